This design comes from an exercise in tuning for small area on the open sky130 flow, not from production work. Where RTL was checked, it was by simulation tests only, not by an equivalence proof against the original. Order is by start time. A run may have started before the one above it ended, and the first run may already hold edits. The series may have gaps, and a smaller design here may also do less where the tests do not look. Only the layout flow was run in run 2; the RTL was not checked for function there.

**flow/run.sh**
```bash
#!/bin/bash
# synth_recipe.tcl (not shown) runs the flow's synth.tcl, then flattens the netlist and writes it again
# the make line also repeats each setting of config.mk as NAME=value (left out here)
make -C /OpenROAD-flow-scripts/flow DESIGN_CONFIG=/design/flow/config.mk WORK_HOME=/design/flow/orfs CLKGATE_MAP_FILE= SYNTH_SCRIPT=/design/flow/synth_recipe.tcl finish
```
**flow/config.mk**
```make
export PLATFORM = sky130hd
export DESIGN_NAME = dft_bin_acc
export DESIGN_NICKNAME = dft_bin_acc
export VERILOG_FILES = /design/flow/design.v
export SDC_FILE = /design/flow/constraint.sdc
export NUM_CORES = 4
export LEC_CHECK = 0
export CAP_MARGIN = 20
export CORE_MARGIN = 2
export CORE_UTILIZATION = 40
export SLEW_MARGIN = 20
```
**flow/design.v**
```verilog
package dft_pkg;
    localparam int SMP_W     = 18;
    localparam int PH_W      = 18;
    localparam int ADDR_W    = 9;
    localparam int ACC_W_DEF = 48;
endpackage
module cplx_mac
#(
    parameter bit NEG = 1'b0
) (
    input  logic [17:0] x,
    input  logic [17:0] c,
    input  logic [43:0] fb,
    input  logic [1:0] pc_in,
    output logic [43:0] acc_nxt,
    output logic [1:0] pc_out
);
    logic [8:0] one, two, neg;
    logic pp0_0;
    logic pp0_1;
    logic pp0_2;
    logic pp0_3;
    logic pp0_4;
    logic pp0_5;
    logic pp0_6;
    logic pp0_7;
    logic pp0_8;
    logic pp0_9;
    logic pp0_10;
    logic pp0_11;
    logic pp0_12;
    logic pp0_13;
    logic pp0_14;
    logic pp0_15;
    logic pp0_16;
    logic pp0_17;
    logic pp0_18;
    logic pp1_0;
    logic pp1_1;
    logic pp1_2;
    logic pp1_3;
    logic pp1_4;
    logic pp1_5;
    logic pp1_6;
    logic pp1_7;
    logic pp1_8;
    logic pp1_9;
    logic pp1_10;
    logic pp1_11;
    logic pp1_12;
    logic pp1_13;
    logic pp1_14;
    logic pp1_15;
    logic pp1_16;
    logic pp1_17;
    logic pp1_18;
    logic pp2_0;
    logic pp2_1;
    logic pp2_2;
    logic pp2_3;
    logic pp2_4;
    logic pp2_5;
    logic pp2_6;
    logic pp2_7;
    logic pp2_8;
    logic pp2_9;
    logic pp2_10;
    logic pp2_11;
    logic pp2_12;
    logic pp2_13;
    logic pp2_14;
    logic pp2_15;
    logic pp2_16;
    logic pp2_17;
    logic pp2_18;
    logic pp3_0;
    logic pp3_1;
    logic pp3_2;
    logic pp3_3;
    logic pp3_4;
    logic pp3_5;
    logic pp3_6;
    logic pp3_7;
    logic pp3_8;
    logic pp3_9;
    logic pp3_10;
    logic pp3_11;
    logic pp3_12;
    logic pp3_13;
    logic pp3_14;
    logic pp3_15;
    logic pp3_16;
    logic pp3_17;
    logic pp3_18;
    logic pp4_0;
    logic pp4_1;
    logic pp4_2;
    logic pp4_3;
    logic pp4_4;
    logic pp4_5;
    logic pp4_6;
    logic pp4_7;
    logic pp4_8;
    logic pp4_9;
    logic pp4_10;
    logic pp4_11;
    logic pp4_12;
    logic pp4_13;
    logic pp4_14;
    logic pp4_15;
    logic pp4_16;
    logic pp4_17;
    logic pp4_18;
    logic pp5_0;
    logic pp5_1;
    logic pp5_2;
    logic pp5_3;
    logic pp5_4;
    logic pp5_5;
    logic pp5_6;
    logic pp5_7;
    logic pp5_8;
    logic pp5_9;
    logic pp5_10;
    logic pp5_11;
    logic pp5_12;
    logic pp5_13;
    logic pp5_14;
    logic pp5_15;
    logic pp5_16;
    logic pp5_17;
    logic pp5_18;
    logic pp6_0;
    logic pp6_1;
    logic pp6_2;
    logic pp6_3;
    logic pp6_4;
    logic pp6_5;
    logic pp6_6;
    logic pp6_7;
    logic pp6_8;
    logic pp6_9;
    logic pp6_10;
    logic pp6_11;
    logic pp6_12;
    logic pp6_13;
    logic pp6_14;
    logic pp6_15;
    logic pp6_16;
    logic pp6_17;
    logic pp6_18;
    logic pp7_0;
    logic pp7_1;
    logic pp7_2;
    logic pp7_3;
    logic pp7_4;
    logic pp7_5;
    logic pp7_6;
    logic pp7_7;
    logic pp7_8;
    logic pp7_9;
    logic pp7_10;
    logic pp7_11;
    logic pp7_12;
    logic pp7_13;
    logic pp7_14;
    logic pp7_15;
    logic pp7_16;
    logic pp7_17;
    logic pp7_18;
    logic pp8_0;
    logic pp8_1;
    logic pp8_2;
    logic pp8_3;
    logic pp8_4;
    logic pp8_5;
    logic pp8_6;
    logic pp8_7;
    logic pp8_8;
    logic pp8_9;
    logic pp8_10;
    logic pp8_11;
    logic pp8_12;
    logic pp8_13;
    logic pp8_14;
    logic pp8_15;
    logic pp8_16;
    logic pp8_17;
    logic pp8_18;
    logic fs1;
    logic fc1;
    logic fs2;
    logic fc2;
    logic fs3;
    logic fc3;
    logic fs4;
    logic fc4;
    logic fs5;
    logic fc5;
    logic fs6;
    logic fc6;
    logic fs7;
    logic fc7;
    logic fs8;
    logic fc8;
    logic fs9;
    logic fc9;
    logic fs10;
    logic fc10;
    logic fs11;
    logic fc11;
    logic fs12;
    logic fc12;
    logic fs13;
    logic fc13;
    logic fs14;
    logic fc14;
    logic fs15;
    logic fc15;
    logic fs16;
    logic fc16;
    logic fs17;
    logic fc17;
    logic fs18;
    logic fc18;
    logic fs19;
    logic fc19;
    logic fs20;
    logic fc20;
    logic fs21;
    logic fc21;
    logic fs22;
    logic fc22;
    logic fs23;
    logic fc23;
    logic fs24;
    logic fc24;
    logic fs25;
    logic fc25;
    logic fs26;
    logic fc26;
    logic fs27;
    logic fc27;
    logic fs28;
    logic fc28;
    logic fs29;
    logic fc29;
    logic fs30;
    logic fc30;
    logic fs31;
    logic fc31;
    logic fs32;
    logic fc32;
    logic fs33;
    logic fc33;
    logic fs34;
    logic fc34;
    logic fs35;
    logic fc35;
    logic fs36;
    logic fc36;
    logic fs37;
    logic fc37;
    logic fs38;
    logic fc38;
    logic fs39;
    logic fc39;
    logic fs40;
    logic fc40;
    logic fs41;
    logic fc41;
    logic fs42;
    logic fc42;
    logic fs43;
    logic fc43;
    logic fs44;
    logic fc44;
    logic fs45;
    logic fc45;
    logic fs46;
    logic fc46;
    logic fs47;
    logic fc47;
    logic fs48;
    logic fc48;
    logic fs49;
    logic fc49;
    logic fs50;
    logic fc50;
    logic fs51;
    logic fc51;
    logic fs52;
    logic fc52;
    logic fs53;
    logic fc53;
    logic fs54;
    logic fc54;
    logic fs55;
    logic fc55;
    logic fs56;
    logic fc56;
    logic fs57;
    logic fc57;
    logic fs58;
    logic fc58;
    logic fs59;
    logic fc59;
    logic fs60;
    logic fc60;
    logic fs61;
    logic fc61;
    logic fs62;
    logic fc62;
    logic fs63;
    logic fc63;
    logic fs64;
    logic fc64;
    logic fs65;
    logic fc65;
    logic fs66;
    logic fc66;
    logic fs67;
    logic fc67;
    logic fs68;
    logic fc68;
    logic fs69;
    logic fc69;
    logic fs70;
    logic fc70;
    logic fs71;
    logic fc71;
    logic fs72;
    logic fc72;
    logic fs73;
    logic fc73;
    logic fs74;
    logic fc74;
    logic fs75;
    logic fc75;
    logic fs76;
    logic fc76;
    logic fs77;
    logic fc77;
    logic fs78;
    logic fc78;
    logic fs79;
    logic fc79;
    logic fs80;
    logic fc80;
    logic fs81;
    logic fc81;
    logic fs82;
    logic fc82;
    logic fs83;
    logic fc83;
    logic fs84;
    logic fc84;
    logic fs85;
    logic fc85;
    logic fs86;
    logic fc86;
    logic fs87;
    logic fc87;
    logic fs88;
    logic fc88;
    logic fs89;
    logic fc89;
    logic fs90;
    logic fc90;
    logic fs91;
    logic fc91;
    logic fs92;
    logic fc92;
    logic fs93;
    logic fc93;
    logic fs94;
    logic fc94;
    logic fs95;
    logic fc95;
    logic fs96;
    logic fc96;
    logic fs97;
    logic fc97;
    logic fs98;
    logic fc98;
    logic fs99;
    logic fc99;
    logic fs100;
    logic fc100;
    logic fs101;
    logic fc101;
    logic fs102;
    logic fc102;
    logic fs103;
    logic fc103;
    logic fs104;
    logic fc104;
    logic fs105;
    logic fc105;
    logic fs106;
    logic fc106;
    logic fs107;
    logic fc107;
    logic fs108;
    logic fc108;
    logic fs109;
    logic fc109;
    logic fs110;
    logic fc110;
    logic fs111;
    logic fc111;
    logic fs112;
    logic fc112;
    logic fs113;
    logic fc113;
    logic fs114;
    logic fc114;
    logic fs115;
    logic fc115;
    logic fs116;
    logic fc116;
    logic fs117;
    logic fc117;
    logic fs118;
    logic fc118;
    logic fs119;
    logic fc119;
    logic fs120;
    logic fc120;
    logic fs121;
    logic fc121;
    logic fs122;
    logic fc122;
    logic fs123;
    logic fc123;
    logic fs124;
    logic fc124;
    logic fs125;
    logic fc125;
    logic fs126;
    logic fc126;
    logic fs127;
    logic fc127;
    logic fs128;
    logic fc128;
    logic fs129;
    logic fc129;
    logic fs130;
    logic fc130;
    logic fs131;
    logic fc131;
    logic fs132;
    logic fc132;
    logic fs133;
    logic fc133;
    logic fs134;
    logic fc134;
    logic fs135;
    logic fc135;
    logic fs136;
    logic fc136;
    logic fs137;
    logic fc137;
    logic fs138;
    logic fc138;
    logic fs139;
    logic fc139;
    logic fs140;
    logic fc140;
    logic fs141;
    logic fc141;
    logic fs142;
    logic fc142;
    logic fs143;
    logic fc143;
    logic fs144;
    logic fc144;
    logic fs145;
    logic fc145;
    logic fs146;
    logic fc146;
    logic fs147;
    logic fc147;
    logic fs148;
    logic fc148;
    logic fs149;
    logic fc149;
    logic fs150;
    logic fc150;
    logic fs151;
    logic fc151;
    logic fs152;
    logic fc152;
    logic fs153;
    logic fc153;
    logic fs154;
    logic fc154;
    logic fs155;
    logic fc155;
    logic fs156;
    logic fc156;
    logic fs157;
    logic fc157;
    logic fs158;
    logic fc158;
    logic fs159;
    logic fc159;
    logic fs160;
    logic fc160;
    logic fs161;
    logic fc161;
    logic fs162;
    logic fc162;
    logic fs163;
    logic fc163;
    logic fs164;
    logic fc164;
    logic fs165;
    logic fc165;
    logic fs166;
    logic fc166;
    logic fs167;
    logic fc167;
    logic fs168;
    logic fc168;
    logic fs169;
    logic fc169;
    logic fs170;
    logic fc170;
    logic fs171;
    logic fc171;
    logic fs172;
    logic fc172;
    logic fs173;
    logic fc173;
    logic fs174;
    logic fc174;
    logic fs175;
    logic fc175;
    logic fs176;
    logic fc176;
    logic fs177;
    logic fc177;
    logic fs178;
    logic fc178;
    logic fs179;
    logic fc179;
    logic fs180;
    logic fc180;
    logic fs181;
    logic fc181;
    logic fs182;
    logic fc182;
    logic fs183;
    logic fc183;
    logic fs184;
    logic fc184;
    logic fs185;
    logic fc185;
    logic fs186;
    logic fc186;
    logic fs187;
    logic fc187;
    logic fs188;
    logic fc188;
    logic fs189;
    logic fc189;
    logic fs190;
    logic fc190;
    logic hs1;
    logic hc1;
    logic hs2;
    logic hc2;
    logic hs3;
    logic hc3;
    logic fs191;
    logic fc191;
    logic hs4;
    logic hc4;
    logic fs192;
    logic fc192;
    logic hs5;
    logic hc5;
    logic fs193;
    logic fc193;
    logic hs6;
    logic hc6;
    logic fs194;
    logic fc194;
    logic hs7;
    logic hc7;
    logic fs195;
    logic fc195;
    logic hs8;
    logic hc8;
    logic fs196;
    logic fc196;
    logic hs9;
    logic hc9;
    logic hs10;
    logic hc10;
    logic hs11;
    logic hc11;
    logic hs12;
    logic hc12;
    logic hs13;
    logic hc13;
    logic hs14;
    logic hc14;
    logic hs15;
    logic hc15;
    logic hs16;
    logic hc16;
    logic hs17;
    logic hc17;
    logic hs18;
    logic hc18;
    assign one[0] = c[0] ^ 1'b0;
    assign two[0] = (c[1] & ~c[0] & ~1'b0) | (~c[1] & c[0] & 1'b0);
    assign neg[0] = c[1] ^ NEG;
    assign one[1] = c[2] ^ c[1];
    assign two[1] = (c[3] & ~c[2] & ~c[1]) | (~c[3] & c[2] & c[1]);
    assign neg[1] = c[3] ^ NEG;
    assign one[2] = c[4] ^ c[3];
    assign two[2] = (c[5] & ~c[4] & ~c[3]) | (~c[5] & c[4] & c[3]);
    assign neg[2] = c[5] ^ NEG;
    assign one[3] = c[6] ^ c[5];
    assign two[3] = (c[7] & ~c[6] & ~c[5]) | (~c[7] & c[6] & c[5]);
    assign neg[3] = c[7] ^ NEG;
    assign one[4] = c[8] ^ c[7];
    assign two[4] = (c[9] & ~c[8] & ~c[7]) | (~c[9] & c[8] & c[7]);
    assign neg[4] = c[9] ^ NEG;
    assign one[5] = c[10] ^ c[9];
    assign two[5] = (c[11] & ~c[10] & ~c[9]) | (~c[11] & c[10] & c[9]);
    assign neg[5] = c[11] ^ NEG;
    assign one[6] = c[12] ^ c[11];
    assign two[6] = (c[13] & ~c[12] & ~c[11]) | (~c[13] & c[12] & c[11]);
    assign neg[6] = c[13] ^ NEG;
    assign one[7] = c[14] ^ c[13];
    assign two[7] = (c[15] & ~c[14] & ~c[13]) | (~c[15] & c[14] & c[13]);
    assign neg[7] = c[15] ^ NEG;
    assign one[8] = c[16] ^ c[15];
    assign two[8] = (c[17] & ~c[16] & ~c[15]) | (~c[17] & c[16] & c[15]);
    assign neg[8] = c[17] ^ NEG;
    assign pp0_0 = (one[0] & x[0]) ^ neg[0];
    assign pp0_1 = ((one[0] & x[1]) | (two[0] & x[0])) ^ neg[0];
    assign pp0_2 = ((one[0] & x[2]) | (two[0] & x[1])) ^ neg[0];
    assign pp0_3 = ((one[0] & x[3]) | (two[0] & x[2])) ^ neg[0];
    assign pp0_4 = ((one[0] & x[4]) | (two[0] & x[3])) ^ neg[0];
    assign pp0_5 = ((one[0] & x[5]) | (two[0] & x[4])) ^ neg[0];
    assign pp0_6 = ((one[0] & x[6]) | (two[0] & x[5])) ^ neg[0];
    assign pp0_7 = ((one[0] & x[7]) | (two[0] & x[6])) ^ neg[0];
    assign pp0_8 = ((one[0] & x[8]) | (two[0] & x[7])) ^ neg[0];
    assign pp0_9 = ((one[0] & x[9]) | (two[0] & x[8])) ^ neg[0];
    assign pp0_10 = ((one[0] & x[10]) | (two[0] & x[9])) ^ neg[0];
    assign pp0_11 = ((one[0] & x[11]) | (two[0] & x[10])) ^ neg[0];
    assign pp0_12 = ((one[0] & x[12]) | (two[0] & x[11])) ^ neg[0];
    assign pp0_13 = ((one[0] & x[13]) | (two[0] & x[12])) ^ neg[0];
    assign pp0_14 = ((one[0] & x[14]) | (two[0] & x[13])) ^ neg[0];
    assign pp0_15 = ((one[0] & x[15]) | (two[0] & x[14])) ^ neg[0];
    assign pp0_16 = ((one[0] & x[16]) | (two[0] & x[15])) ^ neg[0];
    assign pp0_17 = ((one[0] & x[17]) | (two[0] & x[16])) ^ neg[0];
    assign pp0_18 = ~(((one[0] & x[17]) | (two[0] & x[17])) ^ neg[0]);
    assign pp1_0 = (one[1] & x[0]) ^ neg[1];
    assign pp1_1 = ((one[1] & x[1]) | (two[1] & x[0])) ^ neg[1];
    assign pp1_2 = ((one[1] & x[2]) | (two[1] & x[1])) ^ neg[1];
    assign pp1_3 = ((one[1] & x[3]) | (two[1] & x[2])) ^ neg[1];
    assign pp1_4 = ((one[1] & x[4]) | (two[1] & x[3])) ^ neg[1];
    assign pp1_5 = ((one[1] & x[5]) | (two[1] & x[4])) ^ neg[1];
    assign pp1_6 = ((one[1] & x[6]) | (two[1] & x[5])) ^ neg[1];
    assign pp1_7 = ((one[1] & x[7]) | (two[1] & x[6])) ^ neg[1];
    assign pp1_8 = ((one[1] & x[8]) | (two[1] & x[7])) ^ neg[1];
    assign pp1_9 = ((one[1] & x[9]) | (two[1] & x[8])) ^ neg[1];
    assign pp1_10 = ((one[1] & x[10]) | (two[1] & x[9])) ^ neg[1];
    assign pp1_11 = ((one[1] & x[11]) | (two[1] & x[10])) ^ neg[1];
    assign pp1_12 = ((one[1] & x[12]) | (two[1] & x[11])) ^ neg[1];
    assign pp1_13 = ((one[1] & x[13]) | (two[1] & x[12])) ^ neg[1];
    assign pp1_14 = ((one[1] & x[14]) | (two[1] & x[13])) ^ neg[1];
    assign pp1_15 = ((one[1] & x[15]) | (two[1] & x[14])) ^ neg[1];
    assign pp1_16 = ((one[1] & x[16]) | (two[1] & x[15])) ^ neg[1];
    assign pp1_17 = ((one[1] & x[17]) | (two[1] & x[16])) ^ neg[1];
    assign pp1_18 = ~(((one[1] & x[17]) | (two[1] & x[17])) ^ neg[1]);
    assign pp2_0 = (one[2] & x[0]) ^ neg[2];
    assign pp2_1 = ((one[2] & x[1]) | (two[2] & x[0])) ^ neg[2];
    assign pp2_2 = ((one[2] & x[2]) | (two[2] & x[1])) ^ neg[2];
    assign pp2_3 = ((one[2] & x[3]) | (two[2] & x[2])) ^ neg[2];
    assign pp2_4 = ((one[2] & x[4]) | (two[2] & x[3])) ^ neg[2];
    assign pp2_5 = ((one[2] & x[5]) | (two[2] & x[4])) ^ neg[2];
    assign pp2_6 = ((one[2] & x[6]) | (two[2] & x[5])) ^ neg[2];
    assign pp2_7 = ((one[2] & x[7]) | (two[2] & x[6])) ^ neg[2];
    assign pp2_8 = ((one[2] & x[8]) | (two[2] & x[7])) ^ neg[2];
    assign pp2_9 = ((one[2] & x[9]) | (two[2] & x[8])) ^ neg[2];
    assign pp2_10 = ((one[2] & x[10]) | (two[2] & x[9])) ^ neg[2];
    assign pp2_11 = ((one[2] & x[11]) | (two[2] & x[10])) ^ neg[2];
    assign pp2_12 = ((one[2] & x[12]) | (two[2] & x[11])) ^ neg[2];
    assign pp2_13 = ((one[2] & x[13]) | (two[2] & x[12])) ^ neg[2];
    assign pp2_14 = ((one[2] & x[14]) | (two[2] & x[13])) ^ neg[2];
    assign pp2_15 = ((one[2] & x[15]) | (two[2] & x[14])) ^ neg[2];
    assign pp2_16 = ((one[2] & x[16]) | (two[2] & x[15])) ^ neg[2];
    assign pp2_17 = ((one[2] & x[17]) | (two[2] & x[16])) ^ neg[2];
    assign pp2_18 = ~(((one[2] & x[17]) | (two[2] & x[17])) ^ neg[2]);
    assign pp3_0 = (one[3] & x[0]) ^ neg[3];
    assign pp3_1 = ((one[3] & x[1]) | (two[3] & x[0])) ^ neg[3];
    assign pp3_2 = ((one[3] & x[2]) | (two[3] & x[1])) ^ neg[3];
    assign pp3_3 = ((one[3] & x[3]) | (two[3] & x[2])) ^ neg[3];
    assign pp3_4 = ((one[3] & x[4]) | (two[3] & x[3])) ^ neg[3];
    assign pp3_5 = ((one[3] & x[5]) | (two[3] & x[4])) ^ neg[3];
    assign pp3_6 = ((one[3] & x[6]) | (two[3] & x[5])) ^ neg[3];
    assign pp3_7 = ((one[3] & x[7]) | (two[3] & x[6])) ^ neg[3];
    assign pp3_8 = ((one[3] & x[8]) | (two[3] & x[7])) ^ neg[3];
    assign pp3_9 = ((one[3] & x[9]) | (two[3] & x[8])) ^ neg[3];
    assign pp3_10 = ((one[3] & x[10]) | (two[3] & x[9])) ^ neg[3];
    assign pp3_11 = ((one[3] & x[11]) | (two[3] & x[10])) ^ neg[3];
    assign pp3_12 = ((one[3] & x[12]) | (two[3] & x[11])) ^ neg[3];
    assign pp3_13 = ((one[3] & x[13]) | (two[3] & x[12])) ^ neg[3];
    assign pp3_14 = ((one[3] & x[14]) | (two[3] & x[13])) ^ neg[3];
    assign pp3_15 = ((one[3] & x[15]) | (two[3] & x[14])) ^ neg[3];
    assign pp3_16 = ((one[3] & x[16]) | (two[3] & x[15])) ^ neg[3];
    assign pp3_17 = ((one[3] & x[17]) | (two[3] & x[16])) ^ neg[3];
    assign pp3_18 = ~(((one[3] & x[17]) | (two[3] & x[17])) ^ neg[3]);
    assign pp4_0 = (one[4] & x[0]) ^ neg[4];
    assign pp4_1 = ((one[4] & x[1]) | (two[4] & x[0])) ^ neg[4];
    assign pp4_2 = ((one[4] & x[2]) | (two[4] & x[1])) ^ neg[4];
    assign pp4_3 = ((one[4] & x[3]) | (two[4] & x[2])) ^ neg[4];
    assign pp4_4 = ((one[4] & x[4]) | (two[4] & x[3])) ^ neg[4];
    assign pp4_5 = ((one[4] & x[5]) | (two[4] & x[4])) ^ neg[4];
    assign pp4_6 = ((one[4] & x[6]) | (two[4] & x[5])) ^ neg[4];
    assign pp4_7 = ((one[4] & x[7]) | (two[4] & x[6])) ^ neg[4];
    assign pp4_8 = ((one[4] & x[8]) | (two[4] & x[7])) ^ neg[4];
    assign pp4_9 = ((one[4] & x[9]) | (two[4] & x[8])) ^ neg[4];
    assign pp4_10 = ((one[4] & x[10]) | (two[4] & x[9])) ^ neg[4];
    assign pp4_11 = ((one[4] & x[11]) | (two[4] & x[10])) ^ neg[4];
    assign pp4_12 = ((one[4] & x[12]) | (two[4] & x[11])) ^ neg[4];
    assign pp4_13 = ((one[4] & x[13]) | (two[4] & x[12])) ^ neg[4];
    assign pp4_14 = ((one[4] & x[14]) | (two[4] & x[13])) ^ neg[4];
    assign pp4_15 = ((one[4] & x[15]) | (two[4] & x[14])) ^ neg[4];
    assign pp4_16 = ((one[4] & x[16]) | (two[4] & x[15])) ^ neg[4];
    assign pp4_17 = ((one[4] & x[17]) | (two[4] & x[16])) ^ neg[4];
    assign pp4_18 = ~(((one[4] & x[17]) | (two[4] & x[17])) ^ neg[4]);
    assign pp5_0 = (one[5] & x[0]) ^ neg[5];
    assign pp5_1 = ((one[5] & x[1]) | (two[5] & x[0])) ^ neg[5];
    assign pp5_2 = ((one[5] & x[2]) | (two[5] & x[1])) ^ neg[5];
    assign pp5_3 = ((one[5] & x[3]) | (two[5] & x[2])) ^ neg[5];
    assign pp5_4 = ((one[5] & x[4]) | (two[5] & x[3])) ^ neg[5];
    assign pp5_5 = ((one[5] & x[5]) | (two[5] & x[4])) ^ neg[5];
    assign pp5_6 = ((one[5] & x[6]) | (two[5] & x[5])) ^ neg[5];
    assign pp5_7 = ((one[5] & x[7]) | (two[5] & x[6])) ^ neg[5];
    assign pp5_8 = ((one[5] & x[8]) | (two[5] & x[7])) ^ neg[5];
    assign pp5_9 = ((one[5] & x[9]) | (two[5] & x[8])) ^ neg[5];
    assign pp5_10 = ((one[5] & x[10]) | (two[5] & x[9])) ^ neg[5];
    assign pp5_11 = ((one[5] & x[11]) | (two[5] & x[10])) ^ neg[5];
    assign pp5_12 = ((one[5] & x[12]) | (two[5] & x[11])) ^ neg[5];
    assign pp5_13 = ((one[5] & x[13]) | (two[5] & x[12])) ^ neg[5];
    assign pp5_14 = ((one[5] & x[14]) | (two[5] & x[13])) ^ neg[5];
    assign pp5_15 = ((one[5] & x[15]) | (two[5] & x[14])) ^ neg[5];
    assign pp5_16 = ((one[5] & x[16]) | (two[5] & x[15])) ^ neg[5];
    assign pp5_17 = ((one[5] & x[17]) | (two[5] & x[16])) ^ neg[5];
    assign pp5_18 = ~(((one[5] & x[17]) | (two[5] & x[17])) ^ neg[5]);
    assign pp6_0 = (one[6] & x[0]) ^ neg[6];
    assign pp6_1 = ((one[6] & x[1]) | (two[6] & x[0])) ^ neg[6];
    assign pp6_2 = ((one[6] & x[2]) | (two[6] & x[1])) ^ neg[6];
    assign pp6_3 = ((one[6] & x[3]) | (two[6] & x[2])) ^ neg[6];
    assign pp6_4 = ((one[6] & x[4]) | (two[6] & x[3])) ^ neg[6];
    assign pp6_5 = ((one[6] & x[5]) | (two[6] & x[4])) ^ neg[6];
    assign pp6_6 = ((one[6] & x[6]) | (two[6] & x[5])) ^ neg[6];
    assign pp6_7 = ((one[6] & x[7]) | (two[6] & x[6])) ^ neg[6];
    assign pp6_8 = ((one[6] & x[8]) | (two[6] & x[7])) ^ neg[6];
    assign pp6_9 = ((one[6] & x[9]) | (two[6] & x[8])) ^ neg[6];
    assign pp6_10 = ((one[6] & x[10]) | (two[6] & x[9])) ^ neg[6];
    assign pp6_11 = ((one[6] & x[11]) | (two[6] & x[10])) ^ neg[6];
    assign pp6_12 = ((one[6] & x[12]) | (two[6] & x[11])) ^ neg[6];
    assign pp6_13 = ((one[6] & x[13]) | (two[6] & x[12])) ^ neg[6];
    assign pp6_14 = ((one[6] & x[14]) | (two[6] & x[13])) ^ neg[6];
    assign pp6_15 = ((one[6] & x[15]) | (two[6] & x[14])) ^ neg[6];
    assign pp6_16 = ((one[6] & x[16]) | (two[6] & x[15])) ^ neg[6];
    assign pp6_17 = ((one[6] & x[17]) | (two[6] & x[16])) ^ neg[6];
    assign pp6_18 = ~(((one[6] & x[17]) | (two[6] & x[17])) ^ neg[6]);
    assign pp7_0 = (one[7] & x[0]) ^ neg[7];
    assign pp7_1 = ((one[7] & x[1]) | (two[7] & x[0])) ^ neg[7];
    assign pp7_2 = ((one[7] & x[2]) | (two[7] & x[1])) ^ neg[7];
    assign pp7_3 = ((one[7] & x[3]) | (two[7] & x[2])) ^ neg[7];
    assign pp7_4 = ((one[7] & x[4]) | (two[7] & x[3])) ^ neg[7];
    assign pp7_5 = ((one[7] & x[5]) | (two[7] & x[4])) ^ neg[7];
    assign pp7_6 = ((one[7] & x[6]) | (two[7] & x[5])) ^ neg[7];
    assign pp7_7 = ((one[7] & x[7]) | (two[7] & x[6])) ^ neg[7];
    assign pp7_8 = ((one[7] & x[8]) | (two[7] & x[7])) ^ neg[7];
    assign pp7_9 = ((one[7] & x[9]) | (two[7] & x[8])) ^ neg[7];
    assign pp7_10 = ((one[7] & x[10]) | (two[7] & x[9])) ^ neg[7];
    assign pp7_11 = ((one[7] & x[11]) | (two[7] & x[10])) ^ neg[7];
    assign pp7_12 = ((one[7] & x[12]) | (two[7] & x[11])) ^ neg[7];
    assign pp7_13 = ((one[7] & x[13]) | (two[7] & x[12])) ^ neg[7];
    assign pp7_14 = ((one[7] & x[14]) | (two[7] & x[13])) ^ neg[7];
    assign pp7_15 = ((one[7] & x[15]) | (two[7] & x[14])) ^ neg[7];
    assign pp7_16 = ((one[7] & x[16]) | (two[7] & x[15])) ^ neg[7];
    assign pp7_17 = ((one[7] & x[17]) | (two[7] & x[16])) ^ neg[7];
    assign pp7_18 = ~(((one[7] & x[17]) | (two[7] & x[17])) ^ neg[7]);
    assign pp8_0 = (one[8] & x[0]) ^ neg[8];
    assign pp8_1 = ((one[8] & x[1]) | (two[8] & x[0])) ^ neg[8];
    assign pp8_2 = ((one[8] & x[2]) | (two[8] & x[1])) ^ neg[8];
    assign pp8_3 = ((one[8] & x[3]) | (two[8] & x[2])) ^ neg[8];
    assign pp8_4 = ((one[8] & x[4]) | (two[8] & x[3])) ^ neg[8];
    assign pp8_5 = ((one[8] & x[5]) | (two[8] & x[4])) ^ neg[8];
    assign pp8_6 = ((one[8] & x[6]) | (two[8] & x[5])) ^ neg[8];
    assign pp8_7 = ((one[8] & x[7]) | (two[8] & x[6])) ^ neg[8];
    assign pp8_8 = ((one[8] & x[8]) | (two[8] & x[7])) ^ neg[8];
    assign pp8_9 = ((one[8] & x[9]) | (two[8] & x[8])) ^ neg[8];
    assign pp8_10 = ((one[8] & x[10]) | (two[8] & x[9])) ^ neg[8];
    assign pp8_11 = ((one[8] & x[11]) | (two[8] & x[10])) ^ neg[8];
    assign pp8_12 = ((one[8] & x[12]) | (two[8] & x[11])) ^ neg[8];
    assign pp8_13 = ((one[8] & x[13]) | (two[8] & x[12])) ^ neg[8];
    assign pp8_14 = ((one[8] & x[14]) | (two[8] & x[13])) ^ neg[8];
    assign pp8_15 = ((one[8] & x[15]) | (two[8] & x[14])) ^ neg[8];
    assign pp8_16 = ((one[8] & x[16]) | (two[8] & x[15])) ^ neg[8];
    assign pp8_17 = ((one[8] & x[17]) | (two[8] & x[16])) ^ neg[8];
    assign pp8_18 = ~(((one[8] & x[17]) | (two[8] & x[17])) ^ neg[8]);
    assign fs1 = fb[0] ^ neg[0] ^ pp0_0;
    assign fc1 = (fb[0] & neg[0]) | (fb[0] & pp0_0) | (neg[0] & pp0_0);
    assign fs2 = fb[1] ^ pp0_1 ^ fc1;
    assign fc2 = (fb[1] & pp0_1) | (fb[1] & fc1) | (pp0_1 & fc1);
    assign fs3 = fb[2] ^ neg[1] ^ pp0_2;
    assign fc3 = (fb[2] & neg[1]) | (fb[2] & pp0_2) | (neg[1] & pp0_2);
    assign fs4 = pp1_0 ^ fs3 ^ fc2;
    assign fc4 = (pp1_0 & fs3) | (pp1_0 & fc2) | (fs3 & fc2);
    assign fs5 = fb[3] ^ pp0_3 ^ pp1_1;
    assign fc5 = (fb[3] & pp0_3) | (fb[3] & pp1_1) | (pp0_3 & pp1_1);
    assign fs6 = fc3 ^ fs5 ^ fc4;
    assign fc6 = (fc3 & fs5) | (fc3 & fc4) | (fs5 & fc4);
    assign fs7 = fb[4] ^ neg[2] ^ pp0_4;
    assign fc7 = (fb[4] & neg[2]) | (fb[4] & pp0_4) | (neg[2] & pp0_4);
    assign fs8 = pp1_2 ^ pp2_0 ^ fc5;
    assign fc8 = (pp1_2 & pp2_0) | (pp1_2 & fc5) | (pp2_0 & fc5);
    assign fs9 = fs7 ^ fs8 ^ fc6;
    assign fc9 = (fs7 & fs8) | (fs7 & fc6) | (fs8 & fc6);
    assign fs10 = fb[5] ^ pp0_5 ^ pp1_3;
    assign fc10 = (fb[5] & pp0_5) | (fb[5] & pp1_3) | (pp0_5 & pp1_3);
    assign fs11 = pp2_1 ^ fc7 ^ fs10;
    assign fc11 = (pp2_1 & fc7) | (pp2_1 & fs10) | (fc7 & fs10);
    assign fs12 = fc8 ^ fs11 ^ fc9;
    assign fc12 = (fc8 & fs11) | (fc8 & fc9) | (fs11 & fc9);
    assign fs13 = fb[6] ^ neg[3] ^ pp0_6;
    assign fc13 = (fb[6] & neg[3]) | (fb[6] & pp0_6) | (neg[3] & pp0_6);
    assign fs14 = pp1_4 ^ pp2_2 ^ pp3_0;
    assign fc14 = (pp1_4 & pp2_2) | (pp1_4 & pp3_0) | (pp2_2 & pp3_0);
    assign fs15 = fc10 ^ fs13 ^ fs14;
    assign fc15 = (fc10 & fs13) | (fc10 & fs14) | (fs13 & fs14);
    assign fs16 = fc11 ^ fs15 ^ fc12;
    assign fc16 = (fc11 & fs15) | (fc11 & fc12) | (fs15 & fc12);
    assign fs17 = fb[7] ^ pp0_7 ^ pp1_5;
    assign fc17 = (fb[7] & pp0_7) | (fb[7] & pp1_5) | (pp0_7 & pp1_5);
    assign fs18 = pp2_3 ^ pp3_1 ^ fc13;
    assign fc18 = (pp2_3 & pp3_1) | (pp2_3 & fc13) | (pp3_1 & fc13);
    assign fs19 = fc14 ^ fs17 ^ fs18;
    assign fc19 = (fc14 & fs17) | (fc14 & fs18) | (fs17 & fs18);
    assign fs20 = fc15 ^ fs19 ^ fc16;
    assign fc20 = (fc15 & fs19) | (fc15 & fc16) | (fs19 & fc16);
    assign fs21 = fb[8] ^ neg[4] ^ pp0_8;
    assign fc21 = (fb[8] & neg[4]) | (fb[8] & pp0_8) | (neg[4] & pp0_8);
    assign fs22 = pp1_6 ^ pp2_4 ^ pp3_2;
    assign fc22 = (pp1_6 & pp2_4) | (pp1_6 & pp3_2) | (pp2_4 & pp3_2);
    assign fs23 = pp4_0 ^ fc17 ^ fs21;
    assign fc23 = (pp4_0 & fc17) | (pp4_0 & fs21) | (fc17 & fs21);
    assign fs24 = fs22 ^ fc18 ^ fs23;
    assign fc24 = (fs22 & fc18) | (fs22 & fs23) | (fc18 & fs23);
    assign fs25 = fc19 ^ fs24 ^ fc20;
    assign fc25 = (fc19 & fs24) | (fc19 & fc20) | (fs24 & fc20);
    assign fs26 = fb[9] ^ pp0_9 ^ pp1_7;
    assign fc26 = (fb[9] & pp0_9) | (fb[9] & pp1_7) | (pp0_9 & pp1_7);
    assign fs27 = pp2_5 ^ pp3_3 ^ pp4_1;
    assign fc27 = (pp2_5 & pp3_3) | (pp2_5 & pp4_1) | (pp3_3 & pp4_1);
    assign fs28 = fc21 ^ fc22 ^ fs26;
    assign fc28 = (fc21 & fc22) | (fc21 & fs26) | (fc22 & fs26);
    assign fs29 = fs27 ^ fc23 ^ fs28;
    assign fc29 = (fs27 & fc23) | (fs27 & fs28) | (fc23 & fs28);
    assign fs30 = fc24 ^ fs29 ^ fc25;
    assign fc30 = (fc24 & fs29) | (fc24 & fc25) | (fs29 & fc25);
    assign fs31 = fb[10] ^ neg[5] ^ pp0_10;
    assign fc31 = (fb[10] & neg[5]) | (fb[10] & pp0_10) | (neg[5] & pp0_10);
    assign fs32 = pp1_8 ^ pp2_6 ^ pp3_4;
    assign fc32 = (pp1_8 & pp2_6) | (pp1_8 & pp3_4) | (pp2_6 & pp3_4);
    assign fs33 = pp4_2 ^ pp5_0 ^ fc26;
    assign fc33 = (pp4_2 & pp5_0) | (pp4_2 & fc26) | (pp5_0 & fc26);
    assign fs34 = fc27 ^ fs31 ^ fs32;
    assign fc34 = (fc27 & fs31) | (fc27 & fs32) | (fs31 & fs32);
    assign fs35 = fs33 ^ fc28 ^ fs34;
    assign fc35 = (fs33 & fc28) | (fs33 & fs34) | (fc28 & fs34);
    assign fs36 = fc29 ^ fs35 ^ fc30;
    assign fc36 = (fc29 & fs35) | (fc29 & fc30) | (fs35 & fc30);
    assign fs37 = fb[11] ^ pp0_11 ^ pp1_9;
    assign fc37 = (fb[11] & pp0_11) | (fb[11] & pp1_9) | (pp0_11 & pp1_9);
    assign fs38 = pp2_7 ^ pp3_5 ^ pp4_3;
    assign fc38 = (pp2_7 & pp3_5) | (pp2_7 & pp4_3) | (pp3_5 & pp4_3);
    assign fs39 = pp5_1 ^ fc31 ^ fc32;
    assign fc39 = (pp5_1 & fc31) | (pp5_1 & fc32) | (fc31 & fc32);
    assign fs40 = fs37 ^ fs38 ^ fc33;
    assign fc40 = (fs37 & fs38) | (fs37 & fc33) | (fs38 & fc33);
    assign fs41 = fs39 ^ fc34 ^ fs40;
    assign fc41 = (fs39 & fc34) | (fs39 & fs40) | (fc34 & fs40);
    assign fs42 = fc35 ^ fs41 ^ fc36;
    assign fc42 = (fc35 & fs41) | (fc35 & fc36) | (fs41 & fc36);
    assign fs43 = fb[12] ^ neg[6] ^ pp0_12;
    assign fc43 = (fb[12] & neg[6]) | (fb[12] & pp0_12) | (neg[6] & pp0_12);
    assign fs44 = pp1_10 ^ pp2_8 ^ pp3_6;
    assign fc44 = (pp1_10 & pp2_8) | (pp1_10 & pp3_6) | (pp2_8 & pp3_6);
    assign fs45 = pp4_4 ^ pp5_2 ^ pp6_0;
    assign fc45 = (pp4_4 & pp5_2) | (pp4_4 & pp6_0) | (pp5_2 & pp6_0);
    assign fs46 = fc37 ^ fc38 ^ fs43;
    assign fc46 = (fc37 & fc38) | (fc37 & fs43) | (fc38 & fs43);
    assign fs47 = fs44 ^ fs45 ^ fc39;
    assign fc47 = (fs44 & fs45) | (fs44 & fc39) | (fs45 & fc39);
    assign fs48 = fs46 ^ fc40 ^ fs47;
    assign fc48 = (fs46 & fc40) | (fs46 & fs47) | (fc40 & fs47);
    assign fs49 = fc41 ^ fs48 ^ fc42;
    assign fc49 = (fc41 & fs48) | (fc41 & fc42) | (fs48 & fc42);
    assign fs50 = fb[13] ^ pp0_13 ^ pp1_11;
    assign fc50 = (fb[13] & pp0_13) | (fb[13] & pp1_11) | (pp0_13 & pp1_11);
    assign fs51 = pp2_9 ^ pp3_7 ^ pp4_5;
    assign fc51 = (pp2_9 & pp3_7) | (pp2_9 & pp4_5) | (pp3_7 & pp4_5);
    assign fs52 = pp5_3 ^ pp6_1 ^ fc43;
    assign fc52 = (pp5_3 & pp6_1) | (pp5_3 & fc43) | (pp6_1 & fc43);
    assign fs53 = fc44 ^ fc45 ^ fs50;
    assign fc53 = (fc44 & fc45) | (fc44 & fs50) | (fc45 & fs50);
    assign fs54 = fs51 ^ fs52 ^ fc46;
    assign fc54 = (fs51 & fs52) | (fs51 & fc46) | (fs52 & fc46);
    assign fs55 = fs53 ^ fc47 ^ fs54;
    assign fc55 = (fs53 & fc47) | (fs53 & fs54) | (fc47 & fs54);
    assign fs56 = fc48 ^ fs55 ^ fc49;
    assign fc56 = (fc48 & fs55) | (fc48 & fc49) | (fs55 & fc49);
    assign fs57 = fb[14] ^ neg[7] ^ pp0_14;
    assign fc57 = (fb[14] & neg[7]) | (fb[14] & pp0_14) | (neg[7] & pp0_14);
    assign fs58 = pp1_12 ^ pp2_10 ^ pp3_8;
    assign fc58 = (pp1_12 & pp2_10) | (pp1_12 & pp3_8) | (pp2_10 & pp3_8);
    assign fs59 = pp4_6 ^ pp5_4 ^ pp6_2;
    assign fc59 = (pp4_6 & pp5_4) | (pp4_6 & pp6_2) | (pp5_4 & pp6_2);
    assign fs60 = pp7_0 ^ fc50 ^ fc51;
    assign fc60 = (pp7_0 & fc50) | (pp7_0 & fc51) | (fc50 & fc51);
    assign fs61 = fs57 ^ fs58 ^ fs59;
    assign fc61 = (fs57 & fs58) | (fs57 & fs59) | (fs58 & fs59);
    assign fs62 = fc52 ^ fs60 ^ fc53;
    assign fc62 = (fc52 & fs60) | (fc52 & fc53) | (fs60 & fc53);
    assign fs63 = fs61 ^ fc54 ^ fs62;
    assign fc63 = (fs61 & fc54) | (fs61 & fs62) | (fc54 & fs62);
    assign fs64 = fc55 ^ fs63 ^ fc56;
    assign fc64 = (fc55 & fs63) | (fc55 & fc56) | (fs63 & fc56);
    assign fs65 = fb[15] ^ pp0_15 ^ pp1_13;
    assign fc65 = (fb[15] & pp0_15) | (fb[15] & pp1_13) | (pp0_15 & pp1_13);
    assign fs66 = pp2_11 ^ pp3_9 ^ pp4_7;
    assign fc66 = (pp2_11 & pp3_9) | (pp2_11 & pp4_7) | (pp3_9 & pp4_7);
    assign fs67 = pp5_5 ^ pp6_3 ^ pp7_1;
    assign fc67 = (pp5_5 & pp6_3) | (pp5_5 & pp7_1) | (pp6_3 & pp7_1);
    assign fs68 = fc57 ^ fc58 ^ fc59;
    assign fc68 = (fc57 & fc58) | (fc57 & fc59) | (fc58 & fc59);
    assign fs69 = fs65 ^ fs66 ^ fs67;
    assign fc69 = (fs65 & fs66) | (fs65 & fs67) | (fs66 & fs67);
    assign fs70 = fc60 ^ fs68 ^ fc61;
    assign fc70 = (fc60 & fs68) | (fc60 & fc61) | (fs68 & fc61);
    assign fs71 = fs69 ^ fc62 ^ fs70;
    assign fc71 = (fs69 & fc62) | (fs69 & fs70) | (fc62 & fs70);
    assign fs72 = fc63 ^ fs71 ^ fc64;
    assign fc72 = (fc63 & fs71) | (fc63 & fc64) | (fs71 & fc64);
    assign fs73 = fb[16] ^ neg[8] ^ pp0_16;
    assign fc73 = (fb[16] & neg[8]) | (fb[16] & pp0_16) | (neg[8] & pp0_16);
    assign fs74 = pp1_14 ^ pp2_12 ^ pp3_10;
    assign fc74 = (pp1_14 & pp2_12) | (pp1_14 & pp3_10) | (pp2_12 & pp3_10);
    assign fs75 = pp4_8 ^ pp5_6 ^ pp6_4;
    assign fc75 = (pp4_8 & pp5_6) | (pp4_8 & pp6_4) | (pp5_6 & pp6_4);
    assign fs76 = pp7_2 ^ pp8_0 ^ fc65;
    assign fc76 = (pp7_2 & pp8_0) | (pp7_2 & fc65) | (pp8_0 & fc65);
    assign fs77 = fc66 ^ fc67 ^ fs73;
    assign fc77 = (fc66 & fc67) | (fc66 & fs73) | (fc67 & fs73);
    assign fs78 = fs74 ^ fs75 ^ fc68;
    assign fc78 = (fs74 & fs75) | (fs74 & fc68) | (fs75 & fc68);
    assign fs79 = fs76 ^ fc69 ^ fs77;
    assign fc79 = (fs76 & fc69) | (fs76 & fs77) | (fc69 & fs77);
    assign fs80 = fc70 ^ fs78 ^ fs79;
    assign fc80 = (fc70 & fs78) | (fc70 & fs79) | (fs78 & fs79);
    assign fs81 = fc71 ^ fs80 ^ fc72;
    assign fc81 = (fc71 & fs80) | (fc71 & fc72) | (fs80 & fc72);
    assign fs82 = fb[17] ^ pp0_17 ^ pp1_15;
    assign fc82 = (fb[17] & pp0_17) | (fb[17] & pp1_15) | (pp0_17 & pp1_15);
    assign fs83 = pp2_13 ^ pp3_11 ^ pp4_9;
    assign fc83 = (pp2_13 & pp3_11) | (pp2_13 & pp4_9) | (pp3_11 & pp4_9);
    assign fs84 = pp5_7 ^ pp6_5 ^ pp7_3;
    assign fc84 = (pp5_7 & pp6_5) | (pp5_7 & pp7_3) | (pp6_5 & pp7_3);
    assign fs85 = pp8_1 ^ fc73 ^ fc74;
    assign fc85 = (pp8_1 & fc73) | (pp8_1 & fc74) | (fc73 & fc74);
    assign fs86 = fc75 ^ fs82 ^ fs83;
    assign fc86 = (fc75 & fs82) | (fc75 & fs83) | (fs82 & fs83);
    assign fs87 = fs84 ^ fc76 ^ fs85;
    assign fc87 = (fs84 & fc76) | (fs84 & fs85) | (fc76 & fs85);
    assign fs88 = fc77 ^ fs86 ^ fc78;
    assign fc88 = (fc77 & fs86) | (fc77 & fc78) | (fs86 & fc78);
    assign fs89 = fc79 ^ fs87 ^ fs88;
    assign fc89 = (fc79 & fs87) | (fc79 & fs88) | (fs87 & fs88);
    assign fs90 = fc80 ^ fs89 ^ fc81;
    assign fc90 = (fc80 & fs89) | (fc80 & fc81) | (fs89 & fc81);
    assign fs91 = 1'b1 ^ fb[18] ^ pp0_18;
    assign fc91 = (1'b1 & fb[18]) | (1'b1 & pp0_18) | (fb[18] & pp0_18);
    assign fs92 = pp1_16 ^ pp2_14 ^ pp3_12;
    assign fc92 = (pp1_16 & pp2_14) | (pp1_16 & pp3_12) | (pp2_14 & pp3_12);
    assign fs93 = pp4_10 ^ pp5_8 ^ pp6_6;
    assign fc93 = (pp4_10 & pp5_8) | (pp4_10 & pp6_6) | (pp5_8 & pp6_6);
    assign fs94 = pp7_4 ^ pp8_2 ^ fc82;
    assign fc94 = (pp7_4 & pp8_2) | (pp7_4 & fc82) | (pp8_2 & fc82);
    assign fs95 = fc83 ^ fc84 ^ fs91;
    assign fc95 = (fc83 & fc84) | (fc83 & fs91) | (fc84 & fs91);
    assign fs96 = fs92 ^ fs93 ^ fc85;
    assign fc96 = (fs92 & fs93) | (fs92 & fc85) | (fs93 & fc85);
    assign fs97 = fs94 ^ fc86 ^ fs95;
    assign fc97 = (fs94 & fc86) | (fs94 & fs95) | (fc86 & fs95);
    assign fs98 = fc87 ^ fs96 ^ fs97;
    assign fc98 = (fc87 & fs96) | (fc87 & fs97) | (fs96 & fs97);
    assign fs99 = fc88 ^ fs98 ^ fc89;
    assign fc99 = (fc88 & fs98) | (fc88 & fc89) | (fs98 & fc89);
    assign fs100 = 1'b1 ^ fb[19] ^ pp1_17;
    assign fc100 = (1'b1 & fb[19]) | (1'b1 & pp1_17) | (fb[19] & pp1_17);
    assign fs101 = pp2_15 ^ pp3_13 ^ pp4_11;
    assign fc101 = (pp2_15 & pp3_13) | (pp2_15 & pp4_11) | (pp3_13 & pp4_11);
    assign fs102 = pp5_9 ^ pp6_7 ^ pp7_5;
    assign fc102 = (pp5_9 & pp6_7) | (pp5_9 & pp7_5) | (pp6_7 & pp7_5);
    assign fs103 = pp8_3 ^ fc91 ^ fc92;
    assign fc103 = (pp8_3 & fc91) | (pp8_3 & fc92) | (fc91 & fc92);
    assign fs104 = fc93 ^ fs100 ^ fs101;
    assign fc104 = (fc93 & fs100) | (fc93 & fs101) | (fs100 & fs101);
    assign fs105 = fs102 ^ fc94 ^ fs103;
    assign fc105 = (fs102 & fc94) | (fs102 & fs103) | (fc94 & fs103);
    assign fs106 = fc95 ^ fs104 ^ fc96;
    assign fc106 = (fc95 & fs104) | (fc95 & fc96) | (fs104 & fc96);
    assign fs107 = fc97 ^ fs105 ^ fs106;
    assign fc107 = (fc97 & fs105) | (fc97 & fs106) | (fs105 & fs106);
    assign fs108 = fc98 ^ fs107 ^ fc99;
    assign fc108 = (fc98 & fs107) | (fc98 & fc99) | (fs107 & fc99);
    assign fs109 = fb[20] ^ pc_in[0] ^ pp1_18;
    assign fc109 = (fb[20] & pc_in[0]) | (fb[20] & pp1_18) | (pc_in[0] & pp1_18);
    assign fs110 = pp2_16 ^ pp3_14 ^ pp4_12;
    assign fc110 = (pp2_16 & pp3_14) | (pp2_16 & pp4_12) | (pp3_14 & pp4_12);
    assign fs111 = pp5_10 ^ pp6_8 ^ pp7_6;
    assign fc111 = (pp5_10 & pp6_8) | (pp5_10 & pp7_6) | (pp6_8 & pp7_6);
    assign fs112 = pp8_4 ^ fc100 ^ fc101;
    assign fc112 = (pp8_4 & fc100) | (pp8_4 & fc101) | (fc100 & fc101);
    assign fs113 = fc102 ^ fs109 ^ fs110;
    assign fc113 = (fc102 & fs109) | (fc102 & fs110) | (fs109 & fs110);
    assign fs114 = fs111 ^ fc103 ^ fs112;
    assign fc114 = (fs111 & fc103) | (fs111 & fs112) | (fc103 & fs112);
    assign fs115 = fc104 ^ fs113 ^ fc105;
    assign fc115 = (fc104 & fs113) | (fc104 & fc105) | (fs113 & fc105);
    assign fs116 = fs114 ^ fc106 ^ fs115;
    assign fc116 = (fs114 & fc106) | (fs114 & fs115) | (fc106 & fs115);
    assign fs117 = fc107 ^ fs116 ^ fc108;
    assign fc117 = (fc107 & fs116) | (fc107 & fc108) | (fs116 & fc108);
    assign fs118 = 1'b1 ^ fb[21] ^ pp2_17;
    assign fc118 = (1'b1 & fb[21]) | (1'b1 & pp2_17) | (fb[21] & pp2_17);
    assign fs119 = pp3_15 ^ pp4_13 ^ pp5_11;
    assign fc119 = (pp3_15 & pp4_13) | (pp3_15 & pp5_11) | (pp4_13 & pp5_11);
    assign fs120 = pp6_9 ^ pp7_7 ^ pp8_5;
    assign fc120 = (pp6_9 & pp7_7) | (pp6_9 & pp8_5) | (pp7_7 & pp8_5);
    assign fs121 = fc109 ^ fc110 ^ fc111;
    assign fc121 = (fc109 & fc110) | (fc109 & fc111) | (fc110 & fc111);
    assign fs122 = fs118 ^ fs119 ^ fs120;
    assign fc122 = (fs118 & fs119) | (fs118 & fs120) | (fs119 & fs120);
    assign fs123 = fc112 ^ fs121 ^ fc113;
    assign fc123 = (fc112 & fs121) | (fc112 & fc113) | (fs121 & fc113);
    assign fs124 = fs122 ^ fc114 ^ fs123;
    assign fc124 = (fs122 & fc114) | (fs122 & fs123) | (fc114 & fs123);
    assign fs125 = fc115 ^ fs124 ^ fc116;
    assign fc125 = (fc115 & fs124) | (fc115 & fc116) | (fs124 & fc116);
    assign fs126 = fb[22] ^ pp2_18 ^ pp3_16;
    assign fc126 = (fb[22] & pp2_18) | (fb[22] & pp3_16) | (pp2_18 & pp3_16);
    assign fs127 = pp4_14 ^ pp5_12 ^ pp6_10;
    assign fc127 = (pp4_14 & pp5_12) | (pp4_14 & pp6_10) | (pp5_12 & pp6_10);
    assign fs128 = pp7_8 ^ pp8_6 ^ fc118;
    assign fc128 = (pp7_8 & pp8_6) | (pp7_8 & fc118) | (pp8_6 & fc118);
    assign fs129 = fc119 ^ fc120 ^ fs126;
    assign fc129 = (fc119 & fc120) | (fc119 & fs126) | (fc120 & fs126);
    assign fs130 = fs127 ^ fc121 ^ fs128;
    assign fc130 = (fs127 & fc121) | (fs127 & fs128) | (fc121 & fs128);
    assign fs131 = fc122 ^ fs129 ^ fc123;
    assign fc131 = (fc122 & fs129) | (fc122 & fc123) | (fs129 & fc123);
    assign fs132 = fs130 ^ fc124 ^ fs131;
    assign fc132 = (fs130 & fc124) | (fs130 & fs131) | (fc124 & fs131);
    assign fs133 = 1'b1 ^ fb[23] ^ pp3_17;
    assign fc133 = (1'b1 & fb[23]) | (1'b1 & pp3_17) | (fb[23] & pp3_17);
    assign fs134 = pp4_15 ^ pp5_13 ^ pp6_11;
    assign fc134 = (pp4_15 & pp5_13) | (pp4_15 & pp6_11) | (pp5_13 & pp6_11);
    assign fs135 = pp7_9 ^ pp8_7 ^ fc126;
    assign fc135 = (pp7_9 & pp8_7) | (pp7_9 & fc126) | (pp8_7 & fc126);
    assign fs136 = fc127 ^ fs133 ^ fs134;
    assign fc136 = (fc127 & fs133) | (fc127 & fs134) | (fs133 & fs134);
    assign fs137 = fc128 ^ fs135 ^ fc129;
    assign fc137 = (fc128 & fs135) | (fc128 & fc129) | (fs135 & fc129);
    assign fs138 = fs136 ^ fc130 ^ fs137;
    assign fc138 = (fs136 & fc130) | (fs136 & fs137) | (fc130 & fs137);
    assign fs139 = fc131 ^ fs138 ^ fc132;
    assign fc139 = (fc131 & fs138) | (fc131 & fc132) | (fs138 & fc132);
    assign fs140 = fb[24] ^ pp3_18 ^ pp4_16;
    assign fc140 = (fb[24] & pp3_18) | (fb[24] & pp4_16) | (pp3_18 & pp4_16);
    assign fs141 = pp5_14 ^ pp6_12 ^ pp7_10;
    assign fc141 = (pp5_14 & pp6_12) | (pp5_14 & pp7_10) | (pp6_12 & pp7_10);
    assign fs142 = pp8_8 ^ fc133 ^ fc134;
    assign fc142 = (pp8_8 & fc133) | (pp8_8 & fc134) | (fc133 & fc134);
    assign fs143 = fs140 ^ fs141 ^ fc135;
    assign fc143 = (fs140 & fs141) | (fs140 & fc135) | (fs141 & fc135);
    assign fs144 = fs142 ^ fc136 ^ fc137;
    assign fc144 = (fs142 & fc136) | (fs142 & fc137) | (fc136 & fc137);
    assign fs145 = fs143 ^ fc138 ^ fs144;
    assign fc145 = (fs143 & fc138) | (fs143 & fs144) | (fc138 & fs144);
    assign fs146 = 1'b1 ^ fb[25] ^ pp4_17;
    assign fc146 = (1'b1 & fb[25]) | (1'b1 & pp4_17) | (fb[25] & pp4_17);
    assign fs147 = pp5_15 ^ pp6_13 ^ pp7_11;
    assign fc147 = (pp5_15 & pp6_13) | (pp5_15 & pp7_11) | (pp6_13 & pp7_11);
    assign fs148 = pp8_9 ^ fc140 ^ fc141;
    assign fc148 = (pp8_9 & fc140) | (pp8_9 & fc141) | (fc140 & fc141);
    assign fs149 = fs146 ^ fs147 ^ fc142;
    assign fc149 = (fs146 & fs147) | (fs146 & fc142) | (fs147 & fc142);
    assign fs150 = fs148 ^ fc143 ^ fs149;
    assign fc150 = (fs148 & fc143) | (fs148 & fs149) | (fc143 & fs149);
    assign fs151 = fc144 ^ fs150 ^ fc145;
    assign fc151 = (fc144 & fs150) | (fc144 & fc145) | (fs150 & fc145);
    assign fs152 = fb[26] ^ pp4_18 ^ pp5_16;
    assign fc152 = (fb[26] & pp4_18) | (fb[26] & pp5_16) | (pp4_18 & pp5_16);
    assign fs153 = pp6_14 ^ pp7_12 ^ pp8_10;
    assign fc153 = (pp6_14 & pp7_12) | (pp6_14 & pp8_10) | (pp7_12 & pp8_10);
    assign fs154 = fc146 ^ fc147 ^ fs152;
    assign fc154 = (fc146 & fc147) | (fc146 & fs152) | (fc147 & fs152);
    assign fs155 = fs153 ^ fc148 ^ fs154;
    assign fc155 = (fs153 & fc148) | (fs153 & fs154) | (fc148 & fs154);
    assign fs156 = fc149 ^ fs155 ^ fc150;
    assign fc156 = (fc149 & fs155) | (fc149 & fc150) | (fs155 & fc150);
    assign fs157 = 1'b1 ^ fb[27] ^ pp5_17;
    assign fc157 = (1'b1 & fb[27]) | (1'b1 & pp5_17) | (fb[27] & pp5_17);
    assign fs158 = pp6_15 ^ pp7_13 ^ pp8_11;
    assign fc158 = (pp6_15 & pp7_13) | (pp6_15 & pp8_11) | (pp7_13 & pp8_11);
    assign fs159 = fc152 ^ fc153 ^ fs157;
    assign fc159 = (fc152 & fc153) | (fc152 & fs157) | (fc153 & fs157);
    assign fs160 = fs158 ^ fc154 ^ fs159;
    assign fc160 = (fs158 & fc154) | (fs158 & fs159) | (fc154 & fs159);
    assign fs161 = fc155 ^ fs160 ^ fc156;
    assign fc161 = (fc155 & fs160) | (fc155 & fc156) | (fs160 & fc156);
    assign fs162 = fb[28] ^ pp5_18 ^ pp6_16;
    assign fc162 = (fb[28] & pp5_18) | (fb[28] & pp6_16) | (pp5_18 & pp6_16);
    assign fs163 = pp7_14 ^ pp8_12 ^ fc157;
    assign fc163 = (pp7_14 & pp8_12) | (pp7_14 & fc157) | (pp8_12 & fc157);
    assign fs164 = fc158 ^ fs162 ^ fs163;
    assign fc164 = (fc158 & fs162) | (fc158 & fs163) | (fs162 & fs163);
    assign fs165 = fc159 ^ fc160 ^ fs164;
    assign fc165 = (fc159 & fc160) | (fc159 & fs164) | (fc160 & fs164);
    assign fs166 = 1'b1 ^ fb[29] ^ pp6_17;
    assign fc166 = (1'b1 & fb[29]) | (1'b1 & pp6_17) | (fb[29] & pp6_17);
    assign fs167 = pp7_15 ^ pp8_13 ^ fc162;
    assign fc167 = (pp7_15 & pp8_13) | (pp7_15 & fc162) | (pp8_13 & fc162);
    assign fs168 = fs166 ^ fc163 ^ fs167;
    assign fc168 = (fs166 & fc163) | (fs166 & fs167) | (fc163 & fs167);
    assign fs169 = fc164 ^ fs168 ^ fc165;
    assign fc169 = (fc164 & fs168) | (fc164 & fc165) | (fs168 & fc165);
    assign fs170 = fb[30] ^ pp6_18 ^ pp7_16;
    assign fc170 = (fb[30] & pp6_18) | (fb[30] & pp7_16) | (pp6_18 & pp7_16);
    assign fs171 = pp8_14 ^ fc166 ^ fs170;
    assign fc171 = (pp8_14 & fc166) | (pp8_14 & fs170) | (fc166 & fs170);
    assign fs172 = fc167 ^ fs171 ^ fc168;
    assign fc172 = (fc167 & fs171) | (fc167 & fc168) | (fs171 & fc168);
    assign fs173 = 1'b1 ^ fb[31] ^ pp7_17;
    assign fc173 = (1'b1 & fb[31]) | (1'b1 & pp7_17) | (fb[31] & pp7_17);
    assign fs174 = pp8_15 ^ fc170 ^ fs173;
    assign fc174 = (pp8_15 & fc170) | (pp8_15 & fs173) | (fc170 & fs173);
    assign fs175 = fc171 ^ fs174 ^ fc172;
    assign fc175 = (fc171 & fs174) | (fc171 & fc172) | (fs174 & fc172);
    assign fs176 = fb[32] ^ pp7_18 ^ pp8_16;
    assign fc176 = (fb[32] & pp7_18) | (fb[32] & pp8_16) | (pp7_18 & pp8_16);
    assign fs177 = fc173 ^ fs176 ^ fc174;
    assign fc177 = (fc173 & fs176) | (fc173 & fc174) | (fs176 & fc174);
    assign fs178 = 1'b1 ^ fb[33] ^ pp8_17;
    assign fc178 = (1'b1 & fb[33]) | (1'b1 & pp8_17) | (fb[33] & pp8_17);
    assign fs179 = fc176 ^ fs178 ^ fc177;
    assign fc179 = (fc176 & fs178) | (fc176 & fc177) | (fs178 & fc177);
    assign fs180 = fb[34] ^ pc_in[1] ^ pp8_18;
    assign fc180 = (fb[34] & pc_in[1]) | (fb[34] & pp8_18) | (pc_in[1] & pp8_18);
    assign fs181 = fc178 ^ fs180 ^ fc179;
    assign fc181 = (fc178 & fs180) | (fc178 & fc179) | (fs180 & fc179);
    assign fs182 = 1'b1 ^ fb[35] ^ fc180;
    assign fc182 = (1'b1 & fb[35]) | (1'b1 & fc180) | (fb[35] & fc180);
    assign fs183 = 1'b1 ^ fb[36] ^ fc182;
    assign fc183 = (1'b1 & fb[36]) | (1'b1 & fc182) | (fb[36] & fc182);
    assign fs184 = 1'b1 ^ fb[37] ^ fc183;
    assign fc184 = (1'b1 & fb[37]) | (1'b1 & fc183) | (fb[37] & fc183);
    assign fs185 = 1'b1 ^ fb[38] ^ fc184;
    assign fc185 = (1'b1 & fb[38]) | (1'b1 & fc184) | (fb[38] & fc184);
    assign fs186 = 1'b1 ^ fb[39] ^ fc185;
    assign fc186 = (1'b1 & fb[39]) | (1'b1 & fc185) | (fb[39] & fc185);
    assign fs187 = 1'b1 ^ fb[40] ^ fc186;
    assign fc187 = (1'b1 & fb[40]) | (1'b1 & fc186) | (fb[40] & fc186);
    assign fs188 = 1'b1 ^ fb[41] ^ fc187;
    assign fc188 = (1'b1 & fb[41]) | (1'b1 & fc187) | (fb[41] & fc187);
    assign fs189 = 1'b1 ^ fb[42] ^ fc188;
    assign fc189 = (1'b1 & fb[42]) | (1'b1 & fc188) | (fb[42] & fc188);
    assign fs190 = 1'b1 ^ fb[43] ^ fc189;
    assign fc190 = (1'b1 & fb[43]) | (1'b1 & fc189) | (fb[43] & fc189);
    assign hs1 = fs99 ^ fc90;
    assign hc1 = fs99 & fc90;
    assign hs2 = fs108 ^ hc1;
    assign hc2 = fs108 & hc1;
    assign hs3 = fs125 ^ fc117;
    assign hc3 = fs125 & fc117;
    assign fs191 = fs132 ^ fc125 ^ hc3;
    assign fc191 = (fs132 & fc125) | (fs132 & hc3) | (fc125 & hc3);
    assign hs4 = fs139 ^ fc191;
    assign hc4 = fs139 & fc191;
    assign fs192 = fs145 ^ fc139 ^ hc4;
    assign fc192 = (fs145 & fc139) | (fs145 & hc4) | (fc139 & hc4);
    assign hs5 = fs151 ^ fc192;
    assign hc5 = fs151 & fc192;
    assign fs193 = fs156 ^ fc151 ^ hc5;
    assign fc193 = (fs156 & fc151) | (fs156 & hc5) | (fc151 & hc5);
    assign hs6 = fs161 ^ fc193;
    assign hc6 = fs161 & fc193;
    assign fs194 = fs165 ^ fc161 ^ hc6;
    assign fc194 = (fs165 & fc161) | (fs165 & hc6) | (fc161 & hc6);
    assign hs7 = fs169 ^ fc194;
    assign hc7 = fs169 & fc194;
    assign fs195 = fs172 ^ fc169 ^ hc7;
    assign fc195 = (fs172 & fc169) | (fs172 & hc7) | (fc169 & hc7);
    assign hs8 = fs175 ^ fc195;
    assign hc8 = fs175 & fc195;
    assign fs196 = fs177 ^ fc175 ^ hc8;
    assign fc196 = (fs177 & fc175) | (fs177 & hc8) | (fc175 & hc8);
    assign hs9 = fs179 ^ fc196;
    assign hc9 = fs179 & fc196;
    assign hs10 = fs182 ^ fc181;
    assign hc10 = fs182 & fc181;
    assign hs11 = fs183 ^ hc10;
    assign hc11 = fs183 & hc10;
    assign hs12 = fs184 ^ hc11;
    assign hc12 = fs184 & hc11;
    assign hs13 = fs185 ^ hc12;
    assign hc13 = fs185 & hc12;
    assign hs14 = fs186 ^ hc13;
    assign hc14 = fs186 & hc13;
    assign hs15 = fs187 ^ hc14;
    assign hc15 = fs187 & hc14;
    assign hs16 = fs188 ^ hc15;
    assign hc16 = fs188 & hc15;
    assign hs17 = fs189 ^ hc16;
    assign hc17 = fs189 & hc16;
    assign hs18 = fs190 ^ hc17;
    assign hc18 = fs190 & hc17;
    assign acc_nxt[0] = fs1;
    assign acc_nxt[1] = fs2;
    assign acc_nxt[2] = fs4;
    assign acc_nxt[3] = fs6;
    assign acc_nxt[4] = fs9;
    assign acc_nxt[5] = fs12;
    assign acc_nxt[6] = fs16;
    assign acc_nxt[7] = fs20;
    assign acc_nxt[8] = fs25;
    assign acc_nxt[9] = fs30;
    assign acc_nxt[10] = fs36;
    assign acc_nxt[11] = fs42;
    assign acc_nxt[12] = fs49;
    assign acc_nxt[13] = fs56;
    assign acc_nxt[14] = fs64;
    assign acc_nxt[15] = fs72;
    assign acc_nxt[16] = fs81;
    assign acc_nxt[17] = fs90;
    assign acc_nxt[18] = hs1;
    assign acc_nxt[19] = hs2;
    assign acc_nxt[20] = fs117;
    assign acc_nxt[21] = hs3;
    assign acc_nxt[22] = fs191;
    assign acc_nxt[23] = hs4;
    assign acc_nxt[24] = fs192;
    assign acc_nxt[25] = hs5;
    assign acc_nxt[26] = fs193;
    assign acc_nxt[27] = hs6;
    assign acc_nxt[28] = fs194;
    assign acc_nxt[29] = hs7;
    assign acc_nxt[30] = fs195;
    assign acc_nxt[31] = hs8;
    assign acc_nxt[32] = fs196;
    assign acc_nxt[33] = hs9;
    assign acc_nxt[34] = fs181;
    assign acc_nxt[35] = hs10;
    assign acc_nxt[36] = hs11;
    assign acc_nxt[37] = hs12;
    assign acc_nxt[38] = hs13;
    assign acc_nxt[39] = hs14;
    assign acc_nxt[40] = hs15;
    assign acc_nxt[41] = hs16;
    assign acc_nxt[42] = hs17;
    assign acc_nxt[43] = hs18;
    assign pc_out[0] = hc2;
    assign pc_out[1] = hc9;
endmodule
module acc_res (
    input  logic [43:0] r,
    input  logic [1:0] pc,
    output logic [47:0] y
);
    logic [44:0] k;
    assign k[20:0] = '0;
    assign y[0] = r[0];
    assign y[1] = r[1];
    assign y[2] = r[2];
    assign y[3] = r[3];
    assign y[4] = r[4];
    assign y[5] = r[5];
    assign y[6] = r[6];
    assign y[7] = r[7];
    assign y[8] = r[8];
    assign y[9] = r[9];
    assign y[10] = r[10];
    assign y[11] = r[11];
    assign y[12] = r[12];
    assign y[13] = r[13];
    assign y[14] = r[14];
    assign y[15] = r[15];
    assign y[16] = r[16];
    assign y[17] = r[17];
    assign y[18] = r[18];
    assign y[19] = r[19];
    assign y[20] = r[20] ^ pc[0];
    assign k[21] = r[20] & pc[0];
    assign y[21] = r[21] ^ k[21];
    assign k[22] = r[21] & k[21];
    assign y[22] = r[22] ^ k[22];
    assign k[23] = r[22] & k[22];
    assign y[23] = r[23] ^ k[23];
    assign k[24] = r[23] & k[23];
    assign y[24] = r[24] ^ k[24];
    assign k[25] = r[24] & k[24];
    assign y[25] = r[25] ^ k[25];
    assign k[26] = r[25] & k[25];
    assign y[26] = r[26] ^ k[26];
    assign k[27] = r[26] & k[26];
    assign y[27] = r[27] ^ k[27];
    assign k[28] = r[27] & k[27];
    assign y[28] = r[28] ^ k[28];
    assign k[29] = r[28] & k[28];
    assign y[29] = r[29] ^ k[29];
    assign k[30] = r[29] & k[29];
    assign y[30] = r[30] ^ k[30];
    assign k[31] = r[30] & k[30];
    assign y[31] = r[31] ^ k[31];
    assign k[32] = r[31] & k[31];
    assign y[32] = r[32] ^ k[32];
    assign k[33] = r[32] & k[32];
    assign y[33] = r[33] ^ k[33];
    assign k[34] = r[33] & k[33];
    assign y[34] = r[34] ^ k[34] ^ pc[1];
    assign k[35] = (r[34] & k[34]) | (r[34] & pc[1]) | (k[34] & pc[1]);
    assign y[35] = r[35] ^ k[35];
    assign k[36] = r[35] & k[35];
    assign y[36] = r[36] ^ k[36];
    assign k[37] = r[36] & k[36];
    assign y[37] = r[37] ^ k[37];
    assign k[38] = r[37] & k[37];
    assign y[38] = r[38] ^ k[38];
    assign k[39] = r[38] & k[38];
    assign y[39] = r[39] ^ k[39];
    assign k[40] = r[39] & k[39];
    assign y[40] = r[40] ^ k[40];
    assign k[41] = r[40] & k[40];
    assign y[41] = r[41] ^ k[41];
    assign k[42] = r[41] & k[41];
    assign y[42] = r[42] ^ k[42];
    assign k[43] = r[42] & k[42];
    assign y[43] = r[43] ^ k[43];
    assign k[44] = 1'b0;
    assign y[47:44] = {4{y[43]}};
endmodule
module dft_bin_acc
#(
    parameter int N      = 256,
    parameter int PH_LAT = 6,
    parameter int ACC_W  = dft_pkg::ACC_W_DEF
) (
    input  logic                     CK,
    input  logic                     RST,
    input  logic                     START,
    input  logic signed [dft_pkg::PH_W-1:0]   cos0,
    input  logic signed [dft_pkg::PH_W-1:0]   sin0,
    input  logic signed [dft_pkg::PH_W-1:0]   cos1,
    input  logic signed [dft_pkg::PH_W-1:0]   sin1,
    output logic [dft_pkg::ADDR_W-1:0]        smp_addr,
    input  logic signed [dft_pkg::SMP_W-1:0]  smp_data,
    output logic signed [ACC_W-1:0]  re0,
    output logic signed [ACC_W-1:0]  im0,
    output logic signed [ACC_W-1:0]  re1,
    output logic signed [ACC_W-1:0]  im1,
    output logic                     busy,
    output logic                     done
);
    localparam int AW = 44;
    localparam int NC = 2;
    logic [8:0] cnt;
    logic       busy_r;
    logic       last, en, first;
    always_ff @(posedge CK) begin
        if (START) cnt <= 9'd508;
        else       cnt <= cnt + 9'd1;
    end
    assign last  = cnt[8] & ~cnt[7] & cnt[0];
    assign en    = busy_r & ((~cnt[8] & (cnt[7:0] != 8'd0)) | (cnt[8] & ~cnt[7] & ~cnt[0]));
    assign first = busy_r & (cnt == 9'd1);
    always_ff @(posedge CK or posedge RST) begin
        if (RST) busy_r <= 1'b0;
        else     busy_r <= START | (busy_r & ~last);
    end
    assign busy     = busy_r;
    assign done     = busy_r & last & ~START;
    assign smp_addr = cnt;
    logic [17:0] xg;
    assign xg = smp_data & {18{en}};
    logic [AW-1:0] a_re0, a_im0, a_re1, a_im1;
    logic [AW-1:0] n_re0, n_im0, n_re1, n_im1;
    logic [NC-1:0] p_re0, p_im0, p_re1, p_im1;
    logic [NC-1:0] q_re0, q_im0, q_re1, q_im1;
    logic [AW-1:0] fbm;
    logic [NC-1:0] pcm;
    assign fbm = {AW{~first}};
    assign pcm = {NC{~first}};
    cplx_mac #(.NEG(1'b0)) u_re0 (.x(xg), .c(cos0), .fb(a_re0 & fbm), .pc_in(p_re0 & pcm), .acc_nxt(n_re0), .pc_out(q_re0));
    cplx_mac #(.NEG(1'b1)) u_im0 (.x(xg), .c(sin0), .fb(a_im0 & fbm), .pc_in(p_im0 & pcm), .acc_nxt(n_im0), .pc_out(q_im0));
    cplx_mac #(.NEG(1'b0)) u_re1 (.x(xg), .c(cos1), .fb(a_re1 & fbm), .pc_in(p_re1 & pcm), .acc_nxt(n_re1), .pc_out(q_re1));
    cplx_mac #(.NEG(1'b1)) u_im1 (.x(xg), .c(sin1), .fb(a_im1 & fbm), .pc_in(p_im1 & pcm), .acc_nxt(n_im1), .pc_out(q_im1));
    always_ff @(posedge CK or posedge RST) begin
        if (RST) begin
            a_re0 <= '0; a_im0 <= '0; a_re1 <= '0; a_im1 <= '0;
            p_re0 <= '0; p_im0 <= '0; p_re1 <= '0; p_im1 <= '0;
        end else begin
            a_re0 <= n_re0; a_im0 <= n_im0; a_re1 <= n_re1; a_im1 <= n_im1;
            p_re0 <= q_re0; p_im0 <= q_im0; p_re1 <= q_re1; p_im1 <= q_im1;
        end
    end
    acc_res u_o_re0 (.r(a_re0), .pc(p_re0), .y(re0));
    acc_res u_o_im0 (.r(a_im0), .pc(p_im0), .y(im0));
    acc_res u_o_re1 (.r(a_re1), .pc(p_re1), .y(re1));
    acc_res u_o_im1 (.r(a_im1), .pc(p_im1), .y(im1));
endmodule
```
**flow/constraint.sdc**
```tcl
create_clock -name core_clock -period 11.0 [get_ports {CK}]
set_input_delay 2.2000 -clock core_clock [delete_from_list [all_inputs] [get_ports {CK}]]
set_output_delay 2.2000 -clock core_clock [all_outputs]
set_load 0.01 [all_outputs]
```
==> results of run 1 <==
==> layout make-up <==
cell class	count	area, µm²	area share [%]
inverters	795	2992	5.314
clock inverters	13	152.6	0.2711
clock buffers	19	454.2	0.8068
multi-input cells	4607	39300	69.81
repair buffers	751	6491	11.53
flip-flops and latches	194	4810	8.543
diodes	7	17.52	0.03112
well taps	1662	2079	3.694
==> worst max-delay path, delay by kind of cell, from the launching register on <==
family	cells	cell delay (ps)
compound gates	1	600
fa+ha+maj	20	7120
buf+inv	3	220
flops	1	600
mux	1	170
simple gates	3	1510
==> sequential cells by signal (all words and copies together), names as in the netlist <==
signal / count
a_re0: 44
a_im0: 44
cnt: 9
a_re1: 44
p_re0: 2
p_im1: 2
a_im1: 44
busy_r: 1
p_re1: 2
p_im0: 2
==> cells by family (layout without fill, tap and decap cells) <==
| logic type | Yosys count | count (layout) | synth area share, % |
|---|---|---|---|
| AO/OA/AOI/OAI | 2233 | 2233 | 28.18 |
| XOR/XNOR | 94 | 94 | 1.604 |
| other | 0 | 7 | 0 |
| buffers and inverters | 1718 | 1578 | 14.28 |
| AND/OR/NAND/NOR | 1261 | 1261 | 11.71 |
| multiplexers | 5 | 5 | 0.09995 |
| adder cells (fa/ha/maj) | 1014 | 1014 | 34.77 |
| flip-flops | 194 | 194 | 9.371 |
==> metal layers <==
metal,vias to the layer above,share of wire (%),GRT usage [%]
met4,16,7.8,21.93
met1,25270,37,42.14
li1,22230,-,-
met5,-,0.044,0.7029
met2,3468,44,50.37
met3,828,11,7.992
==> how the worst max path moves through the flow <==
stage | end | depth (start not counted)
final | a_im1[19] | 28
after global routing | a_im1[19] | 28
after CTS | a_im1[19] | 28
after detailed placement | a_re1[19] | 26
after global placement | a_re1[19] | 26
after floorplan | a_im0[19] | 28
==> layout by cell type (no fill, tap or decap), types with 47 or more instances in the layout <==
master | Yosys | final
xnor2_1 | 68 | 68
nand3_1 | 136 | 135
ha_1 | 227 | 227
fa_1 | 712 | 712
inv_1 | 787 | 786
clkdlybuf4s50_1 | 0 | 263
buf_4 | 147 | 434
or3_1 | 108 | 108
o221ai_1 | 163 | 163
nor2b_1 | 53 | 53
o22ai_1 | 594 | 594
maj3_1 | 75 | 75
a22oi_1 | 199 | 199
o211ai_1 | 158 | 158
nor3_1 | 128 | 128
nand2b_1 | 65 | 65
a31oi_1 | 66 | 66
and2_1 | 86 | 85
dfrtp_1 | 185 | 185
a21oi_1 | 668 | 668
o21ai_0 | 136 | 136
a211o_1 | 47 | 47
nor2_1 | 154 | 154
nand2_1 | 482 | 482
==> through the flow <==
step | cell area [µm²] | utilization (%) | instances | setup slack, ps | hold slack (ps)
floorplan | 51330 | - | 6519 | 723.7 | 530.1
global placement | 55670 | 43.66 | 8009 | 242.7 | 542.9
detailed placement | 55670 | 43.66 | 8009 | 175.8 | 549.0
CTS | 56280 | 44.13 | 8041 | 652.5 | 562.1
global route | 56290 | 44.14 | 8044 | 334.9 | 573.2
finish | 56300 | 44.15 | 8048 | 612.2 | 553.7
==> impl_metrics.py, run 1 <==
metrics = {
    "status": {
        "status": "complete, no violations",
    },
    "timing": {
        "tns_ps": 0,
        "finClkSkew_ps": 33.45,
        "finalMaxSlewViolations": 0,
        "layout_min_cycle_time_ps": 10390,
        "relSlewSlack_pct": 15.10,
        "hold_viol": 0,
        "worst_slew_pin_slew_ps": 1267,
        "clock.fmax_ghz": 0.09627,
        "rsz0062_at_grt": "no",
        "fin_crit_sh_pct": 94.43,
        "setup_viol": 0,
    },
    "grt": {
        "grt_pass1_vias": 49780,
        "overflow": 0,
        "grt_max_degree": 88,
        "grt_usage_pct": 33.25,
        "grt_pass1_wl_mm": 329.0,
        "antenna_found_initial": 17,
    },
    "die": {
        "die_area_mm2": 0.1312,
        "die_w_um": 362.2,
        "die_y_um": 362.2,
        "rows": 131,
        "core_mm2": 0.1275,
        "io_pins": 296,
        "start_util_pct": 40.25,
    },
    "worst_setup_path": {
        "r2r_cells": 28,
        "r2r_slack_ps": 610,
        "critPathLaunchType": "flip-flop",
        "slowest_stage": "and2_2",
        "worst-setup-path-type": "reg -> reg",
        "path_common_cell": "fa_1",
        "crit_start": "cnt[0]",
        "r2r-start": "cnt[0]",
        "r2r_end": "a_im1[19]",
        "crit_arrival_ps": 10840,
        "cp_max_fo": 20,
        "crit_required_ps": 11450,
        "slowest_delay_ps": 680,
        "endpoint_kind": "flip-flop",
    },
    "clocking": {
        "cts_made_buffers": 17,
        "clk_latency_ps": 600,
        "cts_hold_buf": 0,
        "post_cts_buffers": 0,
        "clk_pin_slew_ps": 90,
        "htreeDepth": 4,
        "cts_resized": 0,
        "clock_path_buffers": 2,
        "clock_sinks": 194,
        "cts-root-buf": "clkbuf_16",
        "cts_tree": "done",
    },
    "route": {
        "dr.pass1.iters": 10,
        "drcViolationCount": 0,
        "wl_per_cell_um": 27.58,
        "postRouteAntennaNets": 0,
        "post_drt_via_cell_ratio": 6.437,
        "vias": 51810,
        "drt-initial-drc-count": 7295,
        "wl_mm": 221.9,
    },
    "synthesis": {
        "yosysTopAreaCellShare_pct": 27.77,
        "ys_ff_latch": 194,
        "yosys-top-cells-count": "inv_1 (787), fa_1 (712), a21oi_1 (668), o22ai_1 (594), clkbuf_1 (525)",
        "synth.distinct_cells": 62,
        "synth_area_mm2": 0.05133,
        "synth_area_leaders": "fa_1 (28%), dfrtp_1 (9.0%), o22ai_1 (7.2%), a21oi_1 (6.5%), inv_1 (5.8%)",
        "synth_edf_count": 0,
        "syn_inst": 6519,
        "postSynthAreaPerCell_um2": 7.873,
        "synth.most_common_cell": "inv_1",
        "synth.net_count": 7551,
        "yosys.area.top_type": "fa_1",
        "async_flop_share_pct": 95.36,
        "synth-seq-area-share_pct": 9.371,
        "synthFlopType": "dfrtp_1",
        "synth_warnings": 1,
    },
    "layout": {
        "syn_to_final_growth_pct": 9.683,
        "fillCellCount": 12790,
        "nets": 7398,
        "drive_gt1_share_pct": 9.327,
    },
    "job": {
        "drv_cap": 0,
    },
    "min_path": {
        "worstHoldEndpoint": "a_re0[43]",
        "min_from": "a_re0[43]",
        "holdPathStages": 2,
        "holdCritPathClass": "reg -> reg",
    },
    "place": {
        "portBuffers": 295,
        "hpwlAfterDp_mm": 164.5,
        "routabilityCongestion": 1.014,
    },
}
Power of run 1 is not shown: the default activity estimate is doubtful for this run.
==> run 2, diff against run 1 <==
--- a/flow/design.v
+++ b/flow/design.v
@@ -3,6 +3,9 @@
     localparam int PH_W      = 18;
     localparam int ADDR_W    = 9;
     localparam int ACC_W_DEF = 48;
+    localparam int AW        = 44;      
+    localparam int NC        = 2;       
+    localparam int RADIX     = 4;       
 endpackage
 module cplx_mac
 #(
@@ -15,7 +18,6 @@
     output logic [43:0] acc_nxt,
     output logic [1:0] pc_out
 );
-    logic [8:0] one, two, neg;
     logic pp0_0;
     logic pp0_1;
     logic pp0_2;
@@ -563,40 +565,40 @@
     logic fc187;
     logic fs188;
     logic fc188;
-    logic fs189;
-    logic fc189;
-    logic fs190;
-    logic fc190;
     logic hs1;
     logic hc1;
     logic hs2;
     logic hc2;
+    logic fs189;
+    logic fc189;
     logic hs3;
     logic hc3;
-    logic fs191;
-    logic fc191;
+    logic fs190;
+    logic fc190;
     logic hs4;
     logic hc4;
-    logic fs192;
-    logic fc192;
+    logic fs191;
+    logic fc191;
     logic hs5;
     logic hc5;
-    logic fs193;
-    logic fc193;
+    logic fs192;
+    logic fc192;
     logic hs6;
     logic hc6;
-    logic fs194;
-    logic fc194;
+    logic fs193;
+    logic fc193;
     logic hs7;
     logic hc7;
-    logic fs195;
-    logic fc195;
+    logic fs194;
+    logic fc194;
     logic hs8;
     logic hc8;
-    logic fs196;
-    logic fc196;
+    logic fs195;
+    logic fc195;
     logic hs9;
     logic hc9;
+    logic fs196;
+    logic fc196;
     logic hs10;
     logic hc10;
     logic hs11;
@@ -615,34 +617,11 @@
     logic hc17;
     logic hs18;
     logic hc18;
+    logic [8:0] one, two, neg;
     assign one[0] = c[0] ^ 1'b0;
     assign two[0] = (c[1] & ~c[0] & ~1'b0) | (~c[1] & c[0] & 1'b0);
     assign neg[0] = c[1] ^ NEG;
-    assign one[1] = c[2] ^ c[1];
-    assign two[1] = (c[3] & ~c[2] & ~c[1]) | (~c[3] & c[2] & c[1]);
-    assign neg[1] = c[3] ^ NEG;
-    assign one[2] = c[4] ^ c[3];
-    assign two[2] = (c[5] & ~c[4] & ~c[3]) | (~c[5] & c[4] & c[3]);
-    assign neg[2] = c[5] ^ NEG;
-    assign one[3] = c[6] ^ c[5];
-    assign two[3] = (c[7] & ~c[6] & ~c[5]) | (~c[7] & c[6] & c[5]);
-    assign neg[3] = c[7] ^ NEG;
-    assign one[4] = c[8] ^ c[7];
-    assign two[4] = (c[9] & ~c[8] & ~c[7]) | (~c[9] & c[8] & c[7]);
-    assign neg[4] = c[9] ^ NEG;
-    assign one[5] = c[10] ^ c[9];
-    assign two[5] = (c[11] & ~c[10] & ~c[9]) | (~c[11] & c[10] & c[9]);
-    assign neg[5] = c[11] ^ NEG;
-    assign one[6] = c[12] ^ c[11];
-    assign two[6] = (c[13] & ~c[12] & ~c[11]) | (~c[13] & c[12] & c[11]);
-    assign neg[6] = c[13] ^ NEG;
-    assign one[7] = c[14] ^ c[13];
-    assign two[7] = (c[15] & ~c[14] & ~c[13]) | (~c[15] & c[14] & c[13]);
-    assign neg[7] = c[15] ^ NEG;
-    assign one[8] = c[16] ^ c[15];
-    assign two[8] = (c[17] & ~c[16] & ~c[15]) | (~c[17] & c[16] & c[15]);
-    assign neg[8] = c[17] ^ NEG;
-    assign pp0_0 = (one[0] & x[0]) ^ neg[0];
+    assign pp0_0 = ((one[0] & x[0])) ^ neg[0];
     assign pp0_1 = ((one[0] & x[1]) | (two[0] & x[0])) ^ neg[0];
     assign pp0_2 = ((one[0] & x[2]) | (two[0] & x[1])) ^ neg[0];
     assign pp0_3 = ((one[0] & x[3]) | (two[0] & x[2])) ^ neg[0];
@@ -661,7 +640,10 @@
     assign pp0_16 = ((one[0] & x[16]) | (two[0] & x[15])) ^ neg[0];
     assign pp0_17 = ((one[0] & x[17]) | (two[0] & x[16])) ^ neg[0];
     assign pp0_18 = ~(((one[0] & x[17]) | (two[0] & x[17])) ^ neg[0]);
-    assign pp1_0 = (one[1] & x[0]) ^ neg[1];
+    assign one[1] = c[2] ^ c[1];
+    assign two[1] = (c[3] & ~c[2] & ~c[1]) | (~c[3] & c[2] & c[1]);
+    assign neg[1] = c[3] ^ NEG;
+    assign pp1_0 = ((one[1] & x[0])) ^ neg[1];
     assign pp1_1 = ((one[1] & x[1]) | (two[1] & x[0])) ^ neg[1];
     assign pp1_2 = ((one[1] & x[2]) | (two[1] & x[1])) ^ neg[1];
     assign pp1_3 = ((one[1] & x[3]) | (two[1] & x[2])) ^ neg[1];
@@ -680,7 +662,10 @@
     assign pp1_16 = ((one[1] & x[16]) | (two[1] & x[15])) ^ neg[1];
     assign pp1_17 = ((one[1] & x[17]) | (two[1] & x[16])) ^ neg[1];
     assign pp1_18 = ~(((one[1] & x[17]) | (two[1] & x[17])) ^ neg[1]);
-    assign pp2_0 = (one[2] & x[0]) ^ neg[2];
+    assign one[2] = c[4] ^ c[3];
+    assign two[2] = (c[5] & ~c[4] & ~c[3]) | (~c[5] & c[4] & c[3]);
+    assign neg[2] = c[5] ^ NEG;
+    assign pp2_0 = ((one[2] & x[0])) ^ neg[2];
     assign pp2_1 = ((one[2] & x[1]) | (two[2] & x[0])) ^ neg[2];
     assign pp2_2 = ((one[2] & x[2]) | (two[2] & x[1])) ^ neg[2];
     assign pp2_3 = ((one[2] & x[3]) | (two[2] & x[2])) ^ neg[2];
@@ -699,7 +684,10 @@
     assign pp2_16 = ((one[2] & x[16]) | (two[2] & x[15])) ^ neg[2];
     assign pp2_17 = ((one[2] & x[17]) | (two[2] & x[16])) ^ neg[2];
     assign pp2_18 = ~(((one[2] & x[17]) | (two[2] & x[17])) ^ neg[2]);
-    assign pp3_0 = (one[3] & x[0]) ^ neg[3];
+    assign one[3] = c[6] ^ c[5];
+    assign two[3] = (c[7] & ~c[6] & ~c[5]) | (~c[7] & c[6] & c[5]);
+    assign neg[3] = c[7] ^ NEG;
+    assign pp3_0 = ((one[3] & x[0])) ^ neg[3];
     assign pp3_1 = ((one[3] & x[1]) | (two[3] & x[0])) ^ neg[3];
     assign pp3_2 = ((one[3] & x[2]) | (two[3] & x[1])) ^ neg[3];
     assign pp3_3 = ((one[3] & x[3]) | (two[3] & x[2])) ^ neg[3];
@@ -718,7 +706,10 @@
     assign pp3_16 = ((one[3] & x[16]) | (two[3] & x[15])) ^ neg[3];
     assign pp3_17 = ((one[3] & x[17]) | (two[3] & x[16])) ^ neg[3];
     assign pp3_18 = ~(((one[3] & x[17]) | (two[3] & x[17])) ^ neg[3]);
-    assign pp4_0 = (one[4] & x[0]) ^ neg[4];
+    assign one[4] = c[8] ^ c[7];
+    assign two[4] = (c[9] & ~c[8] & ~c[7]) | (~c[9] & c[8] & c[7]);
+    assign neg[4] = c[9] ^ NEG;
+    assign pp4_0 = ((one[4] & x[0])) ^ neg[4];
     assign pp4_1 = ((one[4] & x[1]) | (two[4] & x[0])) ^ neg[4];
     assign pp4_2 = ((one[4] & x[2]) | (two[4] & x[1])) ^ neg[4];
     assign pp4_3 = ((one[4] & x[3]) | (two[4] & x[2])) ^ neg[4];
@@ -737,7 +728,10 @@
     assign pp4_16 = ((one[4] & x[16]) | (two[4] & x[15])) ^ neg[4];
     assign pp4_17 = ((one[4] & x[17]) | (two[4] & x[16])) ^ neg[4];
     assign pp4_18 = ~(((one[4] & x[17]) | (two[4] & x[17])) ^ neg[4]);
-    assign pp5_0 = (one[5] & x[0]) ^ neg[5];
+    assign one[5] = c[10] ^ c[9];
+    assign two[5] = (c[11] & ~c[10] & ~c[9]) | (~c[11] & c[10] & c[9]);
+    assign neg[5] = c[11] ^ NEG;
+    assign pp5_0 = ((one[5] & x[0])) ^ neg[5];
     assign pp5_1 = ((one[5] & x[1]) | (two[5] & x[0])) ^ neg[5];
     assign pp5_2 = ((one[5] & x[2]) | (two[5] & x[1])) ^ neg[5];
     assign pp5_3 = ((one[5] & x[3]) | (two[5] & x[2])) ^ neg[5];
@@ -756,7 +750,10 @@
     assign pp5_16 = ((one[5] & x[16]) | (two[5] & x[15])) ^ neg[5];
     assign pp5_17 = ((one[5] & x[17]) | (two[5] & x[16])) ^ neg[5];
     assign pp5_18 = ~(((one[5] & x[17]) | (two[5] & x[17])) ^ neg[5]);
-    assign pp6_0 = (one[6] & x[0]) ^ neg[6];
+    assign one[6] = c[12] ^ c[11];
+    assign two[6] = (c[13] & ~c[12] & ~c[11]) | (~c[13] & c[12] & c[11]);
+    assign neg[6] = c[13] ^ NEG;
+    assign pp6_0 = ((one[6] & x[0])) ^ neg[6];
     assign pp6_1 = ((one[6] & x[1]) | (two[6] & x[0])) ^ neg[6];
     assign pp6_2 = ((one[6] & x[2]) | (two[6] & x[1])) ^ neg[6];
     assign pp6_3 = ((one[6] & x[3]) | (two[6] & x[2])) ^ neg[6];
@@ -775,7 +772,10 @@
     assign pp6_16 = ((one[6] & x[16]) | (two[6] & x[15])) ^ neg[6];
     assign pp6_17 = ((one[6] & x[17]) | (two[6] & x[16])) ^ neg[6];
     assign pp6_18 = ~(((one[6] & x[17]) | (two[6] & x[17])) ^ neg[6]);
-    assign pp7_0 = (one[7] & x[0]) ^ neg[7];
+    assign one[7] = c[14] ^ c[13];
+    assign two[7] = (c[15] & ~c[14] & ~c[13]) | (~c[15] & c[14] & c[13]);
+    assign neg[7] = c[15] ^ NEG;
+    assign pp7_0 = ((one[7] & x[0])) ^ neg[7];
     assign pp7_1 = ((one[7] & x[1]) | (two[7] & x[0])) ^ neg[7];
     assign pp7_2 = ((one[7] & x[2]) | (two[7] & x[1])) ^ neg[7];
     assign pp7_3 = ((one[7] & x[3]) | (two[7] & x[2])) ^ neg[7];
@@ -794,7 +794,10 @@
     assign pp7_16 = ((one[7] & x[16]) | (two[7] & x[15])) ^ neg[7];
     assign pp7_17 = ((one[7] & x[17]) | (two[7] & x[16])) ^ neg[7];
     assign pp7_18 = ~(((one[7] & x[17]) | (two[7] & x[17])) ^ neg[7]);
-    assign pp8_0 = (one[8] & x[0]) ^ neg[8];
+    assign one[8] = c[16] ^ c[15];
+    assign two[8] = (c[17] & ~c[16] & ~c[15]) | (~c[17] & c[16] & c[15]);
+    assign neg[8] = c[17] ^ NEG;
+    assign pp8_0 = ((one[8] & x[0])) ^ neg[8];
     assign pp8_1 = ((one[8] & x[1]) | (two[8] & x[0])) ^ neg[8];
     assign pp8_2 = ((one[8] & x[2]) | (two[8] & x[1])) ^ neg[8];
     assign pp8_3 = ((one[8] & x[3]) | (two[8] & x[2])) ^ neg[8];
@@ -849,10 +852,10 @@
     assign fc17 = (fb[7] & pp0_7) | (fb[7] & pp1_5) | (pp0_7 & pp1_5);
     assign fs18 = pp2_3 ^ pp3_1 ^ fc13;
     assign fc18 = (pp2_3 & pp3_1) | (pp2_3 & fc13) | (pp3_1 & fc13);
-    assign fs19 = fc14 ^ fs17 ^ fs18;
-    assign fc19 = (fc14 & fs17) | (fc14 & fs18) | (fs17 & fs18);
-    assign fs20 = fc15 ^ fs19 ^ fc16;
-    assign fc20 = (fc15 & fs19) | (fc15 & fc16) | (fs19 & fc16);
+    assign fs19 = fc14 ^ fs17 ^ fc15;
+    assign fc19 = (fc14 & fs17) | (fc14 & fc15) | (fs17 & fc15);
+    assign fs20 = fs18 ^ fs19 ^ fc16;
+    assign fc20 = (fs18 & fs19) | (fs18 & fc16) | (fs19 & fc16);
     assign fs21 = fb[8] ^ neg[4] ^ pp0_8;
     assign fc21 = (fb[8] & neg[4]) | (fb[8] & pp0_8) | (neg[4] & pp0_8);
     assign fs22 = pp1_6 ^ pp2_4 ^ pp3_2;
@@ -881,8 +884,8 @@
     assign fc33 = (pp4_2 & pp5_0) | (pp4_2 & fc26) | (pp5_0 & fc26);
     assign fs34 = fc27 ^ fs31 ^ fs32;
     assign fc34 = (fc27 & fs31) | (fc27 & fs32) | (fs31 & fs32);
-    assign fs35 = fs33 ^ fc28 ^ fs34;
-    assign fc35 = (fs33 & fc28) | (fs33 & fs34) | (fc28 & fs34);
+    assign fs35 = fc28 ^ fs33 ^ fs34;
+    assign fc35 = (fc28 & fs33) | (fc28 & fs34) | (fs33 & fs34);
     assign fs36 = fc29 ^ fs35 ^ fc30;
     assign fc36 = (fc29 & fs35) | (fc29 & fc30) | (fs35 & fc30);
     assign fs37 = fb[11] ^ pp0_11 ^ pp1_9;
@@ -893,8 +896,8 @@
     assign fc39 = (pp5_1 & fc31) | (pp5_1 & fc32) | (fc31 & fc32);
     assign fs40 = fs37 ^ fs38 ^ fc33;
     assign fc40 = (fs37 & fs38) | (fs37 & fc33) | (fs38 & fc33);
-    assign fs41 = fs39 ^ fc34 ^ fs40;
-    assign fc41 = (fs39 & fc34) | (fs39 & fs40) | (fc34 & fs40);
+    assign fs41 = fc34 ^ fs39 ^ fs40;
+    assign fc41 = (fc34 & fs39) | (fc34 & fs40) | (fs39 & fs40);
     assign fs42 = fc35 ^ fs41 ^ fc36;
     assign fc42 = (fc35 & fs41) | (fc35 & fc36) | (fs41 & fc36);
     assign fs43 = fb[12] ^ neg[6] ^ pp0_12;
@@ -919,8 +922,8 @@
     assign fc52 = (pp5_3 & pp6_1) | (pp5_3 & fc43) | (pp6_1 & fc43);
     assign fs53 = fc44 ^ fc45 ^ fs50;
     assign fc53 = (fc44 & fc45) | (fc44 & fs50) | (fc45 & fs50);
-    assign fs54 = fs51 ^ fs52 ^ fc46;
-    assign fc54 = (fs51 & fs52) | (fs51 & fc46) | (fs52 & fc46);
+    assign fs54 = fs51 ^ fc46 ^ fs52;
+    assign fc54 = (fs51 & fc46) | (fs51 & fs52) | (fc46 & fs52);
     assign fs55 = fs53 ^ fc47 ^ fs54;
     assign fc55 = (fs53 & fc47) | (fs53 & fs54) | (fc47 & fs54);
     assign fs56 = fc48 ^ fs55 ^ fc49;
@@ -935,8 +938,8 @@
     assign fc60 = (pp7_0 & fc50) | (pp7_0 & fc51) | (fc50 & fc51);
     assign fs61 = fs57 ^ fs58 ^ fs59;
     assign fc61 = (fs57 & fs58) | (fs57 & fs59) | (fs58 & fs59);
-    assign fs62 = fc52 ^ fs60 ^ fc53;
-    assign fc62 = (fc52 & fs60) | (fc52 & fc53) | (fs60 & fc53);
+    assign fs62 = fc52 ^ fc53 ^ fs60;
+    assign fc62 = (fc52 & fc53) | (fc52 & fs60) | (fc53 & fs60);
     assign fs63 = fs61 ^ fc54 ^ fs62;
     assign fc63 = (fs61 & fc54) | (fs61 & fs62) | (fc54 & fs62);
     assign fs64 = fc55 ^ fs63 ^ fc56;
@@ -951,8 +954,8 @@
     assign fc68 = (fc57 & fc58) | (fc57 & fc59) | (fc58 & fc59);
     assign fs69 = fs65 ^ fs66 ^ fs67;
     assign fc69 = (fs65 & fs66) | (fs65 & fs67) | (fs66 & fs67);
-    assign fs70 = fc60 ^ fs68 ^ fc61;
-    assign fc70 = (fc60 & fs68) | (fc60 & fc61) | (fs68 & fc61);
+    assign fs70 = fc60 ^ fc61 ^ fs68;
+    assign fc70 = (fc60 & fc61) | (fc60 & fs68) | (fc61 & fs68);
     assign fs71 = fs69 ^ fc62 ^ fs70;
     assign fc71 = (fs69 & fc62) | (fs69 & fs70) | (fc62 & fs70);
     assign fs72 = fc63 ^ fs71 ^ fc64;
@@ -969,8 +972,8 @@
     assign fc77 = (fc66 & fc67) | (fc66 & fs73) | (fc67 & fs73);
     assign fs78 = fs74 ^ fs75 ^ fc68;
     assign fc78 = (fs74 & fs75) | (fs74 & fc68) | (fs75 & fc68);
-    assign fs79 = fs76 ^ fc69 ^ fs77;
-    assign fc79 = (fs76 & fc69) | (fs76 & fs77) | (fc69 & fs77);
+    assign fs79 = fc69 ^ fs76 ^ fs77;
+    assign fc79 = (fc69 & fs76) | (fc69 & fs77) | (fs76 & fs77);
     assign fs80 = fc70 ^ fs78 ^ fs79;
     assign fc80 = (fc70 & fs78) | (fc70 & fs79) | (fs78 & fs79);
     assign fs81 = fc71 ^ fs80 ^ fc72;
@@ -985,16 +988,16 @@
     assign fc85 = (pp8_1 & fc73) | (pp8_1 & fc74) | (fc73 & fc74);
     assign fs86 = fc75 ^ fs82 ^ fs83;
     assign fc86 = (fc75 & fs82) | (fc75 & fs83) | (fs82 & fs83);
-    assign fs87 = fs84 ^ fc76 ^ fs85;
-    assign fc87 = (fs84 & fc76) | (fs84 & fs85) | (fc76 & fs85);
-    assign fs88 = fc77 ^ fs86 ^ fc78;
-    assign fc88 = (fc77 & fs86) | (fc77 & fc78) | (fs86 & fc78);
+    assign fs87 = fs84 ^ fc76 ^ fc77;
+    assign fc87 = (fs84 & fc76) | (fs84 & fc77) | (fc76 & fc77);
+    assign fs88 = fs85 ^ fs86 ^ fc78;
+    assign fc88 = (fs85 & fs86) | (fs85 & fc78) | (fs86 & fc78);
     assign fs89 = fc79 ^ fs87 ^ fs88;
     assign fc89 = (fc79 & fs87) | (fc79 & fs88) | (fs87 & fs88);
     assign fs90 = fc80 ^ fs89 ^ fc81;
     assign fc90 = (fc80 & fs89) | (fc80 & fc81) | (fs89 & fc81);
-    assign fs91 = 1'b1 ^ fb[18] ^ pp0_18;
-    assign fc91 = (1'b1 & fb[18]) | (1'b1 & pp0_18) | (fb[18] & pp0_18);
+    assign fs91 = ~(fb[18] ^ pp0_18);
+    assign fc91 = fb[18] | pp0_18;
     assign fs92 = pp1_16 ^ pp2_14 ^ pp3_12;
     assign fc92 = (pp1_16 & pp2_14) | (pp1_16 & pp3_12) | (pp2_14 & pp3_12);
     assign fs93 = pp4_10 ^ pp5_8 ^ pp6_6;
@@ -1005,14 +1008,14 @@
     assign fc95 = (fc83 & fc84) | (fc83 & fs91) | (fc84 & fs91);
     assign fs96 = fs92 ^ fs93 ^ fc85;
     assign fc96 = (fs92 & fs93) | (fs92 & fc85) | (fs93 & fc85);
-    assign fs97 = fs94 ^ fc86 ^ fs95;
-    assign fc97 = (fs94 & fc86) | (fs94 & fs95) | (fc86 & fs95);
+    assign fs97 = fc86 ^ fs94 ^ fs95;
+    assign fc97 = (fc86 & fs94) | (fc86 & fs95) | (fs94 & fs95);
     assign fs98 = fc87 ^ fs96 ^ fs97;
     assign fc98 = (fc87 & fs96) | (fc87 & fs97) | (fs96 & fs97);
     assign fs99 = fc88 ^ fs98 ^ fc89;
     assign fc99 = (fc88 & fs98) | (fc88 & fc89) | (fs98 & fc89);
-    assign fs100 = 1'b1 ^ fb[19] ^ pp1_17;
-    assign fc100 = (1'b1 & fb[19]) | (1'b1 & pp1_17) | (fb[19] & pp1_17);
+    assign fs100 = ~(fb[19] ^ pp1_17);
+    assign fc100 = fb[19] | pp1_17;
     assign fs101 = pp2_15 ^ pp3_13 ^ pp4_11;
     assign fc101 = (pp2_15 & pp3_13) | (pp2_15 & pp4_11) | (pp3_13 & pp4_11);
     assign fs102 = pp5_9 ^ pp6_7 ^ pp7_5;
@@ -1021,226 +1024,226 @@
     assign fc103 = (pp8_3 & fc91) | (pp8_3 & fc92) | (fc91 & fc92);
     assign fs104 = fc93 ^ fs100 ^ fs101;
     assign fc104 = (fc93 & fs100) | (fc93 & fs101) | (fs100 & fs101);
-    assign fs105 = fs102 ^ fc94 ^ fs103;
-    assign fc105 = (fs102 & fc94) | (fs102 & fs103) | (fc94 & fs103);
-    assign fs106 = fc95 ^ fs104 ^ fc96;
-    assign fc106 = (fc95 & fs104) | (fc95 & fc96) | (fs104 & fc96);
+    assign fs105 = fs102 ^ fc94 ^ fc95;
+    assign fc105 = (fs102 & fc94) | (fs102 & fc95) | (fc94 & fc95);
+    assign fs106 = fs103 ^ fs104 ^ fc96;
+    assign fc106 = (fs103 & fs104) | (fs103 & fc96) | (fs104 & fc96);
     assign fs107 = fc97 ^ fs105 ^ fs106;
     assign fc107 = (fc97 & fs105) | (fc97 & fs106) | (fs105 & fs106);
     assign fs108 = fc98 ^ fs107 ^ fc99;
     assign fc108 = (fc98 & fs107) | (fc98 & fc99) | (fs107 & fc99);
-    assign fs109 = fb[20] ^ pc_in[0] ^ pp1_18;
-    assign fc109 = (fb[20] & pc_in[0]) | (fb[20] & pp1_18) | (pc_in[0] & pp1_18);
-    assign fs110 = pp2_16 ^ pp3_14 ^ pp4_12;
-    assign fc110 = (pp2_16 & pp3_14) | (pp2_16 & pp4_12) | (pp3_14 & pp4_12);
-    assign fs111 = pp5_10 ^ pp6_8 ^ pp7_6;
-    assign fc111 = (pp5_10 & pp6_8) | (pp5_10 & pp7_6) | (pp6_8 & pp7_6);
-    assign fs112 = pp8_4 ^ fc100 ^ fc101;
-    assign fc112 = (pp8_4 & fc100) | (pp8_4 & fc101) | (fc100 & fc101);
-    assign fs113 = fc102 ^ fs109 ^ fs110;
-    assign fc113 = (fc102 & fs109) | (fc102 & fs110) | (fs109 & fs110);
-    assign fs114 = fs111 ^ fc103 ^ fs112;
-    assign fc114 = (fs111 & fc103) | (fs111 & fs112) | (fc103 & fs112);
-    assign fs115 = fc104 ^ fs113 ^ fc105;
-    assign fc115 = (fc104 & fs113) | (fc104 & fc105) | (fs113 & fc105);
-    assign fs116 = fs114 ^ fc106 ^ fs115;
-    assign fc116 = (fs114 & fc106) | (fs114 & fs115) | (fc106 & fs115);
-    assign fs117 = fc107 ^ fs116 ^ fc108;
-    assign fc117 = (fc107 & fs116) | (fc107 & fc108) | (fs116 & fc108);
-    assign fs118 = 1'b1 ^ fb[21] ^ pp2_17;
-    assign fc118 = (1'b1 & fb[21]) | (1'b1 & pp2_17) | (fb[21] & pp2_17);
-    assign fs119 = pp3_15 ^ pp4_13 ^ pp5_11;
-    assign fc119 = (pp3_15 & pp4_13) | (pp3_15 & pp5_11) | (pp4_13 & pp5_11);
-    assign fs120 = pp6_9 ^ pp7_7 ^ pp8_5;
-    assign fc120 = (pp6_9 & pp7_7) | (pp6_9 & pp8_5) | (pp7_7 & pp8_5);
-    assign fs121 = fc109 ^ fc110 ^ fc111;
-    assign fc121 = (fc109 & fc110) | (fc109 & fc111) | (fc110 & fc111);
-    assign fs122 = fs118 ^ fs119 ^ fs120;
-    assign fc122 = (fs118 & fs119) | (fs118 & fs120) | (fs119 & fs120);
-    assign fs123 = fc112 ^ fs121 ^ fc113;
-    assign fc123 = (fc112 & fs121) | (fc112 & fc113) | (fs121 & fc113);
-    assign fs124 = fs122 ^ fc114 ^ fs123;
-    assign fc124 = (fs122 & fc114) | (fs122 & fs123) | (fc114 & fs123);
-    assign fs125 = fc115 ^ fs124 ^ fc116;
-    assign fc125 = (fc115 & fs124) | (fc115 & fc116) | (fs124 & fc116);
-    assign fs126 = fb[22] ^ pp2_18 ^ pp3_16;
-    assign fc126 = (fb[22] & pp2_18) | (fb[22] & pp3_16) | (pp2_18 & pp3_16);
-    assign fs127 = pp4_14 ^ pp5_12 ^ pp6_10;
-    assign fc127 = (pp4_14 & pp5_12) | (pp4_14 & pp6_10) | (pp5_12 & pp6_10);
-    assign fs128 = pp7_8 ^ pp8_6 ^ fc118;
-    assign fc128 = (pp7_8 & pp8_6) | (pp7_8 & fc118) | (pp8_6 & fc118);
-    assign fs129 = fc119 ^ fc120 ^ fs126;
-    assign fc129 = (fc119 & fc120) | (fc119 & fs126) | (fc120 & fs126);
-    assign fs130 = fs127 ^ fc121 ^ fs128;
-    assign fc130 = (fs127 & fc121) | (fs127 & fs128) | (fc121 & fs128);
-    assign fs131 = fc122 ^ fs129 ^ fc123;
-    assign fc131 = (fc122 & fs129) | (fc122 & fc123) | (fs129 & fc123);
-    assign fs132 = fs130 ^ fc124 ^ fs131;
-    assign fc132 = (fs130 & fc124) | (fs130 & fs131) | (fc124 & fs131);
-    assign fs133 = 1'b1 ^ fb[23] ^ pp3_17;
-    assign fc133 = (1'b1 & fb[23]) | (1'b1 & pp3_17) | (fb[23] & pp3_17);
-    assign fs134 = pp4_15 ^ pp5_13 ^ pp6_11;
-    assign fc134 = (pp4_15 & pp5_13) | (pp4_15 & pp6_11) | (pp5_13 & pp6_11);
-    assign fs135 = pp7_9 ^ pp8_7 ^ fc126;
-    assign fc135 = (pp7_9 & pp8_7) | (pp7_9 & fc126) | (pp8_7 & fc126);
+    assign fs109 = fb[20] ^ pp1_18 ^ pp2_16;
+    assign fc109 = (fb[20] & pp1_18) | (fb[20] & pp2_16) | (pp1_18 & pp2_16);
+    assign fs110 = pp3_14 ^ pp4_12 ^ pp5_10;
+    assign fc110 = (pp3_14 & pp4_12) | (pp3_14 & pp5_10) | (pp4_12 & pp5_10);
+    assign fs111 = pp6_8 ^ pp7_6 ^ pp8_4;
+    assign fc111 = (pp6_8 & pp7_6) | (pp6_8 & pp8_4) | (pp7_6 & pp8_4);
+    assign fs112 = fc100 ^ fc101 ^ fc102;
+    assign fc112 = (fc100 & fc101) | (fc100 & fc102) | (fc101 & fc102);
+    assign fs113 = fs109 ^ fs110 ^ fs111;
+    assign fc113 = (fs109 & fs110) | (fs109 & fs111) | (fs110 & fs111);
+    assign fs114 = fc103 ^ fc104 ^ fs112;
+    assign fc114 = (fc103 & fc104) | (fc103 & fs112) | (fc104 & fs112);
+    assign fs115 = fs113 ^ fc105 ^ fs114;
+    assign fc115 = (fs113 & fc105) | (fs113 & fs114) | (fc105 & fs114);
+    assign fs116 = fc106 ^ fs115 ^ fc107;
+    assign fc116 = (fc106 & fs115) | (fc106 & fc107) | (fs115 & fc107);
+    assign fs117 = ~(fb[21] ^ pc_in[0]);
+    assign fc117 = fb[21] | pc_in[0];
+    assign fs118 = fs117 ^ pp2_17 ^ pp3_15;
+    assign fc118 = (fs117 & pp2_17) | (fs117 & pp3_15) | (pp2_17 & pp3_15);
+    assign fs119 = pp4_13 ^ pp5_11 ^ pp6_9;
+    assign fc119 = (pp4_13 & pp5_11) | (pp4_13 & pp6_9) | (pp5_11 & pp6_9);
+    assign fs120 = pp7_7 ^ pp8_5 ^ fc109;
+    assign fc120 = (pp7_7 & pp8_5) | (pp7_7 & fc109) | (pp8_5 & fc109);
+    assign fs121 = fc110 ^ fc111 ^ fs118;
+    assign fc121 = (fc110 & fc111) | (fc110 & fs118) | (fc111 & fs118);
+    assign fs122 = fs119 ^ fc112 ^ fc113;
+    assign fc122 = (fs119 & fc112) | (fs119 & fc113) | (fc112 & fc113);
+    assign fs123 = fs120 ^ fs121 ^ fc114;
+    assign fc123 = (fs120 & fs121) | (fs120 & fc114) | (fs121 & fc114);
+    assign fs124 = fs122 ^ fc115 ^ fs123;
+    assign fc124 = (fs122 & fc115) | (fs122 & fs123) | (fc115 & fs123);
+    assign fs125 = fb[22] ^ fc117 ^ pp2_18;
+    assign fc125 = (fb[22] & fc117) | (fb[22] & pp2_18) | (fc117 & pp2_18);
+    assign fs126 = pp3_16 ^ pp4_14 ^ pp5_12;
+    assign fc126 = (pp3_16 & pp4_14) | (pp3_16 & pp5_12) | (pp4_14 & pp5_12);
+    assign fs127 = pp6_10 ^ pp7_8 ^ pp8_6;
+    assign fc127 = (pp6_10 & pp7_8) | (pp6_10 & pp8_6) | (pp7_8 & pp8_6);
+    assign fs128 = fc118 ^ fc119 ^ fs125;
+    assign fc128 = (fc118 & fc119) | (fc118 & fs125) | (fc119 & fs125);
+    assign fs129 = fs126 ^ fs127 ^ fc120;
+    assign fc129 = (fs126 & fs127) | (fs126 & fc120) | (fs127 & fc120);
+    assign fs130 = fc121 ^ fs128 ^ fc122;
+    assign fc130 = (fc121 & fs128) | (fc121 & fc122) | (fs128 & fc122);
+    assign fs131 = fs129 ^ fc123 ^ fs130;
+    assign fc131 = (fs129 & fc123) | (fs129 & fs130) | (fc123 & fs130);
+    assign fs132 = ~(fb[23] ^ pc_in[1]);
+    assign fc132 = fb[23] | pc_in[1];
+    assign fs133 = fs132 ^ pp3_17 ^ pp4_15;
+    assign fc133 = (fs132 & pp3_17) | (fs132 & pp4_15) | (pp3_17 & pp4_15);
+    assign fs134 = pp5_13 ^ pp6_11 ^ pp7_9;
+    assign fc134 = (pp5_13 & pp6_11) | (pp5_13 & pp7_9) | (pp6_11 & pp7_9);
+    assign fs135 = pp8_7 ^ fc125 ^ fc126;
+    assign fc135 = (pp8_7 & fc125) | (pp8_7 & fc126) | (fc125 & fc126);
     assign fs136 = fc127 ^ fs133 ^ fs134;
     assign fc136 = (fc127 & fs133) | (fc127 & fs134) | (fs133 & fs134);
-    assign fs137 = fc128 ^ fs135 ^ fc129;
-    assign fc137 = (fc128 & fs135) | (fc128 & fc129) | (fs135 & fc129);
-    assign fs138 = fs136 ^ fc130 ^ fs137;
-    assign fc138 = (fs136 & fc130) | (fs136 & fs137) | (fc130 & fs137);
-    assign fs139 = fc131 ^ fs138 ^ fc132;
-    assign fc139 = (fc131 & fs138) | (fc131 & fc132) | (fs138 & fc132);
-    assign fs140 = fb[24] ^ pp3_18 ^ pp4_16;
-    assign fc140 = (fb[24] & pp3_18) | (fb[24] & pp4_16) | (pp3_18 & pp4_16);
-    assign fs141 = pp5_14 ^ pp6_12 ^ pp7_10;
-    assign fc141 = (pp5_14 & pp6_12) | (pp5_14 & pp7_10) | (pp6_12 & pp7_10);
-    assign fs142 = pp8_8 ^ fc133 ^ fc134;
-    assign fc142 = (pp8_8 & fc133) | (pp8_8 & fc134) | (fc133 & fc134);
-    assign fs143 = fs140 ^ fs141 ^ fc135;
-    assign fc143 = (fs140 & fs141) | (fs140 & fc135) | (fs141 & fc135);
-    assign fs144 = fs142 ^ fc136 ^ fc137;
-    assign fc144 = (fs142 & fc136) | (fs142 & fc137) | (fc136 & fc137);
-    assign fs145 = fs143 ^ fc138 ^ fs144;
-    assign fc145 = (fs143 & fc138) | (fs143 & fs144) | (fc138 & fs144);
-    assign fs146 = 1'b1 ^ fb[25] ^ pp4_17;
-    assign fc146 = (1'b1 & fb[25]) | (1'b1 & pp4_17) | (fb[25] & pp4_17);
-    assign fs147 = pp5_15 ^ pp6_13 ^ pp7_11;
-    assign fc147 = (pp5_15 & pp6_13) | (pp5_15 & pp7_11) | (pp6_13 & pp7_11);
-    assign fs148 = pp8_9 ^ fc140 ^ fc141;
-    assign fc148 = (pp8_9 & fc140) | (pp8_9 & fc141) | (fc140 & fc141);
-    assign fs149 = fs146 ^ fs147 ^ fc142;
-    assign fc149 = (fs146 & fs147) | (fs146 & fc142) | (fs147 & fc142);
-    assign fs150 = fs148 ^ fc143 ^ fs149;
-    assign fc150 = (fs148 & fc143) | (fs148 & fs149) | (fc143 & fs149);
-    assign fs151 = fc144 ^ fs150 ^ fc145;
-    assign fc151 = (fc144 & fs150) | (fc144 & fc145) | (fs150 & fc145);
-    assign fs152 = fb[26] ^ pp4_18 ^ pp5_16;
-    assign fc152 = (fb[26] & pp4_18) | (fb[26] & pp5_16) | (pp4_18 & pp5_16);
-    assign fs153 = pp6_14 ^ pp7_12 ^ pp8_10;
-    assign fc153 = (pp6_14 & pp7_12) | (pp6_14 & pp8_10) | (pp7_12 & pp8_10);
-    assign fs154 = fc146 ^ fc147 ^ fs152;
-    assign fc154 = (fc146 & fc147) | (fc146 & fs152) | (fc147 & fs152);
-    assign fs155 = fs153 ^ fc148 ^ fs154;
-    assign fc155 = (fs153 & fc148) | (fs153 & fs154) | (fc148 & fs154);
-    assign fs156 = fc149 ^ fs155 ^ fc150;
-    assign fc156 = (fc149 & fs155) | (fc149 & fc150) | (fs155 & fc150);
-    assign fs157 = 1'b1 ^ fb[27] ^ pp5_17;
-    assign fc157 = (1'b1 & fb[27]) | (1'b1 & pp5_17) | (fb[27] & pp5_17);
-    assign fs158 = pp6_15 ^ pp7_13 ^ pp8_11;
-    assign fc158 = (pp6_15 & pp7_13) | (pp6_15 & pp8_11) | (pp7_13 & pp8_11);
-    assign fs159 = fc152 ^ fc153 ^ fs157;
-    assign fc159 = (fc152 & fc153) | (fc152 & fs157) | (fc153 & fs157);
-    assign fs160 = fs158 ^ fc154 ^ fs159;
-    assign fc160 = (fs158 & fc154) | (fs158 & fs159) | (fc154 & fs159);
-    assign fs161 = fc155 ^ fs160 ^ fc156;
-    assign fc161 = (fc155 & fs160) | (fc155 & fc156) | (fs160 & fc156);
-    assign fs162 = fb[28] ^ pp5_18 ^ pp6_16;
-    assign fc162 = (fb[28] & pp5_18) | (fb[28] & pp6_16) | (pp5_18 & pp6_16);
-    assign fs163 = pp7_14 ^ pp8_12 ^ fc157;
-    assign fc163 = (pp7_14 & pp8_12) | (pp7_14 & fc157) | (pp8_12 & fc157);
-    assign fs164 = fc158 ^ fs162 ^ fs163;
-    assign fc164 = (fc158 & fs162) | (fc158 & fs163) | (fs162 & fs163);
-    assign fs165 = fc159 ^ fc160 ^ fs164;
-    assign fc165 = (fc159 & fc160) | (fc159 & fs164) | (fc160 & fs164);
-    assign fs166 = 1'b1 ^ fb[29] ^ pp6_17;
-    assign fc166 = (1'b1 & fb[29]) | (1'b1 & pp6_17) | (fb[29] & pp6_17);
-    assign fs167 = pp7_15 ^ pp8_13 ^ fc162;
-    assign fc167 = (pp7_15 & pp8_13) | (pp7_15 & fc162) | (pp8_13 & fc162);
-    assign fs168 = fs166 ^ fc163 ^ fs167;
-    assign fc168 = (fs166 & fc163) | (fs166 & fs167) | (fc163 & fs167);
-    assign fs169 = fc164 ^ fs168 ^ fc165;
-    assign fc169 = (fc164 & fs168) | (fc164 & fc165) | (fs168 & fc165);
-    assign fs170 = fb[30] ^ pp6_18 ^ pp7_16;
-    assign fc170 = (fb[30] & pp6_18) | (fb[30] & pp7_16) | (pp6_18 & pp7_16);
-    assign fs171 = pp8_14 ^ fc166 ^ fs170;
-    assign fc171 = (pp8_14 & fc166) | (pp8_14 & fs170) | (fc166 & fs170);
-    assign fs172 = fc167 ^ fs171 ^ fc168;
-    assign fc172 = (fc167 & fs171) | (fc167 & fc168) | (fs171 & fc168);
-    assign fs173 = 1'b1 ^ fb[31] ^ pp7_17;
-    assign fc173 = (1'b1 & fb[31]) | (1'b1 & pp7_17) | (fb[31] & pp7_17);
-    assign fs174 = pp8_15 ^ fc170 ^ fs173;
-    assign fc174 = (pp8_15 & fc170) | (pp8_15 & fs173) | (fc170 & fs173);
-    assign fs175 = fc171 ^ fs174 ^ fc172;
-    assign fc175 = (fc171 & fs174) | (fc171 & fc172) | (fs174 & fc172);
-    assign fs176 = fb[32] ^ pp7_18 ^ pp8_16;
-    assign fc176 = (fb[32] & pp7_18) | (fb[32] & pp8_16) | (pp7_18 & pp8_16);
-    assign fs177 = fc173 ^ fs176 ^ fc174;
-    assign fc177 = (fc173 & fs176) | (fc173 & fc174) | (fs176 & fc174);
-    assign fs178 = 1'b1 ^ fb[33] ^ pp8_17;
-    assign fc178 = (1'b1 & fb[33]) | (1'b1 & pp8_17) | (fb[33] & pp8_17);
-    assign fs179 = fc176 ^ fs178 ^ fc177;
-    assign fc179 = (fc176 & fs178) | (fc176 & fc177) | (fs178 & fc177);
-    assign fs180 = fb[34] ^ pc_in[1] ^ pp8_18;
-    assign fc180 = (fb[34] & pc_in[1]) | (fb[34] & pp8_18) | (pc_in[1] & pp8_18);
-    assign fs181 = fc178 ^ fs180 ^ fc179;
-    assign fc181 = (fc178 & fs180) | (fc178 & fc179) | (fs180 & fc179);
-    assign fs182 = 1'b1 ^ fb[35] ^ fc180;
-    assign fc182 = (1'b1 & fb[35]) | (1'b1 & fc180) | (fb[35] & fc180);
-    assign fs183 = 1'b1 ^ fb[36] ^ fc182;
-    assign fc183 = (1'b1 & fb[36]) | (1'b1 & fc182) | (fb[36] & fc182);
-    assign fs184 = 1'b1 ^ fb[37] ^ fc183;
-    assign fc184 = (1'b1 & fb[37]) | (1'b1 & fc183) | (fb[37] & fc183);
-    assign fs185 = 1'b1 ^ fb[38] ^ fc184;
-    assign fc185 = (1'b1 & fb[38]) | (1'b1 & fc184) | (fb[38] & fc184);
-    assign fs186 = 1'b1 ^ fb[39] ^ fc185;
-    assign fc186 = (1'b1 & fb[39]) | (1'b1 & fc185) | (fb[39] & fc185);
-    assign fs187 = 1'b1 ^ fb[40] ^ fc186;
-    assign fc187 = (1'b1 & fb[40]) | (1'b1 & fc186) | (fb[40] & fc186);
-    assign fs188 = 1'b1 ^ fb[41] ^ fc187;
-    assign fc188 = (1'b1 & fb[41]) | (1'b1 & fc187) | (fb[41] & fc187);
-    assign fs189 = 1'b1 ^ fb[42] ^ fc188;
-    assign fc189 = (1'b1 & fb[42]) | (1'b1 & fc188) | (fb[42] & fc188);
-    assign fs190 = 1'b1 ^ fb[43] ^ fc189;
-    assign fc190 = (1'b1 & fb[43]) | (1'b1 & fc189) | (fb[43] & fc189);
+    assign fs137 = fc128 ^ fs135 ^ fs136;
+    assign fc137 = (fc128 & fs135) | (fc128 & fs136) | (fs135 & fs136);
+    assign fs138 = fc129 ^ fs137 ^ fc130;
+    assign fc138 = (fc129 & fs137) | (fc129 & fc130) | (fs137 & fc130);
+    assign fs139 = fb[24] ^ fc132 ^ pp3_18;
+    assign fc139 = (fb[24] & fc132) | (fb[24] & pp3_18) | (fc132 & pp3_18);
+    assign fs140 = pp4_16 ^ pp5_14 ^ pp6_12;
+    assign fc140 = (pp4_16 & pp5_14) | (pp4_16 & pp6_12) | (pp5_14 & pp6_12);
+    assign fs141 = pp7_10 ^ pp8_8 ^ fc133;
+    assign fc141 = (pp7_10 & pp8_8) | (pp7_10 & fc133) | (pp8_8 & fc133);
+    assign fs142 = fc134 ^ fs139 ^ fs140;
+    assign fc142 = (fc134 & fs139) | (fc134 & fs140) | (fs139 & fs140);
+    assign fs143 = fc135 ^ fc136 ^ fs141;
+    assign fc143 = (fc135 & fc136) | (fc135 & fs141) | (fc136 & fs141);
+    assign fs144 = fs142 ^ fc137 ^ fs143;
+    assign fc144 = (fs142 & fc137) | (fs142 & fs143) | (fc137 & fs143);
+    assign fs145 = ~(fb[25] ^ pp4_17);
+    assign fc145 = fb[25] | pp4_17;
+    assign fs146 = pp5_15 ^ pp6_13 ^ pp7_11;
+    assign fc146 = (pp5_15 & pp6_13) | (pp5_15 & pp7_11) | (pp6_13 & pp7_11);
+    assign fs147 = pp8_9 ^ fc139 ^ fc140;
+    assign fc147 = (pp8_9 & fc139) | (pp8_9 & fc140) | (fc139 & fc140);
+    assign fs148 = fs145 ^ fs146 ^ fc141;
+    assign fc148 = (fs145 & fs146) | (fs145 & fc141) | (fs146 & fc141);
+    assign fs149 = fc142 ^ fs147 ^ fc143;
+    assign fc149 = (fc142 & fs147) | (fc142 & fc143) | (fs147 & fc143);
+    assign fs150 = fs148 ^ fc144 ^ fs149;
+    assign fc150 = (fs148 & fc144) | (fs148 & fs149) | (fc144 & fs149);
+    assign fs151 = fb[26] ^ pp4_18 ^ pp5_16;
+    assign fc151 = (fb[26] & pp4_18) | (fb[26] & pp5_16) | (pp4_18 & pp5_16);
+    assign fs152 = pp6_14 ^ pp7_12 ^ pp8_10;
+    assign fc152 = (pp6_14 & pp7_12) | (pp6_14 & pp8_10) | (pp7_12 & pp8_10);
+    assign fs153 = fc145 ^ fc146 ^ fs151;
+    assign fc153 = (fc145 & fc146) | (fc145 & fs151) | (fc146 & fs151);
+    assign fs154 = fs152 ^ fc147 ^ fs153;
+    assign fc154 = (fs152 & fc147) | (fs152 & fs153) | (fc147 & fs153);
+    assign fs155 = fc148 ^ fs154 ^ fc149;
+    assign fc155 = (fc148 & fs154) | (fc148 & fc149) | (fs154 & fc149);
+    assign fs156 = ~(fb[27] ^ pp5_17);
+    assign fc156 = fb[27] | pp5_17;
+    assign fs157 = pp6_15 ^ pp7_13 ^ pp8_11;
+    assign fc157 = (pp6_15 & pp7_13) | (pp6_15 & pp8_11) | (pp7_13 & pp8_11);
+    assign fs158 = fc151 ^ fc152 ^ fs156;
+    assign fc158 = (fc151 & fc152) | (fc151 & fs156) | (fc152 & fs156);
+    assign fs159 = fs157 ^ fc153 ^ fs158;
+    assign fc159 = (fs157 & fc153) | (fs157 & fs158) | (fc153 & fs158);
+    assign fs160 = fc154 ^ fs159 ^ fc155;
+    assign fc160 = (fc154 & fs159) | (fc154 & fc155) | (fs159 & fc155);
+    assign fs161 = fb[28] ^ pp5_18 ^ pp6_16;
+    assign fc161 = (fb[28] & pp5_18) | (fb[28] & pp6_16) | (pp5_18 & pp6_16);
+    assign fs162 = pp7_14 ^ pp8_12 ^ fc156;
+    assign fc162 = (pp7_14 & pp8_12) | (pp7_14 & fc156) | (pp8_12 & fc156);
+    assign fs163 = fc157 ^ fs161 ^ fc158;
+    assign fc163 = (fc157 & fs161) | (fc157 & fc158) | (fs161 & fc158);
+    assign fs164 = fs162 ^ fc159 ^ fs163;
+    assign fc164 = (fs162 & fc159) | (fs162 & fs163) | (fc159 & fs163);
+    assign fs165 = ~(fb[29] ^ pp6_17);
+    assign fc165 = fb[29] | pp6_17;
+    assign fs166 = pp7_15 ^ pp8_13 ^ fc161;
+    assign fc166 = (pp7_15 & pp8_13) | (pp7_15 & fc161) | (pp8_13 & fc161);
+    assign fs167 = fs165 ^ fc162 ^ fs166;
+    assign fc167 = (fs165 & fc162) | (fs165 & fs166) | (fc162 & fs166);
+    assign fs168 = fc163 ^ fs167 ^ fc164;
+    assign fc168 = (fc163 & fs167) | (fc163 & fc164) | (fs167 & fc164);
+    assign fs169 = fb[30] ^ pp6_18 ^ pp7_16;
+    assign fc169 = (fb[30] & pp6_18) | (fb[30] & pp7_16) | (pp6_18 & pp7_16);
+    assign fs170 = pp8_14 ^ fc165 ^ fs169;
+    assign fc170 = (pp8_14 & fc165) | (pp8_14 & fs169) | (fc165 & fs169);
+    assign fs171 = fc166 ^ fs170 ^ fc167;
+    assign fc171 = (fc166 & fs170) | (fc166 & fc167) | (fs170 & fc167);
+    assign fs172 = ~(fb[31] ^ pp7_17);
+    assign fc172 = fb[31] | pp7_17;
+    assign fs173 = pp8_15 ^ fc169 ^ fs172;
+    assign fc173 = (pp8_15 & fc169) | (pp8_15 & fs172) | (fc169 & fs172);
+    assign fs174 = fc170 ^ fs173 ^ fc171;
+    assign fc174 = (fc170 & fs173) | (fc170 & fc171) | (fs173 & fc171);
+    assign fs175 = fb[32] ^ pp7_18 ^ pp8_16;
+    assign fc175 = (fb[32] & pp7_18) | (fb[32] & pp8_16) | (pp7_18 & pp8_16);
+    assign fs176 = fc172 ^ fs175 ^ fc173;
+    assign fc176 = (fc172 & fs175) | (fc172 & fc173) | (fs175 & fc173);
+    assign fs177 = ~(fb[33] ^ pp8_17);
+    assign fc177 = fb[33] | pp8_17;
+    assign fs178 = fc175 ^ fs177 ^ fc176;
+    assign fc178 = (fc175 & fs177) | (fc175 & fc176) | (fs177 & fc176);
+    assign fs179 = fb[34] ^ pp8_18 ^ fc177;
+    assign fc179 = (fb[34] & pp8_18) | (fb[34] & fc177) | (pp8_18 & fc177);
+    assign fs180 = ~(fb[35] ^ fc179);
+    assign fc180 = fb[35] | fc179;
+    assign fs181 = ~(fb[36] ^ fc180);
+    assign fc181 = fb[36] | fc180;
+    assign fs182 = ~(fb[37] ^ fc181);
+    assign fc182 = fb[37] | fc181;
+    assign fs183 = ~(fb[38] ^ fc182);
+    assign fc183 = fb[38] | fc182;
+    assign fs184 = ~(fb[39] ^ fc183);
+    assign fc184 = fb[39] | fc183;
+    assign fs185 = ~(fb[40] ^ fc184);
+    assign fc185 = fb[40] | fc184;
+    assign fs186 = ~(fb[41] ^ fc185);
+    assign fc186 = fb[41] | fc185;
+    assign fs187 = ~(fb[42] ^ fc186);
+    assign fc187 = fb[42] | fc186;
+    assign fs188 = ~(fb[43] ^ fc187);
+    assign fc188 = fb[43] | fc187;
     assign hs1 = fs99 ^ fc90;
     assign hc1 = fs99 & fc90;
     assign hs2 = fs108 ^ hc1;
     assign hc2 = fs108 & hc1;
-    assign hs3 = fs125 ^ fc117;
-    assign hc3 = fs125 & fc117;
-    assign fs191 = fs132 ^ fc125 ^ hc3;
-    assign fc191 = (fs132 & fc125) | (fs132 & hc3) | (fc125 & hc3);
-    assign hs4 = fs139 ^ fc191;
-    assign hc4 = fs139 & fc191;
-    assign fs192 = fs145 ^ fc139 ^ hc4;
-    assign fc192 = (fs145 & fc139) | (fs145 & hc4) | (fc139 & hc4);
-    assign hs5 = fs151 ^ fc192;
-    assign hc5 = fs151 & fc192;
-    assign fs193 = fs156 ^ fc151 ^ hc5;
-    assign fc193 = (fs156 & fc151) | (fs156 & hc5) | (fc151 & hc5);
-    assign hs6 = fs161 ^ fc193;
-    assign hc6 = fs161 & fc193;
-    assign fs194 = fs165 ^ fc161 ^ hc6;
-    assign fc194 = (fs165 & fc161) | (fs165 & hc6) | (fc161 & hc6);
-    assign hs7 = fs169 ^ fc194;
-    assign hc7 = fs169 & fc194;
-    assign fs195 = fs172 ^ fc169 ^ hc7;
-    assign fc195 = (fs172 & fc169) | (fs172 & hc7) | (fc169 & hc7);
-    assign hs8 = fs175 ^ fc195;
-    assign hc8 = fs175 & fc195;
-    assign fs196 = fs177 ^ fc175 ^ hc8;
-    assign fc196 = (fs177 & fc175) | (fs177 & hc8) | (fc175 & hc8);
-    assign hs9 = fs179 ^ fc196;
-    assign hc9 = fs179 & fc196;
-    assign hs10 = fs182 ^ fc181;
-    assign hc10 = fs182 & fc181;
-    assign hs11 = fs183 ^ hc10;
-    assign hc11 = fs183 & hc10;
-    assign hs12 = fs184 ^ hc11;
-    assign hc12 = fs184 & hc11;
-    assign hs13 = fs185 ^ hc12;
-    assign hc13 = fs185 & hc12;
-    assign hs14 = fs186 ^ hc13;
-    assign hc14 = fs186 & hc13;
-    assign hs15 = fs187 ^ hc14;
-    assign hc15 = fs187 & hc14;
-    assign hs16 = fs188 ^ hc15;
-    assign hc16 = fs188 & hc15;
-    assign hs17 = fs189 ^ hc16;
-    assign hc17 = fs189 & hc16;
-    assign hs18 = fs190 ^ hc17;
-    assign hc18 = fs190 & hc17;
+    assign fs189 = fs116 ^ fc108 ^ hc2;
+    assign fc189 = (fs116 & fc108) | (fs116 & hc2) | (fc108 & hc2);
+    assign hs3 = fs124 ^ fc116;
+    assign hc3 = fs124 & fc116;
+    assign fs190 = fc124 ^ fs131 ^ hc3;
+    assign fc190 = (fc124 & fs131) | (fc124 & hc3) | (fs131 & hc3);
+    assign hs4 = fc131 ^ fs138;
+    assign hc4 = fc131 & fs138;
+    assign fs191 = fs144 ^ fc138 ^ hc4;
+    assign fc191 = (fs144 & fc138) | (fs144 & hc4) | (fc138 & hc4);
+    assign hs5 = fs150 ^ fc191;
+    assign hc5 = fs150 & fc191;
+    assign fs192 = fc150 ^ fs155 ^ hc5;
+    assign fc192 = (fc150 & fs155) | (fc150 & hc5) | (fs155 & hc5);
+    assign hs6 = fs160 ^ fc192;
+    assign hc6 = fs160 & fc192;
+    assign fs193 = fs164 ^ fc160 ^ hc6;
+    assign fc193 = (fs164 & fc160) | (fs164 & hc6) | (fc160 & hc6);
+    assign hs7 = fs168 ^ fc193;
+    assign hc7 = fs168 & fc193;
+    assign fs194 = fs171 ^ fc168 ^ hc7;
+    assign fc194 = (fs171 & fc168) | (fs171 & hc7) | (fc168 & hc7);
+    assign hs8 = fs174 ^ fc194;
+    assign hc8 = fs174 & fc194;
+    assign fs195 = fs176 ^ fc174 ^ hc8;
+    assign fc195 = (fs176 & fc174) | (fs176 & hc8) | (fc174 & hc8);
+    assign hs9 = fs178 ^ fc195;
+    assign hc9 = fs178 & fc195;
+    assign fs196 = fs179 ^ fc178 ^ hc9;
+    assign fc196 = (fs179 & fc178) | (fs179 & hc9) | (fc178 & hc9);
+    assign hs10 = fs180 ^ fc196;
+    assign hc10 = fs180 & fc196;
+    assign hs11 = fs181 ^ hc10;
+    assign hc11 = fs181 & hc10;
+    assign hs12 = fs182 ^ hc11;
+    assign hc12 = fs182 & hc11;
+    assign hs13 = fs183 ^ hc12;
+    assign hc13 = fs183 & hc12;
+    assign hs14 = fs184 ^ hc13;
+    assign hc14 = fs184 & hc13;
+    assign hs15 = fs185 ^ hc14;
+    assign hc15 = fs185 & hc14;
+    assign hs16 = fs186 ^ hc15;
+    assign hc16 = fs186 & hc15;
+    assign hs17 = fs187 ^ hc16;
+    assign hc17 = fs187 & hc16;
+    assign hs18 = fs188 ^ hc17;
+    assign hc18 = fs188 & hc17;
     assign acc_nxt[0] = fs1;
     assign acc_nxt[1] = fs2;
     assign acc_nxt[2] = fs4;
@@ -1261,21 +1264,21 @@
     assign acc_nxt[17] = fs90;
     assign acc_nxt[18] = hs1;
     assign acc_nxt[19] = hs2;
-    assign acc_nxt[20] = fs117;
+    assign acc_nxt[20] = fs189;
     assign acc_nxt[21] = hs3;
-    assign acc_nxt[22] = fs191;
+    assign acc_nxt[22] = fs190;
     assign acc_nxt[23] = hs4;
-    assign acc_nxt[24] = fs192;
+    assign acc_nxt[24] = fs191;
     assign acc_nxt[25] = hs5;
-    assign acc_nxt[26] = fs193;
+    assign acc_nxt[26] = fs192;
     assign acc_nxt[27] = hs6;
-    assign acc_nxt[28] = fs194;
+    assign acc_nxt[28] = fs193;
     assign acc_nxt[29] = hs7;
-    assign acc_nxt[30] = fs195;
+    assign acc_nxt[30] = fs194;
     assign acc_nxt[31] = hs8;
-    assign acc_nxt[32] = fs196;
+    assign acc_nxt[32] = fs195;
     assign acc_nxt[33] = hs9;
-    assign acc_nxt[34] = fs181;
+    assign acc_nxt[34] = fs196;
     assign acc_nxt[35] = hs10;
     assign acc_nxt[36] = hs11;
     assign acc_nxt[37] = hs12;
@@ -1285,16 +1288,16 @@
     assign acc_nxt[41] = hs16;
     assign acc_nxt[42] = hs17;
     assign acc_nxt[43] = hs18;
-    assign pc_out[0] = hc2;
-    assign pc_out[1] = hc9;
+    assign pc_out[0] = fc189;
+    assign pc_out[1] = fc190;
 endmodule
 module acc_res (
     input  logic [43:0] r,
     input  logic [1:0] pc,
     output logic [47:0] y
 );
-    logic [44:0] k;
-    assign k[20:0] = '0;
+    logic [44:21] k;
+    assign k[21] = 1'b0;
     assign y[0] = r[0];
     assign y[1] = r[1];
     assign y[2] = r[2];
@@ -1315,14 +1318,13 @@
     assign y[17] = r[17];
     assign y[18] = r[18];
     assign y[19] = r[19];
-    assign y[20] = r[20] ^ pc[0];
-    assign k[21] = r[20] & pc[0];
-    assign y[21] = r[21] ^ k[21];
-    assign k[22] = r[21] & k[21];
+    assign y[20] = r[20];
+    assign y[21] = r[21] ^ pc[0];
+    assign k[22] = r[21] & pc[0];
     assign y[22] = r[22] ^ k[22];
     assign k[23] = r[22] & k[22];
-    assign y[23] = r[23] ^ k[23];
-    assign k[24] = r[23] & k[23];
+    assign y[23] = r[23] ^ k[23] ^ pc[1];
+    assign k[24] = (r[23] & k[23]) | (r[23] & pc[1]) | (k[23] & pc[1]);
     assign y[24] = r[24] ^ k[24];
     assign k[25] = r[24] & k[24];
     assign y[25] = r[25] ^ k[25];
@@ -1343,8 +1345,8 @@
     assign k[33] = r[32] & k[32];
     assign y[33] = r[33] ^ k[33];
     assign k[34] = r[33] & k[33];
-    assign y[34] = r[34] ^ k[34] ^ pc[1];
-    assign k[35] = (r[34] & k[34]) | (r[34] & pc[1]) | (k[34] & pc[1]);
+    assign y[34] = r[34] ^ k[34];
+    assign k[35] = r[34] & k[34];
     assign y[35] = r[35] ^ k[35];
     assign k[36] = r[35] & k[35];
     assign y[36] = r[36] ^ k[36];
@@ -1362,7 +1364,7 @@
     assign y[42] = r[42] ^ k[42];
     assign k[43] = r[42] & k[42];
     assign y[43] = r[43] ^ k[43];
-    assign k[44] = 1'b0;
+    assign k[44] = r[43] & k[43];
     assign y[47:44] = {4{y[43]}};
 endmodule
 module dft_bin_acc
@@ -1387,21 +1389,28 @@
     output logic                     busy,
     output logic                     done
 );
-    localparam int AW = 44;
-    localparam int NC = 2;
+    localparam int AW = dft_pkg::AW;
+    localparam int NC = dft_pkg::NC;
     logic [8:0] cnt;
     logic       busy_r;
-    logic       last, en, first;
+    logic       last;
+    logic       en;       
+    logic       first;    
     always_ff @(posedge CK) begin
         if (START) cnt <= 9'd508;
         else       cnt <= cnt + 9'd1;
     end
-    assign last  = cnt[8] & ~cnt[7] & cnt[0];
-    assign en    = busy_r & ((~cnt[8] & (cnt[7:0] != 8'd0)) | (cnt[8] & ~cnt[7] & ~cnt[0]));
-    assign first = busy_r & (cnt == 9'd1);
+    assign last = cnt[8] & ~cnt[7] & cnt[0];
     always_ff @(posedge CK or posedge RST) begin
-        if (RST) busy_r <= 1'b0;
-        else     busy_r <= START | (busy_r & ~last);
+        if (RST) begin
+            busy_r <= 1'b0;
+            en     <= 1'b0;
+            first  <= 1'b0;
+        end else begin
+            busy_r <= START | (busy_r & ~last);
+            en     <= ~START & busy_r & ~cnt[8];
+            first  <= ~START & busy_r & (cnt == 9'd0);
+        end
     end
     assign busy     = busy_r;
     assign done     = busy_r & last & ~START;
==> flow/flow/run.sh (new file) <==
#!/bin/bash
# Standard layout, with an area-oriented synthesis: the standard flow's synthesis script
# with Yosys synth's generic "abc -fast" skipped (so the hand-built adder
# cells survive to extract_fa) and the final ABC mapping done with
# flow/abc_area.script instead of ORFS's delay-oriented script. Ports get
# the smallest buffer cell.
set -euo pipefail
W=$(pwd)
{
  echo 'proc synth {args} { if {[lsearch $args fine:] >= 0} { yosys synth -nofsm -noshare -noabc {*}$args } else { yosys synth -nofsm -noshare {*}$args } }'
  echo "proc abc {args} { set i [lsearch \$args -script]; if {\$i >= 0} { lset args [expr {\$i + 1}] $W/flow/abc_area.script }; yosys abc {*}\$args }"
  tail -n +2 synth_recipe.tcl
} > my_synth.tcl
sed "s#SYNTH_SCRIPT=[^ ]*#SYNTH_SCRIPT=$W/my_synth.tcl#" standard.sh > my_standard.sh
export BUFFER_PORTS_ARGS="-buffer_cell sky130_fd_sc_hd__buf_1"
bash my_standard.sh > flow.log 2>&1
==> flow/flow/abc_area.script (new file) <==
&get -n
&st
&dch
&nf -a
&put
topo
==> flow/standard.sh (new file) <==
#!/bin/bash
# synth_recipe.tcl (not shown) runs the flow's synth.tcl, then flattens the netlist and writes it again
# the make line also repeats each setting of config.mk as NAME=value (left out here)
make -C /OpenROAD-flow-scripts/flow DESIGN_CONFIG=/design/flow/config.mk WORK_HOME=/design/flow/orfs CLKGATE_MAP_FILE= SYNTH_SCRIPT=/design/flow/synth_recipe.tcl "${@:-finish}"
--- a/flow/config.mk
+++ b/flow/config.mk
@@ -8,4 +8,5 @@
 export CAP_MARGIN = 20
 export CORE_MARGIN = 2
 export CORE_UTILIZATION = 40
+export GPL_TIMING_DRIVEN = 0
 export SLEW_MARGIN = 20
removed: flow/run.sh
==> impl_metrics.py, run 2 <==
metrics = {
    "layout": {
        "nets": 4982,
        "drive_gt1_share_pct": 18.01,
        "stdcell_area_mm2": 0.04511,
        "syn_to_final_growth_pct": 24.27,
        "mostFrequentLayoutCells": "fa_1 (665), o22ai_1 (528), buf_4 (324)",
        "fillCellCount": 8225,
        "final_common_cell": "fa_1",
        "final_util_pct": 50.11,
    },
    "synthesis": {
        "synth_fa_ha_area_share_pct": 47.28,
        "ys_ff_latch": 196,
        "async_flop_share_pct": 95.41,
        "yosys.area.top_type": "fa_1",
        "synth_comb_area_leader": "adder cells",
        "syn_inst": 3310,
        "synth_area_leaders": "fa_1 (39%), dfrtp_1 (13%), o22ai_1 (9.4%), xnor2_1 (8.6%), xor2_1 (7.9%)",
        "synth_xor_area_share_pct": 16.58,
        "synthFlopType": "dfrtp_1",
        "synthMuxAreaShare_pct": 0,
        "yosys.area_share.simple_pct": 5.460,
        "yosys-top-cells-count": "fa_1 (716), o22ai_1 (544), xnor2_1 (358), xor2_1 (329), clkinv_1 (260)",
        "synth.net_count": 4345,
        "synth_area_mm2": 0.03630,
        "postSynthAreaPerCell_um2": 10.97,
        "synth_warnings": 1,
        "synth-seq-area-share_pct": 13.39,
        "yosysTopAreaCellShare_pct": 39.49,
        "synth_edf_count": 0,
        "synth_compound_area_share_pct": 12.54,
        "synth.most_common_cell": "fa_1",
        "synth.distinct_cells": 25,
    },
    "clocking": {
        "clk_latency_ps": 540,
        "clk_pin_slew_ps": 90,
        "cts-root-buf": "clkbuf_16",
        "cts_hold_buf": 0,
        "clock_path_buffers": 2,
        "cts_tree": "done",
        "cts_made_buffers": 17,
        "clock_sinks": 196,
        "htreeDepth": 4,
    },
    "place": {
        "placed_area_mm2": 0.04058,
        "place_ws_ps": -1905,
        "portBuffers": 295,
        "hpwlAfterDp_mm": 77.41,
        "routabilityCongestion": 0.8497,
    },
    "timing": {
        "worst_slew_pin_slew_ps": 899.8,
        "finalMaxSlewViolations": 0,
        "layout_min_cycle_time_ps": 10770,
        "fin_crit_sh_pct": 97.88,
        "rsz0062_at_grt": "yes",
        "finClkSkew_ps": 15.65,
        "finalWorstSetupSlack_ps": 233.3,
        "hold_viol": 0,
        "relSlewSlack_pct": 40.01,
        "setup_viol": 0,
        "clock.fmax_ghz": 0.09288,
    },
    "status": {
        "status": "complete, no violations",
    },
    "die": {
        "die_area_mm2": 0.09317,
        "start_util_pct": 40.33,
        "die_y_um": 305.2,
        "io_pins": 296,
        "rows": 110,
        "core_mm2": 0.09001,
        "die_w_um": 305.2,
    },
    "grt": {
        "overflow": 0,
        "antenna_found_initial": 8,
        "grt_usage_pct": 27.95,
        "grt_pass1_vias": 30870,
        "grt_pass1_wl_mm": 195.5,
        "grt_max_degree": 69,
    },
    "route": {
        "dr.pass1.iters": 6,
        "vias": 30030,
        "drt-initial-drc-count": 2598,
        "drcViolationCount": 0,
        "wl_mm": 134.9,
        "post_drt_via_cell_ratio": 5.848,
        "wl_per_cell_um": 26.27,
        "postRouteAntennaNets": 0,
    },
    "worst_setup_path": {
        "crit_arrival_ps": 11200,
        "critPathLaunchType": "input pin",
        "cp_max_fo": 6,
        "endpoint_kind": "flip-flop",
        "crit_required_ps": 11440,
        "path_common_cell": "ha_1",
        "worst-setup-path-type": "in -> reg",
        "slowest_stage": "fa_1",
        "slowest_delay_ps": 480,
        "r2r_slack_ps": 540,
    },
    "job": {
        "drv_cap": 0,
    },
    "min_path": {
        "holdCritPathClass": "reg -> reg",
    },
}
-- run 2: final timing paths --
kind / from / to / cells after the start
setup / recovery: sin0[13] / a_im0[43] / 33
hold / removal: cnt[0] / cnt[0] / 1
setup reg to reg: en / a_re1[20] / 26
hold reg to reg: cnt[0] / cnt[0] / 1
max in group asynchronous: RST / a_im1[23] / 4
min in group asynchronous: RST / a_re1[43] / 2
-- run 2: critical path, delay by kind of cell --
kind                     cells  cell delay (ps)
adder cells (fa/ha/maj)     25             7760
XOR/XNOR                     4              630
buffers and inverters        2              320
AO/OA/AOI/OAI                1              190
AND/OR/NAND/NOR              1              120
-- run 2: final cells by class --
cell class	count	area (µm²)	area share, %
Buffer	100	750.7	1.664
Clock inverter	11	150.1	0.3329
Multi-Input combinational cell	2794	31830	70.56
Timing Repair Buffer	578	4604	10.21
Tap cell	1176	1471	3.262
Antenna cell	1	2.502	0.005548
Sequential cell	196	4867	10.79
Inverter	260	991.0	2.197
Clock buffer	19	442.9	0.9820
-- run 2: what timing repair did --
item,in CTS,in global routing
setup buffers,115,106
cloned,38,25
endpoints found under the setup margin,33,18
pin swaps,57,47
resized for setup,146,139
-- run 2: cell families after synthesis --
logic type               Yosys count
AO/OA/AOI/OAI                    740
XOR/XNOR                         687
adder cells (fa/ha/maj)          942
buffers and inverters            360
flip-flops                       196
AND/OR/NAND/NOR                  385
-- run 2: metrics by stage --
step / setup TNS [ps] / hold slack [ps] / instances
global placement: -148530 / 476.5 / 4781
finish: 0 / 499.6 / 5135
CTS: 0 / 501.0 / 5002
detailed placement: -43360 / 476.9 / 4819
global route: -66.26 / 538.5 / 5134
floorplan: -51.47 / 480.5 / 3310
-- run 2: metal layers --
metal  global-route usage, %  vias to the layer above  wire length (µm)
met5                       0                        -                92
li1                        -                    12580                 -
met1                   37.02                    15340             52650
met3                   7.848                      342             14710
met4                   10.16                       12              6166
met2                   43.80                     1753             61280
Power of run 2 is not shown: the default activity estimate is doubtful for this run.
==> run 3, diff against run 2 <==
==> flow/design.v: back to that of run 1 <==
--- a/flow/flow/run.sh
+++ b/flow/flow/run.sh
@@ -2,8 +2,7 @@
 # Standard layout, with an area-oriented synthesis: the standard flow's synthesis script
 # with Yosys synth's generic "abc -fast" skipped (so the hand-built adder
 # cells survive to extract_fa) and the final ABC mapping done with
-# flow/abc_area.script instead of ORFS's delay-oriented script. Ports get
-# the smallest buffer cell.
+# flow/abc_area.script instead of ORFS's delay-oriented script.
 set -euo pipefail
 W=$(pwd)
 {
@@ -12,5 +11,4 @@
   tail -n +2 synth_recipe.tcl
 } > my_synth.tcl
 sed "s#SYNTH_SCRIPT=[^ ]*#SYNTH_SCRIPT=$W/my_synth.tcl#" standard.sh > my_standard.sh
-export BUFFER_PORTS_ARGS="-buffer_cell sky130_fd_sc_hd__buf_1"
 bash my_standard.sh > flow.log 2>&1
--- a/flow/config.mk
+++ b/flow/config.mk
@@ -8,5 +8,4 @@
 export CAP_MARGIN = 20
 export CORE_MARGIN = 2
 export CORE_UTILIZATION = 40
-export GPL_TIMING_DRIVEN = 0
 export SLEW_MARGIN = 20
==> impl_metrics.py, run 3 <==
metrics = {
    "min_path": {
        "holdPathStages": 1,
        "worstHoldEndpoint": "cnt[5]",
        "holdCritPathClass": "reg -> reg",
        "min_from": "cnt[5]",
    },
    "worst_setup_path": {
        "r2r_end": "a_im1[33]",
        "path_common_cell": "fa_2",
        "endpoint_kind": "flip-flop",
        "r2r_slack_ps": 1640,
        "r2r_cells": 29,
        "critPathLaunchType": "input pin",
        "slowest_delay_ps": 570,
        "crit_arrival_ps": 10860,
        "slowest_stage": "clkdlybuf4s50_1",
        "worst-setup-path-type": "in -> reg",
        "r2r-start": "cnt[0]",
        "crit_required_ps": 11470,
        "cp_max_fo": 22,
    },
    "route": {
        "wl_mm": 115.0,
        "drt-initial-drc-count": 2172,
        "post_drt_via_cell_ratio": 5.678,
        "wl_per_cell_um": 24.04,
        "drcViolationCount": 0,
        "postRouteAntennaNets": 0,
        "dr.pass1.iters": 24,
        "vias": 27160,
    },
    "clocking": {
        "clk_pin_slew_ps": 80,
        "cts-root-buf": "clkbuf_16",
        "clk_latency_ps": 540,
        "htreeDepth": 4,
        "clock_path_buffers": 2,
        "post_cts_buffers": 0,
        "clock_sinks": 194,
        "cts_made_buffers": 17,
        "cts_hold_buf": 0,
        "cts_resized": 0,
        "cts_tree": "done",
    },
    "die": {
        "start_util_pct": 40.39,
        "die_y_um": 303.0,
        "core_mm2": 0.08851,
        "rows": 109,
        "die_area_mm2": 0.09179,
        "die_w_um": 303.0,
        "io_pins": 296,
    },
    "timing": {
        "finClkSkew_ps": 23.02,
        "relSlewSlack_pct": 22.63,
        "tns_ps": 0,
        "rsz0062_at_grt": "no",
        "fin_crit_sh_pct": 94.48,
        "finalMaxSlewViolations": 0,
        "layout_min_cycle_time_ps": 10390,
        "worst_slew_pin_slew_ps": 1152,
        "worst_hold_slack_ps": 526.7,
        "setup_viol": 0,
        "clock.fmax_ghz": 0.09622,
        "hold_viol": 0,
    },
    "synthesis": {
        "synth_area_leaders": "fa_1 (40%), dfrtp_1 (13%), o22ai_1 (11%), xnor2_1 (9.2%), xor2_1 (8.9%)",
        "synth_fa_ha_area_share_pct": 48.32,
        "async_flop_share_pct": 95.36,
        "yosys-top-cells-count": "fa_1 (716), o22ai_1 (610), xnor2_1 (374), xor2_1 (365), ha_1 (235)",
        "synth_area_mm2": 0.03575,
        "synth.net_count": 4234,
        "synth_compound_area_share_pct": 12.40,
        "synth.most_common_cell": "fa_1",
        "yosys.area.top_type": "fa_1",
        "synth_xor_area_share_pct": 18.10,
        "synthMuxAreaShare_pct": 0.02800,
        "synth.distinct_cells": 29,
        "syn_inst": 3190,
        "synth_edf_count": 0,
        "synthFlopType": "dfrtp_1",
        "synth-seq-area-share_pct": 13.45,
        "postSynthAreaPerCell_um2": 11.21,
        "synth_warnings": 1,
        "yosysTopAreaCellShare_pct": 40.09,
        "synth_comb_area_leader": "adder cells",
        "yosys.area_share.simple_pct": 3.402,
        "ys_ff_latch": 194,
    },
    "grt": {
        "overflow": 0,
        "grt_usage_pct": 25.83,
        "antenna_found_initial": 0,
        "grt_pass1_wl_mm": 178.7,
        "grt_max_degree": 75,
        "grt_pass1_vias": 29420,
    },
    "layout": {
        "antenna_cells": 0,
        "syn_to_final_growth_pct": 18.98,
        "drive_gt1_share_pct": 10.97,
        "fillCellCount": 8096,
        "final_common_cell": "o22ai_1",
        "mostFrequentLayoutCells": "o22ai_1 (610), fa_1 (594), xnor2_1 (371)",
        "nets": 4649,
    },
    "place": {
        "routabilityCongestion": 0.8929,
        "portBuffers": 295,
        "hpwlAfterDp_mm": 84.91,
    },
    "job": {
        "drv_cap": 0,
    },
    "status": {
        "status": "complete, no violations",
    },
}
==> run 3: through the flow <==
step	std cells	area [µm²]	setup WS [ps]	util (%)
after floorplan	3190	36480	-898.5	-
after global placement	4751	41930	140.5	47.37
after detailed placement	4751	41930	54.74	47.37
after CTS	4783	42540	660.2	48.06
after global routing	4783	42540	299.1	48.06
final	4783	42540	607.2	48.06
==> run 3: worst max-delay path: cells and delay by family <==
kind / cells / cell delay [ps]
and+or+nand+nor: 1 / 450
buffers and inverters: 2 / 1030
adders and majority gates: 20 / 6400
AOI/OAI and AO/OA: 1 / 320
xor gates and xnor gates: 2 / 430
==> run 3: per-layer routing <==
metal	part of all wire, %	vias up	wire [µm]	track usage [%]
li1	-	11790	-	-
met1	42	14060	48320	35.10
met2	48	1150	55040	41.49
met3	6.9	167	7954	4.783
met4	3.2	0	3679	9.102
met5	0	-	0	0
==> run 3: cell families (layout without fill, tap and decap cells) <==
| kind of cell | count (synthesis) | after routing |
|---|---|---|
| xor+xnor | 739 | 739 |
| buf+inv | 313 | 741 |
| mux | 1 | 1 |
| compound gates | 713 | 713 |
| flops | 194 | 194 |
| simple gates | 279 | 279 |
| fa+ha+maj | 951 | 951 |
==> run 3: worst max-delay path by stage <==
stage	endpoint	slack, ps	start	cells after the start
detailed placement	a_re1[33]	50	cos1[3]	25
finish	a_re0[33]	610	cos0[9]	26
global placement	a_re0[33]	140	cos0[9]	27
global route	a_re0[33]	300	cos0[9]	27
floorplan	a_re0[19]	-900	busy_r	23
CTS	a_re1[33]	660	cos1[3]	25
==> run 3: area by class of cell <==
cell class / count / area, µm² / area share (%)
Tap cell: 1165 / 1458 / 3.427
Timing Repair Buffer: 492 / 4669 / 10.98
Multi-Input combinational cell: 2683 / 30160 / 70.91
Sequential cell: 194 / 4813 / 11.32
Inverter: 217 / 822.0 / 1.932
Clock buffer: 17 / 425.4 / 1.000
Clock inverter: 15 / 187.7 / 0.4412
Power of run 3 is not shown: the default activity estimate is doubtful for this run.
==> run 4, diff against run 3 <==
--- a/flow/design.v
+++ b/flow/design.v
@@ -3,6 +3,9 @@
     localparam int PH_W      = 18;
     localparam int ADDR_W    = 9;
     localparam int ACC_W_DEF = 48;
+    localparam int AW        = 44;      
+    localparam int NC        = 3;       
+    localparam int RADIX     = 4;       
 endpackage
 module cplx_mac
 #(
@@ -11,11 +14,10 @@
     input  logic [17:0] x,
     input  logic [17:0] c,
     input  logic [43:0] fb,
-    input  logic [1:0] pc_in,
+    input  logic [2:0] pc_in,
     output logic [43:0] acc_nxt,
-    output logic [1:0] pc_out
+    output logic [2:0] pc_out
 );
-    logic [8:0] one, two, neg;
     logic pp0_0;
     logic pp0_1;
     logic pp0_2;
@@ -563,44 +565,46 @@
     logic fc187;
     logic fs188;
     logic fc188;
-    logic fs189;
-    logic fc189;
-    logic fs190;
-    logic fc190;
     logic hs1;
     logic hc1;
     logic hs2;
     logic hc2;
     logic hs3;
     logic hc3;
-    logic fs191;
-    logic fc191;
+    logic fs189;
+    logic fc189;
     logic hs4;
     logic hc4;
-    logic fs192;
-    logic fc192;
+    logic fs190;
+    logic fc190;
     logic hs5;
     logic hc5;
-    logic fs193;
-    logic fc193;
+    logic fs191;
+    logic fc191;
     logic hs6;
     logic hc6;
-    logic fs194;
-    logic fc194;
+    logic fs192;
+    logic fc192;
     logic hs7;
     logic hc7;
-    logic fs195;
-    logic fc195;
+    logic fs193;
+    logic fc193;
     logic hs8;
     logic hc8;
-    logic fs196;
-    logic fc196;
+    logic fs194;
+    logic fc194;
     logic hs9;
     logic hc9;
+    logic fs195;
+    logic fc195;
     logic hs10;
     logic hc10;
+    logic fs196;
+    logic fc196;
     logic hs11;
     logic hc11;
+    logic fs197;
+    logic fc197;
     logic hs12;
     logic hc12;
     logic hs13;
@@ -615,34 +619,15 @@
     logic hc17;
     logic hs18;
     logic hc18;
+    logic hs19;
+    logic hc19;
+    logic hs20;
+    logic hc20;
+    logic [8:0] one, two, neg;
     assign one[0] = c[0] ^ 1'b0;
     assign two[0] = (c[1] & ~c[0] & ~1'b0) | (~c[1] & c[0] & 1'b0);
     assign neg[0] = c[1] ^ NEG;
-    assign one[1] = c[2] ^ c[1];
-    assign two[1] = (c[3] & ~c[2] & ~c[1]) | (~c[3] & c[2] & c[1]);
-    assign neg[1] = c[3] ^ NEG;
-    assign one[2] = c[4] ^ c[3];
-    assign two[2] = (c[5] & ~c[4] & ~c[3]) | (~c[5] & c[4] & c[3]);
-    assign neg[2] = c[5] ^ NEG;
-    assign one[3] = c[6] ^ c[5];
-    assign two[3] = (c[7] & ~c[6] & ~c[5]) | (~c[7] & c[6] & c[5]);
-    assign neg[3] = c[7] ^ NEG;
-    assign one[4] = c[8] ^ c[7];
-    assign two[4] = (c[9] & ~c[8] & ~c[7]) | (~c[9] & c[8] & c[7]);
-    assign neg[4] = c[9] ^ NEG;
-    assign one[5] = c[10] ^ c[9];
-    assign two[5] = (c[11] & ~c[10] & ~c[9]) | (~c[11] & c[10] & c[9]);
-    assign neg[5] = c[11] ^ NEG;
-    assign one[6] = c[12] ^ c[11];
-    assign two[6] = (c[13] & ~c[12] & ~c[11]) | (~c[13] & c[12] & c[11]);
-    assign neg[6] = c[13] ^ NEG;
-    assign one[7] = c[14] ^ c[13];
-    assign two[7] = (c[15] & ~c[14] & ~c[13]) | (~c[15] & c[14] & c[13]);
-    assign neg[7] = c[15] ^ NEG;
-    assign one[8] = c[16] ^ c[15];
-    assign two[8] = (c[17] & ~c[16] & ~c[15]) | (~c[17] & c[16] & c[15]);
-    assign neg[8] = c[17] ^ NEG;
-    assign pp0_0 = (one[0] & x[0]) ^ neg[0];
+    assign pp0_0 = ((one[0] & x[0])) ^ neg[0];
     assign pp0_1 = ((one[0] & x[1]) | (two[0] & x[0])) ^ neg[0];
     assign pp0_2 = ((one[0] & x[2]) | (two[0] & x[1])) ^ neg[0];
     assign pp0_3 = ((one[0] & x[3]) | (two[0] & x[2])) ^ neg[0];
@@ -661,7 +646,10 @@
     assign pp0_16 = ((one[0] & x[16]) | (two[0] & x[15])) ^ neg[0];
     assign pp0_17 = ((one[0] & x[17]) | (two[0] & x[16])) ^ neg[0];
     assign pp0_18 = ~(((one[0] & x[17]) | (two[0] & x[17])) ^ neg[0]);
-    assign pp1_0 = (one[1] & x[0]) ^ neg[1];
+    assign one[1] = c[2] ^ c[1];
+    assign two[1] = (c[3] & ~c[2] & ~c[1]) | (~c[3] & c[2] & c[1]);
+    assign neg[1] = c[3] ^ NEG;
+    assign pp1_0 = ((one[1] & x[0])) ^ neg[1];
     assign pp1_1 = ((one[1] & x[1]) | (two[1] & x[0])) ^ neg[1];
     assign pp1_2 = ((one[1] & x[2]) | (two[1] & x[1])) ^ neg[1];
     assign pp1_3 = ((one[1] & x[3]) | (two[1] & x[2])) ^ neg[1];
@@ -680,7 +668,10 @@
     assign pp1_16 = ((one[1] & x[16]) | (two[1] & x[15])) ^ neg[1];
     assign pp1_17 = ((one[1] & x[17]) | (two[1] & x[16])) ^ neg[1];
     assign pp1_18 = ~(((one[1] & x[17]) | (two[1] & x[17])) ^ neg[1]);
-    assign pp2_0 = (one[2] & x[0]) ^ neg[2];
+    assign one[2] = c[4] ^ c[3];
+    assign two[2] = (c[5] & ~c[4] & ~c[3]) | (~c[5] & c[4] & c[3]);
+    assign neg[2] = c[5] ^ NEG;
+    assign pp2_0 = ((one[2] & x[0])) ^ neg[2];
     assign pp2_1 = ((one[2] & x[1]) | (two[2] & x[0])) ^ neg[2];
     assign pp2_2 = ((one[2] & x[2]) | (two[2] & x[1])) ^ neg[2];
     assign pp2_3 = ((one[2] & x[3]) | (two[2] & x[2])) ^ neg[2];
@@ -699,7 +690,10 @@
     assign pp2_16 = ((one[2] & x[16]) | (two[2] & x[15])) ^ neg[2];
     assign pp2_17 = ((one[2] & x[17]) | (two[2] & x[16])) ^ neg[2];
     assign pp2_18 = ~(((one[2] & x[17]) | (two[2] & x[17])) ^ neg[2]);
-    assign pp3_0 = (one[3] & x[0]) ^ neg[3];
+    assign one[3] = c[6] ^ c[5];
+    assign two[3] = (c[7] & ~c[6] & ~c[5]) | (~c[7] & c[6] & c[5]);
+    assign neg[3] = c[7] ^ NEG;
+    assign pp3_0 = ((one[3] & x[0])) ^ neg[3];
     assign pp3_1 = ((one[3] & x[1]) | (two[3] & x[0])) ^ neg[3];
     assign pp3_2 = ((one[3] & x[2]) | (two[3] & x[1])) ^ neg[3];
     assign pp3_3 = ((one[3] & x[3]) | (two[3] & x[2])) ^ neg[3];
@@ -718,7 +712,10 @@
     assign pp3_16 = ((one[3] & x[16]) | (two[3] & x[15])) ^ neg[3];
     assign pp3_17 = ((one[3] & x[17]) | (two[3] & x[16])) ^ neg[3];
     assign pp3_18 = ~(((one[3] & x[17]) | (two[3] & x[17])) ^ neg[3]);
-    assign pp4_0 = (one[4] & x[0]) ^ neg[4];
+    assign one[4] = c[8] ^ c[7];
+    assign two[4] = (c[9] & ~c[8] & ~c[7]) | (~c[9] & c[8] & c[7]);
+    assign neg[4] = c[9] ^ NEG;
+    assign pp4_0 = ((one[4] & x[0])) ^ neg[4];
     assign pp4_1 = ((one[4] & x[1]) | (two[4] & x[0])) ^ neg[4];
     assign pp4_2 = ((one[4] & x[2]) | (two[4] & x[1])) ^ neg[4];
     assign pp4_3 = ((one[4] & x[3]) | (two[4] & x[2])) ^ neg[4];
@@ -737,7 +734,10 @@
     assign pp4_16 = ((one[4] & x[16]) | (two[4] & x[15])) ^ neg[4];
     assign pp4_17 = ((one[4] & x[17]) | (two[4] & x[16])) ^ neg[4];
     assign pp4_18 = ~(((one[4] & x[17]) | (two[4] & x[17])) ^ neg[4]);
-    assign pp5_0 = (one[5] & x[0]) ^ neg[5];
+    assign one[5] = c[10] ^ c[9];
+    assign two[5] = (c[11] & ~c[10] & ~c[9]) | (~c[11] & c[10] & c[9]);
+    assign neg[5] = c[11] ^ NEG;
+    assign pp5_0 = ((one[5] & x[0])) ^ neg[5];
     assign pp5_1 = ((one[5] & x[1]) | (two[5] & x[0])) ^ neg[5];
     assign pp5_2 = ((one[5] & x[2]) | (two[5] & x[1])) ^ neg[5];
     assign pp5_3 = ((one[5] & x[3]) | (two[5] & x[2])) ^ neg[5];
@@ -756,7 +756,10 @@
     assign pp5_16 = ((one[5] & x[16]) | (two[5] & x[15])) ^ neg[5];
     assign pp5_17 = ((one[5] & x[17]) | (two[5] & x[16])) ^ neg[5];
     assign pp5_18 = ~(((one[5] & x[17]) | (two[5] & x[17])) ^ neg[5]);
-    assign pp6_0 = (one[6] & x[0]) ^ neg[6];
+    assign one[6] = c[12] ^ c[11];
+    assign two[6] = (c[13] & ~c[12] & ~c[11]) | (~c[13] & c[12] & c[11]);
+    assign neg[6] = c[13] ^ NEG;
+    assign pp6_0 = ((one[6] & x[0])) ^ neg[6];
     assign pp6_1 = ((one[6] & x[1]) | (two[6] & x[0])) ^ neg[6];
     assign pp6_2 = ((one[6] & x[2]) | (two[6] & x[1])) ^ neg[6];
     assign pp6_3 = ((one[6] & x[3]) | (two[6] & x[2])) ^ neg[6];
@@ -775,7 +778,10 @@
     assign pp6_16 = ((one[6] & x[16]) | (two[6] & x[15])) ^ neg[6];
     assign pp6_17 = ((one[6] & x[17]) | (two[6] & x[16])) ^ neg[6];
     assign pp6_18 = ~(((one[6] & x[17]) | (two[6] & x[17])) ^ neg[6]);
-    assign pp7_0 = (one[7] & x[0]) ^ neg[7];
+    assign one[7] = c[14] ^ c[13];
+    assign two[7] = (c[15] & ~c[14] & ~c[13]) | (~c[15] & c[14] & c[13]);
+    assign neg[7] = c[15] ^ NEG;
+    assign pp7_0 = ((one[7] & x[0])) ^ neg[7];
     assign pp7_1 = ((one[7] & x[1]) | (two[7] & x[0])) ^ neg[7];
     assign pp7_2 = ((one[7] & x[2]) | (two[7] & x[1])) ^ neg[7];
     assign pp7_3 = ((one[7] & x[3]) | (two[7] & x[2])) ^ neg[7];
@@ -794,7 +800,10 @@
     assign pp7_16 = ((one[7] & x[16]) | (two[7] & x[15])) ^ neg[7];
     assign pp7_17 = ((one[7] & x[17]) | (two[7] & x[16])) ^ neg[7];
     assign pp7_18 = ~(((one[7] & x[17]) | (two[7] & x[17])) ^ neg[7]);
-    assign pp8_0 = (one[8] & x[0]) ^ neg[8];
+    assign one[8] = c[16] ^ c[15];
+    assign two[8] = (c[17] & ~c[16] & ~c[15]) | (~c[17] & c[16] & c[15]);
+    assign neg[8] = c[17] ^ NEG;
+    assign pp8_0 = ((one[8] & x[0])) ^ neg[8];
     assign pp8_1 = ((one[8] & x[1]) | (two[8] & x[0])) ^ neg[8];
     assign pp8_2 = ((one[8] & x[2]) | (two[8] & x[1])) ^ neg[8];
     assign pp8_3 = ((one[8] & x[3]) | (two[8] & x[2])) ^ neg[8];
@@ -941,306 +950,312 @@
     assign fc63 = (fs61 & fc54) | (fs61 & fs62) | (fc54 & fs62);
     assign fs64 = fc55 ^ fs63 ^ fc56;
     assign fc64 = (fc55 & fs63) | (fc55 & fc56) | (fs63 & fc56);
-    assign fs65 = fb[15] ^ pp0_15 ^ pp1_13;
-    assign fc65 = (fb[15] & pp0_15) | (fb[15] & pp1_13) | (pp0_15 & pp1_13);
-    assign fs66 = pp2_11 ^ pp3_9 ^ pp4_7;
-    assign fc66 = (pp2_11 & pp3_9) | (pp2_11 & pp4_7) | (pp3_9 & pp4_7);
-    assign fs67 = pp5_5 ^ pp6_3 ^ pp7_1;
-    assign fc67 = (pp5_5 & pp6_3) | (pp5_5 & pp7_1) | (pp6_3 & pp7_1);
-    assign fs68 = fc57 ^ fc58 ^ fc59;
-    assign fc68 = (fc57 & fc58) | (fc57 & fc59) | (fc58 & fc59);
-    assign fs69 = fs65 ^ fs66 ^ fs67;
-    assign fc69 = (fs65 & fs66) | (fs65 & fs67) | (fs66 & fs67);
-    assign fs70 = fc60 ^ fs68 ^ fc61;
-    assign fc70 = (fc60 & fs68) | (fc60 & fc61) | (fs68 & fc61);
-    assign fs71 = fs69 ^ fc62 ^ fs70;
-    assign fc71 = (fs69 & fc62) | (fs69 & fs70) | (fc62 & fs70);
-    assign fs72 = fc63 ^ fs71 ^ fc64;
-    assign fc72 = (fc63 & fs71) | (fc63 & fc64) | (fs71 & fc64);
-    assign fs73 = fb[16] ^ neg[8] ^ pp0_16;
-    assign fc73 = (fb[16] & neg[8]) | (fb[16] & pp0_16) | (neg[8] & pp0_16);
-    assign fs74 = pp1_14 ^ pp2_12 ^ pp3_10;
-    assign fc74 = (pp1_14 & pp2_12) | (pp1_14 & pp3_10) | (pp2_12 & pp3_10);
-    assign fs75 = pp4_8 ^ pp5_6 ^ pp6_4;
-    assign fc75 = (pp4_8 & pp5_6) | (pp4_8 & pp6_4) | (pp5_6 & pp6_4);
-    assign fs76 = pp7_2 ^ pp8_0 ^ fc65;
-    assign fc76 = (pp7_2 & pp8_0) | (pp7_2 & fc65) | (pp8_0 & fc65);
-    assign fs77 = fc66 ^ fc67 ^ fs73;
-    assign fc77 = (fc66 & fc67) | (fc66 & fs73) | (fc67 & fs73);
-    assign fs78 = fs74 ^ fs75 ^ fc68;
-    assign fc78 = (fs74 & fs75) | (fs74 & fc68) | (fs75 & fc68);
-    assign fs79 = fs76 ^ fc69 ^ fs77;
-    assign fc79 = (fs76 & fc69) | (fs76 & fs77) | (fc69 & fs77);
-    assign fs80 = fc70 ^ fs78 ^ fs79;
-    assign fc80 = (fc70 & fs78) | (fc70 & fs79) | (fs78 & fs79);
-    assign fs81 = fc71 ^ fs80 ^ fc72;
-    assign fc81 = (fc71 & fs80) | (fc71 & fc72) | (fs80 & fc72);
-    assign fs82 = fb[17] ^ pp0_17 ^ pp1_15;
-    assign fc82 = (fb[17] & pp0_17) | (fb[17] & pp1_15) | (pp0_17 & pp1_15);
-    assign fs83 = pp2_13 ^ pp3_11 ^ pp4_9;
-    assign fc83 = (pp2_13 & pp3_11) | (pp2_13 & pp4_9) | (pp3_11 & pp4_9);
-    assign fs84 = pp5_7 ^ pp6_5 ^ pp7_3;
-    assign fc84 = (pp5_7 & pp6_5) | (pp5_7 & pp7_3) | (pp6_5 & pp7_3);
-    assign fs85 = pp8_1 ^ fc73 ^ fc74;
-    assign fc85 = (pp8_1 & fc73) | (pp8_1 & fc74) | (fc73 & fc74);
-    assign fs86 = fc75 ^ fs82 ^ fs83;
-    assign fc86 = (fc75 & fs82) | (fc75 & fs83) | (fs82 & fs83);
-    assign fs87 = fs84 ^ fc76 ^ fs85;
-    assign fc87 = (fs84 & fc76) | (fs84 & fs85) | (fc76 & fs85);
-    assign fs88 = fc77 ^ fs86 ^ fc78;
-    assign fc88 = (fc77 & fs86) | (fc77 & fc78) | (fs86 & fc78);
+    assign fs65 = fb[15] ^ pc_in[0] ^ pp0_15;
+    assign fc65 = (fb[15] & pc_in[0]) | (fb[15] & pp0_15) | (pc_in[0] & pp0_15);
+    assign fs66 = pp1_13 ^ pp2_11 ^ pp3_9;
+    assign fc66 = (pp1_13 & pp2_11) | (pp1_13 & pp3_9) | (pp2_11 & pp3_9);
+    assign fs67 = pp4_7 ^ pp5_5 ^ pp6_3;
+    assign fc67 = (pp4_7 & pp5_5) | (pp4_7 & pp6_3) | (pp5_5 & pp6_3);
+    assign fs68 = pp7_1 ^ fc57 ^ fc58;
+    assign fc68 = (pp7_1 & fc57) | (pp7_1 & fc58) | (fc57 & fc58);
+    assign fs69 = fc59 ^ fs65 ^ fs66;
+    assign fc69 = (fc59 & fs65) | (fc59 & fs66) | (fs65 & fs66);
+    assign fs70 = fs67 ^ fc60 ^ fs68;
+    assign fc70 = (fs67 & fc60) | (fs67 & fs68) | (fc60 & fs68);
+    assign fs71 = fc61 ^ fs69 ^ fc62;
+    assign fc71 = (fc61 & fs69) | (fc61 & fc62) | (fs69 & fc62);
+    assign fs72 = fs70 ^ fc63 ^ fs71;
+    assign fc72 = (fs70 & fc63) | (fs70 & fs71) | (fc63 & fs71);
+    assign fs73 = fb[16] ^ pc_in[1] ^ neg[8];
+    assign fc73 = (fb[16] & pc_in[1]) | (fb[16] & neg[8]) | (pc_in[1] & neg[8]);
+    assign fs74 = fs73 ^ pp0_16 ^ pp1_14;
+    assign fc74 = (fs73 & pp0_16) | (fs73 & pp1_14) | (pp0_16 & pp1_14);
+    assign fs75 = pp2_12 ^ pp3_10 ^ pp4_8;
+    assign fc75 = (pp2_12 & pp3_10) | (pp2_12 & pp4_8) | (pp3_10 & pp4_8);
+    assign fs76 = pp5_6 ^ pp6_4 ^ pp7_2;
+    assign fc76 = (pp5_6 & pp6_4) | (pp5_6 & pp7_2) | (pp6_4 & pp7_2);
+    assign fs77 = pp8_0 ^ fc65 ^ fc66;
+    assign fc77 = (pp8_0 & fc65) | (pp8_0 & fc66) | (fc65 & fc66);
+    assign fs78 = fc67 ^ fs74 ^ fs75;
+    assign fc78 = (fc67 & fs74) | (fc67 & fs75) | (fs74 & fs75);
+    assign fs79 = fs76 ^ fc68 ^ fs77;
+    assign fc79 = (fs76 & fc68) | (fs76 & fs77) | (fc68 & fs77);
+    assign fs80 = fc69 ^ fs78 ^ fc70;
+    assign fc80 = (fc69 & fs78) | (fc69 & fc70) | (fs78 & fc70);
+    assign fs81 = fs79 ^ fc71 ^ fs80;
+    assign fc81 = (fs79 & fc71) | (fs79 & fs80) | (fc71 & fs80);
+    assign fs82 = fb[17] ^ fc73 ^ pp0_17;
+    assign fc82 = (fb[17] & fc73) | (fb[17] & pp0_17) | (fc73 & pp0_17);
+    assign fs83 = pp1_15 ^ pp2_13 ^ pp3_11;
+    assign fc83 = (pp1_15 & pp2_13) | (pp1_15 & pp3_11) | (pp2_13 & pp3_11);
+    assign fs84 = pp4_9 ^ pp5_7 ^ pp6_5;
+    assign fc84 = (pp4_9 & pp5_7) | (pp4_9 & pp6_5) | (pp5_7 & pp6_5);
+    assign fs85 = pp7_3 ^ pp8_1 ^ fc74;
+    assign fc85 = (pp7_3 & pp8_1) | (pp7_3 & fc74) | (pp8_1 & fc74);
+    assign fs86 = fc75 ^ fc76 ^ fs82;
+    assign fc86 = (fc75 & fc76) | (fc75 & fs82) | (fc76 & fs82);
+    assign fs87 = fs83 ^ fs84 ^ fc77;
+    assign fc87 = (fs83 & fs84) | (fs83 & fc77) | (fs84 & fc77);
+    assign fs88 = fs85 ^ fc78 ^ fs86;
+    assign fc88 = (fs85 & fc78) | (fs85 & fs86) | (fc78 & fs86);
     assign fs89 = fc79 ^ fs87 ^ fs88;
     assign fc89 = (fc79 & fs87) | (fc79 & fs88) | (fs87 & fs88);
     assign fs90 = fc80 ^ fs89 ^ fc81;
     assign fc90 = (fc80 & fs89) | (fc80 & fc81) | (fs89 & fc81);
-    assign fs91 = 1'b1 ^ fb[18] ^ pp0_18;
-    assign fc91 = (1'b1 & fb[18]) | (1'b1 & pp0_18) | (fb[18] & pp0_18);
+    assign fs91 = ~(fb[18] ^ pp0_18);
+    assign fc91 = fb[18] | pp0_18;
     assign fs92 = pp1_16 ^ pp2_14 ^ pp3_12;
     assign fc92 = (pp1_16 & pp2_14) | (pp1_16 & pp3_12) | (pp2_14 & pp3_12);
     assign fs93 = pp4_10 ^ pp5_8 ^ pp6_6;
     assign fc93 = (pp4_10 & pp5_8) | (pp4_10 & pp6_6) | (pp5_8 & pp6_6);
-    assign fs94 = pp7_4 ^ pp8_2 ^ fc82;
-    assign fc94 = (pp7_4 & pp8_2) | (pp7_4 & fc82) | (pp8_2 & fc82);
-    assign fs95 = fc83 ^ fc84 ^ fs91;
-    assign fc95 = (fc83 & fc84) | (fc83 & fs91) | (fc84 & fs91);
-    assign fs96 = fs92 ^ fs93 ^ fc85;
-    assign fc96 = (fs92 & fs93) | (fs92 & fc85) | (fs93 & fc85);
-    assign fs97 = fs94 ^ fc86 ^ fs95;
-    assign fc97 = (fs94 & fc86) | (fs94 & fs95) | (fc86 & fs95);
-    assign fs98 = fc87 ^ fs96 ^ fs97;
-    assign fc98 = (fc87 & fs96) | (fc87 & fs97) | (fs96 & fs97);
-    assign fs99 = fc88 ^ fs98 ^ fc89;
-    assign fc99 = (fc88 & fs98) | (fc88 & fc89) | (fs98 & fc89);
-    assign fs100 = 1'b1 ^ fb[19] ^ pp1_17;
-    assign fc100 = (1'b1 & fb[19]) | (1'b1 & pp1_17) | (fb[19] & pp1_17);
+    assign fs94 = pp7_4 ^ pp8_2 ^ fs91;
+    assign fc94 = (pp7_4 & pp8_2) | (pp7_4 & fs91) | (pp8_2 & fs91);
+    assign fs95 = fc82 ^ fc83 ^ fc84;
+    assign fc95 = (fc82 & fc83) | (fc82 & fc84) | (fc83 & fc84);
+    assign fs96 = fs92 ^ fs93 ^ fs94;
+    assign fc96 = (fs92 & fs93) | (fs92 & fs94) | (fs93 & fs94);
+    assign fs97 = fc85 ^ fs95 ^ fc86;
+    assign fc97 = (fc85 & fs95) | (fc85 & fc86) | (fs95 & fc86);
+    assign fs98 = fs96 ^ fc87 ^ fc88;
+    assign fc98 = (fs96 & fc87) | (fs96 & fc88) | (fc87 & fc88);
+    assign fs99 = fs97 ^ fc89 ^ fs98;
+    assign fc99 = (fs97 & fc89) | (fs97 & fs98) | (fc89 & fs98);
+    assign fs100 = ~(fb[19] ^ pp1_17);
+    assign fc100 = fb[19] | pp1_17;
     assign fs101 = pp2_15 ^ pp3_13 ^ pp4_11;
     assign fc101 = (pp2_15 & pp3_13) | (pp2_15 & pp4_11) | (pp3_13 & pp4_11);
     assign fs102 = pp5_9 ^ pp6_7 ^ pp7_5;
     assign fc102 = (pp5_9 & pp6_7) | (pp5_9 & pp7_5) | (pp6_7 & pp7_5);
-    assign fs103 = pp8_3 ^ fc91 ^ fc92;
-    assign fc103 = (pp8_3 & fc91) | (pp8_3 & fc92) | (fc91 & fc92);
-    assign fs104 = fc93 ^ fs100 ^ fs101;
-    assign fc104 = (fc93 & fs100) | (fc93 & fs101) | (fs100 & fs101);
+    assign fs103 = pp8_3 ^ fc91 ^ fs100;
+    assign fc103 = (pp8_3 & fc91) | (pp8_3 & fs100) | (fc91 & fs100);
+    assign fs104 = fc92 ^ fc93 ^ fs101;
+    assign fc104 = (fc92 & fc93) | (fc92 & fs101) | (fc93 & fs101);
     assign fs105 = fs102 ^ fc94 ^ fs103;
     assign fc105 = (fs102 & fc94) | (fs102 & fs103) | (fc94 & fs103);
     assign fs106 = fc95 ^ fs104 ^ fc96;
     assign fc106 = (fc95 & fs104) | (fc95 & fc96) | (fs104 & fc96);
-    assign fs107 = fc97 ^ fs105 ^ fs106;
-    assign fc107 = (fc97 & fs105) | (fc97 & fs106) | (fs105 & fs106);
+    assign fs107 = fs105 ^ fc97 ^ fs106;
+    assign fc107 = (fs105 & fc97) | (fs105 & fs106) | (fc97 & fs106);
     assign fs108 = fc98 ^ fs107 ^ fc99;
     assign fc108 = (fc98 & fs107) | (fc98 & fc99) | (fs107 & fc99);
-    assign fs109 = fb[20] ^ pc_in[0] ^ pp1_18;
-    assign fc109 = (fb[20] & pc_in[0]) | (fb[20] & pp1_18) | (pc_in[0] & pp1_18);
-    assign fs110 = pp2_16 ^ pp3_14 ^ pp4_12;
-    assign fc110 = (pp2_16 & pp3_14) | (pp2_16 & pp4_12) | (pp3_14 & pp4_12);
-    assign fs111 = pp5_10 ^ pp6_8 ^ pp7_6;
-    assign fc111 = (pp5_10 & pp6_8) | (pp5_10 & pp7_6) | (pp6_8 & pp7_6);
-    assign fs112 = pp8_4 ^ fc100 ^ fc101;
-    assign fc112 = (pp8_4 & fc100) | (pp8_4 & fc101) | (fc100 & fc101);
-    assign fs113 = fc102 ^ fs109 ^ fs110;
-    assign fc113 = (fc102 & fs109) | (fc102 & fs110) | (fs109 & fs110);
-    assign fs114 = fs111 ^ fc103 ^ fs112;
-    assign fc114 = (fs111 & fc103) | (fs111 & fs112) | (fc103 & fs112);
-    assign fs115 = fc104 ^ fs113 ^ fc105;
-    assign fc115 = (fc104 & fs113) | (fc104 & fc105) | (fs113 & fc105);
-    assign fs116 = fs114 ^ fc106 ^ fs115;
-    assign fc116 = (fs114 & fc106) | (fs114 & fs115) | (fc106 & fs115);
-    assign fs117 = fc107 ^ fs116 ^ fc108;
-    assign fc117 = (fc107 & fs116) | (fc107 & fc108) | (fs116 & fc108);
-    assign fs118 = 1'b1 ^ fb[21] ^ pp2_17;
-    assign fc118 = (1'b1 & fb[21]) | (1'b1 & pp2_17) | (fb[21] & pp2_17);
-    assign fs119 = pp3_15 ^ pp4_13 ^ pp5_11;
-    assign fc119 = (pp3_15 & pp4_13) | (pp3_15 & pp5_11) | (pp4_13 & pp5_11);
-    assign fs120 = pp6_9 ^ pp7_7 ^ pp8_5;
-    assign fc120 = (pp6_9 & pp7_7) | (pp6_9 & pp8_5) | (pp7_7 & pp8_5);
-    assign fs121 = fc109 ^ fc110 ^ fc111;
-    assign fc121 = (fc109 & fc110) | (fc109 & fc111) | (fc110 & fc111);
-    assign fs122 = fs118 ^ fs119 ^ fs120;
-    assign fc122 = (fs118 & fs119) | (fs118 & fs120) | (fs119 & fs120);
-    assign fs123 = fc112 ^ fs121 ^ fc113;
-    assign fc123 = (fc112 & fs121) | (fc112 & fc113) | (fs121 & fc113);
-    assign fs124 = fs122 ^ fc114 ^ fs123;
-    assign fc124 = (fs122 & fc114) | (fs122 & fs123) | (fc114 & fs123);
-    assign fs125 = fc115 ^ fs124 ^ fc116;
-    assign fc125 = (fc115 & fs124) | (fc115 & fc116) | (fs124 & fc116);
-    assign fs126 = fb[22] ^ pp2_18 ^ pp3_16;
-    assign fc126 = (fb[22] & pp2_18) | (fb[22] & pp3_16) | (pp2_18 & pp3_16);
-    assign fs127 = pp4_14 ^ pp5_12 ^ pp6_10;
-    assign fc127 = (pp4_14 & pp5_12) | (pp4_14 & pp6_10) | (pp5_12 & pp6_10);
-    assign fs128 = pp7_8 ^ pp8_6 ^ fc118;
-    assign fc128 = (pp7_8 & pp8_6) | (pp7_8 & fc118) | (pp8_6 & fc118);
-    assign fs129 = fc119 ^ fc120 ^ fs126;
-    assign fc129 = (fc119 & fc120) | (fc119 & fs126) | (fc120 & fs126);
-    assign fs130 = fs127 ^ fc121 ^ fs128;
-    assign fc130 = (fs127 & fc121) | (fs127 & fs128) | (fc121 & fs128);
-    assign fs131 = fc122 ^ fs129 ^ fc123;
-    assign fc131 = (fc122 & fs129) | (fc122 & fc123) | (fs129 & fc123);
-    assign fs132 = fs130 ^ fc124 ^ fs131;
-    assign fc132 = (fs130 & fc124) | (fs130 & fs131) | (fc124 & fs131);
-    assign fs133 = 1'b1 ^ fb[23] ^ pp3_17;
-    assign fc133 = (1'b1 & fb[23]) | (1'b1 & pp3_17) | (fb[23] & pp3_17);
-    assign fs134 = pp4_15 ^ pp5_13 ^ pp6_11;
-    assign fc134 = (pp4_15 & pp5_13) | (pp4_15 & pp6_11) | (pp5_13 & pp6_11);
-    assign fs135 = pp7_9 ^ pp8_7 ^ fc126;
-    assign fc135 = (pp7_9 & pp8_7) | (pp7_9 & fc126) | (pp8_7 & fc126);
-    assign fs136 = fc127 ^ fs133 ^ fs134;
-    assign fc136 = (fc127 & fs133) | (fc127 & fs134) | (fs133 & fs134);
-    assign fs137 = fc128 ^ fs135 ^ fc129;
-    assign fc137 = (fc128 & fs135) | (fc128 & fc129) | (fs135 & fc129);
-    assign fs138 = fs136 ^ fc130 ^ fs137;
-    assign fc138 = (fs136 & fc130) | (fs136 & fs137) | (fc130 & fs137);
-    assign fs139 = fc131 ^ fs138 ^ fc132;
-    assign fc139 = (fc131 & fs138) | (fc131 & fc132) | (fs138 & fc132);
-    assign fs140 = fb[24] ^ pp3_18 ^ pp4_16;
-    assign fc140 = (fb[24] & pp3_18) | (fb[24] & pp4_16) | (pp3_18 & pp4_16);
-    assign fs141 = pp5_14 ^ pp6_12 ^ pp7_10;
-    assign fc141 = (pp5_14 & pp6_12) | (pp5_14 & pp7_10) | (pp6_12 & pp7_10);
-    assign fs142 = pp8_8 ^ fc133 ^ fc134;
-    assign fc142 = (pp8_8 & fc133) | (pp8_8 & fc134) | (fc133 & fc134);
-    assign fs143 = fs140 ^ fs141 ^ fc135;
-    assign fc143 = (fs140 & fs141) | (fs140 & fc135) | (fs141 & fc135);
-    assign fs144 = fs142 ^ fc136 ^ fc137;
-    assign fc144 = (fs142 & fc136) | (fs142 & fc137) | (fc136 & fc137);
-    assign fs145 = fs143 ^ fc138 ^ fs144;
-    assign fc145 = (fs143 & fc138) | (fs143 & fs144) | (fc138 & fs144);
-    assign fs146 = 1'b1 ^ fb[25] ^ pp4_17;
-    assign fc146 = (1'b1 & fb[25]) | (1'b1 & pp4_17) | (fb[25] & pp4_17);
-    assign fs147 = pp5_15 ^ pp6_13 ^ pp7_11;
-    assign fc147 = (pp5_15 & pp6_13) | (pp5_15 & pp7_11) | (pp6_13 & pp7_11);
-    assign fs148 = pp8_9 ^ fc140 ^ fc141;
-    assign fc148 = (pp8_9 & fc140) | (pp8_9 & fc141) | (fc140 & fc141);
-    assign fs149 = fs146 ^ fs147 ^ fc142;
-    assign fc149 = (fs146 & fs147) | (fs146 & fc142) | (fs147 & fc142);
-    assign fs150 = fs148 ^ fc143 ^ fs149;
-    assign fc150 = (fs148 & fc143) | (fs148 & fs149) | (fc143 & fs149);
-    assign fs151 = fc144 ^ fs150 ^ fc145;
-    assign fc151 = (fc144 & fs150) | (fc144 & fc145) | (fs150 & fc145);
-    assign fs152 = fb[26] ^ pp4_18 ^ pp5_16;
-    assign fc152 = (fb[26] & pp4_18) | (fb[26] & pp5_16) | (pp4_18 & pp5_16);
-    assign fs153 = pp6_14 ^ pp7_12 ^ pp8_10;
-    assign fc153 = (pp6_14 & pp7_12) | (pp6_14 & pp8_10) | (pp7_12 & pp8_10);
-    assign fs154 = fc146 ^ fc147 ^ fs152;
-    assign fc154 = (fc146 & fc147) | (fc146 & fs152) | (fc147 & fs152);
-    assign fs155 = fs153 ^ fc148 ^ fs154;
-    assign fc155 = (fs153 & fc148) | (fs153 & fs154) | (fc148 & fs154);
-    assign fs156 = fc149 ^ fs155 ^ fc150;
-    assign fc156 = (fc149 & fs155) | (fc149 & fc150) | (fs155 & fc150);
-    assign fs157 = 1'b1 ^ fb[27] ^ pp5_17;
-    assign fc157 = (1'b1 & fb[27]) | (1'b1 & pp5_17) | (fb[27] & pp5_17);
-    assign fs158 = pp6_15 ^ pp7_13 ^ pp8_11;
-    assign fc158 = (pp6_15 & pp7_13) | (pp6_15 & pp8_11) | (pp7_13 & pp8_11);
-    assign fs159 = fc152 ^ fc153 ^ fs157;
-    assign fc159 = (fc152 & fc153) | (fc152 & fs157) | (fc153 & fs157);
-    assign fs160 = fs158 ^ fc154 ^ fs159;
-    assign fc160 = (fs158 & fc154) | (fs158 & fs159) | (fc154 & fs159);
-    assign fs161 = fc155 ^ fs160 ^ fc156;
-    assign fc161 = (fc155 & fs160) | (fc155 & fc156) | (fs160 & fc156);
-    assign fs162 = fb[28] ^ pp5_18 ^ pp6_16;
-    assign fc162 = (fb[28] & pp5_18) | (fb[28] & pp6_16) | (pp5_18 & pp6_16);
-    assign fs163 = pp7_14 ^ pp8_12 ^ fc157;
-    assign fc163 = (pp7_14 & pp8_12) | (pp7_14 & fc157) | (pp8_12 & fc157);
-    assign fs164 = fc158 ^ fs162 ^ fs163;
-    assign fc164 = (fc158 & fs162) | (fc158 & fs163) | (fs162 & fs163);
-    assign fs165 = fc159 ^ fc160 ^ fs164;
-    assign fc165 = (fc159 & fc160) | (fc159 & fs164) | (fc160 & fs164);
-    assign fs166 = 1'b1 ^ fb[29] ^ pp6_17;
-    assign fc166 = (1'b1 & fb[29]) | (1'b1 & pp6_17) | (fb[29] & pp6_17);
-    assign fs167 = pp7_15 ^ pp8_13 ^ fc162;
-    assign fc167 = (pp7_15 & pp8_13) | (pp7_15 & fc162) | (pp8_13 & fc162);
-    assign fs168 = fs166 ^ fc163 ^ fs167;
-    assign fc168 = (fs166 & fc163) | (fs166 & fs167) | (fc163 & fs167);
-    assign fs169 = fc164 ^ fs168 ^ fc165;
-    assign fc169 = (fc164 & fs168) | (fc164 & fc165) | (fs168 & fc165);
-    assign fs170 = fb[30] ^ pp6_18 ^ pp7_16;
-    assign fc170 = (fb[30] & pp6_18) | (fb[30] & pp7_16) | (pp6_18 & pp7_16);
-    assign fs171 = pp8_14 ^ fc166 ^ fs170;
-    assign fc171 = (pp8_14 & fc166) | (pp8_14 & fs170) | (fc166 & fs170);
-    assign fs172 = fc167 ^ fs171 ^ fc168;
-    assign fc172 = (fc167 & fs171) | (fc167 & fc168) | (fs171 & fc168);
-    assign fs173 = 1'b1 ^ fb[31] ^ pp7_17;
-    assign fc173 = (1'b1 & fb[31]) | (1'b1 & pp7_17) | (fb[31] & pp7_17);
-    assign fs174 = pp8_15 ^ fc170 ^ fs173;
-    assign fc174 = (pp8_15 & fc170) | (pp8_15 & fs173) | (fc170 & fs173);
-    assign fs175 = fc171 ^ fs174 ^ fc172;
-    assign fc175 = (fc171 & fs174) | (fc171 & fc172) | (fs174 & fc172);
-    assign fs176 = fb[32] ^ pp7_18 ^ pp8_16;
-    assign fc176 = (fb[32] & pp7_18) | (fb[32] & pp8_16) | (pp7_18 & pp8_16);
-    assign fs177 = fc173 ^ fs176 ^ fc174;
-    assign fc177 = (fc173 & fs176) | (fc173 & fc174) | (fs176 & fc174);
-    assign fs178 = 1'b1 ^ fb[33] ^ pp8_17;
-    assign fc178 = (1'b1 & fb[33]) | (1'b1 & pp8_17) | (fb[33] & pp8_17);
-    assign fs179 = fc176 ^ fs178 ^ fc177;
-    assign fc179 = (fc176 & fs178) | (fc176 & fc177) | (fs178 & fc177);
-    assign fs180 = fb[34] ^ pc_in[1] ^ pp8_18;
-    assign fc180 = (fb[34] & pc_in[1]) | (fb[34] & pp8_18) | (pc_in[1] & pp8_18);
-    assign fs181 = fc178 ^ fs180 ^ fc179;
-    assign fc181 = (fc178 & fs180) | (fc178 & fc179) | (fs180 & fc179);
-    assign fs182 = 1'b1 ^ fb[35] ^ fc180;
-    assign fc182 = (1'b1 & fb[35]) | (1'b1 & fc180) | (fb[35] & fc180);
-    assign fs183 = 1'b1 ^ fb[36] ^ fc182;
-    assign fc183 = (1'b1 & fb[36]) | (1'b1 & fc182) | (fb[36] & fc182);
-    assign fs184 = 1'b1 ^ fb[37] ^ fc183;
-    assign fc184 = (1'b1 & fb[37]) | (1'b1 & fc183) | (fb[37] & fc183);
-    assign fs185 = 1'b1 ^ fb[38] ^ fc184;
-    assign fc185 = (1'b1 & fb[38]) | (1'b1 & fc184) | (fb[38] & fc184);
-    assign fs186 = 1'b1 ^ fb[39] ^ fc185;
-    assign fc186 = (1'b1 & fb[39]) | (1'b1 & fc185) | (fb[39] & fc185);
-    assign fs187 = 1'b1 ^ fb[40] ^ fc186;
-    assign fc187 = (1'b1 & fb[40]) | (1'b1 & fc186) | (fb[40] & fc186);
-    assign fs188 = 1'b1 ^ fb[41] ^ fc187;
-    assign fc188 = (1'b1 & fb[41]) | (1'b1 & fc187) | (fb[41] & fc187);
-    assign fs189 = 1'b1 ^ fb[42] ^ fc188;
-    assign fc189 = (1'b1 & fb[42]) | (1'b1 & fc188) | (fb[42] & fc188);
-    assign fs190 = 1'b1 ^ fb[43] ^ fc189;
-    assign fc190 = (1'b1 & fb[43]) | (1'b1 & fc189) | (fb[43] & fc189);
-    assign hs1 = fs99 ^ fc90;
-    assign hc1 = fs99 & fc90;
-    assign hs2 = fs108 ^ hc1;
-    assign hc2 = fs108 & hc1;
-    assign hs3 = fs125 ^ fc117;
-    assign hc3 = fs125 & fc117;
-    assign fs191 = fs132 ^ fc125 ^ hc3;
-    assign fc191 = (fs132 & fc125) | (fs132 & hc3) | (fc125 & hc3);
-    assign hs4 = fs139 ^ fc191;
-    assign hc4 = fs139 & fc191;
-    assign fs192 = fs145 ^ fc139 ^ hc4;
-    assign fc192 = (fs145 & fc139) | (fs145 & hc4) | (fc139 & hc4);
-    assign hs5 = fs151 ^ fc192;
-    assign hc5 = fs151 & fc192;
-    assign fs193 = fs156 ^ fc151 ^ hc5;
-    assign fc193 = (fs156 & fc151) | (fs156 & hc5) | (fc151 & hc5);
-    assign hs6 = fs161 ^ fc193;
-    assign hc6 = fs161 & fc193;
-    assign fs194 = fs165 ^ fc161 ^ hc6;
-    assign fc194 = (fs165 & fc161) | (fs165 & hc6) | (fc161 & hc6);
-    assign hs7 = fs169 ^ fc194;
-    assign hc7 = fs169 & fc194;
-    assign fs195 = fs172 ^ fc169 ^ hc7;
-    assign fc195 = (fs172 & fc169) | (fs172 & hc7) | (fc169 & hc7);
-    assign hs8 = fs175 ^ fc195;
-    assign hc8 = fs175 & fc195;
-    assign fs196 = fs177 ^ fc175 ^ hc8;
-    assign fc196 = (fs177 & fc175) | (fs177 & hc8) | (fc175 & hc8);
-    assign hs9 = fs179 ^ fc196;
-    assign hc9 = fs179 & fc196;
-    assign hs10 = fs182 ^ fc181;
-    assign hc10 = fs182 & fc181;
-    assign hs11 = fs183 ^ hc10;
-    assign hc11 = fs183 & hc10;
-    assign hs12 = fs184 ^ hc11;
-    assign hc12 = fs184 & hc11;
-    assign hs13 = fs185 ^ hc12;
-    assign hc13 = fs185 & hc12;
-    assign hs14 = fs186 ^ hc13;
-    assign hc14 = fs186 & hc13;
-    assign hs15 = fs187 ^ hc14;
-    assign hc15 = fs187 & hc14;
-    assign hs16 = fs188 ^ hc15;
-    assign hc16 = fs188 & hc15;
-    assign hs17 = fs189 ^ hc16;
-    assign hc17 = fs189 & hc16;
-    assign hs18 = fs190 ^ hc17;
-    assign hc18 = fs190 & hc17;
+    assign fs109 = fb[20] ^ pp1_18 ^ pp2_16;
+    assign fc109 = (fb[20] & pp1_18) | (fb[20] & pp2_16) | (pp1_18 & pp2_16);
+    assign fs110 = pp3_14 ^ pp4_12 ^ pp5_10;
+    assign fc110 = (pp3_14 & pp4_12) | (pp3_14 & pp5_10) | (pp4_12 & pp5_10);
+    assign fs111 = pp6_8 ^ pp7_6 ^ pp8_4;
+    assign fc111 = (pp6_8 & pp7_6) | (pp6_8 & pp8_4) | (pp7_6 & pp8_4);
+    assign fs112 = fc100 ^ fc101 ^ fc102;
+    assign fc112 = (fc100 & fc101) | (fc100 & fc102) | (fc101 & fc102);
+    assign fs113 = fs109 ^ fs110 ^ fs111;
+    assign fc113 = (fs109 & fs110) | (fs109 & fs111) | (fs110 & fs111);
+    assign fs114 = fc103 ^ fs112 ^ fc104;
+    assign fc114 = (fc103 & fs112) | (fc103 & fc104) | (fs112 & fc104);
+    assign fs115 = fs113 ^ fc105 ^ fs114;
+    assign fc115 = (fs113 & fc105) | (fs113 & fs114) | (fc105 & fs114);
+    assign fs116 = fc106 ^ fs115 ^ fc107;
+    assign fc116 = (fc106 & fs115) | (fc106 & fc107) | (fs115 & fc107);
+    assign fs117 = ~(fb[21] ^ pp2_17);
+    assign fc117 = fb[21] | pp2_17;
+    assign fs118 = pp3_15 ^ pp4_13 ^ pp5_11;
+    assign fc118 = (pp3_15 & pp4_13) | (pp3_15 & pp5_11) | (pp4_13 & pp5_11);
+    assign fs119 = pp6_9 ^ pp7_7 ^ pp8_5;
+    assign fc119 = (pp6_9 & pp7_7) | (pp6_9 & pp8_5) | (pp7_7 & pp8_5);
+    assign fs120 = fs117 ^ fc109 ^ fc110;
+    assign fc120 = (fs117 & fc109) | (fs117 & fc110) | (fc109 & fc110);
+    assign fs121 = fc111 ^ fs118 ^ fs119;
+    assign fc121 = (fc111 & fs118) | (fc111 & fs119) | (fs118 & fs119);
+    assign fs122 = fc112 ^ fs120 ^ fc113;
+    assign fc122 = (fc112 & fs120) | (fc112 & fc113) | (fs120 & fc113);
+    assign fs123 = fs121 ^ fc114 ^ fs122;
+    assign fc123 = (fs121 & fc114) | (fs121 & fs122) | (fc114 & fs122);
+    assign fs124 = fc115 ^ fs123 ^ fc116;
+    assign fc124 = (fc115 & fs123) | (fc115 & fc116) | (fs123 & fc116);
+    assign fs125 = fb[22] ^ pp2_18 ^ pp3_16;
+    assign fc125 = (fb[22] & pp2_18) | (fb[22] & pp3_16) | (pp2_18 & pp3_16);
+    assign fs126 = pp4_14 ^ pp5_12 ^ pp6_10;
+    assign fc126 = (pp4_14 & pp5_12) | (pp4_14 & pp6_10) | (pp5_12 & pp6_10);
+    assign fs127 = pp7_8 ^ pp8_6 ^ fc117;
+    assign fc127 = (pp7_8 & pp8_6) | (pp7_8 & fc117) | (pp8_6 & fc117);
+    assign fs128 = fc118 ^ fc119 ^ fs125;
+    assign fc128 = (fc118 & fc119) | (fc118 & fs125) | (fc119 & fs125);
+    assign fs129 = fs126 ^ fs127 ^ fc120;
+    assign fc129 = (fs126 & fs127) | (fs126 & fc120) | (fs127 & fc120);
+    assign fs130 = fc121 ^ fs128 ^ fc122;
+    assign fc130 = (fc121 & fs128) | (fc121 & fc122) | (fs128 & fc122);
+    assign fs131 = fs129 ^ fc123 ^ fs130;
+    assign fc131 = (fs129 & fc123) | (fs129 & fs130) | (fc123 & fs130);
+    assign fs132 = ~(fb[23] ^ pp3_17);
+    assign fc132 = fb[23] | pp3_17;
+    assign fs133 = pp4_15 ^ pp5_13 ^ pp6_11;
+    assign fc133 = (pp4_15 & pp5_13) | (pp4_15 & pp6_11) | (pp5_13 & pp6_11);
+    assign fs134 = pp7_9 ^ pp8_7 ^ fs132;
+    assign fc134 = (pp7_9 & pp8_7) | (pp7_9 & fs132) | (pp8_7 & fs132);
+    assign fs135 = fc125 ^ fc126 ^ fs133;
+    assign fc135 = (fc125 & fc126) | (fc125 & fs133) | (fc126 & fs133);
+    assign fs136 = fc127 ^ fs134 ^ fc128;
+    assign fc136 = (fc127 & fs134) | (fc127 & fc128) | (fs134 & fc128);
+    assign fs137 = fs135 ^ fc129 ^ fs136;
+    assign fc137 = (fs135 & fc129) | (fs135 & fs136) | (fc129 & fs136);
+    assign fs138 = fc130 ^ fs137 ^ fc131;
+    assign fc138 = (fc130 & fs137) | (fc130 & fc131) | (fs137 & fc131);
+    assign fs139 = fb[24] ^ pp3_18 ^ pp4_16;
+    assign fc139 = (fb[24] & pp3_18) | (fb[24] & pp4_16) | (pp3_18 & pp4_16);
+    assign fs140 = pp5_14 ^ pp6_12 ^ pp7_10;
+    assign fc140 = (pp5_14 & pp6_12) | (pp5_14 & pp7_10) | (pp6_12 & pp7_10);
+    assign fs141 = pp8_8 ^ fc132 ^ fc133;
+    assign fc141 = (pp8_8 & fc132) | (pp8_8 & fc133) | (fc132 & fc133);
+    assign fs142 = fs139 ^ fs140 ^ fc134;
+    assign fc142 = (fs139 & fs140) | (fs139 & fc134) | (fs140 & fc134);
+    assign fs143 = fs141 ^ fc135 ^ fs142;
+    assign fc143 = (fs141 & fc135) | (fs141 & fs142) | (fc135 & fs142);
+    assign fs144 = fc136 ^ fs143 ^ fc137;
+    assign fc144 = (fc136 & fs143) | (fc136 & fc137) | (fs143 & fc137);
+    assign fs145 = ~(fb[25] ^ pp4_17);
+    assign fc145 = fb[25] | pp4_17;
+    assign fs146 = pp5_15 ^ pp6_13 ^ pp7_11;
+    assign fc146 = (pp5_15 & pp6_13) | (pp5_15 & pp7_11) | (pp6_13 & pp7_11);
+    assign fs147 = pp8_9 ^ fs145 ^ fc139;
+    assign fc147 = (pp8_9 & fs145) | (pp8_9 & fc139) | (fs145 & fc139);
+    assign fs148 = fc140 ^ fs146 ^ fc141;
+    assign fc148 = (fc140 & fs146) | (fc140 & fc141) | (fs146 & fc141);
+    assign fs149 = fs147 ^ fc142 ^ fs148;
+    assign fc149 = (fs147 & fc142) | (fs147 & fs148) | (fc142 & fs148);
+    assign fs150 = fc143 ^ fs149 ^ fc144;
+    assign fc150 = (fc143 & fs149) | (fc143 & fc144) | (fs149 & fc144);
+    assign fs151 = fb[26] ^ pp4_18 ^ pp5_16;
+    assign fc151 = (fb[26] & pp4_18) | (fb[26] & pp5_16) | (pp4_18 & pp5_16);
+    assign fs152 = pp6_14 ^ pp7_12 ^ pp8_10;
+    assign fc152 = (pp6_14 & pp7_12) | (pp6_14 & pp8_10) | (pp7_12 & pp8_10);
+    assign fs153 = fc145 ^ fc146 ^ fs151;
+    assign fc153 = (fc145 & fc146) | (fc145 & fs151) | (fc146 & fs151);
+    assign fs154 = fs152 ^ fc147 ^ fs153;
+    assign fc154 = (fs152 & fc147) | (fs152 & fs153) | (fc147 & fs153);
+    assign fs155 = fc148 ^ fs154 ^ fc149;
+    assign fc155 = (fc148 & fs154) | (fc148 & fc149) | (fs154 & fc149);
+    assign fs156 = ~(fb[27] ^ pc_in[2]);
+    assign fc156 = fb[27] | pc_in[2];
+    assign fs157 = fs156 ^ pp5_17 ^ pp6_15;
+    assign fc157 = (fs156 & pp5_17) | (fs156 & pp6_15) | (pp5_17 & pp6_15);
+    assign fs158 = pp7_13 ^ pp8_11 ^ fc151;
+    assign fc158 = (pp7_13 & pp8_11) | (pp7_13 & fc151) | (pp8_11 & fc151);
+    assign fs159 = fc152 ^ fs157 ^ fs158;
+    assign fc159 = (fc152 & fs157) | (fc152 & fs158) | (fs157 & fs158);
+    assign fs160 = fc153 ^ fs159 ^ fc154;
+    assign fc160 = (fc153 & fs159) | (fc153 & fc154) | (fs159 & fc154);
+    assign fs161 = fb[28] ^ fc156 ^ pp5_18;
+    assign fc161 = (fb[28] & fc156) | (fb[28] & pp5_18) | (fc156 & pp5_18);
+    assign fs162 = pp6_16 ^ pp7_14 ^ pp8_12;
+    assign fc162 = (pp6_16 & pp7_14) | (pp6_16 & pp8_12) | (pp7_14 & pp8_12);
+    assign fs163 = fc157 ^ fs161 ^ fs162;
+    assign fc163 = (fc157 & fs161) | (fc157 & fs162) | (fs161 & fs162);
+    assign fs164 = fc158 ^ fs163 ^ fc159;
+    assign fc164 = (fc158 & fs163) | (fc158 & fc159) | (fs163 & fc159);
+    assign fs165 = ~(fb[29] ^ pp6_17);
+    assign fc165 = fb[29] | pp6_17;
+    assign fs166 = pp7_15 ^ pp8_13 ^ fs165;
+    assign fc166 = (pp7_15 & pp8_13) | (pp7_15 & fs165) | (pp8_13 & fs165);
+    assign fs167 = fc161 ^ fc162 ^ fs166;
+    assign fc167 = (fc161 & fc162) | (fc161 & fs166) | (fc162 & fs166);
+    assign fs168 = fc163 ^ fs167 ^ fc164;
+    assign fc168 = (fc163 & fs167) | (fc163 & fc164) | (fs167 & fc164);
+    assign fs169 = fb[30] ^ pp6_18 ^ pp7_16;
+    assign fc169 = (fb[30] & pp6_18) | (fb[30] & pp7_16) | (pp6_18 & pp7_16);
+    assign fs170 = pp8_14 ^ fc165 ^ fs169;
+    assign fc170 = (pp8_14 & fc165) | (pp8_14 & fs169) | (fc165 & fs169);
+    assign fs171 = fc166 ^ fs170 ^ fc167;
+    assign fc171 = (fc166 & fs170) | (fc166 & fc167) | (fs170 & fc167);
+    assign fs172 = ~(fb[31] ^ pp7_17);
+    assign fc172 = fb[31] | pp7_17;
+    assign fs173 = pp8_15 ^ fs172 ^ fc169;
+    assign fc173 = (pp8_15 & fs172) | (pp8_15 & fc169) | (fs172 & fc169);
+    assign fs174 = fs173 ^ fc170 ^ fc171;
+    assign fc174 = (fs173 & fc170) | (fs173 & fc171) | (fc170 & fc171);
+    assign fs175 = fb[32] ^ pp7_18 ^ pp8_16;
+    assign fc175 = (fb[32] & pp7_18) | (fb[32] & pp8_16) | (pp7_18 & pp8_16);
+    assign fs176 = fc172 ^ fs175 ^ fc173;
+    assign fc176 = (fc172 & fs175) | (fc172 & fc173) | (fs175 & fc173);
+    assign fs177 = ~(fb[33] ^ pp8_17);
+    assign fc177 = fb[33] | pp8_17;
+    assign fs178 = fs177 ^ fc175 ^ fc176;
+    assign fc178 = (fs177 & fc175) | (fs177 & fc176) | (fc175 & fc176);
+    assign fs179 = fb[34] ^ pp8_18 ^ fc177;
+    assign fc179 = (fb[34] & pp8_18) | (fb[34] & fc177) | (pp8_18 & fc177);
+    assign fs180 = ~(fb[35] ^ fc179);
+    assign fc180 = fb[35] | fc179;
+    assign fs181 = ~(fb[36] ^ fc180);
+    assign fc181 = fb[36] | fc180;
+    assign fs182 = ~(fb[37] ^ fc181);
+    assign fc182 = fb[37] | fc181;
+    assign fs183 = ~(fb[38] ^ fc182);
+    assign fc183 = fb[38] | fc182;
+    assign fs184 = ~(fb[39] ^ fc183);
+    assign fc184 = fb[39] | fc183;
+    assign fs185 = ~(fb[40] ^ fc184);
+    assign fc185 = fb[40] | fc184;
+    assign fs186 = ~(fb[41] ^ fc185);
+    assign fc186 = fb[41] | fc185;
+    assign fs187 = ~(fb[42] ^ fc186);
+    assign fc187 = fb[42] | fc186;
+    assign fs188 = ~(fb[43] ^ fc187);
+    assign fc188 = fb[43] | fc187;
+    assign hs1 = fs72 ^ fc64;
+    assign hc1 = fs72 & fc64;
+    assign hs2 = fc72 ^ fs81;
+    assign hc2 = fc72 & fs81;
+    assign hs3 = hc2 ^ fs90;
+    assign hc3 = hc2 & fs90;
+    assign fs189 = fs99 ^ fc90 ^ hc3;
+    assign fc189 = (fs99 & fc90) | (fs99 & hc3) | (fc90 & hc3);
+    assign hs4 = fs108 ^ fc189;
+    assign hc4 = fs108 & fc189;
+    assign fs190 = fs116 ^ fc108 ^ hc4;
+    assign fc190 = (fs116 & fc108) | (fs116 & hc4) | (fc108 & hc4);
+    assign hs5 = fs124 ^ fc190;
+    assign hc5 = fs124 & fc190;
+    assign fs191 = fs131 ^ fc124 ^ hc5;
+    assign fc191 = (fs131 & fc124) | (fs131 & hc5) | (fc124 & hc5);
+    assign hs6 = fs138 ^ fc191;
+    assign hc6 = fs138 & fc191;
+    assign fs192 = fs144 ^ fc138 ^ hc6;
+    assign fc192 = (fs144 & fc138) | (fs144 & hc6) | (fc138 & hc6);
+    assign hs7 = fs150 ^ fc192;
+    assign hc7 = fs150 & fc192;
+    assign fs193 = fs155 ^ fc150 ^ hc7;
+    assign fc193 = (fs155 & fc150) | (fs155 & hc7) | (fc150 & hc7);
+    assign hs8 = fs160 ^ fc155;
+    assign hc8 = fs160 & fc155;
+    assign fs194 = fs164 ^ fc160 ^ hc8;
+    assign fc194 = (fs164 & fc160) | (fs164 & hc8) | (fc160 & hc8);
+    assign hs9 = fs168 ^ fc194;
+    assign hc9 = fs168 & fc194;
+    assign fs195 = fs171 ^ fc168 ^ hc9;
+    assign fc195 = (fs171 & fc168) | (fs171 & hc9) | (fc168 & hc9);
+    assign hs10 = fs174 ^ fc195;
+    assign hc10 = fs174 & fc195;
+    assign fs196 = fs176 ^ fc174 ^ hc10;
+    assign fc196 = (fs176 & fc174) | (fs176 & hc10) | (fc174 & hc10);
+    assign hs11 = fs178 ^ fc196;
+    assign hc11 = fs178 & fc196;
+    assign fs197 = fs179 ^ fc178 ^ hc11;
+    assign fc197 = (fs179 & fc178) | (fs179 & hc11) | (fc178 & hc11);
+    assign hs12 = fs180 ^ fc197;
+    assign hc12 = fs180 & fc197;
+    assign hs13 = fs181 ^ hc12;
+    assign hc13 = fs181 & hc12;
+    assign hs14 = fs182 ^ hc13;
+    assign hc14 = fs182 & hc13;
+    assign hs15 = fs183 ^ hc14;
+    assign hc15 = fs183 & hc14;
+    assign hs16 = fs184 ^ hc15;
+    assign hc16 = fs184 & hc15;
+    assign hs17 = fs185 ^ hc16;
+    assign hc17 = fs185 & hc16;
+    assign hs18 = fs186 ^ hc17;
+    assign hc18 = fs186 & hc17;
+    assign hs19 = fs187 ^ hc18;
+    assign hc19 = fs187 & hc18;
+    assign hs20 = fs188 ^ hc19;
+    assign hc20 = fs188 & hc19;
     assign acc_nxt[0] = fs1;
     assign acc_nxt[1] = fs2;
     assign acc_nxt[2] = fs4;
@@ -1256,45 +1271,46 @@
     assign acc_nxt[12] = fs49;
     assign acc_nxt[13] = fs56;
     assign acc_nxt[14] = fs64;
-    assign acc_nxt[15] = fs72;
-    assign acc_nxt[16] = fs81;
-    assign acc_nxt[17] = fs90;
-    assign acc_nxt[18] = hs1;
-    assign acc_nxt[19] = hs2;
-    assign acc_nxt[20] = fs117;
-    assign acc_nxt[21] = hs3;
+    assign acc_nxt[15] = hs1;
+    assign acc_nxt[16] = hs2;
+    assign acc_nxt[17] = hs3;
+    assign acc_nxt[18] = fs189;
+    assign acc_nxt[19] = hs4;
+    assign acc_nxt[20] = fs190;
+    assign acc_nxt[21] = hs5;
     assign acc_nxt[22] = fs191;
-    assign acc_nxt[23] = hs4;
+    assign acc_nxt[23] = hs6;
     assign acc_nxt[24] = fs192;
-    assign acc_nxt[25] = hs5;
+    assign acc_nxt[25] = hs7;
     assign acc_nxt[26] = fs193;
-    assign acc_nxt[27] = hs6;
+    assign acc_nxt[27] = hs8;
     assign acc_nxt[28] = fs194;
-    assign acc_nxt[29] = hs7;
+    assign acc_nxt[29] = hs9;
     assign acc_nxt[30] = fs195;
-    assign acc_nxt[31] = hs8;
+    assign acc_nxt[31] = hs10;
     assign acc_nxt[32] = fs196;
-    assign acc_nxt[33] = hs9;
-    assign acc_nxt[34] = fs181;
-    assign acc_nxt[35] = hs10;
-    assign acc_nxt[36] = hs11;
-    assign acc_nxt[37] = hs12;
-    assign acc_nxt[38] = hs13;
-    assign acc_nxt[39] = hs14;
-    assign acc_nxt[40] = hs15;
-    assign acc_nxt[41] = hs16;
-    assign acc_nxt[42] = hs17;
-    assign acc_nxt[43] = hs18;
-    assign pc_out[0] = hc2;
-    assign pc_out[1] = hc9;
+    assign acc_nxt[33] = hs11;
+    assign acc_nxt[34] = fs197;
+    assign acc_nxt[35] = hs12;
+    assign acc_nxt[36] = hs13;
+    assign acc_nxt[37] = hs14;
+    assign acc_nxt[38] = hs15;
+    assign acc_nxt[39] = hs16;
+    assign acc_nxt[40] = hs17;
+    assign acc_nxt[41] = hs18;
+    assign acc_nxt[42] = hs19;
+    assign acc_nxt[43] = hs20;
+    assign pc_out[0] = 1'b0;
+    assign pc_out[1] = hc1;
+    assign pc_out[2] = fc193;
 endmodule
 module acc_res (
     input  logic [43:0] r,
-    input  logic [1:0] pc,
+    input  logic [2:0] pc,
     output logic [47:0] y
 );
-    logic [44:0] k;
-    assign k[20:0] = '0;
+    logic [44:15] k;
+    assign k[15] = 1'b0;
     assign y[0] = r[0];
     assign y[1] = r[1];
     assign y[2] = r[2];
@@ -1310,13 +1326,18 @@
     assign y[12] = r[12];
     assign y[13] = r[13];
     assign y[14] = r[14];
-    assign y[15] = r[15];
-    assign y[16] = r[16];
-    assign y[17] = r[17];
-    assign y[18] = r[18];
-    assign y[19] = r[19];
-    assign y[20] = r[20] ^ pc[0];
-    assign k[21] = r[20] & pc[0];
+    assign y[15] = r[15] ^ pc[0];
+    assign k[16] = r[15] & pc[0];
+    assign y[16] = r[16] ^ k[16] ^ pc[1];
+    assign k[17] = (r[16] & k[16]) | (r[16] & pc[1]) | (k[16] & pc[1]);
+    assign y[17] = r[17] ^ k[17];
+    assign k[18] = r[17] & k[17];
+    assign y[18] = r[18] ^ k[18];
+    assign k[19] = r[18] & k[18];
+    assign y[19] = r[19] ^ k[19];
+    assign k[20] = r[19] & k[19];
+    assign y[20] = r[20] ^ k[20];
+    assign k[21] = r[20] & k[20];
     assign y[21] = r[21] ^ k[21];
     assign k[22] = r[21] & k[21];
     assign y[22] = r[22] ^ k[22];
@@ -1329,8 +1350,8 @@
     assign k[26] = r[25] & k[25];
     assign y[26] = r[26] ^ k[26];
     assign k[27] = r[26] & k[26];
-    assign y[27] = r[27] ^ k[27];
-    assign k[28] = r[27] & k[27];
+    assign y[27] = r[27] ^ k[27] ^ pc[2];
+    assign k[28] = (r[27] & k[27]) | (r[27] & pc[2]) | (k[27] & pc[2]);
     assign y[28] = r[28] ^ k[28];
     assign k[29] = r[28] & k[28];
     assign y[29] = r[29] ^ k[29];
@@ -1343,8 +1364,8 @@
     assign k[33] = r[32] & k[32];
     assign y[33] = r[33] ^ k[33];
     assign k[34] = r[33] & k[33];
-    assign y[34] = r[34] ^ k[34] ^ pc[1];
-    assign k[35] = (r[34] & k[34]) | (r[34] & pc[1]) | (k[34] & pc[1]);
+    assign y[34] = r[34] ^ k[34];
+    assign k[35] = r[34] & k[34];
     assign y[35] = r[35] ^ k[35];
     assign k[36] = r[35] & k[35];
     assign y[36] = r[36] ^ k[36];
@@ -1362,7 +1383,7 @@
     assign y[42] = r[42] ^ k[42];
     assign k[43] = r[42] & k[42];
     assign y[43] = r[43] ^ k[43];
-    assign k[44] = 1'b0;
+    assign k[44] = r[43] & k[43];
     assign y[47:44] = {4{y[43]}};
 endmodule
 module dft_bin_acc
@@ -1387,21 +1408,28 @@
     output logic                     busy,
     output logic                     done
 );
-    localparam int AW = 44;
-    localparam int NC = 2;
+    localparam int AW = dft_pkg::AW;
+    localparam int NC = dft_pkg::NC;
     logic [8:0] cnt;
     logic       busy_r;
-    logic       last, en, first;
+    logic       last;
+    logic       en;       
+    logic       first;    
     always_ff @(posedge CK) begin
         if (START) cnt <= 9'd508;
         else       cnt <= cnt + 9'd1;
     end
-    assign last  = cnt[8] & ~cnt[7] & cnt[0];
-    assign en    = busy_r & ((~cnt[8] & (cnt[7:0] != 8'd0)) | (cnt[8] & ~cnt[7] & ~cnt[0]));
-    assign first = busy_r & (cnt == 9'd1);
+    assign last = cnt[8] & ~cnt[7] & cnt[0];
     always_ff @(posedge CK or posedge RST) begin
-        if (RST) busy_r <= 1'b0;
-        else     busy_r <= START | (busy_r & ~last);
+        if (RST) begin
+            busy_r <= 1'b0;
+            en     <= 1'b0;
+            first  <= 1'b0;
+        end else begin
+            busy_r <= START | (busy_r & ~last);
+            en     <= ~START & busy_r & ~cnt[8];
+            first  <= ~START & busy_r & (cnt == 9'd0);
+        end
     end
     assign busy     = busy_r;
     assign done     = busy_r & last & ~START;
--- a/flow/flow/run.sh
+++ b/flow/flow/run.sh
@@ -2,7 +2,8 @@
 # Standard layout, with an area-oriented synthesis: the standard flow's synthesis script
 # with Yosys synth's generic "abc -fast" skipped (so the hand-built adder
 # cells survive to extract_fa) and the final ABC mapping done with
-# flow/abc_area.script instead of ORFS's delay-oriented script.
+# flow/abc_area.script instead of ORFS's delay-oriented script. Ports get
+# the smallest buffer cell.
 set -euo pipefail
 W=$(pwd)
 {
@@ -11,4 +12,5 @@
   tail -n +2 synth_recipe.tcl
 } > my_synth.tcl
 sed "s#SYNTH_SCRIPT=[^ ]*#SYNTH_SCRIPT=$W/my_synth.tcl#" standard.sh > my_standard.sh
+export BUFFER_PORTS_ARGS="-buffer_cell sky130_fd_sc_hd__buf_1"
 bash my_standard.sh > flow.log 2>&1
--- a/flow/config.mk
+++ b/flow/config.mk
@@ -8,4 +8,5 @@
 export CAP_MARGIN = 20
 export CORE_MARGIN = 2
 export CORE_UTILIZATION = 40
+export GPL_TIMING_DRIVEN = 0
 export SLEW_MARGIN = 20
==> impl_metrics.py, run 4 <==
metrics = {
    "timing": {
        "layout_min_cycle_time_ps": 10590,
        "relSlewSlack_pct": 36.21,
        "hold_viol": 0,
        "worst_slew_pin_slew_ps": 954.5,
        "fin_crit_sh_pct": 96.31,
        "finClkSkew_ps": 22.64,
        "setup_viol": 0,
        "clock.fmax_ghz": 0.09440,
        "rsz0062_at_grt": "no",
        "finalMaxSlewViolations": 0,
        "worst_hold_slack_ps": 491.6,
    },
    "route": {
        "drt-initial-drc-count": 2271,
        "wl_per_cell_um": 23.80,
        "drcViolationCount": 0,
        "vias": 27870,
        "dr.pass1.iters": 5,
        "wl_mm": 115.9,
        "postRouteAntennaNets": 0,
        "post_drt_via_cell_ratio": 5.725,
    },
    "min_path": {
        "worstHoldEndpoint": "cnt[0]",
        "holdCritPathClass": "reg -> reg",
        "min_from": "cnt[0]",
        "holdPathStages": 1,
    },
    "clocking": {
        "clock_path_buffers": 2,
        "clk_latency_ps": 540,
        "clk_pin_slew_ps": 90,
        "cts-root-buf": "clkbuf_16",
        "post_cts_buffers": 0,
        "cts_made_buffers": 17,
        "clock_sinks": 196,
        "htreeDepth": 4,
        "cts_hold_buf": 0,
        "cts_resized": 0,
        "cts_tree": "done",
    },
    "layout": {
        "stdcell_area_mm2": 0.04153,
        "final_common_cell": "fa_1",
        "drive_gt1_share_pct": 7.746,
        "nets": 4746,
        "syn_to_final_growth_pct": 14.06,
        "mostFrequentLayoutCells": "fa_1 (716), o22ai_1 (544), xor2_1 (332)",
    },
    "synthesis": {
        "synth_warnings": 1,
        "yosysTopAreaCellShare_pct": 39.37,
        "synth.distinct_cells": 26,
        "synth_area_leaders": "fa_1 (39%), dfrtp_1 (13%), o22ai_1 (9.3%), ha_1 (8.9%), xnor2_1 (8.6%)",
        "yosys.area_share.simple_pct": 5.447,
        "ys_ff_latch": 196,
        "synth_fa_ha_area_share_pct": 48.23,
        "synth.net_count": 4350,
        "synthMuxAreaShare_pct": 0,
        "async_flop_share_pct": 95.41,
        "postSynthAreaPerCell_um2": 11.09,
        "synthFlopType": "dfrtp_1",
        "synth.most_common_cell": "fa_1",
        "yosys-top-cells-count": "fa_1 (716), o22ai_1 (544), xnor2_1 (359), xor2_1 (332), ha_1 (258)",
        "synth-seq-area-share_pct": 13.35,
        "syn_inst": 3283,
        "synth_comb_area_leader": "adder cells",
        "synth_xor_area_share_pct": 16.62,
        "synth_compound_area_share_pct": 12.39,
        "synth_edf_count": 0,
        "synth_area_mm2": 0.03641,
        "yosys.area.top_type": "fa_1",
    },
    "grt": {
        "grt_pass1_vias": 29970,
        "antenna_found_initial": 13,
        "overflow": 0,
        "grt_usage_pct": 25.43,
        "grt_pass1_wl_mm": 182.0,
        "grt_max_degree": 63,
    },
    "worst_setup_path": {
        "slowest_stage": "nand2_1",
        "slowest_delay_ps": 680,
        "r2r_cells": 27,
        "cp_max_fo": 18,
        "critPathLaunchType": "input pin",
        "crit_arrival_ps": 11010,
        "endpoint_kind": "flip-flop",
        "worst-setup-path-type": "in -> reg",
        "r2r_slack_ps": 2070,
        "r2r_end": "a_im1[43]",
        "path_common_cell": "ha_1",
        "r2r-start": "en",
        "crit_required_ps": 11420,
    },
    "die": {
        "die_area_mm2": 0.09346,
        "die_w_um": 305.7,
        "rows": 110,
        "io_pins": 296,
        "die_y_um": 305.7,
        "start_util_pct": 40.39,
        "core_mm2": 0.09015,
    },
    "place": {
        "placed_area_mm2": 0.04093,
        "hpwlAfterDp_mm": 83.51,
        "portBuffers": 295,
        "routabilityCongestion": 0.8449,
    },
    "job": {
        "drv_cap": 0,
    },
    "status": {
        "status": "complete, no violations",
    },
}
[run 4: cell families (layout without fill, tap and decap cells)]
kind of cell	count (synthesis)	after routing
xor gates and xnor gates	691	691
other	0	1
and+or+nand+nor	384	384
buffers and inverters	304	713
DFF	196	196
AOI/OAI and AO/OA	734	734
adders and majority gates	974	974
[run 4: area by class of cell]
type | count | area [µm²]
clock buffers | 18 | 429.2
diodes | 1 | 2.502
multi-input cells | 2783 | 30480
flip-flops and latches | 196 | 4867
inverters | 224 | 845.8
fillers | 8397 | 48620
clock inverters | 14 | 163.9
repair buffers | 377 | 2665
plain buffers | 80 | 600.6
well taps | 1176 | 1471
[run 4: worst max path at each step]
stage          startpoint   endpoint  cells after the start  slack, ps
6_report         sin0[11]  a_im0[43]                     29        410
5_1_grt          sin0[11]  a_im0[43]                     29         90
4_1_cts           sin0[1]  a_im0[15]                     20        410
3_5_place_dp      sin0[1]  a_im0[15]                     20       -190
3_3_place_gp      cos0[7]  a_re0[43]                     28      -2710
2_1_floorplan    cos0[11]  a_re0[43]                     27        480
[run 4: per-stage QoR]
step,worst slack (ps),utilization [%],setup TNS [ps],instances
6_report,406.4,46.07,0,4869
5_1_grt,88.39,46.07,0,4868
4_1_cts,405.9,46.06,0,4868
3_5_place_dp,-193.8,45.40,-623.8,4836
3_3_place_gp,-2711,43.25,-113970,4754
2_1_floorplan,478.7,-,0,3283
[run 4: per-layer routing]
| metal | vias up | global-route usage, % | share of wire (%) |
|---|---|---|---|
| li1 | 12050 | - | - |
| met1 | 14410 | 35.91 | 43 |
| met2 | 1212 | 39.76 | 47 |
| met3 | 180 | 5.054 | 7.6 |
| met4 | 24 | 7.126 | 2.3 |
| met5 | - | 0 | 0.13 |
[run 4: critical path: cells and delay by family]
kind | cells | cell delay (ps)
adders and majority gates | 21 | 6350
AOI/OAI and AO/OA | 1 | 340
and+or+nand+nor | 1 | 680
xor gates and xnor gates | 4 | 950
buffers and inverters | 2 | 440
Power of run 4 is not shown: the default activity estimate is doubtful for this run.
==> run 5, diff against run 4 <==
--- a/flow/flow/run.sh
+++ b/flow/flow/run.sh
@@ -13,4 +13,5 @@
 } > my_synth.tcl
 sed "s#SYNTH_SCRIPT=[^ ]*#SYNTH_SCRIPT=$W/my_synth.tcl#" standard.sh > my_standard.sh
 export BUFFER_PORTS_ARGS="-buffer_cell sky130_fd_sc_hd__buf_1"
+export SYNTH_INSBUF=0
 bash my_standard.sh > flow.log 2>&1
==> flow/config.mk (replaced) <==
export PLATFORM = sky130hd
export DESIGN_NAME = dft_bin_acc
export DESIGN_NICKNAME = dft_bin_acc
export VERILOG_FILES = /design/flow/design.v
export SDC_FILE = /design/flow/constraint.sdc
export NUM_CORES = 4
export LEC_CHECK = 0
export CAP_MARGIN = 5
export CORE_MARGIN = 2
export CORE_UTILIZATION = 65
export GPL_TIMING_DRIVEN = 0
export SLEW_MARGIN = 5
==> impl_metrics.py, run 5 <==
metrics = {
    "status": {
        "status": "complete, no violations",
    },
    "synthesis": {
        "synth_area_mm2": 0.03581,
        "async_flop_share_pct": 95.41,
        "ys_ff_latch": 196,
        "synth.most_common_cell": "fa_1",
        "synth.distinct_cells": 25,
        "syn_inst": 3203,
        "postSynthAreaPerCell_um2": 11.18,
        "synth_warnings": 1,
        "synthFlopType": "dfrtp_1",
        "synth.net_count": 4270,
        "synth_edf_count": 0,
        "synth-seq-area-share_pct": 13.57,
        "synth_area_leaders": "fa_1 (40%), dfrtp_1 (13%), o22ai_1 (9.5%), ha_1 (9.0%), xnor2_1 (8.8%)",
        "yosys.area.top_type": "fa_1",
        "yosys-top-cells-count": "fa_1 (716), o22ai_1 (544), xnor2_1 (359), xor2_1 (332), ha_1 (258)",
        "yosysTopAreaCellShare_pct": 40.03,
    },
    "route": {
        "wl_mm": 108.5,
        "drcViolationCount": 0,
        "vias": 28580,
        "wl_per_cell_um": 25.30,
        "drt-initial-drc-count": 2789,
        "post_drt_via_cell_ratio": 6.662,
        "dr.pass1.iters": 8,
        "postRouteAntennaNets": 0,
    },
    "grt": {
        "grt_usage_pct": 39.40,
        "grt_pass1_wl_mm": 171.9,
        "antenna_found_initial": 3,
        "overflow": 0,
        "grt_max_degree": 89,
        "grt_pass1_vias": 30830,
    },
    "worst_setup_path": {
        "worst-setup-path-type": "in -> reg",
        "cp_max_fo": 23,
        "r2r_slack_ps": 1510,
        "crit_required_ps": 11410,
        "critPathLaunchType": "input pin",
        "r2r-start": "en",
        "r2r_cells": 27,
        "endpoint_kind": "flip-flop",
        "crit_arrival_ps": 11170,
        "r2r_end": "a_im0[43]",
    },
    "die": {
        "start_util_pct": 65.38,
        "rows": 86,
        "io_pins": 296,
        "die_area_mm2": 0.05698,
        "die_y_um": 238.7,
        "core_mm2": 0.05477,
        "die_w_um": 238.7,
    },
    "clocking": {
        "cts_made_buffers": 17,
        "clock_path_buffers": 2,
        "htreeDepth": 4,
        "cts_tree": "done",
        "clk_pin_slew_ps": 80,
        "cts-root-buf": "clkbuf_16",
        "post_cts_buffers": 0,
        "clk_latency_ps": 530,
        "clock_sinks": 196,
    },
    "place": {
        "placedCellCount": 4255,
        "hpwlAfterDp_mm": 75.45,
        "routabilityCongestion": 0.9085,
        "portBuffers": 295,
    },
    "layout": {
        "nets": 4637,
        "instances_no_fill": 4290,
        "drive_gt1_share_pct": 4.940,
        "syn_to_final_growth_pct": 10.97,
        "fillCellCount": 3968,
        "mostFrequentLayoutCells": "fa_1 (716), o22ai_1 (544), xor2_1 (332)",
        "final_common_cell": "fa_1",
    },
    "min_path": {
        "worstHoldEndpoint": "cnt[0]",
        "holdCritPathClass": "reg -> reg",
        "holdPathStages": 1,
        "min_from": "cnt[0]",
    },
    "timing": {
        "fin_crit_sh_pct": 97.75,
        "layout_min_cycle_time_ps": 10750,
        "finalMaxSlewViolations": 0,
        "clock.fmax_ghz": 0.09300,
        "worst_hold_slack_ps": 499.9,
        "relSlewSlack_pct": 17.12,
        "finClkSkew_ps": 14.72,
        "hold_viol": 0,
        "rsz0062_at_grt": "no",
        "setup_viol": 0,
        "worst_slew_pin_slew_ps": 1243,
        "tns_ps": 0,
    },
    "job": {
        "drv_cap": 0,
    },
}
## run 5: cell count changes after synthesis, sizes merged
cell	change
buf	-80
## run 5: what timing repair did
action	CTS	global route
hold buffers	0	0
endpoints found under the setup margin	0	5
resized for setup	0	6
## run 5: how the worst max path moves through the flow
| stage | start | to |
|---|---|---|
| floorplan | cos0[11] | a_re0[43] |
| global placement | sin0[7] | a_im0[43] |
| detailed placement | sin0[7] | a_im0[43] |
| CTS | sin0[7] | a_im0[43] |
| global route | cos1[7] | a_re1[43] |
| finish | cos1[7] | a_re1[43] |
## run 5: through the flow
step / instance area, µm² / utilization (%) / worst slack (ps)
after global routing: 39740 / 72.55 / 8.543
after detailed placement: 39130 / 71.44 / -404.9
final: 39740 / 72.55 / 247.5
after CTS: 39700 / 72.48 / 121.5
after global placement: 37800 / 69.01 / -2416
after floorplan: 35810 / - / 478.7
## run 5: layer usage
| layer | vias up | GRT usage [%] | routed length (µm) |
|---|---|---|---|
| li1 | 11820 | - | - |
| met1 | 14670 | 52.53 | 41550 |
| met2 | 1769 | 61.89 | 51140 |
| met3 | 317 | 10.18 | 11680 |
| met4 | 2 | 16.25 | 4161 |
| met5 | - | 0 | 13 |
## run 5: cell families after synthesis
logic type,count (synthesis),synth area share [%]
DFF,196,13.57
adders and majority gates,974,49.04
xor gates and xnor gates,691,16.90
AOI/OAI and AO/OA,734,12.60
and+or+nand+nor,384,5.538
buffers and inverters,224,2.348
## run 5: final cells by class
type	count	area (µm²)	share of cell area [%]
repair buffers	348	2063	5.192
clock inverters	12	111.4	0.2802
diodes	3	7.507	0.01889
flip-flops and latches	196	4865	12.24
well taps	704	880.8	2.217
clock buffers	20	456.7	1.149
inverters	224	853.3	2.147
multi-input cells	2783	30500	76.75
## run 5: critical path, stage by stage
cell     delay, ps
buf_2          340
xnor2_2        680
nand2_1        720
o22ai_1        400
xor2_1         130
fa_1           440
fa_1           460
fa_1           490
fa_1           460
fa_1           410
ha_1           230
fa_1           440
ha_1           240
fa_1           430
ha_1           230
fa_1           440
ha_1           230
fa_1           420
ha_1           190
ha_1           180
ha_1           180
ha_1           180
ha_1           190
ha_1           180
ha_1           180
ha_1           180
xor2_1         150
xnor2_1        120
Power of run 5 is not shown: the default activity estimate is doubtful for this run.
==> run 6, diff against run 5 <==
--- a/flow/design.v
+++ b/flow/design.v
@@ -6,6 +6,7 @@
     localparam int AW        = 44;      
     localparam int NC        = 3;       
     localparam int RADIX     = 4;       
+    localparam logic [AW-1:0] FB_INIT = 44'haaaac000000;
 endpackage
 module cplx_mac
 #(
@@ -13,6 +14,7 @@
 ) (
     input  logic [17:0] x,
     input  logic [17:0] c,
+    input  logic en,           
     input  logic [43:0] fb,
     input  logic [2:0] pc_in,
     output logic [43:0] acc_nxt,
@@ -531,82 +533,48 @@
     logic fc170;
     logic fs171;
     logic fc171;
-    logic fs172;
-    logic fc172;
-    logic fs173;
-    logic fc173;
-    logic fs174;
-    logic fc174;
-    logic fs175;
-    logic fc175;
-    logic fs176;
-    logic fc176;
-    logic fs177;
-    logic fc177;
-    logic fs178;
-    logic fc178;
-    logic fs179;
-    logic fc179;
-    logic fs180;
-    logic fc180;
-    logic fs181;
-    logic fc181;
-    logic fs182;
-    logic fc182;
-    logic fs183;
-    logic fc183;
-    logic fs184;
-    logic fc184;
-    logic fs185;
-    logic fc185;
-    logic fs186;
-    logic fc186;
-    logic fs187;
-    logic fc187;
-    logic fs188;
-    logic fc188;
     logic hs1;
     logic hc1;
     logic hs2;
     logic hc2;
     logic hs3;
     logic hc3;
-    logic fs189;
-    logic fc189;
     logic hs4;
     logic hc4;
-    logic fs190;
-    logic fc190;
+    logic fs172;
+    logic fc172;
     logic hs5;
     logic hc5;
-    logic fs191;
-    logic fc191;
+    logic fs173;
+    logic fc173;
     logic hs6;
     logic hc6;
-    logic fs192;
-    logic fc192;
+    logic fs174;
+    logic fc174;
     logic hs7;
     logic hc7;
-    logic fs193;
-    logic fc193;
+    logic fs175;
+    logic fc175;
     logic hs8;
     logic hc8;
-    logic fs194;
-    logic fc194;
+    logic fs176;
+    logic fc176;
     logic hs9;
     logic hc9;
-    logic fs195;
-    logic fc195;
+    logic fs177;
+    logic fc177;
     logic hs10;
     logic hc10;
-    logic fs196;
-    logic fc196;
+    logic fs178;
+    logic fc178;
     logic hs11;
     logic hc11;
-    logic fs197;
-    logic fc197;
+    logic fs179;
+    logic fc179;
     logic hs12;
     logic hc12;
+    logic fs180;
+    logic fc180;
     logic hs13;
     logic hc13;
     logic hs14;
@@ -623,10 +591,11 @@
     logic hc19;
     logic hs20;
     logic hc20;
-    logic [8:0] one, two, neg;
+    logic [8:0] one, two, neg, negt;
     assign one[0] = c[0] ^ 1'b0;
     assign two[0] = (c[1] & ~c[0] & ~1'b0) | (~c[1] & c[0] & 1'b0);
-    assign neg[0] = c[1] ^ NEG;
+    assign neg[0] = (c[1] ^ NEG) & en;
+    assign negt[0] = ~(c[1] ^ NEG) & en;
     assign pp0_0 = ((one[0] & x[0])) ^ neg[0];
     assign pp0_1 = ((one[0] & x[1]) | (two[0] & x[0])) ^ neg[0];
     assign pp0_2 = ((one[0] & x[2]) | (two[0] & x[1])) ^ neg[0];
@@ -645,10 +614,11 @@
     assign pp0_15 = ((one[0] & x[15]) | (two[0] & x[14])) ^ neg[0];
     assign pp0_16 = ((one[0] & x[16]) | (two[0] & x[15])) ^ neg[0];
     assign pp0_17 = ((one[0] & x[17]) | (two[0] & x[16])) ^ neg[0];
-    assign pp0_18 = ~(((one[0] & x[17]) | (two[0] & x[17])) ^ neg[0]);
+    assign pp0_18 = ((one[0] & x[17]) | (two[0] & x[17])) ^ negt[0];
     assign one[1] = c[2] ^ c[1];
     assign two[1] = (c[3] & ~c[2] & ~c[1]) | (~c[3] & c[2] & c[1]);
-    assign neg[1] = c[3] ^ NEG;
+    assign neg[1] = (c[3] ^ NEG) & en;
+    assign negt[1] = ~(c[3] ^ NEG) & en;
     assign pp1_0 = ((one[1] & x[0])) ^ neg[1];
     assign pp1_1 = ((one[1] & x[1]) | (two[1] & x[0])) ^ neg[1];
     assign pp1_2 = ((one[1] & x[2]) | (two[1] & x[1])) ^ neg[1];
@@ -667,10 +637,11 @@
     assign pp1_15 = ((one[1] & x[15]) | (two[1] & x[14])) ^ neg[1];
     assign pp1_16 = ((one[1] & x[16]) | (two[1] & x[15])) ^ neg[1];
     assign pp1_17 = ((one[1] & x[17]) | (two[1] & x[16])) ^ neg[1];
-    assign pp1_18 = ~(((one[1] & x[17]) | (two[1] & x[17])) ^ neg[1]);
+    assign pp1_18 = ((one[1] & x[17]) | (two[1] & x[17])) ^ negt[1];
     assign one[2] = c[4] ^ c[3];
     assign two[2] = (c[5] & ~c[4] & ~c[3]) | (~c[5] & c[4] & c[3]);
-    assign neg[2] = c[5] ^ NEG;
+    assign neg[2] = (c[5] ^ NEG) & en;
+    assign negt[2] = ~(c[5] ^ NEG) & en;
     assign pp2_0 = ((one[2] & x[0])) ^ neg[2];
     assign pp2_1 = ((one[2] & x[1]) | (two[2] & x[0])) ^ neg[2];
     assign pp2_2 = ((one[2] & x[2]) | (two[2] & x[1])) ^ neg[2];
@@ -689,10 +660,11 @@
     assign pp2_15 = ((one[2] & x[15]) | (two[2] & x[14])) ^ neg[2];
     assign pp2_16 = ((one[2] & x[16]) | (two[2] & x[15])) ^ neg[2];
     assign pp2_17 = ((one[2] & x[17]) | (two[2] & x[16])) ^ neg[2];
-    assign pp2_18 = ~(((one[2] & x[17]) | (two[2] & x[17])) ^ neg[2]);
+    assign pp2_18 = ((one[2] & x[17]) | (two[2] & x[17])) ^ negt[2];
     assign one[3] = c[6] ^ c[5];
     assign two[3] = (c[7] & ~c[6] & ~c[5]) | (~c[7] & c[6] & c[5]);
-    assign neg[3] = c[7] ^ NEG;
+    assign neg[3] = (c[7] ^ NEG) & en;
+    assign negt[3] = ~(c[7] ^ NEG) & en;
     assign pp3_0 = ((one[3] & x[0])) ^ neg[3];
     assign pp3_1 = ((one[3] & x[1]) | (two[3] & x[0])) ^ neg[3];
     assign pp3_2 = ((one[3] & x[2]) | (two[3] & x[1])) ^ neg[3];
@@ -711,10 +683,11 @@
     assign pp3_15 = ((one[3] & x[15]) | (two[3] & x[14])) ^ neg[3];
     assign pp3_16 = ((one[3] & x[16]) | (two[3] & x[15])) ^ neg[3];
     assign pp3_17 = ((one[3] & x[17]) | (two[3] & x[16])) ^ neg[3];
-    assign pp3_18 = ~(((one[3] & x[17]) | (two[3] & x[17])) ^ neg[3]);
+    assign pp3_18 = ((one[3] & x[17]) | (two[3] & x[17])) ^ negt[3];
     assign one[4] = c[8] ^ c[7];
     assign two[4] = (c[9] & ~c[8] & ~c[7]) | (~c[9] & c[8] & c[7]);
-    assign neg[4] = c[9] ^ NEG;
+    assign neg[4] = (c[9] ^ NEG) & en;
+    assign negt[4] = ~(c[9] ^ NEG) & en;
     assign pp4_0 = ((one[4] & x[0])) ^ neg[4];
     assign pp4_1 = ((one[4] & x[1]) | (two[4] & x[0])) ^ neg[4];
     assign pp4_2 = ((one[4] & x[2]) | (two[4] & x[1])) ^ neg[4];
@@ -733,10 +706,11 @@
     assign pp4_15 = ((one[4] & x[15]) | (two[4] & x[14])) ^ neg[4];
     assign pp4_16 = ((one[4] & x[16]) | (two[4] & x[15])) ^ neg[4];
     assign pp4_17 = ((one[4] & x[17]) | (two[4] & x[16])) ^ neg[4];
-    assign pp4_18 = ~(((one[4] & x[17]) | (two[4] & x[17])) ^ neg[4]);
+    assign pp4_18 = ((one[4] & x[17]) | (two[4] & x[17])) ^ negt[4];
     assign one[5] = c[10] ^ c[9];
     assign two[5] = (c[11] & ~c[10] & ~c[9]) | (~c[11] & c[10] & c[9]);
-    assign neg[5] = c[11] ^ NEG;
+    assign neg[5] = (c[11] ^ NEG) & en;
+    assign negt[5] = ~(c[11] ^ NEG) & en;
     assign pp5_0 = ((one[5] & x[0])) ^ neg[5];
     assign pp5_1 = ((one[5] & x[1]) | (two[5] & x[0])) ^ neg[5];
     assign pp5_2 = ((one[5] & x[2]) | (two[5] & x[1])) ^ neg[5];
@@ -755,10 +729,11 @@
     assign pp5_15 = ((one[5] & x[15]) | (two[5] & x[14])) ^ neg[5];
     assign pp5_16 = ((one[5] & x[16]) | (two[5] & x[15])) ^ neg[5];
     assign pp5_17 = ((one[5] & x[17]) | (two[5] & x[16])) ^ neg[5];
-    assign pp5_18 = ~(((one[5] & x[17]) | (two[5] & x[17])) ^ neg[5]);
+    assign pp5_18 = ((one[5] & x[17]) | (two[5] & x[17])) ^ negt[5];
     assign one[6] = c[12] ^ c[11];
     assign two[6] = (c[13] & ~c[12] & ~c[11]) | (~c[13] & c[12] & c[11]);
-    assign neg[6] = c[13] ^ NEG;
+    assign neg[6] = (c[13] ^ NEG) & en;
+    assign negt[6] = ~(c[13] ^ NEG) & en;
     assign pp6_0 = ((one[6] & x[0])) ^ neg[6];
     assign pp6_1 = ((one[6] & x[1]) | (two[6] & x[0])) ^ neg[6];
     assign pp6_2 = ((one[6] & x[2]) | (two[6] & x[1])) ^ neg[6];
@@ -777,10 +752,11 @@
     assign pp6_15 = ((one[6] & x[15]) | (two[6] & x[14])) ^ neg[6];
     assign pp6_16 = ((one[6] & x[16]) | (two[6] & x[15])) ^ neg[6];
     assign pp6_17 = ((one[6] & x[17]) | (two[6] & x[16])) ^ neg[6];
-    assign pp6_18 = ~(((one[6] & x[17]) | (two[6] & x[17])) ^ neg[6]);
+    assign pp6_18 = ((one[6] & x[17]) | (two[6] & x[17])) ^ negt[6];
     assign one[7] = c[14] ^ c[13];
     assign two[7] = (c[15] & ~c[14] & ~c[13]) | (~c[15] & c[14] & c[13]);
-    assign neg[7] = c[15] ^ NEG;
+    assign neg[7] = (c[15] ^ NEG) & en;
+    assign negt[7] = ~(c[15] ^ NEG) & en;
     assign pp7_0 = ((one[7] & x[0])) ^ neg[7];
     assign pp7_1 = ((one[7] & x[1]) | (two[7] & x[0])) ^ neg[7];
     assign pp7_2 = ((one[7] & x[2]) | (two[7] & x[1])) ^ neg[7];
@@ -799,10 +775,11 @@
     assign pp7_15 = ((one[7] & x[15]) | (two[7] & x[14])) ^ neg[7];
     assign pp7_16 = ((one[7] & x[16]) | (two[7] & x[15])) ^ neg[7];
     assign pp7_17 = ((one[7] & x[17]) | (two[7] & x[16])) ^ neg[7];
-    assign pp7_18 = ~(((one[7] & x[17]) | (two[7] & x[17])) ^ neg[7]);
+    assign pp7_18 = ((one[7] & x[17]) | (two[7] & x[17])) ^ negt[7];
     assign one[8] = c[16] ^ c[15];
     assign two[8] = (c[17] & ~c[16] & ~c[15]) | (~c[17] & c[16] & c[15]);
-    assign neg[8] = c[17] ^ NEG;
+    assign neg[8] = (c[17] ^ NEG) & en;
+    assign negt[8] = ~(c[17] ^ NEG) & en;
     assign pp8_0 = ((one[8] & x[0])) ^ neg[8];
     assign pp8_1 = ((one[8] & x[1]) | (two[8] & x[0])) ^ neg[8];
     assign pp8_2 = ((one[8] & x[2]) | (two[8] & x[1])) ^ neg[8];
@@ -821,7 +798,7 @@
     assign pp8_15 = ((one[8] & x[15]) | (two[8] & x[14])) ^ neg[8];
     assign pp8_16 = ((one[8] & x[16]) | (two[8] & x[15])) ^ neg[8];
     assign pp8_17 = ((one[8] & x[17]) | (two[8] & x[16])) ^ neg[8];
-    assign pp8_18 = ~(((one[8] & x[17]) | (two[8] & x[17])) ^ neg[8]);
+    assign pp8_18 = ((one[8] & x[17]) | (two[8] & x[17])) ^ negt[8];
     assign fs1 = fb[0] ^ neg[0] ^ pp0_0;
     assign fc1 = (fb[0] & neg[0]) | (fb[0] & pp0_0) | (neg[0] & pp0_0);
     assign fs2 = fb[1] ^ pp0_1 ^ fc1;
@@ -1002,260 +979,226 @@
     assign fc89 = (fc79 & fs87) | (fc79 & fs88) | (fs87 & fs88);
     assign fs90 = fc80 ^ fs89 ^ fc81;
     assign fc90 = (fc80 & fs89) | (fc80 & fc81) | (fs89 & fc81);
-    assign fs91 = ~(fb[18] ^ pp0_18);
-    assign fc91 = fb[18] | pp0_18;
-    assign fs92 = pp1_16 ^ pp2_14 ^ pp3_12;
-    assign fc92 = (pp1_16 & pp2_14) | (pp1_16 & pp3_12) | (pp2_14 & pp3_12);
-    assign fs93 = pp4_10 ^ pp5_8 ^ pp6_6;
-    assign fc93 = (pp4_10 & pp5_8) | (pp4_10 & pp6_6) | (pp5_8 & pp6_6);
-    assign fs94 = pp7_4 ^ pp8_2 ^ fs91;
-    assign fc94 = (pp7_4 & pp8_2) | (pp7_4 & fs91) | (pp8_2 & fs91);
-    assign fs95 = fc82 ^ fc83 ^ fc84;
-    assign fc95 = (fc82 & fc83) | (fc82 & fc84) | (fc83 & fc84);
-    assign fs96 = fs92 ^ fs93 ^ fs94;
-    assign fc96 = (fs92 & fs93) | (fs92 & fs94) | (fs93 & fs94);
-    assign fs97 = fc85 ^ fs95 ^ fc86;
-    assign fc97 = (fc85 & fs95) | (fc85 & fc86) | (fs95 & fc86);
-    assign fs98 = fs96 ^ fc87 ^ fc88;
-    assign fc98 = (fs96 & fc87) | (fs96 & fc88) | (fc87 & fc88);
-    assign fs99 = fs97 ^ fc89 ^ fs98;
-    assign fc99 = (fs97 & fc89) | (fs97 & fs98) | (fc89 & fs98);
-    assign fs100 = ~(fb[19] ^ pp1_17);
-    assign fc100 = fb[19] | pp1_17;
-    assign fs101 = pp2_15 ^ pp3_13 ^ pp4_11;
-    assign fc101 = (pp2_15 & pp3_13) | (pp2_15 & pp4_11) | (pp3_13 & pp4_11);
-    assign fs102 = pp5_9 ^ pp6_7 ^ pp7_5;
-    assign fc102 = (pp5_9 & pp6_7) | (pp5_9 & pp7_5) | (pp6_7 & pp7_5);
-    assign fs103 = pp8_3 ^ fc91 ^ fs100;
-    assign fc103 = (pp8_3 & fc91) | (pp8_3 & fs100) | (fc91 & fs100);
-    assign fs104 = fc92 ^ fc93 ^ fs101;
-    assign fc104 = (fc92 & fc93) | (fc92 & fs101) | (fc93 & fs101);
-    assign fs105 = fs102 ^ fc94 ^ fs103;
-    assign fc105 = (fs102 & fc94) | (fs102 & fs103) | (fc94 & fs103);
-    assign fs106 = fc95 ^ fs104 ^ fc96;
-    assign fc106 = (fc95 & fs104) | (fc95 & fc96) | (fs104 & fc96);
-    assign fs107 = fs105 ^ fc97 ^ fs106;
-    assign fc107 = (fs105 & fc97) | (fs105 & fs106) | (fc97 & fs106);
-    assign fs108 = fc98 ^ fs107 ^ fc99;
-    assign fc108 = (fc98 & fs107) | (fc98 & fc99) | (fs107 & fc99);
-    assign fs109 = fb[20] ^ pp1_18 ^ pp2_16;
-    assign fc109 = (fb[20] & pp1_18) | (fb[20] & pp2_16) | (pp1_18 & pp2_16);
-    assign fs110 = pp3_14 ^ pp4_12 ^ pp5_10;
-    assign fc110 = (pp3_14 & pp4_12) | (pp3_14 & pp5_10) | (pp4_12 & pp5_10);
-    assign fs111 = pp6_8 ^ pp7_6 ^ pp8_4;
-    assign fc111 = (pp6_8 & pp7_6) | (pp6_8 & pp8_4) | (pp7_6 & pp8_4);
-    assign fs112 = fc100 ^ fc101 ^ fc102;
-    assign fc112 = (fc100 & fc101) | (fc100 & fc102) | (fc101 & fc102);
-    assign fs113 = fs109 ^ fs110 ^ fs111;
-    assign fc113 = (fs109 & fs110) | (fs109 & fs111) | (fs110 & fs111);
-    assign fs114 = fc103 ^ fs112 ^ fc104;
-    assign fc114 = (fc103 & fs112) | (fc103 & fc104) | (fs112 & fc104);
-    assign fs115 = fs113 ^ fc105 ^ fs114;
-    assign fc115 = (fs113 & fc105) | (fs113 & fs114) | (fc105 & fs114);
-    assign fs116 = fc106 ^ fs115 ^ fc107;
-    assign fc116 = (fc106 & fs115) | (fc106 & fc107) | (fs115 & fc107);
-    assign fs117 = ~(fb[21] ^ pp2_17);
-    assign fc117 = fb[21] | pp2_17;
-    assign fs118 = pp3_15 ^ pp4_13 ^ pp5_11;
-    assign fc118 = (pp3_15 & pp4_13) | (pp3_15 & pp5_11) | (pp4_13 & pp5_11);
-    assign fs119 = pp6_9 ^ pp7_7 ^ pp8_5;
-    assign fc119 = (pp6_9 & pp7_7) | (pp6_9 & pp8_5) | (pp7_7 & pp8_5);
-    assign fs120 = fs117 ^ fc109 ^ fc110;
-    assign fc120 = (fs117 & fc109) | (fs117 & fc110) | (fc109 & fc110);
-    assign fs121 = fc111 ^ fs118 ^ fs119;
-    assign fc121 = (fc111 & fs118) | (fc111 & fs119) | (fs118 & fs119);
-    assign fs122 = fc112 ^ fs120 ^ fc113;
-    assign fc122 = (fc112 & fs120) | (fc112 & fc113) | (fs120 & fc113);
-    assign fs123 = fs121 ^ fc114 ^ fs122;
-    assign fc123 = (fs121 & fc114) | (fs121 & fs122) | (fc114 & fs122);
-    assign fs124 = fc115 ^ fs123 ^ fc116;
-    assign fc124 = (fc115 & fs123) | (fc115 & fc116) | (fs123 & fc116);
-    assign fs125 = fb[22] ^ pp2_18 ^ pp3_16;
-    assign fc125 = (fb[22] & pp2_18) | (fb[22] & pp3_16) | (pp2_18 & pp3_16);
-    assign fs126 = pp4_14 ^ pp5_12 ^ pp6_10;
-    assign fc126 = (pp4_14 & pp5_12) | (pp4_14 & pp6_10) | (pp5_12 & pp6_10);
-    assign fs127 = pp7_8 ^ pp8_6 ^ fc117;
-    assign fc127 = (pp7_8 & pp8_6) | (pp7_8 & fc117) | (pp8_6 & fc117);
-    assign fs128 = fc118 ^ fc119 ^ fs125;
-    assign fc128 = (fc118 & fc119) | (fc118 & fs125) | (fc119 & fs125);
-    assign fs129 = fs126 ^ fs127 ^ fc120;
-    assign fc129 = (fs126 & fs127) | (fs126 & fc120) | (fs127 & fc120);
-    assign fs130 = fc121 ^ fs128 ^ fc122;
-    assign fc130 = (fc121 & fs128) | (fc121 & fc122) | (fs128 & fc122);
-    assign fs131 = fs129 ^ fc123 ^ fs130;
-    assign fc131 = (fs129 & fc123) | (fs129 & fs130) | (fc123 & fs130);
-    assign fs132 = ~(fb[23] ^ pp3_17);
-    assign fc132 = fb[23] | pp3_17;
-    assign fs133 = pp4_15 ^ pp5_13 ^ pp6_11;
-    assign fc133 = (pp4_15 & pp5_13) | (pp4_15 & pp6_11) | (pp5_13 & pp6_11);
-    assign fs134 = pp7_9 ^ pp8_7 ^ fs132;
-    assign fc134 = (pp7_9 & pp8_7) | (pp7_9 & fs132) | (pp8_7 & fs132);
-    assign fs135 = fc125 ^ fc126 ^ fs133;
-    assign fc135 = (fc125 & fc126) | (fc125 & fs133) | (fc126 & fs133);
-    assign fs136 = fc127 ^ fs134 ^ fc128;
-    assign fc136 = (fc127 & fs134) | (fc127 & fc128) | (fs134 & fc128);
-    assign fs137 = fs135 ^ fc129 ^ fs136;
-    assign fc137 = (fs135 & fc129) | (fs135 & fs136) | (fc129 & fs136);
-    assign fs138 = fc130 ^ fs137 ^ fc131;
-    assign fc138 = (fc130 & fs137) | (fc130 & fc131) | (fs137 & fc131);
-    assign fs139 = fb[24] ^ pp3_18 ^ pp4_16;
-    assign fc139 = (fb[24] & pp3_18) | (fb[24] & pp4_16) | (pp3_18 & pp4_16);
-    assign fs140 = pp5_14 ^ pp6_12 ^ pp7_10;
-    assign fc140 = (pp5_14 & pp6_12) | (pp5_14 & pp7_10) | (pp6_12 & pp7_10);
-    assign fs141 = pp8_8 ^ fc132 ^ fc133;
-    assign fc141 = (pp8_8 & fc132) | (pp8_8 & fc133) | (fc132 & fc133);
-    assign fs142 = fs139 ^ fs140 ^ fc134;
-    assign fc142 = (fs139 & fs140) | (fs139 & fc134) | (fs140 & fc134);
-    assign fs143 = fs141 ^ fc135 ^ fs142;
-    assign fc143 = (fs141 & fc135) | (fs141 & fs142) | (fc135 & fs142);
-    assign fs144 = fc136 ^ fs143 ^ fc137;
-    assign fc144 = (fc136 & fs143) | (fc136 & fc137) | (fs143 & fc137);
-    assign fs145 = ~(fb[25] ^ pp4_17);
-    assign fc145 = fb[25] | pp4_17;
-    assign fs146 = pp5_15 ^ pp6_13 ^ pp7_11;
-    assign fc146 = (pp5_15 & pp6_13) | (pp5_15 & pp7_11) | (pp6_13 & pp7_11);
-    assign fs147 = pp8_9 ^ fs145 ^ fc139;
-    assign fc147 = (pp8_9 & fs145) | (pp8_9 & fc139) | (fs145 & fc139);
-    assign fs148 = fc140 ^ fs146 ^ fc141;
-    assign fc148 = (fc140 & fs146) | (fc140 & fc141) | (fs146 & fc141);
-    assign fs149 = fs147 ^ fc142 ^ fs148;
-    assign fc149 = (fs147 & fc142) | (fs147 & fs148) | (fc142 & fs148);
-    assign fs150 = fc143 ^ fs149 ^ fc144;
-    assign fc150 = (fc143 & fs149) | (fc143 & fc144) | (fs149 & fc144);
-    assign fs151 = fb[26] ^ pp4_18 ^ pp5_16;
-    assign fc151 = (fb[26] & pp4_18) | (fb[26] & pp5_16) | (pp4_18 & pp5_16);
-    assign fs152 = pp6_14 ^ pp7_12 ^ pp8_10;
-    assign fc152 = (pp6_14 & pp7_12) | (pp6_14 & pp8_10) | (pp7_12 & pp8_10);
-    assign fs153 = fc145 ^ fc146 ^ fs151;
-    assign fc153 = (fc145 & fc146) | (fc145 & fs151) | (fc146 & fs151);
-    assign fs154 = fs152 ^ fc147 ^ fs153;
-    assign fc154 = (fs152 & fc147) | (fs152 & fs153) | (fc147 & fs153);
-    assign fs155 = fc148 ^ fs154 ^ fc149;
-    assign fc155 = (fc148 & fs154) | (fc148 & fc149) | (fs154 & fc149);
-    assign fs156 = ~(fb[27] ^ pc_in[2]);
-    assign fc156 = fb[27] | pc_in[2];
-    assign fs157 = fs156 ^ pp5_17 ^ pp6_15;
-    assign fc157 = (fs156 & pp5_17) | (fs156 & pp6_15) | (pp5_17 & pp6_15);
-    assign fs158 = pp7_13 ^ pp8_11 ^ fc151;
-    assign fc158 = (pp7_13 & pp8_11) | (pp7_13 & fc151) | (pp8_11 & fc151);
-    assign fs159 = fc152 ^ fs157 ^ fs158;
-    assign fc159 = (fc152 & fs157) | (fc152 & fs158) | (fs157 & fs158);
-    assign fs160 = fc153 ^ fs159 ^ fc154;
-    assign fc160 = (fc153 & fs159) | (fc153 & fc154) | (fs159 & fc154);
-    assign fs161 = fb[28] ^ fc156 ^ pp5_18;
-    assign fc161 = (fb[28] & fc156) | (fb[28] & pp5_18) | (fc156 & pp5_18);
-    assign fs162 = pp6_16 ^ pp7_14 ^ pp8_12;
-    assign fc162 = (pp6_16 & pp7_14) | (pp6_16 & pp8_12) | (pp7_14 & pp8_12);
-    assign fs163 = fc157 ^ fs161 ^ fs162;
-    assign fc163 = (fc157 & fs161) | (fc157 & fs162) | (fs161 & fs162);
-    assign fs164 = fc158 ^ fs163 ^ fc159;
-    assign fc164 = (fc158 & fs163) | (fc158 & fc159) | (fs163 & fc159);
-    assign fs165 = ~(fb[29] ^ pp6_17);
-    assign fc165 = fb[29] | pp6_17;
-    assign fs166 = pp7_15 ^ pp8_13 ^ fs165;
-    assign fc166 = (pp7_15 & pp8_13) | (pp7_15 & fs165) | (pp8_13 & fs165);
-    assign fs167 = fc161 ^ fc162 ^ fs166;
-    assign fc167 = (fc161 & fc162) | (fc161 & fs166) | (fc162 & fs166);
-    assign fs168 = fc163 ^ fs167 ^ fc164;
-    assign fc168 = (fc163 & fs167) | (fc163 & fc164) | (fs167 & fc164);
-    assign fs169 = fb[30] ^ pp6_18 ^ pp7_16;
-    assign fc169 = (fb[30] & pp6_18) | (fb[30] & pp7_16) | (pp6_18 & pp7_16);
-    assign fs170 = pp8_14 ^ fc165 ^ fs169;
-    assign fc170 = (pp8_14 & fc165) | (pp8_14 & fs169) | (fc165 & fs169);
-    assign fs171 = fc166 ^ fs170 ^ fc167;
-    assign fc171 = (fc166 & fs170) | (fc166 & fc167) | (fs170 & fc167);
-    assign fs172 = ~(fb[31] ^ pp7_17);
-    assign fc172 = fb[31] | pp7_17;
-    assign fs173 = pp8_15 ^ fs172 ^ fc169;
-    assign fc173 = (pp8_15 & fs172) | (pp8_15 & fc169) | (fs172 & fc169);
-    assign fs174 = fs173 ^ fc170 ^ fc171;
-    assign fc174 = (fs173 & fc170) | (fs173 & fc171) | (fc170 & fc171);
-    assign fs175 = fb[32] ^ pp7_18 ^ pp8_16;
-    assign fc175 = (fb[32] & pp7_18) | (fb[32] & pp8_16) | (pp7_18 & pp8_16);
-    assign fs176 = fc172 ^ fs175 ^ fc173;
-    assign fc176 = (fc172 & fs175) | (fc172 & fc173) | (fs175 & fc173);
-    assign fs177 = ~(fb[33] ^ pp8_17);
-    assign fc177 = fb[33] | pp8_17;
-    assign fs178 = fs177 ^ fc175 ^ fc176;
-    assign fc178 = (fs177 & fc175) | (fs177 & fc176) | (fc175 & fc176);
-    assign fs179 = fb[34] ^ pp8_18 ^ fc177;
-    assign fc179 = (fb[34] & pp8_18) | (fb[34] & fc177) | (pp8_18 & fc177);
-    assign fs180 = ~(fb[35] ^ fc179);
-    assign fc180 = fb[35] | fc179;
-    assign fs181 = ~(fb[36] ^ fc180);
-    assign fc181 = fb[36] | fc180;
-    assign fs182 = ~(fb[37] ^ fc181);
-    assign fc182 = fb[37] | fc181;
-    assign fs183 = ~(fb[38] ^ fc182);
-    assign fc183 = fb[38] | fc182;
-    assign fs184 = ~(fb[39] ^ fc183);
-    assign fc184 = fb[39] | fc183;
-    assign fs185 = ~(fb[40] ^ fc184);
-    assign fc185 = fb[40] | fc184;
-    assign fs186 = ~(fb[41] ^ fc185);
-    assign fc186 = fb[41] | fc185;
-    assign fs187 = ~(fb[42] ^ fc186);
-    assign fc187 = fb[42] | fc186;
-    assign fs188 = ~(fb[43] ^ fc187);
-    assign fc188 = fb[43] | fc187;
+    assign fs91 = fb[18] ^ pp0_18 ^ pp1_16;
+    assign fc91 = (fb[18] & pp0_18) | (fb[18] & pp1_16) | (pp0_18 & pp1_16);
+    assign fs92 = pp2_14 ^ pp3_12 ^ pp4_10;
+    assign fc92 = (pp2_14 & pp3_12) | (pp2_14 & pp4_10) | (pp3_12 & pp4_10);
+    assign fs93 = pp5_8 ^ pp6_6 ^ pp7_4;
+    assign fc93 = (pp5_8 & pp6_6) | (pp5_8 & pp7_4) | (pp6_6 & pp7_4);
+    assign fs94 = pp8_2 ^ fc82 ^ fc83;
+    assign fc94 = (pp8_2 & fc82) | (pp8_2 & fc83) | (fc82 & fc83);
+    assign fs95 = fc84 ^ fs91 ^ fs92;
+    assign fc95 = (fc84 & fs91) | (fc84 & fs92) | (fs91 & fs92);
+    assign fs96 = fs93 ^ fc85 ^ fs94;
+    assign fc96 = (fs93 & fc85) | (fs93 & fs94) | (fc85 & fs94);
+    assign fs97 = fc86 ^ fs95 ^ fc87;
+    assign fc97 = (fc86 & fs95) | (fc86 & fc87) | (fs95 & fc87);
+    assign fs98 = fs96 ^ fc88 ^ fs97;
+    assign fc98 = (fs96 & fc88) | (fs96 & fs97) | (fc88 & fs97);
+    assign fs99 = fc89 ^ fs98 ^ fc90;
+    assign fc99 = (fc89 & fs98) | (fc89 & fc90) | (fs98 & fc90);
+    assign fs100 = fb[19] ^ pp1_17 ^ pp2_15;
+    assign fc100 = (fb[19] & pp1_17) | (fb[19] & pp2_15) | (pp1_17 & pp2_15);
+    assign fs101 = pp3_13 ^ pp4_11 ^ pp5_9;
+    assign fc101 = (pp3_13 & pp4_11) | (pp3_13 & pp5_9) | (pp4_11 & pp5_9);
+    assign fs102 = pp6_7 ^ pp7_5 ^ pp8_3;
+    assign fc102 = (pp6_7 & pp7_5) | (pp6_7 & pp8_3) | (pp7_5 & pp8_3);
+    assign fs103 = fc91 ^ fc92 ^ fc93;
+    assign fc103 = (fc91 & fc92) | (fc91 & fc93) | (fc92 & fc93);
+    assign fs104 = fs100 ^ fs101 ^ fs102;
+    assign fc104 = (fs100 & fs101) | (fs100 & fs102) | (fs101 & fs102);
+    assign fs105 = fc94 ^ fs103 ^ fc95;
+    assign fc105 = (fc94 & fs103) | (fc94 & fc95) | (fs103 & fc95);
+    assign fs106 = fs104 ^ fc96 ^ fs105;
+    assign fc106 = (fs104 & fc96) | (fs104 & fs105) | (fc96 & fs105);
+    assign fs107 = fc97 ^ fs106 ^ fc98;
+    assign fc107 = (fc97 & fs106) | (fc97 & fc98) | (fs106 & fc98);
+    assign fs108 = fb[20] ^ pp1_18 ^ pp2_16;
+    assign fc108 = (fb[20] & pp1_18) | (fb[20] & pp2_16) | (pp1_18 & pp2_16);
+    assign fs109 = pp3_14 ^ pp4_12 ^ pp5_10;
+    assign fc109 = (pp3_14 & pp4_12) | (pp3_14 & pp5_10) | (pp4_12 & pp5_10);
+    assign fs110 = pp6_8 ^ pp7_6 ^ pp8_4;
+    assign fc110 = (pp6_8 & pp7_6) | (pp6_8 & pp8_4) | (pp7_6 & pp8_4);
+    assign fs111 = fc100 ^ fc101 ^ fc102;
+    assign fc111 = (fc100 & fc101) | (fc100 & fc102) | (fc101 & fc102);
+    assign fs112 = fs108 ^ fs109 ^ fs110;
+    assign fc112 = (fs108 & fs109) | (fs108 & fs110) | (fs109 & fs110);
+    assign fs113 = fc103 ^ fs111 ^ fc104;
+    assign fc113 = (fc103 & fs111) | (fc103 & fc104) | (fs111 & fc104);
+    assign fs114 = fs112 ^ fc105 ^ fs113;
+    assign fc114 = (fs112 & fc105) | (fs112 & fs113) | (fc105 & fs113);
+    assign fs115 = fc106 ^ fs114 ^ fc107;
+    assign fc115 = (fc106 & fs114) | (fc106 & fc107) | (fs114 & fc107);
+    assign fs116 = fb[21] ^ pp2_17 ^ pp3_15;
+    assign fc116 = (fb[21] & pp2_17) | (fb[21] & pp3_15) | (pp2_17 & pp3_15);
+    assign fs117 = pp4_13 ^ pp5_11 ^ pp6_9;
+    assign fc117 = (pp4_13 & pp5_11) | (pp4_13 & pp6_9) | (pp5_11 & pp6_9);
+    assign fs118 = pp7_7 ^ pp8_5 ^ fc108;
+    assign fc118 = (pp7_7 & pp8_5) | (pp7_7 & fc108) | (pp8_5 & fc108);
+    assign fs119 = fc109 ^ fc110 ^ fs116;
+    assign fc119 = (fc109 & fc110) | (fc109 & fs116) | (fc110 & fs116);
+    assign fs120 = fs117 ^ fc111 ^ fs118;
+    assign fc120 = (fs117 & fc111) | (fs117 & fs118) | (fc111 & fs118);
+    assign fs121 = fc112 ^ fs119 ^ fc113;
+    assign fc121 = (fc112 & fs119) | (fc112 & fc113) | (fs119 & fc113);
+    assign fs122 = fs120 ^ fc114 ^ fs121;
+    assign fc122 = (fs120 & fc114) | (fs120 & fs121) | (fc114 & fs121);
+    assign fs123 = fb[22] ^ pp2_18 ^ pp3_16;
+    assign fc123 = (fb[22] & pp2_18) | (fb[22] & pp3_16) | (pp2_18 & pp3_16);
+    assign fs124 = pp4_14 ^ pp5_12 ^ pp6_10;
+    assign fc124 = (pp4_14 & pp5_12) | (pp4_14 & pp6_10) | (pp5_12 & pp6_10);
+    assign fs125 = pp7_8 ^ pp8_6 ^ fc116;
+    assign fc125 = (pp7_8 & pp8_6) | (pp7_8 & fc116) | (pp8_6 & fc116);
+    assign fs126 = fc117 ^ fs123 ^ fs124;
+    assign fc126 = (fc117 & fs123) | (fc117 & fs124) | (fs123 & fs124);
+    assign fs127 = fc118 ^ fs125 ^ fc119;
+    assign fc127 = (fc118 & fs125) | (fc118 & fc119) | (fs125 & fc119);
+    assign fs128 = fs126 ^ fc120 ^ fs127;
+    assign fc128 = (fs126 & fc120) | (fs126 & fs127) | (fc120 & fs127);
+    assign fs129 = fc121 ^ fs128 ^ fc122;
+    assign fc129 = (fc121 & fs128) | (fc121 & fc122) | (fs128 & fc122);
+    assign fs130 = fb[23] ^ pp3_17 ^ pp4_15;
+    assign fc130 = (fb[23] & pp3_17) | (fb[23] & pp4_15) | (pp3_17 & pp4_15);
+    assign fs131 = pp5_13 ^ pp6_11 ^ pp7_9;
+    assign fc131 = (pp5_13 & pp6_11) | (pp5_13 & pp7_9) | (pp6_11 & pp7_9);
+    assign fs132 = pp8_7 ^ fc123 ^ fc124;
+    assign fc132 = (pp8_7 & fc123) | (pp8_7 & fc124) | (fc123 & fc124);
+    assign fs133 = fs130 ^ fs131 ^ fc125;
+    assign fc133 = (fs130 & fs131) | (fs130 & fc125) | (fs131 & fc125);
+    assign fs134 = fs132 ^ fc126 ^ fc127;
+    assign fc134 = (fs132 & fc126) | (fs132 & fc127) | (fc126 & fc127);
+    assign fs135 = fs133 ^ fc128 ^ fs134;
+    assign fc135 = (fs133 & fc128) | (fs133 & fs134) | (fc128 & fs134);
+    assign fs136 = fb[24] ^ pp3_18 ^ pp4_16;
+    assign fc136 = (fb[24] & pp3_18) | (fb[24] & pp4_16) | (pp3_18 & pp4_16);
+    assign fs137 = pp5_14 ^ pp6_12 ^ pp7_10;
+    assign fc137 = (pp5_14 & pp6_12) | (pp5_14 & pp7_10) | (pp6_12 & pp7_10);
+    assign fs138 = pp8_8 ^ fc130 ^ fc131;
+    assign fc138 = (pp8_8 & fc130) | (pp8_8 & fc131) | (fc130 & fc131);
+    assign fs139 = fs136 ^ fs137 ^ fc132;
+    assign fc139 = (fs136 & fs137) | (fs136 & fc132) | (fs137 & fc132);
+    assign fs140 = fs138 ^ fc133 ^ fs139;
+    assign fc140 = (fs138 & fc133) | (fs138 & fs139) | (fc133 & fs139);
+    assign fs141 = fc134 ^ fs140 ^ fc135;
+    assign fc141 = (fc134 & fs140) | (fc134 & fc135) | (fs140 & fc135);
+    assign fs142 = fb[25] ^ pp4_17 ^ pp5_15;
+    assign fc142 = (fb[25] & pp4_17) | (fb[25] & pp5_15) | (pp4_17 & pp5_15);
+    assign fs143 = pp6_13 ^ pp7_11 ^ pp8_9;
+    assign fc143 = (pp6_13 & pp7_11) | (pp6_13 & pp8_9) | (pp7_11 & pp8_9);
+    assign fs144 = fc136 ^ fc137 ^ fs142;
+    assign fc144 = (fc136 & fc137) | (fc136 & fs142) | (fc137 & fs142);
+    assign fs145 = fs143 ^ fc138 ^ fs144;
+    assign fc145 = (fs143 & fc138) | (fs143 & fs144) | (fc138 & fs144);
+    assign fs146 = fc139 ^ fs145 ^ fc140;
+    assign fc146 = (fc139 & fs145) | (fc139 & fc140) | (fs145 & fc140);
+    assign fs147 = fb[26] ^ pp4_18 ^ pp5_16;
+    assign fc147 = (fb[26] & pp4_18) | (fb[26] & pp5_16) | (pp4_18 & pp5_16);
+    assign fs148 = pp6_14 ^ pp7_12 ^ pp8_10;
+    assign fc148 = (pp6_14 & pp7_12) | (pp6_14 & pp8_10) | (pp7_12 & pp8_10);
+    assign fs149 = fc142 ^ fc143 ^ fs147;
+    assign fc149 = (fc142 & fc143) | (fc142 & fs147) | (fc143 & fs147);
+    assign fs150 = fs148 ^ fc144 ^ fs149;
+    assign fc150 = (fs148 & fc144) | (fs148 & fs149) | (fc144 & fs149);
+    assign fs151 = fc145 ^ fs150 ^ fc146;
+    assign fc151 = (fc145 & fs150) | (fc145 & fc146) | (fs150 & fc146);
+    assign fs152 = fb[27] ^ pp5_17 ^ pp6_15;
+    assign fc152 = (fb[27] & pp5_17) | (fb[27] & pp6_15) | (pp5_17 & pp6_15);
+    assign fs153 = pp7_13 ^ pp8_11 ^ fc147;
+    assign fc153 = (pp7_13 & pp8_11) | (pp7_13 & fc147) | (pp8_11 & fc147);
+    assign fs154 = fc148 ^ fs152 ^ fs153;
+    assign fc154 = (fc148 & fs152) | (fc148 & fs153) | (fs152 & fs153);
+    assign fs155 = fc149 ^ fs154 ^ fc150;
+    assign fc155 = (fc149 & fs154) | (fc149 & fc150) | (fs154 & fc150);
+    assign fs156 = fb[28] ^ pc_in[2] ^ pp5_18;
+    assign fc156 = (fb[28] & pc_in[2]) | (fb[28] & pp5_18) | (pc_in[2] & pp5_18);
+    assign fs157 = pp6_16 ^ pp7_14 ^ pp8_12;
+    assign fc157 = (pp6_16 & pp7_14) | (pp6_16 & pp8_12) | (pp7_14 & pp8_12);
+    assign fs158 = fc152 ^ fs156 ^ fs157;
+    assign fc158 = (fc152 & fs156) | (fc152 & fs157) | (fs156 & fs157);
+    assign fs159 = fc153 ^ fs158 ^ fc154;
+    assign fc159 = (fc153 & fs158) | (fc153 & fc154) | (fs158 & fc154);
+    assign fs160 = fb[29] ^ pp6_17 ^ pp7_15;
+    assign fc160 = (fb[29] & pp6_17) | (fb[29] & pp7_15) | (pp6_17 & pp7_15);
+    assign fs161 = pp8_13 ^ fc156 ^ fc157;
+    assign fc161 = (pp8_13 & fc156) | (pp8_13 & fc157) | (fc156 & fc157);
+    assign fs162 = fs160 ^ fs161 ^ fc158;
+    assign fc162 = (fs160 & fs161) | (fs160 & fc158) | (fs161 & fc158);
+    assign fs163 = fb[30] ^ pp6_18 ^ pp7_16;
+    assign fc163 = (fb[30] & pp6_18) | (fb[30] & pp7_16) | (pp6_18 & pp7_16);
+    assign fs164 = pp8_14 ^ fc160 ^ fs163;
+    assign fc164 = (pp8_14 & fc160) | (pp8_14 & fs163) | (fc160 & fs163);
+    assign fs165 = fc161 ^ fs164 ^ fc162;
+    assign fc165 = (fc161 & fs164) | (fc161 & fc162) | (fs164 & fc162);
+    assign fs166 = fb[31] ^ pp7_17 ^ pp8_15;
+    assign fc166 = (fb[31] & pp7_17) | (fb[31] & pp8_15) | (pp7_17 & pp8_15);
+    assign fs167 = fc163 ^ fs166 ^ fc164;
+    assign fc167 = (fc163 & fs166) | (fc163 & fc164) | (fs166 & fc164);
+    assign fs168 = fb[32] ^ pp7_18 ^ pp8_16;
+    assign fc168 = (fb[32] & pp7_18) | (fb[32] & pp8_16) | (pp7_18 & pp8_16);
+    assign fs169 = fc166 ^ fs168 ^ fc167;
+    assign fc169 = (fc166 & fs168) | (fc166 & fc167) | (fs168 & fc167);
+    assign fs170 = fb[33] ^ pp8_17 ^ fc168;
+    assign fc170 = (fb[33] & pp8_17) | (fb[33] & fc168) | (pp8_17 & fc168);
+    assign fs171 = fb[34] ^ pp8_18 ^ fc170;
+    assign fc171 = (fb[34] & pp8_18) | (fb[34] & fc170) | (pp8_18 & fc170);
     assign hs1 = fs72 ^ fc64;
     assign hc1 = fs72 & fc64;
     assign hs2 = fc72 ^ fs81;
     assign hc2 = fc72 & fs81;
     assign hs3 = hc2 ^ fs90;
     assign hc3 = hc2 & fs90;
-    assign fs189 = fs99 ^ fc90 ^ hc3;
-    assign fc189 = (fs99 & fc90) | (fs99 & hc3) | (fc90 & hc3);
-    assign hs4 = fs108 ^ fc189;
-    assign hc4 = fs108 & fc189;
-    assign fs190 = fs116 ^ fc108 ^ hc4;
-    assign fc190 = (fs116 & fc108) | (fs116 & hc4) | (fc108 & hc4);
-    assign hs5 = fs124 ^ fc190;
-    assign hc5 = fs124 & fc190;
-    assign fs191 = fs131 ^ fc124 ^ hc5;
-    assign fc191 = (fs131 & fc124) | (fs131 & hc5) | (fc124 & hc5);
-    assign hs6 = fs138 ^ fc191;
-    assign hc6 = fs138 & fc191;
-    assign fs192 = fs144 ^ fc138 ^ hc6;
-    assign fc192 = (fs144 & fc138) | (fs144 & hc6) | (fc138 & hc6);
-    assign hs7 = fs150 ^ fc192;
-    assign hc7 = fs150 & fc192;
-    assign fs193 = fs155 ^ fc150 ^ hc7;
-    assign fc193 = (fs155 & fc150) | (fs155 & hc7) | (fc150 & hc7);
-    assign hs8 = fs160 ^ fc155;
-    assign hc8 = fs160 & fc155;
-    assign fs194 = fs164 ^ fc160 ^ hc8;
-    assign fc194 = (fs164 & fc160) | (fs164 & hc8) | (fc160 & hc8);
-    assign hs9 = fs168 ^ fc194;
-    assign hc9 = fs168 & fc194;
-    assign fs195 = fs171 ^ fc168 ^ hc9;
-    assign fc195 = (fs171 & fc168) | (fs171 & hc9) | (fc168 & hc9);
-    assign hs10 = fs174 ^ fc195;
-    assign hc10 = fs174 & fc195;
-    assign fs196 = fs176 ^ fc174 ^ hc10;
-    assign fc196 = (fs176 & fc174) | (fs176 & hc10) | (fc174 & hc10);
-    assign hs11 = fs178 ^ fc196;
-    assign hc11 = fs178 & fc196;
-    assign fs197 = fs179 ^ fc178 ^ hc11;
-    assign fc197 = (fs179 & fc178) | (fs179 & hc11) | (fc178 & hc11);
-    assign hs12 = fs180 ^ fc197;
-    assign hc12 = fs180 & fc197;
-    assign hs13 = fs181 ^ hc12;
-    assign hc13 = fs181 & hc12;
-    assign hs14 = fs182 ^ hc13;
-    assign hc14 = fs182 & hc13;
-    assign hs15 = fs183 ^ hc14;
-    assign hc15 = fs183 & hc14;
-    assign hs16 = fs184 ^ hc15;
-    assign hc16 = fs184 & hc15;
-    assign hs17 = fs185 ^ hc16;
-    assign hc17 = fs185 & hc16;
-    assign hs18 = fs186 ^ hc17;
-    assign hc18 = fs186 & hc17;
-    assign hs19 = fs187 ^ hc18;
-    assign hc19 = fs187 & hc18;
-    assign hs20 = fs188 ^ hc19;
-    assign hc20 = fs188 & hc19;
+    assign hs4 = hc3 ^ fs99;
+    assign hc4 = hc3 & fs99;
+    assign fs172 = fs107 ^ fc99 ^ hc4;
+    assign fc172 = (fs107 & fc99) | (fs107 & hc4) | (fc99 & hc4);
+    assign hs5 = fs115 ^ fc172;
+    assign hc5 = fs115 & fc172;
+    assign fs173 = fs122 ^ fc115 ^ hc5;
+    assign fc173 = (fs122 & fc115) | (fs122 & hc5) | (fc115 & hc5);
+    assign hs6 = fs129 ^ fc173;
+    assign hc6 = fs129 & fc173;
+    assign fs174 = fs135 ^ fc129 ^ hc6;
+    assign fc174 = (fs135 & fc129) | (fs135 & hc6) | (fc129 & hc6);
+    assign hs7 = fs141 ^ fc174;
+    assign hc7 = fs141 & fc174;
+    assign fs175 = fs146 ^ fc141 ^ hc7;
+    assign fc175 = (fs146 & fc141) | (fs146 & hc7) | (fc141 & hc7);
+    assign hs8 = fs151 ^ fc175;
+    assign hc8 = fs151 & fc175;
+    assign fs176 = fs155 ^ fc151 ^ hc8;
+    assign fc176 = (fs155 & fc151) | (fs155 & hc8) | (fc151 & hc8);
+    assign hs9 = fs159 ^ fc155;
+    assign hc9 = fs159 & fc155;
+    assign fs177 = fs162 ^ fc159 ^ hc9;
+    assign fc177 = (fs162 & fc159) | (fs162 & hc9) | (fc159 & hc9);
+    assign hs10 = fs165 ^ fc177;
+    assign hc10 = fs165 & fc177;
+    assign fs178 = fs167 ^ fc165 ^ hc10;
+    assign fc178 = (fs167 & fc165) | (fs167 & hc10) | (fc165 & hc10);
+    assign hs11 = fs169 ^ fc178;
+    assign hc11 = fs169 & fc178;
+    assign fs179 = fs170 ^ fc169 ^ hc11;
+    assign fc179 = (fs170 & fc169) | (fs170 & hc11) | (fc169 & hc11);
+    assign hs12 = fs171 ^ fc179;
+    assign hc12 = fs171 & fc179;
+    assign fs180 = fb[35] ^ fc171 ^ hc12;
+    assign fc180 = (fb[35] & fc171) | (fb[35] & hc12) | (fc171 & hc12);
+    assign hs13 = fb[36] ^ fc180;
+    assign hc13 = fb[36] & fc180;
+    assign hs14 = fb[37] ^ hc13;
+    assign hc14 = fb[37] & hc13;
+    assign hs15 = fb[38] ^ hc14;
+    assign hc15 = fb[38] & hc14;
+    assign hs16 = fb[39] ^ hc15;
+    assign hc16 = fb[39] & hc15;
+    assign hs17 = fb[40] ^ hc16;
+    assign hc17 = fb[40] & hc16;
+    assign hs18 = fb[41] ^ hc17;
+    assign hc18 = fb[41] & hc17;
+    assign hs19 = fb[42] ^ hc18;
+    assign hc19 = fb[42] & hc18;
+    assign hs20 = fb[43] ^ hc19;
+    assign hc20 = fb[43] & hc19;
     assign acc_nxt[0] = fs1;
     assign acc_nxt[1] = fs2;
     assign acc_nxt[2] = fs4;
@@ -1274,24 +1217,24 @@
     assign acc_nxt[15] = hs1;
     assign acc_nxt[16] = hs2;
     assign acc_nxt[17] = hs3;
-    assign acc_nxt[18] = fs189;
-    assign acc_nxt[19] = hs4;
-    assign acc_nxt[20] = fs190;
-    assign acc_nxt[21] = hs5;
-    assign acc_nxt[22] = fs191;
-    assign acc_nxt[23] = hs6;
-    assign acc_nxt[24] = fs192;
-    assign acc_nxt[25] = hs7;
-    assign acc_nxt[26] = fs193;
-    assign acc_nxt[27] = hs8;
-    assign acc_nxt[28] = fs194;
-    assign acc_nxt[29] = hs9;
-    assign acc_nxt[30] = fs195;
-    assign acc_nxt[31] = hs10;
-    assign acc_nxt[32] = fs196;
-    assign acc_nxt[33] = hs11;
-    assign acc_nxt[34] = fs197;
-    assign acc_nxt[35] = hs12;
+    assign acc_nxt[18] = hs4;
+    assign acc_nxt[19] = fs172;
+    assign acc_nxt[20] = hs5;
+    assign acc_nxt[21] = fs173;
+    assign acc_nxt[22] = hs6;
+    assign acc_nxt[23] = fs174;
+    assign acc_nxt[24] = hs7;
+    assign acc_nxt[25] = fs175;
+    assign acc_nxt[26] = hs8;
+    assign acc_nxt[27] = fs176;
+    assign acc_nxt[28] = hs9;
+    assign acc_nxt[29] = fs177;
+    assign acc_nxt[30] = hs10;
+    assign acc_nxt[31] = fs178;
+    assign acc_nxt[32] = hs11;
+    assign acc_nxt[33] = fs179;
+    assign acc_nxt[34] = hs12;
+    assign acc_nxt[35] = fs180;
     assign acc_nxt[36] = hs13;
     assign acc_nxt[37] = hs14;
     assign acc_nxt[38] = hs15;
@@ -1302,7 +1245,7 @@
     assign acc_nxt[43] = hs20;
     assign pc_out[0] = 1'b0;
     assign pc_out[1] = hc1;
-    assign pc_out[2] = fc193;
+    assign pc_out[2] = fc176;
 endmodule
 module acc_res (
     input  logic [43:0] r,
@@ -1350,10 +1293,10 @@
     assign k[26] = r[25] & k[25];
     assign y[26] = r[26] ^ k[26];
     assign k[27] = r[26] & k[26];
-    assign y[27] = r[27] ^ k[27] ^ pc[2];
-    assign k[28] = (r[27] & k[27]) | (r[27] & pc[2]) | (k[27] & pc[2]);
-    assign y[28] = r[28] ^ k[28];
-    assign k[29] = r[28] & k[28];
+    assign y[27] = r[27] ^ k[27];
+    assign k[28] = r[27] & k[27];
+    assign y[28] = r[28] ^ k[28] ^ pc[2];
+    assign k[29] = (r[28] & k[28]) | (r[28] & pc[2]) | (k[28] & pc[2]);
     assign y[29] = r[29] ^ k[29];
     assign k[30] = r[29] & k[29];
     assign y[30] = r[30] ^ k[30];
@@ -1440,14 +1383,14 @@
     logic [AW-1:0] n_re0, n_im0, n_re1, n_im1;
     logic [NC-1:0] p_re0, p_im0, p_re1, p_im1;
     logic [NC-1:0] q_re0, q_im0, q_re1, q_im1;
-    logic [AW-1:0] fbm;
+    logic [AW-1:0] fbm;       
     logic [NC-1:0] pcm;
     assign fbm = {AW{~first}};
     assign pcm = {NC{~first}};
-    cplx_mac #(.NEG(1'b0)) u_re0 (.x(xg), .c(cos0), .fb(a_re0 & fbm), .pc_in(p_re0 & pcm), .acc_nxt(n_re0), .pc_out(q_re0));
-    cplx_mac #(.NEG(1'b1)) u_im0 (.x(xg), .c(sin0), .fb(a_im0 & fbm), .pc_in(p_im0 & pcm), .acc_nxt(n_im0), .pc_out(q_im0));
-    cplx_mac #(.NEG(1'b0)) u_re1 (.x(xg), .c(cos1), .fb(a_re1 & fbm), .pc_in(p_re1 & pcm), .acc_nxt(n_re1), .pc_out(q_re1));
-    cplx_mac #(.NEG(1'b1)) u_im1 (.x(xg), .c(sin1), .fb(a_im1 & fbm), .pc_in(p_im1 & pcm), .acc_nxt(n_im1), .pc_out(q_im1));
+    cplx_mac #(.NEG(1'b0)) u_re0 (.x(xg), .c(cos0), .en(en), .fb((a_re0 & fbm) | (dft_pkg::FB_INIT & ~fbm)), .pc_in(p_re0 & pcm), .acc_nxt(n_re0), .pc_out(q_re0));
+    cplx_mac #(.NEG(1'b1)) u_im0 (.x(xg), .c(sin0), .en(en), .fb((a_im0 & fbm) | (dft_pkg::FB_INIT & ~fbm)), .pc_in(p_im0 & pcm), .acc_nxt(n_im0), .pc_out(q_im0));
+    cplx_mac #(.NEG(1'b0)) u_re1 (.x(xg), .c(cos1), .en(en), .fb((a_re1 & fbm) | (dft_pkg::FB_INIT & ~fbm)), .pc_in(p_re1 & pcm), .acc_nxt(n_re1), .pc_out(q_re1));
+    cplx_mac #(.NEG(1'b1)) u_im1 (.x(xg), .c(sin1), .en(en), .fb((a_im1 & fbm) | (dft_pkg::FB_INIT & ~fbm)), .pc_in(p_im1 & pcm), .acc_nxt(n_im1), .pc_out(q_im1));
     always_ff @(posedge CK or posedge RST) begin
         if (RST) begin
             a_re0 <= '0; a_im0 <= '0; a_re1 <= '0; a_im1 <= '0;
==> impl_metrics.py, run 6 <==
metrics = {
    "status": {
        "status": "complete, no violations",
    },
    "synthesis": {
        "synth_fa_ha_area_share_pct": 48.49,
        "yosys-top-cells-count": "fa_1 (720), xnor2_1 (624), o22ai_1 (544), ha_1 (190), dfrtp_1 (187)",
        "synth.most_common_cell": "fa_1",
        "synth_area_mm2": 0.03463,
        "yosys.area_share.simple_pct": 5.901,
        "synth_warnings": 1,
        "synthFlopType": "dfrtp_1",
        "syn_inst": 2950,
        "synth_comb_area_leader": "adder cells",
        "synthMuxAreaShare_pct": 0,
        "yosys.area.top_type": "fa_1",
        "synth_compound_area_share_pct": 12.43,
        "synth.net_count": 3953,
        "yosysTopAreaCellShare_pct": 41.63,
        "synth_xor_area_share_pct": 18.69,
        "synth.distinct_cells": 25,
        "postSynthAreaPerCell_um2": 11.74,
        "ys_ff_latch": 196,
        "synth_edf_count": 0,
        "synth_area_leaders": "fa_1 (42%), xnor2_1 (16%), dfrtp_1 (14%), o22ai_1 (9.8%), ha_1 (6.9%)",
        "async_flop_share_pct": 95.41,
        "synth-seq-area-share_pct": 14.03,
    },
    "clocking": {
        "htreeDepth": 4,
        "clock_sinks": 196,
        "cts-root-buf": "clkbuf_16",
        "cts_made_buffers": 17,
        "clk_latency_ps": 530,
        "clock_path_buffers": 2,
        "clk_pin_slew_ps": 90,
        "cts_tree": "done",
        "post_cts_buffers": 0,
        "cts_resized": 0,
        "cts_hold_buf": 0,
    },
    "layout": {
        "nets": 4322,
        "mostFrequentLayoutCells": "fa_1 (720), xnor2_1 (592), o22ai_1 (544)",
        "final_util_pct": 73.07,
        "final_common_cell": "fa_1",
        "fillCellCount": 3819,
        "drive_gt1_share_pct": 4.352,
        "syn_to_final_growth_pct": 11.12,
    },
    "timing": {
        "finClkSkew_ps": 13.71,
        "finalMaxSlewViolations": 0,
        "fin_crit_sh_pct": 96.70,
        "tns_ps": 0,
        "rsz0062_at_grt": "no",
        "hold_viol": 0,
        "relSlewSlack_pct": 5.839,
        "clock.fmax_ghz": 0.09401,
        "worst_hold_slack_ps": 497.3,
        "layout_min_cycle_time_ps": 10640,
        "setup_viol": 0,
        "worst_slew_pin_slew_ps": 1412,
    },
    "job": {
        "drv_cap": 0,
    },
    "worst_setup_path": {
        "slowest_stage": "nand2_1",
        "crit_buf_inv": 1,
        "r2r_end": "a_im1[15]",
        "cp_max_fo": 18,
        "crit_arrival_ps": 11040,
        "slowest_delay_ps": 730,
        "crit_required_ps": 11410,
        "cp.depth": 22,
        "path_common_cell": "fa_1",
        "r2r_slack_ps": 1220,
        "worst-setup-path-type": "in -> reg",
        "path_cells": "buf_1 -> xnor2_2 -> nand2_1 -> o22ai_1 -> xnor2_1 -> fa_1 -> fa_1 -> fa_1 -> fa_1 -> fa_1 -> fa_1 -> fa_1 -> ha_1 -> fa_1 -> ha_1 -> fa_1 -> ha_1 -> fa_1 -> ha_1 -> fa_1 -> ha_1 -> fa_1",
        "endpoint_kind": "flip-flop",
        "critPathLaunchType": "input pin",
        "r2r_cells": 21,
        "r2r-start": "en",
        "cp_top_family": "adder cells",
    },
    "grt": {
        "grt_max_degree": 82,
        "grt_pass1_wl_mm": 170.3,
        "grt_usage_pct": 39.93,
        "overflow": 0,
        "antenna_found_initial": 2,
        "grt_pass1_vias": 30330,
    },
    "route": {
        "routed-wl-met2_mm": 50.99,
        "dr.max_layer_used": "met4",
        "vias": 27490,
        "wl_mm": 107.0,
        "met1_length_mm": 39.77,
        "wl_per_cell_um": 26.62,
        "drt-initial-drc-count": 3027,
        "post_drt_via_cell_ratio": 6.836,
        "wl_met3_mm": 11.77,
        "dr.pass1.iters": 8,
        "drcViolationCount": 0,
        "postRouteAntennaNets": 0,
    },
    "place": {
        "portBuffers": 295,
        "hpwlAfterDp_mm": 74.01,
        "routabilityCongestion": 0.9104,
    },
    "die": {
        "rows": 84,
        "start_util_pct": 65.76,
        "io_pins": 296,
        "core_mm2": 0.05266,
        "die_y_um": 234.8,
        "die_w_um": 234.8,
        "die_area_mm2": 0.05513,
    },
    "min_path": {
        "min_from": "cnt[0]",
        "holdCritPathClass": "reg -> reg",
        "holdPathStages": 1,
        "worstHoldEndpoint": "cnt[0]",
    },
}
[run 6: routing by layer]
layer  vias up  GRT usage [%]
met5         -              0
li1      11160              -
met4         0          17.53
met1     14130          53.07
met2      1834          62.55
met3       358          10.24
[run 6: worst max path at each step]
stage	end	from
6_report	a_re1[27]	cos1[5]
3_5_place_dp	a_re1[27]	cos1[5]
4_1_cts	a_re0[15]	cos0[1]
2_1_floorplan	a_im0[27]	sin0[5]
5_1_grt	a_re1[27]	cos1[5]
3_3_place_gp	a_im0[27]	en
[run 6: cells by family (layout without fill, tap and decap cells)]
family / after synthesis / count (layout)
compound gates: 682 / 682
xor+xnor: 739 / 739
fa+ha+maj: 910 / 910
buf+inv: 41 / 423
flops: 196 / 196
other cells: 0 / 1
simple gates: 382 / 382
[run 6: worst register-to-register path: stages (launching register included)]
cell and delay [ps]:
dfrtp_4 740, buf_16 330, nand2b_1 240, clkinv_1 740
ha_1 640, clkinv_1 80, fa_1 420, fa_1 460
fa_1 430, fa_1 440, fa_1 420, fa_1 430
fa_1 430, fa_1 430, fa_1 450, fa_1 440
fa_1 430, fa_1 440, fa_1 430, fa_1 500
fa_1 470, ha_1 290
[run 6: through the flow]
step / setup WS, ps / area (µm²) / instances
after floorplan: 409.7 / 34630 / 2950
after global placement: -3005 / 36590 / 3933
after detailed placement: -161.7 / 37880 / 3987
after CTS: 431.9 / 38440 / 4019
after global routing: 44.25 / 38470 / 4021
final: 362.8 / 38470 / 4021
[run 6: layout make-up]
type | count | area (µm²) | area share [%]
multi-input combinational | 2713 | 30000 | 77.98
sequential | 196 | 4867 | 12.65
timing repair buffer | 350 | 2016 | 5.239
tap | 688 | 860.8 | 2.237
clock buffer | 18 | 429.2 | 1.115
inverter | 41 | 158.9 | 0.4130
clock inverter | 14 | 137.6 | 0.3577
antenna | 1 | 2.502 | 0.006504
Power of run 6 is not shown: the default activity estimate is doubtful for this run.
==> run 7, diff against run 6 <==
--- a/flow/flow/run.sh
+++ b/flow/flow/run.sh
@@ -3,7 +3,8 @@
 # with Yosys synth's generic "abc -fast" skipped (so the hand-built adder
 # cells survive to extract_fa) and the final ABC mapping done with
 # flow/abc_area.script instead of ORFS's delay-oriented script. Ports get
-# the smallest buffer cell.
+# the smallest buffer cell; no buffers for pass-through wires from synthesis
+# (the port buffers replace them); a clock tree of small buffers.
 set -euo pipefail
 W=$(pwd)
 {
@@ -14,4 +15,6 @@
 sed "s#SYNTH_SCRIPT=[^ ]*#SYNTH_SCRIPT=$W/my_synth.tcl#" standard.sh > my_standard.sh
 export BUFFER_PORTS_ARGS="-buffer_cell sky130_fd_sc_hd__buf_1"
 export SYNTH_INSBUF=0
+# Clock tree from small clock buffers, without dummy balancing loads.
+export CTS_ARGS="-buf_list sky130_fd_sc_hd__clkbuf_8 -dont_use_dummy_load"
 bash my_standard.sh > flow.log 2>&1
--- a/flow/config.mk
+++ b/flow/config.mk
@@ -7,6 +7,7 @@
 export LEC_CHECK = 0
 export CAP_MARGIN = 5
 export CORE_MARGIN = 2
-export CORE_UTILIZATION = 65
+export CORE_UTILIZATION = 75
 export GPL_TIMING_DRIVEN = 0
+export PLACE_DENSITY = 0.85
 export SLEW_MARGIN = 5
==> impl_metrics.py, run 7 <==
metrics = {
    "clocking": {
        "clock_sinks": 196,
        "cts-root-buf": "clkbuf_8",
        "post_cts_buffers": 0,
        "clock_path_buffers": 2,
        "clk_latency_ps": 620,
        "cts_resized": 0,
        "cts_hold_buf": 0,
        "cts_made_buffers": 17,
        "htreeDepth": 4,
        "clk_pin_slew_ps": 100,
        "cts_tree": "done",
    },
    "route": {
        "drt-initial-drc-count": 3679,
        "dr.pass1.iters": 9,
        "postRouteAntennaNets": 0,
        "vias": 28710,
        "post_drt_via_cell_ratio": 7.347,
        "wl_per_cell_um": 27.68,
        "wl_mm": 108.2,
        "drcViolationCount": 0,
    },
    "min_path": {
        "holdCritPathClass": "reg -> reg",
        "min_from": "cnt[0]",
        "worstHoldEndpoint": "cnt[0]",
        "holdPathStages": 1,
    },
    "grt": {
        "overflow": 0,
        "grt_pass1_wl_mm": 170.2,
        "grt_pass1_vias": 31470,
        "antenna_found_initial": 1,
        "grt_max_degree": 89,
        "grt_usage_pct": 46.94,
    },
    "worst_setup_path": {
        "crit_required_ps": 11500,
        "path_common_cell": "fa_1",
        "path_cells": "buf_1 -> nand2_1 -> clkinv_1 -> ha_1 -> clkinv_1 -> fa_1 -> fa_1 -> fa_1 -> fa_1 -> fa_1 -> fa_1 -> fa_1 -> fa_1 -> fa_1 -> fa_1 -> fa_1 -> fa_1 -> fa_1 -> fa_1 -> fa_1 -> ha_1",
        "worst-setup-path-type": "in -> reg",
        "cp_max_fo": 19,
        "slowest_stage": "clkinv_1",
        "r2r-start": "en",
        "slowest_delay_ps": 880,
        "crit_arrival_ps": 11160,
        "endpoint_kind": "flip-flop",
        "r2r_end": "a_re0[15]",
        "r2r_cells": 20,
        "critPathLaunchType": "input pin",
        "r2r_slack_ps": 1170,
    },
    "die": {
        "rows": 78,
        "die_y_um": 218.9,
        "io_pins": 296,
        "die_w_um": 218.9,
        "die_area_mm2": 0.04790,
        "core_mm2": 0.04548,
        "start_util_pct": 76.14,
    },
    "timing": {
        "fin_crit_sh_pct": 96.87,
        "hold_viol": 0,
        "finalMaxSlewViolations": 0,
        "finClkSkew_ps": 19.05,
        "clock.fmax_ghz": 0.09384,
        "rsz0062_at_grt": "no",
        "layout_min_cycle_time_ps": 10660,
        "worst_slew_pin_slew_ps": 1405,
        "relSlewSlack_pct": 6.337,
        "setup_viol": 0,
    },
    "place": {
        "hpwlAfterDp_mm": 73.79,
        "routabilityCongestion": 0.9370,
        "placedCellCount": 3888,
        "portBuffers": 295,
    },
    "layout": {
        "instances_no_fill": 3907,
        "syn_to_final_growth_pct": 9.164,
        "multiInputGateArea_mm2": 0.03001,
        "regArea_mm2": 0.004867,
        "nets": 4310,
        "drive_gt1_share_pct": 3.631,
        "final_util_pct": 83.11,
        "fillCellCount": 2625,
        "mostFrequentLayoutCells": "fa_1 (720), xnor2_1 (592), o22ai_1 (544)",
        "final_common_cell": "fa_1",
    },
    "status": {
        "status": "complete, no violations",
    },
    "synthesis": {
        "yosys.area.top_type": "fa_1",
        "synth_warnings": 1,
        "synth_edf_count": 0,
        "syn_inst": 2950,
        "async_flop_share_pct": 95.41,
        "postSynthAreaPerCell_um2": 11.74,
        "synth.most_common_cell": "fa_1",
        "synth.distinct_cells": 25,
        "synth_area_mm2": 0.03463,
        "ys_ff_latch": 196,
        "synth-seq-area-share_pct": 14.03,
        "synthFlopType": "dfrtp_1",
        "synth.net_count": 3953,
        "yosysTopAreaCellShare_pct": 41.63,
        "synth_area_leaders": "fa_1 (42%), xnor2_1 (16%), dfrtp_1 (14%), o22ai_1 (9.8%), ha_1 (6.9%)",
        "yosys-top-cells-count": "fa_1 (720), xnor2_1 (624), o22ai_1 (544), ha_1 (190), dfrtp_1 (187)",
    },
    "job": {
        "drv_cap": 0,
    },
}
-- run 7: metrics by stage --
step | setup TNS, ps | hold WS, ps | area [µm²] | worst slack, ps
2_1_floorplan | 0 | 480.4 | 34630 | 409.7
3_3_place_gp | -148570 | 462.3 | 36480 | -2755
3_5_place_dp | -901.7 | 480.0 | 37560 | -215.4
4_1_cts | 0 | 505.3 | 37790 | 446.1
5_1_grt | 0 | 519.8 | 37800 | 152.6
6_report | 0 | 506.0 | 37800 | 343.9
-- run 7: kinds of logic after synthesis --
kind of cell               Yosys count  synth area share [%]
DFF                                196                 14.03
and+or+nand+nor                    382                 5.901
adders and majority gates          910                 48.49
AOI/OAI and AO/OA                  682                 12.43
buffers and inverters               41                0.4445
xor gates and xnor gates           739                 18.69
-- run 7: worst max path at each step --
| stage | from | endpoint | slack (ps) | depth (start not counted) |
|---|---|---|---|---|
| finish | cos0[1] | a_re0[15] | 340 | 21 |
| global route | sin0[7] | a_im0[27] | 150 | 22 |
| CTS | sin0[7] | a_im0[27] | 450 | 22 |
| detailed placement | sin0[7] | a_im0[27] | -220 | 22 |
| global placement | en | a_im0[27] | -2750 | 20 |
| floorplan | sin0[5] | a_im0[27] | 410 | 21 |
-- run 7: critical path, delay by kind of cell --
family | cells | cell delay [ps]
buffers and inverters | 3 | 1130
and+or+nand+nor | 1 | 110
adders and majority gates | 17 | 7710
-- run 7: final cells by class --
type | count | area share (%)
sequential | 196 | 12.88
multi-input combinational | 2713 | 79.39
timing repair buffer | 338 | 4.690
antenna | 2 | 0.01324
inverter | 41 | 0.4204
tap | 600 | 1.986
clock buffer | 17 | 0.6190
-- run 7: per-layer routing --
layer  routed length, µm  global-route usage, %  vias up  part of all wire, %
met4                6407                  26.73        0                  5.9
met5                   0                      0        -                    0
met1               36190                  57.98    14350                   33
li1                    -                      -    11120                    -
met2               50770                  71.73     2593                   47
met3               14790                  17.37      646                   14
Power of run 7 is not shown: the default activity estimate is doubtful for this run.
==> run 8, diff against run 7 <==
--- a/flow/flow/run.sh
+++ b/flow/flow/run.sh
@@ -16,5 +16,5 @@
 export BUFFER_PORTS_ARGS="-buffer_cell sky130_fd_sc_hd__buf_1"
 export SYNTH_INSBUF=0
 # Clock tree from small clock buffers, without dummy balancing loads.
-export CTS_ARGS="-buf_list sky130_fd_sc_hd__clkbuf_8 -dont_use_dummy_load"
+export CTS_ARGS="-buf_list sky130_fd_sc_hd__clkbuf_16 -dont_use_dummy_load"
 bash my_standard.sh > flow.log 2>&1
==> impl_metrics.py, run 8 <==
metrics = {
    "die": {
        "die_w_um": 218.9,
        "die_y_um": 218.9,
        "start_util_pct": 76.14,
        "rows": 78,
        "die_area_mm2": 0.04790,
        "core_mm2": 0.04548,
        "io_pins": 296,
    },
    "worst_setup_path": {
        "critPathLaunchType": "input pin",
        "endpoint_kind": "flip-flop",
        "cp_max_fo": 19,
        "crit_required_ps": 11400,
        "worst-setup-path-type": "in -> reg",
        "crit_arrival_ps": 11190,
    },
    "synthesis": {
        "synth.net_count": 3953,
        "ys_ff_latch": 196,
        "yosys-top-cells-count": "fa_1 (720), xnor2_1 (624), o22ai_1 (544), ha_1 (190), dfrtp_1 (187)",
        "synth_area_mm2": 0.03463,
        "synth_warnings": 1,
        "async_flop_share_pct": 95.41,
        "yosysTopAreaCellShare_pct": 41.63,
        "synth_area_leaders": "fa_1 (42%), xnor2_1 (16%), dfrtp_1 (14%), o22ai_1 (9.8%), ha_1 (6.9%)",
        "postSynthAreaPerCell_um2": 11.74,
        "syn_inst": 2950,
        "synth.most_common_cell": "fa_1",
        "synth.distinct_cells": 25,
        "synth-seq-area-share_pct": 14.03,
        "synth_edf_count": 0,
        "synthFlopType": "dfrtp_1",
        "yosys.area.top_type": "fa_1",
    },
    "job": {
        "drv_cap": 0,
    },
    "route": {
        "met1_length_mm": 36.01,
        "drt-initial-drc-count": 3956,
        "vias": 28810,
        "postRouteAntennaNets": 0,
        "dr.max_layer_used": "met5",
        "wl_met3_mm": 15.35,
        "drcViolationCount": 0,
        "routed-wl-met2_mm": 50.76,
        "wl_per_cell_um": 27.99,
        "wl_mm": 109.4,
        "dr.pass1.iters": 10,
        "post_drt_via_cell_ratio": 7.371,
    },
    "timing": {
        "finalMaxSlewViolations": 0,
        "worst_slew_pin_slew_ps": 1417,
        "tns_ps": 0,
        "finClkSkew_ps": 13.84,
        "relSlewSlack_pct": 5.555,
        "setup_viol": 0,
        "rsz0062_at_grt": "no",
        "finalWorstSetupSlack_ps": 208.8,
        "clock.fmax_ghz": 0.09267,
        "layout_min_cycle_time_ps": 10790,
        "fin_crit_sh_pct": 98.10,
        "hold_viol": 0,
    },
    "grt": {
        "overflow": 0,
        "grt_pass1_vias": 31560,
        "grt_max_degree": 89,
        "antenna_found_initial": 1,
        "grt_usage_pct": 47.43,
        "grt_pass1_wl_mm": 171.6,
    },
    "place": {
        "routabilityCongestion": 0.9370,
        "portBuffers": 295,
        "place_ws_ps": -215.4,
        "hpwlAfterDp_mm": 73.79,
        "placedCellCount": 3888,
    },
    "clocking": {
        "cts_tree": "done",
        "cts_hold_buf": 0,
        "clock_path_buffers": 2,
        "clock_sinks": 196,
        "clk_pin_slew_ps": 70,
        "cts_made_buffers": 17,
        "cts-root-buf": "clkbuf_16",
        "clk_latency_ps": 520,
        "htreeDepth": 4,
        "post_cts_buffers": 0,
        "cts_resized": 0,
    },
    "layout": {
        "instances_no_fill": 3908,
        "final_common_cell": "fa_1",
        "fillCellCount": 2584,
        "drive_gt1_share_pct": 3.661,
        "nets": 4310,
        "mostFrequentLayoutCells": "fa_1 (720), xnor2_1 (592), o22ai_1 (544)",
        "syn_to_final_growth_pct": 9.731,
    },
    "min_path": {
        "holdCritPathClass": "reg -> reg",
    },
    "status": {
        "status": "complete, no violations",
    },
}
==> run 8: changes by cell type in the layout (fill, tap and decap cells not counted), sizes merged <==
cell,before,now
diode,2,3
==> run 8: path summary, 6_finish.rpt <==
check / slack, ps / endpoint / start / cells past startpoint
max: 210 / a_re0[15] / cos0[1] / 21
min: 500 / cnt[0] / cnt[0] / 1
max reg2reg: 1140 / a_re0[15] / en / 20
min reg2reg: 500 / cnt[0] / cnt[0] / 1
max in group asynchronous: 8190 / p_im1[1] / RST / 4
min in group asynchronous: 1620 / a_re1[34] / RST / 2
==> run 8: worst max-delay path, cell delays in order <==
cell      delay (ps)
buf_1            170
nand2_1          110
clkinv_1         900
ha_1             700
clkinv_1          80
fa_1             430
fa_1             470
fa_1             430
fa_1             430
fa_1             400
fa_1             450
fa_1             430
fa_1             460
fa_1             450
fa_1             460
fa_1             450
fa_1             480
fa_1             460
fa_1             450
fa_1             440
ha_1             300
==> run 8: cell type report <==
cell class / count / area (µm²) / area share [%]
diodes: 3 / 7.507 / 0.01976
clock buffers: 17 / 425.4 / 1.120
inverters: 41 / 158.9 / 0.4182
multi-input cells: 2713 / 30010 / 78.99
flip-flops and latches: 196 / 4867 / 12.81
well taps: 600 / 750.7 / 1.976
repair buffers: 338 / 1773 / 4.666
==> run 8: routing by layer <==
layer,vias to the layer above,global-route usage [%]
li1,11120,-
met1,14300,58.40
met2,2665,72.43
met3,712,17.52
met4,4,27.36
met5,-,1.146
==> run 8: stage by stage <==
stage | instance area (µm²) | hold slack, ps | util, %
2_1_floorplan | 34630 | 480.4 | -
3_3_place_gp | 36480 | 462.3 | 80.22
3_5_place_dp | 37560 | 480.0 | 82.58
4_1_cts | 37980 | 498.3 | 83.52
5_1_grt | 37990 | 511.9 | 83.53
6_report | 38000 | 500.0 | 83.55
==> run 8: kinds of logic (layout without fill, tap and decap cells) <==
family,after synthesis,in the layout,synth area share [%]
AOI/OAI and AO/OA,682,682,12.43
xor gates and xnor gates,739,739,18.69
adders and majority gates,910,910,48.49
buffers and inverters,41,396,0.4445
DFF,196,196,14.03
other,0,3,0
and+or+nand+nor,382,382,5.901
Power of run 8 is not shown: the default activity estimate is doubtful for this run.
==> run 9, diff against run 8 <==
--- a/flow/design.v
+++ b/flow/design.v
@@ -1358,9 +1358,10 @@
     logic       last;
     logic       en;       
     logic       first;    
-    always_ff @(posedge CK) begin
-        if (START) cnt <= 9'd508;
-        else       cnt <= cnt + 9'd1;
+    always_ff @(posedge CK or posedge RST) begin
+        if (RST)        cnt <= '0;
+        else if (START) cnt <= 9'd508;
+        else            cnt <= cnt + 9'd1;
     end
     assign last = cnt[8] & ~cnt[7] & cnt[0];
     always_ff @(posedge CK or posedge RST) begin
--- a/flow/flow/run.sh
+++ b/flow/flow/run.sh
@@ -4,7 +4,7 @@
 # cells survive to extract_fa) and the final ABC mapping done with
 # flow/abc_area.script instead of ORFS's delay-oriented script. Ports get
 # the smallest buffer cell; no buffers for pass-through wires from synthesis
-# (the port buffers replace them); a clock tree of small buffers.
+# (the port buffers replace them); a clock tree without dummy loads.
 set -euo pipefail
 W=$(pwd)
 {
@@ -16,5 +16,5 @@
 export BUFFER_PORTS_ARGS="-buffer_cell sky130_fd_sc_hd__buf_1"
 export SYNTH_INSBUF=0
 # Clock tree from small clock buffers, without dummy balancing loads.
-export CTS_ARGS="-buf_list sky130_fd_sc_hd__clkbuf_16 -dont_use_dummy_load"
+export CTS_ARGS="-sink_clustering_enable -repair_clock_nets -buf_list sky130_fd_sc_hd__clkbuf_16 -dont_use_dummy_load"
 bash my_standard.sh > flow.log 2>&1
--- a/flow/config.mk
+++ b/flow/config.mk
@@ -7,7 +7,7 @@
 export LEC_CHECK = 0
 export CAP_MARGIN = 5
 export CORE_MARGIN = 2
-export CORE_UTILIZATION = 75
+export CORE_UTILIZATION = 65
 export GPL_TIMING_DRIVEN = 0
-export PLACE_DENSITY = 0.85
+export SETUP_SLACK_MARGIN = 0.2
 export SLEW_MARGIN = 5
==> impl_metrics.py, run 9 <==
metrics = {
    "synthesis": {
        "synthFlopType": "dfrtp_1",
        "async_flop_share_pct": 100.0,
        "synth-seq-area-share_pct": 14.14,
        "yosysTopAreaCellShare_pct": 41.55,
        "ys_ff_latch": 196,
        "yosys.area.top_type": "fa_1",
        "yosys.area_share.simple_pct": 5.933,
        "postSynthAreaPerCell_um2": 11.73,
        "synthMuxAreaShare_pct": 0,
        "synth.net_count": 3959,
        "synth_fa_ha_area_share_pct": 48.41,
        "synth_area_leaders": "fa_1 (42%), xnor2_1 (17%), dfrtp_1 (14%), o22ai_1 (9.8%), ha_1 (6.9%)",
        "synth.most_common_cell": "fa_1",
        "synth_compound_area_share_pct": 12.45,
        "synth.distinct_cells": 26,
        "synth_comb_area_leader": "adder cells",
        "synth_area_mm2": 0.03469,
        "synth_xor_area_share_pct": 18.61,
        "syn_inst": 2956,
        "synth_warnings": 1,
        "yosys-top-cells-count": "fa_1 (720), xnor2_1 (660), o22ai_1 (544), dfrtp_1 (196), ha_1 (190)",
        "synth_edf_count": 0,
    },
    "die": {
        "die_w_um": 235.0,
        "io_pins": 296,
        "die_area_mm2": 0.05523,
        "start_util_pct": 65.88,
        "die_y_um": 235.0,
        "rows": 84,
        "core_mm2": 0.05266,
    },
    "layout": {
        "mostFrequentLayoutCells": "fa_1 (720), xnor2_1 (628), o22ai_1 (544)",
        "fillCellCount": 3783,
        "instances_no_fill": 4006,
        "drive_gt1_share_pct": 3.949,
        "regArea_mm2": 0.004912,
        "nets": 4322,
        "syn_to_final_growth_pct": 10.57,
        "final_common_cell": "fa_1",
        "multiInputGateArea_mm2": 0.03005,
    },
    "clocking": {
        "htreeDepth": 4,
        "cts_tree": "done",
        "clock_sinks": 196,
        "clock_path_buffers": 2,
        "clk_pin_slew_ps": 80,
        "cts_made_buffers": 17,
        "cts_hold_buf": 0,
        "cts-root-buf": "clkbuf_16",
        "clk_latency_ps": 540,
    },
    "worst_setup_path": {
        "r2r-start": "en",
        "crit_required_ps": 11400,
        "crit_start": "sin0[7]",
        "cp_max_fo": 18,
        "endpoint_kind": "flip-flop",
        "worst-setup-path-type": "in -> reg",
        "crit_arrival_ps": 11090,
        "critPathLaunchType": "input pin",
    },
    "route": {
        "wl_per_cell_um": 26.95,
        "dr.pass1.iters": 6,
        "post_drt_via_cell_ratio": 6.867,
        "vias": 27510,
        "drcViolationCount": 0,
        "wl_mm": 108.0,
        "postRouteAntennaNets": 0,
        "drt-initial-drc-count": 3040,
    },
    "timing": {
        "layout_min_cycle_time_ps": 10680,
        "finalWorstSetupSlack_ps": 315.6,
        "finClkSkew_ps": 33.34,
        "relSlewSlack_pct": 5.353,
        "hold_viol": 0,
        "finalMaxSlewViolations": 0,
        "worst_slew_pin_slew_ps": 1420,
        "tns_ps": 0,
        "setup_viol": 0,
        "fin_crit_sh_pct": 97.13,
        "rsz0062_at_grt": "yes",
        "clock.fmax_ghz": 0.09359,
    },
    "place": {
        "hpwlAfterDp_mm": 74.45,
        "portBuffers": 295,
        "routabilityCongestion": 0.9094,
        "placedCellCount": 3988,
        "place_ws_ps": -332.0,
    },
    "status": {
        "status": "complete, no violations",
    },
    "grt": {
        "overflow": 0,
        "grt_max_degree": 81,
        "grt_pass1_wl_mm": 171.0,
        "grt_pass1_vias": 29990,
        "grt_usage_pct": 40.09,
        "antenna_found_initial": 1,
    },
    "min_path": {
        "holdCritPathClass": "reg -> reg",
        "min_from": "busy_r",
    },
    "job": {
        "drv_cap": 0,
    },
}
## run 9: path summary, 6_finish.rpt
path / to / slack [ps] / depth (start not counted)
min: busy_r / 520 / 2
max in group asynchronous: a_im1[4] / 8460 / 3
min reg2reg: busy_r / 520 / 2
min in group asynchronous: a_im0[34] / 1690 / 2
max: a_im0[27] / 320 / 22
max reg2reg: a_im0[27] / 1320 / 21
## run 9: layout make-up
| class | instances | share of cell area (%) |
|---|---|---|
| inverter | 43 | 0.4437 |
| multi-input combinational | 2717 | 78.35 |
| sequential | 196 | 12.81 |
| timing repair buffer | 344 | 5.037 |
| antenna | 1 | 0.006524 |
| clock buffer | 17 | 1.109 |
| tap | 688 | 2.244 |
## run 9: worst max-delay path: stages
cell and delay, ps:
buf_1 170, xnor2_2 610, nand2_1 740, o22ai_1 350, xor2_1 150, fa_1 520, fa_1 540, fa_1 510
fa_1 460, fa_1 420, fa_1 430, fa_1 460, ha_1 240, fa_1 440, ha_1 250, fa_1 480
ha_1 240, fa_1 460, ha_1 240, fa_1 450, ha_1 240, fa_1 480
## run 9: timing repair
| item | 4_1_cts | 5_1_grt |
|---|---|---|
| setup buffers | 0 | 0 |
| endpoints found under the setup margin | 0 | 7 |
| resized for setup | 0 | 7 |
## run 9: per-layer routing
layer	routed length [µm]	vias up	track usage (%)
met3	12670	346	11.75
li1	-	11150	-
met2	50360	1969	61.34
met4	4665	0	18.05
met1	40280	14050	53.42
met5	0	-	0
## run 9: logic make-up after synthesis
logic type / after synthesis
adders and majority gates: 910
xor gates and xnor gates: 737
AOI/OAI and AO/OA: 685
and+or+nand+nor: 385
DFF: 196
buffers and inverters: 43
## run 9: stage by stage
step / hold slack [ps] / area, µm² / util (%)
finish: 515.6 / 38350 / 72.84
global route: 563.1 / 38350 / 72.84
detailed placement: 493.7 / 37890 / 71.96
floorplan: 520.6 / 34690 / -
global placement: 485.4 / 36660 / 69.62
CTS: 517.7 / 38320 / 72.77
Power of run 9 is not shown: the default activity estimate is doubtful for this run.
==> run 10, diff against run 9 <==
--- a/flow/config.mk
+++ b/flow/config.mk
@@ -7,7 +7,8 @@
 export LEC_CHECK = 0
 export CAP_MARGIN = 5
 export CORE_MARGIN = 2
-export CORE_UTILIZATION = 65
+export CORE_UTILIZATION = 75
 export GPL_TIMING_DRIVEN = 0
+export PLACE_DENSITY = 0.85
 export SETUP_SLACK_MARGIN = 0.2
 export SLEW_MARGIN = 5
==> impl_metrics.py, run 10 <==
metrics = {
    "status": {
        "status": "complete, no violations",
    },
    "synthesis": {
        "synthFlopType": "dfrtp_1",
        "synth.net_count": 3959,
        "yosys.area.top_type": "fa_1",
        "ys_ff_latch": 196,
        "yosys-top-cells-count": "fa_1 (720), xnor2_1 (660), o22ai_1 (544), dfrtp_1 (196), ha_1 (190)",
        "synth_area_leaders": "fa_1 (42%), xnor2_1 (17%), dfrtp_1 (14%), o22ai_1 (9.8%), ha_1 (6.9%)",
        "async_flop_share_pct": 100.0,
        "syn_inst": 2956,
        "synth.most_common_cell": "fa_1",
        "synth.distinct_cells": 26,
        "postSynthAreaPerCell_um2": 11.73,
        "synth_warnings": 1,
        "synth-seq-area-share_pct": 14.14,
        "yosysTopAreaCellShare_pct": 41.55,
        "synth_area_mm2": 0.03469,
        "synth_edf_count": 0,
    },
    "place": {
        "routabilityCongestion": 0.9336,
        "hpwlAfterDp_mm": 74.57,
        "portBuffers": 295,
        "place_ws_ps": -292.2,
    },
    "layout": {
        "multiInputGateArea_mm2": 0.03005,
        "regArea_mm2": 0.004912,
        "final_common_cell": "fa_1",
        "syn_to_final_growth_pct": 9.732,
        "mostFrequentLayoutCells": "fa_1 (720), xnor2_1 (628), o22ai_1 (544)",
        "drive_gt1_share_pct": 3.776,
        "nets": 4315,
        "fillCellCount": 2550,
    },
    "die": {
        "die_area_mm2": 0.04799,
        "io_pins": 296,
        "die_w_um": 219.1,
        "die_y_um": 219.1,
        "start_util_pct": 76.27,
        "core_mm2": 0.04548,
        "rows": 78,
    },
    "clocking": {
        "clk_pin_slew_ps": 70,
        "clock_sinks": 196,
        "cts_hold_buf": 0,
        "cts_tree": "done",
        "post_cts_buffers": 0,
        "htreeDepth": 4,
        "cts_made_buffers": 17,
        "cts-root-buf": "clkbuf_16",
        "clk_latency_ps": 530,
        "clock_path_buffers": 2,
    },
    "worst_setup_path": {
        "endpoint_kind": "flip-flop",
        "r2r_cells": 21,
        "cp-endpoint": "a_im0[27]",
        "r2r_end": "a_re0[27]",
        "crit_arrival_ps": 11100,
        "slowest_stage": "nand2_1",
        "worst-setup-path-type": "in -> reg",
        "r2r-start": "en",
        "crit_start": "sin0[3]",
        "slowest_delay_ps": 600,
        "r2r_slack_ps": 1220,
        "critPathLaunchType": "input pin",
        "path_cells": "buf_1 -> xnor2_4 -> buf_6 -> nand2_1 -> o22ai_1 -> xor2_1 -> fa_1 -> fa_1 -> fa_1 -> fa_1 -> fa_1 -> fa_1 -> fa_1 -> ha_1 -> fa_1 -> ha_1 -> fa_1 -> ha_1 -> fa_1 -> ha_1 -> fa_1 -> ha_1 -> fa_1",
        "cp.depth": 23,
        "crit_required_ps": 11460,
        "cp_max_fo": 18,
        "crit_buf_inv": 2,
        "cp_top_family": "adder cells",
        "path_common_cell": "fa_1",
    },
    "grt": {
        "overflow": 0,
        "grt_max_degree": 91,
        "grt_pass1_vias": 31440,
        "grt_usage_pct": 47.40,
        "grt_pass1_wl_mm": 171.0,
        "antenna_found_initial": 0,
    },
    "route": {
        "drcViolationCount": 0,
        "vias": 28910,
        "wl_mm": 109.7,
        "wl_per_cell_um": 28.04,
        "post_drt_via_cell_ratio": 7.393,
        "drt-initial-drc-count": 4010,
        "postRouteAntennaNets": 0,
        "dr.pass1.iters": 10,
    },
    "timing": {
        "rsz0062_at_grt": "no",
        "relSlewSlack_pct": 11.18,
        "finClkSkew_ps": 21.64,
        "worst_slew_pin_slew_ps": 1332,
        "layout_min_cycle_time_ps": 10640,
        "hold_viol": 0,
        "setup_viol": 0,
        "finalWorstSetupSlack_ps": 362.7,
        "fin_crit_sh_pct": 96.70,
        "finalMaxSlewViolations": 0,
        "clock.fmax_ghz": 0.09401,
    },
    "job": {
        "drv_cap": 0,
    },
    "min_path": {
        "holdCritPathClass": "reg -> reg",
    },
}
==> run 10: cell count changes in the layout (fill, tap and decap cells not counted), sizes merged <==
cell / previous run / this run
clkinvlp: 1 / 2
buf: 344 / 337
clkinv: 42 / 41
==> run 10: repair_timing <==
| action | in CTS | in global routing |
|---|---|---|
| endpoints found under the hold margin | 0 | 0 |
| endpoints found under the setup margin | 0 | 7 |
| gates resized for setup | 0 | 9 |
==> run 10: per-layer routing <==
layer,global-route usage (%),vias to the layer above,wire length (µm)
met1,58.89,14300,36580
met5,0.1042,-,0
li1,-,11120,-
met2,72.07,2806,50610
met3,17.19,693,15540
met4,27.66,0,6943
==> run 10: cells by family after synthesis <==
kind of cell               share of synthesized area (%)
and+or+nand+nor                                    5.934
xor gates and xnor gates                           18.61
AOI/OAI and AO/OA                                  12.45
adders and majority gates                          48.41
buffers and inverters                             0.4653
DFF                                                14.14
==> run 10: layout make-up <==
type | instances | area share, %
sequential | 196 | 12.91
tap | 600 | 1.972
inverter | 43 | 0.4569
timing repair buffer | 337 | 4.589
multi-input combinational | 2717 | 78.95
clock buffer | 17 | 1.118
antenna | 1 | 0.006574
==> run 10: through the flow <==
step | cell area [µm²] | hold slack [ps] | utilization (%) | TNS, ps | cells
2_1_floorplan | 34690 | 520.6 | - | 0 | 2956
3_3_place_gp | 36550 | 500.1 | 80.36 | -152950 | 3851
3_5_place_dp | 37590 | 494.4 | 82.65 | -1781 | 3893
4_1_cts | 38010 | 510.2 | 83.58 | 0 | 3910
5_1_grt | 38060 | 537.6 | 83.69 | 0 | 3910
6_report | 38060 | 516.2 | 83.70 | 0 | 3911
==> run 10: worst min path at each step <==
stage	startpoint	end	slack [ps]	cells past startpoint
floorplan	cnt[8]	en	520	1
global placement	busy_r	busy_r	500	2
detailed placement	cnt[8]	en	490	1
CTS	cnt[8]	en	510	1
global route	cnt[8]	en	540	1
finish	cnt[8]	en	520	1
Power of run 10 is not shown: the default activity estimate is doubtful for this run.
==> run 11, diff against run 10 <==
--- a/flow/flow/run.sh
+++ b/flow/flow/run.sh
@@ -16,5 +16,5 @@
 export BUFFER_PORTS_ARGS="-buffer_cell sky130_fd_sc_hd__buf_1"
 export SYNTH_INSBUF=0
 # Clock tree from small clock buffers, without dummy balancing loads.
-export CTS_ARGS="-sink_clustering_enable -repair_clock_nets -buf_list sky130_fd_sc_hd__clkbuf_16 -dont_use_dummy_load"
+export CTS_ARGS='-sink_clustering_enable -repair_clock_nets -root_buf sky130_fd_sc_hd__clkbuf_16 -sink_clustering_size 10 -buf_list sky130_fd_sc_hd__clkbuf_8 -dont_use_dummy_load'
 bash my_standard.sh > flow.log 2>&1
==> impl_metrics.py, run 11 <==
metrics = {
    "clocking": {
        "clock_path_buffers": 2,
        "clk_latency_ps": 500,
        "htreeDepth": 4,
        "clk_pin_slew_ps": 100,
        "cts-root-buf": "clkbuf_16",
        "cts_tree": "done",
        "clock_sinks": 196,
        "cts_made_buffers": 17,
    },
    "worst_setup_path": {
        "cp_max_fo": 18,
        "critPathLaunchType": "input pin",
        "endpoint_kind": "flip-flop",
        "crit_arrival_ps": 10940,
        "worst-setup-path-type": "in -> reg",
        "crit_required_ps": 11360,
    },
    "synthesis": {
        "synth-seq-area-share_pct": 14.14,
        "syn_inst": 2956,
        "synth_edf_count": 0,
        "yosys-top-cells-count": "fa_1 (720), xnor2_1 (660), o22ai_1 (544), dfrtp_1 (196), ha_1 (190)",
        "postSynthAreaPerCell_um2": 11.73,
        "ys_ff_latch": 196,
        "synth_area_mm2": 0.03469,
        "synth_warnings": 1,
        "synthFlopType": "dfrtp_1",
        "async_flop_share_pct": 100.0,
        "synth.distinct_cells": 26,
        "synth.net_count": 3959,
        "yosysTopAreaCellShare_pct": 41.55,
        "yosys.area.top_type": "fa_1",
        "synth_area_leaders": "fa_1 (42%), xnor2_1 (17%), dfrtp_1 (14%), o22ai_1 (9.8%), ha_1 (6.9%)",
        "synth.most_common_cell": "fa_1",
    },
    "layout": {
        "stdcell_area_mm2": 0.03789,
        "fillCellCount": 2595,
        "final_common_cell": "fa_1",
        "drive_gt1_share_pct": 3.807,
        "final_util_pct": 83.31,
        "mostFrequentLayoutCells": "fa_1 (720), xnor2_1 (628), o22ai_1 (544)",
        "nets": 4315,
        "syn_to_final_growth_pct": 9.227,
        "regArea_mm2": 0.004912,
        "multiInputGateArea_mm2": 0.03006,
    },
    "route": {
        "drt-initial-drc-count": 4015,
        "dr.pass1.iters": 10,
        "wl_mm": 109.1,
        "vias": 28860,
        "postRouteAntennaNets": 0,
        "drcViolationCount": 0,
        "wl_per_cell_um": 27.89,
        "post_drt_via_cell_ratio": 7.377,
    },
    "die": {
        "die_y_um": 219.1,
        "core_mm2": 0.04548,
        "start_util_pct": 76.27,
        "rows": 78,
        "die_area_mm2": 0.04799,
        "die_w_um": 219.1,
        "io_pins": 296,
    },
    "place": {
        "hpwlAfterDp_mm": 74.57,
        "routabilityCongestion": 0.9336,
        "placed_area_mm2": 0.03759,
        "portBuffers": 295,
    },
    "grt": {
        "grt_usage_pct": 47.23,
        "grt_pass1_vias": 31250,
        "antenna_found_initial": 1,
        "overflow": 0,
        "grt_max_degree": 91,
        "grt_pass1_wl_mm": 170.1,
    },
    "timing": {
        "rsz0062_at_grt": "yes",
        "worst_hold_slack_ps": 523.5,
        "tns_ps": 0,
        "finalMaxSlewViolations": 0,
        "layout_min_cycle_time_ps": 10570,
        "fin_crit_sh_pct": 96.13,
        "finClkSkew_ps": 36.19,
        "relSlewSlack_pct": 9.230,
        "clock.fmax_ghz": 0.09457,
        "setup_viol": 0,
        "worst_slew_pin_slew_ps": 1362,
        "hold_viol": 0,
    },
    "job": {
        "drv_cap": 0,
    },
    "min_path": {
        "holdCritPathClass": "reg -> reg",
    },
    "status": {
        "status": "complete, no violations",
    },
}
## run 11: cell counts after synthesis
Identical to the previous run, type by type.
## run 11: layout make-up
cell class                 count  area share (%)
clock buffer                  17          0.6472
sequential                   196           12.96
inverter                      43          0.4590
tap                          600           1.981
antenna                        2         0.01321
multi-input combinational   2717           79.32
timing repair buffer         337           4.610
## run 11: stage by stage
stage	setup WS, ps	cells
after detailed placement	-292.2	3893
after global routing	186.0	3910
after floorplan	438.9	2956
final	425.9	3912
after CTS	202.1	3910
after global placement	-2833	3851
## run 11: cell families (layout without fill, tap and decap cells)
logic type | after synthesis | count (layout) | synth area share (%)
fa+ha+maj | 910 | 910 | 48.41
xor+xnor | 737 | 737 | 18.61
compound gates | 685 | 685 | 12.45
simple gates | 385 | 385 | 5.934
flops | 196 | 196 | 14.14
buf+inv | 43 | 397 | 0.4653
other cells | 0 | 2 | 0
## run 11: path summary, 6_finish.rpt
path / cells after the start / from / slack (ps) / endpoint
max: 22 / cos0[3] / 430 / a_re0[27]
min: 1 / cnt[8] / 520 / en
max reg2reg: 21 / en / 1190 / a_re0[27]
min reg2reg: 1 / cnt[8] / 520 / en
max in group asynchronous: 3 / RST / 8510 / a_im1[3]
min in group asynchronous: 2 / RST / 1660 / a_re0[25]
## run 11: timing repair
item | CTS | global route
endpoints found under the setup margin | 0 | 8
hold buffers | 0 | 0
setup buffers | 0 | 0
gates resized for setup | 0 | 10
## run 11: worst max-delay path: stages
cell     delay (ps)
buf_1           220
xnor2_2         470
nand2_1         620
o22ai_1         380
xnor2_1         140
fa_1            490
fa_1            530
fa_1            480
fa_1            500
fa_1            470
fa_1            440
fa_1            470
ha_1            230
fa_1            430
ha_1            230
fa_1            460
ha_1            240
fa_1            470
ha_1            260
fa_1            450
ha_1            240
fa_1            500
## run 11: layer usage
metal,GRT usage [%],vias to the layer above,part of all wire [%]
met1,59.06,14240,34
met2,71.14,2812,46
met5,0,-,0
li1,-,11120,-
met3,17.75,682,14
met4,27.05,0,6.4
Power of run 11 is not shown: the default activity estimate is doubtful for this run.
==> run 12, diff against run 11 <==
--- a/flow/flow/run.sh
+++ b/flow/flow/run.sh
@@ -4,7 +4,7 @@
 # cells survive to extract_fa) and the final ABC mapping done with
 # flow/abc_area.script instead of ORFS's delay-oriented script. Ports get
 # the smallest buffer cell; no buffers for pass-through wires from synthesis
-# (the port buffers replace them); a clock tree without dummy loads.
+# (the port buffers replace them); a clock tree of clkbuf_8 leaves under a clkbuf_16 root, without dummy loads.
 set -euo pipefail
 W=$(pwd)
 {
==> impl_metrics.py, run 12 <==
metrics = {
    "die": {
        "die_y_um": 219.1,
        "die_w_um": 219.1,
        "start_util_pct": 76.27,
        "die_area_mm2": 0.04799,
        "io_pins": 296,
        "core_mm2": 0.04548,
        "rows": 78,
    },
    "synthesis": {
        "yosys.area.top_type": "fa_1",
        "syn_inst": 2956,
        "synth_area_mm2": 0.03469,
        "synth.most_common_cell": "fa_1",
        "synth_edf_count": 0,
        "async_flop_share_pct": 100.0,
        "synth_area_leaders": "fa_1 (42%), xnor2_1 (17%), dfrtp_1 (14%), o22ai_1 (9.8%), ha_1 (6.9%)",
        "synthFlopType": "dfrtp_1",
        "synth.distinct_cells": 26,
        "ys_ff_latch": 196,
        "yosysTopAreaCellShare_pct": 41.55,
        "synth.net_count": 3959,
        "synth_warnings": 1,
        "postSynthAreaPerCell_um2": 11.73,
        "synth-seq-area-share_pct": 14.14,
        "yosys-top-cells-count": "fa_1 (720), xnor2_1 (660), o22ai_1 (544), dfrtp_1 (196), ha_1 (190)",
    },
    "min_path": {
        "min_from": "cnt[8]",
        "holdPathStages": 1,
        "worstHoldEndpoint": "en",
        "holdCritPathClass": "reg -> reg",
    },
    "route": {
        "dr.pass1.iters": 10,
        "postRouteAntennaNets": 0,
        "vias": 28860,
        "wl_mm": 109.1,
        "drt-initial-drc-count": 4015,
        "post_drt_via_cell_ratio": 7.377,
        "wl_per_cell_um": 27.89,
        "drcViolationCount": 0,
    },
    "clocking": {
        "cts-root-buf": "clkbuf_16",
        "cts_made_buffers": 17,
        "htreeDepth": 4,
        "cts_hold_buf": 0,
        "clock_sinks": 196,
        "cts_tree": "done",
        "clk_pin_slew_ps": 100,
        "clk_latency_ps": 500,
        "post_cts_buffers": 0,
        "clock_path_buffers": 2,
    },
    "grt": {
        "grt_max_degree": 91,
        "grt_pass1_vias": 31250,
        "grt_usage_pct": 47.23,
        "overflow": 0,
        "antenna_found_initial": 1,
        "grt_pass1_wl_mm": 170.1,
    },
    "place": {
        "routabilityCongestion": 0.9336,
        "portBuffers": 295,
        "hpwlAfterDp_mm": 74.57,
        "place_ws_ps": -292.2,
    },
    "timing": {
        "finalMaxSlewViolations": 0,
        "clock.fmax_ghz": 0.09457,
        "rsz0062_at_grt": "yes",
        "layout_min_cycle_time_ps": 10570,
        "finClkSkew_ps": 36.19,
        "setup_viol": 0,
        "finalWorstSetupSlack_ps": 425.9,
        "relSlewSlack_pct": 9.230,
        "worst_slew_pin_slew_ps": 1362,
        "fin_crit_sh_pct": 96.13,
        "hold_viol": 0,
    },
    "layout": {
        "nets": 4315,
        "syn_to_final_growth_pct": 9.227,
        "regArea_mm2": 0.004912,
        "mostFrequentLayoutCells": "fa_1 (720), xnor2_1 (628), o22ai_1 (544)",
        "drive_gt1_share_pct": 3.807,
        "fillCellCount": 2595,
        "multiInputGateArea_mm2": 0.03006,
        "final_common_cell": "fa_1",
    },
    "worst_setup_path": {
        "r2r_end": "a_re0[27]",
        "r2r_slack_ps": 1190,
        "r2r-start": "en",
        "cp_max_fo": 18,
        "endpoint_kind": "flip-flop",
        "r2r_cells": 21,
        "worst-setup-path-type": "in -> reg",
        "crit_arrival_ps": 10940,
        "crit_required_ps": 11360,
        "critPathLaunchType": "input pin",
    },
    "status": {
        "status": "complete, no violations",
    },
    "job": {
        "drv_cap": 0,
    },
}
-- run 12: cell counts in the layout (fill, tap and decap cells not counted) --
Identical to the previous run, type by type.
-- run 12: worst max-delay path: stages --
cell and delay [ps]:
buf_1 220, xnor2_2 470, nand2_1 620, o22ai_1 380, xnor2_1 140, fa_1 490, fa_1 530, fa_1 480
fa_1 500, fa_1 470, fa_1 440, fa_1 470, ha_1 230, fa_1 430, ha_1 230, fa_1 460
ha_1 240, fa_1 470, ha_1 260, fa_1 450, ha_1 240, fa_1 500
-- run 12: layout make-up --
| class | count | area share, % |
|---|---|---|
| antenna | 2 | 0.01321 |
| clock buffer | 17 | 0.6472 |
| inverter | 43 | 0.4590 |
| multi-input combinational | 2717 | 79.32 |
| sequential | 196 | 12.96 |
| tap | 600 | 1.981 |
| timing repair buffer | 337 | 4.610 |
-- run 12: how the worst max path moves through the flow --
stage	depth (start not counted)	startpoint	endpoint
after floorplan	21	sin0[3]	a_im0[27]
after global placement	20	en	a_re0[27]
after detailed placement	21	sin1[1]	a_im1[15]
after CTS	21	sin1[1]	a_im1[15]
after global routing	21	sin0[1]	a_im0[15]
final	22	cos0[3]	a_re0[27]
-- run 12: metrics by stage --
stage / setup TNS, ps / cells / instance area, µm² / utilization [%] / hold WS (ps)
after floorplan: 0 / 2956 / 34690 / - / 520.6
after global placement: -152950 / 3851 / 36550 / 80.36 / 500.1
after detailed placement: -1781 / 3893 / 37590 / 82.65 / 494.4
after CTS: 0 / 3910 / 37830 / 83.18 / 513.8
after global routing: 0 / 3910 / 37880 / 83.30 / 542.0
final: 0 / 3912 / 37890 / 83.31 / 523.5
-- run 12: cells by family after synthesis --
logic type	synth area share, %
adder cells (fa/ha/maj)	48.41
XOR/XNOR	18.61
AO/OA/AOI/OAI	12.45
AND/OR/NAND/NOR	5.934
flip-flops	14.14
buffers and inverters	0.4653
-- run 12: what timing repair did --
item / 4_1_cts / 5_1_grt
hold endpoints to repair: 0 / 0
setup endpoints to repair: 0 / 8
resized for setup: 0 / 10
-- run 12: metal layers --
metal,vias to the layer above,wire length [µm],GRT usage [%]
met5,-,0,0
met4,0,6963,27.05
met3,682,15360,17.75
met2,2812,50160,71.14
met1,14240,36630,59.06
li1,11120,-,-
Power of run 12 is not shown: the default activity estimate is doubtful for this run.

re-timing with driven ports:
How much do the figures lean on ideal ports? The routed layouts below were timed once more, with nothing changed but the port constraints.
Step 1, drivers: a clkbuf_16 drives CK and a buf_2 each remaining input, both assumed.
Step 2 times the ports against the registers' clock, not the clock port: input delays grow and output delays shrink by t, the midpoint of the rising clock arrivals with the driver on.
Three values: ideal ports, drivers, drivers and shift; two values: the first two.
run | t, ns | setup WS [ns] | pins driven straight from the clock port
run 1 | 0.653 | 0.612 / 0.612 / -0.040 | 1
run 2 | 0.607 | 0.233 / 0.246 / -0.361 | 1
run 3 | 0.589 | 0.607 / 0.622 / 0.033 | 1
run 4 | 0.589 | 0.406 / 0.432 / -0.157 | 1
run 5 | 0.588 | 0.248 / 0.293 / -0.295 | 1
run 6 | 0.589 | 0.363 / 0.398 / -0.192 | 1
run 7 | 0.669 | 0.344 / 0.382 / -0.287 | 1
run 8 | 0.577 | 0.209 / 0.252 / -0.324 | 1
run 9 | 0.586 | 0.316 / 0.358 / -0.228 | 1
run 10 | 0.585 | 0.363 / 0.388 / -0.197 | 1
run 11 | 0.546 | 0.426 / 0.467 / -0.079 | 1
run 12 | 0.546 | 0.426 / 0.467 / -0.079 | 1
With both steps, setup timing fails in 11 of these runs, where it was met with ideal ports. The setup slack of run 1, which loses most, moves by 0.000 ns with the drivers and by -0.652 ns with both steps.
